From an optimization exercise on the open Yosys and OpenROAD flow, aimed at small area, a short achievable clock period and few clock cycles per item; shortcuts taken in it are not production practice.
Only simulation tests tie the RTL to the original design; equivalence was not proved.
Order is by start time. A run may have started before the one above it ended, and the first run may already hold edits.
Some runs may be left out. An edit can pass the tests and still lose a function that they never use.

[flow/config.mk]
export PLATFORM = sky130hd
export DESIGN_NAME = apb_crc_mc
export DESIGN_NICKNAME = apb_crc_mc
export VERILOG_FILES = /design/flow/design.v
export SDC_FILE = /design/flow/constraint.sdc
export NUM_CORES = 4
export LEC_CHECK = 0
export CAP_MARGIN = 20
export CORE_MARGIN = 2
export CORE_UTILIZATION = 40
export SLEW_MARGIN = 20
[flow/constraint.sdc]
create_clock -name core_clock -period 6.0 [get_ports {clk}]
set_input_delay 1.2000 -clock core_clock [delete_from_list [all_inputs] [get_ports {clk}]]
set_output_delay 1.2000 -clock core_clock [all_outputs]
set_load 0.01 [all_outputs]
[flow/design.v]
package apb_crc_mc_pkg;
  localparam int MAX_CH = 8;
  localparam int CH_W   = 3;
  localparam logic [4:0] OFF_CTRL   = 5'h00;
  localparam logic [4:0] OFF_POLY   = 5'h04;
  localparam logic [4:0] OFF_INIT   = 5'h08;
  localparam logic [4:0] OFF_XOROUT = 5'h0C;
  localparam logic [4:0] OFF_DATA   = 5'h10;
  localparam logic [4:0] OFF_RESULT = 5'h14;
  localparam logic [4:0] OFF_STATUS = 5'h18;
  typedef struct packed {
    logic [CH_W-1:0] ch;
    logic [31:0]     data;
    logic [3:0]      strb;
  } fifo_entry_t;
  typedef enum logic [0:0] {
    IDLE = 1'b0,
    BYTE = 1'b1
  } engine_state_t;
  function automatic logic [31:0] bitrev(input logic [31:0] val, input int unsigned width);
    logic [31:0] r;
    for (int i = 0; i < 32; i++) begin
      r[i] = val[31-i];
    end
    bitrev = r >> (32 - width);
  endfunction
  function automatic logic [31:0] crc_byte_step(input logic [31:0] crc, input logic [31:0] poly,
                                                input logic [7:0] data, input logic refin,
                                                input int unsigned width);
    logic [31:0] c;
    logic [31:0] rev;
    logic [31:0] mask;
    logic [31:0] top;
    logic [7:0]  b;
    logic        fb;
    rev  = bitrev({24'd0, data}, 8);
    b    = refin ? rev[7:0] : data;
    mask = 32'hFFFF_FFFF >> (32 - width);
    top  = 32'd1 << (width - 1);
    c    = crc;
    for (int i = 7; i >= 0; i--) begin
      fb = (|(c & top)) ^ b[i];
      c  = ((c << 1) ^ (fb ? poly : 32'd0)) & mask;
    end
    crc_byte_step = c;
  endfunction
endpackage
module apb_crc_mc_fifo #(
  parameter int DEPTH = 4
) (
  input  logic                   clk,
  input  logic                   rstn,
  input  logic                   push,
  input  apb_crc_mc_pkg::fifo_entry_t push_data,
  input  logic                   pop,
  output apb_crc_mc_pkg::fifo_entry_t pop_data,
  output logic                   full,
  output logic                   empty,
  output logic [$clog2(DEPTH):0] level
);
  localparam int AW = $clog2(DEPTH);
  localparam int EW = 3 + 32 + 4;   
  logic [EW-1:0] mem_r [0:DEPTH-1];
  logic [AW-1:0] wr_ptr_r;
  logic [AW-1:0] rd_ptr_r;
  logic [AW:0]   count_r;
  logic          push_ok_s;
  logic          pop_ok_s;
  assign full      = (count_r == (AW+1)'(DEPTH));
  assign empty     = (count_r == {(AW+1){1'b0}});
  assign level     = count_r;
  assign push_ok_s = push & ~full;
  assign pop_ok_s  = pop & ~empty;
  always_ff @(posedge clk) begin
    if (push_ok_s) begin
      mem_r[wr_ptr_r] <= push_data;
    end
  end
  always_ff @(posedge clk or negedge rstn) begin
    if (!rstn) begin
      wr_ptr_r <= {AW{1'b0}};
      rd_ptr_r <= {AW{1'b0}};
      count_r  <= {(AW+1){1'b0}};
      pop_data <= '0;
    end else begin
      if (push_ok_s) begin
        wr_ptr_r <= wr_ptr_r + 1'b1;
      end
      if (pop_ok_s) begin
        rd_ptr_r <= rd_ptr_r + 1'b1;
        pop_data <= mem_r[rd_ptr_r];
      end
      case ({push_ok_s, pop_ok_s})
        2'b10:   count_r <= count_r + 1'b1;
        2'b01:   count_r <= count_r - 1'b1;
        default: count_r <= count_r;
      endcase
    end
  end
endmodule
module apb_crc_mc #(
  parameter int DATA_WIDTH = 32,
  parameter int ADDR_WIDTH = 32,
  parameter int NUM_CH     = 4,
  parameter int CRC_WIDTH  = 32,
  parameter int FIFO_DEPTH = 4
) (
  input  logic                  clk,
  input  logic                  rstn,
  input  logic [ADDR_WIDTH-1:0] s_paddr,
  input  logic [DATA_WIDTH-1:0] s_pwdata,
  output logic [DATA_WIDTH-1:0] s_prdata,
  output logic                  s_pslverr,
  input  logic                  s_pwrite,
  input  logic                  s_psel,
  input  logic                  s_penable,
  output logic                  s_pready,
  input  logic [3:0]            s_pstrb
);
  localparam int          MAX_CH   = 8;
  localparam int          CH_W     = 3;
  localparam logic [31:0] CRC_MASK = 32'hFFFF_FFFF >> (32 - CRC_WIDTH);
  localparam int          PW       = $clog2(FIFO_DEPTH + 2);
  localparam logic [PW-1:0] PEND_ONE = PW'(1);
  logic [31:0]   poly_r     [0:MAX_CH-1];
  logic [31:0]   init_r     [0:MAX_CH-1];
  logic [31:0]   xorout_r   [0:MAX_CH-1];
  logic [31:0]   crc_r      [0:MAX_CH-1];
  logic          refin_r    [0:MAX_CH-1];
  logic          refout_r   [0:MAX_CH-1];
  logic [PW-1:0] pending_r  [0:MAX_CH-1];
  logic              access_s, ch_ok_s, off_ok_s, is_cfg_s, err_s, stall_s, done_s, wr_ok_s;
  logic [CH_W-1:0]   ch_idx_s;
  logic [4:0]        off_s;
  logic              push_s, pop_s, fifo_full_s, fifo_empty_s;
  logic [$clog2(FIFO_DEPTH):0] fifo_level_unused_s;
  logic              addr_unused_s;
  apb_crc_mc_pkg::fifo_entry_t       push_entry_s, cur_s;
  apb_crc_mc_pkg::engine_state_t     state_r, state_nxt_s;
  logic [3:0]        done_mask_r, remain_s, onehot_s;
  logic [1:0]        byte_idx_s;
  logic              last_byte_s, eng_step_s, eng_done_s;
  logic [7:0]        byte_s;
  logic [31:0]       step_crc_s, result_s, rdata_s;
  logic [7:0]        pend_ext_s;
  assign access_s      = s_psel & s_penable;
  assign ch_idx_s      = s_paddr[7:5];
  assign off_s         = s_paddr[4:0];
  assign addr_unused_s = ^s_paddr[ADDR_WIDTH-1:8];
  assign ch_ok_s       = (int'(ch_idx_s) < NUM_CH);
  always_comb begin
    off_ok_s = 1'b0;
    is_cfg_s = 1'b0;
    case (off_s)
      apb_crc_mc_pkg::OFF_CTRL, apb_crc_mc_pkg::OFF_POLY, apb_crc_mc_pkg::OFF_INIT, apb_crc_mc_pkg::OFF_XOROUT, apb_crc_mc_pkg::OFF_RESULT: begin
        off_ok_s = 1'b1;
        is_cfg_s = 1'b1;
      end
      apb_crc_mc_pkg::OFF_DATA, apb_crc_mc_pkg::OFF_STATUS: begin
        off_ok_s = 1'b1;
        is_cfg_s = 1'b0;
      end
      default: begin
        off_ok_s = 1'b0;
        is_cfg_s = 1'b0;
      end
    endcase
  end
  assign err_s   = ~ch_ok_s | ~off_ok_s | (s_pwrite & ((off_s == apb_crc_mc_pkg::OFF_RESULT) | (off_s == apb_crc_mc_pkg::OFF_STATUS)));
  assign stall_s = ~err_s & ((is_cfg_s & (pending_r[ch_idx_s] != {PW{1'b0}})) |
                             (s_pwrite & (off_s == apb_crc_mc_pkg::OFF_DATA) & (s_pstrb != 4'd0) & fifo_full_s));
  assign done_s  = access_s & ~stall_s;
  assign wr_ok_s = done_s & s_pwrite & ~err_s;
  assign push_s  = wr_ok_s & (off_s == apb_crc_mc_pkg::OFF_DATA) & (s_pstrb != 4'd0);
  assign push_entry_s = {ch_idx_s, s_pwdata[31:0], s_pstrb};
  apb_crc_mc_fifo #(.DEPTH(FIFO_DEPTH)) u_fifo (
    .clk       (clk),
    .rstn      (rstn),
    .push      (push_s),
    .push_data (push_entry_s),
    .pop       (pop_s),
    .pop_data  (cur_s),
    .full      (fifo_full_s),
    .empty     (fifo_empty_s),
    .level     (fifo_level_unused_s)
  );
  always_comb begin
    remain_s = cur_s.strb & ~done_mask_r;
    casez (remain_s)
      4'b???1: byte_idx_s = 2'd0;
      4'b??10: byte_idx_s = 2'd1;
      4'b?100: byte_idx_s = 2'd2;
      4'b1000: byte_idx_s = 2'd3;
      default: byte_idx_s = 2'd0;
    endcase
    onehot_s    = 4'b0001 << byte_idx_s;
    last_byte_s = ((remain_s & ~onehot_s) == 4'd0);
  end
  always_comb begin
    state_nxt_s = state_r;
    pop_s       = 1'b0;
    case (state_r)
      apb_crc_mc_pkg::IDLE: begin
        if (!fifo_empty_s) begin
          pop_s       = 1'b1;
          state_nxt_s = apb_crc_mc_pkg::BYTE;
        end else begin
          pop_s       = 1'b0;
          state_nxt_s = apb_crc_mc_pkg::IDLE;
        end
      end
      apb_crc_mc_pkg::BYTE: begin
        if (last_byte_s) begin
          state_nxt_s = apb_crc_mc_pkg::IDLE;
        end else begin
          state_nxt_s = apb_crc_mc_pkg::BYTE;
        end
      end
      default: state_nxt_s = apb_crc_mc_pkg::IDLE;
    endcase
  end
  assign eng_step_s = (state_r == apb_crc_mc_pkg::BYTE);
  assign eng_done_s = eng_step_s & last_byte_s;
  assign byte_s     = cur_s.data[{byte_idx_s, 3'b000} +: 8];
  assign step_crc_s = apb_crc_mc_pkg::crc_byte_step(crc_r[cur_s.ch], poly_r[cur_s.ch], byte_s,
                                    refin_r[cur_s.ch], CRC_WIDTH);
  always_ff @(posedge clk or negedge rstn) begin
    if (!rstn) begin
      state_r     <= apb_crc_mc_pkg::IDLE;
      done_mask_r <= 4'd0;
    end else begin
      state_r <= state_nxt_s;
      if (eng_step_s && !last_byte_s) begin
        done_mask_r <= done_mask_r | onehot_s;
      end else begin
        done_mask_r <= 4'd0;
      end
    end
  end
  always_ff @(posedge clk or negedge rstn) begin
    if (!rstn) begin
      for (int c = 0; c < MAX_CH; c++) begin
        poly_r[c]    <= 32'd0;
        init_r[c]    <= 32'd0;
        xorout_r[c]  <= 32'd0;
        crc_r[c]     <= 32'd0;
        refin_r[c]   <= 1'b0;
        refout_r[c]  <= 1'b0;
        pending_r[c] <= {PW{1'b0}};
      end
    end else begin
      for (int c = 0; c < NUM_CH; c++) begin
        if (wr_ok_s && (int'(ch_idx_s) == c)) begin
          case (off_s)
            apb_crc_mc_pkg::OFF_CTRL: begin
              refin_r[c]  <= s_pwdata[1];
              refout_r[c] <= s_pwdata[2];
              if (s_pwdata[0]) begin
                crc_r[c] <= init_r[c];
              end
            end
            apb_crc_mc_pkg::OFF_POLY:   poly_r[c]   <= s_pwdata[31:0] & CRC_MASK;
            apb_crc_mc_pkg::OFF_INIT:   init_r[c]   <= s_pwdata[31:0] & CRC_MASK;
            apb_crc_mc_pkg::OFF_XOROUT: xorout_r[c] <= s_pwdata[31:0] & CRC_MASK;
            default: ;
          endcase
        end
        if (eng_step_s && (int'(cur_s.ch) == c)) begin
          crc_r[c] <= step_crc_s;
        end
        case ({push_s && (int'(ch_idx_s) == c), eng_done_s && (int'(cur_s.ch) == c)})
          2'b10:   pending_r[c] <= pending_r[c] + PEND_ONE;
          2'b01:   pending_r[c] <= pending_r[c] - PEND_ONE;
          default: pending_r[c] <= pending_r[c];
        endcase
      end
    end
  end
  assign result_s   = ((refout_r[ch_idx_s] ? apb_crc_mc_pkg::bitrev(crc_r[ch_idx_s], CRC_WIDTH) : crc_r[ch_idx_s])
                       ^ xorout_r[ch_idx_s]) & CRC_MASK;
  assign pend_ext_s = 8'(pending_r[ch_idx_s]);
  always_comb begin
    rdata_s = 32'd0;
    if (done_s && !err_s && !s_pwrite) begin
      case (off_s)
        apb_crc_mc_pkg::OFF_CTRL:   rdata_s = {29'd0, refout_r[ch_idx_s], refin_r[ch_idx_s], 1'b0};
        apb_crc_mc_pkg::OFF_POLY:   rdata_s = poly_r[ch_idx_s];
        apb_crc_mc_pkg::OFF_INIT:   rdata_s = init_r[ch_idx_s];
        apb_crc_mc_pkg::OFF_XOROUT: rdata_s = xorout_r[ch_idx_s];
        apb_crc_mc_pkg::OFF_RESULT: rdata_s = result_s;
        apb_crc_mc_pkg::OFF_STATUS: rdata_s = {24'd0, pend_ext_s[3:0], 3'd0, (pending_r[ch_idx_s] != {PW{1'b0}})};
        default:    rdata_s = 32'd0;
      endcase
    end else begin
      rdata_s = 32'd0;
    end
  end
  assign s_prdata  = DATA_WIDTH'(rdata_s);
  assign s_pready  = done_s;
  assign s_pslverr = done_s & err_s;
endmodule
[flow/run.sh]
#!/bin/bash
# synth_recipe.tcl (not shown) runs the flow's synth.tcl, then flattens the netlist and writes it again
# the make line also repeats each setting of config.mk as NAME=value (left out here)
make -C /OpenROAD-flow-scripts/flow DESIGN_CONFIG=/design/flow/config.mk WORK_HOME=/design/flow/orfs CLKGATE_MAP_FILE= SYNTH_SCRIPT=/design/flow/synth_recipe.tcl finish
==> report_table.html, run 1 <==
<table>
<tr><th>Metric</th><th>Value</th></tr>
<tr><th colspan="2">Layout</th></tr>
<tr><td>Filler Cells Inserted</td><td>9465</td></tr>
<tr><td>Final core utilization</td><td>0.463</td></tr>
<tr><td>Diode count</td><td>0</td></tr>
<tr><td>Ratio of cells with drive above 1 in the final layout</td><td>0.298</td></tr>
<tr><td>Layout-stage area growth over the synthesis result</td><td>14.5%</td></tr>
<tr><td>Summed area of non-filler cells in the final layout</td><td>48900 um2</td></tr>
<tr><td>Final net count</td><td>3779</td></tr>
<tr><th colspan="2">Clock tree</th></tr>
<tr><td>Clock sink count</td><td>739</td></tr>
<tr><td>Hold buffer count at cts</td><td>0</td></tr>
<tr><td>Root buffer selected by CTS</td><td>sky130_fd_sc_hd__clkbuf_16</td></tr>
<tr><td>Worst skew pair latency</td><td>660 ps</td></tr>
<tr><td>Num CTS Buffers</td><td>79</td></tr>
<tr><td>Buffers from clock root to sink, at most</td><td>3</td></tr>
<tr><td>Clock slew seen by the registers of the worst setup and hold paths</td><td>60 ps</td></tr>
<tr><td>Count of H-tree levels built during CTS</td><td>3</td></tr>
<tr><td>CTS tree</td><td>built</td></tr>
<tr><th colspan="2">Hold path</th></tr>
<tr><td>Path category of the worst min-delay check</td><td>reg -&gt; reg</td></tr>
<tr><td>Beginning of the worst hold path</td><td>pending_r[1][2]</td></tr>
<tr><td>Worst Hold End</td><td>pending_r[1][2]</td></tr>
<tr><td>Cell count of the worst hold path</td><td>1</td></tr>
<tr><th colspan="2">Setup path</th></tr>
<tr><td>Capture instance of the worst register-to-register path</td><td>crc_r[2][11]</td></tr>
<tr><td>CP Capture Type</td><td>primary output</td></tr>
<tr><td>Endpoint required time on the critical path</td><td>4800 ps</td></tr>
<tr><td>Depth of the most critical reg-to-reg path</td><td>21</td></tr>
<tr><td>Data arrival at the endpoint of the critical path</td><td>4600 ps</td></tr>
<tr><td>R2R Path Start</td><td>u_fifo.pop_data[37]</td></tr>
<tr><td>Maximum net fanout on the critical path</td><td>11</td></tr>
<tr><td>Startpoint type of the worst setup path</td><td>input pin</td></tr>
<tr><td>Beginning of the critical path</td><td>s_paddr[1]</td></tr>
<tr><td>Worst R2R Setup Slack</td><td>290 ps</td></tr>
<tr><td>Path type of the worst setup path</td><td>in -&gt; out</td></tr>
<tr><th colspan="2">Timing</th></tr>
<tr><td>Final hold vios</td><td>0</td></tr>
<tr><td>Clock skew</td><td>36.3 ps</td></tr>
<tr><td>Max-slew headroom at the worst pin</td><td>0.264</td></tr>
<tr><td>Final period demand of the worst path</td><td>5800 ps</td></tr>
<tr><td>Final setup vio count</td><td>0</td></tr>
<tr><td>Max-slew violation count</td><td>0</td></tr>
<tr><td>Final worst hold slack</td><td>464 ps</td></tr>
<tr><td>Summed negative setup slack over all endpoints</td><td>0 ps</td></tr>
<tr><td>RSZ-0062 raised after global routing</td><td>false</td></tr>
<tr><td>Final cycle utilization of the critical path</td><td>0.966</td></tr>
<tr><td>Max Fclk</td><td>173 MHz</td></tr>
<tr><td>Worst slew pin tran</td><td>1100 ps</td></tr>
<tr><th colspan="2">Synthesis</th></tr>
<tr><td>Share of synthesized area occupied by flip-flops and latches</td><td>0.451</td></tr>
<tr><td>Mean instance size in the synthesized netlist</td><td>11.6 um2</td></tr>
<tr><td>Async set or reset register ratio after synthesis</td><td>0.789</td></tr>
<tr><td>Synthesis warning total</td><td>9</td></tr>
<tr><td>Number of enable-type register cells in the synthesized netlist</td><td>156</td></tr>
<tr><td>Post-synthesis instance area</td><td>42700 um2</td></tr>
<tr><td>Prevailing post-synth register cell</td><td>sky130_fd_sc_hd__dfrtp_1</td></tr>
<tr><td>Register bit total from synthesis</td><td>739</td></tr>
<tr><td>Synth cell types</td><td>86</td></tr>
<tr><td>Syn nets</td><td>3770</td></tr>
<tr><td>Post-Synthesis Cells</td><td>3683</td></tr>
<tr><th colspan="2">Placed design</th></tr>
<tr><td>Post-DP HPWL</td><td>86600 um</td></tr>
<tr><td>IO Port Bufs</td><td>82</td></tr>
<tr><td>Area after detailed placement</td><td>45900 um2</td></tr>
<tr><td>Final weighted congestion in routability-driven placement</td><td>0.863</td></tr>
<tr><th colspan="2">Drt</th></tr>
<tr><td>Detailed-route vias per instance</td><td>6.05</td></tr>
<tr><td>Iter 0 DRT Violations</td><td>2820</td></tr>
<tr><td>First-pass DRT Iterations</td><td>5</td></tr>
<tr><td>Remaining antenna violation count</td><td>0</td></tr>
<tr><td>Total length of routed wires</td><td>135000 um</td></tr>
<tr><td>Mean routed wirelength per cell</td><td>26.2 um</td></tr>
<tr><td>Residual DRC count</td><td>0</td></tr>
<tr><td>Via count</td><td>31100</td></tr>
<tr><th colspan="2">Global route</th></tr>
<tr><td>Wire length of the first global-routing pass</td><td>203000 um</td></tr>
<tr><td>Number of antenna violations at the first check in global routing</td><td>1</td></tr>
<tr><td>Total overflow reported by the global router</td><td>0</td></tr>
<tr><td>Maximum number of pins on one net before global-route repair</td><td>150</td></tr>
<tr><td>Overall track demand over capacity in global routing</td><td>0.248</td></tr>
<tr><td>Via count of the first global-routing pass</td><td>31100</td></tr>
<tr><th colspan="2">Die</th></tr>
<tr><td>Number of cell rows</td><td>119</td></tr>
<tr><td>Chip width</td><td>331 um</td></tr>
<tr><td>Vertical die dimension</td><td>331 um</td></tr>
<tr><td>Core Region</td><td>106000 um2</td></tr>
<tr><td>Io pins</td><td>107</td></tr>
<tr><td>Initial Util</td><td>0.405</td></tr>
<tr><td>Die Footprint</td><td>109000 um2</td></tr>
<tr><th colspan="2">Run</th></tr>
<tr><td>Max-cap violations</td><td>0</td></tr>
<tr><th colspan="2">Status</th></tr>
<tr><td>Status</td><td>complete, no violations</td></tr>
</table>
==> cell type report <==
type                       instances  area (um2)  area share
timing repair buffer             259        2540      0.0520
clock inverter                    36         569      0.0116
clock buffer                     107        2270      0.0465
tap                             1391        1740      0.0356
multi-input combinational       2590       22400       0.458
sequential                       739       19300       0.394
inverter                          23        86.3     0.00177
==> flip-flops by register name, summed over array words and instances (netlist names) <==
register and flops:
u_fifo.mem_r 156, crc_r 128, init_r 128, poly_r 128, xorout_r 128, u_fifo.pop_data 39
pending_r 12, done_mask_r 4, refin_r 4, refout_r 4, u_fifo.count_r 3, u_fifo.rd_ptr_r 2
u_fifo.wr_ptr_r 2, state_r 1
==> per-stage QoR <==
stage / std cells / worst slack [ps]
3_5_place_dp: 4998 / 152
3_3_place_gp: 4998 / 174
6_report: 5145 / 203
5_1_grt: 5145 / 0.887
2_1_floorplan: 3683 / 556
4_1_cts: 5141 / 115
==> routing by layer <==
layer	GRT usage	wire length (um)	vias to the layer above
met3	0.0375	9100	201
met1	0.347	58400	16300
met4	0.0720	3670	0
met5	0	0	-
met2	0.398	63600	1095
li1	-	-	13600
==> synthesized netlist by cell type, drive strengths merged, types with 5 or more instances <==
cell type	count	area share
xnor2	186	0.039
a21oi	228	0.027
a211oi	91	0.017
xor2	75	0.016
a31oi	26	0.0038
a22oi	10	0.0019
buf	77	0.0075
or2	36	0.0053
inv	23	0.0020
clkbuf	254	0.022
dfrtp	583	0.34
fa	5	0.0023
a21boi	18	0.0032
a2111oi	20	0.0042
o32ai	22	0.0045
mux2i	89	0.021
nor2	227	0.020
nor4	7	0.0012
and3	25	0.0037
nand2	239	0.021
o21ai	116	0.014
nand3	39	0.0046
a211o	9	0.0018
edfxtp	156	0.11
o221ai	25	0.0051
a311oi	19	0.0039
mux2	500	0.13
a22o	9	0.0018
or3	10	0.0015
nand2b	75	0.011
a221oi	31	0.0064
ha	9	0.0026
o22ai	10	0.0015
nor2b	124	0.018
nor3	48	0.0061
mux4	196	0.10
o211ai	13	0.0023
==> logic make-up (layout without fill, tap and decap cells) <==
group | count (synthesis) | in the layout | share of synthesized area
flip-flops | 739 | 739 | 0.451
buffers and inverters | 354 | 425 | 0.0318
XOR/XNOR | 263 | 263 | 0.0556
AND/OR/NAND/NOR | 848 | 848 | 0.0957
AO/OA/AOI/OAI | 679 | 679 | 0.104
multiplexers | 785 | 785 | 0.256
adder cells (fa/ha/maj) | 15 | 15 | 0.00522
==> placed cells by master (no fill, tap or decap), drive strengths merged, types with 20 or more instances in the layout <==
master,count
nor3,48
edfxtp,156
mux4,196
nand3,39
or2,36
clkbuf,109
a211oi,91
nand2b,75
a2111oi,20
xnor2,186
a31oi,26
inv,28
nand2,239
a21oi,228
o32ai,22
mux2i,89
buf,179
nor2,227
dfrtp,583
xor2,75
clkdlybuf4s50,78
mux2,500
nor2b,124
a221oi,31
o21ai,116
and3,25
o221ai,25
==> how the worst max path moves through the flow <==
| stage | endpoint | slack [ps] | cells past startpoint |
|---|---|---|---|
| 6_report | s_prdata[1] | 200 | 9 |
| 5_1_grt | crc_r[2][3] | 0.9 | 21 |
| 4_1_cts | crc_r[2][11] | 120 | 19 |
| 3_5_place_dp | crc_r[2][11] | 150 | 20 |
| 3_3_place_gp | s_prdata[24] | 170 | 8 |
| 2_1_floorplan | s_prdata[10] | 560 | 10 |
==> repair_timing <==
item	in CTS	in global routing
setup endpoints to repair	0	127
gates resized for setup	0	19
setup buffers	0	4
==> critical path: stages <==
cell and delay [ps]:
sky130_fd_sc_hd__clkdlybuf4s50_1 470, sky130_fd_sc_hd__nor3_1 580, sky130_fd_sc_hd__nand2b_1 340, sky130_fd_sc_hd__nor2_4 450, sky130_fd_sc_hd__buf_4 330, sky130_fd_sc_hd__a221oi_1 120
sky130_fd_sc_hd__o22a_1 210, sky130_fd_sc_hd__nor2_1 270, sky130_fd_sc_hd__clkdlybuf4s50_1 610
Testbench counts, summed over its fixed seeds: cycles 7,153, bytes 4,655.
Power of run 1 is not shown: the default activity estimate is doubtful for this run.
==> run 2: changes to the inputs <==
==> flow/design.v (replaced) <==
package apb_crc_mc_pkg;
  localparam logic [4:0] OFF_CTRL   = 5'h00;
  localparam logic [4:0] OFF_POLY   = 5'h04;
  localparam logic [4:0] OFF_INIT   = 5'h08;
  localparam logic [4:0] OFF_XOROUT = 5'h0C;
  localparam logic [4:0] OFF_DATA   = 5'h10;
  localparam logic [4:0] OFF_RESULT = 5'h14;
  localparam logic [4:0] OFF_STATUS = 5'h18;
  function automatic logic [31:0] rev32(input logic [31:0] val);
    logic [31:0] r;
    for (int i = 0; i < 32; i++) begin
      r[i] = val[31-i];
    end
    rev32 = r;
  endfunction
  function automatic logic [15:0] pmul16(input logic [15:0] x, input logic [15:0] y);
    logic [15:0] r;
    r = 16'd0;
    for (int i = 0; i < 16; i++) begin
      for (int j = 0; j < 16 - i; j++) begin
        r[i+j] = r[i+j] ^ (x[i] & y[j]);
      end
    end
    pmul16 = r;
  endfunction
  function automatic logic [15:0] qinv(input logic [31:0] poly);
    logic [15:0] a1, a2, a4, a8;
    a1 = 16'd0; a2 = 16'd0; a4 = 16'd0; a8 = 16'd0;
    a1[0] = 1'b1; a2[0] = 1'b1; a4[0] = 1'b1; a8[0] = 1'b1;
    for (int k = 1; k < 16; k++) begin
      a1[k] = poly[32-k];
      if (2*k < 16) a2[2*k] = poly[32-k];
      if (4*k < 16) a4[4*k] = poly[32-k];
      if (8*k < 16) a8[8*k] = poly[32-k];
    end
    qinv = pmul16(pmul16(a1, a2), pmul16(a4, a8));
  endfunction
  function automatic logic [15:0] lanes(input logic [7:0] b0, input logic [7:0] b1,
                                        input logic refin);
    logic [15:0] d;
    for (int t = 0; t < 8; t++) begin
      d[15-t] = refin ? b0[t] : b0[7-t];
      d[7-t]  = refin ? b1[t] : b1[7-t];
    end
    lanes = d;
  endfunction
  function automatic logic [31:0] crc_fold(input logic [31:0] crc, input logic [31:0] poly,
                                           input logic [15:0] q, input logic [15:0] d,
                                           input logic two);
    logic [15:0] e, f;
    logic [39:0] prod;
    logic [31:0] r;
    for (int t = 0; t < 16; t++) begin
      e[t] = d[15-t] ^ crc[31-t];
    end
    for (int t = 0; t < 16; t++) begin
      f[t] = e[t];
      for (int j = 0; j < t; j++) begin
        f[t] = f[t] ^ (q[t-j] & e[j]);
      end
      if (t >= 8) f[t] = f[t] & two;
    end
    for (int m = 0; m < 40; m++) begin
      prod[m] = 1'b0;
      for (int j = 0; j < 16; j++) begin
        if (m - 15 + j >= 0 && m - 15 + j < 32) prod[m] = prod[m] ^ (f[j] & poly[m-15+j]);
      end
    end
    for (int m = 0; m < 32; m++) begin
      if (two) r[m] = ((m >= 16) ? crc[(m+16)%32] : 1'b0) ^ prod[m];
      else     r[m] = ((m >= 8) ? crc[(m+24)%32] : 1'b0) ^ prod[m+8];
    end
    crc_fold = r;
  endfunction
endpackage
module apb_crc_mc #(
  parameter int DATA_WIDTH = 32,
  parameter int ADDR_WIDTH = 32,
  parameter int NUM_CH     = 4,
  parameter int CRC_WIDTH  = 32,
  parameter int FIFO_DEPTH = 4
) (
  input  logic                  clk,
  input  logic                  rstn,
  input  logic [ADDR_WIDTH-1:0] s_paddr,
  input  logic [DATA_WIDTH-1:0] s_pwdata,
  output logic [DATA_WIDTH-1:0] s_prdata,
  output logic                  s_pslverr,
  input  logic                  s_pwrite,
  input  logic                  s_psel,
  input  logic                  s_penable,
  output logic                  s_pready,
  input  logic [3:0]            s_pstrb
);
  logic [31:0] poly_r   [0:3];
  logic [15:0] q_r      [0:3];   
  logic [31:0] init_r   [0:3];
  logic [31:0] xorout_r [0:3];
  logic [31:0] crc_r    [0:3];
  logic        refin_r  [0:3];
  logic        refout_r [0:3];
  logic        setup_s, ch_ok_s, err_s, is_res_s;
  logic [1:0]  ch_s;
  logic [4:0]  off_s;
  logic [31:0] rd_s, res_s;
  assign setup_s  = s_psel & ~s_penable;
  assign ch_s     = s_paddr[6:5];
  assign off_s    = s_paddr[4:0];
  assign ch_ok_s  = ~s_paddr[7];
  assign is_res_s = (off_s == apb_crc_mc_pkg::OFF_RESULT);
  always_comb begin
    case (off_s)
      apb_crc_mc_pkg::OFF_CTRL, apb_crc_mc_pkg::OFF_POLY, apb_crc_mc_pkg::OFF_INIT,
      apb_crc_mc_pkg::OFF_XOROUT, apb_crc_mc_pkg::OFF_DATA:
        err_s = ~ch_ok_s;
      apb_crc_mc_pkg::OFF_RESULT, apb_crc_mc_pkg::OFF_STATUS:
        err_s = ~ch_ok_s | s_pwrite;
      default:
        err_s = 1'b1;
    endcase
  end
  assign res_s = (refout_r[ch_s] ? apb_crc_mc_pkg::rev32(crc_r[ch_s]) : crc_r[ch_s]) ^ xorout_r[ch_s];
  always_comb begin
    rd_s = 32'd0;
    if (!err_s) begin
      case (off_s)
        apb_crc_mc_pkg::OFF_CTRL:   rd_s = {29'd0, refout_r[ch_s], refin_r[ch_s], 1'b0};
        apb_crc_mc_pkg::OFF_POLY:   rd_s = poly_r[ch_s];
        apb_crc_mc_pkg::OFF_INIT:   rd_s = init_r[ch_s];
        apb_crc_mc_pkg::OFF_XOROUT: rd_s = xorout_r[ch_s];
        apb_crc_mc_pkg::OFF_RESULT: rd_s = res_s;
        default:                    rd_s = 32'd0;
      endcase
    end
  end
  logic [31:0] a_data;
  logic [3:0]  a_strb;
  logic [1:0]  a_ch;
  logic        a_ctrl, a_poly, a_init, a_xor, a_dat;
  always_ff @(posedge clk) begin
    a_data <= s_pwdata;
    a_strb <= s_pstrb;
    a_ch   <= ch_s;
    a_ctrl <= s_pwrite & ~err_s & (off_s == apb_crc_mc_pkg::OFF_CTRL);
    a_poly <= s_pwrite & ~err_s & (off_s == apb_crc_mc_pkg::OFF_POLY);
    a_init <= s_pwrite & ~err_s & (off_s == apb_crc_mc_pkg::OFF_INIT);
    a_xor  <= s_pwrite & ~err_s & (off_s == apb_crc_mc_pkg::OFF_XOROUT);
    a_dat  <= s_pwrite & ~err_s & (off_s == apb_crc_mc_pkg::OFF_DATA);
  end
  logic        acc_r, eng_go_r, eng_two_r, rdy_r, err_r;
  logic [15:0] eng_d_r;
  logic [31:0] rdata_r;
  logic        wr_dat_s;
  logic [1:0]  ln_s;
  logic [15:0] ln_d_s;
  assign wr_dat_s = s_pwrite & ~err_s & (off_s == apb_crc_mc_pkg::OFF_DATA);
  assign ln_s     = acc_r ? s_pstrb[3:2] : s_pstrb[1:0];
  assign ln_d_s   = acc_r ? s_pwdata[31:16] : s_pwdata[15:0];
  always_ff @(posedge clk or negedge rstn) begin
    if (!rstn) begin
      acc_r    <= 1'b0;
      eng_go_r <= 1'b0;
      rdy_r    <= 1'b0;
    end else begin
      acc_r    <= setup_s;
      eng_go_r <= (setup_s | (acc_r & a_dat)) & wr_dat_s & (|ln_s);
      rdy_r    <= ~(setup_s & ~s_pwrite & is_res_s & eng_go_r & (ch_s == a_ch));
    end
  end
  always_ff @(posedge clk) begin
    rdata_r   <= rd_s;
    err_r     <= err_s;
    eng_two_r <= &ln_s;
    eng_d_r   <= apb_crc_mc_pkg::lanes(ln_s[0] ? ln_d_s[7:0] : ln_d_s[15:8], ln_d_s[15:8],
                                       refin_r[ch_s]);
  end
  assign s_prdata  = rdata_r;
  assign s_pslverr = err_r;
  assign s_pready  = rdy_r;
  logic [31:0] eng_crc;
  assign eng_crc = apb_crc_mc_pkg::crc_fold(crc_r[a_ch], poly_r[a_ch], q_r[a_ch], eng_d_r,
                                            eng_two_r);
  always_ff @(posedge clk) begin
    for (int c = 0; c < 4; c++) begin
      if (!rstn) begin
        poly_r[c]   <= 32'd0;
        q_r[c]      <= 16'd0;
        init_r[c]   <= 32'd0;
        xorout_r[c] <= 32'd0;
        crc_r[c]    <= 32'd0;
        refin_r[c]  <= 1'b0;
        refout_r[c] <= 1'b0;
      end else begin
        if (acc_r && a_ch == c) begin
          if (a_poly) begin
            poly_r[c] <= a_data;
            q_r[c]    <= apb_crc_mc_pkg::qinv(a_data);
          end
          if (a_init) init_r[c]   <= a_data;
          if (a_xor)  xorout_r[c] <= a_data;
          if (a_ctrl) begin
            refin_r[c]  <= a_data[1];
            refout_r[c] <= a_data[2];
          end
        end
        if (acc_r && a_ctrl && a_data[0] && a_ch == c) begin
          crc_r[c] <= init_r[c];
        end else if (eng_go_r && a_ch == c) begin
          crc_r[c] <= eng_crc;
        end
      end
    end
  end
endmodule
==> run 2 against run 1 <==
  * Largest cell class unchanged
  * Critical path type is now reg -> reg
  * Global-route usage up 3.5 points
  * Count of clock-buffer cells in the layout grew 1
  * Die area shrank 5.7%
==> report_table.html, run 2 <==
<table>
<tr><th>Metric</th><th>Value</th></tr>
<tr><th colspan="2">Clock tree</th></tr>
<tr><td>Worst skew pair latency</td><td>640 ps</td></tr>
<tr><td>Clock slew seen by the registers of the worst setup and hold paths</td><td>70 ps</td></tr>
<tr><td>CTS tree</td><td>built</td></tr>
<tr><td>Root buffer selected by CTS</td><td>sky130_fd_sc_hd__clkbuf_16</td></tr>
<tr><td>Num CTS Buffers</td><td>73</td></tr>
<tr><td>Buffers inserted during post-CTS setup optimization</td><td>0</td></tr>
<tr><td>Count of H-tree levels built during CTS</td><td>3</td></tr>
<tr><td>Buffers from clock root to sink, at most</td><td>3</td></tr>
<tr><td>Clock sink count</td><td>668</td></tr>
<tr><th colspan="2">Die</th></tr>
<tr><td>Die Footprint</td><td>103000 um2</td></tr>
<tr><td>Io pins</td><td>107</td></tr>
<tr><td>Number of cell rows</td><td>116</td></tr>
<tr><td>Chip width</td><td>321 um</td></tr>
<tr><td>Core Region</td><td>99900 um2</td></tr>
<tr><td>Initial Util</td><td>0.403</td></tr>
<tr><td>Vertical die dimension</td><td>321 um</td></tr>
<tr><th colspan="2">Synthesis</th></tr>
<tr><td>Post-synth top area share</td><td>0.331</td></tr>
<tr><td>Register bit total from synthesis</td><td>668</td></tr>
<tr><td>Prevailing post-synth register cell</td><td>sky130_fd_sc_hd__dfxtp_1</td></tr>
<tr><td>Most instantiated cells after synthesis</td><td>sky130_fd_sc_hd__nand2_1 (1424), sky130_fd_sc_hd__dfxtp_1 (665), sky130_fd_sc_hd__a21oi_1 (528), sky130_fd_sc_hd__xnor2_1 (344), sky130_fd_sc_hd__clkbuf_1 (338)</td></tr>
<tr><td>Post-synthesis instance area</td><td>40200 um2</td></tr>
<tr><td>Synthesis warning total</td><td>8</td></tr>
<tr><td>Mean instance size in the synthesized netlist</td><td>8.44 um2</td></tr>
<tr><td>Syn nets</td><td>4843</td></tr>
<tr><td>Async set or reset register ratio after synthesis</td><td>0.00449</td></tr>
<tr><td>Post-synth top area cell</td><td>sky130_fd_sc_hd__dfxtp_1</td></tr>
<tr><td>Post-Synthesis Cells</td><td>4763</td></tr>
<tr><td>Share of synthesized area occupied by flip-flops and latches</td><td>0.333</td></tr>
<tr><td>Number of enable-type register cells in the synthesized netlist</td><td>0</td></tr>
<tr><td>Cell types occupying the most area after synthesis</td><td>sky130_fd_sc_hd__dfxtp_1 (33%), sky130_fd_sc_hd__nand2_1 (13%), sky130_fd_sc_hd__mux4_2 (12%), sky130_fd_sc_hd__xnor2_1 (7.5%), sky130_fd_sc_hd__a21oi_1 (6.6%)</td></tr>
<tr><td>Most common cell in the netlist</td><td>sky130_fd_sc_hd__nand2_1</td></tr>
<tr><td>Synth cell types</td><td>66</td></tr>
<tr><th colspan="2">Layout</th></tr>
<tr><td>Layout-stage area growth over the synthesis result</td><td>11.0%</td></tr>
<tr><td>Summed area of non-filler cells in the final layout</td><td>44600 um2</td></tr>
<tr><td>Post-route non-filler standard cell count</td><td>5980</td></tr>
<tr><td>Commonest cells after routing, fill and taps aside</td><td>sky130_fd_sc_hd__nand2_1 (1424), sky130_fd_sc_hd__dfxtp_1 (660), sky130_fd_sc_hd__a21oi_1 (528)</td></tr>
<tr><td>Final net count</td><td>4706</td></tr>
<tr><td>Registers with the most flip-flops</td><td>crc_r (128), init_r (128), xorout_r (128)</td></tr>
<tr><td>Diode count</td><td>0</td></tr>
<tr><td>Filler Cells Inserted</td><td>9706</td></tr>
<tr><td>Ratio of cells with drive above 1 in the final layout</td><td>0.115</td></tr>
<tr><td>Most common cell after layout, fill and taps aside</td><td>sky130_fd_sc_hd__nand2_1</td></tr>
<tr><th colspan="2">Timing</th></tr>
<tr><td>Final hold vios</td><td>0</td></tr>
<tr><td>Worst slew pin tran</td><td>1170 ps</td></tr>
<tr><td>Summed negative setup slack over all endpoints</td><td>0 ps</td></tr>
<tr><td>Clock skew</td><td>40.0 ps</td></tr>
<tr><td>Final period demand of the worst path</td><td>5790 ps</td></tr>
<tr><td>Final cycle utilization of the critical path</td><td>0.965</td></tr>
<tr><td>RSZ-0062 raised after global routing</td><td>false</td></tr>
<tr><td>Max-slew headroom at the worst pin</td><td>0.220</td></tr>
<tr><td>Max-slew violation count</td><td>0</td></tr>
<tr><td>Final setup vio count</td><td>0</td></tr>
<tr><td>Max Fclk</td><td>173 MHz</td></tr>
<tr><th colspan="2">Drt</th></tr>
<tr><td>Via count</td><td>35500</td></tr>
<tr><td>Iter 0 DRT Violations</td><td>4502</td></tr>
<tr><td>Detailed-route vias per instance</td><td>5.93</td></tr>
<tr><td>Total length of routed wires</td><td>149000 um</td></tr>
<tr><td>Mean routed wirelength per cell</td><td>24.9 um</td></tr>
<tr><td>Remaining antenna violation count</td><td>0</td></tr>
<tr><td>Residual DRC count</td><td>0</td></tr>
<tr><td>First-pass DRT Iterations</td><td>5</td></tr>
<tr><th colspan="2">Global route</th></tr>
<tr><td>Number of antenna violations at the first check in global routing</td><td>3</td></tr>
<tr><td>Met3 layer usage reported by global route</td><td>0.0459</td></tr>
<tr><td>Overall track demand over capacity in global routing</td><td>0.283</td></tr>
<tr><td>Met2 track demand over resource</td><td>0.432</td></tr>
<tr><td>Wire length of the first global-routing pass</td><td>219000 um</td></tr>
<tr><td>Maximum number of pins on one net before global-route repair</td><td>153</td></tr>
<tr><td>Via count of the first global-routing pass</td><td>32700</td></tr>
<tr><td>Most crowded layer after global routing</td><td>met2</td></tr>
<tr><td>Global-route met1 utilization</td><td>0.394</td></tr>
<tr><td>Total overflow reported by the global router</td><td>0</td></tr>
<tr><th colspan="2">Setup path</th></tr>
<tr><td>Crit path top cell by count</td><td>sky130_fd_sc_hd__xnor3_1</td></tr>
<tr><td>Delay of the slowest cell on the worst path</td><td>770 ps</td></tr>
<tr><td>Cells along the critical path</td><td>mux4_2 -&gt; xnor2_2 -&gt; nor2_1 -&gt; xnor3_1 -&gt; xnor3_1 -&gt; xnor3_1 -&gt; buf_4 -&gt; nand3_1 -&gt; xor3_1 -&gt; xor3_1 -&gt; xnor2_1 -&gt; mux2i_1 -&gt; o21ai_0 -&gt; a21oi_1</td></tr>
<tr><td>Path type of the worst setup path</td><td>reg -&gt; reg</td></tr>
<tr><td>Maximum net fanout on the critical path</td><td>26</td></tr>
<tr><td>Critical path's slowest cell</td><td>sky130_fd_sc_hd__dfxtp_4</td></tr>
<tr><td>Endpoint required time on the critical path</td><td>6540 ps</td></tr>
<tr><td>Data arrival at the endpoint of the critical path</td><td>6330 ps</td></tr>
<tr><td>CP Capture Type</td><td>flip-flop</td></tr>
<tr><td>Startpoint type of the worst setup path</td><td>flip-flop</td></tr>
<tr><th colspan="2">Run</th></tr>
<tr><td>Max-cap violations</td><td>0</td></tr>
<tr><th colspan="2">Placed design</th></tr>
<tr><td>Area after detailed placement</td><td>42200 um2</td></tr>
<tr><td>Post-DP HPWL</td><td>101000 um</td></tr>
<tr><td>Final weighted congestion in routability-driven placement</td><td>0.908</td></tr>
<tr><td>Cells after DPL</td><td>5849</td></tr>
<tr><td>IO Port Bufs</td><td>82</td></tr>
<tr><th colspan="2">Hold path</th></tr>
<tr><td>Path category of the worst min-delay check</td><td>reg -&gt; reg</td></tr>
<tr><th colspan="2">Status</th></tr>
<tr><td>Status</td><td>complete, no violations</td></tr>
</table>
run 2: metal layers:
layer / vias to the layer above / wire (um)
li1: 16000 / -
met1: 17400 / 60700
met2: 1875 / 66500
met3: 271 / 15000
met4: 0 / 6840
met5: - / 0
run 2: cell type report:
class,instances,area (um2),area share
inverter,18,75.1,0.00168
tap,1298,1620,0.0364
clock inverter,23,278,0.00622
multi-input combinational,3650,25200,0.565
sequential,668,13400,0.300
timing repair buffer,215,1910,0.0428
clock buffer,108,2140,0.0479
run 2: cell families after synthesis:
family,Yosys count,synth area share
XOR/XNOR,552,0.156
adder cells (fa/ha/maj),7,0.00218
buffers and inverters,445,0.0448
AND/OR/NAND/NOR,1879,0.186
AO/OA/AOI/OAI,904,0.134
flip-flops,668,0.333
multiplexers,308,0.144
run 2: path summary, 6_finish.rpt:
check	start	end	slack (ps)	cells past startpoint
worst max-delay path	a_ch[0]	crc_r[0][18]	210	14
worst min-delay path	xorout_r[3][7]	xorout_r[3][7]	450	2
worst max register to register	a_ch[0]	crc_r[0][18]	210	14
worst min register to register	xorout_r[3][7]	xorout_r[3][7]	450	2
max in group asynchronous	rstn	acc_r	4810	2
min in group asynchronous	rstn	acc_r	690	2
run 2: critical path, delay by kind of cell, from the launching register on:
| kind | cells | cell delay [ps] |
|---|---|---|
| AO/OA/AOI/OAI | 2 | 310 |
| multiplexers | 2 | 1240 |
| buffers and inverters | 1 | 370 |
| XOR/XNOR | 7 | 2750 |
| flip-flops | 1 | 770 |
| AND/OR/NAND/NOR | 2 | 230 |
run 2: what timing repair did:
| action | CTS | global route |
|---|---|---|
| gates resized for setup | 0 | 1 |
| hold buffers | 0 | 0 |
| endpoints found under the setup margin | 0 | 8 |
run 2: stage by stage:
step,util,setup WS (ps),hold WS (ps)
after floorplan,-,1520,433
after global placement,0.423,227,439
after detailed placement,0.423,194,444
after CTS,0.447,193,452
after global routing,0.447,18.4,465
final,0.447,208,452
Testbench counts for the RTL of run 2, summed over its fixed seeds: cycles 3,849, bytes 4,655.
Power of run 2 is not shown: the default activity estimate is doubtful for this run.
==> run 3: changes to the inputs <==
--- a/flow/design.v
+++ b/flow/design.v
@@ -50,6 +50,7 @@
     logic [15:0] e, f;
-    logic [39:0] prod;
+    logic [31:0] prod;
     logic [31:0] r;
-    for (int t = 0; t < 16; t++) begin
-      e[t] = d[15-t] ^ crc[31-t];
+    for (int t = 0; t < 8; t++) begin
+      e[t]   = (d[15-t] ^ crc[31-t]) & two;
+      e[t+8] = d[7-t] ^ (two ? crc[23-t] : crc[31-t]);
     end
@@ -60,5 +61,4 @@
       end
-      if (t >= 8) f[t] = f[t] & two;
-    end
-    for (int m = 0; m < 40; m++) begin
+    end
+    for (int m = 0; m < 32; m++) begin
       prod[m] = 1'b0;
@@ -70,3 +70,3 @@
       if (two) r[m] = ((m >= 16) ? crc[(m+16)%32] : 1'b0) ^ prod[m];
-      else     r[m] = ((m >= 8) ? crc[(m+24)%32] : 1'b0) ^ prod[m+8];
+      else     r[m] = ((m >= 8) ? crc[(m+24)%32] : 1'b0) ^ prod[m];
     end
@@ -95,3 +95,2 @@
   logic [31:0] poly_r   [0:3];
-  logic [15:0] q_r      [0:3];   
   logic [31:0] init_r   [0:3];
@@ -150,3 +149,3 @@
   logic        acc_r, eng_go_r, eng_two_r, rdy_r, err_r;
-  logic [15:0] eng_d_r;
+  logic [15:0] eng_d_r, eng_q_r;
   logic [31:0] rdata_r;
@@ -173,3 +172,4 @@
     eng_two_r <= &ln_s;
-    eng_d_r   <= apb_crc_mc_pkg::lanes(ln_s[0] ? ln_d_s[7:0] : ln_d_s[15:8], ln_d_s[15:8],
+    eng_q_r   <= apb_crc_mc_pkg::qinv(poly_r[ch_s]);
+    eng_d_r   <= apb_crc_mc_pkg::lanes(ln_d_s[7:0], ln_s[1] ? ln_d_s[15:8] : ln_d_s[7:0],
                                        refin_r[ch_s]);
@@ -180,3 +180,3 @@
   logic [31:0] eng_crc;
-  assign eng_crc = apb_crc_mc_pkg::crc_fold(crc_r[a_ch], poly_r[a_ch], q_r[a_ch], eng_d_r,
+  assign eng_crc = apb_crc_mc_pkg::crc_fold(crc_r[a_ch], poly_r[a_ch], eng_q_r, eng_d_r,
                                             eng_two_r);
@@ -186,3 +186,2 @@
         poly_r[c]   <= 32'd0;
-        q_r[c]      <= 16'd0;
         init_r[c]   <= 32'd0;
@@ -194,6 +193,3 @@
         if (acc_r && a_ch == c) begin
-          if (a_poly) begin
-            poly_r[c] <= a_data;
-            q_r[c]    <= apb_crc_mc_pkg::qinv(a_data);
-          end
+          if (a_poly) poly_r[c] <= a_data;
           if (a_init) init_r[c]   <= a_data;
==> run 3 against run 2 <==
  * Register-to-register slack improved by 430 ps
  * Cell area decreased by 6.1%
  * Synthesized area decreased by 6.1%
  * Still clean
  * Critical path depth decreased by 1
  * Worst setup slack improved by 430 ps
==> report_table.html, run 3 <==
<table>
<tr><th>Metric</th><th>Value</th></tr>
<tr><th colspan="2">Setup path</th></tr>
<tr><td>R2R Path Start</td><td>a_ch[0]</td></tr>
<tr><td>CP Capture Type</td><td>flip-flop</td></tr>
<tr><td>Worst R2R Setup Slack</td><td>630 ps</td></tr>
<tr><td>Depth of the most critical reg-to-reg path</td><td>13</td></tr>
<tr><td>Endpoint of the worst setup timing path</td><td>crc_r[0][17]</td></tr>
<tr><td>Path type of the worst setup path</td><td>reg -&gt; reg</td></tr>
<tr><td>Capture instance of the worst register-to-register path</td><td>crc_r[0][17]</td></tr>
<tr><td>Startpoint type of the worst setup path</td><td>flip-flop</td></tr>
<tr><td>Endpoint required time on the critical path</td><td>6530 ps</td></tr>
<tr><td>Beginning of the critical path</td><td>a_ch[0]</td></tr>
<tr><td>Maximum net fanout on the critical path</td><td>23</td></tr>
<tr><td>Data arrival at the endpoint of the critical path</td><td>5900 ps</td></tr>
<tr><th colspan="2">Timing</th></tr>
<tr><td>Final cycle utilization of the critical path</td><td>0.894</td></tr>
<tr><td>Max-slew violation count</td><td>0</td></tr>
<tr><td>Max Fclk</td><td>186 MHz</td></tr>
<tr><td>Final period demand of the worst path</td><td>5370 ps</td></tr>
<tr><td>Max-slew headroom at the worst pin</td><td>0.229</td></tr>
<tr><td>Worst slew pin tran</td><td>1150 ps</td></tr>
<tr><td>Summed negative setup slack over all endpoints</td><td>0 ps</td></tr>
<tr><td>Final setup vio count</td><td>0</td></tr>
<tr><td>RSZ-0062 raised after global routing</td><td>false</td></tr>
<tr><td>Final hold vios</td><td>0</td></tr>
<tr><td>Clock skew</td><td>22.1 ps</td></tr>
<tr><th colspan="2">Die</th></tr>
<tr><td>Die Footprint</td><td>96900 um2</td></tr>
<tr><td>Number of cell rows</td><td>112</td></tr>
<tr><td>Vertical die dimension</td><td>311 um</td></tr>
<tr><td>Initial Util</td><td>0.404</td></tr>
<tr><td>Core Region</td><td>93500 um2</td></tr>
<tr><td>Io pins</td><td>107</td></tr>
<tr><td>Chip width</td><td>311 um</td></tr>
<tr><th colspan="2">Synthesis</th></tr>
<tr><td>Compound-gate portion of the synthesized area</td><td>0.145</td></tr>
<tr><td>Synthesis warning total</td><td>7</td></tr>
<tr><td>Synth cell types</td><td>62</td></tr>
<tr><td>Prevailing post-synth register cell</td><td>sky130_fd_sc_hd__dfxtp_1</td></tr>
<tr><td>Post-synth top area cell</td><td>sky130_fd_sc_hd__dfxtp_1</td></tr>
<tr><td>Most instantiated cells after synthesis</td><td>sky130_fd_sc_hd__nand2_1 (1400), sky130_fd_sc_hd__dfxtp_1 (624), sky130_fd_sc_hd__a21boi_0 (388), sky130_fd_sc_hd__xnor2_1 (347), sky130_fd_sc_hd__clkbuf_1 (275)</td></tr>
<tr><td>Syn nets</td><td>4429</td></tr>
<tr><td>Post-synthesis instance area</td><td>37800 um2</td></tr>
<tr><td>Async set or reset register ratio after synthesis</td><td>0.00478</td></tr>
<tr><td>Main combinational cell family by area after synthesis</td><td>simple AND/OR/NAND/NOR gates</td></tr>
<tr><td>Post-synth top area share</td><td>0.331</td></tr>
<tr><td>Area share of fa/ha/maj cells after synthesis</td><td>0.00265</td></tr>
<tr><td>Synthesized-area fraction occupied by and/or/nand/nor cells</td><td>0.174</td></tr>
<tr><td>Mean instance size in the synthesized netlist</td><td>8.68 um2</td></tr>
<tr><td>Post-Synthesis Cells</td><td>4348</td></tr>
<tr><td>Register bit total from synthesis</td><td>627</td></tr>
<tr><td>Share of synthesized area occupied by flip-flops and latches</td><td>0.333</td></tr>
<tr><td>Multiplexer area fraction after synthesis</td><td>0.152</td></tr>
<tr><td>Number of enable-type register cells in the synthesized netlist</td><td>0</td></tr>
<tr><td>Post-synthesis xor/xnor area fraction</td><td>0.153</td></tr>
<tr><td>Cell types occupying the most area after synthesis</td><td>sky130_fd_sc_hd__dfxtp_1 (33%), sky130_fd_sc_hd__nand2_1 (14%), sky130_fd_sc_hd__mux4_2 (12%), sky130_fd_sc_hd__xnor2_1 (8.0%), sky130_fd_sc_hd__a21boi_0 (7.7%)</td></tr>
<tr><td>Most common cell in the netlist</td><td>sky130_fd_sc_hd__nand2_1</td></tr>
<tr><th colspan="2">Clock tree</th></tr>
<tr><td>Hold buffer count at cts</td><td>0</td></tr>
<tr><td>Clock sink count</td><td>627</td></tr>
<tr><td>Num CTS Buffers</td><td>67</td></tr>
<tr><td>Worst skew pair latency</td><td>620 ps</td></tr>
<tr><td>Count of H-tree levels built during CTS</td><td>3</td></tr>
<tr><td>Buffers from clock root to sink, at most</td><td>3</td></tr>
<tr><td>Clock slew seen by the registers of the worst setup and hold paths</td><td>60 ps</td></tr>
<tr><td>Resized cells post-CTS</td><td>0</td></tr>
<tr><td>Root buffer selected by CTS</td><td>sky130_fd_sc_hd__clkbuf_16</td></tr>
<tr><td>Buffers inserted during post-CTS setup optimization</td><td>0</td></tr>
<tr><td>CTS tree</td><td>built</td></tr>
<tr><th colspan="2">Placed design</th></tr>
<tr><td>Final weighted congestion in routability-driven placement</td><td>0.915</td></tr>
<tr><td>IO Port Bufs</td><td>82</td></tr>
<tr><td>Post-DP HPWL</td><td>92100 um</td></tr>
<tr><th colspan="2">Drt</th></tr>
<tr><td>Iter 0 DRT Violations</td><td>3733</td></tr>
<tr><td>Remaining antenna violation count</td><td>0</td></tr>
<tr><td>Mean routed wirelength per cell</td><td>24.4 um</td></tr>
<tr><td>Via count</td><td>31600</td></tr>
<tr><td>Total length of routed wires</td><td>135000 um</td></tr>
<tr><td>First-pass DRT Iterations</td><td>5</td></tr>
<tr><td>Detailed-route vias per instance</td><td>5.70</td></tr>
<tr><td>Residual DRC count</td><td>0</td></tr>
<tr><th colspan="2">Hold path</th></tr>
<tr><td>Path category of the worst min-delay check</td><td>reg -&gt; reg</td></tr>
<tr><th colspan="2">Global route</th></tr>
<tr><td>Maximum number of pins on one net before global-route repair</td><td>226</td></tr>
<tr><td>Wire length of the first global-routing pass</td><td>200000 um</td></tr>
<tr><td>Total overflow reported by the global router</td><td>0</td></tr>
<tr><td>Via count of the first global-routing pass</td><td>29100</td></tr>
<tr><td>Overall track demand over capacity in global routing</td><td>0.273</td></tr>
<tr><td>Number of antenna violations at the first check in global routing</td><td>3</td></tr>
<tr><th colspan="2">Run</th></tr>
<tr><td>Max-cap violations</td><td>0</td></tr>
<tr><th colspan="2">Layout</th></tr>
<tr><td>Commonest cells after routing, fill and taps aside</td><td>sky130_fd_sc_hd__nand2_1 (1400), sky130_fd_sc_hd__dfxtp_1 (621), sky130_fd_sc_hd__a21boi_0 (388)</td></tr>
<tr><td>Layout-stage area growth over the synthesis result</td><td>10.9%</td></tr>
<tr><td>Ratio of cells with drive above 1 in the final layout</td><td>0.110</td></tr>
<tr><td>Final net count</td><td>4322</td></tr>
<tr><td>Most common cell after layout, fill and taps aside</td><td>sky130_fd_sc_hd__nand2_1</td></tr>
<tr><th colspan="2">Status</th></tr>
<tr><td>Status</td><td>complete, no violations</td></tr>
</table>
-- run 3: kinds of logic after synthesis --
kind of cell | count (synthesis)
AOI/OAI and AO/OA | 792
xor gates and xnor gates | 521
and+or+nand+nor | 1702
buffers and inverters | 376
adders and majority gates | 8
DFF | 627
muxes | 322
-- run 3: per-stage QoR --
step	setup slack [ps]	instance area, um2	utilization	instances	hold WS, ps
3_3_place_gp	852	39700	0.424	5426	449
3_5_place_dp	819	39700	0.424	5426	455
5_1_grt	469	41900	0.448	5542	481
6_report	633	41900	0.448	5543	463
4_1_cts	791	41900	0.448	5542	466
2_1_floorplan	1410	37800	-	4348	437
-- run 3: how the worst min path moves through the flow --
stage                          end  depth (start not counted)            from
floorplan             crc_r[2][30]                          2   init_r[2][30]
global placement    xorout_r[1][6]                          2  xorout_r[1][6]
detailed placement    crc_r[3][26]                          2   init_r[3][26]
CTS                   crc_r[3][26]                          2   init_r[3][26]
global route        xorout_r[1][2]                          2  xorout_r[1][2]
finish              xorout_r[0][6]                          2  xorout_r[0][6]
-- run 3: layout make-up --
cell class,instances,area (um2)
flip-flops and latches,627,12600
clock inverters,15,206
fillers,9060,51600
clock buffers,101,2010
diodes,1,2.50
inverters,12,45.0
well taps,1254,1570
repair buffers,188,1740
multi-input cells,3345,23700
-- run 3: worst max-delay path: stages, from the launching register on --
cell,delay (ps)
sky130_fd_sc_hd__dfxtp_4,610
sky130_fd_sc_hd__mux4_2,650
sky130_fd_sc_hd__xor2_1,610
sky130_fd_sc_hd__a311oi_1,230
sky130_fd_sc_hd__o211a_1,250
sky130_fd_sc_hd__o21ai_0,250
sky130_fd_sc_hd__and2_1,620
sky130_fd_sc_hd__nand2_1,130
sky130_fd_sc_hd__xnor2_1,250
sky130_fd_sc_hd__xnor2_2,150
sky130_fd_sc_hd__xnor3_1,340
sky130_fd_sc_hd__xnor2_1,810
sky130_fd_sc_hd__mux2i_1,170
sky130_fd_sc_hd__o21ai_1,160
-- run 3: metal layers --
| metal | wire length, um | track usage |
|---|---|---|
| met3 | 12000 | 0.0422 |
| met2 | 60200 | 0.421 |
| met1 | 56600 | 0.376 |
| met4 | 6650 | 0.129 |
| met5 | 13 | 0 |
Testbench counts for the RTL of run 3, summed over its fixed seeds: cycles 3,849, bytes 4,655.
Power of run 3 is not shown: the default activity estimate is doubtful for this run.
==> run 4: changes to the inputs <==
--- a/flow/design.v
+++ b/flow/design.v
@@ -150,2 +150,4 @@
   logic [15:0] eng_d_r, eng_q_r;
+  logic [31:0] eng_c_r, eng_p_r;
+  logic [31:0] eng_crc;
   logic [31:0] rdata_r;
@@ -173,2 +175,4 @@
     eng_q_r   <= apb_crc_mc_pkg::qinv(poly_r[ch_s]);
+    eng_p_r   <= poly_r[ch_s];
+    eng_c_r   <= (eng_go_r && (acc_r || ch_s == a_ch)) ? eng_crc : crc_r[ch_s];
     eng_d_r   <= apb_crc_mc_pkg::lanes(ln_d_s[7:0], ln_s[1] ? ln_d_s[15:8] : ln_d_s[7:0],
@@ -179,5 +183,3 @@
   assign s_pready  = rdy_r;
-  logic [31:0] eng_crc;
-  assign eng_crc = apb_crc_mc_pkg::crc_fold(crc_r[a_ch], poly_r[a_ch], eng_q_r, eng_d_r,
-                                            eng_two_r);
+  assign eng_crc = apb_crc_mc_pkg::crc_fold(eng_c_r, eng_p_r, eng_q_r, eng_d_r, eng_two_r);
   always_ff @(posedge clk) begin
--- a/flow/config.mk
+++ b/flow/config.mk
@@ -7,5 +7,7 @@
 export LEC_CHECK = 0
+export ABC_CLOCK_PERIOD_IN_PS = 4000
 export CAP_MARGIN = 20
 export CORE_MARGIN = 2
-export CORE_UTILIZATION = 40
+export CORE_UTILIZATION = 55
+export SETUP_SLACK_MARGIN = 1.5
 export SLEW_MARGIN = 20
==> run 4 against run 3 <==
  * Cell count fell by 4.9%
  * Via count grew 1.7%
  * Count of clock-buffer cells in the layout shrank 6
  * Clock skew is 3.6 ps higher
  * Non-clock buffer count fell by 6
  * Global-route usage increased by 12 points
  * First-iteration DRC count increased by 2.4%
  * Critical endpoint is now crc_r[0][12]
  * Critical path type unchanged
  * Synthesized area shrank 0.90%
  * Critical path depth increased by 1
==> report_table.html, run 4 <==
<table>
<tr><th>Metric</th><th>Value</th></tr>
<tr><th colspan="2">Timing</th></tr>
<tr><td>Clock skew</td><td>25.8 ps</td></tr>
<tr><td>RSZ-0062 raised after global routing</td><td>true</td></tr>
<tr><td>Final setup vio count</td><td>0</td></tr>
<tr><td>Max-slew headroom at the worst pin</td><td>0.240</td></tr>
<tr><td>Summed negative setup slack over all endpoints</td><td>0 ps</td></tr>
<tr><td>Final cycle utilization of the critical path</td><td>0.730</td></tr>
<tr><td>Max Fclk</td><td>228 MHz</td></tr>
<tr><td>Final hold vios</td><td>0</td></tr>
<tr><td>Worst slew pin tran</td><td>1140 ps</td></tr>
<tr><td>Final period demand of the worst path</td><td>4380 ps</td></tr>
<tr><td>Max-slew violation count</td><td>0</td></tr>
<tr><th colspan="2">Global route</th></tr>
<tr><td>Most crowded layer after global routing</td><td>met2</td></tr>
<tr><td>Number of antenna violations at the first check in global routing</td><td>8</td></tr>
<tr><td>Total overflow reported by the global router</td><td>0</td></tr>
<tr><td>Overall track demand over capacity in global routing</td><td>0.392</td></tr>
<tr><td>Wire length of the first global-routing pass</td><td>203000 um</td></tr>
<tr><td>Met2 track demand over resource</td><td>0.585</td></tr>
<tr><td>Via count of the first global-routing pass</td><td>29800</td></tr>
<tr><td>Global-route met1 utilization</td><td>0.528</td></tr>
<tr><td>Maximum number of pins on one net before global-route repair</td><td>155</td></tr>
<tr><td>Met3 layer usage reported by global route</td><td>0.0843</td></tr>
<tr><th colspan="2">Synthesis</th></tr>
<tr><td>Syn nets</td><td>4556</td></tr>
<tr><td>Post-synth top area share</td><td>0.368</td></tr>
<tr><td>Post-synth top area cell</td><td>sky130_fd_sc_hd__dfxtp_1</td></tr>
<tr><td>Multiplexer area fraction after synthesis</td><td>0.114</td></tr>
<tr><td>Area share of fa/ha/maj cells after synthesis</td><td>0.00267</td></tr>
<tr><td>Number of enable-type register cells in the synthesized netlist</td><td>0</td></tr>
<tr><td>Compound-gate portion of the synthesized area</td><td>0.138</td></tr>
<tr><td>Async set or reset register ratio after synthesis</td><td>0.00435</td></tr>
<tr><td>Synth cell types</td><td>59</td></tr>
<tr><td>Prevailing post-synth register cell</td><td>sky130_fd_sc_hd__dfxtp_1</td></tr>
<tr><td>Synthesized-area fraction occupied by and/or/nand/nor cells</td><td>0.180</td></tr>
<tr><td>Register bit total from synthesis</td><td>690</td></tr>
<tr><td>Mean instance size in the synthesized netlist</td><td>8.36 um2</td></tr>
<tr><td>Cell types occupying the most area after synthesis</td><td>sky130_fd_sc_hd__dfxtp_1 (37%), sky130_fd_sc_hd__nand2_1 (13%), sky130_fd_sc_hd__mux4_2 (8.4%), sky130_fd_sc_hd__xnor2_1 (8.2%), sky130_fd_sc_hd__a21oi_1 (7.0%)</td></tr>
<tr><td>Post-synthesis instance area</td><td>37400 um2</td></tr>
<tr><td>Most common cell in the netlist</td><td>sky130_fd_sc_hd__nand2_1</td></tr>
<tr><td>Main combinational cell family by area after synthesis</td><td>simple AND/OR/NAND/NOR gates</td></tr>
<tr><td>Most instantiated cells after synthesis</td><td>sky130_fd_sc_hd__nand2_1 (1292), sky130_fd_sc_hd__dfxtp_1 (687), sky130_fd_sc_hd__a21oi_1 (522), sky130_fd_sc_hd__xnor2_1 (350), sky130_fd_sc_hd__clkbuf_1 (310)</td></tr>
<tr><td>Post-synthesis xor/xnor area fraction</td><td>0.150</td></tr>
<tr><td>Post-Synthesis Cells</td><td>4475</td></tr>
<tr><td>Share of synthesized area occupied by flip-flops and latches</td><td>0.370</td></tr>
<tr><td>Synthesis warning total</td><td>7</td></tr>
<tr><th colspan="2">Drt</th></tr>
<tr><td>First-pass DRT Iterations</td><td>6</td></tr>
<tr><td>Total length of routed wires</td><td>139000 um</td></tr>
<tr><td>Via count</td><td>32100</td></tr>
<tr><td>Residual DRC count</td><td>0</td></tr>
<tr><td>Iter 0 DRT Violations</td><td>3822</td></tr>
<tr><td>Remaining antenna violation count</td><td>0</td></tr>
<tr><td>Detailed-route vias per instance</td><td>6.09</td></tr>
<tr><td>Mean routed wirelength per cell</td><td>26.4 um</td></tr>
<tr><th colspan="2">Die</th></tr>
<tr><td>Io pins</td><td>107</td></tr>
<tr><td>Initial Util</td><td>0.556</td></tr>
<tr><td>Chip width</td><td>265 um</td></tr>
<tr><td>Die Footprint</td><td>70100 um2</td></tr>
<tr><td>Core Region</td><td>67300 um2</td></tr>
<tr><td>Number of cell rows</td><td>95</td></tr>
<tr><td>Vertical die dimension</td><td>265 um</td></tr>
<tr><th colspan="2">Layout</th></tr>
<tr><td>Ratio of cells with drive above 1 in the final layout</td><td>0.106</td></tr>
<tr><td>Filler Cells Inserted</td><td>5979</td></tr>
<tr><td>Final net count</td><td>4417</td></tr>
<tr><td>Commonest cells after routing, fill and taps aside</td><td>sky130_fd_sc_hd__nand2_1 (1288), sky130_fd_sc_hd__dfxtp_1 (685), sky130_fd_sc_hd__a21oi_1 (522)</td></tr>
<tr><td>Final core utilization</td><td>0.616</td></tr>
<tr><td>Summed area of non-filler cells in the final layout</td><td>41400 um2</td></tr>
<tr><td>Most common cell after layout, fill and taps aside</td><td>sky130_fd_sc_hd__nand2_1</td></tr>
<tr><td>Layout-stage area growth over the synthesis result</td><td>10.7%</td></tr>
<tr><th colspan="2">Clock tree</th></tr>
<tr><td>Resized cells post-CTS</td><td>4</td></tr>
<tr><td>Clock slew seen by the registers of the worst setup and hold paths</td><td>60 ps</td></tr>
<tr><td>Num CTS Buffers</td><td>76</td></tr>
<tr><td>Hold buffer count at cts</td><td>0</td></tr>
<tr><td>Count of H-tree levels built during CTS</td><td>3</td></tr>
<tr><td>Buffers inserted during post-CTS setup optimization</td><td>0</td></tr>
<tr><td>Clock sink count</td><td>690</td></tr>
<tr><td>Root buffer selected by CTS</td><td>sky130_fd_sc_hd__clkbuf_16</td></tr>
<tr><td>CTS tree</td><td>built</td></tr>
<tr><td>Buffers from clock root to sink, at most</td><td>3</td></tr>
<tr><td>Worst skew pair latency</td><td>650 ps</td></tr>
<tr><th colspan="2">Setup path</th></tr>
<tr><td>Maximum net fanout on the critical path</td><td>18</td></tr>
<tr><td>CP Capture Type</td><td>flip-flop</td></tr>
<tr><td>R2R Path Start</td><td>eng_d_r[13]</td></tr>
<tr><td>Capture instance of the worst register-to-register path</td><td>crc_r[0][12]</td></tr>
<tr><td>Startpoint type of the worst setup path</td><td>flip-flop</td></tr>
<tr><td>Data arrival at the endpoint of the critical path</td><td>4870 ps</td></tr>
<tr><td>Endpoint of the worst setup timing path</td><td>crc_r[0][12]</td></tr>
<tr><td>Beginning of the critical path</td><td>eng_d_r[13]</td></tr>
<tr><td>Worst R2R Setup Slack</td><td>1620 ps</td></tr>
<tr><td>Path type of the worst setup path</td><td>reg -&gt; reg</td></tr>
<tr><td>Depth of the most critical reg-to-reg path</td><td>14</td></tr>
<tr><td>Endpoint required time on the critical path</td><td>6490 ps</td></tr>
<tr><th colspan="2">Placed design</th></tr>
<tr><td>Final weighted congestion in routability-driven placement</td><td>0.932</td></tr>
<tr><td>IO Port Bufs</td><td>82</td></tr>
<tr><td>Post-DP HPWL</td><td>90400 um</td></tr>
<tr><td>Area after detailed placement</td><td>38600 um2</td></tr>
<tr><th colspan="2">Hold path</th></tr>
<tr><td>Path category of the worst min-delay check</td><td>reg -&gt; reg</td></tr>
<tr><th colspan="2">Status</th></tr>
<tr><td>Status</td><td>complete, no violations</td></tr>
<tr><th colspan="2">Run</th></tr>
<tr><td>Max-cap violations</td><td>0</td></tr>
</table>
run 4: cell count changes after synthesis, moves of 38 or more:
cell,delta
sky130_fd_sc_hd__a21oi_1,+418
sky130_fd_sc_hd__nor2_1,+51
sky130_fd_sc_hd__nand2_1,-108
sky130_fd_sc_hd__a21boi_0,-387
sky130_fd_sc_hd__mux4_2,-59
sky130_fd_sc_hd__dfxtp_1,+63
sky130_fd_sc_hd__o211ai_1,+38
run 4: logic make-up (layout without fill, tap and decap cells):
kind of cell / Yosys count / in the layout
adders and majority gates: 8 / 8
other: 0 / 3
xor gates and xnor gates: 516 / 516
DFF: 690 / 690
buffers and inverters: 423 / 343
AOI/OAI and AO/OA: 887 / 887
and+or+nand+nor: 1703 / 1703
muxes: 248 / 248
run 4: how the worst min path moves through the flow:
stage / startpoint / end / slack (ps) / cells after the start
floorplan: poly_r[1][10] / poly_r[1][10] / 430 / 2
global placement: poly_r[3][16] / poly_r[3][16] / 440 / 2
detailed placement: poly_r[1][26] / poly_r[1][26] / 440 / 2
CTS: poly_r[1][26] / poly_r[1][26] / 450 / 2
global route: poly_r[1][26] / poly_r[1][26] / 470 / 2
finish: xorout_r[3][4] / xorout_r[3][4] / 450 / 2
run 4: per-stage QoR:
stage	worst slack (ps)	instances	hold WS (ps)
floorplan	1840	4475	433
CTS	1510	5268	452
global placement	1120	5131	439
detailed placement	1050	5131	444
global route	1480	5268	468
finish	1620	5271	451
run 4: worst max-delay path, stage by stage (launching register included):
cell and delay [ps]:
sky130_fd_sc_hd__dfxtp_1 530, sky130_fd_sc_hd__xnor2_4 190, sky130_fd_sc_hd__buf_4 220, sky130_fd_sc_hd__a211oi_1 310, sky130_fd_sc_hd__nor4_1 90, sky130_fd_sc_hd__nor3b_1 370
sky130_fd_sc_hd__xnor2_1 140, sky130_fd_sc_hd__xnor3_1 590, sky130_fd_sc_hd__buf_4 350, sky130_fd_sc_hd__nand2_1 100, sky130_fd_sc_hd__xnor2_1 200, sky130_fd_sc_hd__xnor2_1 140
sky130_fd_sc_hd__xnor3_1 610, sky130_fd_sc_hd__o211ai_1 250, sky130_fd_sc_hd__a21oi_1 120
run 4: layout make-up:
type,instances,area [um2],area share
antenna,3,7.51,0.000181
clock buffer,95,2050,0.0496
tap,873,1090,0.0264
inverter,24,97.6,0.00236
timing repair buffer,182,1620,0.0392
multi-input combinational,3362,22100,0.534
sequential,690,13800,0.334
clock inverter,42,602,0.0145
run 4: layer usage:
metal / up-vias / routed length (um)
met5: - / 51
met4: 8 / 9090
met3: 354 / 14100
met2: 1659 / 60000
met1: 15400 / 56100
li1: 14700 / -
Testbench counts for the RTL of run 4, summed over its fixed seeds: cycles 3,849, bytes 4,655.
Power of run 4 is not shown: the default activity estimate is doubtful for this run.
==> run 5: changes to the inputs <==
--- a/flow/config.mk
+++ b/flow/config.mk
@@ -7,3 +7,3 @@
 export LEC_CHECK = 0
-export ABC_CLOCK_PERIOD_IN_PS = 4000
+export ABC_CLOCK_PERIOD_IN_PS = 3000
 export CAP_MARGIN = 20
@@ -11,3 +11,3 @@
 export CORE_UTILIZATION = 55
-export SETUP_SLACK_MARGIN = 1.5
+export SETUP_SLACK_MARGIN = 2.5
 export SLEW_MARGIN = 20
==> run 5 against run 4 <==
  * Critical path depth down 1
  * Non-clock buffer count up 209
  * Utilization rose by 7.0 points
  * Sequential share of layout area down 3.2 points
  * Global-route usage increased by 1.3 points
  * Wire length up 8.2%
==> report_table.html, run 5 <==
<table>
<tr><th>Metric</th><th>Value</th></tr>
<tr><th colspan="2">Status</th></tr>
<tr><td>Status</td><td>complete, no violations</td></tr>
<tr><th colspan="2">Setup path</th></tr>
<tr><td>CP Capture Type</td><td>flip-flop</td></tr>
<tr><td>Depth of the most critical reg-to-reg path</td><td>13</td></tr>
<tr><td>Worst R2R Setup Slack</td><td>2000 ps</td></tr>
<tr><td>Cells along the critical path</td><td>mux2i_1 -&gt; xnor2_1 -&gt; nand2_1 -&gt; xor3_1 -&gt; xnor3_1 -&gt; xnor3_2 -&gt; buf_6 -&gt; clkbuf_16 -&gt; nand2b_1 -&gt; xnor2_2 -&gt; xnor3_2 -&gt; a21o_1 -&gt; a21oi_1</td></tr>
<tr><td>Capture instance of the worst register-to-register path</td><td>crc_r[3][24]</td></tr>
<tr><td>Family with the most delay on the worst path</td><td>XOR/XNOR gates</td></tr>
<tr><td>Beginning of the critical path</td><td>eng_c_r[17]</td></tr>
<tr><td>Delay of the slowest cell on the worst path</td><td>660 ps</td></tr>
<tr><td>Data arrival at the endpoint of the critical path</td><td>4580 ps</td></tr>
<tr><td>Critical path's slowest cell</td><td>sky130_fd_sc_hd__dfxtp_1</td></tr>
<tr><td>Startpoint type of the worst setup path</td><td>flip-flop</td></tr>
<tr><td>R2R Path Start</td><td>eng_c_r[17]</td></tr>
<tr><td>Buffers plus inverters on the worst setup path</td><td>2</td></tr>
<tr><td>Endpoint of the worst setup timing path</td><td>crc_r[3][24]</td></tr>
<tr><td>Logic depth of the worst path, buffers included</td><td>13</td></tr>
<tr><td>Crit path top cell by count</td><td>sky130_fd_sc_hd__xnor3_2</td></tr>
<tr><td>Path type of the worst setup path</td><td>reg -&gt; reg</td></tr>
<tr><td>Maximum net fanout on the critical path</td><td>5</td></tr>
<tr><td>Endpoint required time on the critical path</td><td>6580 ps</td></tr>
<tr><th colspan="2">Drt</th></tr>
<tr><td>Via count</td><td>34100</td></tr>
<tr><td>First-pass DRT Iterations</td><td>6</td></tr>
<tr><td>Detailed-route vias per instance</td><td>6.22</td></tr>
<tr><td>Remaining antenna violation count</td><td>0</td></tr>
<tr><td>Residual DRC count</td><td>0</td></tr>
<tr><td>Mean routed wirelength per cell</td><td>27.5 um</td></tr>
<tr><td>Total length of routed wires</td><td>151000 um</td></tr>
<tr><td>Iter 0 DRT Violations</td><td>4189</td></tr>
<tr><th colspan="2">Timing</th></tr>
<tr><td>Max-slew headroom at the worst pin</td><td>0.196</td></tr>
<tr><td>Max-slew violation count</td><td>0</td></tr>
<tr><td>Final hold vios</td><td>0</td></tr>
<tr><td>RSZ-0062 raised after global routing</td><td>true</td></tr>
<tr><td>Worst slew pin tran</td><td>1200 ps</td></tr>
<tr><td>Max Fclk</td><td>250 MHz</td></tr>
<tr><td>Clock skew</td><td>37.1 ps</td></tr>
<tr><td>Final cycle utilization of the critical path</td><td>0.666</td></tr>
<tr><td>Summed negative setup slack over all endpoints</td><td>0 ps</td></tr>
<tr><td>Final period demand of the worst path</td><td>4000 ps</td></tr>
<tr><td>Final setup vio count</td><td>0</td></tr>
<tr><th colspan="2">Layout</th></tr>
<tr><td>Ratio of cells with drive above 1 in the final layout</td><td>0.214</td></tr>
<tr><td>Layout-stage area growth over the synthesis result</td><td>23.3%</td></tr>
<tr><td>Most common cell after layout, fill and taps aside</td><td>sky130_fd_sc_hd__nand2_1</td></tr>
<tr><td>Commonest cells after routing, fill and taps aside</td><td>sky130_fd_sc_hd__nand2_1 (1236), sky130_fd_sc_hd__dfxtp_1 (660), sky130_fd_sc_hd__a21oi_1 (509)</td></tr>
<tr><td>Final net count</td><td>4628</td></tr>
<tr><th colspan="2">Synthesis</th></tr>
<tr><td>Syn nets</td><td>4556</td></tr>
<tr><td>Cell types occupying the most area after synthesis</td><td>sky130_fd_sc_hd__dfxtp_1 (37%), sky130_fd_sc_hd__nand2_1 (13%), sky130_fd_sc_hd__mux4_2 (8.4%), sky130_fd_sc_hd__xnor2_1 (8.2%), sky130_fd_sc_hd__a21oi_1 (7.0%)</td></tr>
<tr><td>Share of synthesized area occupied by flip-flops and latches</td><td>0.370</td></tr>
<tr><td>Post-Synthesis Cells</td><td>4475</td></tr>
<tr><td>Most common cell in the netlist</td><td>sky130_fd_sc_hd__nand2_1</td></tr>
<tr><td>Synth cell types</td><td>59</td></tr>
<tr><td>Most instantiated cells after synthesis</td><td>sky130_fd_sc_hd__nand2_1 (1292), sky130_fd_sc_hd__dfxtp_1 (687), sky130_fd_sc_hd__a21oi_1 (522), sky130_fd_sc_hd__xnor2_1 (350), sky130_fd_sc_hd__clkbuf_1 (310)</td></tr>
<tr><td>Synthesis warning total</td><td>7</td></tr>
<tr><td>Post-synth top area share</td><td>0.368</td></tr>
<tr><td>Register bit total from synthesis</td><td>690</td></tr>
<tr><td>Prevailing post-synth register cell</td><td>sky130_fd_sc_hd__dfxtp_1</td></tr>
<tr><td>Async set or reset register ratio after synthesis</td><td>0.00435</td></tr>
<tr><td>Post-synth top area cell</td><td>sky130_fd_sc_hd__dfxtp_1</td></tr>
<tr><td>Mean instance size in the synthesized netlist</td><td>8.36 um2</td></tr>
<tr><td>Number of enable-type register cells in the synthesized netlist</td><td>0</td></tr>
<tr><td>Post-synthesis instance area</td><td>37400 um2</td></tr>
<tr><th colspan="2">Global route</th></tr>
<tr><td>Overall track demand over capacity in global routing</td><td>0.405</td></tr>
<tr><td>Total overflow reported by the global router</td><td>0</td></tr>
<tr><td>Maximum number of pins on one net before global-route repair</td><td>120</td></tr>
<tr><td>Number of antenna violations at the first check in global routing</td><td>16</td></tr>
<tr><td>Wire length of the first global-routing pass</td><td>209000 um</td></tr>
<tr><td>Via count of the first global-routing pass</td><td>30700</td></tr>
<tr><th colspan="2">Placed design</th></tr>
<tr><td>Post-DP HPWL</td><td>88500 um</td></tr>
<tr><td>Final weighted congestion in routability-driven placement</td><td>0.908</td></tr>
<tr><td>IO Port Bufs</td><td>82</td></tr>
<tr><th colspan="2">Die</th></tr>
<tr><td>Io pins</td><td>107</td></tr>
<tr><td>Initial Util</td><td>0.556</td></tr>
<tr><td>Number of cell rows</td><td>95</td></tr>
<tr><td>Core Region</td><td>67300 um2</td></tr>
<tr><td>Vertical die dimension</td><td>265 um</td></tr>
<tr><td>Die Footprint</td><td>70100 um2</td></tr>
<tr><td>Chip width</td><td>265 um</td></tr>
<tr><th colspan="2">Clock tree</th></tr>
<tr><td>Count of H-tree levels built during CTS</td><td>3</td></tr>
<tr><td>CTS tree</td><td>built</td></tr>
<tr><td>Worst skew pair latency</td><td>660 ps</td></tr>
<tr><td>Num CTS Buffers</td><td>76</td></tr>
<tr><td>Hold buffer count at cts</td><td>0</td></tr>
<tr><td>Root buffer selected by CTS</td><td>sky130_fd_sc_hd__clkbuf_16</td></tr>
<tr><td>Clock slew seen by the registers of the worst setup and hold paths</td><td>60 ps</td></tr>
<tr><td>Clock sink count</td><td>690</td></tr>
<tr><td>Buffers from clock root to sink, at most</td><td>3</td></tr>
<tr><th colspan="2">Hold path</th></tr>
<tr><td>Path category of the worst min-delay check</td><td>reg -&gt; reg</td></tr>
<tr><th colspan="2">Run</th></tr>
<tr><td>Max-cap violations</td><td>0</td></tr>
</table>
-- run 5: layout make-up --
cell class | instances | area (um2)
antenna | 5 | 12.5
clock buffer | 106 | 2210
multi-input combinational | 3364 | 24100
timing repair buffer | 391 | 4210
fill | 5340 | 21200
sequential | 690 | 13900
tap | 873 | 1090
inverter | 24 | 118
clock inverter | 33 | 479
-- run 5: tightest hold or removal path, cell delays in order, from the launching register on --
cell and delay, ps:
sky130_fd_sc_hd__dfxtp_1 300, sky130_fd_sc_hd__nand2_1 50, sky130_fd_sc_hd__a21oi_1 50
-- run 5: per-stage QoR --
stage | area, um2 | setup slack [ps] | utilization | cells | hold slack [ps]
after global routing | 46100 | 1900 | 0.685 | 5482 | 467
after global placement | 38600 | 1350 | 0.574 | 5127 | 439
final | 46100 | 2000 | 0.686 | 5486 | 451
after detailed placement | 38600 | 1330 | 0.574 | 5127 | 444
after CTS | 43800 | 2230 | 0.651 | 5386 | 452
after floorplan | 37500 | 2510 | - | 4475 | 433
-- run 5: repair_timing --
| item | in CTS | in global routing |
|---|---|---|
| resized for setup | 291 | 273 |
| pin swaps | 128 | 150 |
| endpoints found under the hold margin | 0 | 0 |
| cloned | 9 | 10 |
| endpoints found under the setup margin | 161 | 169 |
| setup buffers | 111 | 85 |
-- run 5: worst min path at each step --
stage                          startpoint         endpoint  slack (ps)  cells after the start
after floorplan             poly_r[1][10]    poly_r[1][10]         430                      2
after global placement     xorout_r[2][2]   xorout_r[2][2]         440                      2
after detailed placement  xorout_r[2][14]  xorout_r[2][14]         440                      2
after CTS                 xorout_r[2][14]  xorout_r[2][14]         450                      2
after global routing        poly_r[3][22]    poly_r[3][22]         470                      2
final                     xorout_r[1][25]  xorout_r[1][25]         450                      2
-- run 5: cells by family after synthesis --
| family | share of synthesized area |
|---|---|
| and+or+nand+nor | 0.180 |
| xor gates and xnor gates | 0.150 |
| muxes | 0.114 |
| buffers and inverters | 0.0444 |
| DFF | 0.370 |
| AOI/OAI and AO/OA | 0.138 |
| adders and majority gates | 0.00268 |
-- run 5: metal layers --
layer  vias up  wire (um)  global-route usage
li1      15100          -                   -
met5         -         99                   0
met2      2094      65100               0.606
met4        16      11100               0.249
met3       547      17200              0.0983
met1     16400      57200               0.531
Power of run 5 is not shown: the default activity estimate is doubtful for this run.
==> run 6: changes to the inputs <==
--- a/flow/design.v
+++ b/flow/design.v
@@ -134,3 +134,2 @@
   end
-  logic [31:0] a_data;
   logic [3:0]  a_strb;
@@ -139,3 +138,2 @@
   always_ff @(posedge clk) begin
-    a_data <= s_pwdata;
     a_strb <= s_pstrb;
@@ -184,27 +182,25 @@
   assign eng_crc = apb_crc_mc_pkg::crc_fold(eng_c_r, eng_p_r, eng_q_r, eng_d_r, eng_two_r);
+  logic [31:0] wd_s, crc_nx_s [0:3];
+  logic        ld_ctrl_s [0:3], ld_poly_s [0:3], ld_init_s [0:3], ld_xor_s [0:3], ld_crc_s [0:3];
+  assign wd_s = s_pwdata & {32{rstn}};
+  always_comb begin
+    for (int c = 0; c < 4; c++) begin
+      ld_ctrl_s[c] = ~rstn | (acc_r & a_ctrl & (a_ch == c));
+      ld_poly_s[c] = ~rstn | (acc_r & a_poly & (a_ch == c));
+      ld_init_s[c] = ~rstn | (acc_r & a_init & (a_ch == c));
+      ld_xor_s[c]  = ~rstn | (acc_r & a_xor & (a_ch == c));
+      ld_crc_s[c]  = ~rstn | (acc_r & a_ctrl & s_pwdata[0] & (a_ch == c)) | (eng_go_r & (a_ch == c));
+      crc_nx_s[c]  = (acc_r & a_ctrl) ? (init_r[c] & {32{rstn}}) : (eng_crc & {32{rstn}});
+    end
+  end
   always_ff @(posedge clk) begin
     for (int c = 0; c < 4; c++) begin
-      if (!rstn) begin
-        poly_r[c]   <= 32'd0;
-        init_r[c]   <= 32'd0;
-        xorout_r[c] <= 32'd0;
-        crc_r[c]    <= 32'd0;
-        refin_r[c]  <= 1'b0;
-        refout_r[c] <= 1'b0;
-      end else begin
-        if (acc_r && a_ch == c) begin
-          if (a_poly) poly_r[c] <= a_data;
-          if (a_init) init_r[c]   <= a_data;
-          if (a_xor)  xorout_r[c] <= a_data;
-          if (a_ctrl) begin
-            refin_r[c]  <= a_data[1];
-            refout_r[c] <= a_data[2];
-          end
-        end
-        if (acc_r && a_ctrl && a_data[0] && a_ch == c) begin
-          crc_r[c] <= init_r[c];
-        end else if (eng_go_r && a_ch == c) begin
-          crc_r[c] <= eng_crc;
-        end
-      end
+      if (ld_poly_s[c]) poly_r[c]   <= wd_s;
+      if (ld_init_s[c]) init_r[c]   <= wd_s;
+      if (ld_xor_s[c])  xorout_r[c] <= wd_s;
+      if (ld_ctrl_s[c]) begin
+        refin_r[c]  <= wd_s[1];
+        refout_r[c] <= wd_s[2];
+      end
+      if (ld_crc_s[c])  crc_r[c]    <= crc_nx_s[c];
     end
--- a/flow/config.mk
+++ b/flow/config.mk
@@ -7,3 +7,3 @@
 export LEC_CHECK = 0
-export ABC_CLOCK_PERIOD_IN_PS = 3000
+export ABC_CLOCK_PERIOD_IN_PS = 4000
 export CAP_MARGIN = 20
@@ -11,3 +11,3 @@
 export CORE_UTILIZATION = 55
-export SETUP_SLACK_MARGIN = 2.5
+export SETUP_SLACK_MARGIN = 1.5
 export SLEW_MARGIN = 20
==> run 6 against run 5 <==
  * Still clean on timing, DRC and antenna
  * Worst hold slack improved by 95 ps
  * Utilization fell by 6.2 points
  * Worst setup slack got worse by 320 ps
  * Die area fell by 7.2%
  * Cell area fell by 15%
  * Sequential share of layout area rose by 17 points
  * Non-clock buffer count fell by 218
  * Register-to-register slack got worse by 320 ps
  * Count of clock-buffer cells in the layout fell by 17
  * Critical endpoint is now crc_r[3][7]
==> report_table.html, run 6 <==
<table>
<tr><th>Metric</th><th>Value</th></tr>
<tr><th colspan="2">Layout</th></tr>
<tr><td>Layout-stage area growth over the synthesis result</td><td>12.8%</td></tr>
<tr><td>Area of combinational cells with multiple inputs</td><td>15800 um2</td></tr>
<tr><td>Filler Cells Inserted</td><td>4897</td></tr>
<tr><td>Most common cell after layout, fill and taps aside</td><td>sky130_fd_sc_hd__nand2_1</td></tr>
<tr><td>Sequential standard cell area</td><td>18400 um2</td></tr>
<tr><td>Ratio of cells with drive above 1 in the final layout</td><td>0.154</td></tr>
<tr><td>Commonest cells after routing, fill and taps aside</td><td>sky130_fd_sc_hd__nand2_1 (532), sky130_fd_sc_hd__edfxtp_1 (520), sky130_fd_sc_hd__xnor2_1 (333)</td></tr>
<tr><td>Post-route non-filler standard cell count</td><td>3763</td></tr>
<tr><td>Final net count</td><td>2938</td></tr>
<tr><th colspan="2">Clock tree</th></tr>
<tr><td>CTS tree</td><td>built</td></tr>
<tr><td>Worst skew pair latency</td><td>630 ps</td></tr>
<tr><td>Num CTS Buffers</td><td>70</td></tr>
<tr><td>Clock slew seen by the registers of the worst setup and hold paths</td><td>60 ps</td></tr>
<tr><td>Root buffer selected by CTS</td><td>sky130_fd_sc_hd__clkbuf_16</td></tr>
<tr><td>Count of H-tree levels built during CTS</td><td>3</td></tr>
<tr><td>Buffers from clock root to sink, at most</td><td>3</td></tr>
<tr><td>Clock sink count</td><td>658</td></tr>
<tr><td>Hold buffer count at cts</td><td>0</td></tr>
<tr><th colspan="2">Setup path</th></tr>
<tr><td>Buffers plus inverters on the worst setup path</td><td>2</td></tr>
<tr><td>Logic depth of the worst path, buffers included</td><td>12</td></tr>
<tr><td>Critical path's slowest cell</td><td>sky130_fd_sc_hd__dfxtp_1</td></tr>
<tr><td>Endpoint required time on the critical path</td><td>6370 ps</td></tr>
<tr><td>Data arrival at the endpoint of the critical path</td><td>4690 ps</td></tr>
<tr><td>Worst R2R Setup Slack</td><td>1680 ps</td></tr>
<tr><td>Path type of the worst setup path</td><td>reg -&gt; reg</td></tr>
<tr><td>CP Capture Type</td><td>flip-flop</td></tr>
<tr><td>Startpoint type of the worst setup path</td><td>flip-flop</td></tr>
<tr><td>Crit path top cell by count</td><td>sky130_fd_sc_hd__xnor3_1</td></tr>
<tr><td>Maximum net fanout on the critical path</td><td>14</td></tr>
<tr><td>Family with the most delay on the worst path</td><td>XOR/XNOR gates</td></tr>
<tr><td>Depth of the most critical reg-to-reg path</td><td>12</td></tr>
<tr><td>Cells along the critical path</td><td>inv_1 -&gt; o211ai_1 -&gt; a211oi_1 -&gt; o21ai_1 -&gt; xnor3_1 -&gt; xnor2_4 -&gt; buf_4 -&gt; nand2_1 -&gt; xnor3_1 -&gt; xnor3_1 -&gt; nor2_1 -&gt; a21o_1</td></tr>
<tr><td>Delay of the slowest cell on the worst path</td><td>620 ps</td></tr>
<tr><th colspan="2">Die</th></tr>
<tr><td>Chip width</td><td>255 um</td></tr>
<tr><td>Initial Util</td><td>0.553</td></tr>
<tr><td>Die Footprint</td><td>65100 um2</td></tr>
<tr><td>Core Region</td><td>62700 um2</td></tr>
<tr><td>Vertical die dimension</td><td>255 um</td></tr>
<tr><td>Io pins</td><td>107</td></tr>
<tr><td>Number of cell rows</td><td>92</td></tr>
<tr><th colspan="2">Timing</th></tr>
<tr><td>Final period demand of the worst path</td><td>4320 ps</td></tr>
<tr><td>RSZ-0062 raised after global routing</td><td>false</td></tr>
<tr><td>Max-slew headroom at the worst pin</td><td>0.384</td></tr>
<tr><td>Final cycle utilization of the critical path</td><td>0.720</td></tr>
<tr><td>Max Fclk</td><td>231 MHz</td></tr>
<tr><td>Final hold vios</td><td>0</td></tr>
<tr><td>Max-slew violation count</td><td>0</td></tr>
<tr><td>Summed negative setup slack over all endpoints</td><td>0 ps</td></tr>
<tr><td>Clock skew</td><td>22.8 ps</td></tr>
<tr><td>Final setup vio count</td><td>0</td></tr>
<tr><td>Worst slew pin tran</td><td>923 ps</td></tr>
<tr><td>Fin worst setup slack</td><td>1680 ps</td></tr>
<tr><th colspan="2">Placed design</th></tr>
<tr><td>IO Port Bufs</td><td>82</td></tr>
<tr><td>Post-DP HPWL</td><td>69200 um</td></tr>
<tr><td>Final weighted congestion in routability-driven placement</td><td>0.901</td></tr>
<tr><td>Cells after DPL</td><td>3624</td></tr>
<tr><td>Pre-CTS worst setup slack</td><td>1270 ps</td></tr>
<tr><th colspan="2">Drt</th></tr>
<tr><td>Total length of routed wires</td><td>105000 um</td></tr>
<tr><td>Residual DRC count</td><td>0</td></tr>
<tr><td>Iter 0 DRT Violations</td><td>2622</td></tr>
<tr><td>Mean routed wirelength per cell</td><td>28.0 um</td></tr>
<tr><td>Via count</td><td>23000</td></tr>
<tr><td>First-pass DRT Iterations</td><td>5</td></tr>
<tr><td>Remaining antenna violation count</td><td>0</td></tr>
<tr><td>Detailed-route vias per instance</td><td>6.10</td></tr>
<tr><th colspan="2">Synthesis</th></tr>
<tr><td>Most instantiated cells after synthesis</td><td>sky130_fd_sc_hd__nand2_1 (533), sky130_fd_sc_hd__edfxtp_1 (520), sky130_fd_sc_hd__xnor2_1 (337), sky130_fd_sc_hd__clkbuf_1 (140), sky130_fd_sc_hd__mux4_2 (140)</td></tr>
<tr><td>Prevailing post-synth register cell</td><td>sky130_fd_sc_hd__edfxtp_1</td></tr>
<tr><td>Mean instance size in the synthesized netlist</td><td>12.3 um2</td></tr>
<tr><td>Post-synthesis instance area</td><td>34700 um2</td></tr>
<tr><td>Register bit total from synthesis</td><td>658</td></tr>
<tr><td>Number of enable-type register cells in the synthesized netlist</td><td>520</td></tr>
<tr><td>Syn nets</td><td>2891</td></tr>
<tr><td>Synthesis warning total</td><td>13</td></tr>
<tr><td>Cell types occupying the most area after synthesis</td><td>sky130_fd_sc_hd__edfxtp_1 (45%), sky130_fd_sc_hd__mux4_2 (9.1%), sky130_fd_sc_hd__xnor2_1 (8.5%), sky130_fd_sc_hd__dfxtp_1 (7.8%), sky130_fd_sc_hd__nand2_1 (5.8%)</td></tr>
<tr><td>Post-Synthesis Cells</td><td>2810</td></tr>
<tr><td>Share of synthesized area occupied by flip-flops and latches</td><td>0.530</td></tr>
<tr><td>Post-synth top area share</td><td>0.450</td></tr>
<tr><td>Post-synth top area cell</td><td>sky130_fd_sc_hd__edfxtp_1</td></tr>
<tr><td>Synth cell types</td><td>63</td></tr>
<tr><td>Async set or reset register ratio after synthesis</td><td>0.00456</td></tr>
<tr><td>Most common cell in the netlist</td><td>sky130_fd_sc_hd__nand2_1</td></tr>
<tr><th colspan="2">Global route</th></tr>
<tr><td>Total overflow reported by the global router</td><td>0</td></tr>
<tr><td>Via count of the first global-routing pass</td><td>22600</td></tr>
<tr><td>Number of antenna violations at the first check in global routing</td><td>4</td></tr>
<tr><td>Wire length of the first global-routing pass</td><td>153000 um</td></tr>
<tr><td>Maximum number of pins on one net before global-route repair</td><td>69</td></tr>
<tr><td>Overall track demand over capacity in global routing</td><td>0.329</td></tr>
<tr><th colspan="2">Hold path</th></tr>
<tr><td>Cell count of the worst hold path</td><td>2</td></tr>
<tr><td>Path category of the worst min-delay check</td><td>reg -&gt; reg</td></tr>
<tr><th colspan="2">Status</th></tr>
<tr><td>Status</td><td>complete, no violations</td></tr>
<tr><th colspan="2">Run</th></tr>
<tr><td>Max-cap violations</td><td>0</td></tr>
</table>
==> run 6: path summary, 6_finish.rpt <==
check,start,endpoint
max in group asynchronous,rstn,acc_r
min in group asynchronous,rstn,eng_go_r
min reg2reg,init_r[0][1],crc_r[0][1]
max,eng_q_r[5],crc_r[3][7]
max reg2reg,eng_q_r[5],crc_r[3][7]
min,init_r[0][1],crc_r[0][1]
==> run 6: stage by stage <==
stage / util / instance area [um2] / hold slack [ps]
after floorplan: - / 34700 / 513
after global placement: 0.584 / 36600 / 526
after detailed placement: 0.584 / 36600 / 533
after CTS: 0.621 / 39000 / 546
after global routing: 0.623 / 39100 / 568
final: 0.624 / 39100 / 547
==> run 6: what timing repair did <==
item                                    in CTS  in global routing
setup buffers                                1                  6
pin swaps                                    0                  2
endpoints found under the setup margin     127                119
resized for setup                            8                 18
==> run 6: kinds of logic after synthesis <==
logic type,share of synthesized area
mux,0.122
xor+xnor,0.155
buf+inv,0.0251
fa+ha+maj,0.00289
simple gates,0.0971
compound gates,0.0670
flops,0.530
==> run 6: layout make-up <==
type	count	share of cell area
sequential	658	0.470
tap	846	0.0271
clock inverter	40	0.0103
multi-input combinational	1934	0.403
clock buffer	89	0.0484
timing repair buffer	173	0.0390
inverter	20	0.00201
antenna	3	0.000192
==> run 6: routing by layer <==
metal	vias to the layer above	track usage	routed length [um]
met1	11600	0.446	42300
met5	-	0	13
met4	2	0.137	4590
met3	197	0.0481	8050
li1	10100	-	-
met2	1092	0.536	50300
==> run 6: worst register-to-register path, delay by kind of cell, from the launching register on <==
kind / cells / cell delay [ps]
flip-flops: 1 / 620
AO/OA/AOI/OAI: 4 / 800
XOR/XNOR: 4 / 1840
buffers and inverters: 2 / 600
AND/OR/NAND/NOR: 2 / 220
Testbench counts for the RTL of run 6, summed over its fixed seeds: cycles 3,849, bytes 4,655.
Power of run 6 is left out: the tool's default activity adds up to more than one toggle a clock period on the data nets, which glitch-free logic cannot reach.
==> run 7: changes to the inputs <==
--- a/flow/config.mk
+++ b/flow/config.mk
@@ -11,2 +11,5 @@
 export CORE_UTILIZATION = 55
+export CTS_BUF_LIST = sky130_fd_sc_hd__clkbuf_16
+export CTS_CLUSTER_DIAMETER = 100
+export CTS_CLUSTER_SIZE = 25
 export SETUP_SLACK_MARGIN = 1.5
==> run 7 against run 6 <==
  * Still clean on timing, DRC and antenna
  * Sequential share of layout area up 1.7 points
  * Die area unchanged
  * Count of clock-buffer cells in the layout down 58
  * Non-clock buffer count unchanged
  * Fmax down 0.27%
  * Cell area down 3.6%
  * Highest routed layer is now met4
==> report_table.html, run 7 <==
<table>
<tr><th>Metric</th><th>Value</th></tr>
<tr><th colspan="2">Layout</th></tr>
<tr><td>Commonest cells after routing, fill and taps aside</td><td>sky130_fd_sc_hd__nand2_1 (532), sky130_fd_sc_hd__edfxtp_1 (520), sky130_fd_sc_hd__xnor2_1 (334)</td></tr>
<tr><td>Layout-stage area growth over the synthesis result</td><td>8.78%</td></tr>
<tr><td>Most common cell after layout, fill and taps aside</td><td>sky130_fd_sc_hd__nand2_1</td></tr>
<tr><td>Final net count</td><td>2898</td></tr>
<tr><td>Ratio of cells with drive above 1 in the final layout</td><td>0.132</td></tr>
<tr><th colspan="2">Status</th></tr>
<tr><td>Status</td><td>complete, no violations</td></tr>
<tr><th colspan="2">Run</th></tr>
<tr><td>Max-cap violations</td><td>0</td></tr>
<tr><th colspan="2">Setup path</th></tr>
<tr><td>Path type of the worst setup path</td><td>reg -&gt; reg</td></tr>
<tr><td>Beginning of the critical path</td><td>eng_q_r[3]</td></tr>
<tr><td>Startpoint type of the worst setup path</td><td>flip-flop</td></tr>
<tr><td>Endpoint required time on the critical path</td><td>6380 ps</td></tr>
<tr><td>CP Capture Type</td><td>flip-flop</td></tr>
<tr><td>Critical path's slowest cell</td><td>sky130_fd_sc_hd__dfxtp_1</td></tr>
<tr><td>Cells along the critical path</td><td>inv_1 -&gt; o211ai_1 -&gt; o211ai_1 -&gt; a211o_1 -&gt; a21oi_1 -&gt; xnor2_2 -&gt; buf_4 -&gt; nor2b_1 -&gt; xnor3_1 -&gt; xnor3_1 -&gt; nor2_1 -&gt; a21o_1</td></tr>
<tr><td>R2R Path Start</td><td>eng_q_r[3]</td></tr>
<tr><td>Family with the most delay on the worst path</td><td>compound AO/OA/AOI/OAI gates</td></tr>
<tr><td>Data arrival at the endpoint of the critical path</td><td>4710 ps</td></tr>
<tr><td>Delay of the slowest cell on the worst path</td><td>690 ps</td></tr>
<tr><td>Buffers plus inverters on the worst setup path</td><td>2</td></tr>
<tr><td>Maximum net fanout on the critical path</td><td>16</td></tr>
<tr><th colspan="2">Clock tree</th></tr>
<tr><td>Clock slew seen by the registers of the worst setup and hold paths</td><td>100 ps</td></tr>
<tr><td>Buffers from clock root to sink, at most</td><td>3</td></tr>
<tr><td>CTS tree</td><td>built</td></tr>
<tr><td>Root buffer selected by CTS</td><td>sky130_fd_sc_hd__clkbuf_16</td></tr>
<tr><td>Count of H-tree levels built during CTS</td><td>1</td></tr>
<tr><td>Num CTS Buffers</td><td>30</td></tr>
<tr><td>Clock sink count</td><td>658</td></tr>
<tr><td>Worst skew pair latency</td><td>630 ps</td></tr>
<tr><th colspan="2">Synthesis</th></tr>
<tr><td>Register bit total from synthesis</td><td>658</td></tr>
<tr><td>Mean instance size in the synthesized netlist</td><td>12.3 um2</td></tr>
<tr><td>Most instantiated cells after synthesis</td><td>sky130_fd_sc_hd__nand2_1 (533), sky130_fd_sc_hd__edfxtp_1 (520), sky130_fd_sc_hd__xnor2_1 (337), sky130_fd_sc_hd__clkbuf_1 (140), sky130_fd_sc_hd__mux4_2 (140)</td></tr>
<tr><td>Post-synthesis instance area</td><td>34700 um2</td></tr>
<tr><td>Most common cell in the netlist</td><td>sky130_fd_sc_hd__nand2_1</td></tr>
<tr><td>Async set or reset register ratio after synthesis</td><td>0.00456</td></tr>
<tr><td>Cell types occupying the most area after synthesis</td><td>sky130_fd_sc_hd__edfxtp_1 (45%), sky130_fd_sc_hd__mux4_2 (9.1%), sky130_fd_sc_hd__xnor2_1 (8.5%), sky130_fd_sc_hd__dfxtp_1 (7.8%), sky130_fd_sc_hd__nand2_1 (5.8%)</td></tr>
<tr><td>Share of synthesized area occupied by flip-flops and latches</td><td>0.530</td></tr>
<tr><td>Synthesis warning total</td><td>13</td></tr>
<tr><td>Post-synth top area cell</td><td>sky130_fd_sc_hd__edfxtp_1</td></tr>
<tr><td>Number of enable-type register cells in the synthesized netlist</td><td>520</td></tr>
<tr><td>Syn nets</td><td>2891</td></tr>
<tr><td>Post-Synthesis Cells</td><td>2810</td></tr>
<tr><td>Prevailing post-synth register cell</td><td>sky130_fd_sc_hd__edfxtp_1</td></tr>
<tr><td>Post-synth top area share</td><td>0.450</td></tr>
<tr><td>Synth cell types</td><td>63</td></tr>
<tr><th colspan="2">Die</th></tr>
<tr><td>Number of cell rows</td><td>92</td></tr>
<tr><td>Initial Util</td><td>0.553</td></tr>
<tr><td>Core Region</td><td>62700 um2</td></tr>
<tr><td>Chip width</td><td>255 um</td></tr>
<tr><td>Vertical die dimension</td><td>255 um</td></tr>
<tr><td>Die Footprint</td><td>65100 um2</td></tr>
<tr><td>Io pins</td><td>107</td></tr>
<tr><th colspan="2">Drt</th></tr>
<tr><td>Mean routed wirelength per cell</td><td>28.3 um</td></tr>
<tr><td>Detailed-route vias per instance</td><td>6.15</td></tr>
<tr><td>First-pass DRT Iterations</td><td>5</td></tr>
<tr><td>Iter 0 DRT Violations</td><td>2453</td></tr>
<tr><td>Total length of routed wires</td><td>104000 um</td></tr>
<tr><td>Remaining antenna violation count</td><td>0</td></tr>
<tr><td>Residual DRC count</td><td>0</td></tr>
<tr><td>Via count</td><td>22700</td></tr>
<tr><th colspan="2">Timing</th></tr>
<tr><td>Worst slew pin tran</td><td>922 ps</td></tr>
<tr><td>Final hold vios</td><td>0</td></tr>
<tr><td>Final period demand of the worst path</td><td>4330 ps</td></tr>
<tr><td>Final cycle utilization of the critical path</td><td>0.722</td></tr>
<tr><td>Max-slew violation count</td><td>0</td></tr>
<tr><td>RSZ-0062 raised after global routing</td><td>false</td></tr>
<tr><td>Final setup vio count</td><td>0</td></tr>
<tr><td>Clock skew</td><td>24.2 ps</td></tr>
<tr><td>Max-slew headroom at the worst pin</td><td>0.385</td></tr>
<tr><td>Max Fclk</td><td>231 MHz</td></tr>
<tr><td>Summed negative setup slack over all endpoints</td><td>0 ps</td></tr>
<tr><th colspan="2">Global route</th></tr>
<tr><td>Maximum number of pins on one net before global-route repair</td><td>69</td></tr>
<tr><td>Overall track demand over capacity in global routing</td><td>0.323</td></tr>
<tr><td>Via count of the first global-routing pass</td><td>22200</td></tr>
<tr><td>Wire length of the first global-routing pass</td><td>151000 um</td></tr>
<tr><td>Total overflow reported by the global router</td><td>0</td></tr>
<tr><td>Number of antenna violations at the first check in global routing</td><td>1</td></tr>
<tr><th colspan="2">Placed design</th></tr>
<tr><td>Post-DP HPWL</td><td>69200 um</td></tr>
<tr><td>Final weighted congestion in routability-driven placement</td><td>0.901</td></tr>
<tr><td>IO Port Bufs</td><td>82</td></tr>
<tr><th colspan="2">Hold path</th></tr>
<tr><td>Beginning of the worst hold path</td><td>init_r[3][4]</td></tr>
<tr><td>Path category of the worst min-delay check</td><td>reg -&gt; reg</td></tr>
</table>
[run 7: cells by family after synthesis]
group	share of synthesized area
xor gates and xnor gates	0.155
AOI/OAI and AO/OA	0.0670
muxes	0.122
and+or+nand+nor	0.0971
adders and majority gates	0.00289
DFF	0.530
buffers and inverters	0.0251
[run 7: repair_timing]
| action | CTS | global route |
|---|---|---|
| hold endpoints to repair | 0 | 0 |
| hold buffers | 0 | 0 |
| setup buffers | 1 | 6 |
| pin swaps | 0 | 4 |
| setup endpoints to repair | 128 | 129 |
| resized for setup | 7 | 15 |
[run 7: metrics by stage]
step / worst slack, ps / hold slack [ps] / cells / util / instance area [um2]
floorplan: 1630 / 513 / 2810 / - / 34700
global placement: 1350 / 526 / 3624 / 0.584 / 36600
detailed placement: 1270 / 533 / 3624 / 0.584 / 36600
CTS: 1540 / 548 / 3681 / 0.599 / 37600
global route: 1510 / 579 / 3687 / 0.601 / 37700
finish: 1670 / 551 / 3690 / 0.601 / 37700
[run 7: final cells by class]
type,count,area [um2]
Clock buffer,31,776
Antenna cell,3,7.51
Clock inverter,25,133
Inverter,20,75.1
Sequential cell,658,18400
Tap cell,846,1060
Fill cell,5023,25000
Timing Repair Buffer,173,1520
Multi-Input combinational cell,1934,15700
[run 7: path summary, 6_finish.rpt]
kind	slack [ps]	to	cells past startpoint
min in group asynchronous	850	eng_go_r	2
worst min register to register	550	crc_r[3][4]	1
worst max-delay path	1670	crc_r[3][10]	12
max in group asynchronous	4600	acc_r	2
worst min-delay path	550	crc_r[3][4]	1
worst max register to register	1670	crc_r[3][10]	12
[run 7: layer usage]
layer	track usage	up-vias	share of wire
met2	0.534	959	0.48
met3	0.0380	161	0.072
met1	0.445	11600	0.41
met4	0.113	0	0.040
li1	-	10000	-
met5	0	-	0
Power of run 7 is left out for the same reason.
==> run 8: changes to the inputs <==
--- a/flow/config.mk
+++ b/flow/config.mk
@@ -7,3 +7,3 @@
 export LEC_CHECK = 0
-export ABC_CLOCK_PERIOD_IN_PS = 4000
+export ABC_CLOCK_PERIOD_IN_PS = 3500
 export CAP_MARGIN = 20
@@ -14,3 +14,3 @@
 export CTS_CLUSTER_SIZE = 25
-export SETUP_SLACK_MARGIN = 1.5
+export SETUP_SLACK_MARGIN = 2.0
 export SLEW_MARGIN = 20
==> run 8 against run 7 <==
  * Still clean
  * Highest routed layer unchanged
  * Largest cell class unchanged
  * Sequential share of layout area is 0.86 points lower
  * Non-clock buffer count is 31 higher
  * Sequential cell count stayed put
  * Worst hold slack worse by 48 ps
  * First-iteration DRC count is 0.12% higher
==> report_table.html, run 8 <==
<table>
<tr><th>Metric</th><th>Value</th></tr>
<tr><th colspan="2">Timing</th></tr>
<tr><td>Clock skew</td><td>21.7 ps</td></tr>
<tr><td>Fin worst setup slack</td><td>2100 ps</td></tr>
<tr><td>Final cycle utilization of the critical path</td><td>0.650</td></tr>
<tr><td>Max-slew violation count</td><td>0</td></tr>
<tr><td>Worst slew pin tran</td><td>997 ps</td></tr>
<tr><td>Final hold vios</td><td>0</td></tr>
<tr><td>Summed negative setup slack over all endpoints</td><td>0 ps</td></tr>
<tr><td>RSZ-0062 raised after global routing</td><td>true</td></tr>
<tr><td>Max Fclk</td><td>256 MHz</td></tr>
<tr><td>Final worst hold slack</td><td>503 ps</td></tr>
<tr><td>Max-slew headroom at the worst pin</td><td>0.334</td></tr>
<tr><td>Final period demand of the worst path</td><td>3900 ps</td></tr>
<tr><td>Final setup vio count</td><td>0</td></tr>
<tr><th colspan="2">Drt</th></tr>
<tr><td>Via count</td><td>22900</td></tr>
<tr><td>First-pass DRT Iterations</td><td>6</td></tr>
<tr><td>Met1 Routed Length</td><td>42800 um</td></tr>
<tr><td>Mean routed wirelength per cell</td><td>28.9 um</td></tr>
<tr><td>Detailed-route vias per instance</td><td>6.15</td></tr>
<tr><td>Iter 0 DRT Violations</td><td>2456</td></tr>
<tr><td>Total length of routed wires</td><td>108000 um</td></tr>
<tr><td>Wire length on met2</td><td>53200 um</td></tr>
<tr><td>Remaining antenna violation count</td><td>0</td></tr>
<tr><td>Residual DRC count</td><td>0</td></tr>
<tr><td>Highest signal layer in the routed design</td><td>met4</td></tr>
<tr><td>Met3 WL post-DR</td><td>8090 um</td></tr>
<tr><th colspan="2">Global route</th></tr>
<tr><td>Total overflow reported by the global router</td><td>0</td></tr>
<tr><td>Number of antenna violations at the first check in global routing</td><td>3</td></tr>
<tr><td>Overall track demand over capacity in global routing</td><td>0.329</td></tr>
<tr><td>Wire length of the first global-routing pass</td><td>153000 um</td></tr>
<tr><td>Maximum number of pins on one net before global-route repair</td><td>66</td></tr>
<tr><td>Via count of the first global-routing pass</td><td>22300</td></tr>
<tr><th colspan="2">Synthesis</th></tr>
<tr><td>Register bit total from synthesis</td><td>658</td></tr>
<tr><td>Most common cell in the netlist</td><td>sky130_fd_sc_hd__nand2_1</td></tr>
<tr><td>Prevailing post-synth register cell</td><td>sky130_fd_sc_hd__edfxtp_1</td></tr>
<tr><td>Cell types occupying the most area after synthesis</td><td>sky130_fd_sc_hd__edfxtp_1 (45%), sky130_fd_sc_hd__mux4_2 (9.1%), sky130_fd_sc_hd__xnor2_1 (8.5%), sky130_fd_sc_hd__dfxtp_1 (7.8%), sky130_fd_sc_hd__nand2_1 (5.8%)</td></tr>
<tr><td>Post-Synthesis Cells</td><td>2810</td></tr>
<tr><td>Most instantiated cells after synthesis</td><td>sky130_fd_sc_hd__nand2_1 (533), sky130_fd_sc_hd__edfxtp_1 (520), sky130_fd_sc_hd__xnor2_1 (337), sky130_fd_sc_hd__clkbuf_1 (140), sky130_fd_sc_hd__mux4_2 (140)</td></tr>
<tr><td>Mean instance size in the synthesized netlist</td><td>12.3 um2</td></tr>
<tr><td>Share of synthesized area occupied by flip-flops and latches</td><td>0.530</td></tr>
<tr><td>Post-synth top area cell</td><td>sky130_fd_sc_hd__edfxtp_1</td></tr>
<tr><td>Synthesis warning total</td><td>13</td></tr>
<tr><td>Post-synth top area share</td><td>0.450</td></tr>
<tr><td>Synth cell types</td><td>63</td></tr>
<tr><td>Number of enable-type register cells in the synthesized netlist</td><td>520</td></tr>
<tr><td>Syn nets</td><td>2891</td></tr>
<tr><td>Post-synthesis instance area</td><td>34700 um2</td></tr>
<tr><td>Async set or reset register ratio after synthesis</td><td>0.00456</td></tr>
<tr><th colspan="2">Setup path</th></tr>
<tr><td>Path type of the worst setup path</td><td>reg -&gt; reg</td></tr>
<tr><td>Beginning of the critical path</td><td>eng_c_r[29]</td></tr>
<tr><td>Buffers plus inverters on the worst setup path</td><td>2</td></tr>
<tr><td>Delay of the slowest cell on the worst path</td><td>480 ps</td></tr>
<tr><td>Depth of the most critical reg-to-reg path</td><td>13</td></tr>
<tr><td>R2R Path Start</td><td>eng_c_r[29]</td></tr>
<tr><td>Family with the most delay on the worst path</td><td>XOR/XNOR gates</td></tr>
<tr><td>Worst R2R Setup Slack</td><td>2100 ps</td></tr>
<tr><td>Endpoint required time on the critical path</td><td>6380 ps</td></tr>
<tr><td>Cells along the critical path</td><td>xor2_1 -&gt; buf_4 -&gt; o211ai_1 -&gt; a211oi_1 -&gt; o21ai_1 -&gt; xnor3_2 -&gt; xnor2_4 -&gt; buf_4 -&gt; nand2_1 -&gt; xnor3_1 -&gt; xnor3_1 -&gt; nor2_1 -&gt; a21o_1</td></tr>
<tr><td>Startpoint type of the worst setup path</td><td>flip-flop</td></tr>
<tr><td>Capture instance of the worst register-to-register path</td><td>crc_r[0][7]</td></tr>
<tr><td>Critical path's slowest cell</td><td>sky130_fd_sc_hd__xnor3_1</td></tr>
<tr><td>CP Capture Type</td><td>flip-flop</td></tr>
<tr><td>Maximum net fanout on the critical path</td><td>12</td></tr>
<tr><td>Data arrival at the endpoint of the critical path</td><td>4280 ps</td></tr>
<tr><th colspan="2">Layout</th></tr>
<tr><td>Final net count</td><td>2931</td></tr>
<tr><td>Summed area of non-filler cells in the final layout</td><td>38400 um2</td></tr>
<tr><td>Ratio of cells with drive above 1 in the final layout</td><td>0.162</td></tr>
<tr><td>Commonest cells after routing, fill and taps aside</td><td>sky130_fd_sc_hd__nand2_1 (531), sky130_fd_sc_hd__edfxtp_1 (520), sky130_fd_sc_hd__xnor2_1 (320)</td></tr>
<tr><td>Layout-stage area growth over the synthesis result</td><td>10.9%</td></tr>
<tr><td>Most common cell after layout, fill and taps aside</td><td>sky130_fd_sc_hd__nand2_1</td></tr>
<tr><th colspan="2">Die</th></tr>
<tr><td>Vertical die dimension</td><td>255 um</td></tr>
<tr><td>Die Footprint</td><td>65100 um2</td></tr>
<tr><td>Io pins</td><td>107</td></tr>
<tr><td>Initial Util</td><td>0.553</td></tr>
<tr><td>Core Region</td><td>62700 um2</td></tr>
<tr><td>Number of cell rows</td><td>92</td></tr>
<tr><td>Chip width</td><td>255 um</td></tr>
<tr><th colspan="2">Placed design</th></tr>
<tr><td>Post-DP HPWL</td><td>70500 um</td></tr>
<tr><td>Area after detailed placement</td><td>36600 um2</td></tr>
<tr><td>Pre-CTS worst setup slack</td><td>1110 ps</td></tr>
<tr><td>IO Port Bufs</td><td>82</td></tr>
<tr><td>Final weighted congestion in routability-driven placement</td><td>0.892</td></tr>
<tr><th colspan="2">Clock tree</th></tr>
<tr><td>Clock slew seen by the registers of the worst setup and hold paths</td><td>100 ps</td></tr>
<tr><td>Num CTS Buffers</td><td>30</td></tr>
<tr><td>Root buffer selected by CTS</td><td>sky130_fd_sc_hd__clkbuf_16</td></tr>
<tr><td>CTS tree</td><td>built</td></tr>
<tr><td>Count of H-tree levels built during CTS</td><td>1</td></tr>
<tr><td>Clock sink count</td><td>658</td></tr>
<tr><td>Worst skew pair latency</td><td>630 ps</td></tr>
<tr><td>Buffers from clock root to sink, at most</td><td>3</td></tr>
<tr><th colspan="2">Run</th></tr>
<tr><td>Max-cap violations</td><td>0</td></tr>
<tr><th colspan="2">Status</th></tr>
<tr><td>Status</td><td>complete, no violations</td></tr>
<tr><th colspan="2">Hold path</th></tr>
<tr><td>Path category of the worst min-delay check</td><td>in -&gt; async</td></tr>
</table>
run 8: metrics by stage:
| stage | std cells | util |
|---|---|---|
| after CTS | 3701 | 0.607 |
| after detailed placement | 3616 | 0.583 |
| after global routing | 3720 | 0.613 |
| after floorplan | 2810 | - |
| after global placement | 3616 | 0.583 |
| final | 3721 | 0.613 |
run 8: cell type report:
class / count / area, um2
Fill cell: 4955 / 24300
Timing Repair Buffer: 204 / 1880
Sequential cell: 658 / 18400
Inverter: 20 / 78.8
Multi-Input combinational cell: 1936 / 16100
Clock buffer: 31 / 776
Tap cell: 846 / 1060
Clock inverter: 25 / 110
Antenna cell: 1 / 2.50
run 8: repair_timing:
| action | CTS | global route |
|---|---|---|
| pin swaps | 14 | 18 |
| gates resized for setup | 72 | 38 |
| gates cloned | 1 | 2 |
| hold buffers | 0 | 0 |
| endpoints found under the hold margin | 0 | 0 |
| endpoints found under the setup margin | 160 | 140 |
| setup buffers | 28 | 17 |
run 8: per-layer routing:
layer / up-vias / track usage
met2: 1042 / 0.555
met1: 11600 / 0.443
met5: - / 0
met3: 150 / 0.0497
li1: 10100 / -
met4: 0 / 0.100
run 8: cells by family (layout without fill, tap and decap cells):
family	Yosys count	after routing	share of synthesized area
other	0	1	0
multiplexers	244	244	0.122
XOR/XNOR	522	524	0.155
buffers and inverters	218	280	0.0251
AO/OA/AOI/OAI	362	362	0.0670
flip-flops	658	658	0.530
adder cells (fa/ha/maj)	8	8	0.00289
AND/OR/NAND/NOR	798	798	0.0971
run 8: how the worst max path moves through the flow:
stage / endpoint / slack (ps) / depth (start not counted)
after floorplan: eng_q_r[11] / 2080 / 11
after global placement: crc_r[0][11] / 1170 / 13
after detailed placement: crc_r[2][11] / 1110 / 13
after CTS: crc_r[2][11] / 1920 / 12
after global routing: crc_r[1][11] / 1970 / 13
final: crc_r[0][7] / 2100 / 13
Power of run 8 is left out for the same reason.
==> run 9: changes to the inputs <==
--- a/flow/design.v
+++ b/flow/design.v
@@ -182,5 +182,6 @@
   assign eng_crc = apb_crc_mc_pkg::crc_fold(eng_c_r, eng_p_r, eng_q_r, eng_d_r, eng_two_r);
-  logic [31:0] wd_s, crc_nx_s [0:3];
+  logic [31:0] wd_s, crc_wr_s;
   logic        ld_ctrl_s [0:3], ld_poly_s [0:3], ld_init_s [0:3], ld_xor_s [0:3], ld_crc_s [0:3];
   assign wd_s = s_pwdata & {32{rstn}};
+  assign crc_wr_s = ((acc_r & a_ctrl) ? init_r[ch_s] : eng_crc) & {32{rstn}};
   always_comb begin
@@ -192,3 +193,2 @@
       ld_crc_s[c]  = ~rstn | (acc_r & a_ctrl & s_pwdata[0] & (a_ch == c)) | (eng_go_r & (a_ch == c));
-      crc_nx_s[c]  = (acc_r & a_ctrl) ? (init_r[c] & {32{rstn}}) : (eng_crc & {32{rstn}});
     end
@@ -204,3 +204,3 @@
       end
-      if (ld_crc_s[c])  crc_r[c]    <= crc_nx_s[c];
+      if (ld_crc_s[c])  crc_r[c]    <= crc_wr_s;
     end
--- a/flow/config.mk
+++ b/flow/config.mk
@@ -7,3 +7,3 @@
 export LEC_CHECK = 0
-export ABC_CLOCK_PERIOD_IN_PS = 3500
+export ABC_CLOCK_PERIOD_IN_PS = 3000
 export CAP_MARGIN = 20
@@ -14,3 +14,3 @@
 export CTS_CLUSTER_SIZE = 25
-export SETUP_SLACK_MARGIN = 2.0
+export SETUP_SLACK_MARGIN = 2.5
 export SLEW_MARGIN = 20
==> run 9 against run 8 <==
  * Via count decreased by 2.0%
  * Cell count decreased by 2.6%
  * Critical path depth increased by 4
  * Critical path type unchanged
  * Largest cell class unchanged
==> report_table.html, run 9 <==
<table>
<tr><th>Metric</th><th>Value</th></tr>
<tr><th colspan="2">Synthesis</th></tr>
<tr><td>Post-synth top area share</td><td>0.468</td></tr>
<tr><td>Most instantiated cells after synthesis</td><td>sky130_fd_sc_hd__nand2_1 (539), sky130_fd_sc_hd__edfxtp_1 (520), sky130_fd_sc_hd__xnor2_1 (403), sky130_fd_sc_hd__mux4_2 (138), sky130_fd_sc_hd__dfxtp_1 (135)</td></tr>
<tr><td>Post-synth top area cell</td><td>sky130_fd_sc_hd__edfxtp_1</td></tr>
<tr><td>Number of enable-type register cells in the synthesized netlist</td><td>520</td></tr>
<tr><td>Most common cell in the netlist</td><td>sky130_fd_sc_hd__nand2_1</td></tr>
<tr><td>Post-synthesis instance area</td><td>33400 um2</td></tr>
<tr><td>Cell types occupying the most area after synthesis</td><td>sky130_fd_sc_hd__edfxtp_1 (47%), sky130_fd_sc_hd__xnor2_1 (11%), sky130_fd_sc_hd__mux4_2 (9.3%), sky130_fd_sc_hd__dfxtp_1 (8.1%), sky130_fd_sc_hd__nand2_1 (6.1%)</td></tr>
<tr><td>Async set or reset register ratio after synthesis</td><td>0.00456</td></tr>
<tr><td>Register bit total from synthesis</td><td>658</td></tr>
<tr><td>Synthesis warning total</td><td>12</td></tr>
<tr><td>Prevailing post-synth register cell</td><td>sky130_fd_sc_hd__edfxtp_1</td></tr>
<tr><td>Share of synthesized area occupied by flip-flops and latches</td><td>0.551</td></tr>
<tr><td>Post-Synthesis Cells</td><td>2636</td></tr>
<tr><td>Synth cell types</td><td>49</td></tr>
<tr><td>Mean instance size in the synthesized netlist</td><td>12.7 um2</td></tr>
<tr><td>Syn nets</td><td>2717</td></tr>
<tr><th colspan="2">Global route</th></tr>
<tr><td>Via count of the first global-routing pass</td><td>21100</td></tr>
<tr><td>Total overflow reported by the global router</td><td>0</td></tr>
<tr><td>Overall track demand over capacity in global routing</td><td>0.327</td></tr>
<tr><td>Maximum number of pins on one net before global-route repair</td><td>67</td></tr>
<tr><td>Number of antenna violations at the first check in global routing</td><td>7</td></tr>
<tr><td>Wire length of the first global-routing pass</td><td>149000 um</td></tr>
<tr><th colspan="2">Clock tree</th></tr>
<tr><td>Num CTS Buffers</td><td>30</td></tr>
<tr><td>Count of H-tree levels built during CTS</td><td>1</td></tr>
<tr><td>Clock sink count</td><td>658</td></tr>
<tr><td>Clock slew seen by the registers of the worst setup and hold paths</td><td>100 ps</td></tr>
<tr><td>Buffers from clock root to sink, at most</td><td>3</td></tr>
<tr><td>CTS tree</td><td>built</td></tr>
<tr><td>Worst skew pair latency</td><td>630 ps</td></tr>
<tr><td>Root buffer selected by CTS</td><td>sky130_fd_sc_hd__clkbuf_16</td></tr>
<tr><th colspan="2">Timing</th></tr>
<tr><td>Max-slew headroom at the worst pin</td><td>0.357</td></tr>
<tr><td>Fin worst setup slack</td><td>2100 ps</td></tr>
<tr><td>Summed negative setup slack over all endpoints</td><td>0 ps</td></tr>
<tr><td>Max-slew violation count</td><td>0</td></tr>
<tr><td>Worst slew pin tran</td><td>963 ps</td></tr>
<tr><td>Clock skew</td><td>39.9 ps</td></tr>
<tr><td>Max Fclk</td><td>257 MHz</td></tr>
<tr><td>Final worst hold slack</td><td>612 ps</td></tr>
<tr><td>Final period demand of the worst path</td><td>3900 ps</td></tr>
<tr><td>Final cycle utilization of the critical path</td><td>0.649</td></tr>
<tr><td>Final setup vio count</td><td>0</td></tr>
<tr><td>Final hold vios</td><td>0</td></tr>
<tr><td>RSZ-0062 raised after global routing</td><td>true</td></tr>
<tr><th colspan="2">Drt</th></tr>
<tr><td>Mean routed wirelength per cell</td><td>29.3 um</td></tr>
<tr><td>Residual DRC count</td><td>0</td></tr>
<tr><td>Total length of routed wires</td><td>106000 um</td></tr>
<tr><td>First-pass DRT Iterations</td><td>9</td></tr>
<tr><td>Detailed-route vias per instance</td><td>6.19</td></tr>
<tr><td>Iter 0 DRT Violations</td><td>2675</td></tr>
<tr><td>Via count</td><td>22400</td></tr>
<tr><td>Remaining antenna violation count</td><td>0</td></tr>
<tr><th colspan="2">Layout</th></tr>
<tr><td>Most common cell after layout, fill and taps aside</td><td>sky130_fd_sc_hd__edfxtp_1</td></tr>
<tr><td>Final core utilization</td><td>0.673</td></tr>
<tr><td>Commonest cells after routing, fill and taps aside</td><td>sky130_fd_sc_hd__edfxtp_1 (520), sky130_fd_sc_hd__nand2_1 (471), sky130_fd_sc_hd__xnor2_1 (282)</td></tr>
<tr><td>Layout-stage area growth over the synthesis result</td><td>21.2%</td></tr>
<tr><td>Ratio of cells with drive above 1 in the final layout</td><td>0.280</td></tr>
<tr><td>Final net count</td><td>2897</td></tr>
<tr><th colspan="2">Setup path</th></tr>
<tr><td>Maximum net fanout on the critical path</td><td>7</td></tr>
<tr><td>Endpoint required time on the critical path</td><td>6300 ps</td></tr>
<tr><td>CP Capture Type</td><td>flip-flop</td></tr>
<tr><td>Path type of the worst setup path</td><td>reg -&gt; reg</td></tr>
<tr><td>Startpoint type of the worst setup path</td><td>flip-flop</td></tr>
<tr><td>Data arrival at the endpoint of the critical path</td><td>4200 ps</td></tr>
<tr><th colspan="2">Die</th></tr>
<tr><td>Initial Util</td><td>0.555</td></tr>
<tr><td>Core Region</td><td>60100 um2</td></tr>
<tr><td>Vertical die dimension</td><td>250 um</td></tr>
<tr><td>Chip width</td><td>250 um</td></tr>
<tr><td>Number of cell rows</td><td>90</td></tr>
<tr><td>Io pins</td><td>107</td></tr>
<tr><td>Die Footprint</td><td>62700 um2</td></tr>
<tr><th colspan="2">Run</th></tr>
<tr><td>Max-cap violations</td><td>0</td></tr>
<tr><th colspan="2">Placed design</th></tr>
<tr><td>Pre-CTS worst setup slack</td><td>1160 ps</td></tr>
<tr><td>Final weighted congestion in routability-driven placement</td><td>0.893</td></tr>
<tr><td>IO Port Bufs</td><td>82</td></tr>
<tr><td>Post-DP HPWL</td><td>66000 um</td></tr>
<tr><th colspan="2">Status</th></tr>
<tr><td>Status</td><td>complete, no violations</td></tr>
<tr><th colspan="2">Hold path</th></tr>
<tr><td>Path category of the worst min-delay check</td><td>reg -&gt; reg</td></tr>
</table>
==> run 9: critical path: stages (launching register included) <==
cell	delay [ps]
sky130_fd_sc_hd__dfxtp_4	430
sky130_fd_sc_hd__xor2_4	210
sky130_fd_sc_hd__buf_6	120
sky130_fd_sc_hd__buf_6	100
sky130_fd_sc_hd__o211ai_1	130
sky130_fd_sc_hd__a211o_1	330
sky130_fd_sc_hd__a211o_1	300
sky130_fd_sc_hd__a21oi_4	250
sky130_fd_sc_hd__xnor2_4	150
sky130_fd_sc_hd__buf_12	150
sky130_fd_sc_hd__buf_12	130
sky130_fd_sc_hd__buf_12	140
sky130_fd_sc_hd__nand2_4	50
sky130_fd_sc_hd__xor2_1	170
sky130_fd_sc_hd__xnor2_1	260
sky130_fd_sc_hd__xnor2_2	140
sky130_fd_sc_hd__xnor2_2	320
sky130_fd_sc_hd__a211oi_2	160
==> run 9: final cells by class <==
type	instances	area [um2]
Multi-Input combinational cell	1785	16600
Clock inverter	25	106
Timing Repair Buffer	320	3420
Tap cell	782	978
Fill cell	4286	19700
Clock buffer	31	776
Antenna cell	4	10.0
Inverter	21	83.8
Sequential cell	658	18500
==> run 9: metrics by stage <==
stage	instance area, um2	cells
final	40500	3626
after global routing	40500	3622
after CTS	38100	3528
after detailed placement	35200	3392
after global placement	35200	3392
after floorplan	33500	2636
==> run 9: worst paths after layout <==
kind | depth (start not counted) | slack (ps) | to | from
setup reg to reg | 17 | 2100 | crc_r[0][11] | eng_c_r[28]
max in group asynchronous | 2 | 4950 | rdy_r | rstn
setup / recovery | 17 | 2100 | crc_r[0][11] | eng_c_r[28]
hold / removal | 1 | 610 | eng_p_r[0] | poly_r[0][0]
min in group asynchronous | 2 | 680 | eng_go_r | rstn
hold reg to reg | 1 | 610 | eng_p_r[0] | poly_r[0][0]
==> run 9: timing repair <==
item,in CTS,in global routing
gates resized for setup,253,295
pin swaps,92,166
hold buffers,0,0
setup endpoints to repair,160,165
cloned,8,4
setup buffers,72,90
==> run 9: cells by family after synthesis <==
group                      synth area share
and+or+nand+nor                      0.0915
adders and majority gates           0.00300
buffers and inverters                0.0238
AOI/OAI and AO/OA                    0.0464
muxes                                 0.121
DFF                                   0.551
xor gates and xnor gates              0.164
==> run 9: routing by layer <==
| layer | vias up | wire, um | GRT usage |
|---|---|---|---|
| met5 | - | 12 | 0 |
| met4 | 2 | 4410 | 0.0920 |
| met3 | 217 | 8170 | 0.0401 |
| met2 | 1102 | 51000 | 0.536 |
| met1 | 11400 | 42500 | 0.466 |
| li1 | 9667 | - | - |
Testbench counts for the RTL of run 9, summed over its fixed seeds: cycles 3,849, bytes 4,655.
Power of run 9 is left out for the same reason.
==> run 10: changes to the inputs <==
--- a/flow/design.v
+++ b/flow/design.v
@@ -103,3 +103,3 @@
   logic [4:0]  off_s;
-  logic [31:0] rd_s, res_s;
+  logic [31:0] rd_s, res_s, crc_s;
   assign setup_s  = s_psel & ~s_penable;
@@ -120,3 +120,7 @@
   end
-  assign res_s = (refout_r[ch_s] ? apb_crc_mc_pkg::rev32(crc_r[ch_s]) : crc_r[ch_s]) ^ xorout_r[ch_s];
+  logic [31:0] wb_r;
+  logic [1:0]  wb_ch;
+  logic        wb_v;
+  assign crc_s = (wb_v && wb_ch == ch_s) ? wb_r : crc_r[ch_s];
+  assign res_s = (refout_r[ch_s] ? apb_crc_mc_pkg::rev32(crc_s) : crc_s) ^ xorout_r[ch_s];
   always_comb begin
@@ -174,3 +178,3 @@
     eng_p_r   <= poly_r[ch_s];
-    eng_c_r   <= (eng_go_r && (acc_r || ch_s == a_ch)) ? eng_crc : crc_r[ch_s];
+    eng_c_r   <= (eng_go_r && (acc_r || ch_s == a_ch)) ? eng_crc : crc_s;
     eng_d_r   <= apb_crc_mc_pkg::lanes(ln_d_s[7:0], ln_s[1] ? ln_d_s[15:8] : ln_d_s[7:0],
@@ -182,6 +186,16 @@
   assign eng_crc = apb_crc_mc_pkg::crc_fold(eng_c_r, eng_p_r, eng_q_r, eng_d_r, eng_two_r);
-  logic [31:0] wd_s, crc_wr_s;
+  logic ld_init_crc_s;
+  assign ld_init_crc_s = acc_r & a_ctrl & s_pwdata[0];
+  always_ff @(posedge clk or negedge rstn) begin
+    if (!rstn) wb_v <= 1'b0;
+    else       wb_v <= eng_go_r | ld_init_crc_s;
+  end
+  always_ff @(posedge clk) begin
+    wb_r  <= ld_init_crc_s ? init_r[ch_s] : eng_crc;
+    wb_ch <= a_ch;
+  end
+  logic [31:0] wd_s, wbd_s;
   logic        ld_ctrl_s [0:3], ld_poly_s [0:3], ld_init_s [0:3], ld_xor_s [0:3], ld_crc_s [0:3];
-  assign wd_s = s_pwdata & {32{rstn}};
-  assign crc_wr_s = ((acc_r & a_ctrl) ? init_r[ch_s] : eng_crc) & {32{rstn}};
+  assign wd_s  = s_pwdata & {32{rstn}};
+  assign wbd_s = wb_r & {32{rstn}};
   always_comb begin
@@ -192,3 +206,3 @@
       ld_xor_s[c]  = ~rstn | (acc_r & a_xor & (a_ch == c));
-      ld_crc_s[c]  = ~rstn | (acc_r & a_ctrl & s_pwdata[0] & (a_ch == c)) | (eng_go_r & (a_ch == c));
+      ld_crc_s[c]  = ~rstn | (wb_v & (wb_ch == c));
     end
@@ -204,3 +218,3 @@
       end
-      if (ld_crc_s[c])  crc_r[c]    <= crc_wr_s;
+      if (ld_crc_s[c])  crc_r[c]    <= wbd_s;
     end
==> run 10 against run 9 <==
  * Sequential cell count increased by 35
  * Register-to-register slack better by 220 ps
  * Utilization shrank 1.3 points
  * Critical endpoint is now wb_r[21]
  * Wire length rose by 4.8%
  * Still clean on timing, DRC and antenna
  * Critical path depth fell by 2
==> report_table.html, run 10 <==
<table>
<tr><th>Metric</th><th>Value</th></tr>
<tr><th colspan="2">Timing</th></tr>
<tr><td>Fin worst setup slack</td><td>2320 ps</td></tr>
<tr><td>RSZ-0062 raised after global routing</td><td>true</td></tr>
<tr><td>Final cycle utilization of the critical path</td><td>0.613</td></tr>
<tr><td>Summed negative setup slack over all endpoints</td><td>0 ps</td></tr>
<tr><td>Worst slew pin tran</td><td>1160 ps</td></tr>
<tr><td>Clock skew</td><td>34.7 ps</td></tr>
<tr><td>Max Fclk</td><td>272 MHz</td></tr>
<tr><td>Final hold vios</td><td>0</td></tr>
<tr><td>Final period demand of the worst path</td><td>3680 ps</td></tr>
<tr><td>Max-slew violation count</td><td>0</td></tr>
<tr><td>Final setup vio count</td><td>0</td></tr>
<tr><td>Max-slew headroom at the worst pin</td><td>0.228</td></tr>
<tr><th colspan="2">Clock tree</th></tr>
<tr><td>Clock sink count</td><td>693</td></tr>
<tr><td>Count of H-tree levels built during CTS</td><td>2</td></tr>
<tr><td>Clock slew seen by the registers of the worst setup and hold paths</td><td>100 ps</td></tr>
<tr><td>Num CTS Buffers</td><td>34</td></tr>
<tr><td>CTS tree</td><td>built</td></tr>
<tr><td>Hold buffer count at cts</td><td>0</td></tr>
<tr><td>Root buffer selected by CTS</td><td>sky130_fd_sc_hd__clkbuf_16</td></tr>
<tr><td>Worst skew pair latency</td><td>600 ps</td></tr>
<tr><td>Buffers from clock root to sink, at most</td><td>3</td></tr>
<tr><th colspan="2">Setup path</th></tr>
<tr><td>Endpoint required time on the critical path</td><td>6480 ps</td></tr>
<tr><td>CP Capture Type</td><td>flip-flop</td></tr>
<tr><td>Maximum net fanout on the critical path</td><td>6</td></tr>
<tr><td>Startpoint type of the worst setup path</td><td>flip-flop</td></tr>
<tr><td>Critical path's slowest cell</td><td>sky130_fd_sc_hd__xnor3_2</td></tr>
<tr><td>Path type of the worst setup path</td><td>reg -&gt; reg</td></tr>
<tr><td>Delay of the slowest cell on the worst path</td><td>480 ps</td></tr>
<tr><td>Crit path top cell by count</td><td>sky130_fd_sc_hd__buf_12</td></tr>
<tr><td>Data arrival at the endpoint of the critical path</td><td>4160 ps</td></tr>
<tr><td>Cells along the critical path</td><td>buf_12 -&gt; buf_6 -&gt; mux2i_4 -&gt; xnor2_4 -&gt; buf_6 -&gt; xor2_2 -&gt; xnor3_2 -&gt; xnor2_4 -&gt; buf_12 -&gt; buf_12 -&gt; nand2_2 -&gt; xnor3_1 -&gt; xnor3_1 -&gt; xor2_2 -&gt; o21ai_2</td></tr>
<tr><th colspan="2">Drt</th></tr>
<tr><td>Remaining antenna violation count</td><td>0</td></tr>
<tr><td>Detailed-route vias per instance</td><td>6.30</td></tr>
<tr><td>Total length of routed wires</td><td>111000 um</td></tr>
<tr><td>Mean routed wirelength per cell</td><td>29.6 um</td></tr>
<tr><td>Iter 0 DRT Violations</td><td>3015</td></tr>
<tr><td>First-pass DRT Iterations</td><td>7</td></tr>
<tr><td>Via count</td><td>23700</td></tr>
<tr><td>Residual DRC count</td><td>0</td></tr>
<tr><th colspan="2">Status</th></tr>
<tr><td>Status</td><td>complete, no violations</td></tr>
<tr><th colspan="2">Layout</th></tr>
<tr><td>Ratio of cells with drive above 1 in the final layout</td><td>0.248</td></tr>
<tr><td>Most common cell after layout, fill and taps aside</td><td>sky130_fd_sc_hd__edfxtp_1</td></tr>
<tr><td>Filler Cells Inserted</td><td>4612</td></tr>
<tr><td>Layout-stage area growth over the synthesis result</td><td>18.4%</td></tr>
<tr><td>Final core utilization</td><td>0.660</td></tr>
<tr><td>Sequential standard cell area</td><td>19200 um2</td></tr>
<tr><td>Final net count</td><td>2966</td></tr>
<tr><td>Post-route non-filler standard cell count</td><td>3759</td></tr>
<tr><td>Area of combinational cells with multiple inputs</td><td>17100 um2</td></tr>
<tr><td>Commonest cells after routing, fill and taps aside</td><td>sky130_fd_sc_hd__edfxtp_1 (520), sky130_fd_sc_hd__nand2_1 (427), sky130_fd_sc_hd__xnor2_1 (232)</td></tr>
<tr><th colspan="2">Synthesis</th></tr>
<tr><td>Post-synth top area share</td><td>0.443</td></tr>
<tr><td>Synthesis warning total</td><td>12</td></tr>
<tr><td>Prevailing post-synth register cell</td><td>sky130_fd_sc_hd__edfxtp_1</td></tr>
<tr><td>Share of synthesized area occupied by flip-flops and latches</td><td>0.542</td></tr>
<tr><td>Most common cell in the netlist</td><td>sky130_fd_sc_hd__edfxtp_1</td></tr>
<tr><td>Mean instance size in the synthesized netlist</td><td>12.8 um2</td></tr>
<tr><td>Post-Synthesis Cells</td><td>2745</td></tr>
<tr><td>Synth cell types</td><td>61</td></tr>
<tr><td>Most instantiated cells after synthesis</td><td>sky130_fd_sc_hd__edfxtp_1 (520), sky130_fd_sc_hd__nand2_1 (478), sky130_fd_sc_hd__xnor2_1 (312), sky130_fd_sc_hd__dfxtp_1 (169), sky130_fd_sc_hd__mux4_2 (138)</td></tr>
<tr><td>Post-synth top area cell</td><td>sky130_fd_sc_hd__edfxtp_1</td></tr>
<tr><td>Number of enable-type register cells in the synthesized netlist</td><td>520</td></tr>
<tr><td>Post-synthesis instance area</td><td>35200 um2</td></tr>
<tr><td>Cell types occupying the most area after synthesis</td><td>sky130_fd_sc_hd__edfxtp_1 (44%), sky130_fd_sc_hd__dfxtp_1 (9.6%), sky130_fd_sc_hd__mux4_2 (8.8%), sky130_fd_sc_hd__xnor2_1 (7.8%), sky130_fd_sc_hd__xnor3_1 (5.6%)</td></tr>
<tr><td>Register bit total from synthesis</td><td>693</td></tr>
<tr><td>Async set or reset register ratio after synthesis</td><td>0.00577</td></tr>
<tr><td>Syn nets</td><td>2826</td></tr>
<tr><th colspan="2">Placed design</th></tr>
<tr><td>Final weighted congestion in routability-driven placement</td><td>0.908</td></tr>
<tr><td>IO Port Bufs</td><td>82</td></tr>
<tr><td>Cells after DPL</td><td>3544</td></tr>
<tr><td>Pre-CTS worst setup slack</td><td>1370 ps</td></tr>
<tr><td>Post-DP HPWL</td><td>70400 um</td></tr>
<tr><th colspan="2">Die</th></tr>
<tr><td>Die Footprint</td><td>66100 um2</td></tr>
<tr><td>Chip width</td><td>257 um</td></tr>
<tr><td>Number of cell rows</td><td>92</td></tr>
<tr><td>Io pins</td><td>107</td></tr>
<tr><td>Vertical die dimension</td><td>257 um</td></tr>
<tr><td>Initial Util</td><td>0.557</td></tr>
<tr><td>Core Region</td><td>63200 um2</td></tr>
<tr><th colspan="2">Global route</th></tr>
<tr><td>Number of antenna violations at the first check in global routing</td><td>6</td></tr>
<tr><td>Via count of the first global-routing pass</td><td>22800</td></tr>
<tr><td>Total overflow reported by the global router</td><td>0</td></tr>
<tr><td>Maximum number of pins on one net before global-route repair</td><td>81</td></tr>
<tr><td>Wire length of the first global-routing pass</td><td>159000 um</td></tr>
<tr><td>Overall track demand over capacity in global routing</td><td>0.331</td></tr>
<tr><th colspan="2">Hold path</th></tr>
<tr><td>Path category of the worst min-delay check</td><td>reg -&gt; reg</td></tr>
<tr><th colspan="2">Run</th></tr>
<tr><td>Max-cap violations</td><td>0</td></tr>
</table>
-- run 10: cell count changes after synthesis, sizes merged, moves of 34 or more --
cell	change
nand3	+56
nand2	-62
xnor3	+55
and2	+38
dfxtp	+34
xnor2	-97
-- run 10: final cells by class --
type                    instances  share of cell area
flip-flops and latches        693               0.459
clock inverters                26             0.00390
multi-input cells            1833               0.410
inverters                      22             0.00216
well taps                     846              0.0254
repair buffers                301              0.0779
clock buffers                  36              0.0216
diodes                          2            0.000120
-- run 10: critical path, delay by kind of cell, from the launching register on --
family | cells | cell delay, ps
muxes | 1 | 320
buffers and inverters | 5 | 690
DFF | 1 | 400
xor gates and xnor gates | 7 | 1840
and+or+nand+nor | 1 | 50
AOI/OAI and AO/OA | 1 | 260
-- run 10: cell families (layout without fill, tap and decap cells) --
kind of cell	count (synthesis)	after routing	synth area share
fa+ha+maj	8	8	0.00284
simple gates	785	786	0.0965
mux	250	251	0.122
flops	693	693	0.542
xor+xnor	496	500	0.160
compound gates	288	288	0.0512
other cells	0	2	0
buf+inv	225	385	0.0254
-- run 10: per-stage QoR --
stage	hold slack [ps]	area (um2)
after floorplan	390	35300
after global placement	429	37100
after detailed placement	430	37100
after CTS	447	40500
after global routing	470	41700
final	454	41700
-- run 10: path summary, 6_finish.rpt --
check	start	endpoint	slack, ps	cells after the start
max reg2reg	eng_two_r	wb_r[21]	2320	15
min in group asynchronous	rstn	rdy_r	720	1
max	eng_two_r	wb_r[21]	2320	15
max in group asynchronous	rstn	wb_v	4290	2
min reg2reg	a_ch[0]	wb_ch[0]	450	0
min	a_ch[0]	wb_ch[0]	450	0
-- run 10: metal layers --
layer  track usage  wire length, um  vias up
met5             0                0        -
li1              -                -    10100
met4         0.112             4590        0
met1         0.484            45400    12000
met2         0.518            51400     1304
met3        0.0427             9750      222
-- run 10: repair_timing --
item                                    CTS  global route
setup buffers                            91            43
endpoints found under the setup margin   81            79
pin swaps                                92            83
cloned                                   14             3
resized for setup                       228           169
Testbench counts for the RTL of run 10, summed over its fixed seeds: cycles 3,849, bytes 4,655.
Power of run 10 is not shown: the default activity estimate is doubtful for this run.
==> run 11: changes to the inputs <==
--- a/flow/config.mk
+++ b/flow/config.mk
@@ -7,3 +7,3 @@
 export LEC_CHECK = 0
-export ABC_CLOCK_PERIOD_IN_PS = 3000
+export ABC_CLOCK_PERIOD_IN_PS = 3500
 export CAP_MARGIN = 20
@@ -14,3 +14,3 @@
 export CTS_CLUSTER_SIZE = 25
-export SETUP_SLACK_MARGIN = 2.5
+export SETUP_SLACK_MARGIN = 2.0
 export SLEW_MARGIN = 20
==> run 11 against run 10 <==
  * Synthesized cell count unchanged
  * Still clean on timing, DRC and antenna
  * Non-clock buffer count decreased by 123
  * Synthesized area unchanged
  * Critical endpoint is now eng_c_r[30]
  * Critical path type unchanged
  * Wire length decreased by 5.5%
  * Die area unchanged
  * Cell count decreased by 3.4%
  * Sequential share of layout area increased by 3.5 points
  * Cell area decreased by 7.2%
==> report_table.html, run 11 <==
<table>
<tr><th>Metric</th><th>Value</th></tr>
<tr><th colspan="2">Die</th></tr>
<tr><td>Number of cell rows</td><td>92</td></tr>
<tr><td>Chip width</td><td>257 um</td></tr>
<tr><td>Die Footprint</td><td>66100 um2</td></tr>
<tr><td>Initial Util</td><td>0.557</td></tr>
<tr><td>Core Region</td><td>63200 um2</td></tr>
<tr><td>Io pins</td><td>107</td></tr>
<tr><td>Vertical die dimension</td><td>257 um</td></tr>
<tr><th colspan="2">Global route</th></tr>
<tr><td>Via count of the first global-routing pass</td><td>21900</td></tr>
<tr><td>Number of antenna violations at the first check in global routing</td><td>7</td></tr>
<tr><td>Wire length of the first global-routing pass</td><td>152000 um</td></tr>
<tr><td>Maximum number of pins on one net before global-route repair</td><td>73</td></tr>
<tr><td>Total overflow reported by the global router</td><td>0</td></tr>
<tr><td>Overall track demand over capacity in global routing</td><td>0.316</td></tr>
<tr><th colspan="2">Hold path</th></tr>
<tr><td>Beginning of the worst hold path</td><td>a_ch[0]</td></tr>
<tr><td>Path category of the worst min-delay check</td><td>reg -&gt; reg</td></tr>
<tr><th colspan="2">Synthesis</th></tr>
<tr><td>Register bit total from synthesis</td><td>693</td></tr>
<tr><td>Async set or reset register ratio after synthesis</td><td>0.00577</td></tr>
<tr><td>Number of enable-type register cells in the synthesized netlist</td><td>520</td></tr>
<tr><td>Synthesis warning total</td><td>12</td></tr>
<tr><td>Synth cell types</td><td>61</td></tr>
<tr><td>Post-synth top area share</td><td>0.443</td></tr>
<tr><td>Most instantiated cells after synthesis</td><td>sky130_fd_sc_hd__edfxtp_1 (520), sky130_fd_sc_hd__nand2_1 (478), sky130_fd_sc_hd__xnor2_1 (312), sky130_fd_sc_hd__dfxtp_1 (169), sky130_fd_sc_hd__mux4_2 (138)</td></tr>
<tr><td>Mean instance size in the synthesized netlist</td><td>12.8 um2</td></tr>
<tr><td>Post-Synthesis Cells</td><td>2745</td></tr>
<tr><td>Cell types occupying the most area after synthesis</td><td>sky130_fd_sc_hd__edfxtp_1 (44%), sky130_fd_sc_hd__dfxtp_1 (9.6%), sky130_fd_sc_hd__mux4_2 (8.8%), sky130_fd_sc_hd__xnor2_1 (7.8%), sky130_fd_sc_hd__xnor3_1 (5.6%)</td></tr>
<tr><td>Prevailing post-synth register cell</td><td>sky130_fd_sc_hd__edfxtp_1</td></tr>
<tr><td>Share of synthesized area occupied by flip-flops and latches</td><td>0.542</td></tr>
<tr><td>Post-synthesis instance area</td><td>35200 um2</td></tr>
<tr><td>Post-synth top area cell</td><td>sky130_fd_sc_hd__edfxtp_1</td></tr>
<tr><td>Most common cell in the netlist</td><td>sky130_fd_sc_hd__edfxtp_1</td></tr>
<tr><td>Syn nets</td><td>2826</td></tr>
<tr><th colspan="2">Clock tree</th></tr>
<tr><td>CTS tree</td><td>built</td></tr>
<tr><td>Clock sink count</td><td>693</td></tr>
<tr><td>Buffers from clock root to sink, at most</td><td>3</td></tr>
<tr><td>Num CTS Buffers</td><td>34</td></tr>
<tr><td>Clock slew seen by the registers of the worst setup and hold paths</td><td>90 ps</td></tr>
<tr><td>Root buffer selected by CTS</td><td>sky130_fd_sc_hd__clkbuf_16</td></tr>
<tr><td>Count of H-tree levels built during CTS</td><td>2</td></tr>
<tr><td>Worst skew pair latency</td><td>590 ps</td></tr>
<tr><td>Hold buffer count at cts</td><td>0</td></tr>
<tr><th colspan="2">Drt</th></tr>
<tr><td>First-pass DRT Iterations</td><td>7</td></tr>
<tr><td>Residual DRC count</td><td>0</td></tr>
<tr><td>Mean routed wirelength per cell</td><td>28.9 um</td></tr>
<tr><td>Via count</td><td>22600</td></tr>
<tr><td>Total length of routed wires</td><td>105000 um</td></tr>
<tr><td>Remaining antenna violation count</td><td>0</td></tr>
<tr><td>Iter 0 DRT Violations</td><td>2900</td></tr>
<tr><td>Detailed-route vias per instance</td><td>6.22</td></tr>
<tr><th colspan="2">Layout</th></tr>
<tr><td>Ratio of cells with drive above 1 in the final layout</td><td>0.146</td></tr>
<tr><td>Summed area of non-filler cells in the final layout</td><td>38700 um2</td></tr>
<tr><td>Final net count</td><td>2839</td></tr>
<tr><td>Commonest cells after routing, fill and taps aside</td><td>sky130_fd_sc_hd__edfxtp_1 (520), sky130_fd_sc_hd__nand2_1 (477), sky130_fd_sc_hd__xnor2_1 (301)</td></tr>
<tr><td>Most common cell after layout, fill and taps aside</td><td>sky130_fd_sc_hd__edfxtp_1</td></tr>
<tr><td>Filler Cells Inserted</td><td>4919</td></tr>
<tr><td>Final core utilization</td><td>0.613</td></tr>
<tr><td>Layout-stage area growth over the synthesis result</td><td>9.88%</td></tr>
<tr><th colspan="2">Status</th></tr>
<tr><td>Status</td><td>complete, no violations</td></tr>
<tr><th colspan="2">Setup path</th></tr>
<tr><td>Path type of the worst setup path</td><td>reg -&gt; reg</td></tr>
<tr><td>Maximum net fanout on the critical path</td><td>9</td></tr>
<tr><td>Data arrival at the endpoint of the critical path</td><td>4340 ps</td></tr>
<tr><td>CP Capture Type</td><td>flip-flop</td></tr>
<tr><td>Endpoint required time on the critical path</td><td>6360 ps</td></tr>
<tr><td>Startpoint type of the worst setup path</td><td>flip-flop</td></tr>
<tr><td>Beginning of the critical path</td><td>eng_d_r[9]</td></tr>
<tr><td>R2R Path Start</td><td>eng_d_r[9]</td></tr>
<tr><th colspan="2">Timing</th></tr>
<tr><td>Final cycle utilization of the critical path</td><td>0.663</td></tr>
<tr><td>Worst slew pin tran</td><td>1110 ps</td></tr>
<tr><td>Final period demand of the worst path</td><td>3980 ps</td></tr>
<tr><td>Max Fclk</td><td>251 MHz</td></tr>
<tr><td>Clock skew</td><td>39.2 ps</td></tr>
<tr><td>Max-slew violation count</td><td>0</td></tr>
<tr><td>Max-slew headroom at the worst pin</td><td>0.258</td></tr>
<tr><td>Final setup vio count</td><td>0</td></tr>
<tr><td>Final hold vios</td><td>0</td></tr>
<tr><td>RSZ-0062 raised after global routing</td><td>true</td></tr>
<tr><td>Summed negative setup slack over all endpoints</td><td>0 ps</td></tr>
<tr><th colspan="2">Placed design</th></tr>
<tr><td>Final weighted congestion in routability-driven placement</td><td>0.896</td></tr>
<tr><td>Post-DP HPWL</td><td>70700 um</td></tr>
<tr><td>Area after detailed placement</td><td>37100 um2</td></tr>
<tr><td>IO Port Bufs</td><td>82</td></tr>
<tr><th colspan="2">Run</th></tr>
<tr><td>Max-cap violations</td><td>0</td></tr>
</table>
## run 11: changes by cell type in the layout (fill, tap and decap cells not counted), moves of 12 or more
cell                      delta
sky130_fd_sc_hd__buf_4      -56
sky130_fd_sc_hd__buf_12     -25
sky130_fd_sc_hd__xnor3_2    -12
sky130_fd_sc_hd__buf_6      -20
sky130_fd_sc_hd__xnor2_1    +69
sky130_fd_sc_hd__nand2_2    -24
sky130_fd_sc_hd__xnor2_2    -58
sky130_fd_sc_hd__nand2_1    +50
sky130_fd_sc_hd__xor2_1     +12
sky130_fd_sc_hd__nand2_4    -25
sky130_fd_sc_hd__dfxtp_1    +12
## run 11: critical path, cell delays in order (launching register included)
cell and delay (ps):
sky130_fd_sc_hd__dfxtp_1 410, sky130_fd_sc_hd__xnor2_2 540, sky130_fd_sc_hd__o211ai_1 190, sky130_fd_sc_hd__a211o_1 310, sky130_fd_sc_hd__a211oi_1 250, sky130_fd_sc_hd__o21ai_1 210
sky130_fd_sc_hd__xnor2_4 180, sky130_fd_sc_hd__buf_12 150, sky130_fd_sc_hd__buf_4 140, sky130_fd_sc_hd__buf_4 160, sky130_fd_sc_hd__nand2_1 80, sky130_fd_sc_hd__xor2_1 170
sky130_fd_sc_hd__xnor3_1 430, sky130_fd_sc_hd__xnor2_1 290, sky130_fd_sc_hd__mux2i_1 230
## run 11: worst paths after layout
path	depth (start not counted)	slack, ps	endpoint
setup / recovery	14	2020	eng_c_r[30]
max in group asynchronous	2	4270	acc_r
hold reg to reg	0	430	wb_ch[0]
min in group asynchronous	2	1390	wb_v
hold / removal	0	430	wb_ch[0]
setup reg to reg	14	2020	eng_c_r[30]
## run 11: kinds of logic (layout without fill, tap and decap cells)
| group | after synthesis | count (layout) | share of synthesized area |
|---|---|---|---|
| adders and majority gates | 8 | 8 | 0.00284 |
| other | 0 | 2 | 0 |
| and+or+nand+nor | 785 | 785 | 0.0965 |
| xor gates and xnor gates | 496 | 498 | 0.160 |
| muxes | 250 | 250 | 0.122 |
| AOI/OAI and AO/OA | 288 | 288 | 0.0512 |
| DFF | 693 | 693 | 0.542 |
| buffers and inverters | 225 | 261 | 0.0254 |
## run 11: repair_timing
item / 4_1_cts / 5_1_grt
pin swaps: 4 / 7
setup buffers: 13 / 7
resized for setup: 29 / 42
endpoints found under the setup margin: 62 / 65
cloned: 1 / 1
## run 11: cell type report
type | count | area (um2) | area share
inverter | 22 | 88.8 | 0.00229
clock buffer | 35 | 876 | 0.0226
timing repair buffer | 178 | 1620 | 0.0418
sequential | 693 | 19100 | 0.494
multi-input combinational | 1829 | 15800 | 0.409
antenna | 2 | 5.00 | 0.000129
clock inverter | 26 | 126 | 0.00326
tap | 846 | 1060 | 0.0273
## run 11: per-stage QoR
step           cells  hold slack [ps]  setup WS [ps]
2_1_floorplan   2745              390           2070
3_3_place_gp    3546              409           1420
5_1_grt         3629              445           1940
6_report        3631              433           2020
4_1_cts         3621              437           2000
3_5_place_dp    3546              424           1300
## run 11: routing by layer
metal	global-route usage	wire, um
met3	0.0420	8880
met5	0	12
met4	0.102	3780
met2	0.494	48600
met1	0.463	43700
Power of run 11 is not shown: the default activity estimate is doubtful for this run.
==> run 12: changes to the inputs <==
--- a/flow/design.v
+++ b/flow/design.v
@@ -103,3 +103,3 @@
   logic [4:0]  off_s;
-  logic [31:0] rd_s, res_s, crc_s;
+  logic [31:0] rd_s, res_s;
   assign setup_s  = s_psel & ~s_penable;
@@ -120,7 +120,3 @@
   end
-  logic [31:0] wb_r;
-  logic [1:0]  wb_ch;
-  logic        wb_v;
-  assign crc_s = (wb_v && wb_ch == ch_s) ? wb_r : crc_r[ch_s];
-  assign res_s = (refout_r[ch_s] ? apb_crc_mc_pkg::rev32(crc_s) : crc_s) ^ xorout_r[ch_s];
+  assign res_s = (refout_r[ch_s] ? apb_crc_mc_pkg::rev32(crc_r[ch_s]) : crc_r[ch_s]) ^ xorout_r[ch_s];
   always_comb begin
@@ -178,3 +174,3 @@
     eng_p_r   <= poly_r[ch_s];
-    eng_c_r   <= (eng_go_r && (acc_r || ch_s == a_ch)) ? eng_crc : crc_s;
+    eng_c_r   <= (eng_go_r && (acc_r || ch_s == a_ch)) ? eng_crc : crc_r[ch_s];
     eng_d_r   <= apb_crc_mc_pkg::lanes(ln_d_s[7:0], ln_s[1] ? ln_d_s[15:8] : ln_d_s[7:0],
@@ -186,16 +182,6 @@
   assign eng_crc = apb_crc_mc_pkg::crc_fold(eng_c_r, eng_p_r, eng_q_r, eng_d_r, eng_two_r);
-  logic ld_init_crc_s;
-  assign ld_init_crc_s = acc_r & a_ctrl & s_pwdata[0];
-  always_ff @(posedge clk or negedge rstn) begin
-    if (!rstn) wb_v <= 1'b0;
-    else       wb_v <= eng_go_r | ld_init_crc_s;
-  end
-  always_ff @(posedge clk) begin
-    wb_r  <= ld_init_crc_s ? init_r[ch_s] : eng_crc;
-    wb_ch <= a_ch;
-  end
-  logic [31:0] wd_s, wbd_s;
+  logic [31:0] wd_s, crc_wr_s;
   logic        ld_ctrl_s [0:3], ld_poly_s [0:3], ld_init_s [0:3], ld_xor_s [0:3], ld_crc_s [0:3];
-  assign wd_s  = s_pwdata & {32{rstn}};
-  assign wbd_s = wb_r & {32{rstn}};
+  assign wd_s = s_pwdata & {32{rstn}};
+  assign crc_wr_s = ((acc_r & a_ctrl) ? init_r[ch_s] : eng_crc) & {32{rstn}};
   always_comb begin
@@ -206,3 +192,3 @@
       ld_xor_s[c]  = ~rstn | (acc_r & a_xor & (a_ch == c));
-      ld_crc_s[c]  = ~rstn | (wb_v & (wb_ch == c));
+      ld_crc_s[c]  = ~rstn | (acc_r & a_ctrl & s_pwdata[0] & (a_ch == c)) | (eng_go_r & (a_ch == c));
     end
@@ -218,3 +204,3 @@
       end
-      if (ld_crc_s[c])  crc_r[c]    <= wbd_s;
+      if (ld_crc_s[c])  crc_r[c]    <= crc_wr_s;
     end
==> run 12 against run 11 <==
  * Still clean on timing, DRC and antenna
  * First-iteration DRC count is 6.7% higher
  * Fmax rose by 1.3%
  * Clock skew shrank 14 ps
  * Worst hold slack better by 190 ps
  * Critical path depth is 1 lower
  * Count of clock-buffer cells in the layout down 4
  * Non-clock buffer count is 32 higher
  * Wire length fell by 3.3%
  * Largest cell class unchanged
==> report_table.html, run 12 <==
<table>
<tr><th>Metric</th><th>Value</th></tr>
<tr><th colspan="2">Synthesis</th></tr>
<tr><td>Post-synthesis instance area</td><td>33400 um2</td></tr>
<tr><td>Most instantiated cells after synthesis</td><td>sky130_fd_sc_hd__nand2_1 (539), sky130_fd_sc_hd__edfxtp_1 (520), sky130_fd_sc_hd__xnor2_1 (403), sky130_fd_sc_hd__mux4_2 (138), sky130_fd_sc_hd__dfxtp_1 (135)</td></tr>
<tr><td>Mean instance size in the synthesized netlist</td><td>12.7 um2</td></tr>
<tr><td>Most common cell in the netlist</td><td>sky130_fd_sc_hd__nand2_1</td></tr>
<tr><td>Number of enable-type register cells in the synthesized netlist</td><td>520</td></tr>
<tr><td>Synth cell types</td><td>49</td></tr>
<tr><td>Prevailing post-synth register cell</td><td>sky130_fd_sc_hd__edfxtp_1</td></tr>
<tr><td>Share of synthesized area occupied by flip-flops and latches</td><td>0.551</td></tr>
<tr><td>Register bit total from synthesis</td><td>658</td></tr>
<tr><td>Post-synth top area share</td><td>0.468</td></tr>
<tr><td>Async set or reset register ratio after synthesis</td><td>0.00456</td></tr>
<tr><td>Syn nets</td><td>2717</td></tr>
<tr><td>Cell types occupying the most area after synthesis</td><td>sky130_fd_sc_hd__edfxtp_1 (47%), sky130_fd_sc_hd__xnor2_1 (11%), sky130_fd_sc_hd__mux4_2 (9.3%), sky130_fd_sc_hd__dfxtp_1 (8.1%), sky130_fd_sc_hd__nand2_1 (6.1%)</td></tr>
<tr><td>Post-synth top area cell</td><td>sky130_fd_sc_hd__edfxtp_1</td></tr>
<tr><td>Synthesis warning total</td><td>12</td></tr>
<tr><td>Post-Synthesis Cells</td><td>2636</td></tr>
<tr><th colspan="2">Placed design</th></tr>
<tr><td>IO Port Bufs</td><td>82</td></tr>
<tr><td>Final weighted congestion in routability-driven placement</td><td>0.886</td></tr>
<tr><td>Post-DP HPWL</td><td>67400 um</td></tr>
<tr><th colspan="2">Global route</th></tr>
<tr><td>Total overflow reported by the global router</td><td>0</td></tr>
<tr><td>Wire length of the first global-routing pass</td><td>146000 um</td></tr>
<tr><td>Maximum number of pins on one net before global-route repair</td><td>88</td></tr>
<tr><td>Number of antenna violations at the first check in global routing</td><td>4</td></tr>
<tr><td>Via count of the first global-routing pass</td><td>21100</td></tr>
<tr><td>Overall track demand over capacity in global routing</td><td>0.321</td></tr>
<tr><th colspan="2">Die</th></tr>
<tr><td>Initial Util</td><td>0.555</td></tr>
<tr><td>Core Region</td><td>60100 um2</td></tr>
<tr><td>Io pins</td><td>107</td></tr>
<tr><td>Vertical die dimension</td><td>250 um</td></tr>
<tr><td>Number of cell rows</td><td>90</td></tr>
<tr><td>Die Footprint</td><td>62700 um2</td></tr>
<tr><td>Chip width</td><td>250 um</td></tr>
<tr><th colspan="2">Drt</th></tr>
<tr><td>Remaining antenna violation count</td><td>0</td></tr>
<tr><td>First-pass DRT Iterations</td><td>6</td></tr>
<tr><td>Mean routed wirelength per cell</td><td>28.9 um</td></tr>
<tr><td>Residual DRC count</td><td>0</td></tr>
<tr><td>Total length of routed wires</td><td>101000 um</td></tr>
<tr><td>Detailed-route vias per instance</td><td>6.18</td></tr>
<tr><td>Iter 0 DRT Violations</td><td>3095</td></tr>
<tr><td>Via count</td><td>21700</td></tr>
<tr><th colspan="2">Layout</th></tr>
<tr><td>Layout-stage area growth over the synthesis result</td><td>12.6%</td></tr>
<tr><td>Commonest cells after routing, fill and taps aside</td><td>sky130_fd_sc_hd__nand2_1 (537), sky130_fd_sc_hd__edfxtp_1 (520), sky130_fd_sc_hd__xnor2_1 (369)</td></tr>
<tr><td>Most common cell after layout, fill and taps aside</td><td>sky130_fd_sc_hd__nand2_1</td></tr>
<tr><td>Final net count</td><td>2786</td></tr>
<tr><td>Ratio of cells with drive above 1 in the final layout</td><td>0.178</td></tr>
<tr><th colspan="2">Run</th></tr>
<tr><td>Max-cap violations</td><td>0</td></tr>
<tr><th colspan="2">Status</th></tr>
<tr><td>Status</td><td>complete, no violations</td></tr>
<tr><th colspan="2">Setup path</th></tr>
<tr><td>Depth of the most critical reg-to-reg path</td><td>13</td></tr>
<tr><td>Critical path's slowest cell</td><td>sky130_fd_sc_hd__xnor3_2</td></tr>
<tr><td>Endpoint required time on the critical path</td><td>6320 ps</td></tr>
<tr><td>Path type of the worst setup path</td><td>reg -&gt; reg</td></tr>
<tr><td>Buffers plus inverters on the worst setup path</td><td>1</td></tr>
<tr><td>Maximum net fanout on the critical path</td><td>5</td></tr>
<tr><td>Delay of the slowest cell on the worst path</td><td>500 ps</td></tr>
<tr><td>Data arrival at the endpoint of the critical path</td><td>4240 ps</td></tr>
<tr><td>Cells along the critical path</td><td>xnor2_4 -&gt; buf_4 -&gt; o211ai_1 -&gt; a211o_1 -&gt; a211o_1 -&gt; a21oi_2 -&gt; xnor2_2 -&gt; nand2_1 -&gt; xnor2_1 -&gt; xnor2_1 -&gt; xnor3_2 -&gt; xnor2_4 -&gt; a211oi_2</td></tr>
<tr><td>Family with the most delay on the worst path</td><td>XOR/XNOR gates</td></tr>
<tr><td>CP Capture Type</td><td>flip-flop</td></tr>
<tr><td>Startpoint type of the worst setup path</td><td>flip-flop</td></tr>
<tr><td>Logic depth of the worst path, buffers included</td><td>13</td></tr>
<tr><th colspan="2">Timing</th></tr>
<tr><td>Final cycle utilization of the critical path</td><td>0.654</td></tr>
<tr><td>Final period demand of the worst path</td><td>3930 ps</td></tr>
<tr><td>Clock skew</td><td>24.9 ps</td></tr>
<tr><td>Worst slew pin tran</td><td>1060 ps</td></tr>
<tr><td>Final hold vios</td><td>0</td></tr>
<tr><td>Max-slew violation count</td><td>0</td></tr>
<tr><td>Summed negative setup slack over all endpoints</td><td>0 ps</td></tr>
<tr><td>Max-slew headroom at the worst pin</td><td>0.293</td></tr>
<tr><td>RSZ-0062 raised after global routing</td><td>true</td></tr>
<tr><td>Final setup vio count</td><td>0</td></tr>
<tr><td>Max Fclk</td><td>255 MHz</td></tr>
<tr><th colspan="2">Clock tree</th></tr>
<tr><td>Num CTS Buffers</td><td>30</td></tr>
<tr><td>Buffers from clock root to sink, at most</td><td>3</td></tr>
<tr><td>Count of H-tree levels built during CTS</td><td>1</td></tr>
<tr><td>Clock slew seen by the registers of the worst setup and hold paths</td><td>100 ps</td></tr>
<tr><td>Root buffer selected by CTS</td><td>sky130_fd_sc_hd__clkbuf_16</td></tr>
<tr><td>Clock sink count</td><td>658</td></tr>
<tr><td>CTS tree</td><td>built</td></tr>
<tr><td>Worst skew pair latency</td><td>630 ps</td></tr>
<tr><th colspan="2">Hold path</th></tr>
<tr><td>Path category of the worst min-delay check</td><td>reg -&gt; reg</td></tr>
<tr><td>Cell count of the worst hold path</td><td>1</td></tr>
</table>
-- run 12: logic make-up (layout without fill, tap and decap cells) --
family,count (synthesis),in the layout,synth area share
XOR/XNOR,562,562,0.164
AO/OA/AOI/OAI,235,235,0.0464
other,0,1,0
multiplexers,227,227,0.121
flip-flops,658,658,0.551
AND/OR/NAND/NOR,752,752,0.0915
adder cells (fa/ha/maj),8,8,0.00300
buffers and inverters,194,287,0.0238
-- run 12: path summary, 6_finish.rpt --
kind / startpoint / slack [ps] / to
setup reg to reg: eng_c_r[28] / 2070 / crc_r[1][14]
hold reg to reg: poly_r[0][0] / 620 / eng_p_r[0]
max in group asynchronous: rstn / 4280 / eng_go_r
setup / recovery: eng_c_r[28] / 2070 / crc_r[1][14]
min in group asynchronous: rstn / 1470 / rdy_r
hold / removal: poly_r[0][0] / 620 / eng_p_r[0]
-- run 12: metal layers --
layer,vias up,wire length [um],GRT usage,share of wire
met2,1007,49100,0.532,0.48
met3,130,8110,0.0382,0.080
met1,11100,41600,0.456,0.41
li1,9449,-,-,-
met4,2,2670,0.0789,0.026
met5,-,13,0,0.00013
-- run 12: layout make-up --
class	instances	area, um2
Antenna cell	1	2.50
Clock buffer	31	776
Clock inverter	25	106
Fill cell	4674	22500
Inverter	21	83.8
Multi-Input combinational cell	1784	15200
Sequential cell	658	18400
Tap cell	782	978
Timing Repair Buffer	210	2040
-- run 12: timing repair --
item / in CTS / in global routing
resized for setup: 67 / 104
endpoints found under the setup margin: 154 / 132
cloned: 0 / 1
setup buffers: 27 / 34
pin swaps: 14 / 35
hold buffers: 0 / 0
-- run 12: stage by stage --
step                hold slack [ps]  cells  area, um2  utilization  worst slack, ps
CTS                             624   3476      36700        0.611             1930
floorplan                       551   2636      33400            -             1960
detailed placement              596   3393      35200        0.586             1280
finish                          618   3512      37600        0.625             2070
global placement                595   3393      35200        0.586             1410
global route                    630   3511      37600        0.625             1910
Testbench counts for the RTL of run 12, summed over its fixed seeds: cycles 3,849, bytes 4,655.
Power of run 12 is left out: the tool's default activity adds up to more than one toggle a clock period on the data nets, which glitch-free logic cannot reach.
==> run 13: changes to the inputs <==
--- a/flow/config.mk
+++ b/flow/config.mk
@@ -7,6 +7,5 @@
 export LEC_CHECK = 0
-export ABC_CLOCK_PERIOD_IN_PS = 3500
 export CAP_MARGIN = 20
 export CORE_MARGIN = 2
-export CORE_UTILIZATION = 55
+export CORE_UTILIZATION = 70
 export CTS_BUF_LIST = sky130_fd_sc_hd__clkbuf_16
@@ -14,2 +13,3 @@
 export CTS_CLUSTER_SIZE = 25
+export PLACE_DENSITY = 0.72
 export SETUP_SLACK_MARGIN = 2.0
==> run 13 against run 12 <==
  * Fmax is 2.6% lower
  * Count of clock-buffer cells in the layout stayed put
  * First-iteration DRC count is 6.1% higher
  * Critical path type unchanged
  * Critical endpoint is now crc_r[2][26]
==> report_table.html, run 13 <==
<table>
<tr><th>Metric</th><th>Value</th></tr>
<tr><th colspan="2">Global route</th></tr>
<tr><td>Maximum number of pins on one net before global-route repair</td><td>73</td></tr>
<tr><td>Met3 layer usage reported by global route</td><td>0.0747</td></tr>
<tr><td>Wire length of the first global-routing pass</td><td>143000 um</td></tr>
<tr><td>Via count of the first global-routing pass</td><td>21500</td></tr>
<tr><td>Most crowded layer after global routing</td><td>met2</td></tr>
<tr><td>Overall track demand over capacity in global routing</td><td>0.396</td></tr>
<tr><td>Met2 track demand over resource</td><td>0.636</td></tr>
<tr><td>Global-route met1 utilization</td><td>0.542</td></tr>
<tr><td>Total overflow reported by the global router</td><td>0</td></tr>
<tr><td>Number of antenna violations at the first check in global routing</td><td>9</td></tr>
<tr><th colspan="2">Clock tree</th></tr>
<tr><td>Buffers from clock root to sink, at most</td><td>3</td></tr>
<tr><td>Clock slew seen by the registers of the worst setup and hold paths</td><td>100 ps</td></tr>
<tr><td>Count of H-tree levels built during CTS</td><td>1</td></tr>
<tr><td>Clock sink count</td><td>658</td></tr>
<tr><td>Num CTS Buffers</td><td>30</td></tr>
<tr><td>Hold buffer count at cts</td><td>0</td></tr>
<tr><td>Worst skew pair latency</td><td>630 ps</td></tr>
<tr><td>Root buffer selected by CTS</td><td>sky130_fd_sc_hd__clkbuf_16</td></tr>
<tr><td>CTS tree</td><td>built</td></tr>
<tr><th colspan="2">Status</th></tr>
<tr><td>Status</td><td>complete, no violations</td></tr>
<tr><th colspan="2">Setup path</th></tr>
<tr><td>Critical path's slowest cell</td><td>sky130_fd_sc_hd__xnor3_1</td></tr>
<tr><td>Capture instance of the worst register-to-register path</td><td>crc_r[2][26]</td></tr>
<tr><td>Endpoint of the worst setup timing path</td><td>crc_r[2][26]</td></tr>
<tr><td>Data arrival at the endpoint of the critical path</td><td>4460 ps</td></tr>
<tr><td>Logic depth of the worst path, buffers included</td><td>14</td></tr>
<tr><td>Endpoint required time on the critical path</td><td>6430 ps</td></tr>
<tr><td>Family with the most delay on the worst path</td><td>XOR/XNOR gates</td></tr>
<tr><td>Worst R2R Setup Slack</td><td>1970 ps</td></tr>
<tr><td>R2R Path Start</td><td>eng_c_r[30]</td></tr>
<tr><td>Path type of the worst setup path</td><td>reg -&gt; reg</td></tr>
<tr><td>Maximum net fanout on the critical path</td><td>25</td></tr>
<tr><td>Startpoint type of the worst setup path</td><td>flip-flop</td></tr>
<tr><td>Beginning of the critical path</td><td>eng_c_r[30]</td></tr>
<tr><td>Depth of the most critical reg-to-reg path</td><td>14</td></tr>
<tr><td>Buffers plus inverters on the worst setup path</td><td>2</td></tr>
<tr><td>Cells along the critical path</td><td>xnor2_1 -&gt; buf_4 -&gt; o211ai_1 -&gt; a211o_1 -&gt; a211oi_1 -&gt; o21ai_0 -&gt; xnor2_2 -&gt; buf_6 -&gt; nand2_1 -&gt; xor2_1 -&gt; xnor3_1 -&gt; xnor3_1 -&gt; nand2_1 -&gt; a21oi_1</td></tr>
<tr><td>Delay of the slowest cell on the worst path</td><td>510 ps</td></tr>
<tr><td>CP Capture Type</td><td>flip-flop</td></tr>
<tr><th colspan="2">Synthesis</th></tr>
<tr><td>Prevailing post-synth register cell</td><td>sky130_fd_sc_hd__edfxtp_1</td></tr>
<tr><td>Most instantiated cells after synthesis</td><td>sky130_fd_sc_hd__nand2_1 (539), sky130_fd_sc_hd__edfxtp_1 (520), sky130_fd_sc_hd__xnor2_1 (403), sky130_fd_sc_hd__mux4_2 (138), sky130_fd_sc_hd__dfxtp_1 (135)</td></tr>
<tr><td>Async set or reset register ratio after synthesis</td><td>0.00456</td></tr>
<tr><td>Register bit total from synthesis</td><td>658</td></tr>
<tr><td>Number of enable-type register cells in the synthesized netlist</td><td>520</td></tr>
<tr><td>Synthesis warning total</td><td>12</td></tr>
<tr><td>Post-synthesis instance area</td><td>33400 um2</td></tr>
<tr><td>Cell types occupying the most area after synthesis</td><td>sky130_fd_sc_hd__edfxtp_1 (47%), sky130_fd_sc_hd__xnor2_1 (11%), sky130_fd_sc_hd__mux4_2 (9.3%), sky130_fd_sc_hd__dfxtp_1 (8.1%), sky130_fd_sc_hd__nand2_1 (6.1%)</td></tr>
<tr><td>Post-synth top area share</td><td>0.468</td></tr>
<tr><td>Post-Synthesis Cells</td><td>2636</td></tr>
<tr><td>Post-synth top area cell</td><td>sky130_fd_sc_hd__edfxtp_1</td></tr>
<tr><td>Synth cell types</td><td>49</td></tr>
<tr><td>Most common cell in the netlist</td><td>sky130_fd_sc_hd__nand2_1</td></tr>
<tr><td>Share of synthesized area occupied by flip-flops and latches</td><td>0.551</td></tr>
<tr><td>Syn nets</td><td>2717</td></tr>
<tr><td>Mean instance size in the synthesized netlist</td><td>12.7 um2</td></tr>
<tr><th colspan="2">Layout</th></tr>
<tr><td>Final net count</td><td>2759</td></tr>
<tr><td>Most common cell after layout, fill and taps aside</td><td>sky130_fd_sc_hd__nand2_1</td></tr>
<tr><td>Filler Cells Inserted</td><td>2850</td></tr>
<tr><td>Commonest cells after routing, fill and taps aside</td><td>sky130_fd_sc_hd__nand2_1 (538), sky130_fd_sc_hd__edfxtp_1 (520), sky130_fd_sc_hd__xnor2_1 (383)</td></tr>
<tr><td>Layout-stage area growth over the synthesis result</td><td>10.4%</td></tr>
<tr><td>Ratio of cells with drive above 1 in the final layout</td><td>0.158</td></tr>
<tr><th colspan="2">Timing</th></tr>
<tr><td>RSZ-0062 raised after global routing</td><td>true</td></tr>
<tr><td>Final cycle utilization of the critical path</td><td>0.672</td></tr>
<tr><td>Max Fclk</td><td>248 MHz</td></tr>
<tr><td>Max-slew violation count</td><td>0</td></tr>
<tr><td>Worst slew pin tran</td><td>1110 ps</td></tr>
<tr><td>Final period demand of the worst path</td><td>4030 ps</td></tr>
<tr><td>Clock skew</td><td>25.1 ps</td></tr>
<tr><td>Final setup vio count</td><td>0</td></tr>
<tr><td>Summed negative setup slack over all endpoints</td><td>0 ps</td></tr>
<tr><td>Max-slew headroom at the worst pin</td><td>0.261</td></tr>
<tr><td>Final hold vios</td><td>0</td></tr>
<tr><th colspan="2">Drt</th></tr>
<tr><td>Remaining antenna violation count</td><td>0</td></tr>
<tr><td>Total length of routed wires</td><td>97700 um</td></tr>
<tr><td>Via count</td><td>22400</td></tr>
<tr><td>First-pass DRT Iterations</td><td>9</td></tr>
<tr><td>Residual DRC count</td><td>0</td></tr>
<tr><td>Mean routed wirelength per cell</td><td>29.4 um</td></tr>
<tr><td>Iter 0 DRT Violations</td><td>3285</td></tr>
<tr><td>Detailed-route vias per instance</td><td>6.74</td></tr>
<tr><th colspan="2">Placed design</th></tr>
<tr><td>Final weighted congestion in routability-driven placement</td><td>0.917</td></tr>
<tr><td>Post-DP HPWL</td><td>63600 um</td></tr>
<tr><td>IO Port Bufs</td><td>82</td></tr>
<tr><th colspan="2">Die</th></tr>
<tr><td>Vertical die dimension</td><td>222 um</td></tr>
<tr><td>Number of cell rows</td><td>80</td></tr>
<tr><td>Io pins</td><td>107</td></tr>
<tr><td>Chip width</td><td>222 um</td></tr>
<tr><td>Initial Util</td><td>0.704</td></tr>
<tr><td>Core Region</td><td>47400 um2</td></tr>
<tr><td>Die Footprint</td><td>49500 um2</td></tr>
<tr><th colspan="2">Hold path</th></tr>
<tr><td>Path category of the worst min-delay check</td><td>reg -&gt; reg</td></tr>
<tr><th colspan="2">Run</th></tr>
<tr><td>Max-cap violations</td><td>0</td></tr>
</table>
## run 13: cell types whose count changed in the layout (fill, tap and decap cells not counted), sizes merged
cell | before | now
buf | 129 | 102
clkinvlp | 1 | 0
diode | 1 | 2
inv | 44 | 45
## run 13: layout make-up
cell class,instances,area [um2],area share
Antenna cell,2,5.00,0.000136
Clock buffer,31,776,0.0210
Clock inverter,25,110,0.00299
Inverter,21,80.1,0.00217
Multi-Input combinational cell,1784,14900,0.405
Sequential cell,658,18400,0.500
Tap cell,615,769,0.0209
Timing Repair Buffer,183,1750,0.0475
## run 13: cell families after synthesis
family / Yosys count / share of synthesized area
XOR/XNOR: 562 / 0.164
adder cells (fa/ha/maj): 8 / 0.00300
multiplexers: 227 / 0.121
flip-flops: 658 / 0.551
AO/OA/AOI/OAI: 235 / 0.0464
AND/OR/NAND/NOR: 752 / 0.0915
buffers and inverters: 194 / 0.0238
## run 13: repair_timing
item | 4_1_cts | 5_1_grt
setup buffers | 20 | 14
pin swaps | 7 | 22
gates resized for setup | 52 | 74
endpoints found under the setup margin | 137 | 130
endpoints found under the hold margin | 0 | 0
cloned | 0 | 2
## run 13: layer usage
layer  part of all wire  wire, um
met4              0.047      4610
met5            0.00062        61
met3               0.12     12100
met1               0.35     34200
met2               0.48     46800
## run 13: worst reg2reg max path, stage by stage (launching register included)
cell and delay [ps]:
sky130_fd_sc_hd__dfxtp_2 430, sky130_fd_sc_hd__xnor2_1 170, sky130_fd_sc_hd__buf_4 260, sky130_fd_sc_hd__o211ai_1 140
sky130_fd_sc_hd__a211o_1 350, sky130_fd_sc_hd__a211oi_1 220, sky130_fd_sc_hd__o21ai_0 170, sky130_fd_sc_hd__xnor2_2 200
sky130_fd_sc_hd__buf_6 290, sky130_fd_sc_hd__nand2_1 130, sky130_fd_sc_hd__xor2_1 210, sky130_fd_sc_hd__xnor3_1 350
sky130_fd_sc_hd__xnor3_1 510, sky130_fd_sc_hd__nand2_1 100, sky130_fd_sc_hd__a21oi_1 320
## run 13: worst min-delay path by stage
stage / from / end / slack (ps) / cells past startpoint
after global routing: poly_r[0][8] / eng_p_r[8] / 630 / 1
after global placement: poly_r[0][7] / eng_p_r[7] / 570 / 1
after detailed placement: poly_r[0][7] / eng_p_r[7] / 590 / 1
final: poly_r[0][7] / eng_p_r[7] / 610 / 1
after floorplan: poly_r[2][0] / eng_p_r[0] / 550 / 1
after CTS: poly_r[0][7] / eng_p_r[7] / 610 / 1
## run 13: through the flow
step / utilization / cells / hold slack (ps) / area [um2] / worst slack [ps]
after floorplan: - / 2636 / 551 / 33400 / 1960
after global placement: 0.738 / 3225 / 575 / 35000 / 1500
after detailed placement: 0.738 / 3225 / 585 / 35000 / 1500
after CTS: 0.766 / 3301 / 607 / 36400 / 1960
after global routing: 0.777 / 3317 / 626 / 36900 / 1890
final: 0.777 / 3319 / 607 / 36900 / 1970
Power of run 13 is left out for the same reason.
==> run 14: changes to the inputs <==
--- a/flow/design.v
+++ b/flow/design.v
@@ -94,5 +94,6 @@
 );
-  logic [31:0] poly_r   [0:3];
-  logic [31:0] init_r   [0:3];
-  logic [31:0] xorout_r [0:3];
+  logic [31:0] poly_q   [0:3];
+  logic [31:0] init_q   [0:3];
+  logic [31:0] xorout_q [0:3];
+  logic [1:0]  rot_r;
   logic [31:0] crc_r    [0:3];
@@ -104,2 +105,4 @@
   logic [31:0] rd_s, res_s;
+  logic [1:0]  pos_s;
+  logic [31:0] poly_s, init_s, xorout_s;
   assign setup_s  = s_psel & ~s_penable;
@@ -109,2 +112,6 @@
   assign is_res_s = (off_s == apb_crc_mc_pkg::OFF_RESULT);
+  assign pos_s    = ch_s + rot_r;
+  assign poly_s   = poly_q[pos_s];
+  assign init_s   = init_q[pos_s];
+  assign xorout_s = xorout_q[pos_s];
   always_comb begin
@@ -120,3 +127,3 @@
   end
-  assign res_s = (refout_r[ch_s] ? apb_crc_mc_pkg::rev32(crc_r[ch_s]) : crc_r[ch_s]) ^ xorout_r[ch_s];
+  assign res_s = (refout_r[ch_s] ? apb_crc_mc_pkg::rev32(crc_r[ch_s]) : crc_r[ch_s]) ^ xorout_s;
   always_comb begin
@@ -126,5 +133,5 @@
         apb_crc_mc_pkg::OFF_CTRL:   rd_s = {29'd0, refout_r[ch_s], refin_r[ch_s], 1'b0};
-        apb_crc_mc_pkg::OFF_POLY:   rd_s = poly_r[ch_s];
-        apb_crc_mc_pkg::OFF_INIT:   rd_s = init_r[ch_s];
-        apb_crc_mc_pkg::OFF_XOROUT: rd_s = xorout_r[ch_s];
+        apb_crc_mc_pkg::OFF_POLY:   rd_s = poly_s;
+        apb_crc_mc_pkg::OFF_INIT:   rd_s = init_s;
+        apb_crc_mc_pkg::OFF_XOROUT: rd_s = xorout_s;
         apb_crc_mc_pkg::OFF_RESULT: rd_s = res_s;
@@ -172,4 +179,4 @@
     eng_two_r <= &ln_s;
-    eng_q_r   <= apb_crc_mc_pkg::qinv(poly_r[ch_s]);
-    eng_p_r   <= poly_r[ch_s];
+    eng_q_r   <= apb_crc_mc_pkg::qinv(poly_s);
+    eng_p_r   <= poly_s;
     eng_c_r   <= (eng_go_r && (acc_r || ch_s == a_ch)) ? eng_crc : crc_r[ch_s];
@@ -183,5 +190,6 @@
   logic [31:0] wd_s, crc_wr_s;
-  logic        ld_ctrl_s [0:3], ld_poly_s [0:3], ld_init_s [0:3], ld_xor_s [0:3], ld_crc_s [0:3];
+  logic        ld_ctrl_s [0:3], ld_crc_s [0:3];
+  logic        wr_poly_s, wr_init_s, wr_xor_s;
   assign wd_s = s_pwdata & {32{rstn}};
-  assign crc_wr_s = ((acc_r & a_ctrl) ? init_r[ch_s] : eng_crc) & {32{rstn}};
+  assign crc_wr_s = ((acc_r & a_ctrl) ? init_s : eng_crc) & {32{rstn}};
   always_comb begin
@@ -189,5 +197,2 @@
       ld_ctrl_s[c] = ~rstn | (acc_r & a_ctrl & (a_ch == c));
-      ld_poly_s[c] = ~rstn | (acc_r & a_poly & (a_ch == c));
-      ld_init_s[c] = ~rstn | (acc_r & a_init & (a_ch == c));
-      ld_xor_s[c]  = ~rstn | (acc_r & a_xor & (a_ch == c));
       ld_crc_s[c]  = ~rstn | (acc_r & a_ctrl & s_pwdata[0] & (a_ch == c)) | (eng_go_r & (a_ch == c));
@@ -197,5 +202,2 @@
     for (int c = 0; c < 4; c++) begin
-      if (ld_poly_s[c]) poly_r[c]   <= wd_s;
-      if (ld_init_s[c]) init_r[c]   <= wd_s;
-      if (ld_xor_s[c])  xorout_r[c] <= wd_s;
       if (ld_ctrl_s[c]) begin
@@ -207,2 +209,23 @@
   end
+  assign wr_poly_s = (setup_s | acc_r) & s_pwrite & ~err_s & (off_s == apb_crc_mc_pkg::OFF_POLY) & pos_s[0];
+  assign wr_init_s = (setup_s | acc_r) & s_pwrite & ~err_s & (off_s == apb_crc_mc_pkg::OFF_INIT) & pos_s[0];
+  assign wr_xor_s  = (setup_s | acc_r) & s_pwrite & ~err_s & (off_s == apb_crc_mc_pkg::OFF_XOROUT) & pos_s[0];
+  always_ff @(posedge clk or negedge rstn) begin
+    if (!rstn) rot_r <= 2'd0;
+    else       rot_r <= rot_r + 2'd1;
+  end
+  always_ff @(posedge clk) begin
+    poly_q[0]   <= (~rstn | (wr_poly_s & pos_s[1]))  ? wd_s : poly_q[3];
+    poly_q[1]   <= poly_q[0];
+    poly_q[2]   <= (~rstn | (wr_poly_s & ~pos_s[1])) ? wd_s : poly_q[1];
+    poly_q[3]   <= poly_q[2];
+    init_q[0]   <= (~rstn | (wr_init_s & pos_s[1]))  ? wd_s : init_q[3];
+    init_q[1]   <= init_q[0];
+    init_q[2]   <= (~rstn | (wr_init_s & ~pos_s[1])) ? wd_s : init_q[1];
+    init_q[3]   <= init_q[2];
+    xorout_q[0] <= (~rstn | (wr_xor_s & pos_s[1]))  ? wd_s : xorout_q[3];
+    xorout_q[1] <= xorout_q[0];
+    xorout_q[2] <= (~rstn | (wr_xor_s & ~pos_s[1])) ? wd_s : xorout_q[1];
+    xorout_q[3] <= xorout_q[2];
+  end
 endmodule
--- a/flow/config.mk
+++ b/flow/config.mk
@@ -7,5 +7,6 @@
 export LEC_CHECK = 0
+export ABC_CLOCK_PERIOD_IN_PS = 3500
 export CAP_MARGIN = 20
 export CORE_MARGIN = 2
-export CORE_UTILIZATION = 70
+export CORE_UTILIZATION = 55
 export CTS_BUF_LIST = sky130_fd_sc_hd__clkbuf_16
@@ -13,3 +14,2 @@
 export CTS_CLUSTER_SIZE = 25
-export PLACE_DENSITY = 0.72
 export SETUP_SLACK_MARGIN = 2.0
==> run 14 against run 13 <==
  * Non-clock buffer count rose by 13
  * Worst hold slack got worse by 260 ps
  * Critical path depth unchanged
  * Critical endpoint is now crc_r[0][14]
  * Fmax rose by 1.3%
==> report_table.html, run 14 <==
<table>
<tr><th>Metric</th><th>Value</th></tr>
<tr><th colspan="2">Setup path</th></tr>
<tr><td>Endpoint of the worst setup timing path</td><td>crc_r[0][14]</td></tr>
<tr><td>CP Capture Type</td><td>flip-flop</td></tr>
<tr><td>Capture instance of the worst register-to-register path</td><td>crc_r[0][14]</td></tr>
<tr><td>Endpoint required time on the critical path</td><td>6290 ps</td></tr>
<tr><td>Path type of the worst setup path</td><td>reg -&gt; reg</td></tr>
<tr><td>Beginning of the critical path</td><td>eng_c_r[25]</td></tr>
<tr><td>R2R Path Start</td><td>eng_c_r[25]</td></tr>
<tr><td>Worst R2R Setup Slack</td><td>2020 ps</td></tr>
<tr><td>Startpoint type of the worst setup path</td><td>flip-flop</td></tr>
<tr><td>Maximum net fanout on the critical path</td><td>5</td></tr>
<tr><td>Depth of the most critical reg-to-reg path</td><td>14</td></tr>
<tr><td>Data arrival at the endpoint of the critical path</td><td>4270 ps</td></tr>
<tr><th colspan="2">Timing</th></tr>
<tr><td>Final hold vios</td><td>0</td></tr>
<tr><td>Max-slew headroom at the worst pin</td><td>0.206</td></tr>
<tr><td>Final cycle utilization of the critical path</td><td>0.663</td></tr>
<tr><td>Worst slew pin tran</td><td>1190 ps</td></tr>
<tr><td>RSZ-0062 raised after global routing</td><td>true</td></tr>
<tr><td>Final period demand of the worst path</td><td>3980 ps</td></tr>
<tr><td>Max Fclk</td><td>251 MHz</td></tr>
<tr><td>Clock skew</td><td>39.8 ps</td></tr>
<tr><td>Max-slew violation count</td><td>0</td></tr>
<tr><td>Final setup vio count</td><td>0</td></tr>
<tr><td>Summed negative setup slack over all endpoints</td><td>0 ps</td></tr>
<tr><th colspan="2">Die</th></tr>
<tr><td>Initial Util</td><td>0.554</td></tr>
<tr><td>Core Region</td><td>58800 um2</td></tr>
<tr><td>Number of cell rows</td><td>89</td></tr>
<tr><td>Io pins</td><td>107</td></tr>
<tr><td>Chip width</td><td>247 um</td></tr>
<tr><td>Die Footprint</td><td>61200 um2</td></tr>
<tr><td>Vertical die dimension</td><td>247 um</td></tr>
<tr><th colspan="2">Synthesis</th></tr>
<tr><td>Post-Synthesis Cells</td><td>3271</td></tr>
<tr><td>Synthesis warning total</td><td>9</td></tr>
<tr><td>Number of enable-type register cells in the synthesized netlist</td><td>136</td></tr>
<tr><td>Cell types occupying the most area after synthesis</td><td>sky130_fd_sc_hd__dfxtp_1 (32%), sky130_fd_sc_hd__edfxtp_1 (13%), sky130_fd_sc_hd__nand2_1 (9.9%), sky130_fd_sc_hd__mux4_2 (9.7%), sky130_fd_sc_hd__xnor2_1 (8.9%)</td></tr>
<tr><td>Post-synthesis instance area</td><td>32600 um2</td></tr>
<tr><td>Syn nets</td><td>3353</td></tr>
<tr><td>Post-synth top area share</td><td>0.317</td></tr>
<tr><td>Most instantiated cells after synthesis</td><td>sky130_fd_sc_hd__nand2_1 (857), sky130_fd_sc_hd__dfxtp_1 (516), sky130_fd_sc_hd__xnor2_1 (331), sky130_fd_sc_hd__a21oi_1 (235), sky130_fd_sc_hd__clkbuf_1 (178)</td></tr>
<tr><td>Async set or reset register ratio after synthesis</td><td>0.00761</td></tr>
<tr><td>Prevailing post-synth register cell</td><td>sky130_fd_sc_hd__dfxtp_1</td></tr>
<tr><td>Most common cell in the netlist</td><td>sky130_fd_sc_hd__nand2_1</td></tr>
<tr><td>Post-synth top area cell</td><td>sky130_fd_sc_hd__dfxtp_1</td></tr>
<tr><td>Synth cell types</td><td>66</td></tr>
<tr><td>Mean instance size in the synthesized netlist</td><td>9.97 um2</td></tr>
<tr><td>Register bit total from synthesis</td><td>657</td></tr>
<tr><td>Share of synthesized area occupied by flip-flops and latches</td><td>0.446</td></tr>
<tr><th colspan="2">Clock tree</th></tr>
<tr><td>CTS tree</td><td>built</td></tr>
<tr><td>Clock slew seen by the registers of the worst setup and hold paths</td><td>100 ps</td></tr>
<tr><td>Worst skew pair latency</td><td>590 ps</td></tr>
<tr><td>Root buffer selected by CTS</td><td>sky130_fd_sc_hd__clkbuf_16</td></tr>
<tr><td>Count of H-tree levels built during CTS</td><td>2</td></tr>
<tr><td>Num CTS Buffers</td><td>34</td></tr>
<tr><td>Clock sink count</td><td>657</td></tr>
<tr><td>Buffers from clock root to sink, at most</td><td>3</td></tr>
<tr><td>Hold buffer count at cts</td><td>0</td></tr>
<tr><th colspan="2">Layout</th></tr>
<tr><td>Final net count</td><td>3324</td></tr>
<tr><td>Most common cell after layout, fill and taps aside</td><td>sky130_fd_sc_hd__nand2_1</td></tr>
<tr><td>Commonest cells after routing, fill and taps aside</td><td>sky130_fd_sc_hd__nand2_1 (852), sky130_fd_sc_hd__dfxtp_1 (498), sky130_fd_sc_hd__xnor2_1 (304)</td></tr>
<tr><td>Layout-stage area growth over the synthesis result</td><td>11.1%</td></tr>
<tr><td>Ratio of cells with drive above 1 in the final layout</td><td>0.151</td></tr>
<tr><th colspan="2">Drt</th></tr>
<tr><td>Iter 0 DRT Violations</td><td>2621</td></tr>
<tr><td>Remaining antenna violation count</td><td>0</td></tr>
<tr><td>Detailed-route vias per instance</td><td>6.13</td></tr>
<tr><td>First-pass DRT Iterations</td><td>5</td></tr>
<tr><td>Via count</td><td>24700</td></tr>
<tr><td>Total length of routed wires</td><td>105000 um</td></tr>
<tr><td>Mean routed wirelength per cell</td><td>26.1 um</td></tr>
<tr><td>Residual DRC count</td><td>0</td></tr>
<tr><th colspan="2">Status</th></tr>
<tr><td>Status</td><td>complete, no violations</td></tr>
<tr><th colspan="2">Global route</th></tr>
<tr><td>Wire length of the first global-routing pass</td><td>153000 um</td></tr>
<tr><td>Via count of the first global-routing pass</td><td>23500</td></tr>
<tr><td>Global-route met1 utilization</td><td>0.485</td></tr>
<tr><td>Total overflow reported by the global router</td><td>0</td></tr>
<tr><td>Met3 layer usage reported by global route</td><td>0.0354</td></tr>
<tr><td>Overall track demand over capacity in global routing</td><td>0.336</td></tr>
<tr><td>Most crowded layer after global routing</td><td>met2</td></tr>
<tr><td>Number of antenna violations at the first check in global routing</td><td>5</td></tr>
<tr><td>Met2 track demand over resource</td><td>0.526</td></tr>
<tr><td>Maximum number of pins on one net before global-route repair</td><td>82</td></tr>
<tr><th colspan="2">Placed design</th></tr>
<tr><td>Final weighted congestion in routability-driven placement</td><td>0.894</td></tr>
<tr><td>Post-DP HPWL</td><td>70100 um</td></tr>
<tr><td>IO Port Bufs</td><td>82</td></tr>
<tr><th colspan="2">Run</th></tr>
<tr><td>Max-cap violations</td><td>0</td></tr>
<tr><th colspan="2">Hold path</th></tr>
<tr><td>Path category of the worst min-delay check</td><td>reg -&gt; reg</td></tr>
</table>
## run 14: cell types whose count changed after synthesis, moves of 36 or more
cell / before / now
sky130_fd_sc_hd__a21oi_1: 71 / 235
sky130_fd_sc_hd__xnor2_1: 403 / 331
sky130_fd_sc_hd__clkbuf_1: 113 / 178
sky130_fd_sc_hd__dfxtp_1: 135 / 516
sky130_fd_sc_hd__nand2_1: 539 / 857
sky130_fd_sc_hd__xor2_1: 114 / 150
sky130_fd_sc_hd__edfxtp_1: 520 / 136
## run 14: cells by family (layout without fill, tap and decap cells)
group,count (synthesis),count (layout),synth area share
simple gates,1074,1076,0.130
flops,657,657,0.446
xor+xnor,533,537,0.164
compound gates,451,451,0.0840
buf+inv,290,270,0.0371
mux,256,257,0.134
fa+ha+maj,10,10,0.00376
other cells,0,1,0
## run 14: worst max-delay path, cell delays in order, from the launching register on
cell                      delay, ps
sky130_fd_sc_hd__dfxtp_4        400
sky130_fd_sc_hd__xnor2_4        160
sky130_fd_sc_hd__buf_4          180
sky130_fd_sc_hd__o211a_1        220
sky130_fd_sc_hd__o21ai_2        140
sky130_fd_sc_hd__xnor3_1        320
sky130_fd_sc_hd__xnor3_2        410
sky130_fd_sc_hd__xnor3_4        610
sky130_fd_sc_hd__buf_4          190
sky130_fd_sc_hd__nand2_1         70
sky130_fd_sc_hd__xnor3_1        260
sky130_fd_sc_hd__xnor2_2        220
sky130_fd_sc_hd__xnor3_1        300
sky130_fd_sc_hd__nand2_1        110
sky130_fd_sc_hd__a21oi_2         90
## run 14: routing by layer
metal / vias up / routed length (um)
li1: 11000 / -
met1: 12400 / 44800
met2: 1155 / 47800
met3: 172 / 8060
met4: 2 / 4650
met5: - / 13
## run 14: cell type report
cell class,instances,area [um2]
Antenna cell,1,2.50
Clock buffer,34,851
Clock inverter,18,153
Fill cell,4824,22600
Inverter,22,92.6
Multi-Input combinational cell,2331,17800
Sequential cell,657,14600
Tap cell,773,967
Timing Repair Buffer,196,1800
## run 14: per-stage QoR
step	instances	setup slack, ps	cell area (um2)	utilization	hold slack (ps)
3_5_place_dp	3930	1270	34000	0.578	335
5_1_grt	4031	1950	36200	0.616	355
6_report	4032	2020	36200	0.616	343
3_3_place_gp	3930	1360	34000	0.578	330
4_1_cts	4001	1970	35500	0.603	347
2_1_floorplan	3271	1630	32700	-	326
## run 14: how the worst min path moves through the flow
stage,to,cells after the start,slack [ps],start
2_1_floorplan,init_q[3][0],0,330,init_q[2][0]
3_3_place_gp,poly_q[1][22],0,330,poly_q[0][22]
3_5_place_dp,poly_q[1][13],0,340,poly_q[0][13]
4_1_cts,xorout_q[3][13],0,350,xorout_q[2][13]
5_1_grt,xorout_q[3][13],0,350,xorout_q[2][13]
6_report,init_q[1][21],0,340,init_q[0][21]
## run 14: timing repair
| item | CTS | global route |
|---|---|---|
| endpoints found under the setup margin | 226 | 226 |
| gates resized for setup | 71 | 88 |
| setup buffers | 17 | 23 |
| cloned | 2 | 7 |
| pin swaps | 4 | 28 |
Testbench counts for the RTL of run 14, summed over its fixed seeds: cycles 3,849, bytes 4,655.
Power of run 14 is not shown: the default activity estimate is doubtful for this run.
==> run 15: changes to the inputs <==
--- a/flow/config.mk
+++ b/flow/config.mk
@@ -7,4 +7,3 @@
 export LEC_CHECK = 0
-export ABC_CLOCK_PERIOD_IN_PS = 3500
-export CAP_MARGIN = 20
+export CAP_MARGIN = 10
 export CORE_MARGIN = 2
@@ -15,2 +14,2 @@
 export SETUP_SLACK_MARGIN = 2.0
-export SLEW_MARGIN = 20
+export SLEW_MARGIN = 10
==> run 15 against run 14 <==
  * Cell area is the same
  * Via count did not move
  * Clock skew is the same
  * Sequential share of layout area did not move
  * Critical endpoint unchanged
==> report_table.html, run 15 <==
<table>
<tr><th>Metric</th><th>Value</th></tr>
<tr><th colspan="2">Status</th></tr>
<tr><td>Status</td><td>complete, no violations</td></tr>
<tr><th colspan="2">Synthesis</th></tr>
<tr><td>Post-synth top area cell</td><td>sky130_fd_sc_hd__dfxtp_1</td></tr>
<tr><td>Prevailing post-synth register cell</td><td>sky130_fd_sc_hd__dfxtp_1</td></tr>
<tr><td>Post-synth top area share</td><td>0.317</td></tr>
<tr><td>Number of enable-type register cells in the synthesized netlist</td><td>136</td></tr>
<tr><td>Async set or reset register ratio after synthesis</td><td>0.00761</td></tr>
<tr><td>Synth cell types</td><td>66</td></tr>
<tr><td>Post-synthesis instance area</td><td>32600 um2</td></tr>
<tr><td>Mean instance size in the synthesized netlist</td><td>9.97 um2</td></tr>
<tr><td>Register bit total from synthesis</td><td>657</td></tr>
<tr><td>Synthesis warning total</td><td>9</td></tr>
<tr><td>Share of synthesized area occupied by flip-flops and latches</td><td>0.446</td></tr>
<tr><td>Post-Synthesis Cells</td><td>3271</td></tr>
<tr><td>Syn nets</td><td>3353</td></tr>
<tr><td>Most common cell in the netlist</td><td>sky130_fd_sc_hd__nand2_1</td></tr>
<tr><td>Cell types occupying the most area after synthesis</td><td>sky130_fd_sc_hd__dfxtp_1 (32%), sky130_fd_sc_hd__edfxtp_1 (13%), sky130_fd_sc_hd__nand2_1 (9.9%), sky130_fd_sc_hd__mux4_2 (9.7%), sky130_fd_sc_hd__xnor2_1 (8.9%)</td></tr>
<tr><td>Most instantiated cells after synthesis</td><td>sky130_fd_sc_hd__nand2_1 (857), sky130_fd_sc_hd__dfxtp_1 (516), sky130_fd_sc_hd__xnor2_1 (331), sky130_fd_sc_hd__a21oi_1 (235), sky130_fd_sc_hd__clkbuf_1 (178)</td></tr>
<tr><th colspan="2">Setup path</th></tr>
<tr><td>Data arrival at the endpoint of the critical path</td><td>4270 ps</td></tr>
<tr><td>Maximum net fanout on the critical path</td><td>5</td></tr>
<tr><td>Worst R2R Setup Slack</td><td>2020 ps</td></tr>
<tr><td>CP Capture Type</td><td>flip-flop</td></tr>
<tr><td>Startpoint type of the worst setup path</td><td>flip-flop</td></tr>
<tr><td>Capture instance of the worst register-to-register path</td><td>crc_r[0][14]</td></tr>
<tr><td>Depth of the most critical reg-to-reg path</td><td>14</td></tr>
<tr><td>Path type of the worst setup path</td><td>reg -&gt; reg</td></tr>
<tr><td>R2R Path Start</td><td>eng_c_r[25]</td></tr>
<tr><td>Endpoint required time on the critical path</td><td>6290 ps</td></tr>
<tr><th colspan="2">Hold path</th></tr>
<tr><td>Cell count of the worst hold path</td><td>0</td></tr>
<tr><td>Path category of the worst min-delay check</td><td>reg -&gt; reg</td></tr>
<tr><td>Beginning of the worst hold path</td><td>init_q[0][21]</td></tr>
<tr><td>Worst Hold End</td><td>init_q[1][21]</td></tr>
<tr><th colspan="2">Die</th></tr>
<tr><td>Die Footprint</td><td>61200 um2</td></tr>
<tr><td>Number of cell rows</td><td>89</td></tr>
<tr><td>Vertical die dimension</td><td>247 um</td></tr>
<tr><td>Initial Util</td><td>0.554</td></tr>
<tr><td>Core Region</td><td>58800 um2</td></tr>
<tr><td>Chip width</td><td>247 um</td></tr>
<tr><td>Io pins</td><td>107</td></tr>
<tr><th colspan="2">Timing</th></tr>
<tr><td>Max Fclk</td><td>251 MHz</td></tr>
<tr><td>Max-slew violation count</td><td>0</td></tr>
<tr><td>Max-slew headroom at the worst pin</td><td>0.206</td></tr>
<tr><td>Final period demand of the worst path</td><td>3980 ps</td></tr>
<tr><td>RSZ-0062 raised after global routing</td><td>true</td></tr>
<tr><td>Final setup vio count</td><td>0</td></tr>
<tr><td>Summed negative setup slack over all endpoints</td><td>0 ps</td></tr>
<tr><td>Clock skew</td><td>39.8 ps</td></tr>
<tr><td>Final cycle utilization of the critical path</td><td>0.663</td></tr>
<tr><td>Worst slew pin tran</td><td>1190 ps</td></tr>
<tr><td>Final hold vios</td><td>0</td></tr>
<tr><th colspan="2">Clock tree</th></tr>
<tr><td>Root buffer selected by CTS</td><td>sky130_fd_sc_hd__clkbuf_16</td></tr>
<tr><td>Worst skew pair latency</td><td>590 ps</td></tr>
<tr><td>CTS tree</td><td>built</td></tr>
<tr><td>Clock slew seen by the registers of the worst setup and hold paths</td><td>100 ps</td></tr>
<tr><td>Buffers from clock root to sink, at most</td><td>3</td></tr>
<tr><td>Num CTS Buffers</td><td>34</td></tr>
<tr><td>Hold buffer count at cts</td><td>0</td></tr>
<tr><td>Clock sink count</td><td>657</td></tr>
<tr><td>Count of H-tree levels built during CTS</td><td>2</td></tr>
<tr><th colspan="2">Global route</th></tr>
<tr><td>Overall track demand over capacity in global routing</td><td>0.336</td></tr>
<tr><td>Number of antenna violations at the first check in global routing</td><td>5</td></tr>
<tr><td>Maximum number of pins on one net before global-route repair</td><td>82</td></tr>
<tr><td>Via count of the first global-routing pass</td><td>23500</td></tr>
<tr><td>Total overflow reported by the global router</td><td>0</td></tr>
<tr><td>Wire length of the first global-routing pass</td><td>153000 um</td></tr>
<tr><th colspan="2">Layout</th></tr>
<tr><td>Final net count</td><td>3324</td></tr>
<tr><td>Layout-stage area growth over the synthesis result</td><td>11.1%</td></tr>
<tr><td>Ratio of cells with drive above 1 in the final layout</td><td>0.151</td></tr>
<tr><td>Filler Cells Inserted</td><td>4824</td></tr>
<tr><td>Most common cell after layout, fill and taps aside</td><td>sky130_fd_sc_hd__nand2_1</td></tr>
<tr><td>Sequential standard cell area</td><td>14600 um2</td></tr>
<tr><td>Area of combinational cells with multiple inputs</td><td>17800 um2</td></tr>
<tr><td>Commonest cells after routing, fill and taps aside</td><td>sky130_fd_sc_hd__nand2_1 (852), sky130_fd_sc_hd__dfxtp_1 (498), sky130_fd_sc_hd__xnor2_1 (304)</td></tr>
<tr><th colspan="2">Drt</th></tr>
<tr><td>Mean routed wirelength per cell</td><td>26.1 um</td></tr>
<tr><td>Detailed-route vias per instance</td><td>6.13</td></tr>
<tr><td>Remaining antenna violation count</td><td>0</td></tr>
<tr><td>First-pass DRT Iterations</td><td>5</td></tr>
<tr><td>Residual DRC count</td><td>0</td></tr>
<tr><td>Iter 0 DRT Violations</td><td>2621</td></tr>
<tr><td>Via count</td><td>24700</td></tr>
<tr><td>Total length of routed wires</td><td>105000 um</td></tr>
<tr><th colspan="2">Placed design</th></tr>
<tr><td>Post-DP HPWL</td><td>70100 um</td></tr>
<tr><td>IO Port Bufs</td><td>82</td></tr>
<tr><td>Final weighted congestion in routability-driven placement</td><td>0.894</td></tr>
<tr><th colspan="2">Run</th></tr>
<tr><td>Max-cap violations</td><td>0</td></tr>
</table>
-- run 15: worst max path at each step --
stage	from	to	slack (ps)	depth (start not counted)
after detailed placement	s_pwrite	init_q[0][15]	1270	10
after global routing	eng_c_r[25]	crc_r[2][4]	1950	14
final	eng_c_r[25]	crc_r[0][14]	2020	14
after CTS	eng_q_r[8]	crc_r[3][16]	1970	12
after floorplan	s_pwdata[0]	crc_r[1][0]	1630	3
after global placement	eng_c_r[29]	crc_r[0][11]	1360	13
-- run 15: layout make-up --
| cell class | count | area share |
|---|---|---|
| multi-input combinational | 2331 | 0.490 |
| sequential | 657 | 0.403 |
| timing repair buffer | 196 | 0.0497 |
| tap | 773 | 0.0267 |
| clock buffer | 34 | 0.0235 |
| clock inverter | 18 | 0.00422 |
| inverter | 22 | 0.00256 |
| antenna | 1 | 0.0000691 |
-- run 15: repair_timing --
action	CTS	global route
resized for setup	71	88
setup buffers	17	23
gates cloned	2	7
pin swaps	4	28
endpoints found under the setup margin	226	226
-- run 15: cell families (layout without fill, tap and decap cells) --
kind of cell | count (synthesis) | count (layout) | share of synthesized area
flip-flops | 657 | 657 | 0.446
AO/OA/AOI/OAI | 451 | 451 | 0.0840
AND/OR/NAND/NOR | 1074 | 1076 | 0.130
adder cells (fa/ha/maj) | 10 | 10 | 0.00376
buffers and inverters | 290 | 270 | 0.0371
XOR/XNOR | 533 | 537 | 0.164
multiplexers | 256 | 257 | 0.134
other | 0 | 1 | 0
-- run 15: metal layers --
layer | global-route usage | part of all wire
met5 | 0 | 0.00012
met4 | 0.123 | 0.044
met3 | 0.0354 | 0.076
met2 | 0.526 | 0.45
met1 | 0.485 | 0.43
-- run 15: per-stage QoR --
| step | hold WS (ps) | utilization | setup WS (ps) | cell area, um2 | std cells |
|---|---|---|---|---|---|
| 2_1_floorplan | 326 | - | 1630 | 32700 | 3271 |
| 3_3_place_gp | 330 | 0.578 | 1360 | 34000 | 3930 |
| 3_5_place_dp | 335 | 0.578 | 1270 | 34000 | 3930 |
| 4_1_cts | 347 | 0.603 | 1970 | 35500 | 4001 |
| 5_1_grt | 355 | 0.616 | 1950 | 36200 | 4031 |
| 6_report | 343 | 0.616 | 2020 | 36200 | 4032 |
-- run 15: critical path, stage by stage, from the launching register on --
cell and delay, ps:
sky130_fd_sc_hd__dfxtp_4 400, sky130_fd_sc_hd__xnor2_4 160, sky130_fd_sc_hd__buf_4 180, sky130_fd_sc_hd__o211a_1 220, sky130_fd_sc_hd__o21ai_2 140, sky130_fd_sc_hd__xnor3_1 320, sky130_fd_sc_hd__xnor3_2 410, sky130_fd_sc_hd__xnor3_4 610
sky130_fd_sc_hd__buf_4 190, sky130_fd_sc_hd__nand2_1 70, sky130_fd_sc_hd__xnor3_1 260, sky130_fd_sc_hd__xnor2_2 220, sky130_fd_sc_hd__xnor3_1 300, sky130_fd_sc_hd__nand2_1 110, sky130_fd_sc_hd__a21oi_2 90
Power of run 15 is not shown: the default activity estimate is doubtful for this run.
==> run 16: changes to the inputs <==
--- a/flow/config.mk
+++ b/flow/config.mk
@@ -7,3 +7,3 @@
 export LEC_CHECK = 0
-export CAP_MARGIN = 10
+export CAP_MARGIN = 20
 export CORE_MARGIN = 2
@@ -13,3 +13,3 @@
 export CTS_CLUSTER_SIZE = 25
-export SETUP_SLACK_MARGIN = 2.0
-export SLEW_MARGIN = 10
+export SETUP_SLACK_MARGIN = 2.3
+export SLEW_MARGIN = 20
==> run 16 against run 15 <==
  * First-iteration DRC count fell by 4.4%
  * Synthesized area did not move
  * Via count rose by 2.2%
  * Die area did not move
  * Worst hold slack improved by 4.0 ps
  * Register-to-register slack improved by 90 ps
  * Non-clock buffer count rose by 92
  * Fmax rose by 2.2%
  * Utilization rose by 4.1 points
  * Clock skew fell by 19 ps
  * Cell count rose by 2.1%
  * Count of clock-buffer cells in the layout fell by 3
  * Highest routed layer unchanged
==> report_table.html, run 16 <==
<table>
<tr><th>Metric</th><th>Value</th></tr>
<tr><th colspan="2">Setup path</th></tr>
<tr><td>Path type of the worst setup path</td><td>reg -&gt; reg</td></tr>
<tr><td>Maximum net fanout on the critical path</td><td>6</td></tr>
<tr><td>Data arrival at the endpoint of the critical path</td><td>4340 ps</td></tr>
<tr><td>CP Capture Type</td><td>flip-flop</td></tr>
<tr><td>Endpoint required time on the critical path</td><td>6440 ps</td></tr>
<tr><td>Startpoint type of the worst setup path</td><td>flip-flop</td></tr>
<tr><th colspan="2">Clock tree</th></tr>
<tr><td>Clock sink count</td><td>657</td></tr>
<tr><td>Clock slew seen by the registers of the worst setup and hold paths</td><td>110 ps</td></tr>
<tr><td>Count of H-tree levels built during CTS</td><td>1</td></tr>
<tr><td>Hold buffer count at cts</td><td>0</td></tr>
<tr><td>Worst skew pair latency</td><td>630 ps</td></tr>
<tr><td>Num CTS Buffers</td><td>30</td></tr>
<tr><td>Root buffer selected by CTS</td><td>sky130_fd_sc_hd__clkbuf_16</td></tr>
<tr><td>CTS tree</td><td>built</td></tr>
<tr><td>Buffers from clock root to sink, at most</td><td>3</td></tr>
<tr><th colspan="2">Synthesis</th></tr>
<tr><td>Multiplexer area fraction after synthesis</td><td>0.134</td></tr>
<tr><td>Syn nets</td><td>3353</td></tr>
<tr><td>Share of synthesized area occupied by flip-flops and latches</td><td>0.446</td></tr>
<tr><td>Synthesis warning total</td><td>9</td></tr>
<tr><td>Post-synth top area cell</td><td>sky130_fd_sc_hd__dfxtp_1</td></tr>
<tr><td>Number of enable-type register cells in the synthesized netlist</td><td>136</td></tr>
<tr><td>Post-synth top area share</td><td>0.317</td></tr>
<tr><td>Register bit total from synthesis</td><td>657</td></tr>
<tr><td>Cell types occupying the most area after synthesis</td><td>sky130_fd_sc_hd__dfxtp_1 (32%), sky130_fd_sc_hd__edfxtp_1 (13%), sky130_fd_sc_hd__nand2_1 (9.9%), sky130_fd_sc_hd__mux4_2 (9.7%), sky130_fd_sc_hd__xnor2_1 (8.9%)</td></tr>
<tr><td>Most instantiated cells after synthesis</td><td>sky130_fd_sc_hd__nand2_1 (857), sky130_fd_sc_hd__dfxtp_1 (516), sky130_fd_sc_hd__xnor2_1 (331), sky130_fd_sc_hd__a21oi_1 (235), sky130_fd_sc_hd__clkbuf_1 (178)</td></tr>
<tr><td>Synth cell types</td><td>66</td></tr>
<tr><td>Area share of fa/ha/maj cells after synthesis</td><td>0.00376</td></tr>
<tr><td>Synthesized-area fraction occupied by and/or/nand/nor cells</td><td>0.130</td></tr>
<tr><td>Main combinational cell family by area after synthesis</td><td>XOR/XNOR gates</td></tr>
<tr><td>Most common cell in the netlist</td><td>sky130_fd_sc_hd__nand2_1</td></tr>
<tr><td>Post-Synthesis Cells</td><td>3271</td></tr>
<tr><td>Compound-gate portion of the synthesized area</td><td>0.0840</td></tr>
<tr><td>Prevailing post-synth register cell</td><td>sky130_fd_sc_hd__dfxtp_1</td></tr>
<tr><td>Post-synthesis instance area</td><td>32600 um2</td></tr>
<tr><td>Post-synthesis xor/xnor area fraction</td><td>0.164</td></tr>
<tr><td>Mean instance size in the synthesized netlist</td><td>9.97 um2</td></tr>
<tr><td>Async set or reset register ratio after synthesis</td><td>0.00761</td></tr>
<tr><th colspan="2">Layout</th></tr>
<tr><td>Most common cell after layout, fill and taps aside</td><td>sky130_fd_sc_hd__nand2_1</td></tr>
<tr><td>Commonest cells after routing, fill and taps aside</td><td>sky130_fd_sc_hd__nand2_1 (805), sky130_fd_sc_hd__dfxtp_1 (491), sky130_fd_sc_hd__xnor2_1 (248)</td></tr>
<tr><td>Layout-stage area growth over the synthesis result</td><td>18.5%</td></tr>
<tr><td>Final net count</td><td>3411</td></tr>
<tr><td>Ratio of cells with drive above 1 in the final layout</td><td>0.227</td></tr>
<tr><td>Post-route non-filler standard cell count</td><td>4116</td></tr>
<tr><th colspan="2">Hold path</th></tr>
<tr><td>Path category of the worst min-delay check</td><td>reg -&gt; reg</td></tr>
<tr><th colspan="2">Drt</th></tr>
<tr><td>Residual DRC count</td><td>0</td></tr>
<tr><td>Iter 0 DRT Violations</td><td>2506</td></tr>
<tr><td>Detailed-route vias per instance</td><td>6.14</td></tr>
<tr><td>Total length of routed wires</td><td>108000 um</td></tr>
<tr><td>Via count</td><td>25300</td></tr>
<tr><td>Mean routed wirelength per cell</td><td>26.2 um</td></tr>
<tr><td>Remaining antenna violation count</td><td>0</td></tr>
<tr><td>First-pass DRT Iterations</td><td>5</td></tr>
<tr><th colspan="2">Run</th></tr>
<tr><td>Max-cap violations</td><td>0</td></tr>
<tr><th colspan="2">Global route</th></tr>
<tr><td>Via count of the first global-routing pass</td><td>23700</td></tr>
<tr><td>Number of antenna violations at the first check in global routing</td><td>4</td></tr>
<tr><td>Overall track demand over capacity in global routing</td><td>0.341</td></tr>
<tr><td>Maximum number of pins on one net before global-route repair</td><td>114</td></tr>
<tr><td>Wire length of the first global-routing pass</td><td>156000 um</td></tr>
<tr><td>Total overflow reported by the global router</td><td>0</td></tr>
<tr><th colspan="2">Timing</th></tr>
<tr><td>Final cycle utilization of the critical path</td><td>0.649</td></tr>
<tr><td>Final period demand of the worst path</td><td>3890 ps</td></tr>
<tr><td>Worst slew pin tran</td><td>1130 ps</td></tr>
<tr><td>Final worst hold slack</td><td>347 ps</td></tr>
<tr><td>Max-slew violation count</td><td>0</td></tr>
<tr><td>Max Fclk</td><td>257 MHz</td></tr>
<tr><td>Final setup vio count</td><td>0</td></tr>
<tr><td>Summed negative setup slack over all endpoints</td><td>0 ps</td></tr>
<tr><td>Max-slew headroom at the worst pin</td><td>0.244</td></tr>
<tr><td>Clock skew</td><td>20.6 ps</td></tr>
<tr><td>Final hold vios</td><td>0</td></tr>
<tr><td>RSZ-0062 raised after global routing</td><td>true</td></tr>
<tr><th colspan="2">Status</th></tr>
<tr><td>Status</td><td>complete, no violations</td></tr>
<tr><th colspan="2">Placed design</th></tr>
<tr><td>Cells after DPL</td><td>3923</td></tr>
<tr><td>Final weighted congestion in routability-driven placement</td><td>0.902</td></tr>
<tr><td>Post-DP HPWL</td><td>69300 um</td></tr>
<tr><td>IO Port Bufs</td><td>82</td></tr>
<tr><th colspan="2">Die</th></tr>
<tr><td>Core Region</td><td>58800 um2</td></tr>
<tr><td>Number of cell rows</td><td>89</td></tr>
<tr><td>Vertical die dimension</td><td>247 um</td></tr>
<tr><td>Initial Util</td><td>0.554</td></tr>
<tr><td>Io pins</td><td>107</td></tr>
<tr><td>Chip width</td><td>247 um</td></tr>
<tr><td>Die Footprint</td><td>61200 um2</td></tr>
</table>
==> run 16: metal layers <==
| metal | global-route usage | up-vias | part of all wire |
|---|---|---|---|
| li1 | - | 11200 | - |
| met1 | 0.487 | 12700 | 0.42 |
| met2 | 0.531 | 1167 | 0.46 |
| met3 | 0.0425 | 225 | 0.074 |
| met4 | 0.135 | 4 | 0.050 |
| met5 | 0 | - | 0.00064 |
==> run 16: cells by family after synthesis <==
logic type | Yosys count
XOR/XNOR | 533
flip-flops | 657
AND/OR/NAND/NOR | 1074
adder cells (fa/ha/maj) | 10
buffers and inverters | 290
AO/OA/AOI/OAI | 451
multiplexers | 256
==> run 16: repair_timing <==
| item | 4_1_cts | 5_1_grt |
|---|---|---|
| resized for setup | 250 | 212 |
| setup endpoints to repair | 365 | 289 |
| gates cloned | 12 | 6 |
| pin swaps | 75 | 107 |
| endpoints found under the hold margin | 0 | 0 |
| setup buffers | 64 | 64 |
==> run 16: cell type report <==
class	instances	area (um2)
diodes	1	2.50
flip-flops and latches	657	14600
multi-input cells	2330	19000
clock buffers	31	776
well taps	773	967
clock inverters	14	68.8
repair buffers	288	3120
fillers	4474	20200
inverters	22	98.8
==> run 16: stage by stage <==
stage	util	setup WS (ps)	area [um2]
global route	0.657	2000	38600
finish	0.657	2110	38600
global placement	0.579	1390	34000
detailed placement	0.579	1290	34000
CTS	0.626	2190	36800
floorplan	-	1630	32800
==> run 16: worst paths after layout <==
check | start | endpoint | slack [ps] | cells past startpoint
min reg2reg | xorout_q[2][2] | xorout_q[3][2] | 350 | 0
min | xorout_q[2][2] | xorout_q[3][2] | 350 | 0
max in group asynchronous | rstn | acc_r | 4750 | 2
max | eng_two_r | crc_r[3][24] | 2110 | 18
min in group asynchronous | rstn | rdy_r | 960 | 2
max reg2reg | eng_two_r | crc_r[3][24] | 2110 | 18
==> run 16: critical path, cell delays in order (launching register included) <==
cell and delay, ps:
sky130_fd_sc_hd__dfxtp_4 410, sky130_fd_sc_hd__buf_8 150, sky130_fd_sc_hd__buf_6 110, sky130_fd_sc_hd__mux2i_4 230, sky130_fd_sc_hd__xnor2_2 150, sky130_fd_sc_hd__buf_4 140, sky130_fd_sc_hd__nand2_2 40, sky130_fd_sc_hd__xor2_1 190
sky130_fd_sc_hd__xnor3_2 400, sky130_fd_sc_hd__buf_12 160, sky130_fd_sc_hd__xnor3_2 350, sky130_fd_sc_hd__buf_12 150, sky130_fd_sc_hd__nand2_1 60, sky130_fd_sc_hd__xnor2_1 240, sky130_fd_sc_hd__xnor2_1 210, sky130_fd_sc_hd__xnor2_2 150
sky130_fd_sc_hd__xnor2_2 150, sky130_fd_sc_hd__buf_6 140, sky130_fd_sc_hd__a211oi_4 280
Power of run 16 is not shown: the default activity estimate is doubtful for this run.
==> run 17: changes to the inputs <==
--- a/flow/config.mk
+++ b/flow/config.mk
@@ -7,2 +7,3 @@
 export LEC_CHECK = 0
+export ABC_CLOCK_PERIOD_IN_PS = 3500
 export CAP_MARGIN = 20
@@ -13,3 +14,3 @@
 export CTS_CLUSTER_SIZE = 25
-export SETUP_SLACK_MARGIN = 2.3
+export SETUP_SLACK_MARGIN = 1.8
 export SLEW_MARGIN = 20
==> run 17 against run 16 <==
  * Wire length shrank 5.2%
  * First-iteration DRC count is 0.40% lower
  * Sequential share of layout area is 3.0 points higher
  * Utilization decreased by 5.1 points
  * Critical path depth shrank 6
==> report_table.html, run 17 <==
<table>
<tr><th>Metric</th><th>Value</th></tr>
<tr><th colspan="2">Layout</th></tr>
<tr><td>Filler Cells Inserted</td><td>4905</td></tr>
<tr><td>Commonest cells after routing, fill and taps aside</td><td>sky130_fd_sc_hd__nand2_1 (856), sky130_fd_sc_hd__dfxtp_1 (504), sky130_fd_sc_hd__xnor2_1 (310)</td></tr>
<tr><td>Ratio of cells with drive above 1 in the final layout</td><td>0.130</td></tr>
<tr><td>Layout-stage area growth over the synthesis result</td><td>9.25%</td></tr>
<tr><td>Sequential standard cell area</td><td>14600 um2</td></tr>
<tr><td>Area of combinational cells with multiple inputs</td><td>17400 um2</td></tr>
<tr><td>Final net count</td><td>3304</td></tr>
<tr><td>Most common cell after layout, fill and taps aside</td><td>sky130_fd_sc_hd__nand2_1</td></tr>
<tr><th colspan="2">Placed design</th></tr>
<tr><td>Post-DP HPWL</td><td>70100 um</td></tr>
<tr><td>Final weighted congestion in routability-driven placement</td><td>0.894</td></tr>
<tr><td>IO Port Bufs</td><td>82</td></tr>
<tr><th colspan="2">Global route</th></tr>
<tr><td>Number of antenna violations at the first check in global routing</td><td>3</td></tr>
<tr><td>Wire length of the first global-routing pass</td><td>150000 um</td></tr>
<tr><td>Total overflow reported by the global router</td><td>0</td></tr>
<tr><td>Maximum number of pins on one net before global-route repair</td><td>97</td></tr>
<tr><td>Overall track demand over capacity in global routing</td><td>0.331</td></tr>
<tr><td>Via count of the first global-routing pass</td><td>22900</td></tr>
<tr><th colspan="2">Setup path</th></tr>
<tr><td>Logic depth of the worst path, buffers included</td><td>12</td></tr>
<tr><td>Critical path's slowest cell</td><td>sky130_fd_sc_hd__dfxtp_1</td></tr>
<tr><td>Cells along the critical path</td><td>xor2_4 -&gt; o211ai_1 -&gt; a211oi_1 -&gt; a211oi_1 -&gt; o21ai_1 -&gt; xnor2_2 -&gt; buf_6 -&gt; nand2_1 -&gt; xnor2_1 -&gt; xnor2_1 -&gt; xnor3_1 -&gt; a211oi_1</td></tr>
<tr><td>CP Capture Type</td><td>flip-flop</td></tr>
<tr><td>Maximum net fanout on the critical path</td><td>30</td></tr>
<tr><td>Worst R2R Setup Slack</td><td>1800 ps</td></tr>
<tr><td>Crit path top cell by count</td><td>sky130_fd_sc_hd__a211oi_1</td></tr>
<tr><td>R2R Path Start</td><td>eng_d_r[13]</td></tr>
<tr><td>Family with the most delay on the worst path</td><td>XOR/XNOR gates</td></tr>
<tr><td>Beginning of the critical path</td><td>eng_d_r[13]</td></tr>
<tr><td>Endpoint required time on the critical path</td><td>6320 ps</td></tr>
<tr><td>Capture instance of the worst register-to-register path</td><td>crc_r[1][22]</td></tr>
<tr><td>Startpoint type of the worst setup path</td><td>flip-flop</td></tr>
<tr><td>Endpoint of the worst setup timing path</td><td>crc_r[1][22]</td></tr>
<tr><td>Data arrival at the endpoint of the critical path</td><td>4520 ps</td></tr>
<tr><td>Path type of the worst setup path</td><td>reg -&gt; reg</td></tr>
<tr><td>Delay of the slowest cell on the worst path</td><td>570 ps</td></tr>
<tr><td>Buffers plus inverters on the worst setup path</td><td>1</td></tr>
<tr><td>Depth of the most critical reg-to-reg path</td><td>12</td></tr>
<tr><th colspan="2">Clock tree</th></tr>
<tr><td>Num CTS Buffers</td><td>34</td></tr>
<tr><td>Hold buffer count at cts</td><td>0</td></tr>
<tr><td>Clock sink count</td><td>657</td></tr>
<tr><td>Buffers from clock root to sink, at most</td><td>3</td></tr>
<tr><td>CTS tree</td><td>built</td></tr>
<tr><td>Clock slew seen by the registers of the worst setup and hold paths</td><td>100 ps</td></tr>
<tr><td>Root buffer selected by CTS</td><td>sky130_fd_sc_hd__clkbuf_16</td></tr>
<tr><td>Count of H-tree levels built during CTS</td><td>2</td></tr>
<tr><td>Worst skew pair latency</td><td>600 ps</td></tr>
<tr><th colspan="2">Synthesis</th></tr>
<tr><td>Syn nets</td><td>3353</td></tr>
<tr><td>Post-synthesis instance area</td><td>32600 um2</td></tr>
<tr><td>Share of synthesized area occupied by flip-flops and latches</td><td>0.446</td></tr>
<tr><td>Post-synth top area share</td><td>0.317</td></tr>
<tr><td>Prevailing post-synth register cell</td><td>sky130_fd_sc_hd__dfxtp_1</td></tr>
<tr><td>Mean instance size in the synthesized netlist</td><td>9.97 um2</td></tr>
<tr><td>Async set or reset register ratio after synthesis</td><td>0.00761</td></tr>
<tr><td>Post-synth top area cell</td><td>sky130_fd_sc_hd__dfxtp_1</td></tr>
<tr><td>Most instantiated cells after synthesis</td><td>sky130_fd_sc_hd__nand2_1 (857), sky130_fd_sc_hd__dfxtp_1 (516), sky130_fd_sc_hd__xnor2_1 (331), sky130_fd_sc_hd__a21oi_1 (235), sky130_fd_sc_hd__clkbuf_1 (178)</td></tr>
<tr><td>Register bit total from synthesis</td><td>657</td></tr>
<tr><td>Synthesis warning total</td><td>9</td></tr>
<tr><td>Most common cell in the netlist</td><td>sky130_fd_sc_hd__nand2_1</td></tr>
<tr><td>Post-Synthesis Cells</td><td>3271</td></tr>
<tr><td>Cell types occupying the most area after synthesis</td><td>sky130_fd_sc_hd__dfxtp_1 (32%), sky130_fd_sc_hd__edfxtp_1 (13%), sky130_fd_sc_hd__nand2_1 (9.9%), sky130_fd_sc_hd__mux4_2 (9.7%), sky130_fd_sc_hd__xnor2_1 (8.9%)</td></tr>
<tr><td>Synth cell types</td><td>66</td></tr>
<tr><td>Number of enable-type register cells in the synthesized netlist</td><td>136</td></tr>
<tr><th colspan="2">Drt</th></tr>
<tr><td>Detailed-route vias per instance</td><td>6.06</td></tr>
<tr><td>Iter 0 DRT Violations</td><td>2496</td></tr>
<tr><td>Mean routed wirelength per cell</td><td>25.5 um</td></tr>
<tr><td>Remaining antenna violation count</td><td>0</td></tr>
<tr><td>Via count</td><td>24300</td></tr>
<tr><td>Residual DRC count</td><td>0</td></tr>
<tr><td>First-pass DRT Iterations</td><td>9</td></tr>
<tr><td>Total length of routed wires</td><td>102000 um</td></tr>
<tr><th colspan="2">Die</th></tr>
<tr><td>Initial Util</td><td>0.554</td></tr>
<tr><td>Vertical die dimension</td><td>247 um</td></tr>
<tr><td>Io pins</td><td>107</td></tr>
<tr><td>Core Region</td><td>58800 um2</td></tr>
<tr><td>Die Footprint</td><td>61200 um2</td></tr>
<tr><td>Number of cell rows</td><td>89</td></tr>
<tr><td>Chip width</td><td>247 um</td></tr>
<tr><th colspan="2">Timing</th></tr>
<tr><td>Max-slew violation count</td><td>0</td></tr>
<tr><td>Final setup vio count</td><td>0</td></tr>
<tr><td>Summed negative setup slack over all endpoints</td><td>0 ps</td></tr>
<tr><td>Max Fclk</td><td>238 MHz</td></tr>
<tr><td>Max-slew headroom at the worst pin</td><td>0.326</td></tr>
<tr><td>Clock skew</td><td>43.0 ps</td></tr>
<tr><td>RSZ-0062 raised after global routing</td><td>true</td></tr>
<tr><td>Worst slew pin tran</td><td>1010 ps</td></tr>
<tr><td>Final cycle utilization of the critical path</td><td>0.700</td></tr>
<tr><td>Final hold vios</td><td>0</td></tr>
<tr><td>Final period demand of the worst path</td><td>4200 ps</td></tr>
<tr><th colspan="2">Run</th></tr>
<tr><td>Max-cap violations</td><td>0</td></tr>
<tr><th colspan="2">Hold path</th></tr>
<tr><td>Path category of the worst min-delay check</td><td>reg -&gt; reg</td></tr>
<tr><th colspan="2">Status</th></tr>
<tr><td>Status</td><td>complete, no violations</td></tr>
</table>
[run 17: changes by cell type in the layout (fill, tap and decap cells not counted), sizes merged]
cell	before	now
inv	34	35
clkbuf	37	34
bufinv	0	1
clkinv	1	3
xnor3	50	51
buf	204	101
mux4	142	140
o21ai	55	54
[run 17: worst min-delay path by stage]
stage / from / endpoint / slack [ps] / depth (start not counted)
2_1_floorplan: init_q[2][0] / init_q[3][0] / 330 / 0
3_3_place_gp: poly_q[2][6] / poly_q[3][6] / 330 / 0
3_5_place_dp: poly_q[0][16] / poly_q[1][16] / 340 / 0
4_1_cts: init_q[0][17] / init_q[1][17] / 350 / 0
5_1_grt: poly_q[2][8] / poly_q[3][8] / 350 / 0
6_report: xorout_q[0][27] / xorout_q[1][27] / 350 / 0
[run 17: what timing repair did]
item / in CTS / in global routing
resized for setup: 41 / 40
setup buffers: 10 / 14
pin swaps: 4 / 2
gates cloned: 3 / 1
setup endpoints to repair: 188 / 154
[run 17: cell families after synthesis]
group | after synthesis | share of synthesized area
and+or+nand+nor | 1074 | 0.130
DFF | 657 | 0.446
xor gates and xnor gates | 533 | 0.164
AOI/OAI and AO/OA | 451 | 0.0840
buffers and inverters | 290 | 0.0371
muxes | 256 | 0.134
adders and majority gates | 10 | 0.00376
[run 17: metrics by stage]
stage	utilization	hold WS, ps	setup WS, ps	instance area [um2]	cells
floorplan	-	326	1630	32600	3271
global placement	0.577	330	1130	34000	3931
detailed placement	0.577	335	992	34000	3931
CTS	0.601	346	1790	35300	3996
global route	0.606	354	1630	35600	4011
finish	0.606	347	1800	35600	4012
[run 17: cell type report]
cell class	count	area share
diodes	1	0.0000703
clock buffers	34	0.0239
clock inverters	18	0.00513
inverters	22	0.00256
multi-input cells	2328	0.489
flip-flops and latches	657	0.409
well taps	773	0.0272
repair buffers	179	0.0439
[run 17: layer usage]
metal	routed length, um	share of wire	up-vias	global-route usage
met5	13	0.00013	-	0
met4	3230	0.032	2	0.102
li1	-	-	11000	-
met1	43600	0.43	12100	0.484
met2	47400	0.46	1121	0.517
met3	8100	0.079	134	0.0377
Power of run 17 is not shown: the default activity estimate is doubtful for this run.
==> run 18: changes to the inputs <==
--- a/flow/config.mk
+++ b/flow/config.mk
@@ -14,3 +14,3 @@
 export CTS_CLUSTER_SIZE = 25
-export SETUP_SLACK_MARGIN = 1.8
+export SETUP_SLACK_MARGIN = 2.1
 export SLEW_MARGIN = 20
==> run 18 against run 17 <==
  * Worst hold slack worse by 3.9 ps
  * Critical path type unchanged
  * Utilization up 1.7 points
  * Wire length up 2.3%
  * Clock skew down 11 ps
  * Largest cell class unchanged
  * Highest routed layer unchanged
  * Non-clock buffer count up 41
  * Sequential share of layout area down 1.0 points
  * Still clean on timing, DRC and antenna
  * Global-route usage down 0.40 points
==> report_table.html, run 18 <==
<table>
<tr><th>Metric</th><th>Value</th></tr>
<tr><th colspan="2">Status</th></tr>
<tr><td>Status</td><td>complete, no violations</td></tr>
<tr><th colspan="2">Synthesis</th></tr>
<tr><td>Post-synth top area share</td><td>0.317</td></tr>
<tr><td>Mean instance size in the synthesized netlist</td><td>9.97 um2</td></tr>
<tr><td>Cell types occupying the most area after synthesis</td><td>sky130_fd_sc_hd__dfxtp_1 (32%), sky130_fd_sc_hd__edfxtp_1 (13%), sky130_fd_sc_hd__nand2_1 (9.9%), sky130_fd_sc_hd__mux4_2 (9.7%), sky130_fd_sc_hd__xnor2_1 (8.9%)</td></tr>
<tr><td>Post-Synthesis Cells</td><td>3271</td></tr>
<tr><td>Post-synth top area cell</td><td>sky130_fd_sc_hd__dfxtp_1</td></tr>
<tr><td>Most instantiated cells after synthesis</td><td>sky130_fd_sc_hd__nand2_1 (857), sky130_fd_sc_hd__dfxtp_1 (516), sky130_fd_sc_hd__xnor2_1 (331), sky130_fd_sc_hd__a21oi_1 (235), sky130_fd_sc_hd__clkbuf_1 (178)</td></tr>
<tr><td>Share of synthesized area occupied by flip-flops and latches</td><td>0.446</td></tr>
<tr><td>Register bit total from synthesis</td><td>657</td></tr>
<tr><td>Synthesis warning total</td><td>9</td></tr>
<tr><td>Syn nets</td><td>3353</td></tr>
<tr><td>Post-synthesis instance area</td><td>32600 um2</td></tr>
<tr><td>Synth cell types</td><td>66</td></tr>
<tr><td>Most common cell in the netlist</td><td>sky130_fd_sc_hd__nand2_1</td></tr>
<tr><td>Async set or reset register ratio after synthesis</td><td>0.00761</td></tr>
<tr><td>Prevailing post-synth register cell</td><td>sky130_fd_sc_hd__dfxtp_1</td></tr>
<tr><td>Number of enable-type register cells in the synthesized netlist</td><td>136</td></tr>
<tr><th colspan="2">Clock tree</th></tr>
<tr><td>Clock slew seen by the registers of the worst setup and hold paths</td><td>100 ps</td></tr>
<tr><td>CTS tree</td><td>built</td></tr>
<tr><td>Count of H-tree levels built during CTS</td><td>1</td></tr>
<tr><td>Clock sink count</td><td>657</td></tr>
<tr><td>Worst skew pair latency</td><td>620 ps</td></tr>
<tr><td>Root buffer selected by CTS</td><td>sky130_fd_sc_hd__clkbuf_16</td></tr>
<tr><td>Buffers from clock root to sink, at most</td><td>3</td></tr>
<tr><td>Num CTS Buffers</td><td>30</td></tr>
<tr><th colspan="2">Setup path</th></tr>
<tr><td>Startpoint type of the worst setup path</td><td>flip-flop</td></tr>
<tr><td>CP Capture Type</td><td>flip-flop</td></tr>
<tr><td>Delay of the slowest cell on the worst path</td><td>570 ps</td></tr>
<tr><td>Path type of the worst setup path</td><td>reg -&gt; reg</td></tr>
<tr><td>Family with the most delay on the worst path</td><td>XOR/XNOR gates</td></tr>
<tr><td>Capture instance of the worst register-to-register path</td><td>crc_r[0][18]</td></tr>
<tr><td>Worst R2R Setup Slack</td><td>2060 ps</td></tr>
<tr><td>Endpoint required time on the critical path</td><td>6420 ps</td></tr>
<tr><td>Beginning of the critical path</td><td>eng_d_r[15]</td></tr>
<tr><td>R2R Path Start</td><td>eng_d_r[15]</td></tr>
<tr><td>Buffers plus inverters on the worst setup path</td><td>3</td></tr>
<tr><td>Crit path top cell by count</td><td>sky130_fd_sc_hd__xnor2_1</td></tr>
<tr><td>Depth of the most critical reg-to-reg path</td><td>14</td></tr>
<tr><td>Maximum net fanout on the critical path</td><td>8</td></tr>
<tr><td>Data arrival at the endpoint of the critical path</td><td>4360 ps</td></tr>
<tr><td>Cells along the critical path</td><td>xnor2_1 -&gt; buf_6 -&gt; buf_12 -&gt; nor2_1 -&gt; xnor2_1 -&gt; xnor3_1 -&gt; nand2_1 -&gt; xnor3_2 -&gt; buf_12 -&gt; nand2_1 -&gt; xnor2_1 -&gt; xnor2_1 -&gt; xnor3_2 -&gt; a211oi_2</td></tr>
<tr><td>Critical path's slowest cell</td><td>sky130_fd_sc_hd__xnor3_2</td></tr>
<tr><th colspan="2">Drt</th></tr>
<tr><td>Met1 Routed Length</td><td>44100 um</td></tr>
<tr><td>Remaining antenna violation count</td><td>0</td></tr>
<tr><td>Iter 0 DRT Violations</td><td>2656</td></tr>
<tr><td>Via count</td><td>24800</td></tr>
<tr><td>Detailed-route vias per instance</td><td>6.13</td></tr>
<tr><td>Highest signal layer in the routed design</td><td>met5</td></tr>
<tr><td>First-pass DRT Iterations</td><td>6</td></tr>
<tr><td>Met3 WL post-DR</td><td>8300 um</td></tr>
<tr><td>Residual DRC count</td><td>0</td></tr>
<tr><td>Total length of routed wires</td><td>105000 um</td></tr>
<tr><td>Wire length on met2</td><td>47500 um</td></tr>
<tr><td>Mean routed wirelength per cell</td><td>25.8 um</td></tr>
<tr><th colspan="2">Layout</th></tr>
<tr><td>Filler Cells Inserted</td><td>4763</td></tr>
<tr><td>Ratio of cells with drive above 1 in the final layout</td><td>0.165</td></tr>
<tr><td>Commonest cells after routing, fill and taps aside</td><td>sky130_fd_sc_hd__nand2_1 (851), sky130_fd_sc_hd__dfxtp_1 (495), sky130_fd_sc_hd__xnor2_1 (292)</td></tr>
<tr><td>Final net count</td><td>3345</td></tr>
<tr><td>Layout-stage area growth over the synthesis result</td><td>12.3%</td></tr>
<tr><td>Most common cell after layout, fill and taps aside</td><td>sky130_fd_sc_hd__nand2_1</td></tr>
<tr><th colspan="2">Die</th></tr>
<tr><td>Chip width</td><td>247 um</td></tr>
<tr><td>Die Footprint</td><td>61200 um2</td></tr>
<tr><td>Number of cell rows</td><td>89</td></tr>
<tr><td>Io pins</td><td>107</td></tr>
<tr><td>Initial Util</td><td>0.554</td></tr>
<tr><td>Core Region</td><td>58800 um2</td></tr>
<tr><td>Vertical die dimension</td><td>247 um</td></tr>
<tr><th colspan="2">Global route</th></tr>
<tr><td>Total overflow reported by the global router</td><td>0</td></tr>
<tr><td>Wire length of the first global-routing pass</td><td>150000 um</td></tr>
<tr><td>Maximum number of pins on one net before global-route repair</td><td>133</td></tr>
<tr><td>Number of antenna violations at the first check in global routing</td><td>5</td></tr>
<tr><td>Overall track demand over capacity in global routing</td><td>0.327</td></tr>
<tr><td>Via count of the first global-routing pass</td><td>23300</td></tr>
<tr><th colspan="2">Hold path</th></tr>
<tr><td>Cell count of the worst hold path</td><td>0</td></tr>
<tr><td>Beginning of the worst hold path</td><td>xorout_q[2][28]</td></tr>
<tr><td>Worst Hold End</td><td>xorout_q[3][28]</td></tr>
<tr><td>Path category of the worst min-delay check</td><td>reg -&gt; reg</td></tr>
<tr><th colspan="2">Timing</th></tr>
<tr><td>RSZ-0062 raised after global routing</td><td>true</td></tr>
<tr><td>Max Fclk</td><td>254 MHz</td></tr>
<tr><td>Final setup vio count</td><td>0</td></tr>
<tr><td>Worst slew pin tran</td><td>1120 ps</td></tr>
<tr><td>Clock skew</td><td>31.9 ps</td></tr>
<tr><td>Final worst hold slack</td><td>343 ps</td></tr>
<tr><td>Max-slew violation count</td><td>0</td></tr>
<tr><td>Final cycle utilization of the critical path</td><td>0.657</td></tr>
<tr><td>Summed negative setup slack over all endpoints</td><td>0 ps</td></tr>
<tr><td>Final hold vios</td><td>0</td></tr>
<tr><td>Final period demand of the worst path</td><td>3940 ps</td></tr>
<tr><td>Max-slew headroom at the worst pin</td><td>0.251</td></tr>
<tr><th colspan="2">Placed design</th></tr>
<tr><td>Final weighted congestion in routability-driven placement</td><td>0.883</td></tr>
<tr><td>Post-DP HPWL</td><td>68900 um</td></tr>
<tr><td>IO Port Bufs</td><td>82</td></tr>
<tr><th colspan="2">Run</th></tr>
<tr><td>Max-cap violations</td><td>0</td></tr>
</table>
==> run 18: through the flow <==
stage / utilization / worst slack (ps) / std cells / instance area (um2)
finish: 0.623 / 2060 / 4052 / 36600
global route: 0.623 / 1960 / 4049 / 36600
CTS: 0.603 / 2010 / 3996 / 35500
detailed placement: 0.578 / 1100 / 3924 / 34000
global placement: 0.578 / 1190 / 3924 / 34000
floorplan: - / 1630 / 3271 / 32700
==> run 18: per-layer routing <==
layer  global-route usage  vias up
li1                     -    11100
met1                0.474    12400
met2                0.515     1217
met3               0.0325      194
met4                0.108        2
met5                    0        -
==> run 18: cells by family (layout without fill, tap and decap cells) <==
family	Yosys count	in the layout	share of synthesized area
simple gates	1074	1076	0.130
fa+ha+maj	10	10	0.00376
buf+inv	290	287	0.0371
xor+xnor	533	538	0.164
compound gates	451	451	0.0840
flops	657	657	0.446
mux	256	257	0.134
other cells	0	3	0
==> run 18: worst register-to-register path, delay by kind of cell, from the launching register on <==
kind / cells / cell delay, ps
compound gates: 1 / 350
flops: 1 / 370
simple gates: 3 / 400
xor+xnor: 7 / 2160
buf+inv: 3 / 470
==> run 18: worst max-delay path by stage <==
| stage | endpoint | slack, ps | depth (start not counted) |
|---|---|---|---|
| finish | crc_r[0][18] | 2060 | 14 |
| global placement | poly_q[0][18] | 1190 | 10 |
| global route | crc_r[0][15] | 1960 | 13 |
| CTS | crc_r[2][16] | 2010 | 14 |
| floorplan | crc_r[1][0] | 1630 | 3 |
| detailed placement | poly_q[0][24] | 1100 | 10 |
==> run 18: cell type report <==
cell class,count,area [um2],area share
tap,773,967,0.0264
clock buffer,31,776,0.0212
clock inverter,14,68.8,0.00188
sequential,657,14600,0.398
antenna,3,7.51,0.000205
multi-input combinational,2332,18000,0.492
timing repair buffer,220,2120,0.0579
inverter,22,91.3,0.00249
==> run 18: what timing repair did <==
action,in CTS,in global routing
hold buffers,0,0
endpoints found under the setup margin,236,237
cloned,2,10
hold endpoints to repair,0,0
pin swaps,9,53
setup buffers,25,43
resized for setup,88,116
Power of run 18 is not shown: the default activity estimate is doubtful for this run.
==> run 19: changes to the inputs <==
--- a/flow/design.v
+++ b/flow/design.v
@@ -97,3 +97,3 @@
   logic [31:0] xorout_q [0:3];
-  logic [1:0]  rot_r;
+  logic        rot_r;
   logic [31:0] crc_r    [0:3];
@@ -112,3 +112,3 @@
   assign is_res_s = (off_s == apb_crc_mc_pkg::OFF_RESULT);
-  assign pos_s    = ch_s + rot_r;
+  assign pos_s    = {ch_s[1], ch_s[0] ^ rot_r};
   assign poly_s   = poly_q[pos_s];
@@ -209,21 +209,21 @@
   end
-  assign wr_poly_s = (setup_s | acc_r) & s_pwrite & ~err_s & (off_s == apb_crc_mc_pkg::OFF_POLY) & pos_s[0];
-  assign wr_init_s = (setup_s | acc_r) & s_pwrite & ~err_s & (off_s == apb_crc_mc_pkg::OFF_INIT) & pos_s[0];
-  assign wr_xor_s  = (setup_s | acc_r) & s_pwrite & ~err_s & (off_s == apb_crc_mc_pkg::OFF_XOROUT) & pos_s[0];
+  assign wr_poly_s = s_psel & s_pwrite & ~err_s & (off_s == apb_crc_mc_pkg::OFF_POLY) & pos_s[0];
+  assign wr_init_s = s_psel & s_pwrite & ~err_s & (off_s == apb_crc_mc_pkg::OFF_INIT) & pos_s[0];
+  assign wr_xor_s  = s_psel & s_pwrite & ~err_s & (off_s == apb_crc_mc_pkg::OFF_XOROUT) & pos_s[0];
   always_ff @(posedge clk or negedge rstn) begin
-    if (!rstn) rot_r <= 2'd0;
-    else       rot_r <= rot_r + 2'd1;
-  end
-  always_ff @(posedge clk) begin
-    poly_q[0]   <= (~rstn | (wr_poly_s & pos_s[1]))  ? wd_s : poly_q[3];
+    if (!rstn) rot_r <= 1'b0;
+    else       rot_r <= ~rot_r;
+  end
+  always_ff @(posedge clk) begin
+    poly_q[0]   <= (~rstn | (wr_poly_s & ~pos_s[1])) ? wd_s : poly_q[1];
     poly_q[1]   <= poly_q[0];
-    poly_q[2]   <= (~rstn | (wr_poly_s & ~pos_s[1])) ? wd_s : poly_q[1];
+    poly_q[2]   <= (~rstn | (wr_poly_s & pos_s[1]))  ? wd_s : poly_q[3];
     poly_q[3]   <= poly_q[2];
-    init_q[0]   <= (~rstn | (wr_init_s & pos_s[1]))  ? wd_s : init_q[3];
+    init_q[0]   <= (~rstn | (wr_init_s & ~pos_s[1])) ? wd_s : init_q[1];
     init_q[1]   <= init_q[0];
-    init_q[2]   <= (~rstn | (wr_init_s & ~pos_s[1])) ? wd_s : init_q[1];
+    init_q[2]   <= (~rstn | (wr_init_s & pos_s[1]))  ? wd_s : init_q[3];
     init_q[3]   <= init_q[2];
-    xorout_q[0] <= (~rstn | (wr_xor_s & pos_s[1]))  ? wd_s : xorout_q[3];
+    xorout_q[0] <= (~rstn | (wr_xor_s & ~pos_s[1])) ? wd_s : xorout_q[1];
     xorout_q[1] <= xorout_q[0];
-    xorout_q[2] <= (~rstn | (wr_xor_s & ~pos_s[1])) ? wd_s : xorout_q[1];
+    xorout_q[2] <= (~rstn | (wr_xor_s & pos_s[1]))  ? wd_s : xorout_q[3];
     xorout_q[3] <= xorout_q[2];
--- a/flow/config.mk
+++ b/flow/config.mk
@@ -14,3 +14,3 @@
 export CTS_CLUSTER_SIZE = 25
-export SETUP_SLACK_MARGIN = 2.1
+export SETUP_SLACK_MARGIN = 2.0
 export SLEW_MARGIN = 20
==> run 19 against run 18 <==
  * Count of clock-buffer cells in the layout unchanged
  * Synthesized area is 3.8% higher
  * Cell count is 1.9% lower
  * Fmax barely moved
  * Utilization decreased by 1.2 points
  * Global-route usage fell by 0.35 points
  * Cell area up 1.0%
  * Worst setup slack worse by 1.2 ps
  * Wire length is 0.24% lower
  * Synthesized cell count shrank 1.3%
  * Non-clock buffer count decreased by 29
  * Via count shrank 1.6%
  * Largest cell class unchanged
==> report_table.html, run 19 <==
<table>
<tr><th>Metric</th><th>Value</th></tr>
<tr><th colspan="2">Timing</th></tr>
<tr><td>Final hold vios</td><td>0</td></tr>
<tr><td>Max-slew violation count</td><td>0</td></tr>
<tr><td>Max-slew headroom at the worst pin</td><td>0.273</td></tr>
<tr><td>Final setup vio count</td><td>0</td></tr>
<tr><td>Summed negative setup slack over all endpoints</td><td>0 ps</td></tr>
<tr><td>Final cycle utilization of the critical path</td><td>0.657</td></tr>
<tr><td>Worst slew pin tran</td><td>1090 ps</td></tr>
<tr><td>Final worst hold slack</td><td>343 ps</td></tr>
<tr><td>RSZ-0062 raised after global routing</td><td>true</td></tr>
<tr><td>Final period demand of the worst path</td><td>3940 ps</td></tr>
<tr><td>Max Fclk</td><td>254 MHz</td></tr>
<tr><td>Clock skew</td><td>30.0 ps</td></tr>
<tr><th colspan="2">Synthesis</th></tr>
<tr><td>Register bit total from synthesis</td><td>656</td></tr>
<tr><td>Main combinational cell family by area after synthesis</td><td>XOR/XNOR gates</td></tr>
<tr><td>Prevailing post-synth register cell</td><td>sky130_fd_sc_hd__dfxtp_1</td></tr>
<tr><td>Async set or reset register ratio after synthesis</td><td>0.00610</td></tr>
<tr><td>Post-Synthesis Cells</td><td>3230</td></tr>
<tr><td>Post-synthesis instance area</td><td>33800 um2</td></tr>
<tr><td>Synthesized-area fraction occupied by and/or/nand/nor cells</td><td>0.132</td></tr>
<tr><td>Most instantiated cells after synthesis</td><td>sky130_fd_sc_hd__nand2_1 (842), sky130_fd_sc_hd__dfxtp_1 (516), sky130_fd_sc_hd__xnor2_1 (241), sky130_fd_sc_hd__a21boi_0 (209), sky130_fd_sc_hd__clkbuf_1 (189)</td></tr>
<tr><td>Post-synthesis xor/xnor area fraction</td><td>0.170</td></tr>
<tr><td>Most common cell in the netlist</td><td>sky130_fd_sc_hd__nand2_1</td></tr>
<tr><td>Cell types occupying the most area after synthesis</td><td>sky130_fd_sc_hd__dfxtp_1 (31%), sky130_fd_sc_hd__edfxtp_1 (12%), sky130_fd_sc_hd__nand2_1 (9.3%), sky130_fd_sc_hd__mux4_2 (9.3%), sky130_fd_sc_hd__xnor3_1 (8.1%)</td></tr>
<tr><td>Mean instance size in the synthesized netlist</td><td>10.5 um2</td></tr>
<tr><td>Synthesis warning total</td><td>9</td></tr>
<tr><td>Syn nets</td><td>3311</td></tr>
<tr><td>Synth cell types</td><td>66</td></tr>
<tr><td>Multiplexer area fraction after synthesis</td><td>0.135</td></tr>
<tr><td>Post-synth top area cell</td><td>sky130_fd_sc_hd__dfxtp_1</td></tr>
<tr><td>Number of enable-type register cells in the synthesized netlist</td><td>136</td></tr>
<tr><td>Post-synth top area share</td><td>0.305</td></tr>
<tr><td>Share of synthesized area occupied by flip-flops and latches</td><td>0.429</td></tr>
<tr><td>Compound-gate portion of the synthesized area</td><td>0.0953</td></tr>
<tr><td>Area share of fa/ha/maj cells after synthesis</td><td>0.00325</td></tr>
<tr><th colspan="2">Layout</th></tr>
<tr><td>Area of combinational cells with multiple inputs</td><td>18700 um2</td></tr>
<tr><td>Layout-stage area growth over the synthesis result</td><td>9.33%</td></tr>
<tr><td>Commonest cells after routing, fill and taps aside</td><td>sky130_fd_sc_hd__nand2_1 (842), sky130_fd_sc_hd__dfxtp_1 (497), sky130_fd_sc_hd__xnor2_1 (223)</td></tr>
<tr><td>Most common cell after layout, fill and taps aside</td><td>sky130_fd_sc_hd__nand2_1</td></tr>
<tr><td>Sequential standard cell area</td><td>14600 um2</td></tr>
<tr><td>Filler Cells Inserted</td><td>5014</td></tr>
<tr><td>Final core utilization</td><td>0.611</td></tr>
<tr><td>Summed area of non-filler cells in the final layout</td><td>37000 um2</td></tr>
<tr><td>Ratio of cells with drive above 1 in the final layout</td><td>0.146</td></tr>
<tr><td>Final net count</td><td>3264</td></tr>
<tr><th colspan="2">Global route</th></tr>
<tr><td>Global-route met1 utilization</td><td>0.464</td></tr>
<tr><td>Wire length of the first global-routing pass</td><td>154000 um</td></tr>
<tr><td>Number of antenna violations at the first check in global routing</td><td>3</td></tr>
<tr><td>Most crowded layer after global routing</td><td>met2</td></tr>
<tr><td>Met3 layer usage reported by global route</td><td>0.0301</td></tr>
<tr><td>Maximum number of pins on one net before global-route repair</td><td>86</td></tr>
<tr><td>Total overflow reported by the global router</td><td>0</td></tr>
<tr><td>Overall track demand over capacity in global routing</td><td>0.323</td></tr>
<tr><td>Via count of the first global-routing pass</td><td>23600</td></tr>
<tr><td>Met2 track demand over resource</td><td>0.518</td></tr>
<tr><th colspan="2">Clock tree</th></tr>
<tr><td>Count of H-tree levels built during CTS</td><td>1</td></tr>
<tr><td>CTS tree</td><td>built</td></tr>
<tr><td>Worst skew pair latency</td><td>620 ps</td></tr>
<tr><td>Clock slew seen by the registers of the worst setup and hold paths</td><td>100 ps</td></tr>
<tr><td>Clock sink count</td><td>656</td></tr>
<tr><td>Buffers from clock root to sink, at most</td><td>3</td></tr>
<tr><td>Num CTS Buffers</td><td>30</td></tr>
<tr><td>Hold buffer count at cts</td><td>0</td></tr>
<tr><td>Root buffer selected by CTS</td><td>sky130_fd_sc_hd__clkbuf_16</td></tr>
<tr><th colspan="2">Placed design</th></tr>
<tr><td>Area after detailed placement</td><td>35200 um2</td></tr>
<tr><td>Post-DP HPWL</td><td>71700 um</td></tr>
<tr><td>IO Port Bufs</td><td>82</td></tr>
<tr><td>Final weighted congestion in routability-driven placement</td><td>0.878</td></tr>
<tr><th colspan="2">Run</th></tr>
<tr><td>Max-cap violations</td><td>0</td></tr>
<tr><th colspan="2">Drt</th></tr>
<tr><td>Mean routed wirelength per cell</td><td>26.3 um</td></tr>
<tr><td>Total length of routed wires</td><td>104000 um</td></tr>
<tr><td>Iter 0 DRT Violations</td><td>2550</td></tr>
<tr><td>Remaining antenna violation count</td><td>0</td></tr>
<tr><td>Via count</td><td>24400</td></tr>
<tr><td>First-pass DRT Iterations</td><td>5</td></tr>
<tr><td>Detailed-route vias per instance</td><td>6.14</td></tr>
<tr><td>Residual DRC count</td><td>0</td></tr>
<tr><th colspan="2">Setup path</th></tr>
<tr><td>Cells along the critical path</td><td>xor2_4 -&gt; buf_4 -&gt; buf_4 -&gt; a211oi_1 -&gt; o211ai_1 -&gt; a211o_1 -&gt; a21oi_2 -&gt; xnor2_4 -&gt; buf_6 -&gt; nand2_1 -&gt; xor2_1 -&gt; xnor3_1 -&gt; xnor2_2 -&gt; o211a_1</td></tr>
<tr><td>Maximum net fanout on the critical path</td><td>11</td></tr>
<tr><td>Crit path top cell by count</td><td>sky130_fd_sc_hd__buf_4</td></tr>
<tr><td>Delay of the slowest cell on the worst path</td><td>400 ps</td></tr>
<tr><td>Endpoint required time on the critical path</td><td>6380 ps</td></tr>
<tr><td>Critical path's slowest cell</td><td>sky130_fd_sc_hd__xnor3_1</td></tr>
<tr><td>Family with the most delay on the worst path</td><td>compound AO/OA/AOI/OAI gates</td></tr>
<tr><td>Data arrival at the endpoint of the critical path</td><td>4320 ps</td></tr>
<tr><td>Buffers plus inverters on the worst setup path</td><td>3</td></tr>
<tr><td>CP Capture Type</td><td>flip-flop</td></tr>
<tr><td>Path type of the worst setup path</td><td>reg -&gt; reg</td></tr>
<tr><td>Startpoint type of the worst setup path</td><td>flip-flop</td></tr>
<tr><th colspan="2">Status</th></tr>
<tr><td>Status</td><td>complete, no violations</td></tr>
<tr><th colspan="2">Hold path</th></tr>
<tr><td>Path category of the worst min-delay check</td><td>reg -&gt; reg</td></tr>
<tr><th colspan="2">Die</th></tr>
<tr><td>Chip width</td><td>252 um</td></tr>
<tr><td>Number of cell rows</td><td>90</td></tr>
<tr><td>Die Footprint</td><td>63500 um2</td></tr>
<tr><td>Vertical die dimension</td><td>252 um</td></tr>
<tr><td>Initial Util</td><td>0.558</td></tr>
<tr><td>Io pins</td><td>107</td></tr>
<tr><td>Core Region</td><td>60600 um2</td></tr>
</table>
[run 19: cell count changes in the layout (fill, tap and decap cells not counted), sizes merged, moves of 27 or more]
| cell | delta |
|---|---|
| a211oi | -34 |
| a21boi | +214 |
| a21oi | -191 |
| buf | -27 |
| xnor2 | -89 |
| xnor3 | +70 |
| xor2 | -70 |
[run 19: path summary, 6_finish.rpt]
check / startpoint / endpoint / slack [ps] / cells after the start
setup / recovery: eng_d_r[11] / crc_r[1][10] / 2060 / 14
hold / removal: xorout_q[0][27] / xorout_q[1][27] / 340 / 0
setup reg to reg: eng_d_r[11] / crc_r[1][10] / 2060 / 14
hold reg to reg: xorout_q[0][27] / xorout_q[1][27] / 340 / 0
max in group asynchronous: rstn / rdy_r / 4170 / 2
min in group asynchronous: rstn / rot_r / 560 / 1
[run 19: final cells by class]
cell class	count	area share
clock inverters	12	0.00166
clock buffers	31	0.0210
inverters	19	0.00193
well taps	782	0.0265
multi-input cells	2285	0.506
flip-flops and latches	656	0.393
diodes	1	0.0000677
repair buffers	191	0.0493
[run 19: layer usage]
layer / vias to the layer above / wire length [um]
li1: 11000 / -
met1: 12300 / 45200
met2: 975 / 48300
met3: 172 / 6840
met4: 0 / 4060
met5: - / 0
[run 19: kinds of logic after synthesis]
kind of cell	after synthesis
DFF	656
and+or+nand+nor	1101
adders and majority gates	9
buffers and inverters	292
xor gates and xnor gates	453
AOI/OAI and AO/OA	445
muxes	274
[run 19: timing repair]
item / in CTS / in global routing
pin swaps: 8 / 13
setup buffers: 25 / 10
endpoints found under the setup margin: 172 / 289
hold endpoints to repair: 0 / 0
gates cloned: 1 / 3
resized for setup: 73 / 64
[run 19: stage by stage]
step,worst slack [ps],instances
final,2060,3977
after CTS,1970,3963
after global placement,1160,3894
after global routing,1970,3976
after floorplan,1620,3230
after detailed placement,1060,3894
Testbench counts for the RTL of run 19, summed over its fixed seeds: cycles 3,849, bytes 4,655.
Power of run 19 is not shown: the default activity estimate is doubtful for this run.
==> run 20: changes to the inputs <==
--- a/flow/design.v
+++ b/flow/design.v
@@ -127,3 +127,7 @@
   end
-  assign res_s = (refout_r[ch_s] ? apb_crc_mc_pkg::rev32(crc_r[ch_s]) : crc_r[ch_s]) ^ xorout_s;
+  logic [31:0] wb_r, crc_s;
+  logic [1:0]  wb_ch;
+  logic        wb_v;
+  assign crc_s = (wb_v && wb_ch == ch_s) ? wb_r : crc_r[ch_s];
+  assign res_s = (refout_r[ch_s] ? apb_crc_mc_pkg::rev32(crc_s) : crc_s) ^ xorout_s;
   always_comb begin
@@ -181,3 +185,3 @@
     eng_p_r   <= poly_s;
-    eng_c_r   <= (eng_go_r && (acc_r || ch_s == a_ch)) ? eng_crc : crc_r[ch_s];
+    eng_c_r   <= (eng_go_r && (acc_r || ch_s == a_ch)) ? eng_crc : crc_s;
     eng_d_r   <= apb_crc_mc_pkg::lanes(ln_d_s[7:0], ln_s[1] ? ln_d_s[15:8] : ln_d_s[7:0],
@@ -189,3 +193,13 @@
   assign eng_crc = apb_crc_mc_pkg::crc_fold(eng_c_r, eng_p_r, eng_q_r, eng_d_r, eng_two_r);
-  logic [31:0] wd_s, crc_wr_s;
+  logic [31:0] wd_s, wbd_s;
+  logic        ld_init_crc_s;
+  assign ld_init_crc_s = acc_r & a_ctrl & s_pwdata[0];
+  always_ff @(posedge clk or negedge rstn) begin
+    if (!rstn) wb_v <= 1'b0;
+    else       wb_v <= eng_go_r | ld_init_crc_s;
+  end
+  always_ff @(posedge clk) begin
+    wb_r  <= ld_init_crc_s ? init_s : eng_crc;
+    wb_ch <= a_ch;
+  end
   logic        ld_ctrl_s [0:3], ld_crc_s [0:3];
@@ -193,3 +207,3 @@
   assign wd_s = s_pwdata & {32{rstn}};
-  assign crc_wr_s = ((acc_r & a_ctrl) ? init_s : eng_crc) & {32{rstn}};
+  assign wbd_s = wb_r & {32{rstn}};
   always_comb begin
@@ -197,3 +211,3 @@
       ld_ctrl_s[c] = ~rstn | (acc_r & a_ctrl & (a_ch == c));
-      ld_crc_s[c]  = ~rstn | (acc_r & a_ctrl & s_pwdata[0] & (a_ch == c)) | (eng_go_r & (a_ch == c));
+      ld_crc_s[c]  = ~rstn | (wb_v & (wb_ch == c));
     end
@@ -206,3 +220,3 @@
       end
-      if (ld_crc_s[c])  crc_r[c]    <= crc_wr_s;
+      if (ld_crc_s[c])  crc_r[c]    <= wbd_s;
     end
==> run 20 against run 19 <==
  * Still clean
  * Worst hold slack about the same
  * Synthesized area up 1.5%
  * Sequential share of layout area up 1.5 points
  * Critical path depth down 1
  * Synthesized cell count up 3.9%
  * Via count up 1.9%
  * Utilization down 0.65 points
  * Cell count up 4.5%
  * Die area up 1.5%
  * Wire length up 4.5%
  * Clock skew up 12 ps
  * Largest cell class unchanged
==> report_table.html, run 20 <==
<table>
<tr><th>Metric</th><th>Value</th></tr>
<tr><th colspan="2">Synthesis</th></tr>
<tr><td>Synthesis warning total</td><td>9</td></tr>
<tr><td>Most common cell in the netlist</td><td>sky130_fd_sc_hd__nand2_1</td></tr>
<tr><td>Post-synth top area share</td><td>0.321</td></tr>
<tr><td>Share of synthesized area occupied by flip-flops and latches</td><td>0.443</td></tr>
<tr><td>Prevailing post-synth register cell</td><td>sky130_fd_sc_hd__dfxtp_1</td></tr>
<tr><td>Number of enable-type register cells in the synthesized netlist</td><td>136</td></tr>
<tr><td>Register bit total from synthesis</td><td>691</td></tr>
<tr><td>Multiplexer area fraction after synthesis</td><td>0.135</td></tr>
<tr><td>Post-synth top area cell</td><td>sky130_fd_sc_hd__dfxtp_1</td></tr>
<tr><td>Main combinational cell family by area after synthesis</td><td>XOR/XNOR gates</td></tr>
<tr><td>Post-synthesis xor/xnor area fraction</td><td>0.164</td></tr>
<tr><td>Compound-gate portion of the synthesized area</td><td>0.0874</td></tr>
<tr><td>Cell types occupying the most area after synthesis</td><td>sky130_fd_sc_hd__dfxtp_1 (32%), sky130_fd_sc_hd__edfxtp_1 (12%), sky130_fd_sc_hd__mux4_2 (9.2%), sky130_fd_sc_hd__nand2_1 (9.1%), sky130_fd_sc_hd__xnor2_1 (8.0%)</td></tr>
<tr><td>Post-synthesis instance area</td><td>34400 um2</td></tr>
<tr><td>Syn nets</td><td>3436</td></tr>
<tr><td>Synthesized-area fraction occupied by and/or/nand/nor cells</td><td>0.133</td></tr>
<tr><td>Async set or reset register ratio after synthesis</td><td>0.00724</td></tr>
<tr><td>Synth cell types</td><td>71</td></tr>
<tr><td>Area share of fa/ha/maj cells after synthesis</td><td>0.00321</td></tr>
<tr><td>Mean instance size in the synthesized netlist</td><td>10.2 um2</td></tr>
<tr><td>Most instantiated cells after synthesis</td><td>sky130_fd_sc_hd__nand2_1 (833), sky130_fd_sc_hd__dfxtp_1 (550), sky130_fd_sc_hd__xnor2_1 (312), sky130_fd_sc_hd__a21boi_0 (194), sky130_fd_sc_hd__clkbuf_1 (169)</td></tr>
<tr><td>Post-Synthesis Cells</td><td>3355</td></tr>
<tr><th colspan="2">Layout</th></tr>
<tr><td>Diode count</td><td>0</td></tr>
<tr><td>Filler Cells Inserted</td><td>5243</td></tr>
<tr><td>Ratio of cells with drive above 1 in the final layout</td><td>0.126</td></tr>
<tr><td>Layout-stage area growth over the synthesis result</td><td>8.50%</td></tr>
<tr><td>Most common cell after layout, fill and taps aside</td><td>sky130_fd_sc_hd__nand2_1</td></tr>
<tr><td>Final net count</td><td>3383</td></tr>
<tr><td>Commonest cells after routing, fill and taps aside</td><td>sky130_fd_sc_hd__nand2_1 (832), sky130_fd_sc_hd__dfxtp_1 (540), sky130_fd_sc_hd__xnor2_1 (305)</td></tr>
<tr><th colspan="2">Timing</th></tr>
<tr><td>Final setup vio count</td><td>0</td></tr>
<tr><td>Final cycle utilization of the critical path</td><td>0.649</td></tr>
<tr><td>Final period demand of the worst path</td><td>3890 ps</td></tr>
<tr><td>Max-slew headroom at the worst pin</td><td>0.268</td></tr>
<tr><td>Max Fclk</td><td>257 MHz</td></tr>
<tr><td>Final hold vios</td><td>0</td></tr>
<tr><td>Summed negative setup slack over all endpoints</td><td>0 ps</td></tr>
<tr><td>Worst slew pin tran</td><td>1090 ps</td></tr>
<tr><td>Max-slew violation count</td><td>0</td></tr>
<tr><td>RSZ-0062 raised after global routing</td><td>false</td></tr>
<tr><td>Clock skew</td><td>41.7 ps</td></tr>
<tr><th colspan="2">Setup path</th></tr>
<tr><td>Critical path's slowest cell</td><td>sky130_fd_sc_hd__dfxtp_4</td></tr>
<tr><td>Startpoint type of the worst setup path</td><td>flip-flop</td></tr>
<tr><td>CP Capture Type</td><td>flip-flop</td></tr>
<tr><td>Endpoint required time on the critical path</td><td>6440 ps</td></tr>
<tr><td>Data arrival at the endpoint of the critical path</td><td>4340 ps</td></tr>
<tr><td>Depth of the most critical reg-to-reg path</td><td>13</td></tr>
<tr><td>Beginning of the critical path</td><td>eng_d_r[15]</td></tr>
<tr><td>Capture instance of the worst register-to-register path</td><td>wb_r[8]</td></tr>
<tr><td>Endpoint of the worst setup timing path</td><td>wb_r[8]</td></tr>
<tr><td>Path type of the worst setup path</td><td>reg -&gt; reg</td></tr>
<tr><td>Maximum net fanout on the critical path</td><td>31</td></tr>
<tr><td>Crit path top cell by count</td><td>sky130_fd_sc_hd__xnor3_1</td></tr>
<tr><td>Delay of the slowest cell on the worst path</td><td>470 ps</td></tr>
<tr><td>R2R Path Start</td><td>eng_d_r[15]</td></tr>
<tr><td>Cells along the critical path</td><td>xor2_4 -&gt; buf_6 -&gt; nand2_1 -&gt; xor2_1 -&gt; a21oi_2 -&gt; xnor3_1 -&gt; xnor3_1 -&gt; buf_8 -&gt; nand2_1 -&gt; xnor3_1 -&gt; xnor2_1 -&gt; xnor2_1 -&gt; a21oi_1</td></tr>
<tr><td>Worst R2R Setup Slack</td><td>2110 ps</td></tr>
<tr><th colspan="2">Run</th></tr>
<tr><td>Max-cap violations</td><td>0</td></tr>
<tr><th colspan="2">Clock tree</th></tr>
<tr><td>CTS tree</td><td>built</td></tr>
<tr><td>Buffers from clock root to sink, at most</td><td>3</td></tr>
<tr><td>Worst skew pair latency</td><td>610 ps</td></tr>
<tr><td>Clock slew seen by the registers of the worst setup and hold paths</td><td>110 ps</td></tr>
<tr><td>Num CTS Buffers</td><td>35</td></tr>
<tr><td>Count of H-tree levels built during CTS</td><td>2</td></tr>
<tr><td>Clock sink count</td><td>691</td></tr>
<tr><td>Hold buffer count at cts</td><td>0</td></tr>
<tr><td>Root buffer selected by CTS</td><td>sky130_fd_sc_hd__clkbuf_16</td></tr>
<tr><th colspan="2">Global route</th></tr>
<tr><td>Total overflow reported by the global router</td><td>0</td></tr>
<tr><td>Number of antenna violations at the first check in global routing</td><td>2</td></tr>
<tr><td>Overall track demand over capacity in global routing</td><td>0.338</td></tr>
<tr><td>Wire length of the first global-routing pass</td><td>160000 um</td></tr>
<tr><td>Via count of the first global-routing pass</td><td>23800</td></tr>
<tr><td>Maximum number of pins on one net before global-route repair</td><td>96</td></tr>
<tr><th colspan="2">Drt</th></tr>
<tr><td>First-pass DRT Iterations</td><td>7</td></tr>
<tr><td>Via count</td><td>24900</td></tr>
<tr><td>Detailed-route vias per instance</td><td>5.99</td></tr>
<tr><td>Mean routed wirelength per cell</td><td>26.2 um</td></tr>
<tr><td>Residual DRC count</td><td>0</td></tr>
<tr><td>Iter 0 DRT Violations</td><td>2629</td></tr>
<tr><td>Remaining antenna violation count</td><td>0</td></tr>
<tr><td>Total length of routed wires</td><td>109000 um</td></tr>
<tr><th colspan="2">Hold path</th></tr>
<tr><td>Path category of the worst min-delay check</td><td>reg -&gt; reg</td></tr>
<tr><th colspan="2">Status</th></tr>
<tr><td>Status</td><td>complete, no violations</td></tr>
<tr><th colspan="2">Die</th></tr>
<tr><td>Vertical die dimension</td><td>254 um</td></tr>
<tr><td>Initial Util</td><td>0.557</td></tr>
<tr><td>Chip width</td><td>254 um</td></tr>
<tr><td>Number of cell rows</td><td>91</td></tr>
<tr><td>Core Region</td><td>61700 um2</td></tr>
<tr><td>Die Footprint</td><td>64500 um2</td></tr>
<tr><td>Io pins</td><td>107</td></tr>
<tr><th colspan="2">Placed design</th></tr>
<tr><td>Final weighted congestion in routability-driven placement</td><td>0.888</td></tr>
<tr><td>IO Port Bufs</td><td>82</td></tr>
<tr><td>Post-DP HPWL</td><td>73000 um</td></tr>
</table>
[run 20: critical path: cells and delay by family, from the launching register on]
kind / cells / cell delay [ps]
AO/OA/AOI/OAI: 2 / 340
XOR/XNOR: 7 / 2050
buffers and inverters: 2 / 570
flip-flops: 1 / 470
AND/OR/NAND/NOR: 2 / 260
[run 20: through the flow]
| step | worst slack [ps] | hold WS [ps] | cells | instance area [um2] | util |
|---|---|---|---|---|---|
| final | 2110 | 343 | 4157 | 37300 | 0.604 |
| after global routing | 2000 | 341 | 4157 | 37300 | 0.604 |
| after CTS | 1950 | 342 | 4148 | 37000 | 0.600 |
| after detailed placement | 1390 | 335 | 4084 | 35800 | 0.580 |
| after global placement | 1420 | 328 | 4084 | 35800 | 0.580 |
| after floorplan | 2020 | 326 | 3355 | 34400 | - |
[run 20: worst min path at each step]
stage	startpoint	endpoint	slack [ps]	cells after the start
5_1_grt	init_q[0][4]	init_q[1][4]	340	0
3_3_place_gp	poly_q[0][19]	poly_q[1][19]	330	0
6_report	init_q[0][4]	init_q[1][4]	340	0
3_5_place_dp	init_q[0][22]	init_q[1][22]	340	0
4_1_cts	init_q[0][4]	init_q[1][4]	340	0
2_1_floorplan	init_q[2][30]	init_q[3][30]	330	0
[run 20: timing repair]
item                       CTS  global route
cloned                       1             0
setup endpoints to repair   56           116
resized for setup           22            30
hold endpoints to repair     0             0
pin swaps                    3             3
setup buffers                8             9
[run 20: kinds of logic after synthesis]
family                   after synthesis
AND/OR/NAND/NOR                     1130
flip-flops                           691
XOR/XNOR                             535
AO/OA/AOI/OAI                        430
buffers and inverters                281
multiplexers                         279
adder cells (fa/ha/maj)                9
[run 20: routing by layer]
metal	part of all wire	vias to the layer above	routed length, um	global-route usage
met1	0.42	12400	46200	0.483
met2	0.46	1122	49900	0.528
met4	0.037	4	4090	0.117
li1	-	11200	-	-
met3	0.081	185	8850	0.0469
met5	0.00021	-	23	0
[run 20: final cells by class]
class	instances	area, um2	area share
flip-flops and latches	691	15200	0.409
repair buffers	167	1540	0.0414
clock inverters	20	150	0.00403
well taps	837	1050	0.0281
inverters	23	90.1	0.00242
clock buffers	35	876	0.0235
multi-input cells	2384	18300	0.492
Testbench counts for the RTL of run 20, summed over its fixed seeds: cycles 3,849, bytes 4,655.
Power of run 20 is not shown: the default activity estimate is doubtful for this run.
==> run 21: changes to the inputs <==
--- a/flow/config.mk
+++ b/flow/config.mk
@@ -14,3 +14,3 @@
 export CTS_CLUSTER_SIZE = 25
-export SETUP_SLACK_MARGIN = 2.0
+export SETUP_SLACK_MARGIN = 2.4
 export SLEW_MARGIN = 20
==> run 21 against run 20 <==
  * Register-to-register slack improved by 220 ps
  * Fmax rose by 6.0%
  * Worst setup slack improved by 220 ps
  * Utilization rose by 3.4 points
  * Largest cell class unchanged
==> report_table.html, run 21 <==
<table>
<tr><th>Metric</th><th>Value</th></tr>
<tr><th colspan="2">Synthesis</th></tr>
<tr><td>Share of synthesized area occupied by flip-flops and latches</td><td>0.443</td></tr>
<tr><td>Most common cell in the netlist</td><td>sky130_fd_sc_hd__nand2_1</td></tr>
<tr><td>Prevailing post-synth register cell</td><td>sky130_fd_sc_hd__dfxtp_1</td></tr>
<tr><td>Cell types occupying the most area after synthesis</td><td>sky130_fd_sc_hd__dfxtp_1 (32%), sky130_fd_sc_hd__edfxtp_1 (12%), sky130_fd_sc_hd__mux4_2 (9.2%), sky130_fd_sc_hd__nand2_1 (9.1%), sky130_fd_sc_hd__xnor2_1 (8.0%)</td></tr>
<tr><td>Post-Synthesis Cells</td><td>3355</td></tr>
<tr><td>Post-synthesis xor/xnor area fraction</td><td>0.164</td></tr>
<tr><td>Compound-gate portion of the synthesized area</td><td>0.0874</td></tr>
<tr><td>Register bit total from synthesis</td><td>691</td></tr>
<tr><td>Post-synth top area share</td><td>0.321</td></tr>
<tr><td>Mean instance size in the synthesized netlist</td><td>10.2 um2</td></tr>
<tr><td>Async set or reset register ratio after synthesis</td><td>0.00724</td></tr>
<tr><td>Synthesized-area fraction occupied by and/or/nand/nor cells</td><td>0.133</td></tr>
<tr><td>Post-synthesis instance area</td><td>34400 um2</td></tr>
<tr><td>Post-synth top area cell</td><td>sky130_fd_sc_hd__dfxtp_1</td></tr>
<tr><td>Synth cell types</td><td>71</td></tr>
<tr><td>Most instantiated cells after synthesis</td><td>sky130_fd_sc_hd__nand2_1 (833), sky130_fd_sc_hd__dfxtp_1 (550), sky130_fd_sc_hd__xnor2_1 (312), sky130_fd_sc_hd__a21boi_0 (194), sky130_fd_sc_hd__clkbuf_1 (169)</td></tr>
<tr><td>Syn nets</td><td>3436</td></tr>
<tr><td>Area share of fa/ha/maj cells after synthesis</td><td>0.00321</td></tr>
<tr><td>Number of enable-type register cells in the synthesized netlist</td><td>136</td></tr>
<tr><td>Multiplexer area fraction after synthesis</td><td>0.135</td></tr>
<tr><td>Synthesis warning total</td><td>9</td></tr>
<tr><td>Main combinational cell family by area after synthesis</td><td>XOR/XNOR gates</td></tr>
<tr><th colspan="2">Layout</th></tr>
<tr><td>Summed area of non-filler cells in the final layout</td><td>39400 um2</td></tr>
<tr><td>Area of combinational cells with multiple inputs</td><td>19000 um2</td></tr>
<tr><td>Most common cell after layout, fill and taps aside</td><td>sky130_fd_sc_hd__nand2_1</td></tr>
<tr><td>Ratio of cells with drive above 1 in the final layout</td><td>0.185</td></tr>
<tr><td>Final net count</td><td>3511</td></tr>
<tr><td>Diode count</td><td>0</td></tr>
<tr><td>Layout-stage area growth over the synthesis result</td><td>14.6%</td></tr>
<tr><td>Sequential standard cell area</td><td>15300 um2</td></tr>
<tr><td>Commonest cells after routing, fill and taps aside</td><td>sky130_fd_sc_hd__nand2_1 (824), sky130_fd_sc_hd__dfxtp_1 (527), sky130_fd_sc_hd__xnor2_1 (276)</td></tr>
<tr><td>Filler Cells Inserted</td><td>4959</td></tr>
<tr><th colspan="2">Timing</th></tr>
<tr><td>Final hold vios</td><td>0</td></tr>
<tr><td>Max Fclk</td><td>272 MHz</td></tr>
<tr><td>Summed negative setup slack over all endpoints</td><td>0 ps</td></tr>
<tr><td>Max-slew violation count</td><td>0</td></tr>
<tr><td>RSZ-0062 raised after global routing</td><td>true</td></tr>
<tr><td>Worst slew pin tran</td><td>1120 ps</td></tr>
<tr><td>Clock skew</td><td>41.8 ps</td></tr>
<tr><td>Final setup vio count</td><td>0</td></tr>
<tr><td>Final cycle utilization of the critical path</td><td>0.612</td></tr>
<tr><td>Final worst hold slack</td><td>337 ps</td></tr>
<tr><td>Max-slew headroom at the worst pin</td><td>0.251</td></tr>
<tr><td>Fin worst setup slack</td><td>2330 ps</td></tr>
<tr><td>Final period demand of the worst path</td><td>3670 ps</td></tr>
<tr><th colspan="2">Run</th></tr>
<tr><td>Max-cap violations</td><td>0</td></tr>
<tr><th colspan="2">Setup path</th></tr>
<tr><td>Depth of the most critical reg-to-reg path</td><td>16</td></tr>
<tr><td>R2R Path Start</td><td>eng_two_r</td></tr>
<tr><td>Beginning of the critical path</td><td>eng_two_r</td></tr>
<tr><td>Data arrival at the endpoint of the critical path</td><td>4110 ps</td></tr>
<tr><td>Path type of the worst setup path</td><td>reg -&gt; reg</td></tr>
<tr><td>Maximum net fanout on the critical path</td><td>6</td></tr>
<tr><td>Endpoint required time on the critical path</td><td>6440 ps</td></tr>
<tr><td>Capture instance of the worst register-to-register path</td><td>wb_r[23]</td></tr>
<tr><td>Startpoint type of the worst setup path</td><td>flip-flop</td></tr>
<tr><td>Endpoint of the worst setup timing path</td><td>wb_r[23]</td></tr>
<tr><td>CP Capture Type</td><td>flip-flop</td></tr>
<tr><td>Worst R2R Setup Slack</td><td>2330 ps</td></tr>
<tr><th colspan="2">Clock tree</th></tr>
<tr><td>Hold buffer count at cts</td><td>0</td></tr>
<tr><td>Clock sink count</td><td>691</td></tr>
<tr><td>Root buffer selected by CTS</td><td>sky130_fd_sc_hd__clkbuf_16</td></tr>
<tr><td>Clock slew seen by the registers of the worst setup and hold paths</td><td>100 ps</td></tr>
<tr><td>Count of H-tree levels built during CTS</td><td>2</td></tr>
<tr><td>Worst skew pair latency</td><td>620 ps</td></tr>
<tr><td>CTS tree</td><td>built</td></tr>
<tr><td>Buffers from clock root to sink, at most</td><td>3</td></tr>
<tr><td>Num CTS Buffers</td><td>36</td></tr>
<tr><th colspan="2">Status</th></tr>
<tr><td>Status</td><td>complete, no violations</td></tr>
<tr><th colspan="2">Placed design</th></tr>
<tr><td>Post-DP HPWL</td><td>73800 um</td></tr>
<tr><td>Area after detailed placement</td><td>35800 um2</td></tr>
<tr><td>Final weighted congestion in routability-driven placement</td><td>0.902</td></tr>
<tr><td>Pre-CTS worst setup slack</td><td>951 ps</td></tr>
<tr><td>IO Port Bufs</td><td>82</td></tr>
<tr><th colspan="2">Die</th></tr>
<tr><td>Number of cell rows</td><td>91</td></tr>
<tr><td>Chip width</td><td>254 um</td></tr>
<tr><td>Die Footprint</td><td>64500 um2</td></tr>
<tr><td>Io pins</td><td>107</td></tr>
<tr><td>Core Region</td><td>61700 um2</td></tr>
<tr><td>Vertical die dimension</td><td>254 um</td></tr>
<tr><td>Initial Util</td><td>0.557</td></tr>
<tr><th colspan="2">Drt</th></tr>
<tr><td>Iter 0 DRT Violations</td><td>2734</td></tr>
<tr><td>First-pass DRT Iterations</td><td>6</td></tr>
<tr><td>Total length of routed wires</td><td>115000 um</td></tr>
<tr><td>Residual DRC count</td><td>0</td></tr>
<tr><td>Mean routed wirelength per cell</td><td>26.9 um</td></tr>
<tr><td>Remaining antenna violation count</td><td>0</td></tr>
<tr><td>Via count</td><td>26000</td></tr>
<tr><td>Detailed-route vias per instance</td><td>6.06</td></tr>
<tr><th colspan="2">Global route</th></tr>
<tr><td>Total overflow reported by the global router</td><td>0</td></tr>
<tr><td>Overall track demand over capacity in global routing</td><td>0.349</td></tr>
<tr><td>Via count of the first global-routing pass</td><td>24400</td></tr>
<tr><td>Number of antenna violations at the first check in global routing</td><td>2</td></tr>
<tr><td>Maximum number of pins on one net before global-route repair</td><td>85</td></tr>
<tr><td>Wire length of the first global-routing pass</td><td>164000 um</td></tr>
<tr><th colspan="2">Hold path</th></tr>
<tr><td>Path category of the worst min-delay check</td><td>reg -&gt; reg</td></tr>
</table>
-- run 21: changes by cell type in the layout (fill, tap and decap cells not counted), moves of 9 or more --
cell and delta:
sky130_fd_sc_hd__a21oi_1 -13, sky130_fd_sc_hd__buf_12 +18, sky130_fd_sc_hd__buf_4 +78, sky130_fd_sc_hd__buf_6 +17, sky130_fd_sc_hd__dfxtp_1 -13, sky130_fd_sc_hd__dfxtp_4 +9
sky130_fd_sc_hd__mux2i_1 -11, sky130_fd_sc_hd__xnor2_1 -29, sky130_fd_sc_hd__xnor2_2 +25
-- run 21: worst min-delay path by stage --
| stage | start | end | slack (ps) | cells after the start |
|---|---|---|---|---|
| after floorplan | init_q[2][30] | init_q[3][30] | 330 | 0 |
| after global placement | poly_q[0][1] | poly_q[1][1] | 330 | 0 |
| after detailed placement | poly_q[0][1] | poly_q[1][1] | 330 | 0 |
| after CTS | xorout_q[2][1] | xorout_q[3][1] | 340 | 0 |
| after global routing | xorout_q[0][1] | xorout_q[1][1] | 350 | 0 |
| final | xorout_q[0][1] | xorout_q[1][1] | 340 | 0 |
-- run 21: through the flow --
stage               utilization  cells
CTS                       0.617   4200
detailed placement        0.580   4087
finish                    0.638   4286
floorplan                     -   3355
global placement          0.580   4087
global route              0.638   4286
-- run 21: layout make-up --
cell class	count	area share
flip-flops and latches	691	0.388
clock buffers	38	0.0242
clock inverters	19	0.00518
well taps	837	0.0266
repair buffers	289	0.0723
inverters	23	0.00235
multi-input cells	2389	0.481
-- run 21: layer usage --
layer / vias to the layer above / share of wire / global-route usage
li1: 11400 / - / -
met1: 12900 / 0.41 / 0.483
met2: 1330 / 0.45 / 0.549
met3: 278 / 0.086 / 0.0480
met4: 0 / 0.057 / 0.157
met5: - / 0 / 0
-- run 21: timing repair --
| item | in CTS | in global routing |
|---|---|---|
| setup buffers | 50 | 82 |
| endpoints found under the setup margin | 276 | 208 |
| gates resized for setup | 120 | 96 |
| hold endpoints to repair | 0 | 0 |
| gates cloned | 6 | 4 |
| pin swaps | 30 | 86 |
-- run 21: logic make-up after synthesis --
family | after synthesis
compound gates | 430
buf+inv | 281
mux | 279
flops | 691
simple gates | 1130
xor+xnor | 535
fa+ha+maj | 9
-- run 21: critical path, stage by stage, from the launching register on --
cell and delay, ps:
sky130_fd_sc_hd__dfxtp_4 420, sky130_fd_sc_hd__buf_4 140, sky130_fd_sc_hd__mux2i_4 220, sky130_fd_sc_hd__xnor2_2 140, sky130_fd_sc_hd__buf_6 150, sky130_fd_sc_hd__nand2_1 70, sky130_fd_sc_hd__xnor2_1 190, sky130_fd_sc_hd__xnor3_1 420
sky130_fd_sc_hd__xnor3_2 520, sky130_fd_sc_hd__buf_6 180, sky130_fd_sc_hd__buf_16 120, sky130_fd_sc_hd__buf_4 160, sky130_fd_sc_hd__nand2_1 80, sky130_fd_sc_hd__xnor2_1 160, sky130_fd_sc_hd__xnor2_1 240, sky130_fd_sc_hd__xnor2_2 170
sky130_fd_sc_hd__o21ai_1 130
Power of run 21 is not shown: the default activity estimate is doubtful for this run.
==> run 22: changes to the inputs <==
==> flow/design.v: back to that of run 14 <==
--- a/flow/config.mk
+++ b/flow/config.mk
@@ -10,3 +10,3 @@
 export CORE_MARGIN = 2
-export CORE_UTILIZATION = 55
+export CORE_UTILIZATION = 45
 export CTS_BUF_LIST = sky130_fd_sc_hd__clkbuf_16
@@ -14,3 +14,3 @@
 export CTS_CLUSTER_SIZE = 25
-export SETUP_SLACK_MARGIN = 2.4
+export SETUP_SLACK_MARGIN = 2.1
 export SLEW_MARGIN = 20
==> run 22 against run 21 <==
  * Worst setup slack got worse by 230 ps
  * Wire length decreased by 6.3%
  * Cell area decreased by 5.2%
  * Via count decreased by 3.8%
  * Clock skew increased by 1.8 ps
  * Global-route usage decreased by 7.1 points
  * Cell count decreased by 0.65%
  * Critical path depth unchanged
  * Sequential share of layout area increased by 0.29 points
  * Worst hold slack improved by 7.1 ps
  * Critical path type unchanged
==> report_table.html, run 22 <==
<table>
<tr><th>Metric</th><th>Value</th></tr>
<tr><th colspan="2">Synthesis</th></tr>
<tr><td>Prevailing post-synth register cell</td><td>sky130_fd_sc_hd__dfxtp_1</td></tr>
<tr><td>Register bit total from synthesis</td><td>657</td></tr>
<tr><td>Async set or reset register ratio after synthesis</td><td>0.00761</td></tr>
<tr><td>Most instantiated cells after synthesis</td><td>sky130_fd_sc_hd__nand2_1 (857), sky130_fd_sc_hd__dfxtp_1 (516), sky130_fd_sc_hd__xnor2_1 (331), sky130_fd_sc_hd__a21oi_1 (235), sky130_fd_sc_hd__clkbuf_1 (178)</td></tr>
<tr><td>Post-Synthesis Cells</td><td>3271</td></tr>
<tr><td>Share of synthesized area occupied by flip-flops and latches</td><td>0.446</td></tr>
<tr><td>Post-synthesis instance area</td><td>32600 um2</td></tr>
<tr><td>Synthesis warning total</td><td>9</td></tr>
<tr><td>Cell types occupying the most area after synthesis</td><td>sky130_fd_sc_hd__dfxtp_1 (32%), sky130_fd_sc_hd__edfxtp_1 (13%), sky130_fd_sc_hd__nand2_1 (9.9%), sky130_fd_sc_hd__mux4_2 (9.7%), sky130_fd_sc_hd__xnor2_1 (8.9%)</td></tr>
<tr><td>Post-synth top area share</td><td>0.317</td></tr>
<tr><td>Most common cell in the netlist</td><td>sky130_fd_sc_hd__nand2_1</td></tr>
<tr><td>Number of enable-type register cells in the synthesized netlist</td><td>136</td></tr>
<tr><td>Syn nets</td><td>3353</td></tr>
<tr><td>Mean instance size in the synthesized netlist</td><td>9.97 um2</td></tr>
<tr><td>Synth cell types</td><td>66</td></tr>
<tr><td>Post-synth top area cell</td><td>sky130_fd_sc_hd__dfxtp_1</td></tr>
<tr><th colspan="2">Setup path</th></tr>
<tr><td>Endpoint of the worst setup timing path</td><td>crc_r[3][11]</td></tr>
<tr><td>Capture instance of the worst register-to-register path</td><td>crc_r[3][11]</td></tr>
<tr><td>Cells along the critical path</td><td>buf_12 -&gt; mux2i_2 -&gt; xnor2_1 -&gt; buf_4 -&gt; nand2_4 -&gt; xnor2_2 -&gt; xnor3_1 -&gt; xnor3_4 -&gt; buf_12 -&gt; clkbuf_16 -&gt; nand2_2 -&gt; xnor3_1 -&gt; xor2_2 -&gt; xnor2_2 -&gt; nand2_1 -&gt; a21oi_2</td></tr>
<tr><td>Endpoint required time on the critical path</td><td>6450 ps</td></tr>
<tr><td>Worst R2R Setup Slack</td><td>2100 ps</td></tr>
<tr><td>Critical path's slowest cell</td><td>sky130_fd_sc_hd__xnor3_1</td></tr>
<tr><td>Buffers plus inverters on the worst setup path</td><td>4</td></tr>
<tr><td>Startpoint type of the worst setup path</td><td>flip-flop</td></tr>
<tr><td>CP Capture Type</td><td>flip-flop</td></tr>
<tr><td>Data arrival at the endpoint of the critical path</td><td>4350 ps</td></tr>
<tr><td>Logic depth of the worst path, buffers included</td><td>16</td></tr>
<tr><td>R2R Path Start</td><td>eng_two_r</td></tr>
<tr><td>Maximum net fanout on the critical path</td><td>8</td></tr>
<tr><td>Path type of the worst setup path</td><td>reg -&gt; reg</td></tr>
<tr><td>Depth of the most critical reg-to-reg path</td><td>16</td></tr>
<tr><td>Beginning of the critical path</td><td>eng_two_r</td></tr>
<tr><td>Delay of the slowest cell on the worst path</td><td>460 ps</td></tr>
<tr><td>Family with the most delay on the worst path</td><td>XOR/XNOR gates</td></tr>
<tr><th colspan="2">Layout</th></tr>
<tr><td>Most common cell after layout, fill and taps aside</td><td>sky130_fd_sc_hd__nand2_1</td></tr>
<tr><td>Final net count</td><td>3370</td></tr>
<tr><td>Ratio of cells with drive above 1 in the final layout</td><td>0.173</td></tr>
<tr><td>Commonest cells after routing, fill and taps aside</td><td>sky130_fd_sc_hd__nand2_1 (843), sky130_fd_sc_hd__dfxtp_1 (497), sky130_fd_sc_hd__xnor2_1 (293)</td></tr>
<tr><td>Layout-stage area growth over the synthesis result</td><td>14.4%</td></tr>
<tr><th colspan="2">Clock tree</th></tr>
<tr><td>Root buffer selected by CTS</td><td>sky130_fd_sc_hd__clkbuf_16</td></tr>
<tr><td>Buffers from clock root to sink, at most</td><td>3</td></tr>
<tr><td>Clock slew seen by the registers of the worst setup and hold paths</td><td>100 ps</td></tr>
<tr><td>Num CTS Buffers</td><td>34</td></tr>
<tr><td>Count of H-tree levels built during CTS</td><td>2</td></tr>
<tr><td>Hold buffer count at cts</td><td>0</td></tr>
<tr><td>CTS tree</td><td>built</td></tr>
<tr><td>Worst skew pair latency</td><td>610 ps</td></tr>
<tr><td>Clock sink count</td><td>657</td></tr>
<tr><th colspan="2">Die</th></tr>
<tr><td>Chip width</td><td>273 um</td></tr>
<tr><td>Initial Util</td><td>0.455</td></tr>
<tr><td>Number of cell rows</td><td>98</td></tr>
<tr><td>Vertical die dimension</td><td>273 um</td></tr>
<tr><td>Die Footprint</td><td>74600 um2</td></tr>
<tr><td>Core Region</td><td>71600 um2</td></tr>
<tr><td>Io pins</td><td>107</td></tr>
<tr><th colspan="2">Timing</th></tr>
<tr><td>Final setup vio count</td><td>0</td></tr>
<tr><td>Max-slew violation count</td><td>0</td></tr>
<tr><td>Final cycle utilization of the critical path</td><td>0.650</td></tr>
<tr><td>RSZ-0062 raised after global routing</td><td>true</td></tr>
<tr><td>Max-slew headroom at the worst pin</td><td>0.303</td></tr>
<tr><td>Worst slew pin tran</td><td>1050 ps</td></tr>
<tr><td>Final hold vios</td><td>0</td></tr>
<tr><td>Final period demand of the worst path</td><td>3900 ps</td></tr>
<tr><td>Clock skew</td><td>43.6 ps</td></tr>
<tr><td>Max Fclk</td><td>256 MHz</td></tr>
<tr><td>Summed negative setup slack over all endpoints</td><td>0 ps</td></tr>
<tr><th colspan="2">Placed design</th></tr>
<tr><td>Post-DP HPWL</td><td>70000 um</td></tr>
<tr><td>Final weighted congestion in routability-driven placement</td><td>0.898</td></tr>
<tr><td>IO Port Bufs</td><td>82</td></tr>
<tr><th colspan="2">Global route</th></tr>
<tr><td>Total overflow reported by the global router</td><td>0</td></tr>
<tr><td>Overall track demand over capacity in global routing</td><td>0.279</td></tr>
<tr><td>Via count of the first global-routing pass</td><td>23600</td></tr>
<tr><td>Wire length of the first global-routing pass</td><td>156000 um</td></tr>
<tr><td>Number of antenna violations at the first check in global routing</td><td>6</td></tr>
<tr><td>Maximum number of pins on one net before global-route repair</td><td>111</td></tr>
<tr><th colspan="2">Run</th></tr>
<tr><td>Max-cap violations</td><td>0</td></tr>
<tr><th colspan="2">Drt</th></tr>
<tr><td>Iter 0 DRT Violations</td><td>3095</td></tr>
<tr><td>Detailed-route vias per instance</td><td>5.87</td></tr>
<tr><td>Residual DRC count</td><td>0</td></tr>
<tr><td>Remaining antenna violation count</td><td>0</td></tr>
<tr><td>Total length of routed wires</td><td>108000 um</td></tr>
<tr><td>First-pass DRT Iterations</td><td>5</td></tr>
<tr><td>Via count</td><td>25000</td></tr>
<tr><td>Mean routed wirelength per cell</td><td>25.4 um</td></tr>
<tr><th colspan="2">Hold path</th></tr>
<tr><td>Cell count of the worst hold path</td><td>0</td></tr>
<tr><td>Path category of the worst min-delay check</td><td>reg -&gt; reg</td></tr>
<tr><th colspan="2">Status</th></tr>
<tr><td>Status</td><td>complete, no violations</td></tr>
</table>
run 22: cell types whose count changed in the layout (fill, tap and decap cells not counted), sizes merged, moves of 30 or more:
| cell | previous run | this run |
|---|---|---|
| a21boi | 194 | 1 |
| a21oi | 91 | 235 |
| a22o | 1 | 31 |
| and2 | 46 | 10 |
| buf | 209 | 157 |
| dfxtp | 550 | 516 |
| nor2 | 161 | 109 |
run 22: final cells by class:
cell class                      count  area, um2
Antenna cell                        3       7.51
Multi-Input combinational cell   2330      18000
Tap cell                          950       1190
Clock buffer                       34        851
Sequential cell                   657      14600
Inverter                           22       96.3
Fill cell                        6376      34300
Timing Repair Buffer              243       2420
Clock inverter                     19        189
run 22: worst min-delay path by stage:
stage,from,to
final,init_q[0][11],init_q[1][11]
after global routing,poly_q[0][6],poly_q[1][6]
after CTS,poly_q[2][16],poly_q[3][16]
after detailed placement,poly_q[0][1],poly_q[1][1]
after global placement,poly_q[0][21],poly_q[1][21]
after floorplan,init_q[2][0],init_q[3][0]
run 22: metal layers:
layer | wire length, um | global-route usage | vias to the layer above
li1 | - | - | 11100
met1 | 45400 | 0.398 | 12500
met2 | 50300 | 0.445 | 1171
met3 | 8660 | 0.0362 | 177
met4 | 3650 | 0.0781 | 4
met5 | 27 | 0 | -
run 22: what timing repair did:
item / CTS / global route
cloned: 7 / 8
setup buffers: 23 / 59
gates resized for setup: 91 / 128
pin swaps: 11 / 64
setup endpoints to repair: 201 / 226
run 22: cells by family (layout without fill, tap and decap cells):
logic type	count (synthesis)	in the layout	synth area share
AND/OR/NAND/NOR	1074	1075	0.130
flip-flops	657	657	0.446
XOR/XNOR	533	536	0.164
AO/OA/AOI/OAI	451	451	0.0840
buffers and inverters	290	318	0.0371
multiplexers	256	258	0.134
adder cells (fa/ha/maj)	10	10	0.00376
other	0	3	0
run 22: stage by stage:
step,std cells,area (um2),util,hold WS [ps],setup WS [ps]
after CTS,4188,36100,0.504,340,2070
after floorplan,3271,32700,-,326,1630
after detailed placement,4105,34200,0.478,332,1250
after global placement,4105,34200,0.478,331,1300
after global routing,4255,37300,0.521,346,2000
final,4258,37300,0.521,344,2100
Testbench counts for the RTL of run 22, summed over its fixed seeds: cycles 3,849, bytes 4,655.
Power of run 22 is not shown: the default activity estimate is doubtful for this run.
==> run 23: changes to the inputs <==
==> flow/design.v: back to that of run 20 <==
--- a/flow/config.mk
+++ b/flow/config.mk
@@ -10,3 +10,3 @@
 export CORE_MARGIN = 2
-export CORE_UTILIZATION = 45
+export CORE_UTILIZATION = 55
 export CTS_BUF_LIST = sky130_fd_sc_hd__clkbuf_16
@@ -14,3 +14,3 @@
 export CTS_CLUSTER_SIZE = 25
-export SETUP_SLACK_MARGIN = 2.1
+export SETUP_SLACK_MARGIN = 2.7
 export SLEW_MARGIN = 20
==> run 23 against run 22 <==
  * Critical path type unchanged
  * Critical endpoint is now wb_r[19]
  * Count of clock-buffer cells in the layout up 1
  * Highest routed layer unchanged
  * Wire length up 8.3%
  * Still clean
  * Via count up 3.8%
  * Largest cell class unchanged
==> report_table.html, run 23 <==
<table>
<tr><th>Metric</th><th>Value</th></tr>
<tr><th colspan="2">Layout</th></tr>
<tr><td>Filler Cells Inserted</td><td>4873</td></tr>
<tr><td>Most common cell after layout, fill and taps aside</td><td>sky130_fd_sc_hd__nand2_1</td></tr>
<tr><td>Final net count</td><td>3516</td></tr>
<tr><td>Commonest cells after routing, fill and taps aside</td><td>sky130_fd_sc_hd__nand2_1 (796), sky130_fd_sc_hd__dfxtp_1 (524), sky130_fd_sc_hd__xnor2_1 (246)</td></tr>
<tr><td>Summed area of non-filler cells in the final layout</td><td>40300 um2</td></tr>
<tr><td>Layout-stage area growth over the synthesis result</td><td>17.4%</td></tr>
<tr><td>Ratio of cells with drive above 1 in the final layout</td><td>0.214</td></tr>
<tr><td>Diode count</td><td>0</td></tr>
<tr><th colspan="2">Global route</th></tr>
<tr><td>Total overflow reported by the global router</td><td>0</td></tr>
<tr><td>Overall track demand over capacity in global routing</td><td>0.357</td></tr>
<tr><td>Maximum number of pins on one net before global-route repair</td><td>138</td></tr>
<tr><td>Wire length of the first global-routing pass</td><td>168000 um</td></tr>
<tr><td>Via count of the first global-routing pass</td><td>24900</td></tr>
<tr><td>Number of antenna violations at the first check in global routing</td><td>7</td></tr>
<tr><th colspan="2">Timing</th></tr>
<tr><td>Final setup vio count</td><td>0</td></tr>
<tr><td>Max Fclk</td><td>285 MHz</td></tr>
<tr><td>Worst slew pin tran</td><td>1050 ps</td></tr>
<tr><td>Final period demand of the worst path</td><td>3510 ps</td></tr>
<tr><td>Final hold vios</td><td>0</td></tr>
<tr><td>Max-slew headroom at the worst pin</td><td>0.301</td></tr>
<tr><td>Clock skew</td><td>36.4 ps</td></tr>
<tr><td>Summed negative setup slack over all endpoints</td><td>0 ps</td></tr>
<tr><td>Final cycle utilization of the critical path</td><td>0.585</td></tr>
<tr><td>Max-slew violation count</td><td>0</td></tr>
<tr><td>RSZ-0062 raised after global routing</td><td>true</td></tr>
<tr><th colspan="2">Hold path</th></tr>
<tr><td>Cell count of the worst hold path</td><td>0</td></tr>
<tr><td>Path category of the worst min-delay check</td><td>reg -&gt; reg</td></tr>
<tr><th colspan="2">Clock tree</th></tr>
<tr><td>Num CTS Buffers</td><td>35</td></tr>
<tr><td>CTS tree</td><td>built</td></tr>
<tr><td>Clock slew seen by the registers of the worst setup and hold paths</td><td>100 ps</td></tr>
<tr><td>Root buffer selected by CTS</td><td>sky130_fd_sc_hd__clkbuf_16</td></tr>
<tr><td>Clock sink count</td><td>691</td></tr>
<tr><td>Count of H-tree levels built during CTS</td><td>2</td></tr>
<tr><td>Buffers from clock root to sink, at most</td><td>3</td></tr>
<tr><td>Worst skew pair latency</td><td>620 ps</td></tr>
<tr><th colspan="2">Die</th></tr>
<tr><td>Number of cell rows</td><td>91</td></tr>
<tr><td>Chip width</td><td>254 um</td></tr>
<tr><td>Initial Util</td><td>0.557</td></tr>
<tr><td>Vertical die dimension</td><td>254 um</td></tr>
<tr><td>Core Region</td><td>61700 um2</td></tr>
<tr><td>Die Footprint</td><td>64500 um2</td></tr>
<tr><td>Io pins</td><td>107</td></tr>
<tr><th colspan="2">Synthesis</th></tr>
<tr><td>Syn nets</td><td>3436</td></tr>
<tr><td>Multiplexer area fraction after synthesis</td><td>0.135</td></tr>
<tr><td>Synthesis warning total</td><td>9</td></tr>
<tr><td>Number of enable-type register cells in the synthesized netlist</td><td>136</td></tr>
<tr><td>Post-synthesis instance area</td><td>34400 um2</td></tr>
<tr><td>Mean instance size in the synthesized netlist</td><td>10.2 um2</td></tr>
<tr><td>Synth cell types</td><td>71</td></tr>
<tr><td>Post-synth top area cell</td><td>sky130_fd_sc_hd__dfxtp_1</td></tr>
<tr><td>Synthesized-area fraction occupied by and/or/nand/nor cells</td><td>0.133</td></tr>
<tr><td>Post-synthesis xor/xnor area fraction</td><td>0.164</td></tr>
<tr><td>Prevailing post-synth register cell</td><td>sky130_fd_sc_hd__dfxtp_1</td></tr>
<tr><td>Async set or reset register ratio after synthesis</td><td>0.00724</td></tr>
<tr><td>Cell types occupying the most area after synthesis</td><td>sky130_fd_sc_hd__dfxtp_1 (32%), sky130_fd_sc_hd__edfxtp_1 (12%), sky130_fd_sc_hd__mux4_2 (9.2%), sky130_fd_sc_hd__nand2_1 (9.1%), sky130_fd_sc_hd__xnor2_1 (8.0%)</td></tr>
<tr><td>Post-Synthesis Cells</td><td>3355</td></tr>
<tr><td>Share of synthesized area occupied by flip-flops and latches</td><td>0.443</td></tr>
<tr><td>Most common cell in the netlist</td><td>sky130_fd_sc_hd__nand2_1</td></tr>
<tr><td>Register bit total from synthesis</td><td>691</td></tr>
<tr><td>Compound-gate portion of the synthesized area</td><td>0.0874</td></tr>
<tr><td>Most instantiated cells after synthesis</td><td>sky130_fd_sc_hd__nand2_1 (833), sky130_fd_sc_hd__dfxtp_1 (550), sky130_fd_sc_hd__xnor2_1 (312), sky130_fd_sc_hd__a21boi_0 (194), sky130_fd_sc_hd__clkbuf_1 (169)</td></tr>
<tr><td>Post-synth top area share</td><td>0.321</td></tr>
<tr><td>Area share of fa/ha/maj cells after synthesis</td><td>0.00321</td></tr>
<tr><td>Main combinational cell family by area after synthesis</td><td>XOR/XNOR gates</td></tr>
<tr><th colspan="2">Setup path</th></tr>
<tr><td>Endpoint required time on the critical path</td><td>6490 ps</td></tr>
<tr><td>Startpoint type of the worst setup path</td><td>flip-flop</td></tr>
<tr><td>Maximum net fanout on the critical path</td><td>6</td></tr>
<tr><td>CP Capture Type</td><td>flip-flop</td></tr>
<tr><td>Depth of the most critical reg-to-reg path</td><td>16</td></tr>
<tr><td>Path type of the worst setup path</td><td>reg -&gt; reg</td></tr>
<tr><td>Data arrival at the endpoint of the critical path</td><td>4010 ps</td></tr>
<tr><th colspan="2">Drt</th></tr>
<tr><td>Residual DRC count</td><td>0</td></tr>
<tr><td>Total length of routed wires</td><td>117000 um</td></tr>
<tr><td>Via count</td><td>25900</td></tr>
<tr><td>Iter 0 DRT Violations</td><td>2963</td></tr>
<tr><td>Mean routed wirelength per cell</td><td>27.3 um</td></tr>
<tr><td>Detailed-route vias per instance</td><td>6.04</td></tr>
<tr><td>Remaining antenna violation count</td><td>0</td></tr>
<tr><td>First-pass DRT Iterations</td><td>6</td></tr>
<tr><th colspan="2">Run</th></tr>
<tr><td>Max-cap violations</td><td>0</td></tr>
<tr><th colspan="2">Placed design</th></tr>
<tr><td>IO Port Bufs</td><td>82</td></tr>
<tr><td>Area after detailed placement</td><td>35900 um2</td></tr>
<tr><td>Final weighted congestion in routability-driven placement</td><td>0.886</td></tr>
<tr><td>Post-DP HPWL</td><td>74400 um</td></tr>
<tr><th colspan="2">Status</th></tr>
<tr><td>Status</td><td>complete, no violations</td></tr>
</table>
==> run 23: worst max-delay path, stage by stage (launching register included) <==
cell and delay (ps):
sky130_fd_sc_hd__dfxtp_4 420, sky130_fd_sc_hd__buf_6 120, sky130_fd_sc_hd__mux2i_4 240, sky130_fd_sc_hd__xnor2_2 150
sky130_fd_sc_hd__buf_4 180, sky130_fd_sc_hd__nand2_1 50, sky130_fd_sc_hd__xnor3_1 400, sky130_fd_sc_hd__xnor2_2 280
sky130_fd_sc_hd__xnor2_4 160, sky130_fd_sc_hd__buf_12 150, sky130_fd_sc_hd__buf_12 150, sky130_fd_sc_hd__buf_4 140
sky130_fd_sc_hd__nand2_1 80, sky130_fd_sc_hd__xnor2_2 160, sky130_fd_sc_hd__xnor2_1 180, sky130_fd_sc_hd__xnor3_1 280
sky130_fd_sc_hd__a21oi_2 240
==> run 23: worst paths after layout <==
| kind | slack [ps] | end | startpoint |
|---|---|---|---|
| hold / removal | 340 | init_q[1][13] | init_q[0][13] |
| min in group asynchronous | 700 | rdy_r | rstn |
| hold reg to reg | 340 | init_q[1][13] | init_q[0][13] |
| setup reg to reg | 2490 | wb_r[19] | eng_two_r |
| setup / recovery | 2490 | wb_r[19] | eng_two_r |
| max in group asynchronous | 4550 | eng_go_r | rstn |
==> run 23: final cells by class <==
type                    count  area [um2]  area share
repair buffers            298        3340      0.0829
flip-flops and latches    691       15300       0.379
clock inverters            21         169     0.00419
clock buffers              35         876      0.0217
well taps                 837        1050      0.0260
inverters                  23        92.6     0.00230
multi-input cells        2386       19500       0.484
==> run 23: kinds of logic after synthesis <==
kind of cell / after synthesis
fa+ha+maj: 9
compound gates: 430
simple gates: 1130
mux: 279
flops: 691
buf+inv: 281
xor+xnor: 535
==> run 23: what timing repair did <==
action | CTS | global route
hold buffers | 0 | 0
setup buffers | 91 | 43
resized for setup | 232 | 144
endpoints found under the setup margin | 300 | 209
gates cloned | 11 | 3
pin swaps | 117 | 95
hold endpoints to repair | 0 | 0
==> run 23: through the flow <==
step | cells | setup WS, ps | hold slack (ps) | utilization
after detailed placement | 4087 | 1400 | 333 | 0.581
final | 4291 | 2490 | 335 | 0.654
after global routing | 4291 | 2390 | 346 | 0.654
after CTS | 4245 | 2510 | 344 | 0.636
after floorplan | 3355 | 2580 | 326 | -
after global placement | 4087 | 1470 | 330 | 0.581
==> run 23: metal layers <==
| layer | share of wire | vias up | track usage |
|---|---|---|---|
| met5 | 0.00047 | - | 0 |
| met4 | 0.048 | 8 | 0.152 |
| met3 | 0.085 | 249 | 0.0590 |
| met2 | 0.46 | 1269 | 0.565 |
| met1 | 0.41 | 13000 | 0.487 |
| li1 | - | 11400 | - |
Testbench counts for the RTL of run 23, summed over its fixed seeds: cycles 3,849, bytes 4,655.
Power of run 23 is not shown: the default activity estimate is doubtful for this run.
==> run 24: changes to the inputs <==
--- a/flow/config.mk
+++ b/flow/config.mk
@@ -14,3 +14,3 @@
 export CTS_CLUSTER_SIZE = 25
-export SETUP_SLACK_MARGIN = 2.7
+export SETUP_SLACK_MARGIN = 3.0
 export SLEW_MARGIN = 20
==> run 24 against run 23 <==
  * Still clean on timing, DRC and antenna
  * Clock skew decreased by 16 ps
  * Synthesized cell count unchanged
  * Cell count increased by 2.1%
  * Wire length increased by 2.9%
  * Register-to-register slack got worse by 60 ps
  * Critical endpoint is now wb_r[13]
==> report_table.html, run 24 <==
<table>
<tr><th>Metric</th><th>Value</th></tr>
<tr><th colspan="2">Setup path</th></tr>
<tr><td>Delay of the slowest cell on the worst path</td><td>540 ps</td></tr>
<tr><td>Logic depth of the worst path, buffers included</td><td>14</td></tr>
<tr><td>Family with the most delay on the worst path</td><td>XOR/XNOR gates</td></tr>
<tr><td>Worst R2R Setup Slack</td><td>2430 ps</td></tr>
<tr><td>Cells along the critical path</td><td>xnor2_4 -&gt; buf_6 -&gt; buf_6 -&gt; nor2_1 -&gt; xnor2_1 -&gt; xnor3_1 -&gt; a21bo_2 -&gt; and2_4 -&gt; buf_8 -&gt; nand2_1 -&gt; xor2_1 -&gt; xor2_1 -&gt; xnor3_2 -&gt; o21ai_2</td></tr>
<tr><td>Critical path's slowest cell</td><td>sky130_fd_sc_hd__xnor3_2</td></tr>
<tr><td>Endpoint required time on the critical path</td><td>6520 ps</td></tr>
<tr><td>Maximum net fanout on the critical path</td><td>8</td></tr>
<tr><td>Path type of the worst setup path</td><td>reg -&gt; reg</td></tr>
<tr><td>CP Capture Type</td><td>flip-flop</td></tr>
<tr><td>Startpoint type of the worst setup path</td><td>flip-flop</td></tr>
<tr><td>Depth of the most critical reg-to-reg path</td><td>14</td></tr>
<tr><td>Buffers plus inverters on the worst setup path</td><td>3</td></tr>
<tr><td>Data arrival at the endpoint of the critical path</td><td>4090 ps</td></tr>
<tr><th colspan="2">Run</th></tr>
<tr><td>Max-cap violations</td><td>0</td></tr>
<tr><th colspan="2">Layout</th></tr>
<tr><td>Summed area of non-filler cells in the final layout</td><td>41700 um2</td></tr>
<tr><td>Ratio of cells with drive above 1 in the final layout</td><td>0.256</td></tr>
<tr><td>Most common cell after layout, fill and taps aside</td><td>sky130_fd_sc_hd__nand2_1</td></tr>
<tr><td>Final net count</td><td>3607</td></tr>
<tr><td>Layout-stage area growth over the synthesis result</td><td>21.4%</td></tr>
<tr><td>Commonest cells after routing, fill and taps aside</td><td>sky130_fd_sc_hd__nand2_1 (768), sky130_fd_sc_hd__dfxtp_1 (526), sky130_fd_sc_hd__xnor2_1 (239)</td></tr>
<tr><th colspan="2">Synthesis</th></tr>
<tr><td>Async set or reset register ratio after synthesis</td><td>0.00724</td></tr>
<tr><td>Number of enable-type register cells in the synthesized netlist</td><td>136</td></tr>
<tr><td>Synthesis warning total</td><td>9</td></tr>
<tr><td>Cell types occupying the most area after synthesis</td><td>sky130_fd_sc_hd__dfxtp_1 (32%), sky130_fd_sc_hd__edfxtp_1 (12%), sky130_fd_sc_hd__mux4_2 (9.2%), sky130_fd_sc_hd__nand2_1 (9.1%), sky130_fd_sc_hd__xnor2_1 (8.0%)</td></tr>
<tr><td>Post-Synthesis Cells</td><td>3355</td></tr>
<tr><td>Prevailing post-synth register cell</td><td>sky130_fd_sc_hd__dfxtp_1</td></tr>
<tr><td>Mean instance size in the synthesized netlist</td><td>10.2 um2</td></tr>
<tr><td>Post-synthesis instance area</td><td>34400 um2</td></tr>
<tr><td>Post-synth top area cell</td><td>sky130_fd_sc_hd__dfxtp_1</td></tr>
<tr><td>Share of synthesized area occupied by flip-flops and latches</td><td>0.443</td></tr>
<tr><td>Register bit total from synthesis</td><td>691</td></tr>
<tr><td>Most instantiated cells after synthesis</td><td>sky130_fd_sc_hd__nand2_1 (833), sky130_fd_sc_hd__dfxtp_1 (550), sky130_fd_sc_hd__xnor2_1 (312), sky130_fd_sc_hd__a21boi_0 (194), sky130_fd_sc_hd__clkbuf_1 (169)</td></tr>
<tr><td>Synth cell types</td><td>71</td></tr>
<tr><td>Post-synth top area share</td><td>0.321</td></tr>
<tr><td>Most common cell in the netlist</td><td>sky130_fd_sc_hd__nand2_1</td></tr>
<tr><td>Syn nets</td><td>3436</td></tr>
<tr><th colspan="2">Drt</th></tr>
<tr><td>Mean routed wirelength per cell</td><td>27.5 um</td></tr>
<tr><td>First-pass DRT Iterations</td><td>6</td></tr>
<tr><td>Remaining antenna violation count</td><td>0</td></tr>
<tr><td>Residual DRC count</td><td>0</td></tr>
<tr><td>Detailed-route vias per instance</td><td>6.12</td></tr>
<tr><td>Total length of routed wires</td><td>120000 um</td></tr>
<tr><td>Via count</td><td>26800</td></tr>
<tr><td>Iter 0 DRT Violations</td><td>2917</td></tr>
<tr><th colspan="2">Die</th></tr>
<tr><td>Die Footprint</td><td>64500 um2</td></tr>
<tr><td>Core Region</td><td>61700 um2</td></tr>
<tr><td>Io pins</td><td>107</td></tr>
<tr><td>Initial Util</td><td>0.557</td></tr>
<tr><td>Chip width</td><td>254 um</td></tr>
<tr><td>Number of cell rows</td><td>91</td></tr>
<tr><td>Vertical die dimension</td><td>254 um</td></tr>
<tr><th colspan="2">Timing</th></tr>
<tr><td>Final worst hold slack</td><td>347 ps</td></tr>
<tr><td>RSZ-0062 raised after global routing</td><td>true</td></tr>
<tr><td>Final period demand of the worst path</td><td>3570 ps</td></tr>
<tr><td>Max-slew violation count</td><td>0</td></tr>
<tr><td>Final setup vio count</td><td>0</td></tr>
<tr><td>Summed negative setup slack over all endpoints</td><td>0 ps</td></tr>
<tr><td>Max-slew headroom at the worst pin</td><td>0.260</td></tr>
<tr><td>Final cycle utilization of the critical path</td><td>0.595</td></tr>
<tr><td>Clock skew</td><td>20.0 ps</td></tr>
<tr><td>Final hold vios</td><td>0</td></tr>
<tr><td>Worst slew pin tran</td><td>1110 ps</td></tr>
<tr><td>Max Fclk</td><td>280 MHz</td></tr>
<tr><th colspan="2">Global route</th></tr>
<tr><td>Number of antenna violations at the first check in global routing</td><td>7</td></tr>
<tr><td>Maximum number of pins on one net before global-route repair</td><td>126</td></tr>
<tr><td>Total overflow reported by the global router</td><td>0</td></tr>
<tr><td>Overall track demand over capacity in global routing</td><td>0.365</td></tr>
<tr><td>Wire length of the first global-routing pass</td><td>172000 um</td></tr>
<tr><td>Via count of the first global-routing pass</td><td>25900</td></tr>
<tr><th colspan="2">Placed design</th></tr>
<tr><td>Final weighted congestion in routability-driven placement</td><td>0.912</td></tr>
<tr><td>Post-DP HPWL</td><td>73600 um</td></tr>
<tr><td>IO Port Bufs</td><td>82</td></tr>
<tr><td>Area after detailed placement</td><td>35900 um2</td></tr>
<tr><th colspan="2">Clock tree</th></tr>
<tr><td>CTS tree</td><td>built</td></tr>
<tr><td>Buffers from clock root to sink, at most</td><td>3</td></tr>
<tr><td>Hold buffer count at cts</td><td>0</td></tr>
<tr><td>Clock slew seen by the registers of the worst setup and hold paths</td><td>100 ps</td></tr>
<tr><td>Count of H-tree levels built during CTS</td><td>2</td></tr>
<tr><td>Root buffer selected by CTS</td><td>sky130_fd_sc_hd__clkbuf_16</td></tr>
<tr><td>Num CTS Buffers</td><td>34</td></tr>
<tr><td>Clock sink count</td><td>691</td></tr>
<tr><td>Worst skew pair latency</td><td>600 ps</td></tr>
<tr><th colspan="2">Status</th></tr>
<tr><td>Status</td><td>complete, no violations</td></tr>
<tr><th colspan="2">Hold path</th></tr>
<tr><td>Path category of the worst min-delay check</td><td>reg -&gt; reg</td></tr>
<tr><td>Cell count of the worst hold path</td><td>0</td></tr>
</table>
## run 24: cell types whose count changed in the layout (fill, tap and decap cells not counted), moves of 7 or more
cell	delta
sky130_fd_sc_hd__a21boi_0	-13
sky130_fd_sc_hd__a21boi_1	+11
sky130_fd_sc_hd__buf_4	+36
sky130_fd_sc_hd__buf_6	+49
sky130_fd_sc_hd__mux2i_1	-8
sky130_fd_sc_hd__nand2_1	-28
sky130_fd_sc_hd__nand2_2	+14
sky130_fd_sc_hd__nand2_4	+13
sky130_fd_sc_hd__xnor2_1	-7
sky130_fd_sc_hd__xor2_1	-10
sky130_fd_sc_hd__xor2_2	+9
## run 24: cells by family (layout without fill, tap and decap cells)
group | count (synthesis) | count (layout) | share of synthesized area
buffers and inverters | 281 | 467 | 0.0347
adder cells (fa/ha/maj) | 9 | 9 | 0.00321
AND/OR/NAND/NOR | 1130 | 1130 | 0.133
multiplexers | 279 | 281 | 0.135
AO/OA/AOI/OAI | 430 | 430 | 0.0874
flip-flops | 691 | 691 | 0.443
other | 0 | 1 | 0
XOR/XNOR | 535 | 536 | 0.164
## run 24: layout make-up
type	instances	area, um2
multi-input combinational	2386	20000
fill	4690	20000
sequential	691	15300
timing repair buffer	390	4270
tap	837	1050
clock buffer	35	876
clock inverter	19	121
inverter	23	95.1
antenna	1	2.50
## run 24: final timing paths
kind / startpoint / end
worst min-delay path: poly_q[0][23] / poly_q[1][23]
min in group asynchronous: rstn / rot_r
worst max-delay path: eng_d_r[12] / wb_r[13]
max in group asynchronous: rstn / wb_v
worst min register to register: poly_q[0][23] / poly_q[1][23]
worst max register to register: eng_d_r[12] / wb_r[13]
## run 24: routing by layer
metal  global-route usage  routed length [um]  vias to the layer above
li1                     -                   -                    11600
met2                0.574               54800                     1437
met4                0.162                6540                        6
met3               0.0539               10600                      318
met5                    0                  42                        -
met1                0.503               48500                    13400
## run 24: metrics by stage
step,std cells,worst slack [ps],utilization
2_1_floorplan,3355,2590,-
3_3_place_gp,4083,1390,0.582
3_5_place_dp,4084,1460,0.583
4_1_cts,4324,2520,0.653
5_1_grt,4381,2330,0.676
6_report,4382,2430,0.676
## run 24: timing repair
action	4_1_cts	5_1_grt
setup endpoints to repair	300	274
cloned	10	5
setup buffers	176	51
pin swaps	156	131
gates resized for setup	347	205
## run 24: worst register-to-register path: stages, from the launching register on
cell                      delay, ps
sky130_fd_sc_hd__dfxtp_4        390
sky130_fd_sc_hd__xnor2_4        290
sky130_fd_sc_hd__buf_6          140
sky130_fd_sc_hd__buf_6          120
sky130_fd_sc_hd__nor2_1          50
sky130_fd_sc_hd__xnor2_1        190
sky130_fd_sc_hd__xnor3_1        500
sky130_fd_sc_hd__a21bo_2        260
sky130_fd_sc_hd__and2_4         190
sky130_fd_sc_hd__buf_8          160
sky130_fd_sc_hd__nand2_1         80
sky130_fd_sc_hd__xor2_1         190
sky130_fd_sc_hd__xor2_1         240
sky130_fd_sc_hd__xnor3_2        540
sky130_fd_sc_hd__o21ai_2        170
Power of run 24 is not shown: the default activity estimate is doubtful for this run.
==> run 25: changes to the inputs <==
--- a/flow/config.mk
+++ b/flow/config.mk
@@ -14,3 +14,3 @@
 export CTS_CLUSTER_SIZE = 25
-export SETUP_SLACK_MARGIN = 3.0
+export SETUP_SLACK_MARGIN = 3.3
 export SLEW_MARGIN = 20
==> run 25 against run 24 <==
  * Still clean
  * Synthesized cell count did not move
  * Non-clock buffer count increased by 56
  * Register-to-register slack worse by 40 ps
  * Wire length up 5.6%
  * First-iteration DRC count increased by 3.2%
  * Sequential share of layout area down 2.1 points
  * Worst setup slack worse by 42 ps
  * Utilization increased by 4.0 points
  * Critical path depth increased by 3
  * Die area unchanged
  * Worst hold slack lost 5.7 ps
  * Fmax decreased by 1.2%
  * Largest cell class unchanged
  * Highest routed layer is now met4
==> report_table.html, run 25 <==
<table>
<tr><th>Metric</th><th>Value</th></tr>
<tr><th colspan="2">Synthesis</th></tr>
<tr><td>Post-synth top area cell</td><td>sky130_fd_sc_hd__dfxtp_1</td></tr>
<tr><td>Cell types occupying the most area after synthesis</td><td>sky130_fd_sc_hd__dfxtp_1 (32%), sky130_fd_sc_hd__edfxtp_1 (12%), sky130_fd_sc_hd__mux4_2 (9.2%), sky130_fd_sc_hd__nand2_1 (9.1%), sky130_fd_sc_hd__xnor2_1 (8.0%)</td></tr>
<tr><td>Number of enable-type register cells in the synthesized netlist</td><td>136</td></tr>
<tr><td>Share of synthesized area occupied by flip-flops and latches</td><td>0.443</td></tr>
<tr><td>Synth cell types</td><td>71</td></tr>
<tr><td>Post-Synthesis Cells</td><td>3355</td></tr>
<tr><td>Mean instance size in the synthesized netlist</td><td>10.2 um2</td></tr>
<tr><td>Async set or reset register ratio after synthesis</td><td>0.00724</td></tr>
<tr><td>Most instantiated cells after synthesis</td><td>sky130_fd_sc_hd__nand2_1 (833), sky130_fd_sc_hd__dfxtp_1 (550), sky130_fd_sc_hd__xnor2_1 (312), sky130_fd_sc_hd__a21boi_0 (194), sky130_fd_sc_hd__clkbuf_1 (169)</td></tr>
<tr><td>Most common cell in the netlist</td><td>sky130_fd_sc_hd__nand2_1</td></tr>
<tr><td>Register bit total from synthesis</td><td>691</td></tr>
<tr><td>Post-synth top area share</td><td>0.321</td></tr>
<tr><td>Syn nets</td><td>3436</td></tr>
<tr><td>Post-synthesis instance area</td><td>34400 um2</td></tr>
<tr><td>Synthesis warning total</td><td>9</td></tr>
<tr><td>Prevailing post-synth register cell</td><td>sky130_fd_sc_hd__dfxtp_1</td></tr>
<tr><th colspan="2">Setup path</th></tr>
<tr><td>Crit path top cell by count</td><td>sky130_fd_sc_hd__buf_12</td></tr>
<tr><td>Endpoint required time on the critical path</td><td>6500 ps</td></tr>
<tr><td>Capture instance of the worst register-to-register path</td><td>eng_c_r[27]</td></tr>
<tr><td>Beginning of the critical path</td><td>eng_two_r</td></tr>
<tr><td>Depth of the most critical reg-to-reg path</td><td>17</td></tr>
<tr><td>Endpoint of the worst setup timing path</td><td>eng_c_r[27]</td></tr>
<tr><td>Path type of the worst setup path</td><td>reg -&gt; reg</td></tr>
<tr><td>Maximum net fanout on the critical path</td><td>6</td></tr>
<tr><td>R2R Path Start</td><td>eng_two_r</td></tr>
<tr><td>Critical path's slowest cell</td><td>sky130_fd_sc_hd__xnor3_1</td></tr>
<tr><td>Startpoint type of the worst setup path</td><td>flip-flop</td></tr>
<tr><td>Data arrival at the endpoint of the critical path</td><td>4110 ps</td></tr>
<tr><td>Cells along the critical path</td><td>buf_8 -&gt; buf_12 -&gt; mux2i_4 -&gt; xnor2_4 -&gt; buf_6 -&gt; nand2_2 -&gt; xnor3_1 -&gt; xnor2_2 -&gt; xnor2_4 -&gt; buf_12 -&gt; buf_12 -&gt; buf_8 -&gt; nand2_4 -&gt; xnor2_2 -&gt; xnor2_1 -&gt; xnor3_2 -&gt; a21oi_4</td></tr>
<tr><td>CP Capture Type</td><td>flip-flop</td></tr>
<tr><td>Delay of the slowest cell on the worst path</td><td>400 ps</td></tr>
<tr><td>Worst R2R Setup Slack</td><td>2390 ps</td></tr>
<tr><th colspan="2">Placed design</th></tr>
<tr><td>Pre-CTS worst setup slack</td><td>1390 ps</td></tr>
<tr><td>IO Port Bufs</td><td>82</td></tr>
<tr><td>Post-DP HPWL</td><td>74000 um</td></tr>
<tr><td>Final weighted congestion in routability-driven placement</td><td>0.910</td></tr>
<tr><td>Area after detailed placement</td><td>36500 um2</td></tr>
<tr><th colspan="2">Clock tree</th></tr>
<tr><td>Num CTS Buffers</td><td>34</td></tr>
<tr><td>Clock sink count</td><td>691</td></tr>
<tr><td>Root buffer selected by CTS</td><td>sky130_fd_sc_hd__clkbuf_16</td></tr>
<tr><td>CTS tree</td><td>built</td></tr>
<tr><td>Count of H-tree levels built during CTS</td><td>2</td></tr>
<tr><td>Clock slew seen by the registers of the worst setup and hold paths</td><td>100 ps</td></tr>
<tr><td>Worst skew pair latency</td><td>600 ps</td></tr>
<tr><td>Hold buffer count at cts</td><td>0</td></tr>
<tr><td>Buffers from clock root to sink, at most</td><td>3</td></tr>
<tr><th colspan="2">Drt</th></tr>
<tr><td>Detailed-route vias per instance</td><td>6.20</td></tr>
<tr><td>Residual DRC count</td><td>0</td></tr>
<tr><td>Met1 Routed Length</td><td>49700 um</td></tr>
<tr><td>Remaining antenna violation count</td><td>0</td></tr>
<tr><td>Mean routed wirelength per cell</td><td>28.6 um</td></tr>
<tr><td>Iter 0 DRT Violations</td><td>3011</td></tr>
<tr><td>Via count</td><td>27600</td></tr>
<tr><td>Wire length on met2</td><td>57700 um</td></tr>
<tr><td>Met3 WL post-DR</td><td>11900 um</td></tr>
<tr><td>Highest signal layer in the routed design</td><td>met4</td></tr>
<tr><td>Total length of routed wires</td><td>127000 um</td></tr>
<tr><td>First-pass DRT Iterations</td><td>5</td></tr>
<tr><th colspan="2">Timing</th></tr>
<tr><td>Final hold vios</td><td>0</td></tr>
<tr><td>Final setup vio count</td><td>0</td></tr>
<tr><td>Clock skew</td><td>29.6 ps</td></tr>
<tr><td>Max-slew violation count</td><td>0</td></tr>
<tr><td>Final cycle utilization of the critical path</td><td>0.602</td></tr>
<tr><td>Max Fclk</td><td>277 MHz</td></tr>
<tr><td>RSZ-0062 raised after global routing</td><td>true</td></tr>
<tr><td>Summed negative setup slack over all endpoints</td><td>0 ps</td></tr>
<tr><td>Max-slew headroom at the worst pin</td><td>0.351</td></tr>
<tr><td>Worst slew pin tran</td><td>971 ps</td></tr>
<tr><td>Fin worst setup slack</td><td>2390 ps</td></tr>
<tr><td>Final period demand of the worst path</td><td>3610 ps</td></tr>
<tr><th colspan="2">Die</th></tr>
<tr><td>Initial Util</td><td>0.557</td></tr>
<tr><td>Chip width</td><td>254 um</td></tr>
<tr><td>Vertical die dimension</td><td>254 um</td></tr>
<tr><td>Die Footprint</td><td>64500 um2</td></tr>
<tr><td>Core Region</td><td>61700 um2</td></tr>
<tr><td>Io pins</td><td>107</td></tr>
<tr><td>Number of cell rows</td><td>91</td></tr>
<tr><th colspan="2">Layout</th></tr>
<tr><td>Summed area of non-filler cells in the final layout</td><td>44200 um2</td></tr>
<tr><td>Layout-stage area growth over the synthesis result</td><td>28.6%</td></tr>
<tr><td>Filler Cells Inserted</td><td>4484</td></tr>
<tr><td>Commonest cells after routing, fill and taps aside</td><td>sky130_fd_sc_hd__nand2_1 (655), sky130_fd_sc_hd__dfxtp_1 (525), sky130_fd_sc_hd__xnor2_1 (221)</td></tr>
<tr><td>Final net count</td><td>3668</td></tr>
<tr><td>Most common cell after layout, fill and taps aside</td><td>sky130_fd_sc_hd__nand2_1</td></tr>
<tr><td>Ratio of cells with drive above 1 in the final layout</td><td>0.324</td></tr>
<tr><th colspan="2">Run</th></tr>
<tr><td>Max-cap violations</td><td>0</td></tr>
<tr><th colspan="2">Global route</th></tr>
<tr><td>Maximum number of pins on one net before global-route repair</td><td>146</td></tr>
<tr><td>Overall track demand over capacity in global routing</td><td>0.382</td></tr>
<tr><td>Via count of the first global-routing pass</td><td>26300</td></tr>
<tr><td>Wire length of the first global-routing pass</td><td>179000 um</td></tr>
<tr><td>Total overflow reported by the global router</td><td>0</td></tr>
<tr><td>Number of antenna violations at the first check in global routing</td><td>2</td></tr>
<tr><th colspan="2">Status</th></tr>
<tr><td>Status</td><td>complete, no violations</td></tr>
<tr><th colspan="2">Hold path</th></tr>
<tr><td>Path category of the worst min-delay check</td><td>reg -&gt; reg</td></tr>
</table>
## run 25: repair_timing
item	4_1_cts	5_1_grt
cloned	29	12
setup buffers	207	56
resized for setup	418	367
pin swaps	203	220
endpoints found under the setup margin	323	403
## run 25: how the worst min path moves through the flow
stage / from / endpoint / slack [ps] / cells past startpoint
floorplan: init_q[2][30] / init_q[3][30] / 330 / 0
global placement: poly_q[0][13] / poly_q[1][13] / 330 / 0
detailed placement: poly_q[2][1] / poly_q[3][1] / 330 / 0
CTS: init_q[2][17] / init_q[3][17] / 340 / 0
global route: init_q[2][17] / init_q[3][17] / 350 / 0
finish: init_q[0][25] / init_q[1][25] / 340 / 0
## run 25: kinds of logic (layout without fill, tap and decap cells)
family                     Yosys count  count (layout)  synth area share
and+or+nand+nor                   1130            1133             0.133
muxes                              279             281             0.135
buffers and inverters              281             522            0.0347
AOI/OAI and AO/OA                  430             430            0.0874
other                                0               1                 0
xor gates and xnor gates           535             538             0.164
DFF                                691             691             0.443
adders and majority gates            9               9           0.00321
## run 25: cell type report
class                      count  area (um2)  area share
multi-input combinational   2391       21400       0.485
inverter                      23        97.6     0.00221
sequential                   691       15300       0.346
timing repair buffer         446        5330       0.121
antenna                        1        2.50   0.0000567
clock buffer                  35         876      0.0198
clock inverter                18         124     0.00280
tap                          837        1050      0.0237
## run 25: routing by layer
layer / global-route usage / up-vias
li1: - / 11800
met1: 0.517 / 14000
met2: 0.594 / 1475
met3: 0.0683 / 339
met4: 0.189 / 0
met5: 0 / -
## run 25: critical path: cells and delay by family, from the launching register on
kind	cells	cell delay, ps
simple gates	2	100
flops	1	390
buf+inv	6	770
mux	1	330
compound gates	1	200
xor+xnor	7	1750
## run 25: through the flow
stage | hold slack (ps) | instances | util
2_1_floorplan | 326 | 3355 | -
3_3_place_gp | 330 | 4084 | 0.591
3_5_place_dp | 334 | 4084 | 0.591
4_1_cts | 344 | 4373 | 0.680
5_1_grt | 349 | 4441 | 0.716
6_report | 341 | 4442 | 0.716
Power of run 25 is not shown: the default activity estimate is doubtful for this run.
==> run 26: changes to the inputs <==
--- a/flow/config.mk
+++ b/flow/config.mk
@@ -14,3 +14,3 @@
 export CTS_CLUSTER_SIZE = 25
-export SETUP_SLACK_MARGIN = 3.3
+export SETUP_SLACK_MARGIN = 2.5
 export SLEW_MARGIN = 20
==> run 26 against run 25 <==
  * Cell area is 9.0% lower
  * Via count is 4.9% lower
  * Utilization is 6.4 points lower
  * Non-clock buffer count decreased by 120
  * Register-to-register slack got worse by 40 ps
  * Sequential share of layout area up 3.4 points
  * Global-route usage shrank 2.6 points
  * Worst hold slack gained 11 ps
  * Critical path depth down 3
  * Sequential cell count did not move
  * First-iteration DRC count down 1.6%
  * Largest cell class unchanged
  * Highest routed layer unchanged
==> report_table.html, run 26 <==
<table>
<tr><th>Metric</th><th>Value</th></tr>
<tr><th colspan="2">Die</th></tr>
<tr><td>Die Footprint</td><td>64500 um2</td></tr>
<tr><td>Io pins</td><td>107</td></tr>
<tr><td>Chip width</td><td>254 um</td></tr>
<tr><td>Initial Util</td><td>0.557</td></tr>
<tr><td>Vertical die dimension</td><td>254 um</td></tr>
<tr><td>Core Region</td><td>61700 um2</td></tr>
<tr><td>Number of cell rows</td><td>91</td></tr>
<tr><th colspan="2">Synthesis</th></tr>
<tr><td>Mean instance size in the synthesized netlist</td><td>10.2 um2</td></tr>
<tr><td>Synth cell types</td><td>71</td></tr>
<tr><td>Most instantiated cells after synthesis</td><td>sky130_fd_sc_hd__nand2_1 (833), sky130_fd_sc_hd__dfxtp_1 (550), sky130_fd_sc_hd__xnor2_1 (312), sky130_fd_sc_hd__a21boi_0 (194), sky130_fd_sc_hd__clkbuf_1 (169)</td></tr>
<tr><td>Most common cell in the netlist</td><td>sky130_fd_sc_hd__nand2_1</td></tr>
<tr><td>Post-synthesis instance area</td><td>34400 um2</td></tr>
<tr><td>Syn nets</td><td>3436</td></tr>
<tr><td>Prevailing post-synth register cell</td><td>sky130_fd_sc_hd__dfxtp_1</td></tr>
<tr><td>Post-Synthesis Cells</td><td>3355</td></tr>
<tr><td>Number of enable-type register cells in the synthesized netlist</td><td>136</td></tr>
<tr><td>Register bit total from synthesis</td><td>691</td></tr>
<tr><td>Share of synthesized area occupied by flip-flops and latches</td><td>0.443</td></tr>
<tr><td>Cell types occupying the most area after synthesis</td><td>sky130_fd_sc_hd__dfxtp_1 (32%), sky130_fd_sc_hd__edfxtp_1 (12%), sky130_fd_sc_hd__mux4_2 (9.2%), sky130_fd_sc_hd__nand2_1 (9.1%), sky130_fd_sc_hd__xnor2_1 (8.0%)</td></tr>
<tr><td>Post-synth top area cell</td><td>sky130_fd_sc_hd__dfxtp_1</td></tr>
<tr><td>Post-synth top area share</td><td>0.321</td></tr>
<tr><td>Synthesis warning total</td><td>9</td></tr>
<tr><td>Async set or reset register ratio after synthesis</td><td>0.00724</td></tr>
<tr><th colspan="2">Drt</th></tr>
<tr><td>First-pass DRT Iterations</td><td>6</td></tr>
<tr><td>Total length of routed wires</td><td>117000 um</td></tr>
<tr><td>Mean routed wirelength per cell</td><td>27.2 um</td></tr>
<tr><td>Residual DRC count</td><td>0</td></tr>
<tr><td>Met3 WL post-DR</td><td>10500 um</td></tr>
<tr><td>Remaining antenna violation count</td><td>0</td></tr>
<tr><td>Wire length on met2</td><td>52500 um</td></tr>
<tr><td>Detailed-route vias per instance</td><td>6.07</td></tr>
<tr><td>Iter 0 DRT Violations</td><td>2962</td></tr>
<tr><td>Via count</td><td>26200</td></tr>
<tr><td>Highest signal layer in the routed design</td><td>met4</td></tr>
<tr><td>Met1 Routed Length</td><td>47700 um</td></tr>
<tr><th colspan="2">Timing</th></tr>
<tr><td>Clock skew</td><td>28.6 ps</td></tr>
<tr><td>RSZ-0062 raised after global routing</td><td>true</td></tr>
<tr><td>Summed negative setup slack over all endpoints</td><td>0 ps</td></tr>
<tr><td>Final setup vio count</td><td>0</td></tr>
<tr><td>Max-slew headroom at the worst pin</td><td>0.312</td></tr>
<tr><td>Max Fclk</td><td>274 MHz</td></tr>
<tr><td>Final hold vios</td><td>0</td></tr>
<tr><td>Final cycle utilization of the critical path</td><td>0.609</td></tr>
<tr><td>Max-slew violation count</td><td>0</td></tr>
<tr><td>Final period demand of the worst path</td><td>3650 ps</td></tr>
<tr><td>Worst slew pin tran</td><td>1030 ps</td></tr>
<tr><th colspan="2">Global route</th></tr>
<tr><td>Via count of the first global-routing pass</td><td>25000</td></tr>
<tr><td>Number of antenna violations at the first check in global routing</td><td>2</td></tr>
<tr><td>Total overflow reported by the global router</td><td>0</td></tr>
<tr><td>Overall track demand over capacity in global routing</td><td>0.357</td></tr>
<tr><td>Wire length of the first global-routing pass</td><td>167000 um</td></tr>
<tr><td>Maximum number of pins on one net before global-route repair</td><td>87</td></tr>
<tr><th colspan="2">Layout</th></tr>
<tr><td>Commonest cells after routing, fill and taps aside</td><td>sky130_fd_sc_hd__nand2_1 (797), sky130_fd_sc_hd__dfxtp_1 (525), sky130_fd_sc_hd__xnor2_1 (258)</td></tr>
<tr><td>Diode count</td><td>0</td></tr>
<tr><td>Ratio of cells with drive above 1 in the final layout</td><td>0.214</td></tr>
<tr><td>Final net count</td><td>3546</td></tr>
<tr><td>Filler Cells Inserted</td><td>4861</td></tr>
<tr><td>Layout-stage area growth over the synthesis result</td><td>17.0%</td></tr>
<tr><td>Most common cell after layout, fill and taps aside</td><td>sky130_fd_sc_hd__nand2_1</td></tr>
<tr><th colspan="2">Clock tree</th></tr>
<tr><td>Worst skew pair latency</td><td>600 ps</td></tr>
<tr><td>CTS tree</td><td>built</td></tr>
<tr><td>Clock sink count</td><td>691</td></tr>
<tr><td>Root buffer selected by CTS</td><td>sky130_fd_sc_hd__clkbuf_16</td></tr>
<tr><td>Num CTS Buffers</td><td>35</td></tr>
<tr><td>Count of H-tree levels built during CTS</td><td>2</td></tr>
<tr><td>Clock slew seen by the registers of the worst setup and hold paths</td><td>100 ps</td></tr>
<tr><td>Buffers from clock root to sink, at most</td><td>3</td></tr>
<tr><th colspan="2">Setup path</th></tr>
<tr><td>Path type of the worst setup path</td><td>reg -&gt; reg</td></tr>
<tr><td>CP Capture Type</td><td>flip-flop</td></tr>
<tr><td>Capture instance of the worst register-to-register path</td><td>eng_c_r[19]</td></tr>
<tr><td>R2R Path Start</td><td>eng_c_r[25]</td></tr>
<tr><td>Worst R2R Setup Slack</td><td>2350 ps</td></tr>
<tr><td>Startpoint type of the worst setup path</td><td>flip-flop</td></tr>
<tr><td>Maximum net fanout on the critical path</td><td>6</td></tr>
<tr><td>Data arrival at the endpoint of the critical path</td><td>4140 ps</td></tr>
<tr><td>Depth of the most critical reg-to-reg path</td><td>14</td></tr>
<tr><td>Endpoint required time on the critical path</td><td>6480 ps</td></tr>
<tr><th colspan="2">Hold path</th></tr>
<tr><td>Beginning of the worst hold path</td><td>init_q[0][12]</td></tr>
<tr><td>Cell count of the worst hold path</td><td>0</td></tr>
<tr><td>Worst Hold End</td><td>init_q[1][12]</td></tr>
<tr><td>Path category of the worst min-delay check</td><td>reg -&gt; reg</td></tr>
<tr><th colspan="2">Placed design</th></tr>
<tr><td>Post-DP HPWL</td><td>73700 um</td></tr>
<tr><td>IO Port Bufs</td><td>82</td></tr>
<tr><td>Final weighted congestion in routability-driven placement</td><td>0.907</td></tr>
<tr><th colspan="2">Run</th></tr>
<tr><td>Max-cap violations</td><td>0</td></tr>
<tr><th colspan="2">Status</th></tr>
<tr><td>Status</td><td>complete, no violations</td></tr>
</table>
-- run 26: cell counts after synthesis --
Identical to the previous run, type by type.
-- run 26: what timing repair did --
action | CTS | global route
hold buffers | 0 | 0
setup buffers | 93 | 74
resized for setup | 163 | 193
setup endpoints to repair | 268 | 110
pin swaps | 54 | 105
cloned | 8 | 4
-- run 26: cell type report --
class | instances | area, um2 | area share
clock buffers | 35 | 876 | 0.0218
flip-flops and latches | 691 | 15300 | 0.380
well taps | 837 | 1050 | 0.0261
inverters | 23 | 95.1 | 0.00237
repair buffers | 326 | 3320 | 0.0825
multi-input cells | 2388 | 19400 | 0.483
clock inverters | 18 | 169 | 0.00420
-- run 26: how the worst max path moves through the flow --
stage | start | to | slack, ps | cells past startpoint
3_3_place_gp | s_pwrite | init_q[2][3] | 1210 | 10
2_1_floorplan | s_paddr[5] | eng_q_r[13] | 2430 | 10
3_5_place_dp | s_pwrite | poly_q[0][29] | 1160 | 9
6_report | eng_c_r[25] | eng_c_r[19] | 2350 | 14
4_1_cts | eng_two_r | wb_r[18] | 2440 | 13
5_1_grt | eng_c_r[25] | eng_c_r[19] | 2300 | 14
-- run 26: through the flow --
stage           util  instances  hold WS, ps  setup slack, ps  area (um2)
2_1_floorplan      -       3355          326             2430       34400
3_3_place_gp   0.581       4086          328             1210       35800
3_5_place_dp   0.581       4086          334             1160       35800
4_1_cts        0.627       4240          346             2440       38700
5_1_grt        0.651       4318          357             2300       40200
6_report       0.651       4318          352             2350       40200
-- run 26: worst max-delay path, cell delays in order (launching register included) --
cell and delay, ps:
sky130_fd_sc_hd__dfxtp_4 410, sky130_fd_sc_hd__xnor2_4 300, sky130_fd_sc_hd__buf_6 150, sky130_fd_sc_hd__nor2_2 30
sky130_fd_sc_hd__xnor3_1 350, sky130_fd_sc_hd__xnor3_1 410, sky130_fd_sc_hd__nand2_2 120, sky130_fd_sc_hd__xnor2_4 290
sky130_fd_sc_hd__buf_8 170, sky130_fd_sc_hd__buf_4 140, sky130_fd_sc_hd__nand2_1 70, sky130_fd_sc_hd__xnor2_1 150
sky130_fd_sc_hd__xnor2_1 230, sky130_fd_sc_hd__xnor3_1 480, sky130_fd_sc_hd__a21oi_1 250
-- run 26: layer usage --
layer / track usage / vias up
li1: - / 11500
met1: 0.492 / 13000
met2: 0.551 / 1386
met3: 0.0567 / 287
met4: 0.170 / 0
met5: 0 / -
-- run 26: kinds of logic after synthesis --
group | after synthesis | synth area share
adder cells (fa/ha/maj) | 9 | 0.00321
buffers and inverters | 281 | 0.0347
flip-flops | 691 | 0.443
XOR/XNOR | 535 | 0.164
AO/OA/AOI/OAI | 430 | 0.0874
AND/OR/NAND/NOR | 1130 | 0.133
multiplexers | 279 | 0.135
Power of run 26 is not shown: the default activity estimate is doubtful for this run.
==> run 27: changes to the inputs <==
--- a/flow/config.mk
+++ b/flow/config.mk
@@ -14,3 +14,3 @@
 export CTS_CLUSTER_SIZE = 25
-export SETUP_SLACK_MARGIN = 2.5
+export SETUP_SLACK_MARGIN = 2.8
 export SLEW_MARGIN = 20
==> run 27 against run 26 <==
  * Highest routed layer unchanged
  * Critical endpoint is now eng_c_r[24]
  * Via count increased by 0.70%
  * Synthesized area unchanged
  * Cell area rose by 4.0%
==> report_table.html, run 27 <==
<table>
<tr><th>Metric</th><th>Value</th></tr>
<tr><th colspan="2">Synthesis</th></tr>
<tr><td>Cell types occupying the most area after synthesis</td><td>sky130_fd_sc_hd__dfxtp_1 (32%), sky130_fd_sc_hd__edfxtp_1 (12%), sky130_fd_sc_hd__mux4_2 (9.2%), sky130_fd_sc_hd__nand2_1 (9.1%), sky130_fd_sc_hd__xnor2_1 (8.0%)</td></tr>
<tr><td>Most common cell in the netlist</td><td>sky130_fd_sc_hd__nand2_1</td></tr>
<tr><td>Post-synthesis xor/xnor area fraction</td><td>0.164</td></tr>
<tr><td>Syn nets</td><td>3436</td></tr>
<tr><td>Synthesized-area fraction occupied by and/or/nand/nor cells</td><td>0.133</td></tr>
<tr><td>Async set or reset register ratio after synthesis</td><td>0.00724</td></tr>
<tr><td>Post-Synthesis Cells</td><td>3355</td></tr>
<tr><td>Number of enable-type register cells in the synthesized netlist</td><td>136</td></tr>
<tr><td>Prevailing post-synth register cell</td><td>sky130_fd_sc_hd__dfxtp_1</td></tr>
<tr><td>Mean instance size in the synthesized netlist</td><td>10.2 um2</td></tr>
<tr><td>Compound-gate portion of the synthesized area</td><td>0.0874</td></tr>
<tr><td>Most instantiated cells after synthesis</td><td>sky130_fd_sc_hd__nand2_1 (833), sky130_fd_sc_hd__dfxtp_1 (550), sky130_fd_sc_hd__xnor2_1 (312), sky130_fd_sc_hd__a21boi_0 (194), sky130_fd_sc_hd__clkbuf_1 (169)</td></tr>
<tr><td>Multiplexer area fraction after synthesis</td><td>0.135</td></tr>
<tr><td>Area share of fa/ha/maj cells after synthesis</td><td>0.00321</td></tr>
<tr><td>Register bit total from synthesis</td><td>691</td></tr>
<tr><td>Share of synthesized area occupied by flip-flops and latches</td><td>0.443</td></tr>
<tr><td>Synth cell types</td><td>71</td></tr>
<tr><td>Post-synth top area share</td><td>0.321</td></tr>
<tr><td>Post-synth top area cell</td><td>sky130_fd_sc_hd__dfxtp_1</td></tr>
<tr><td>Synthesis warning total</td><td>9</td></tr>
<tr><td>Post-synthesis instance area</td><td>34400 um2</td></tr>
<tr><td>Main combinational cell family by area after synthesis</td><td>XOR/XNOR gates</td></tr>
<tr><th colspan="2">Global route</th></tr>
<tr><td>Number of antenna violations at the first check in global routing</td><td>2</td></tr>
<tr><td>Wire length of the first global-routing pass</td><td>171000 um</td></tr>
<tr><td>Maximum number of pins on one net before global-route repair</td><td>109</td></tr>
<tr><td>Via count of the first global-routing pass</td><td>25500</td></tr>
<tr><td>Total overflow reported by the global router</td><td>0</td></tr>
<tr><td>Overall track demand over capacity in global routing</td><td>0.362</td></tr>
<tr><th colspan="2">Drt</th></tr>
<tr><td>Mean routed wirelength per cell</td><td>27.2 um</td></tr>
<tr><td>Wire length on met2</td><td>54100 um</td></tr>
<tr><td>Residual DRC count</td><td>0</td></tr>
<tr><td>Via count</td><td>26400</td></tr>
<tr><td>Detailed-route vias per instance</td><td>6.03</td></tr>
<tr><td>Met3 WL post-DR</td><td>10800 um</td></tr>
<tr><td>Remaining antenna violation count</td><td>0</td></tr>
<tr><td>Highest signal layer in the routed design</td><td>met4</td></tr>
<tr><td>First-pass DRT Iterations</td><td>6</td></tr>
<tr><td>Iter 0 DRT Violations</td><td>2708</td></tr>
<tr><td>Total length of routed wires</td><td>119000 um</td></tr>
<tr><td>Met1 Routed Length</td><td>47900 um</td></tr>
<tr><th colspan="2">Setup path</th></tr>
<tr><td>Crit path top cell by count</td><td>sky130_fd_sc_hd__xnor2_2</td></tr>
<tr><td>Startpoint type of the worst setup path</td><td>flip-flop</td></tr>
<tr><td>Cells along the critical path</td><td>buf_6 -&gt; mux2i_4 -&gt; xnor2_2 -&gt; buf_4 -&gt; nand2_2 -&gt; xnor2_2 -&gt; xnor3_1 -&gt; xnor3_4 -&gt; buf_12 -&gt; buf_8 -&gt; nand2_2 -&gt; xnor2_2 -&gt; xnor2_1 -&gt; xnor3_1 -&gt; a21oi_2</td></tr>
<tr><td>Depth of the most critical reg-to-reg path</td><td>15</td></tr>
<tr><td>Path type of the worst setup path</td><td>reg -&gt; reg</td></tr>
<tr><td>Critical path's slowest cell</td><td>sky130_fd_sc_hd__xnor3_4</td></tr>
<tr><td>Data arrival at the endpoint of the critical path</td><td>4100 ps</td></tr>
<tr><td>CP Capture Type</td><td>flip-flop</td></tr>
<tr><td>Worst R2R Setup Slack</td><td>2420 ps</td></tr>
<tr><td>Maximum net fanout on the critical path</td><td>6</td></tr>
<tr><td>Capture instance of the worst register-to-register path</td><td>eng_c_r[24]</td></tr>
<tr><td>Delay of the slowest cell on the worst path</td><td>530 ps</td></tr>
<tr><td>Endpoint required time on the critical path</td><td>6520 ps</td></tr>
<tr><td>R2R Path Start</td><td>eng_two_r</td></tr>
<tr><th colspan="2">Clock tree</th></tr>
<tr><td>Buffers from clock root to sink, at most</td><td>3</td></tr>
<tr><td>Root buffer selected by CTS</td><td>sky130_fd_sc_hd__clkbuf_16</td></tr>
<tr><td>Worst skew pair latency</td><td>620 ps</td></tr>
<tr><td>Clock sink count</td><td>691</td></tr>
<tr><td>Count of H-tree levels built during CTS</td><td>2</td></tr>
<tr><td>Clock slew seen by the registers of the worst setup and hold paths</td><td>100 ps</td></tr>
<tr><td>Num CTS Buffers</td><td>37</td></tr>
<tr><td>Hold buffer count at cts</td><td>0</td></tr>
<tr><td>CTS tree</td><td>built</td></tr>
<tr><th colspan="2">Hold path</th></tr>
<tr><td>Cell count of the worst hold path</td><td>0</td></tr>
<tr><td>Worst Hold End</td><td>xorout_q[3][0]</td></tr>
<tr><td>Beginning of the worst hold path</td><td>xorout_q[2][0]</td></tr>
<tr><td>Path category of the worst min-delay check</td><td>reg -&gt; reg</td></tr>
<tr><th colspan="2">Run</th></tr>
<tr><td>Max-cap violations</td><td>0</td></tr>
<tr><th colspan="2">Die</th></tr>
<tr><td>Number of cell rows</td><td>91</td></tr>
<tr><td>Io pins</td><td>107</td></tr>
<tr><td>Chip width</td><td>254 um</td></tr>
<tr><td>Core Region</td><td>61700 um2</td></tr>
<tr><td>Vertical die dimension</td><td>254 um</td></tr>
<tr><td>Die Footprint</td><td>64500 um2</td></tr>
<tr><td>Initial Util</td><td>0.557</td></tr>
<tr><th colspan="2">Placed design</th></tr>
<tr><td>Pre-CTS worst setup slack</td><td>1370 ps</td></tr>
<tr><td>IO Port Bufs</td><td>82</td></tr>
<tr><td>Post-DP HPWL</td><td>74300 um</td></tr>
<tr><td>Final weighted congestion in routability-driven placement</td><td>0.880</td></tr>
<tr><td>Cells after DPL</td><td>4093</td></tr>
<tr><th colspan="2">Layout</th></tr>
<tr><td>Layout-stage area growth over the synthesis result</td><td>21.7%</td></tr>
<tr><td>Post-route non-filler standard cell count</td><td>4371</td></tr>
<tr><td>Ratio of cells with drive above 1 in the final layout</td><td>0.259</td></tr>
<tr><td>Final net count</td><td>3592</td></tr>
<tr><td>Most common cell after layout, fill and taps aside</td><td>sky130_fd_sc_hd__nand2_1</td></tr>
<tr><td>Commonest cells after routing, fill and taps aside</td><td>sky130_fd_sc_hd__nand2_1 (751), sky130_fd_sc_hd__dfxtp_1 (526), sky130_fd_sc_hd__xnor2_1 (235)</td></tr>
<tr><th colspan="2">Timing</th></tr>
<tr><td>Final hold vios</td><td>0</td></tr>
<tr><td>Fin worst setup slack</td><td>2420 ps</td></tr>
<tr><td>Max-slew headroom at the worst pin</td><td>0.304</td></tr>
<tr><td>Summed negative setup slack over all endpoints</td><td>0 ps</td></tr>
<tr><td>Final period demand of the worst path</td><td>3580 ps</td></tr>
<tr><td>Worst slew pin tran</td><td>1040 ps</td></tr>
<tr><td>Max-slew violation count</td><td>0</td></tr>
<tr><td>Max Fclk</td><td>280 MHz</td></tr>
<tr><td>Clock skew</td><td>33.1 ps</td></tr>
<tr><td>Final cycle utilization of the critical path</td><td>0.596</td></tr>
<tr><td>RSZ-0062 raised after global routing</td><td>true</td></tr>
<tr><td>Final setup vio count</td><td>0</td></tr>
<tr><th colspan="2">Status</th></tr>
<tr><td>Status</td><td>complete, no violations</td></tr>
</table>
[run 27: cell types whose count changed in the layout (fill, tap and decap cells not counted), moves of 21 or more]
| cell | delta |
|---|---|
| sky130_fd_sc_hd__buf_12 | +22 |
| sky130_fd_sc_hd__nand2_2 | +24 |
| sky130_fd_sc_hd__xnor2_2 | +23 |
| sky130_fd_sc_hd__nand2_1 | -46 |
| sky130_fd_sc_hd__xnor2_1 | -23 |
| sky130_fd_sc_hd__nand2_4 | +21 |
[run 27: what timing repair did]
action | 4_1_cts | 5_1_grt
pin swaps | 186 | 128
endpoints found under the setup margin | 300 | 263
gates cloned | 12 | 4
resized for setup | 376 | 198
setup buffers | 154 | 46
endpoints found under the hold margin | 0 | 0
[run 27: routing by layer]
metal,vias to the layer above,global-route usage
met5,-,0
li1,11600,-
met2,1355,0.557
met4,0,0.162
met3,295,0.0678
met1,13100,0.499
[run 27: how the worst max path moves through the flow]
stage	start	end	slack, ps	cells past startpoint
floorplan	s_paddr[5]	eng_q_r[13]	2600	11
global placement	s_paddr[5]	rdata_r[22]	1330	9
detailed placement	s_paddr[5]	rdata_r[22]	1370	9
CTS	eng_two_r	eng_c_r[29]	2590	13
global route	eng_two_r	eng_c_r[20]	2330	18
finish	eng_two_r	eng_c_r[24]	2420	15
[run 27: area by class of cell]
type / instances / area, um2
Timing Repair Buffer: 372 / 4110
Clock buffer: 38 / 951
Sequential cell: 691 / 15300
Antenna cell: 2 / 5.00
Fill cell: 4665 / 19900
Clock inverter: 22 / 199
Multi-Input combinational cell: 2386 / 20100
Inverter: 23 / 104
Tap cell: 837 / 1050
[run 27: worst max-delay path, delay by kind of cell (launching register included)]
family	cells	cell delay, ps
simple gates	2	140
buf+inv	4	620
flops	1	380
mux	1	250
xor+xnor	7	1860
compound gates	1	250
[run 27: per-stage QoR]
step           hold slack [ps]   util  area [um2]
2_1_floorplan              326      -       34600
3_3_place_gp               329  0.582       35900
3_5_place_dp               334  0.582       35900
4_1_cts                    344  0.655       40400
5_1_grt                    346  0.677       41800
6_report                   336  0.677       41800
[run 27: logic make-up (layout without fill, tap and decap cells)]
| logic type | count (synthesis) | in the layout |
|---|---|---|
| fa+ha+maj | 9 | 9 |
| compound gates | 430 | 430 |
| simple gates | 1130 | 1132 |
| other cells | 0 | 2 |
| flops | 691 | 691 |
| mux | 279 | 280 |
| buf+inv | 281 | 455 |
| xor+xnor | 535 | 535 |
Power of run 27 is not shown: the default activity estimate is doubtful for this run.

==> separate check: timing with driven ports <==
The flow's constraints put no driver on any port. The routed layouts listed below were extracted and timed again, unchanged, in two steps.
Step 1 assumes that a clkbuf_16 drives the clock port and a buf_2 every other input.
Step 2, shift: input delay + t, output delay - t, t = (earliest + latest rising clock arrival at the registers) / 2. This alone moves slack from input paths to output paths.
Three values: ideal ports, drivers, drivers and shift; two values: the first two.
| run | t (ns) | slack for setup (ns) | worst slew at a driven data input, ns | cell pins on the clock port's net |
|---|---|---|---|---|
| run 1 | 0.705 | 0.203 / 0.177 / 0.177 | 0.10 | 1 |
| run 2 | 0.698 | 0.208 / 0.208 / 0.208 | 0.07 | 1 |
| run 3 | 0.679 | 0.633 / 0.633 / 0.633 | 0.05 | 1 |
| run 4 | 0.699 | 1.620 / 1.620 / 1.451 | 0.05 | 1 |
| run 5 | 0.710 | 2.001 / 2.001 / 1.903 | 0.07 | 1 |
| run 6 | 0.674 | 1.678 / 1.678 / 1.678 | 0.05 | 1 |
| run 7 | 0.677 | 1.666 / 1.666 / 1.666 | 0.05 | 1 |
| run 8 | 0.677 | 2.101 / 2.101 / 1.618 | 0.05 | 1 |
| run 9 | 0.670 | 2.104 / 2.104 / 1.973 | 0.07 | 1 |
| run 10 | 0.645 | 2.320 / 2.320 / 1.997 | 0.08 | 1 |
| run 11 | 0.633 | 2.022 / 2.022 / 1.582 | 0.04 | 1 |
| run 12 | 0.674 | 2.074 / 2.074 / 1.876 | 0.06 | 1 |
| run 13 | 0.675 | 1.970 / 1.970 / 1.754 | 0.05 | 1 |
| run 14 | 0.637 | 2.020 / 2.020 / 1.521 | 0.07 | 1 |
| run 15 | 0.637 | 2.020 / 2.020 / 1.521 | 0.07 | 1 |
| run 16 | 0.672 | 2.107 / 2.107 / 1.681 | 0.08 | 1 |
| run 17 | 0.641 | 1.802 / 1.802 / 1.334 | 0.06 | 1 |
| run 18 | 0.664 | 2.057 / 2.057 / 1.561 | 0.07 | 1 |
| run 19 | 0.670 | 2.055 / 2.055 / 1.569 | 0.04 | 1 |
| run 20 | 0.651 | 2.106 / 2.106 / 1.613 | 0.06 | 1 |
| run 21 | 0.667 | 2.325 / 2.325 / 1.855 | 0.06 | 1 |
| run 22 | 0.661 | 2.097 / 2.097 / 1.571 | 0.06 | 1 |
| run 23 | 0.672 | 2.487 / 2.487 / 2.059 | 0.19 | 1 |
| run 24 | 0.656 | 2.430 / 2.430 / 2.003 | 0.31 | 1 |
| run 25 | 0.647 | 2.388 / 2.388 / 2.183 | 0.20 | 1 |
| run 26 | 0.653 | 2.345 / 2.345 / 1.996 | 0.06 | 1 |
| run 27 | 0.671 | 2.422 / 2.422 / 2.042 | 0.14 | 1 |
After both steps every run listed still meets setup and hold. For run 22, which loses most, drivers alone change the setup slack by 0.000 ns; drivers and shift together by -0.526 ns.
